Source: an optimization exercise on an open RTL-to-GDS flow (aim: small area and a short achievable clock period). Production flows keep margins and buffers that such runs may drop.
RTL that was checked went through simulation tests only; none was proved equivalent to the original.
Order is by start time. A run may have started before the one above it ended, and the first run may already hold edits.
Not every run is shown, and edits may drop behaviour that the tests do not exercise.
The RTL of runs 2, 3, 7, 9, 10, 12, 13, 16, 20, 22 to 31, 33 and 35 was laid out without a check of its function.
Power and IR drop assume default switching activity.

## design/flow/config.mk

```make
export PLATFORM = sky130hd
export DESIGN_NAME = loadStoreUnit
export DESIGN_NICKNAME = loadStoreUnit
export VERILOG_FILES = /design/flow/design.v
export SDC_FILE = /design/flow/constraint.sdc
export NUM_CORES = 4
export LEC_CHECK = 0
export CAP_MARGIN = 20
export CORE_MARGIN = 2
export CORE_UTILIZATION = 40
export SLEW_MARGIN = 20
```

## design/flow/constraint.sdc

```tcl
create_clock -name core_clock -period 4.1 [get_ports {clk}]
set_input_delay 0.8200 -clock core_clock [delete_from_list [all_inputs] [get_ports {clk}]]
set_output_delay 0.8200 -clock core_clock [all_outputs]
set_load 0.01 [all_outputs]
```

## design/flow/design.v

```verilog
`default_nettype none
package rvMemPkg;
    localparam int xlen = 64;
    localparam int maskWidth = xlen / 8;
    typedef logic [2:0] widthCode;
    localparam widthCode lb  = 3'b000;
    localparam widthCode lh  = 3'b001;
    localparam widthCode lw  = 3'b010;
    localparam widthCode ld  = 3'b011;
    localparam widthCode lbu = 3'b100;
    localparam widthCode lhu = 3'b101;
    localparam widthCode lwu = 3'b110;
    typedef union packed {
        logic [xlen-1:0] dword;
        logic [1:0][31:0] word;
        logic [3:0][15:0] half;
        logic [7:0][7:0] bytes;
    } memWord;
endpackage
`default_nettype wire
`default_nettype none
package platformPkg;
    localparam logic [63:0] mtimecmpAddr = 64'h0000_0000_0200_4000;
    localparam logic [63:0] mtimeAddr = 64'h0000_0000_0200_bff8;
    localparam logic [63:0] mtimecmpReset = '1;
endpackage
`default_nettype wire
`timescale 1ns/1ps
`default_nettype none
module accessControl (
    input  logic clk,
    input  logic arstN,
    input  logic reqValid,
    input  logic reqWrite,
    input  rvMemPkg::widthCode reqWidth,
    input  logic [rvMemPkg::xlen-1:0] reqAddr,
    input  logic [rvMemPkg::xlen-1:0] reqWdata,
    input  logic memStall,
    output logic busy,
    output logic done,
    output logic weMem,
    output logic reMem,
    output logic heldWrite,
    output rvMemPkg::widthCode heldWidth,
    output logic [rvMemPkg::xlen-1:0] heldAddr,
    output logic [rvMemPkg::xlen-1:0] heldWdata,
    output logic captureLoad,
    output logic timerWrite
);
    typedef enum logic [1:0] {
        stateIdle,
        stateAccess,
        stateDone
    } ctrlState;
    ctrlState state;
    ctrlState stateNext;
    logic accept;
    logic isTimer;
    logic accessEnd;
    assign accept = reqValid && (state == stateIdle);
    always_ff @(posedge clk) begin
        if (accept) begin
            heldWrite <= reqWrite;
            heldWidth <= reqWidth;
            heldAddr <= reqAddr;
            heldWdata <= reqWdata;
        end
    end
    assign isTimer = (heldAddr == platformPkg::mtimeAddr) ||
                     (heldAddr == platformPkg::mtimecmpAddr);
    assign accessEnd = isTimer || !memStall;
    always_comb begin
        stateNext = state;
        case (state)
            stateIdle: begin
                if (accept) begin
                    stateNext = stateAccess;
                end
            end
            stateAccess: begin
                if (accessEnd) begin
                    stateNext = stateDone;
                end
            end
            default: begin
                stateNext = stateIdle;
            end
        endcase
    end
    always_ff @(posedge clk or negedge arstN) begin
        if (!arstN) begin
            state <= stateIdle;
        end else begin
            state <= stateNext;
        end
    end
    assign busy = (state != stateIdle);
    assign done = (state == stateDone);
    assign weMem = (state == stateAccess) && !isTimer && heldWrite;
    assign reMem = (state == stateAccess) && !isTimer && !heldWrite;
    assign captureLoad = (state == stateAccess) && !heldWrite && accessEnd;
    assign timerWrite = (state == stateAccess) && heldWrite && isTimer;
endmodule
`default_nettype wire
`timescale 1ns/1ps
`default_nettype none
module storeFormatter (
    input  logic heldWrite,
    input  rvMemPkg::widthCode heldWidth,
    input  logic [rvMemPkg::xlen-1:0] heldAddr,
    input  logic [rvMemPkg::xlen-1:0] heldWdata,
    input  logic captureLoad,
    input  logic timerWrite,
    output logic [rvMemPkg::xlen-1:0] wdataMem,
    output logic [rvMemPkg::maskWidth-1:0] wmaskMem
);
    rvMemPkg::memWord lanes;
    logic [2:0] offset;
    assign offset = heldAddr[2:0];
    always_comb begin
        lanes = '0;
        wmaskMem = '0;
        case (heldWidth)
            rvMemPkg::lb, rvMemPkg::lbu: begin
                lanes.bytes[offset] = heldWdata[7:0];
                wmaskMem[offset] = 1'b1;
            end
            rvMemPkg::lh, rvMemPkg::lhu: begin
                lanes.half[offset[2:1]] = heldWdata[15:0];
                wmaskMem[{offset[2:1], 1'b0} +: 2] = 2'b11;
            end
            rvMemPkg::lw, rvMemPkg::lwu: begin
                lanes.word[offset[2]] = heldWdata[31:0];
                wmaskMem[{offset[2], 2'b00} +: 4] = 4'hf;
            end
            default: begin
                lanes.dword = heldWdata;
                wmaskMem = '1;
            end
        endcase
        wdataMem = lanes;
    end
endmodule
`default_nettype wire
`timescale 1ns/1ps
`default_nettype none
module loadAligner (
    input  logic clk,
    input  logic arstN,
    input  logic heldWrite,
    input  rvMemPkg::widthCode heldWidth,
    input  logic [rvMemPkg::xlen-1:0] heldAddr,
    input  logic [rvMemPkg::xlen-1:0] heldWdata,
    input  logic captureLoad,
    input  logic timerWrite,
    input  logic [rvMemPkg::xlen-1:0] rdataMem,
    input  logic [rvMemPkg::xlen-1:0] timerData,
    output logic [rvMemPkg::xlen-1:0] rdData
);
    localparam int xlen = rvMemPkg::xlen;
    rvMemPkg::memWord src;
    logic [2:0] offset;
    logic isTimer;
    logic [xlen-1:0] loadValue;
    logic [7:0] byteLane;
    logic [15:0] halfLane;
    logic [31:0] wordLane;
    assign isTimer = (heldAddr == platformPkg::mtimeAddr) ||
                     (heldAddr == platformPkg::mtimecmpAddr);
    assign src = isTimer ? timerData : rdataMem;
    assign offset = heldAddr[2:0];
    assign byteLane = src.bytes[offset];
    assign halfLane = src.half[offset[2:1]];
    assign wordLane = src.word[offset[2]];
    always_comb begin
        case (heldWidth)
            rvMemPkg::lb: begin
                loadValue = {{(xlen-8){byteLane[7]}}, byteLane};
            end
            rvMemPkg::lbu: begin
                loadValue = {{(xlen-8){1'b0}}, byteLane};
            end
            rvMemPkg::lh: begin
                loadValue = {{(xlen-16){halfLane[15]}}, halfLane};
            end
            rvMemPkg::lhu: begin
                loadValue = {{(xlen-16){1'b0}}, halfLane};
            end
            rvMemPkg::lw: begin
                loadValue = {{(xlen-32){wordLane[31]}}, wordLane};
            end
            rvMemPkg::lwu: begin
                loadValue = {{(xlen-32){1'b0}}, wordLane};
            end
            default: begin
                loadValue = src.dword;
            end
        endcase
    end
    always_ff @(posedge clk or negedge arstN) begin
        if (!arstN) begin
            rdData <= '0;
        end else if (captureLoad) begin
            rdData <= loadValue;
        end
    end
endmodule
`default_nettype wire
`timescale 1ns/1ps
`default_nettype none
module mmioTimer #(
    parameter int unsigned TimerStep = 1
) (
    input  logic clk,
    input  logic arstN,
    input  logic heldWrite,
    input  rvMemPkg::widthCode heldWidth,
    input  logic [rvMemPkg::xlen-1:0] heldAddr,
    input  logic [rvMemPkg::xlen-1:0] heldWdata,
    input  logic captureLoad,
    input  logic timerWrite,
    output logic [rvMemPkg::xlen-1:0] timerData,
    output logic timerIrq
);
    localparam int xlen = rvMemPkg::xlen;
    logic [xlen-1:0] mtime;
    logic [xlen-1:0] mtimecmp;
    logic hitMtime;
    logic hitMtimecmp;
    assign hitMtime = (heldAddr == platformPkg::mtimeAddr);
    assign hitMtimecmp = (heldAddr == platformPkg::mtimecmpAddr);
    always_ff @(posedge clk or negedge arstN) begin
        if (!arstN) begin
            mtime <= '0;
        end else if (timerWrite && hitMtime) begin
            mtime <= heldWdata;
        end else begin
            mtime <= mtime + xlen'(TimerStep);
        end
    end
    always_ff @(posedge clk or negedge arstN) begin
        if (!arstN) begin
            mtimecmp <= platformPkg::mtimecmpReset;
        end else if (timerWrite && hitMtimecmp) begin
            mtimecmp <= heldWdata;
        end
    end
    assign timerData = hitMtimecmp ? mtimecmp : mtime;
    assign timerIrq = (mtime >= mtimecmp);
endmodule
`default_nettype wire
`timescale 1ns/1ps
`default_nettype none
module loadStoreUnit #(
    parameter int unsigned TimerStep = 1
) (
    input  logic clk,
    input  logic arstN,
    input  logic reqValid,
    input  logic reqWrite,
    input  rvMemPkg::widthCode reqWidth,
    input  logic [rvMemPkg::xlen-1:0] reqAddr,
    input  logic [rvMemPkg::xlen-1:0] reqWdata,
    input  logic [rvMemPkg::xlen-1:0] rdataMem,
    input  logic memStall,
    output logic busy,
    output logic done,
    output logic [rvMemPkg::xlen-1:0] rdData,
    output logic [rvMemPkg::xlen-1:0] address,
    output logic weMem,
    output logic reMem,
    output logic [rvMemPkg::xlen-1:0] wdataMem,
    output logic [rvMemPkg::maskWidth-1:0] wmaskMem,
    output logic timerIrq
);
    logic heldWrite;
    rvMemPkg::widthCode heldWidth;
    logic [rvMemPkg::xlen-1:0] heldAddr;
    logic [rvMemPkg::xlen-1:0] heldWdata;
    logic captureLoad;
    logic timerWrite;
    logic [rvMemPkg::xlen-1:0] timerData;
    accessControl uAccessControl (
        .clk(clk),
        .arstN(arstN),
        .reqValid(reqValid),
        .reqWrite(reqWrite),
        .reqWidth(reqWidth),
        .reqAddr(reqAddr),
        .reqWdata(reqWdata),
        .memStall(memStall),
        .busy(busy),
        .done(done),
        .weMem(weMem),
        .reMem(reMem),
        .heldWrite(heldWrite),
        .heldWidth(heldWidth),
        .heldAddr(heldAddr),
        .heldWdata(heldWdata),
        .captureLoad(captureLoad),
        .timerWrite(timerWrite)
    );
    storeFormatter uStoreFormatter (
        .heldWrite(heldWrite),
        .heldWidth(heldWidth),
        .heldAddr(heldAddr),
        .heldWdata(heldWdata),
        .captureLoad(captureLoad),
        .timerWrite(timerWrite),
        .wdataMem(wdataMem),
        .wmaskMem(wmaskMem)
    );
    loadAligner uLoadAligner (
        .clk(clk),
        .arstN(arstN),
        .heldWrite(heldWrite),
        .heldWidth(heldWidth),
        .heldAddr(heldAddr),
        .heldWdata(heldWdata),
        .captureLoad(captureLoad),
        .timerWrite(timerWrite),
        .rdataMem(rdataMem),
        .timerData(timerData),
        .rdData(rdData)
    );
    mmioTimer #(
        .TimerStep(TimerStep)
    ) uMmioTimer (
        .clk(clk),
        .arstN(arstN),
        .heldWrite(heldWrite),
        .heldWidth(heldWidth),
        .heldAddr(heldAddr),
        .heldWdata(heldWdata),
        .captureLoad(captureLoad),
        .timerWrite(timerWrite),
        .timerData(timerData),
        .timerIrq(timerIrq)
    );
    assign address = heldAddr;
endmodule
`default_nettype wire
```

## design/flow/run.sh

```bash
#!/bin/bash
# synth_recipe.tcl (not shown) runs the flow's synth.tcl, then flattens the netlist and writes it again
# the make line also repeats each setting of config.mk as NAME=value (left out here)
make -C /OpenROAD-flow-scripts/flow DESIGN_CONFIG=/design/flow/config.mk WORK_HOME=/design/flow/orfs CLKGATE_MAP_FILE= SYNTH_SCRIPT=/design/flow/synth_recipe.tcl finish
```

==> metrics.md, run 1 <==
| Metric | Value |
|---|---|
| Period utilization | 0.983 |
| Vias in the first global route | around 17000 |
| Routability Congestion | roughly 0.97 |
| Final Max Tran Viols | 0 |
| Cell area after layout | between 0.02 and 0.03 mm^2 |
| Register area | between 0.008 and 0.009 mm^2 |
| Pwr Total | around 11 mW |
| Initial antenna violation count | 0 |
| Ys flop type | edfxtp_1 |
| Clock tree root buffer cell | clkbuf_16 |
| Synth top area share | 0.223 |
| Deepest level of the CTS H-tree | 2 |
| Max transition margin | 0.435 |
| Post-synth ARST share | 0.595 |
| Share of layout cells above drive strength 1 | 0.154 |
| Post-Syn Instances | about 1900 |
| DIE AREA | approximately 0.046 mm^2 |
| Final net count | approximately 2600 |
| Worst vdd ir | roughly 0.00037 V |
| Congestion Overflow GR | 0 |
| Max-cap viol count | 0 |
| Pre-CTS setup slack | -0.203 ns |
| Row count | 77 |
| Reg2Reg Setup Slack | 0.23 ns |
| # hold bufs at CTS | 0 |
| Total number of vias | around 17000 |
| Avg Inst Size Synth | 9.51 um^2 |
| Final cell utilization of the core | 0.571 |
| Fmax | approximately 250 MHz |
| Post-synth EDFFs | around 130 |
| First-pass GRT wire length | 111000 um |
| Initial drt markers | around 1900 |
| TritonCTS Buffers | 40 |
| Worst R2R Start | uAccessControl.heldAddr[0] |
| Die span in y | about 210 um |
| Setup crit end | wdataMem[29] |
| TNS Setup | 0 ns |
| Worst-Margin Slew | around 0.84 ns |
| Post-synthesis cell area | approximately 0.018 mm^2 |
| Worst Setup SP | uAccessControl.heldAddr[2] |
| Worst hold path type | in -> async |
| Core area | 0.0440 mm^2 |
| Final hold violation count | 0 |
| Pwr dens | between 400 and 500 mW/mm^2 |
| LEAKAGE | 9.95 nW |
| DRC Markers | 0 |
| Placed Cells | around 2900 |
| Crit Path Max Fanout | 32 |
| Worst reg2reg path endpoint | uLoadAligner.rdData[0] |
| Largest net degree at the start of global routing | 76 |
| R2R depth | 13 |
| Warning count from the yosys run | 4 |
| Clk buf depth | 3 |
| Drt wl/cell | approximately 26 um |
| Crit end category | output pin |
| TritonCTS clock tree | done |
| ANT nets after route | 0 |
| Worst Path Arrival | 3.21 ns |
| Placed cell areas | around 0.023 mm^2 |
| IO Pins | 405 |
| Worst hold slack | between 0.2 and 0.3 ns |
| Run status | complete, no violations |
| Dpl hpwl | 60300 um |
| Required time of the critical path | roughly 3.3 ns |
| Unrepaired setup endpoints after global routing | yes |
| Clock-pin slew on the worst setup and hold paths | 0.05 ns |
| Routed WL | 77200 um |
| TritonRoute pass-1 iters | 6 |
| Netlist cell types | 70 |
| Fillers | 3949 |
| Setup ws final | around 0.071 ns |
| Largest area contributor in the netlist | edfxtp_1 |
| Area taken by multi-input logic gates | around 0.0084 mm^2 |
| Worst Skew | between 0.02 and 0.025 ns |
| GRT Util Overall | 0.327 |
| Worst setup path class | reg -> out |
| Buffers on Ports | just over 400 |
| Crit start category | flop |
| Starting density of the core | 0.403 |
| Non-filler cells in the finished layout | 2972 |
| Routed vias/inst | 5.75 |
| Area growth syn-to-layout | 41.5% |
| Seq cells post-synth | 326 |
| Sequential area share after synthesis | 0.501 |
| Main area contributors after synthesis | edfxtp_1 (22%), dfrtp_1 (18%), dfstp_2 (9.5%) |
| # clock sinks | about 330 |
| Die width | about 210 um |
| Final min period | 4.03 ns |
| # setup viols final | 0 |
| Clk latency of the worst-skew pair | between 0.5 and 0.6 ns |
-- kinds of logic (layout without fill, tap and decap cells) --
group	Yosys count	after routing	share of synthesized area
other cells	0	1	0
mux	18	18	0.0157
buf+inv	204	716	0.0443
compound gates	539	539	0.193
fa+ha+maj	74	74	0.0521
flops	326	326	0.501
xor+xnor	62	62	0.0306
simple gates	644	644	0.164
-- timing repair --
item | 4_1_cts | 5_1_grt
endpoints found under the setup margin | 100 | 71
resized for setup | 35 | 37
setup buffers | 2 | 1
pin swaps | 8 | 18
-- final cells by class --
class / count / share of cell area
diodes: 1 / 0.0000996
clock buffers: 50 / 0.0443
clock inverters: 24 / 0.0103
inverters: 89 / 0.0133
multi-input cells: 1337 / 0.333
flip-flops and latches: 326 / 0.354
well taps: 592 / 0.0295
repair buffers: 553 / 0.215
-- state kept, by name (all words and copies together) (netlist names) --
name,count
uAccessControl.heldWdata,64
uAccessControl.state,2
uMmioTimer.mtime,64
uAccessControl.heldAddr,64
uAccessControl.heldWidth,3
uAccessControl.heldWrite,1
uLoadAligner.rdData,64
uMmioTimer.mtimecmp,64
-- worst max-delay path, cell delays in order, from the launching register on --
cell and delay [ns]:
edfxtp_1 0.44, buf_4 0.38, nand2b_1 0.13, and2_1 0.31
buf_4 0.28, a22oi_1 0.38, o21ai_0 0.19, clkdlybuf4s50_1 0.52
-- layout by cell type (no fill, tap or decap), types with 35 or more instances in the layout --
master	n
nand2_1	222
nor2_1	204
o21ai_0	98
clkbuf_16	43
inv_1	87
buf_4	129
dfrtp_1	130
nand3_1	54
edfxtp_1	132
a21oi_1	191
xor2_1	35
ha_1	67
clkdlybuf4s50_1	387
dfstp_2	64
-- layer usage --
metal | track usage | share of wire
met5 | 0 | 0
met4 | 0.116 | 0.037
met3 | 0.0524 | 0.072
met2 | 0.525 | 0.46
met1 | 0.451 | 0.43
-- worst min path at each step --
stage                            startpoint                       to  slack, ns  depth (start not counted)
3_5_place_dp         uLoadAligner.rdData[1]   uLoadAligner.rdData[1]       0.47                          2
5_1_grt                               arstN  uLoadAligner.rdData[59]       0.32                          1
3_3_place_gp         uLoadAligner.rdData[2]   uLoadAligner.rdData[2]       0.46                          2
6_report                              arstN  uLoadAligner.rdData[58]       0.27                          1
2_1_floorplan  uAccessControl.heldWdata[56]  uMmioTimer.mtimecmp[56]       0.48                          2
4_1_cts                               arstN     uMmioTimer.mtime[17]       0.28                          1
-- power breakdown --
group	leakage [nW]	switching [mW]	internal [mW]	total, mW
Combinational	5.73	1.50	1.57	3.07
Sequential	3.55	0.443	3.97	4.41
Clock	0.671	1.46	2.24	3.71
-- synth_stat cells (10+ instances only) --
| library cell | instances |
|---|---|
| and3_1 | 16 |
| xor2_1 | 35 |
| xnor2_1 | 27 |
| a22oi_1 | 19 |
| clkbuf_1 | 91 |
| buf_2 | 13 |
| nand2b_1 | 10 |
| o221ai_1 | 12 |
| inv_1 | 88 |
| nand4_1 | 28 |
| a21oi_1 | 198 |
| ha_1 | 74 |
| dfrtp_1 | 130 |
| or3_1 | 10 |
| o22ai_1 | 26 |
| a211o_1 | 16 |
| nor2_1 | 208 |
| edfxtp_1 | 132 |
| nand2_1 | 223 |
| buf_1 | 10 |
| a211oi_1 | 10 |
| nor2b_1 | 11 |
| nor3_1 | 27 |
| a21o_1 | 33 |
| o221a_2 | 16 |
| a221o_1 | 12 |
| dfstp_2 | 64 |
| nand3_1 | 54 |
| nor4_1 | 17 |
| o21ai_0 | 105 |
| and2_1 | 13 |
| a31oi_1 | 31 |
| a22o_1 | 19 |
==> run 2, diff against run 1 <==
==> design/flow/design.v (replaced) <==
`default_nettype none
package rvMemPkg;
    localparam int xlen = 64;
    localparam int maskWidth = xlen / 8;
    typedef logic [2:0] widthCode;
    localparam widthCode lb  = 3'b000;
    localparam widthCode lh  = 3'b001;
    localparam widthCode lw  = 3'b010;
    localparam widthCode ld  = 3'b011;
    localparam widthCode lbu = 3'b100;
    localparam widthCode lhu = 3'b101;
    localparam widthCode lwu = 3'b110;
    typedef union packed {
        logic [xlen-1:0] dword;
        logic [1:0][31:0] word;
        logic [3:0][15:0] half;
        logic [7:0][7:0] bytes;
    } memWord;
endpackage
`default_nettype wire
`default_nettype none
package platformPkg;
    localparam logic [63:0] mtimecmpAddr = 64'h0000_0000_0200_4000;
    localparam logic [63:0] mtimeAddr = 64'h0000_0000_0200_bff8;
    localparam logic [63:0] mtimecmpReset = '1;
endpackage
`default_nettype wire
`timescale 1ns/1ps
`default_nettype none
module accessControl (
    input  logic clk,
    input  logic arstN,
    input  logic reqValid,
    input  logic reqWrite,
    input  rvMemPkg::widthCode reqWidth,
    input  logic [rvMemPkg::xlen-1:0] reqAddr,
    input  logic [rvMemPkg::xlen-1:0] reqWdata,
    input  logic memStall,
    output logic busy,
    output logic done,
    output logic weMem,
    output logic reMem,
    output logic [rvMemPkg::xlen-1:0] heldAddr,
    output logic [rvMemPkg::xlen-1:0] heldWdata,
    output logic [rvMemPkg::maskWidth-1:0] heldMask,
    output logic [1:0] heldSize,
    output logic heldUnsigned,
    output logic captureLoad,
    output logic timerRead,
    output logic timerReadCmp,
    output logic writeMtime,
    output logic writeMtimecmp
);
    logic accept;
    logic hitMtime;
    logic hitMtimecmp;
    logic isTimer;
    logic [rvMemPkg::xlen-1:0] fmtData;
    logic [rvMemPkg::maskWidth-1:0] fmtMask;
    assign accept = reqValid && !busy;
    assign hitMtime = (reqAddr == platformPkg::mtimeAddr);
    assign hitMtimecmp = (reqAddr == platformPkg::mtimecmpAddr);
    assign isTimer = hitMtime || hitMtimecmp;
    storeFormatter uStoreFormatter (
        .size(reqWidth[1:0]),
        .offset(reqAddr[2:0]),
        .isTimer(isTimer),
        .wdata(reqWdata),
        .fmtData(fmtData),
        .fmtMask(fmtMask)
    );
    always_ff @(posedge clk) begin
        if (!busy) begin
            heldAddr <= reqAddr;
            heldWdata <= fmtData;
            heldMask <= fmtMask;
            heldSize <= reqWidth[1:0];
            heldUnsigned <= reqWidth[2];
            timerReadCmp <= hitMtimecmp;
        end
    end
    always_ff @(posedge clk or negedge arstN) begin
        if (!arstN) begin
            busy <= 1'b0;
            done <= 1'b0;
            weMem <= 1'b0;
            reMem <= 1'b0;
            timerRead <= 1'b0;
            writeMtime <= 1'b0;
            writeMtimecmp <= 1'b0;
        end else begin
            busy <= accept || (busy && !done);
            done <= ((weMem || reMem) && !memStall) || timerRead || writeMtime || writeMtimecmp;
            weMem <= (accept && reqWrite && !isTimer) || (weMem && memStall);
            reMem <= (accept && !reqWrite && !isTimer) || (reMem && memStall);
            timerRead <= accept && !reqWrite && isTimer;
            writeMtime <= accept && reqWrite && hitMtime;
            writeMtimecmp <= accept && reqWrite && hitMtimecmp;
        end
    end
    assign captureLoad = (reMem && !memStall) || timerRead;
endmodule
`default_nettype wire
`timescale 1ns/1ps
`default_nettype none
module storeFormatter (
    input  logic [1:0] size,         
    input  logic [2:0] offset,
    input  logic isTimer,
    input  logic [rvMemPkg::xlen-1:0] wdata,
    output logic [rvMemPkg::xlen-1:0] fmtData,
    output logic [rvMemPkg::maskWidth-1:0] fmtMask
);
    logic atLeastHalf;
    logic atLeastWord;
    logic isDouble;
    logic halfSel;
    logic wordSel;
    logic dwordSel;
    logic [7:0][7:0] b;
    logic [7:0][7:0] lane;
    logic [7:0] t1;
    logic [7:0] u3;
    logic [7:0] v2;
    assign atLeastHalf = (size != 2'd0);
    assign atLeastWord = size[1];
    assign isDouble = (size == 2'd3);
    assign halfSel = atLeastHalf || isTimer;
    assign wordSel = atLeastWord || isTimer;
    assign dwordSel = isDouble || isTimer;
    assign b = wdata;
    assign t1 = atLeastHalf ? b[1] : b[0];
    assign u3 = atLeastWord ? b[3] : t1;
    assign v2 = atLeastWord ? b[2] : b[0];
    assign lane[0] = b[0];
    assign lane[1] = halfSel ? b[1] : b[0];
    assign lane[2] = wordSel ? b[2] : b[0];
    assign lane[3] = wordSel ? b[3] : t1;
    assign lane[4] = dwordSel ? b[4] : b[0];
    assign lane[5] = dwordSel ? b[5] : t1;
    assign lane[6] = dwordSel ? b[6] : v2;
    assign lane[7] = dwordSel ? b[7] : u3;
    assign fmtData = lane;
    always_comb begin
        for (int k = 0; k < 8; k++) begin
            fmtMask[k] = isDouble ||
                         ((k[2] == offset[2]) &&
                          (atLeastWord ||
                           ((k[1] == offset[1]) &&
                            (atLeastHalf || (k[0] == offset[0])))));
        end
    end
endmodule
`default_nettype wire
`timescale 1ns/1ps
`default_nettype none
module loadAligner (
    input  logic clk,
    input  logic arstN,
    input  logic [2:0] offset,
    input  logic [1:0] size,
    input  logic isUnsigned,
    input  logic captureLoad,
    input  logic timerRead,
    input  logic timerReadCmp,
    input  logic [rvMemPkg::xlen-1:0] rdataMem,
    input  logic [rvMemPkg::xlen-1:0] mtime,
    input  logic [rvMemPkg::xlen-1:0] mtimecmp,
    output logic [rvMemPkg::xlen-1:0] rdData
);
    localparam int xlen = rvMemPkg::xlen;
    logic [7:0][7:0] src;
    logic atLeastHalf;
    logic atLeastWord;
    logic isDouble;
    logic [2:0] base;
    logic [2:0] top;
    logic ext;
    logic [7:0][7:0] res;
    assign src = timerRead ? (timerReadCmp ? mtimecmp : mtime) : rdataMem;
    assign atLeastHalf = (size != 2'd0);
    assign atLeastWord = size[1];
    assign isDouble = (size == 2'd3);
    assign base = offset & ~{isDouble, atLeastWord, atLeastHalf};
    assign top = base | {1'b0, atLeastWord, atLeastHalf};
    assign ext = !isUnsigned && src[top][7];
    assign res[0] = src[base];
    assign res[1] = atLeastHalf ? src[{base[2:1], 1'b1}] : {8{ext}};
    assign res[2] = atLeastWord ? src[{base[2], 2'b10}] : {8{ext}};
    assign res[3] = atLeastWord ? src[{base[2], 2'b11}] : {8{ext}};
    assign res[4] = isDouble ? src[4] : {8{ext}};
    assign res[5] = isDouble ? src[5] : {8{ext}};
    assign res[6] = isDouble ? src[6] : {8{ext}};
    assign res[7] = isDouble ? src[7] : {8{ext}};
    always_ff @(posedge clk or negedge arstN) begin
        if (!arstN) begin
            rdData <= '0;
        end else if (captureLoad) begin
            rdData <= res;
        end
    end
endmodule
`default_nettype wire
`timescale 1ns/1ps
`default_nettype none
module mmioTimer #(
    parameter int unsigned TimerStep = 1
) (
    input  logic clk,
    input  logic arstN,
    input  logic writeMtime,
    input  logic writeMtimecmp,
    input  logic [rvMemPkg::xlen-1:0] wdata,
    output logic [rvMemPkg::xlen-1:0] mtime,
    output logic [rvMemPkg::xlen-1:0] mtimecmp,
    output logic timerIrq
);
    localparam int xlen = rvMemPkg::xlen;
    logic [xlen-1:0] mtimeInc;
    logic mtimeAllOnes;
    logic [xlen-1:0] mtimeNext;
    logic [xlen-1:0] mtimecmpNext;
    logic [xlen-1:0] other;
    logic wdataGt;
    logic wdataLt;
    logic incEqCmp;
    logic irqNext;
    timerIncrement uIncrement (
        .value(mtime),
        .inc(mtimeInc),
        .allOnes(mtimeAllOnes)
    );
    assign mtimeNext = writeMtime ? wdata : ((TimerStep == 1) ? mtimeInc : mtime + xlen'(TimerStep));
    assign mtimecmpNext = writeMtimecmp ? wdata : mtimecmp;
    assign other = writeMtime ? mtimecmp : mtime;
    treeCompare uCompare (
        .a(wdata),
        .b(other),
        .gt(wdataGt),
        .lt(wdataLt)
    );
    incEqual uIncEqual (
        .value(mtime),
        .target(mtimecmpNext),
        .eq(incEqCmp)
    );
    always_comb begin
        if (writeMtime) begin
            irqNext = !wdataLt;
        end else if (writeMtimecmp) begin
            irqNext = incEqCmp || (!mtimeAllOnes && !wdataGt);
        end else begin
            irqNext = incEqCmp || (!mtimeAllOnes && timerIrq);
        end
    end
    always_ff @(posedge clk or negedge arstN) begin
        if (!arstN) begin
            mtime <= '0;
            mtimecmp <= platformPkg::mtimecmpReset;
            timerIrq <= 1'b0;
        end else begin
            mtime <= mtimeNext;
            mtimecmp <= mtimecmpNext;
            timerIrq <= irqNext;
        end
    end
endmodule
module timerIncrement (
    input  logic [63:0] value,
    output logic [63:0] inc,
    output logic allOnes
);
    logic [3:0][3:0][3:0] notRun;
    logic [3:0][3:0] notBlocks;
    logic [3:0] groupOnes;
    logic [3:0] notGroups;
    logic [63:0] carry;
    for (genvar a = 0; a < 4; a++) begin : gGroup
        for (genvar b = 0; b < 4; b++) begin : gBlock
            gateNand #(.N(1)) uRun0 (.a(value[16*a+4*b]), .y(notRun[a][b][0]));
            for (genvar c = 1; c < 4; c++) begin : gRun
                gateNand #(.N(c + 1)) uRun (
                    .a(value[16*a+4*b +: c + 1]),
                    .y(notRun[a][b][c])
                );
            end
        end
        assign notBlocks[a][0] = 1'b0;
        assign notBlocks[a][1] = notRun[a][0][3];
        gateOr #(.N(2)) uBlocks2 (
            .a({notRun[a][1][3], notRun[a][0][3]}),
            .y(notBlocks[a][2])
        );
        gateOr #(.N(3)) uBlocks3 (
            .a({notRun[a][2][3], notRun[a][1][3], notRun[a][0][3]}),
            .y(notBlocks[a][3])
        );
        gateNor #(.N(4)) uGroupOnes (
            .a({notRun[a][3][3], notRun[a][2][3], notRun[a][1][3], notRun[a][0][3]}),
            .y(groupOnes[a])
        );
    end
    assign notGroups[0] = 1'b0;
    gateNand #(.N(1)) uGroups1 (.a(groupOnes[0]), .y(notGroups[1]));
    gateNand #(.N(2)) uGroups2 (.a(groupOnes[1:0]), .y(notGroups[2]));
    gateNand #(.N(3)) uGroups3 (.a(groupOnes[2:0]), .y(notGroups[3]));
    gateAnd #(.N(4)) uAllOnes (.a(groupOnes), .y(allOnes));
    assign carry[0] = 1'b1;
    for (genvar i = 0; i < 63; i++) begin : gCarry
        localparam int a = i / 16;
        localparam int b = (i / 4) % 4;
        localparam int c = i % 4;
        if (a == 0 && b == 0) begin : gRunOnly
            gateNor #(.N(1)) uCarry (.a(notRun[a][b][c]), .y(carry[i+1]));
        end else if (a == 0) begin : gBlocksRun
            gateNor #(.N(2)) uCarry (
                .a({notBlocks[a][b], notRun[a][b][c]}),
                .y(carry[i+1])
            );
        end else if (b == 0) begin : gGroupsRun
            gateNor #(.N(2)) uCarry (
                .a({notGroups[a], notRun[a][b][c]}),
                .y(carry[i+1])
            );
        end else begin : gAll
            gateNor #(.N(3)) uCarry (
                .a({notGroups[a], notBlocks[a][b], notRun[a][b][c]}),
                .y(carry[i+1])
            );
        end
    end
    assign inc = value ^ carry;
endmodule
module treeCompare (
    input  logic [63:0] a,
    input  logic [63:0] b,
    output logic gt,
    output logic lt
);
    logic [6:0][63:0] g;
    logic [6:0][63:0] l;
    assign g[0] = a & ~b;
    assign l[0] = ~a & b;
    for (genvar lv = 0; lv < 6; lv++) begin : gLevel
        for (genvar i = 0; i < (64 >> (lv + 1)); i++) begin : gNode
            if (lv % 2 == 0) begin : gPos
                compareNodePos uNode (
                    .gtHigh(g[lv][2*i+1]),
                    .ltHigh(l[lv][2*i+1]),
                    .gtLow(g[lv][2*i]),
                    .ltLow(l[lv][2*i]),
                    .notGt(g[lv+1][i]),
                    .notLt(l[lv+1][i])
                );
            end else begin : gNeg
                compareNodeNeg uNode (
                    .notGtHigh(g[lv][2*i+1]),
                    .notLtHigh(l[lv][2*i+1]),
                    .notGtLow(g[lv][2*i]),
                    .notLtLow(l[lv][2*i]),
                    .gt(g[lv+1][i]),
                    .lt(l[lv+1][i])
                );
            end
        end
        assign g[lv+1][63:(64 >> (lv + 1))] = '0;
        assign l[lv+1][63:(64 >> (lv + 1))] = '0;
    end
    assign gt = g[6][0];
    assign lt = l[6][0];
endmodule
module compareNodePos (
    input  logic gtHigh,
    input  logic ltHigh,
    input  logic gtLow,
    input  logic ltLow,
    output logic notGt,
    output logic notLt
);
    assign notGt = !((gtHigh || gtLow) && !ltHigh);
    assign notLt = !((ltHigh || ltLow) && !gtHigh);
endmodule
module compareNodeNeg (
    input  logic notGtHigh,
    input  logic notLtHigh,
    input  logic notGtLow,
    input  logic notLtLow,
    output logic gt,
    output logic lt
);
    assign gt = !((notGtHigh && notGtLow) || !notLtHigh);
    assign lt = !((notLtHigh && notLtLow) || !notGtHigh);
endmodule
module incEqual (
    input  logic [63:0] value,
    input  logic [63:0] target,
    output logic eq
);
    logic [63:0] diff;
    logic [63:0] below;
    logic [63:0] ok;
    logic [15:0] notOk4;
    logic [3:0] ok16;
    logic notEq;
    assign diff = value ^ target;
    assign below = value & ~target;
    for (genvar i = 0; i < 63; i++) begin : gStep
        assign ok[i] = (diff[i+1] == below[i]);
    end
    assign ok[63] = diff[0];
    for (genvar i = 0; i < 16; i++) begin : gAnd4
        gateNand #(.N(4)) uAnd (.a(ok[4*i +: 4]), .y(notOk4[i]));
    end
    for (genvar i = 0; i < 4; i++) begin : gAnd16
        gateNor #(.N(4)) uAnd (.a(notOk4[4*i +: 4]), .y(ok16[i]));
    end
    gateNand #(.N(4)) uAnd64 (.a(ok16), .y(notEq));
    assign eq = !notEq;
endmodule
module gateNand #(
    parameter int N = 2
) (
    input  logic [N-1:0] a,
    output logic y
);
    assign y = !(&a);
endmodule
module gateNor #(
    parameter int N = 2
) (
    input  logic [N-1:0] a,
    output logic y
);
    assign y = !(|a);
endmodule
module gateOr #(
    parameter int N = 2
) (
    input  logic [N-1:0] a,
    output logic y
);
    assign y = |a;
endmodule
module gateAnd #(
    parameter int N = 2
) (
    input  logic [N-1:0] a,
    output logic y
);
    assign y = &a;
endmodule
`default_nettype wire
`timescale 1ns/1ps
`default_nettype none
module loadStoreUnit #(
    parameter int unsigned TimerStep = 1
) (
    input  logic clk,
    input  logic arstN,
    input  logic reqValid,
    input  logic reqWrite,
    input  rvMemPkg::widthCode reqWidth,
    input  logic [rvMemPkg::xlen-1:0] reqAddr,
    input  logic [rvMemPkg::xlen-1:0] reqWdata,
    input  logic [rvMemPkg::xlen-1:0] rdataMem,
    input  logic memStall,
    output logic busy,
    output logic done,
    output logic [rvMemPkg::xlen-1:0] rdData,
    output logic [rvMemPkg::xlen-1:0] address,
    output logic weMem,
    output logic reMem,
    output logic [rvMemPkg::xlen-1:0] wdataMem,
    output logic [rvMemPkg::maskWidth-1:0] wmaskMem,
    output logic timerIrq
);
    logic [rvMemPkg::xlen-1:0] heldAddr;
    logic [rvMemPkg::xlen-1:0] heldWdata;
    logic [rvMemPkg::maskWidth-1:0] heldMask;
    logic [1:0] heldSize;
    logic heldUnsigned;
    logic captureLoad;
    logic timerRead;
    logic timerReadCmp;
    logic writeMtime;
    logic writeMtimecmp;
    logic [rvMemPkg::xlen-1:0] mtime;
    logic [rvMemPkg::xlen-1:0] mtimecmp;
    accessControl uAccessControl (
        .clk(clk),
        .arstN(arstN),
        .reqValid(reqValid),
        .reqWrite(reqWrite),
        .reqWidth(reqWidth),
        .reqAddr(reqAddr),
        .reqWdata(reqWdata),
        .memStall(memStall),
        .busy(busy),
        .done(done),
        .weMem(weMem),
        .reMem(reMem),
        .heldAddr(heldAddr),
        .heldWdata(heldWdata),
        .heldMask(heldMask),
        .heldSize(heldSize),
        .heldUnsigned(heldUnsigned),
        .captureLoad(captureLoad),
        .timerRead(timerRead),
        .timerReadCmp(timerReadCmp),
        .writeMtime(writeMtime),
        .writeMtimecmp(writeMtimecmp)
    );
    loadAligner uLoadAligner (
        .clk(clk),
        .arstN(arstN),
        .offset(heldAddr[2:0]),
        .size(heldSize),
        .isUnsigned(heldUnsigned),
        .captureLoad(captureLoad),
        .timerRead(timerRead),
        .timerReadCmp(timerReadCmp),
        .rdataMem(rdataMem),
        .mtime(mtime),
        .mtimecmp(mtimecmp),
        .rdData(rdData)
    );
    mmioTimer #(
        .TimerStep(TimerStep)
    ) uMmioTimer (
        .clk(clk),
        .arstN(arstN),
        .writeMtime(writeMtime),
        .writeMtimecmp(writeMtimecmp),
        .wdata(heldWdata),
        .mtime(mtime),
        .mtimecmp(mtimecmp),
        .timerIrq(timerIrq)
    );
    assign address = heldAddr;
    assign wdataMem = heldWdata;
    assign wmaskMem = heldMask;
endmodule
`default_nettype wire
--- a/design/flow/config.mk
+++ b/design/flow/config.mk
@@ -9,3 +9,5 @@
 export CORE_MARGIN = 2
 export CORE_UTILIZATION = 40
+export SETUP_SLACK_MARGIN = 2.0
 export SLEW_MARGIN = 20
+export SYNTH_HIERARCHICAL = 1
==> metrics.md, run 2 <==
| Metric | Value |
|---|---|
| Worst hold path type | in -> async |
| CP top delay family | compound AO/OA/AOI/OAI gates |
| Initial antenna violation count | 5 (+5) |
| Worst vdd ir | 0.000474 V (+29%) |
| Max-cap viol count | 0 (unchanged) |
| Compound-Gate Fraction of Synth Area | 0.138 (-0.0542) |
| CP bufs+invs | 3 (unchanged) |
| Die span in y | 241 um (+12%) |
| Post-synth ARST share | 0.588 (-0.00686) |
| Clk buf depth | 3 (unchanged) |
| # clock sinks | 340 (+4.3%) |
| Warning count from the yosys run | 10 (+6) |
| Main area contributors after synthesis | edfxtp_1 (19%), dfrtp_1 (15%), mux2_2 (11%) |
| ANT nets after route | 0 (unchanged) |
| XOR/XNOR Fraction of Synth Area | 0.0499 (+0.0194) |
| DRC Markers | 0 (unchanged) |
| Synth top cells by count | mux2_2 (211), nor2_1 (148), edfxtp_1 (140) |
| Period utilization | 0.723 (-0.259) |
| Avg Inst Size Synth | 10.8 um^2 (+14%) |
| # setup viols final | 0 (unchanged) |
| DIE AREA | 0.0578 mm^2 (+25%) |
| Clock-pin slew on the worst setup and hold paths | 0.06 ns (about the same) |
| Most common cell after layout, fill and taps aside | mux2_2 |
| TritonCTS clock tree | done |
| Crit end category | flop |
| Unrepaired setup endpoints after global routing | yes |
| Ys flop type | edfxtp_1 |
| Netlist cell types | 71 (+1.4%) |
| Crit path top cell by count | o21bai_4 |
| Starting density of the core | 0.405 (+0.00204) |
| Final hold violation count | 0 (unchanged) |
| Worst Skew | 0.0486 ns (+0.0251 ns) |
| Final min period | 2.97 ns (-1.06 ns) |
| Final Max Tran Viols | 0 (unchanged) |
| IO Pins | 405 (unchanged) |
| Dpl hpwl | 60100 um (-0.30%) |
| Post-synthesis cell area | 0.0224 mm^2 (+26%) |
| Worst Path Arrival | 3.46 ns (+0.25 ns) |
| Post-synth EDFFs | 140 (+6.1%) |
| Largest area contributor in the netlist | edfxtp_1 |
| GRT Util Overall | 0.295 (-0.0322) |
| TritonCTS Buffers | 43 (+7.5%) |
| Worst path slowest cell | dfrtp_4 |
| Most common cell in the netlist | mux2_2 |
| Buffers on Ports | 404 (unchanged) |
| CP peak stage delay | 0.49 ns (-0.03 ns) |
| Clk latency of the worst-skew pair | 0.62 ns (+0.04 ns) |
| Vias in the first global route | 19800 (+19%) |
| TritonRoute pass-1 iters | 8 (+2) |
| Simple-gate share of the synthesized area | 0.164 (+0.000341) |
| Initial drt markers | 1499 (-20%) |
| TNS Setup | 0 ns (unchanged) |
| Worst R2R Start | uAccessControl.writeMtime |
| Area growth syn-to-layout | 49.6% |
| Core area | 0.0552 mm^2 (+25%) |
| Post-synthesis adder-cell area fraction | 0.0352 (-0.0169) |
| Pwr dens | 456 mW/mm^2 (+2.5%) |
| Fmax | 337 MHz (+36%) |
| Routability Congestion | 0.917 (-5.6%) |
| Fillers | 4493 (+14%) |
| Most frequent cells in the layout | mux2_2 (198), buf_4 (145), edfxtp_1 (140) |
| Required time of the critical path | 4.59 ns (+1.31 ns) |
| Drt wl/cell | 25.2 um (-3.2%) |
| Worst-Margin Slew | 0.861 ns (+0.0170 ns) |
| Clock tree root buffer cell | clkbuf_16 |
| Deepest level of the CTS H-tree | 2 (unchanged) |
| # hold bufs at CTS | 0 (unchanged) |
| Max transition margin | 0.426 (-0.00872) |
| First-pass GRT wire length | 126000 um (+14%) |
| Seq cells post-synth | 340 (+4.3%) |
| Final net count | 2982 (+14%) |
| Share of layout cells above drive strength 1 | 0.471 (+0.316) |
| Largest family of logic cells by synthesized area | simple AND/OR/NAND/NOR gates |
| Sequential area share after synthesis | 0.415 (-0.0860) |
| Row count | 86 (+12%) |
| Crit Path Max Fanout | 9 (-72%) |
| Pwr Total | 15.3 mW (+37%) |
| Mux share of post-synthesis cell area | 0.147 (+0.131) |
| Routed WL | 88100 um (+14%) |
| Synth top area share | 0.188 (-0.0353) |
| Post-Syn Instances | 2071 (+11%) |
| Run status | complete, no violations |
| Crit start category | flop |
| Die width | 241 um (+12%) |
| Worst setup path class | reg -> reg |
| Largest net degree at the start of global routing | 98 (+29%) |
| LEAKAGE | 14.5 nW (+46%) |
| Routed vias/inst | 5.60 (-2.7%) |
| Total number of vias | 19600 (+15%) |
| Critical-path cell list | buf_12 -> buf_16 -> mux2_2 -> and2b_2 -> o21bai_4 -> a21boi_4 -> buf_4 -> o21bai_4 -> a21boi_2 -> o21bai_4 -> a21boi_2 -> nand2b_1 -> a21oi_1 -> o31a_1 |
| Congestion Overflow GR | 0 (unchanged) |
| Worst Setup SP | uAccessControl.writeMtime |
run 2: path summary, 6_finish.rpt:
check,slack (ns),cells after the start,endpoint
worst max-delay path,1.13,14,uMmioTimer.timerIrq
worst min-delay path,0.22,1,uMmioTimer.mtime[50]
worst max register to register,1.13,14,uMmioTimer.timerIrq
worst min register to register,0.47,1,uAccessControl.busy
max in group asynchronous,2.90,2,uMmioTimer.mtimecmp[60]
min in group core_clock,0.41,1,uAccessControl.heldAddr[53]
run 2: through the flow:
step | instance area [um^2] | worst slack (ns) | std cells | hold slack, ns | util
final | 33500 | 1.13 | 3503 | 0.223 | 0.606
after global routing | 33500 | 1.06 | 3503 | 0.253 | 0.606
after CTS | 32200 | 1.15 | 3465 | 0.246 | 0.583
after detailed placement | 27100 | 0.241 | 3155 | 0.463 | 0.491
after global placement | 27100 | 0.337 | 3155 | 0.469 | 0.491
after floorplan | 22600 | 1.23 | 2071 | 0.483 | -
run 2: cell type report:
type                       count  area, um^2  area share
multi-input combinational   1528       14100       0.421
timing repair buffer         706        7220       0.216
inverter                     100         387      0.0116
clock buffer                  49        1110      0.0331
clock inverter                31         413      0.0123
sequential                   340        9320       0.278
antenna                        1        2.50   0.0000748
tap                          748         936      0.0280
run 2: worst reg2reg max path: stages, from the launching register on:
cell,delay [ns]
dfrtp_4,0.49
buf_12,0.17
buf_16,0.16
mux2_2,0.27
and2b_2,0.22
o21bai_4,0.20
a21boi_4,0.21
buf_4,0.14
o21bai_4,0.07
a21boi_2,0.18
o21bai_4,0.20
a21boi_2,0.13
nand2b_1,0.10
a21oi_1,0.07
o31a_1,0.24
run 2: logic make-up (layout without fill, tap and decap cells):
| group | after synthesis | in the layout |
|---|---|---|
| compound gates | 444 | 445 |
| xor+xnor | 126 | 126 |
| fa+ha+maj | 63 | 63 |
| buf+inv | 208 | 886 |
| flops | 340 | 340 |
| mux | 291 | 291 |
| other cells | 0 | 1 |
| simple gates | 599 | 603 |
run 2: power breakdown:
group | internal (mW) | switching [mW] | leakage, nW
logic | 3.01 | 3.00 | 9.95
clock network | 2.48 | 1.67 | 0.743
registers | 4.49 | 0.618 | 3.79
run 2: timing repair:
action / CTS / global route
cloned: 19 / 5
setup buffers: 211 / 32
endpoints found under the setup margin: 385 / 271
pin swaps: 109 / 94
gates resized for setup: 1008 / 338
run 2: modules after synthesis (local to each module, per instance), a selection:
module,copies in the design,cells inside
accessControl,1,198
compareNodeNeg,21,2
incEqual,1,191
loadAligner,1,626
storeFormatter,1,227
timerIncrement,1,64
treeCompare,1,128
run 2: per-layer routing:
metal / global-route usage / vias up / share of wire
li1: - / 8761 / -
met1: 0.370 / 9728 / 0.40
met2: 0.497 / 915 / 0.48
met3: 0.0637 / 193 / 0.079
met4: 0.116 / 4 / 0.046
met5: 0 / - / 0.00026
==> run 3, diff against run 2 <==
--- a/design/flow/config.mk
+++ b/design/flow/config.mk
@@ -9,5 +9,4 @@
 export CORE_MARGIN = 2
 export CORE_UTILIZATION = 40
-export SETUP_SLACK_MARGIN = 2.0
 export SLEW_MARGIN = 20
 export SYNTH_HIERARCHICAL = 1
==> metrics.md, run 3 <==
| Metric | Value |
|---|---|
| Ys flop type | edfxtp_1 |
| Sw frac | 0.342 (-0.00388) |
| Crit start category | primary input |
| Final min period | 3.33 ns (+0.365 ns) |
| R2R depth | 12 (-2) |
| Psw | 4.71 mW (-11%) |
| Avg Inst Size Synth | 10.8 um^2 (unchanged) |
| Deepest level of the CTS H-tree | 2 (unchanged) |
| Pwr dens | 483 mW/mm^2 (+5.9%) |
| Setup ws final | 0.769 ns (-0.365 ns) |
| Die span in y | 241 um (unchanged) |
| TritonCTS clock tree | done |
| Reg2Reg Setup Slack | 0.79 ns (-0.34 ns) |
| Die width | 241 um (unchanged) |
| Row count | 86 (unchanged) |
| Clk latency of the worst-skew pair | 0.59 ns (-0.03 ns) |
| Worst hold slack | 0.301 ns (+0.0787 ns) |
| Comb power frac | 0.330 (-0.063) |
| Worst Skew | 0.0243 ns (-0.0244 ns) |
| Seq cells post-synth | 340 (unchanged) |
| Total number of vias | 18000 (-8.1%) |
| TritonCTS Buffers | 42 (-2.3%) |
| Clock-pin slew on the worst setup and hold paths | 0.06 ns (about the same) |
| Max transition margin | 0.285 (-0.141) |
| Routability Congestion | 0.897 (-2.1%) |
| Netlist cell types | 71 (unchanged) |
| DIE AREA | 0.0578 mm^2 (unchanged) |
| Fillers | 4942 (+10%) |
| Post-CTS Setup Inserts | 0 (-100%) |
| Main area contributors after synthesis | edfxtp_1 (19%), dfrtp_1 (15%), mux2_2 (11%) |
| Routed WL | 79800 um (-9.5%) |
| Most common cell in the netlist | mux2_2 |
| Final net count | 2717 (-8.9%) |
| Antenna Cells | 0 (-1) |
| Run status | complete, no violations |
| IO Pins | 405 (unchanged) |
| Post-synth EDFFs | 140 (unchanged) |
| Clk pwr share | 0.283 (+0.011) |
| Final hold violation count | 0 (unchanged) |
| Worst setup path class | in -> reg |
| Setup crit end | uAccessControl.heldWdata[25] |
| Area taken by multi-input logic gates | 0.0120 mm^2 (-15%) |
| Worst Path Arrival | 3.66 ns (+0.20 ns) |
| Clk buf depth | 3 (unchanged) |
| Cell area after layout | 0.0285 mm^2 (-15%) |
| Post-synthesis cell area | 0.0224 mm^2 (unchanged) |
| Most common cell after layout, fill and taps aside | clkdlybuf4s50_1 |
| # setup viols final | 0 (unchanged) |
| ANT nets after route | 0 (unchanged) |
| # clock sinks | 340 (unchanged) |
| Vias in the first global route | 18200 (-7.9%) |
| TNS Setup | 0 ns (unchanged) |
| Worst-Margin Slew | 1.07 ns (+0.208 ns) |
| Critical-path cell list | clkdlybuf4s50_1 -> nor4_2 -> nand4_1 -> or4_1 -> nor2_1 -> nor2_1 -> buf_4 -> nor2_1 -> nor2_1 |
| CP peak stage delay | 0.64 ns (+0.15 ns) |
| Required time of the critical path | 4.43 ns (-0.16 ns) |
| Sequential share of power | 0.387 (+0.052) |
| Starting density of the core | 0.405 (unchanged) |
| DRC Markers | 0 (unchanged) |
| Core area | 0.0552 mm^2 (unchanged) |
| Post-synth ARST share | 0.588 (unchanged) |
| Synth top area share | 0.188 (unchanged) |
| Resize count post-CTS | 0 (-100%) |
| TritonRoute pass-1 iters | 5 (-3) |
| Dpl hpwl | 60800 um (+1.0%) |
| Worst hold path type | in -> async |
| Share of layout cells above drive strength 1 | 0.252 (-0.218) |
| Congestion Overflow GR | 0 (unchanged) |
| Largest area contributor in the netlist | edfxtp_1 |
| Period utilization | 0.813 (+0.0891) |
| Worst vdd ir | 0.000458 V (-3.4%) |
| Routed vias/inst | 5.57 (-0.51%) |
| Worst reg2reg path endpoint | uMmioTimer.timerIrq |
| Crit Path Max Fanout | 13 (+4) |
| Worst path slowest cell | or4_1 |
| Warning count from the yosys run | 10 (unchanged) |
| Buffers on Ports | 404 (unchanged) |
| Initial antenna violation count | 1 (-4) |
| Clock tree root buffer cell | clkbuf_16 |
| Synth top cells by count | mux2_2 (211), nor2_1 (148), edfxtp_1 (140) |
| Most frequent cells in the layout | clkdlybuf4s50_1 (403), mux2_2 (211), nor2_1 (148) |
| Fmax | 300 MHz (-11%) |
| First-pass GRT wire length | 117000 um (-7.3%) |
| Initial drt markers | 1474 (-1.7%) |
| Worst R2R Start | uAccessControl.writeMtime |
| Drt wl/cell | 24.7 um (-2.0%) |
| Sequential area share after synthesis | 0.415 (unchanged) |
| Area growth syn-to-layout | 27.2% |
| Register area | 0.00930 mm^2 (-0.23%) |
| Post-Syn Instances | 2071 (unchanged) |
| Max-cap viol count | 0 (unchanged) |
| Crit path top cell by count | nor2_1 |
| Unrepaired setup endpoints after global routing | no |
| Final Max Tran Viols | 0 (unchanged) |
| Crit end category | flop |
| LEAKAGE | 11.6 nW (-20%) |
| Pre-CTS setup slack | 0.150 ns (-0.0908 ns) |
| Largest net degree at the start of global routing | 124 (+27%) |
| GRT Util Overall | 0.272 (-0.0233) |
| Worst Setup SP | reqAddr[26] |
| # hold bufs at CTS | 0 (unchanged) |
| Placed cell areas | 0.0270 mm^2 (-0.33%) |
| Int Pwr | 9.05 mW (-9.4%) |
[run 3: critical path, delay by kind of cell]
| family | cells | cell delay (ns) |
|---|---|---|
| AND/OR/NAND/NOR | 7 | 2.09 |
| buffers and inverters | 2 | 0.75 |
[run 3: per-stage QoR]
| step | power (mW) | utilization | cells |
|---|---|---|---|
| finish | 13.8 | 0.516 | 3235 |
| global route | 14.3 | 0.516 | 3235 |
| CTS | 13.8 | 0.516 | 3235 |
| detailed placement | 9.89 | 0.490 | 3158 |
| global placement | 9.84 | 0.490 | 3158 |
| floorplan | 7.32 | - | 2071 |
[run 3: area by class of cell]
class / instances / area share
clock buffer: 59 / 0.0428
clock inverter: 18 / 0.00765
inverter: 100 / 0.0134
multi-input combinational: 1523 / 0.420
sequential: 340 / 0.327
tap: 748 / 0.0329
timing repair buffer: 447 / 0.157
[run 3: layer usage]
layer | track usage | vias to the layer above | share of wire
li1 | - | 8212 | -
met2 | 0.460 | 750 | 0.48
met4 | 0.0832 | 0 | 0.029
met5 | 0 | - | 0
met1 | 0.351 | 8915 | 0.41
met3 | 0.0532 | 132 | 0.077
[run 3: modules after synthesis, one instance, submodules excluded, a selection]
module,cells inside,copies in the design,cell area [um^2]
treeCompare,128,1,1120
compareNodeNeg,2,21,15.0
storeFormatter,227,1,1240
compareNodePos,2,42,15.0
incEqual,191,1,1600
timerIncrement,64,1,556
accessControl,198,1,4720
loadAligner,626,1,5470
[run 3: worst min-delay path by stage]
stage                           endpoint  cells after the start  slack [ns]
finish              uMmioTimer.mtime[49]                      1        0.30
global route        uMmioTimer.mtime[49]                      1        0.36
CTS                 uMmioTimer.mtime[49]                      1        0.34
detailed placement   uAccessControl.busy                      1        0.43
global placement     uAccessControl.busy                      1        0.44
floorplan            uAccessControl.busy                      1        0.48
[run 3: logic make-up after synthesis]
group | share of synthesized area
DFF | 0.415
buffers and inverters | 0.0508
xor gates and xnor gates | 0.0499
and+or+nand+nor | 0.164
adders and majority gates | 0.0352
muxes | 0.147
AOI/OAI and AO/OA | 0.138
[run 3: power groups by stage]
| stage | Sequential (mW) | Clock, mW | Combinational (mW) |
|---|---|---|---|
| floorplan | 5.34 | 0 | 1.98 |
| global placement | 5.36 | 0 | 4.48 |
| detailed placement | 5.37 | 0 | 4.52 |
| CTS | 5.32 | 3.95 | 4.55 |
| global route | 5.39 | 4.09 | 4.84 |
| finish | 5.32 | 3.90 | 4.54 |
==> run 4, diff against run 3 <==
--- a/design/flow/design.v
+++ b/design/flow/design.v
@@ -50,5 +50,6 @@
     output logic timerReadCmp,
     output logic writeMtime,
-    output logic writeMtimecmp
+    output logic writeMtimecmp,
+    output logic acceptMtimecmpWrite
 );
     logic accept;
@@ -59,11 +60,14 @@
     logic [rvMemPkg::maskWidth-1:0] fmtMask;
     assign accept = reqValid && !busy;
-    assign hitMtime = (reqAddr == platformPkg::mtimeAddr);
-    assign hitMtimecmp = (reqAddr == platformPkg::mtimecmpAddr);
+    timerAddrMatch uMatch (
+        .addr(reqAddr),
+        .hitMtime(hitMtime),
+        .hitMtimecmp(hitMtimecmp)
+    );
     assign isTimer = hitMtime || hitMtimecmp;
+    assign acceptMtimecmpWrite = accept && reqWrite && hitMtimecmp;
     storeFormatter uStoreFormatter (
         .size(reqWidth[1:0]),
         .offset(reqAddr[2:0]),
-        .isTimer(isTimer),
         .wdata(reqWdata),
         .fmtData(fmtData),
@@ -96,9 +100,55 @@
             timerRead <= accept && !reqWrite && isTimer;
             writeMtime <= accept && reqWrite && hitMtime;
-            writeMtimecmp <= accept && reqWrite && hitMtimecmp;
+            writeMtimecmp <= acceptMtimecmpWrite;
         end
     end
     assign captureLoad = (reMem && !memStall) || timerRead;
 endmodule
+module timerAddrMatch (
+    input  logic [63:0] addr,
+    output logic hitMtime,
+    output logic hitMtimecmp
+);
+    localparam logic [63:0] mtimeAddr = platformPkg::mtimeAddr;
+    localparam logic [63:0] mtimecmpAddr = platformPkg::mtimecmpAddr;
+    logic [15:0] sharedHit;
+    logic [3:0] mtimeLowHit;
+    logic [3:0] mtimecmpLowHit;
+    logic [2:0] notShared;
+    logic notMtimeLow;
+    logic notMtimecmpLow;
+    for (genvar k = 4; k < 16; k++) begin : gShared
+        nibbleMatch #(.K(mtimeAddr[4*k +: 4])) uNibble (
+            .a(addr[4*k +: 4]),
+            .y(sharedHit[k])
+        );
+    end
+    assign sharedHit[3:0] = '0;
+    for (genvar k = 0; k < 4; k++) begin : gLow
+        nibbleMatch #(.K(mtimeAddr[4*k +: 4])) uMtime (
+            .a(addr[4*k +: 4]),
+            .y(mtimeLowHit[k])
+        );
+        nibbleMatch #(.K(mtimecmpAddr[4*k +: 4])) uMtimecmp (
+            .a(addr[4*k +: 4]),
+            .y(mtimecmpLowHit[k])
+        );
+    end
+    for (genvar j = 0; j < 3; j++) begin : gSharedAnd
+        gateNand #(.N(4)) uAnd (.a(sharedHit[4*j+4 +: 4]), .y(notShared[j]));
+    end
+    gateNand #(.N(4)) uMtimeAnd (.a(mtimeLowHit), .y(notMtimeLow));
+    gateNand #(.N(4)) uMtimecmpAnd (.a(mtimecmpLowHit), .y(notMtimecmpLow));
+    gateNor #(.N(4)) uMtimeHit (.a({notShared, notMtimeLow}), .y(hitMtime));
+    gateNor #(.N(4)) uMtimecmpHit (.a({notShared, notMtimecmpLow}), .y(hitMtimecmp));
+endmodule
+module nibbleMatch #(
+    parameter logic [3:0] K = 4'h0
+) (
+    input  logic [3:0] a,
+    output logic y
+);
+    assign y = (a == K);
+endmodule
 `default_nettype wire
 `timescale 1ns/1ps
@@ -107,48 +157,42 @@
     input  logic [1:0] size,         
     input  logic [2:0] offset,
-    input  logic isTimer,
     input  logic [rvMemPkg::xlen-1:0] wdata,
     output logic [rvMemPkg::xlen-1:0] fmtData,
     output logic [rvMemPkg::maskWidth-1:0] fmtMask
 );
-    logic atLeastHalf;
-    logic atLeastWord;
+    logic isByte;
+    logic isHalf;
+    logic isWord;
     logic isDouble;
-    logic halfSel;
-    logic wordSel;
-    logic dwordSel;
     logic [7:0][7:0] b;
     logic [7:0][7:0] lane;
-    logic [7:0] t1;
-    logic [7:0] u3;
-    logic [7:0] v2;
-    assign atLeastHalf = (size != 2'd0);
-    assign atLeastWord = size[1];
+    assign isByte = (size == 2'd0);
+    assign isHalf = (size == 2'd1);
+    assign isWord = (size == 2'd2);
     assign isDouble = (size == 2'd3);
-    assign halfSel = atLeastHalf || isTimer;
-    assign wordSel = atLeastWord || isTimer;
-    assign dwordSel = isDouble || isTimer;
-    assign b = wdata;
-    assign t1 = atLeastHalf ? b[1] : b[0];
-    assign u3 = atLeastWord ? b[3] : t1;
-    assign v2 = atLeastWord ? b[2] : b[0];
-    assign lane[0] = b[0];
-    assign lane[1] = halfSel ? b[1] : b[0];
-    assign lane[2] = wordSel ? b[2] : b[0];
-    assign lane[3] = wordSel ? b[3] : t1;
-    assign lane[4] = dwordSel ? b[4] : b[0];
-    assign lane[5] = dwordSel ? b[5] : t1;
-    assign lane[6] = dwordSel ? b[6] : v2;
-    assign lane[7] = dwordSel ? b[7] : u3;
-    assign fmtData = lane;
     always_comb begin
         for (int k = 0; k < 8; k++) begin
             fmtMask[k] = isDouble ||
                          ((k[2] == offset[2]) &&
-                          (atLeastWord ||
+                          (size[1] ||
                            ((k[1] == offset[1]) &&
-                            (atLeastHalf || (k[0] == offset[0])))));
+                            (size[0] || (k[0] == offset[0])))));
         end
     end
+    assign b = wdata;
+    assign lane[0] = b[0];
+    assign lane[1] = (fmtMask[1] && isByte) ? b[0] : b[1];
+    assign lane[2] = (fmtMask[2] && !size[1]) ? b[0] : b[2];
+    assign lane[3] = (fmtMask[3] && isByte) ? b[0] :
+                     (fmtMask[3] && isHalf) ? b[1] : b[3];
+    assign lane[4] = (fmtMask[4] && !isDouble) ? b[0] : b[4];
+    assign lane[5] = (fmtMask[5] && isByte) ? b[0] :
+                     (fmtMask[5] && (isHalf || isWord)) ? b[1] : b[5];
+    assign lane[6] = (fmtMask[6] && !size[1]) ? b[0] :
+                     (fmtMask[6] && isWord) ? b[2] : b[6];
+    assign lane[7] = (fmtMask[7] && isByte) ? b[0] :
+                     (fmtMask[7] && isHalf) ? b[1] :
+                     (fmtMask[7] && isWord) ? b[3] : b[7];
+    assign fmtData = lane;
 endmodule
 `default_nettype wire
@@ -169,5 +213,5 @@
     output logic [rvMemPkg::xlen-1:0] rdData
 );
-    localparam int xlen = rvMemPkg::xlen;
+    logic [7:0][7:0] timerValue;
     logic [7:0][7:0] src;
     logic atLeastHalf;
@@ -176,7 +220,11 @@
     logic [2:0] base;
     logic [2:0] top;
+    logic [7:0] memTops;
+    logic [7:0] timerTops;
+    logic msb;
     logic ext;
     logic [7:0][7:0] res;
-    assign src = timerRead ? (timerReadCmp ? mtimecmp : mtime) : rdataMem;
+    assign timerValue = timerReadCmp ? mtimecmp : mtime;
+    assign src = timerRead ? timerValue : rdataMem;
     assign atLeastHalf = (size != 2'd0);
     assign atLeastWord = size[1];
@@ -184,5 +232,10 @@
     assign base = offset & ~{isDouble, atLeastWord, atLeastHalf};
     assign top = base | {1'b0, atLeastWord, atLeastHalf};
-    assign ext = !isUnsigned && src[top][7];
+    for (genvar k = 0; k < 8; k++) begin : gTops
+        assign memTops[k] = rdataMem[8*k+7];
+        assign timerTops[k] = timerValue[k][7];
+    end
+    assign msb = timerRead ? timerTops[top] : memTops[top];
+    assign ext = !isUnsigned && msb;
     assign res[0] = src[base];
     assign res[1] = atLeastHalf ? src[{base[2:1], 1'b1}] : {8{ext}};
@@ -209,7 +262,10 @@
     input  logic clk,
     input  logic arstN,
-    input  logic writeMtime,
-    input  logic writeMtimecmp,
-    input  logic [rvMemPkg::xlen-1:0] wdata,
+    input  logic [rvMemPkg::xlen-1:0] reqWdata,
+    input  logic reqAddrBit3,                
+    input  logic acceptMtimecmpWrite,
+    input  logic writeMtime,                 
+    input  logic writeMtimecmp,              
+    input  logic [rvMemPkg::xlen-1:0] heldWdata,
     output logic [rvMemPkg::xlen-1:0] mtime,
     output logic [rvMemPkg::xlen-1:0] mtimecmp,
@@ -222,7 +278,13 @@
     logic [xlen-1:0] mtimecmpNext;
     logic [xlen-1:0] other;
-    logic wdataGt;
-    logic wdataLt;
+    logic [7:0] halfNotGt;
+    logic [7:0] halfNotLt;
+    logic [7:0] heldNotGt;
+    logic [7:0] heldNotLt;
+    logic dataGt;
+    logic dataLt;
+    logic mtimeWasAllOnes;
     logic incEqCmp;
+    logic eqCmp;
     logic irqNext;
     timerIncrement uIncrement (
@@ -231,23 +293,39 @@
         .allOnes(mtimeAllOnes)
     );
-    assign mtimeNext = writeMtime ? wdata : ((TimerStep == 1) ? mtimeInc : mtime + xlen'(TimerStep));
-    assign mtimecmpNext = writeMtimecmp ? wdata : mtimecmp;
-    assign other = writeMtime ? mtimecmp : mtime;
-    treeCompare uCompare (
-        .a(wdata),
+    assign mtimeNext = writeMtime ? heldWdata :
+                       ((TimerStep == 1) ? mtimeInc : mtime + xlen'(TimerStep));
+    assign mtimecmpNext = acceptMtimecmpWrite ? reqWdata : mtimecmp;
+    assign other = reqAddrBit3 ? mtimecmp : mtime;
+    compareFront uFront (
+        .a(reqWdata),
         .b(other),
-        .gt(wdataGt),
-        .lt(wdataLt)
+        .notGt(halfNotGt),
+        .notLt(halfNotLt)
+    );
+    always_ff @(posedge clk) begin
+        heldNotGt <= halfNotGt;
+        heldNotLt <= halfNotLt;
+        mtimeWasAllOnes <= mtimeAllOnes;
+    end
+    compareBack uBack (
+        .notGtIn(heldNotGt),
+        .notLtIn(heldNotLt),
+        .gt(dataGt),
+        .lt(dataLt)
     );
     incEqual uIncEqual (
         .value(mtime),
-        .target(mtimecmpNext),
-        .eq(incEqCmp)
+        .target(mtimecmp),
+        .incEq(incEqCmp),
+        .eq(eqCmp)
     );
     always_comb begin
-        if (writeMtime) begin
-            irqNext = !wdataLt;
+        if (TimerStep != 1) begin
+            irqNext = (mtimeNext >= mtimecmp);
+        end else if (writeMtime) begin
+            irqNext = !dataLt;
         end else if (writeMtimecmp) begin
-            irqNext = incEqCmp || (!mtimeAllOnes && !wdataGt);
+            irqNext = incEqCmp ||
+                      (!mtimeAllOnes && (eqCmp || (!mtimeWasAllOnes && !dataGt)));
         end else begin
             irqNext = incEqCmp || (!mtimeAllOnes && timerIrq);
@@ -332,41 +410,69 @@
     assign inc = value ^ carry;
 endmodule
-module treeCompare (
+module compareFront (
     input  logic [63:0] a,
     input  logic [63:0] b,
+    output logic [7:0] notGt,
+    output logic [7:0] notLt
+);
+    logic [63:0] g0;
+    logic [63:0] l0;
+    logic [31:0] g1;
+    logic [31:0] l1;
+    logic [15:0] g2;
+    logic [15:0] l2;
+    assign g0 = a & ~b;
+    assign l0 = ~a & b;
+    for (genvar i = 0; i < 32; i++) begin : gL1
+        compareNodePos uNode (
+            .gtHigh(g0[2*i+1]), .ltHigh(l0[2*i+1]),
+            .gtLow(g0[2*i]), .ltLow(l0[2*i]),
+            .notGt(g1[i]), .notLt(l1[i])
+        );
+    end
+    for (genvar i = 0; i < 16; i++) begin : gL2
+        compareNodeNeg uNode (
+            .notGtHigh(g1[2*i+1]), .notLtHigh(l1[2*i+1]),
+            .notGtLow(g1[2*i]), .notLtLow(l1[2*i]),
+            .gt(g2[i]), .lt(l2[i])
+        );
+    end
+    for (genvar i = 0; i < 8; i++) begin : gL3
+        compareNodePos uNode (
+            .gtHigh(g2[2*i+1]), .ltHigh(l2[2*i+1]),
+            .gtLow(g2[2*i]), .ltLow(l2[2*i]),
+            .notGt(notGt[i]), .notLt(notLt[i])
+        );
+    end
+endmodule
+module compareBack (
+    input  logic [7:0] notGtIn,
+    input  logic [7:0] notLtIn,
     output logic gt,
     output logic lt
 );
-    logic [6:0][63:0] g;
-    logic [6:0][63:0] l;
-    assign g[0] = a & ~b;
-    assign l[0] = ~a & b;
-    for (genvar lv = 0; lv < 6; lv++) begin : gLevel
-        for (genvar i = 0; i < (64 >> (lv + 1)); i++) begin : gNode
-            if (lv % 2 == 0) begin : gPos
-                compareNodePos uNode (
-                    .gtHigh(g[lv][2*i+1]),
-                    .ltHigh(l[lv][2*i+1]),
-                    .gtLow(g[lv][2*i]),
-                    .ltLow(l[lv][2*i]),
-                    .notGt(g[lv+1][i]),
-                    .notLt(l[lv+1][i])
-                );
-            end else begin : gNeg
-                compareNodeNeg uNode (
-                    .notGtHigh(g[lv][2*i+1]),
-                    .notLtHigh(l[lv][2*i+1]),
-                    .notGtLow(g[lv][2*i]),
-                    .notLtLow(l[lv][2*i]),
-                    .gt(g[lv+1][i]),
-                    .lt(l[lv+1][i])
-                );
-            end
-        end
-        assign g[lv+1][63:(64 >> (lv + 1))] = '0;
-        assign l[lv+1][63:(64 >> (lv + 1))] = '0;
+    logic [3:0] g4;
+    logic [3:0] l4;
+    logic [1:0] g5;
+    logic [1:0] l5;
+    for (genvar i = 0; i < 4; i++) begin : gL4
+        compareNodeNeg uNode (
+            .notGtHigh(notGtIn[2*i+1]), .notLtHigh(notLtIn[2*i+1]),
+            .notGtLow(notGtIn[2*i]), .notLtLow(notLtIn[2*i]),
+            .gt(g4[i]), .lt(l4[i])
+        );
     end
-    assign gt = g[6][0];
-    assign lt = l[6][0];
+    for (genvar i = 0; i < 2; i++) begin : gL5
+        compareNodePos uNode (
+            .gtHigh(g4[2*i+1]), .ltHigh(l4[2*i+1]),
+            .gtLow(g4[2*i]), .ltLow(l4[2*i]),
+            .notGt(g5[i]), .notLt(l5[i])
+        );
+    end
+    compareNodeNeg uTop (
+        .notGtHigh(g5[1]), .notLtHigh(l5[1]),
+        .notGtLow(g5[0]), .notLtLow(l5[0]),
+        .gt(gt), .lt(lt)
+    );
 endmodule
 module compareNodePos (
@@ -395,4 +501,5 @@
     input  logic [63:0] value,
     input  logic [63:0] target,
+    output logic incEq,
     output logic eq
 );
@@ -402,4 +509,7 @@
     logic [15:0] notOk4;
     logic [3:0] ok16;
+    logic notIncEq;
+    logic [15:0] notSame4;
+    logic [3:0] same16;
     logic notEq;
     assign diff = value ^ target;
@@ -411,9 +521,13 @@
     for (genvar i = 0; i < 16; i++) begin : gAnd4
         gateNand #(.N(4)) uAnd (.a(ok[4*i +: 4]), .y(notOk4[i]));
+        gateOr #(.N(4)) uSame (.a(diff[4*i +: 4]), .y(notSame4[i]));
     end
     for (genvar i = 0; i < 4; i++) begin : gAnd16
         gateNor #(.N(4)) uAnd (.a(notOk4[4*i +: 4]), .y(ok16[i]));
+        gateNor #(.N(4)) uSame (.a(notSame4[4*i +: 4]), .y(same16[i]));
     end
-    gateNand #(.N(4)) uAnd64 (.a(ok16), .y(notEq));
+    gateNand #(.N(4)) uAnd64 (.a(ok16), .y(notIncEq));
+    gateNand #(.N(4)) uSame64 (.a(same16), .y(notEq));
+    assign incEq = !notIncEq;
     assign eq = !notEq;
 endmodule
@@ -485,4 +599,5 @@
     logic writeMtime;
     logic writeMtimecmp;
+    logic acceptMtimecmpWrite;
     logic [rvMemPkg::xlen-1:0] mtime;
     logic [rvMemPkg::xlen-1:0] mtimecmp;
@@ -509,5 +624,6 @@
         .timerReadCmp(timerReadCmp),
         .writeMtime(writeMtime),
-        .writeMtimecmp(writeMtimecmp)
+        .writeMtimecmp(writeMtimecmp),
+        .acceptMtimecmpWrite(acceptMtimecmpWrite)
     );
     loadAligner uLoadAligner (
@@ -530,7 +646,10 @@
         .clk(clk),
         .arstN(arstN),
+        .reqWdata(reqWdata),
+        .reqAddrBit3(reqAddr[3]),
+        .acceptMtimecmpWrite(acceptMtimecmpWrite),
         .writeMtime(writeMtime),
         .writeMtimecmp(writeMtimecmp),
-        .wdata(heldWdata),
+        .heldWdata(heldWdata),
         .mtime(mtime),
         .mtimecmp(mtimecmp),
==> metrics.md, run 4 <==
| Metric | Value |
|---|---|
| Run status | complete, no violations |
| Synth top cells by count | mux2_2 (180), inv_1 (172), edfxtp_1 (140) |
| Worst path slowest cell | edfxtp_1 |
| Warning count from the yosys run | 10 (unchanged) |
| CP peak stage delay | 0.68 ns (+0.04 ns) |
| Unrepaired setup endpoints after global routing | no |
| # setup viols final | 0 (unchanged) |
| Total number of vias | 18800 (+4.4%) |
| Starting density of the core | 0.406 (+0.000938) |
| Avg Inst Size Synth | 11.0 um^2 (+2.0%) |
| Final net count | 2802 (+3.1%) |
| Most common cell after layout, fill and taps aside | clkdlybuf4s50_1 |
| Clock tree root buffer cell | clkbuf_16 |
| Worst Skew | 0.0219 ns (-0.00236 ns) |
| Crit end category | flop |
| Crit Path Max Fanout | 23 (+10) |
| Worst hold path type | in -> async |
| Final hold violation count | 0 (unchanged) |
| Die span in y | 247 um (+2.5%) |
| Routed WL | 88000 um (+10%) |
| Final Max Tran Viols | 0 (unchanged) |
| Reg2Reg Setup Slack | 1.02 ns (+0.23 ns) |
| First-pass GRT wire length | 128000 um (+9.1%) |
| Dpl hpwl | 67700 um (+11%) |
| Clk latency of the worst-skew pair | 0.60 ns (about the same) |
| Deepest level of the CTS H-tree | 2 (unchanged) |
| Crit path top cell by count | buf_4 |
| Psw | 4.37 mW (-7.2%) |
| Worst-Margin Slew | 1.05 ns (-0.0197 ns) |
| Sequential share of power | 0.387 (about the same) |
| Int Pwr | 9.02 mW (-0.31%) |
| Most frequent cells in the layout | clkdlybuf4s50_1 (402), mux2_2 (180), inv_1 (171) |
| Most common cell in the netlist | mux2_2 |
| Drt wl/cell | 26.4 um (+6.9%) |
| Worst reg2reg path endpoint | uLoadAligner.rdData[61] |
| Setup ws final | 1.02 ns (+0.253 ns) |
| TritonCTS Buffers | 44 (+4.8%) |
| Sw frac | 0.326 (-0.0160) |
| Post-synth ARST share | 0.560 (-0.0280) |
| Initial antenna violation count | 10 (+9) |
| Pwr dens | 451 mW/mm^2 (-6.8%) |
| # clock sinks | 357 (+5.0%) |
| Vias in the first global route | 19100 (+4.8%) |
| Routability Congestion | 0.946 (+5.5%) |
| Netlist cell types | 86 (+21%) |
| TritonRoute pass-1 iters | 7 (+2) |
| Worst vdd ir | 0.000502 V (+9.7%) |
| TritonCTS clock tree | done |
| Main area contributors after synthesis | edfxtp_1 (18%), dfrtp_1 (14%), mux2_2 (8.6%) |
| ANT nets after route | 0 (unchanged) |
| Share of layout cells above drive strength 1 | 0.262 (+0.00965) |
| Cell area after layout | 0.0297 mm^2 (+4.4%) |
| Clk pwr share | 0.302 (+0.019) |
| Fmax | 325 MHz (+8.2%) |
| Ys flop type | edfxtp_1 |
| CP bufs+invs | 3 (+1) |
| DIE AREA | 0.0608 mm^2 (+5.1%) |
| Final cell utilization of the core | 0.513 (-0.00249) |
| Worst Path Arrival | 3.54 ns (-0.12 ns) |
| Critical-path cell list | buf_4 -> mux2i_1 -> buf_4 -> a211oi_1 -> o21a_1 -> o21ai_4 -> buf_4 -> o21ai_1 |
| R2R depth | 8 (-4) |
| Synth top area share | 0.179 (-0.00922) |
| DRC Markers | 0 (unchanged) |
| Crit start category | flop |
| Sequential area share after synthesis | 0.409 (-0.00591) |
| Pre-CTS setup slack | 0.528 ns (+0.378 ns) |
| # hold bufs at CTS | 0 (unchanged) |
| GRT Util Overall | 0.285 (+0.0133) |
| Post-CTS Setup Inserts | 0 (unchanged) |
| Largest area contributor in the netlist | edfxtp_1 |
| Required time of the critical path | 4.56 ns (+0.13 ns) |
| CP top delay family | buffers and inverters |
| Pwr Total | 13.4 mW (-2.7%) |
| Row count | 88 (+2.3%) |
| Clk buf depth | 3 (unchanged) |
| Core area | 0.0579 mm^2 (+4.9%) |
| LEAKAGE | 12.6 nW (+9.4%) |
| Period utilization | 0.751 (-0.0617) |
| Placed Cells | 3254 (+3.0%) |
| Congestion Overflow GR | 0 (unchanged) |
| Resize count post-CTS | 0 (unchanged) |
| Worst setup path class | reg -> reg |
| Max transition margin | 0.300 (+0.0154) |
| Die width | 247 um (+2.5%) |
| IO Pins | 405 (unchanged) |
| Non-filler cells in the finished layout | 3338 (+3.2%) |
| Routed vias/inst | 5.63 (+1.2%) |
| Buffers on Ports | 404 (unchanged) |
| Largest net degree at the start of global routing | 103 (-17%) |
| Final min period | 3.08 ns (-0.253 ns) |
| Max-cap viol count | 0 (unchanged) |
| Placed cell areas | 0.0283 mm^2 (+4.5%) |
| Area growth syn-to-layout | 26.3% |
| Post-synthesis cell area | 0.0235 mm^2 (+5.2%) |
| Comb power frac | 0.312 (-0.018) |
| Initial drt markers | 1542 (+4.6%) |
| Post-synth EDFFs | 140 (unchanged) |
| Worst hold slack | 0.300 ns (-0.00178 ns) |
| Worst R2R Start | uAccessControl.timerReadCmp |
| Seq cells post-synth | 357 (+5.0%) |
| Post-Syn Instances | 2135 (+3.1%) |
| TNS Setup | 0 ns (unchanged) |
| Clock-pin slew on the worst setup and hold paths | 0.06 ns (about the same) |
[run 4: cell types whose count changed after synthesis, sizes merged, moves of 10 or more]
cell,previous run,this run
dfxtp,0,17
o211ai,4,15
inv,100,173
nor2,149,109
nand3,20,42
or4,2,16
nand2,98,40
a21oi,94,84
[run 4: layout make-up]
cell class                      instances  area (um^2)
Clock inverter                         18          170
Multi-Input combinational cell       1500        12500
Fill cell                            5262        28200
Antenna cell                            2         5.00
Inverter                              173          654
Tap cell                              765          957
Sequential cell                       357         9640
Timing Repair Buffer                  459         4510
Clock buffer                           64         1300
[run 4: power groups by stage]
stage / sequential (mW) / clock, mW / combinational, mW
final: 5.18 / 4.04 / 4.17
after global placement: 5.23 / 0 / 4.16
after global routing: 5.24 / 4.23 / 4.43
after floorplan: 5.37 / 0 / 1.65
after CTS: 5.18 / 4.10 / 4.20
after detailed placement: 5.23 / 0 / 4.18
[run 4: per-module statistics from Yosys, one instance, submodules excluded, a selection]
module          area, um^2  cells
compareFront          1120    128
compareNodePos        15.0      2
storeFormatter        1370    195
incEqual              1840    255
loadAligner           5480    627
accessControl         4490    163
timerIncrement         556     64
compareNodeNeg        15.0      2
[run 4: cell families after synthesis]
group	synth area share
simple gates	0.157
buf+inv	0.0604
xor+xnor	0.0479
mux	0.146
compound gates	0.144
fa+ha+maj	0.0356
flops	0.409
[run 4: layer usage]
layer	share of wire	vias to the layer above	routed length [um]	GRT usage
li1	-	8523	-	-
met1	0.42	9386	36700	0.371
met2	0.48	722	42000	0.472
met3	0.071	158	6240	0.0586
met4	0.034	12	2970	0.0957
met5	0.00089	-	78	0
[run 4: worst max path at each step]
stage / slack [ns] / from / cells past startpoint / to
2_1_floorplan: 0.42 / uAccessControl.busy / 1 / uAccessControl.heldAddr[0]
3_3_place_gp: 0.56 / reqAddr[1] / 8 / uMmioTimer.mtimecmp[47]
3_5_place_dp: 0.53 / reqAddr[1] / 8 / uMmioTimer.mtimecmp[54]
4_1_cts: 1.00 / uAccessControl.timerReadCmp / 8 / uLoadAligner.rdData[61]
5_1_grt: 0.90 / uAccessControl.timerReadCmp / 8 / uLoadAligner.rdData[61]
6_report: 1.02 / uAccessControl.timerReadCmp / 8 / uLoadAligner.rdData[61]
==> run 5, diff against run 4 <==
--- a/design/flow/config.mk
+++ b/design/flow/config.mk
@@ -9,4 +9,5 @@
 export CORE_MARGIN = 2
 export CORE_UTILIZATION = 40
+export SETUP_SLACK_MARGIN = 1.9
 export SLEW_MARGIN = 20
 export SYNTH_HIERARCHICAL = 1
==> metrics.md, run 5 <==
| Metric | Value |
|---|---|
| Run status | complete, no violations |
| Final cell utilization of the core | 0.567 (+0.0537) |
| Netlist cell types | 86 (unchanged) |
| TritonCTS Buffers | 44 (unchanged) |
| Area growth syn-to-layout | 39.5% |
| Vias in the first global route | 19400 (+1.5%) |
| Non-filler cells in the finished layout | 3486 (+4.4%) |
| ANT nets after route | 0 (unchanged) |
| Required time of the critical path | 4.61 ns (+0.05 ns) |
| Worst R2R Start | uMmioTimer.mtimecmp[31] |
| Seq cells post-synth | 357 (unchanged) |
| Worst hold path type | in -> async |
| Worst-Margin Slew | 0.997 ns (-0.0525 ns) |
| Worst vdd ir | 0.000356 V (-29%) |
| Dpl hpwl | 65100 um (-3.8%) |
| Placed cell areas | 0.0284 mm^2 (+0.62%) |
| Largest area contributor in the netlist | edfxtp_1 |
| # setup viols final | 0 (unchanged) |
| LEAKAGE | 14.8 nW (+17%) |
| IO Pins | 405 (unchanged) |
| Placed Cells | 3239 (-0.46%) |
| Most common cell after layout, fill and taps aside | dlygate4sd2_1 |
| Worst Skew | 0.0336 ns (+0.0117 ns) |
| Clk buf depth | 3 (unchanged) |
| Worst Setup SP | uMmioTimer.mtimecmp[31] |
| Synth top cells by count | mux2_2 (180), inv_1 (172), edfxtp_1 (140) |
| Warning count from the yosys run | 10 (unchanged) |
| Final min period | 2.61 ns (-0.471 ns) |
| Starting density of the core | 0.406 (unchanged) |
| TNS Setup | 0 ns (unchanged) |
| Largest net degree at the start of global routing | 101 (-1.9%) |
| Crit start category | flop |
| Congestion Overflow GR | 0 (unchanged) |
| Pwr dens | 411 mW/mm^2 (-8.8%) |
| Total number of vias | 19800 (+5.3%) |
| Final hold violation count | 0 (unchanged) |
| DIE AREA | 0.0608 mm^2 (unchanged) |
| Clock-pin slew on the worst setup and hold paths | 0.07 ns (about the same) |
| Max-cap viol count | 0 (unchanged) |
| Routed vias/inst | 5.68 (+0.79%) |
| Period utilization | 0.636 (-0.115) |
| TritonRoute pass-1 iters | 6 (-1) |
| Fillers | 4968 (-5.6%) |
| Clock tree root buffer cell | clkbuf_16 |
| Final Max Tran Viols | 0 (unchanged) |
| Unrepaired setup endpoints after global routing | yes |
| Share of layout cells above drive strength 1 | 0.377 (+0.116) |
| Post-synth EDFFs | 140 (unchanged) |
| Main area contributors after synthesis | edfxtp_1 (18%), dfrtp_1 (14%), mux2_2 (8.6%) |
| Row count | 88 (unchanged) |
| Die width | 247 um (unchanged) |
| Buffers on Ports | 404 (unchanged) |
| Post-Syn Instances | 2135 (unchanged) |
| Most frequent cells in the layout | dlygate4sd2_1 (195), inv_1 (158), edfxtp_1 (140) |
| Max transition margin | 0.335 (+0.0350) |
| Deepest level of the CTS H-tree | 2 (unchanged) |
| Area taken by multi-input logic gates | 0.0141 mm^2 (+12%) |
| # clock sinks | 357 (unchanged) |
| Worst Path Arrival | 3.12 ns (-0.42 ns) |
| Avg Inst Size Synth | 11.0 um^2 (unchanged) |
| Initial drt markers | 1757 (+14%) |
| Crit Path Max Fanout | 4 (-83%) |
| Cell area after layout | 0.0328 mm^2 (+10%) |
| Drt wl/cell | 27.0 um (+2.6%) |
| First-pass GRT wire length | 130000 um (+1.9%) |
| Post-synth ARST share | 0.560 (unchanged) |
| Most common cell in the netlist | mux2_2 |
| Crit end category | flop |
| Routability Congestion | 0.946 (about the same) |
| DRC Markers | 0 (unchanged) |
| Sequential area share after synthesis | 0.409 (unchanged) |
| Core area | 0.0579 mm^2 (unchanged) |
| Synth top area share | 0.179 (unchanged) |
| TritonCTS clock tree | done |
| Clk latency of the worst-skew pair | 0.60 ns (about the same) |
| Final net count | 2950 (+5.3%) |
| Post-synthesis cell area | 0.0235 mm^2 (unchanged) |
| Ys flop type | edfxtp_1 |
| Die span in y | 247 um (unchanged) |
| Worst setup path class | reg -> reg |
| GRT Util Overall | 0.292 (+0.00686) |
| Routed WL | 94300 um (+7.1%) |
| Register area | 0.00966 mm^2 (+0.25%) |
| Fmax | 384 MHz (+18%) |
| Initial antenna violation count | 5 (-5) |
==> run 5: final timing paths <==
check,end,slack [ns],cells after the start
max in group asynchronous,uMmioTimer.mtimecmp[48],2.79,2
setup reg to reg,uMmioTimer.timerIrq,1.49,10
hold reg to reg,uAccessControl.busy,0.48,1
hold / removal,uLoadAligner.rdData[38],0.32,1
setup / recovery,uMmioTimer.timerIrq,1.49,10
min in group core_clock,uAccessControl.heldAddr[40],0.40,1
==> run 5: repair_timing <==
action | in CTS | in global routing
gates cloned | 15 | 13
gates resized for setup | 570 | 185
setup endpoints to repair | 452 | 204
pin swaps | 41 | 39
hold buffers | 0 | 0
setup buffers | 82 | 53
==> run 5: kinds of logic after synthesis <==
family          after synthesis  share of synthesized area
compound gates              468                      0.144
xor+xnor                    127                     0.0479
fa+ha+maj                    67                     0.0356
buf+inv                     278                     0.0604
flops                       357                      0.409
mux                         292                      0.146
simple gates                546                      0.157
==> run 5: cell type report <==
class	instances	share of cell area
clock inverters	18	0.00526
flip-flops and latches	357	0.294
multi-input cells	1501	0.428
inverters	173	0.0201
diodes	2	0.000152
clock buffers	64	0.0380
well taps	765	0.0292
repair buffers	606	0.185
==> run 5: modules after synthesis (local to each module, per instance), excerpt <==
| module | cells inside | area, um^2 | times used |
|---|---|---|---|
| accessControl | 163 | 4490 | 1 |
| compareFront | 128 | 1120 | 1 |
| compareNodeNeg | 2 | 15.0 | 21 |
| compareNodePos | 2 | 15.0 | 42 |
| incEqual | 255 | 1840 | 1 |
| loadAligner | 627 | 5480 | 1 |
| storeFormatter | 195 | 1370 | 1 |
| timerIncrement | 64 | 556 | 1 |
==> run 5: worst max-delay path: stages, from the launching register on <==
cell      delay (ns)
dfstp_2         0.62
inv_1           0.06
ha_1            0.31
inv_1           0.04
or4_1           0.55
nor4_4          0.33
nand4_1         0.13
inv_1           0.09
inv_2           0.04
a311oi_2        0.18
o31a_1          0.16
==> run 5: metal layers <==
layer / share of wire / vias to the layer above / GRT usage / routed length (um)
met2: 0.47 / 833 / 0.471 / 44000
met4: 0.040 / 2 / 0.106 / 3750
met1: 0.43 / 9979 / 0.397 / 40300
met3: 0.066 / 160 / 0.0447 / 6240
li1: - / 8816 / - / -
met5: 0.00015 / - / 0 / 14
==> run 5: where the power goes <==
part,switching (mW),total [mW],leakage (nW),internal [mW]
clock,1.65,3.90,0.698,2.25
combinational,2.48,4.50,10.2,2.01
sequential,0.484,5.10,3.91,4.61
total,4.62,13.5,14.8,8.87
==> run 5: metrics by stage <==
| step | power (mW) | setup WS, ns | hold WS [ns] |
|---|---|---|---|
| 2_1_floorplan | 7.00 | 1.18 | 0.469 |
| 3_3_place_gp | 9.35 | 0.665 | 0.460 |
| 3_5_place_dp | 9.36 | 0.651 | 0.466 |
| 4_1_cts | 13.0 | 1.49 | 0.379 |
| 5_1_grt | 14.0 | 1.41 | 0.389 |
| 6_report | 13.5 | 1.49 | 0.321 |
==> run 6, diff against run 5 <==
==> design/flow/flow/run.sh (new file) <==
#!/bin/bash
# The standard layout, with plain buffers on the ports instead of the
# delay cells buffer_ports picks by default. Every port still gets a buffer.
set -euo pipefail
export BUFFER_PORTS_ARGS="-buffer_cell sky130_fd_sc_hd__buf_1"
bash standard.sh > standard.log 2>&1
==> design/flow/standard.sh (new file) <==
#!/bin/bash
# synth_recipe.tcl (not shown) runs the flow's synth.tcl, then flattens the netlist and writes it again
# the make line also repeats each setting of config.mk as NAME=value (left out here)
make -C /OpenROAD-flow-scripts/flow DESIGN_CONFIG=/design/flow/config.mk WORK_HOME=/design/flow/orfs CLKGATE_MAP_FILE= SYNTH_SCRIPT=/design/flow/synth_recipe.tcl "${@:-finish}"
removed: design/flow/run.sh
==> metrics.md, run 6 <==
| Metric | Value |
|---|---|
| Crit start category | flop |
| Sequential area share after synthesis | 0.409 (unchanged) |
| Worst-Margin Slew | 1.11 ns (+0.116 ns) |
| Vias in the first global route | 19500 (+0.57%) |
| Dpl hpwl | 64100 um (-1.6%) |
| Clk latency of the worst-skew pair | 0.60 ns (about the same) |
| Routed vias/inst | 5.78 (+1.8%) |
| Total number of vias | 20000 (+0.97%) |
| Clk buf depth | 3 (unchanged) |
| CP bufs+invs | 4 (unchanged) |
| Placed Cells | 3238 (-0.031%) |
| CP peak stage delay | 0.57 ns (-0.05 ns) |
| Post-synthesis adder-cell area fraction | 0.0356 (unchanged) |
| Comb power frac | 0.311 (-0.022) |
| Netlist cell types | 86 (unchanged) |
| Worst path slowest cell | dfstp_2 |
| Required time of the critical path | 4.61 ns (about the same) |
| Run status | complete, no violations |
| Final Max Tran Viols | 0 (unchanged) |
| Max transition margin | 0.258 (-0.0773) |
| Core area | 0.0579 mm^2 (unchanged) |
| Worst vdd ir | 0.000382 V (+7.4%) |
| Initial antenna violation count | 14 (+9) |
| Sw frac | 0.351 (+0.00856) |
| Crit end category | flop |
| IO Pins | 405 (unchanged) |
| Worst setup path class | reg -> reg |
| Int Pwr | 8.47 mW (-4.5%) |
| Fmax | 389 MHz (+1.3%) |
| CP top delay family | simple AND/OR/NAND/NOR gates |
| # clock sinks | 357 (unchanged) |
| Synth top area share | 0.179 (unchanged) |
| Routability Congestion | 0.977 (+3.3%) |
| GRT Util Overall | 0.288 (-0.00454) |
| Post-synthesis cell area | 0.0235 mm^2 (unchanged) |
| TritonCTS clock tree | done |
| Congestion Overflow GR | 0 (unchanged) |
| Period utilization | 0.628 (-0.00826) |
| Clk pwr share | 0.299 (+0.010) |
| # hold bufs at CTS | 0 (unchanged) |
| TritonCTS Buffers | 44 (unchanged) |
| XOR/XNOR Fraction of Synth Area | 0.0479 (unchanged) |
| Non-filler cells in the finished layout | 3457 (-0.83%) |
| TNS Setup | 0 ns (unchanged) |
| Synth top cells by count | mux2_2 (180), inv_1 (172), edfxtp_1 (140) |
| Most common cell in the netlist | mux2_2 |
| Row count | 88 (unchanged) |
| DIE AREA | 0.0608 mm^2 (unchanged) |
| Compound-Gate Fraction of Synth Area | 0.144 (unchanged) |
| Post-synth EDFFs | 140 (unchanged) |
| Main area contributors after synthesis | edfxtp_1 (18%), dfrtp_1 (14%), mux2_2 (8.6%) |
| Critical-path cell list | inv_2 -> ha_4 -> inv_2 -> or4_4 -> nor4_4 -> nand4_1 -> inv_1 -> inv_1 -> a311oi_2 -> o31a_1 |
| Largest net degree at the start of global routing | 82 (-19%) |
| Warning count from the yosys run | 10 (unchanged) |
| Worst Path Arrival | 3.09 ns (-0.03 ns) |
| Largest family of logic cells by synthesized area | simple AND/OR/NAND/NOR gates |
| Clock-pin slew on the worst setup and hold paths | 0.06 ns (about the same) |
| Largest area contributor in the netlist | edfxtp_1 |
| Psw | 4.58 mW (-0.85%) |
| Buffers on Ports | 404 (unchanged) |
| DRC Markers | 0 (unchanged) |
| Die span in y | 247 um (unchanged) |
| Most frequent cells in the layout | buf_1 (392), inv_1 (162), edfxtp_1 (140) |
| Drt wl/cell | 26.5 um (-2.0%) |
| Mux share of post-synthesis cell area | 0.146 (unchanged) |
| LEAKAGE | 13.1 nW (-11%) |
| Initial drt markers | 1935 (+10%) |
| Post-synth ARST share | 0.560 (unchanged) |
| Pwr dens | 425 mW/mm^2 (+3.5%) |
| Clock tree root buffer cell | clkbuf_16 |
| Final hold violation count | 0 (unchanged) |
| Starting density of the core | 0.406 (unchanged) |
| Deepest level of the CTS H-tree | 2 (unchanged) |
| Area growth syn-to-layout | 30.4% |
| Sequential share of power | 0.390 (+0.012) |
| Post-Syn Instances | 2135 (unchanged) |
| Avg Inst Size Synth | 11.0 um^2 (unchanged) |
| Pwr Total | 13.1 mW (-3.3%) |
| First-pass GRT wire length | 128000 um (-1.4%) |
| Routed WL | 91600 um (-2.8%) |
| Fillers | 5111 (+2.9%) |
| Seq cells post-synth | 357 (unchanged) |
| Final min period | 2.57 ns (-0.0339 ns) |
| Reg2Reg Setup Slack | 1.53 ns (+0.03 ns) |
| # setup viols final | 0 (unchanged) |
| Die width | 247 um (unchanged) |
| Simple-gate share of the synthesized area | 0.157 (unchanged) |
| Final cell utilization of the core | 0.530 (-0.0370) |
| Share of layout cells above drive strength 1 | 0.369 (-0.00816) |
| Most common cell after layout, fill and taps aside | buf_1 |
| Max-cap viol count | 0 (unchanged) |
| Worst Skew | 0.0295 ns (-0.00411 ns) |
| Crit Path Max Fanout | 4 (unchanged) |
| ANT nets after route | 0 (unchanged) |
| Ys flop type | edfxtp_1 |
| Unrepaired setup endpoints after global routing | yes |
| TritonRoute pass-1 iters | 8 (+2) |
| Worst hold path type | in -> async |
| Final net count | 2918 (-1.1%) |
run 6: cell counts after synthesis:
No cell type changed its count.
run 6: kinds of logic (layout without fill, tap and decap cells):
kind of cell               Yosys count  in the layout
and+or+nand+nor                    546            546
AOI/OAI and AO/OA                  468            468
DFF                                357            357
muxes                              292            292
buffers and inverters              278            830
xor gates and xnor gates           127            127
adders and majority gates           67             67
other                                0              5
run 6: area by class of cell:
| class | instances | area [um^2] | area share |
|---|---|---|---|
| Clock inverter | 16 | 173 | 0.00563 |
| Sequential cell | 357 | 9660 | 0.315 |
| Inverter | 173 | 659 | 0.0215 |
| Clock buffer | 66 | 1250 | 0.0408 |
| Antenna cell | 5 | 12.5 | 0.000408 |
| Tap cell | 765 | 957 | 0.0312 |
| Timing Repair Buffer | 575 | 3800 | 0.124 |
| Multi-Input combinational cell | 1500 | 14200 | 0.462 |
run 6: final timing paths:
check / start / end / cells past startpoint
setup / recovery: uMmioTimer.mtimecmp[1] / uMmioTimer.timerIrq / 10
hold / removal: arstN / uMmioTimer.mtime[29] / 1
setup reg to reg: uMmioTimer.mtimecmp[1] / uMmioTimer.timerIrq / 10
hold reg to reg: uAccessControl.done / uAccessControl.busy / 1
max in group asynchronous: arstN / uMmioTimer.mtimecmp[51] / 2
min in group core_clock: reqAddr[52] / uAccessControl.heldAddr[52] / 1
run 6: Yosys stat by module (local to each module, per instance), excerpt:
module          cell area [um^2]  cells inside  flip-flops and latches
compareNodePos              15.0             2                       0
compareFront                1120           128                       0
incEqual                    1840           255                       0
compareNodeNeg              15.0             2                       0
loadAligner                 5480           627                      64
timerIncrement               556            64                       0
accessControl               4490           163                     147
storeFormatter              1370           195                       0
run 6: per-layer routing:
metal | global-route usage | vias up | part of all wire
li1 | - | 8798 | -
met1 | 0.381 | 9985 | 0.41
met2 | 0.460 | 965 | 0.47
met5 | 0 | - | 0.0012
met3 | 0.0559 | 215 | 0.080
met4 | 0.120 | 18 | 0.045
run 6: per-stage QoR:
step	area [um^2]	hold WS (ns)	setup WS, ns
global route	30700	0.316	1.42
finish	30700	0.302	1.53
CTS	29300	0.283	1.47
global placement	25900	0.467	0.977
floorplan	23800	0.469	1.18
detailed placement	25900	0.484	0.889
run 6: power by group through the flow:
stage                     Sequential, mW  Clock (mW)  Combinational, mW
after floorplan                     5.35           0               1.65
after global placement              5.18           0               3.14
after detailed placement            5.19           0               3.16
after CTS                           5.09        3.96               3.74
after global routing                5.15        4.11               4.29
final                               5.10        3.90               4.05
run 6: repair_timing:
item | 4_1_cts | 5_1_grt
setup buffers | 82 | 27
endpoints found under the setup margin | 227 | 218
endpoints found under the hold margin | 0 | 0
pin swaps | 72 | 53
resized for setup | 197 | 190
gates cloned | 15 | 8
==> run 7, diff against run 6 <==
--- a/design/flow/design.v
+++ b/design/flow/design.v
@@ -211,7 +211,7 @@
     input  logic [rvMemPkg::xlen-1:0] mtime,
     input  logic [rvMemPkg::xlen-1:0] mtimecmp,
+    input  logic [rvMemPkg::xlen-1:0] timerValue,    
     output logic [rvMemPkg::xlen-1:0] rdData
 );
-    logic [7:0][7:0] timerValue;
     logic [7:0][7:0] src;
     logic atLeastHalf;
@@ -221,9 +221,10 @@
     logic [2:0] top;
     logic [7:0] memTops;
-    logic [7:0] timerTops;
+    logic [7:0] mtimeTops;
+    logic [7:0] mtimecmpTops;
+    logic timerMsb;
     logic msb;
     logic ext;
     logic [7:0][7:0] res;
-    assign timerValue = timerReadCmp ? mtimecmp : mtime;
     assign src = timerRead ? timerValue : rdataMem;
     assign atLeastHalf = (size != 2'd0);
@@ -234,7 +235,9 @@
     for (genvar k = 0; k < 8; k++) begin : gTops
         assign memTops[k] = rdataMem[8*k+7];
-        assign timerTops[k] = timerValue[k][7];
+        assign mtimeTops[k] = mtime[8*k+7];
+        assign mtimecmpTops[k] = mtimecmp[8*k+7];
     end
-    assign msb = timerRead ? timerTops[top] : memTops[top];
+    assign timerMsb = timerReadCmp ? mtimecmpTops[top] : mtimeTops[top];
+    assign msb = timerRead ? timerMsb : memTops[top];
     assign ext = !isUnsigned && msb;
     assign res[0] = src[base];
@@ -263,5 +266,7 @@
     input  logic arstN,
     input  logic [rvMemPkg::xlen-1:0] reqWdata,
+    input  logic busy,
     input  logic reqAddrBit3,                
+    input  logic timerReadCmp,               
     input  logic acceptMtimecmpWrite,
     input  logic writeMtime,                 
@@ -270,4 +275,5 @@
     output logic [rvMemPkg::xlen-1:0] mtime,
     output logic [rvMemPkg::xlen-1:0] mtimecmp,
+    output logic [rvMemPkg::xlen-1:0] timerValue,
     output logic timerIrq
 );
@@ -285,5 +291,5 @@
     logic dataLt;
     logic mtimeWasAllOnes;
-    logic incEqCmp;
+    logic notIncEqCmp;
     logic eqCmp;
     logic irqNext;
@@ -296,5 +302,6 @@
                        ((TimerStep == 1) ? mtimeInc : mtime + xlen'(TimerStep));
     assign mtimecmpNext = acceptMtimecmpWrite ? reqWdata : mtimecmp;
-    assign other = reqAddrBit3 ? mtimecmp : mtime;
+    assign other = (busy ? timerReadCmp : reqAddrBit3) ? mtimecmp : mtime;
+    assign timerValue = other;
     compareFront uFront (
         .a(reqWdata),
@@ -317,5 +324,5 @@
         .value(mtime),
         .target(mtimecmp),
-        .incEq(incEqCmp),
+        .notIncEq(notIncEqCmp),
         .eq(eqCmp)
     );
@@ -326,8 +333,8 @@
             irqNext = !dataLt;
         end else if (writeMtimecmp) begin
-            irqNext = incEqCmp ||
+            irqNext = !notIncEqCmp ||
                       (!mtimeAllOnes && (eqCmp || (!mtimeWasAllOnes && !dataGt)));
         end else begin
-            irqNext = incEqCmp || (!mtimeAllOnes && timerIrq);
+            irqNext = !notIncEqCmp || (!mtimeAllOnes && timerIrq);
         end
     end
@@ -501,18 +508,33 @@
     input  logic [63:0] value,
     input  logic [63:0] target,
-    output logic incEq,
+    output logic notIncEq,
     output logic eq
 );
     logic [63:0] diff;
+    xorVector #(.N(64)) uDiff (
+        .a(value),
+        .b(target),
+        .y(diff)
+    );
+    incEqualTree uTree (
+        .value(value),
+        .diff(diff),
+        .notIncEq(notIncEq),
+        .eq(eq)
+    );
+endmodule
+module incEqualTree (
+    input  logic [63:0] value,
+    input  logic [63:0] diff,
+    output logic notIncEq,
+    output logic eq
+);
     logic [63:0] below;
     logic [63:0] ok;
     logic [15:0] notOk4;
     logic [3:0] ok16;
-    logic notIncEq;
-    logic [15:0] notSame4;
-    logic [3:0] same16;
-    logic notEq;
-    assign diff = value ^ target;
-    assign below = value & ~target;
+    logic [15:0] same4;
+    logic [3:0] notSame16;
+    assign below = value & diff;
     for (genvar i = 0; i < 63; i++) begin : gStep
         assign ok[i] = (diff[i+1] == below[i]);
@@ -521,14 +543,21 @@
     for (genvar i = 0; i < 16; i++) begin : gAnd4
         gateNand #(.N(4)) uAnd (.a(ok[4*i +: 4]), .y(notOk4[i]));
-        gateOr #(.N(4)) uSame (.a(diff[4*i +: 4]), .y(notSame4[i]));
+        gateNor #(.N(4)) uSame (.a(diff[4*i +: 4]), .y(same4[i]));
     end
     for (genvar i = 0; i < 4; i++) begin : gAnd16
         gateNor #(.N(4)) uAnd (.a(notOk4[4*i +: 4]), .y(ok16[i]));
-        gateNor #(.N(4)) uSame (.a(notSame4[4*i +: 4]), .y(same16[i]));
+        gateNand #(.N(4)) uSame (.a(same4[4*i +: 4]), .y(notSame16[i]));
     end
     gateNand #(.N(4)) uAnd64 (.a(ok16), .y(notIncEq));
-    gateNand #(.N(4)) uSame64 (.a(same16), .y(notEq));
-    assign incEq = !notIncEq;
-    assign eq = !notEq;
+    gateNor #(.N(4)) uSame64 (.a(notSame16), .y(eq));
+endmodule
+module xorVector #(
+    parameter int N = 64
+) (
+    input  logic [N-1:0] a,
+    input  logic [N-1:0] b,
+    output logic [N-1:0] y
+);
+    assign y = a ^ b;
 endmodule
 module gateNand #(
@@ -602,4 +631,5 @@
     logic [rvMemPkg::xlen-1:0] mtime;
     logic [rvMemPkg::xlen-1:0] mtimecmp;
+    logic [rvMemPkg::xlen-1:0] timerValue;
     accessControl uAccessControl (
         .clk(clk),
@@ -639,4 +669,5 @@
         .mtime(mtime),
         .mtimecmp(mtimecmp),
+        .timerValue(timerValue),
         .rdData(rdData)
     );
@@ -647,5 +678,7 @@
         .arstN(arstN),
         .reqWdata(reqWdata),
+        .busy(busy),
         .reqAddrBit3(reqAddr[3]),
+        .timerReadCmp(timerReadCmp),
         .acceptMtimecmpWrite(acceptMtimecmpWrite),
         .writeMtime(writeMtime),
@@ -654,4 +687,5 @@
         .mtime(mtime),
         .mtimecmp(mtimecmp),
+        .timerValue(timerValue),
         .timerIrq(timerIrq)
     );
==> metrics.md, run 7 <==
| Metric | Value |
|---|---|
| Run status | complete, no violations |
| R2R depth | 12 (+2) |
| Initial antenna violation count | 10 (-4) |
| Worst Path Arrival | 3.10 ns (about the same) |
| Most common cell in the netlist | mux2_2 |
| Most common cell after layout, fill and taps aside | buf_1 |
| Synth top area share | 0.190 (+0.0110) |
| Sequential share of power | 0.385 (-0.005) |
| Reg2Reg Setup Slack | 1.53 ns (about the same) |
| Mux share of post-synthesis cell area | 0.182 (+0.0352) |
| Dpl hpwl | 66600 um (+3.9%) |
| Max-cap viol count | 0 (unchanged) |
| Setup crit end | uLoadAligner.rdData[0] |
| TritonCTS Buffers | 42 (-4.5%) |
| Placed cell areas | 0.0253 mm^2 (-2.5%) |
| Routed WL | 92200 um (+0.59%) |
| Post-synthesis cell area | 0.0222 mm^2 (-5.8%) |
| Final net count | 2637 (-9.6%) |
| # setup viols final | 0 (unchanged) |
| Sequential area share after synthesis | 0.434 (+0.0252) |
| Deepest level of the CTS H-tree | 2 (unchanged) |
| Post-synthesis adder-cell area fraction | 0.00226 (-0.0334) |
| Seq cells post-synth | 357 (unchanged) |
| Required time of the critical path | 4.63 ns (+0.02 ns) |
| Pre-CTS setup slack | 0.681 ns (-0.209 ns) |
| Starting density of the core | 0.403 (-0.00317) |
| Met3 Track Usage GR | 0.0734 (+0.0175) |
| Area growth syn-to-layout | 34.0% |
| Cell area after layout | 0.0297 mm^2 (-3.2%) |
| Routed vias/inst | 5.88 (+1.7%) |
| Clock tree root buffer cell | clkbuf_16 |
| Clock-pin slew on the worst setup and hold paths | 0.07 ns (about the same) |
| Crit Path Max Fanout | 5 (+1) |
| CP top delay family | multiplexers |
| Pwr Total | 13.5 mW (+3.2%) |
| Share of layout cells above drive strength 1 | 0.413 (+0.0439) |
| Setup ws final | 1.53 ns (+0.00481 ns) |
| Register area | 0.00969 mm^2 (+0.27%) |
| Vias in the first global route | 18700 (-3.8%) |
| Ys flop type | edfxtp_1 |
| Worst reg2reg path endpoint | uLoadAligner.rdData[0] |
| Crit end category | flop |
| Largest net degree at the start of global routing | 73 (-11%) |
| Initial drt markers | 1954 (+0.98%) |
| Main area contributors after synthesis | edfxtp_1 (19%), dfrtp_1 (15%), mux2_2 (12%) |
| Buffers on Ports | 404 (unchanged) |
| Period utilization | 0.626 (-0.00117) |
| Pwr dens | 453 mW/mm^2 (+6.6%) |
| Sw frac | 0.356 (+0.00468) |
| Gr busiest metal | met2 |
| Worst R2R Start | uAccessControl.timerReadCmp |
| First-pass GRT wire length | 130000 um (+1.4%) |
| Most frequent cells in the layout | buf_1 (397), xor2_1 (144), edfxtp_1 (140) |
| Largest area contributor in the netlist | edfxtp_1 |
| XOR/XNOR Fraction of Synth Area | 0.0751 (+0.0272) |
| Post-synth ARST share | 0.560 (unchanged) |
| Die width | 239 um (-2.9%) |
| Final Max Tran Viols | 0 (unchanged) |
| Crit start category | flop |
| Post-synth EDFFs | 140 (unchanged) |
| Row count | 86 (-2.3%) |
| GRT met1 Usage | 0.406 (+0.0256) |
| M2 GR Usage | 0.497 (+0.0376) |
| Fmax | 389 MHz (+0.19%) |
| TNS Setup | 0 ns (unchanged) |
| Final cell utilization of the core | 0.540 (+0.0104) |
| Total number of vias | 18900 (-5.3%) |
| Worst Skew | 0.0342 ns (+0.00466 ns) |
| Worst-Margin Slew | 0.895 ns (-0.218 ns) |
| Final min period | 2.57 ns (-0.00481 ns) |
| # clock sinks | 357 (unchanged) |
| Worst setup path class | reg -> reg |
| LEAKAGE | 12.1 nW (-7.7%) |
| Drt wl/cell | 28.6 um (+8.1%) |
| Synth top cells by count | mux2_2 (229), xor2_1 (190), edfxtp_1 (140) |
| DIE AREA | 0.0573 mm^2 (-5.7%) |
| Core area | 0.0550 mm^2 (-5.1%) |
| Area taken by multi-input logic gates | 0.0139 mm^2 (-2.0%) |
| Worst vdd ir | 0.000507 V (+33%) |
| Post-Syn Instances | 1912 (-10%) |
| Final hold violation count | 0 (unchanged) |
| Worst Setup SP | uAccessControl.timerReadCmp |
| Stages on worst setup path | 12 (+2) |
| Clk pwr share | 0.309 (+0.010) |
| Psw | 4.79 mW (+4.5%) |
| Congestion Overflow GR | 0 (unchanged) |
| Int Pwr | 8.68 mW (+2.4%) |
| Largest family of logic cells by synthesized area | multiplexers |
| Unrepaired setup endpoints after global routing | yes |
| Clk latency of the worst-skew pair | 0.61 ns (about the same) |
| ANT nets after route | 0 (unchanged) |
| TritonRoute pass-1 iters | 5 (-3) |
| Compound-Gate Fraction of Synth Area | 0.119 (-0.0246) |
| Clk buf depth | 3 (unchanged) |
| Critical-path cell list | buf_4 -> mux2i_4 -> buf_12 -> buf_6 -> buf_16 -> mux2_4 -> mux2i_2 -> buf_4 -> mux4_2 -> o21ai_2 -> o21ai_2 -> o21ai_1 |
| GRT Util Overall | 0.314 (+0.0261) |
| Avg Inst Size Synth | 11.6 um^2 (+5.2%) |
| Worst hold path type | in -> async |
| Simple-gate share of the synthesized area | 0.155 (-0.00148) |
| TritonCTS clock tree | done |
| Warning count from the yosys run | 10 (unchanged) |
| Routability Congestion | 0.953 (-2.5%) |
| Comb power frac | 0.306 (-0.005) |
| Max transition margin | 0.403 (+0.145) |
| Fillers | 4788 (-6.3%) |
| DRC Markers | 0 (unchanged) |
| Netlist cell types | 74 (-14%) |
| Die span in y | 239 um (-2.9%) |
| CP bufs+invs | 5 (+1) |
| IO Pins | 405 (unchanged) |
| Worst path slowest cell | mux4_2 |
| CP peak stage delay | 0.48 ns (-0.09 ns) |
-- run 7: per-stage QoR --
step | hold WS [ns] | instances
finish | 0.319 | 3218
global route | 0.341 | 3217
CTS | 0.315 | 3175
detailed placement | 0.477 | 3016
global placement | 0.464 | 3016
floorplan | 0.461 | 1912
-- run 7: final cells by class --
| class | instances | area share |
|---|---|---|
| multi-input combinational | 1410 | 0.467 |
| sequential | 357 | 0.326 |
| timing repair buffer | 569 | 0.117 |
| clock buffer | 48 | 0.0368 |
| tap | 748 | 0.0315 |
| clock inverter | 30 | 0.0143 |
| inverter | 53 | 0.00682 |
| antenna | 3 | 0.000253 |
-- run 7: per-module statistics from Yosys, one instance, submodules excluded, excerpt --
module          copies in the design  area (um^2)
accessControl                      1         4490
compareNodeNeg                    21         15.0
compareNodePos                    42         15.0
incEqualTree                       1          788
storeFormatter                     1         1370
compareFront                       1         1120
-- run 7: repair_timing --
| action | in CTS | in global routing |
|---|---|---|
| cloned | 10 | 7 |
| setup buffers | 71 | 33 |
| pin swaps | 34 | 30 |
| setup endpoints to repair | 239 | 230 |
| gates resized for setup | 213 | 120 |
| hold buffers | 0 | 0 |
-- run 7: power groups by stage --
stage                     Clock [mW]  Sequential (mW)  Combinational, mW
final                           4.16             5.18               4.12
after global routing            4.34             5.24               4.35
after CTS                       4.21             5.18               3.86
after detailed placement           0             5.26               3.38
after global placement             0             5.25               3.36
after floorplan                    0             5.41               1.62
-- run 7: cells by family after synthesis --
logic type / count (synthesis)
AO/OA/AOI/OAI: 384
XOR/XNOR: 190
adder cells (fa/ha/maj): 4
buffers and inverters: 145
flip-flops: 357
multiplexers: 340
AND/OR/NAND/NOR: 492
-- run 7: how the worst min path moves through the flow --
stage	from	to	slack [ns]	depth (start not counted)
2_1_floorplan	uAccessControl.writeMtimecmp	uAccessControl.done	0.46	2
3_3_place_gp	uAccessControl.done	uAccessControl.busy	0.46	1
3_5_place_dp	uAccessControl.done	uAccessControl.busy	0.48	1
4_1_cts	arstN	uLoadAligner.rdData[7]	0.31	1
5_1_grt	arstN	uLoadAligner.rdData[7]	0.34	1
6_report	arstN	uLoadAligner.rdData[7]	0.32	1
-- run 7: metal layers --
metal / share of wire / up-vias
met3: 0.098 / 235
met1: 0.39 / 9597
met2: 0.46 / 1057
met5: 0.00012 / -
met4: 0.052 / 2
li1: - / 8029
==> run 8, diff against run 7 <==
--- a/design/flow/design.v
+++ b/design/flow/design.v
@@ -211,7 +211,7 @@
     input  logic [rvMemPkg::xlen-1:0] mtime,
     input  logic [rvMemPkg::xlen-1:0] mtimecmp,
-    input  logic [rvMemPkg::xlen-1:0] timerValue,    
     output logic [rvMemPkg::xlen-1:0] rdData
 );
+    logic [7:0][7:0] timerValue;
     logic [7:0][7:0] src;
     logic atLeastHalf;
@@ -227,4 +227,5 @@
     logic ext;
     logic [7:0][7:0] res;
+    assign timerValue = timerReadCmp ? mtimecmp : mtime;
     assign src = timerRead ? timerValue : rdataMem;
     assign atLeastHalf = (size != 2'd0);
@@ -266,7 +267,5 @@
     input  logic arstN,
     input  logic [rvMemPkg::xlen-1:0] reqWdata,
-    input  logic busy,
     input  logic reqAddrBit3,                
-    input  logic timerReadCmp,               
     input  logic acceptMtimecmpWrite,
     input  logic writeMtime,                 
@@ -275,5 +274,4 @@
     output logic [rvMemPkg::xlen-1:0] mtime,
     output logic [rvMemPkg::xlen-1:0] mtimecmp,
-    output logic [rvMemPkg::xlen-1:0] timerValue,
     output logic timerIrq
 );
@@ -302,6 +300,5 @@
                        ((TimerStep == 1) ? mtimeInc : mtime + xlen'(TimerStep));
     assign mtimecmpNext = acceptMtimecmpWrite ? reqWdata : mtimecmp;
-    assign other = (busy ? timerReadCmp : reqAddrBit3) ? mtimecmp : mtime;
-    assign timerValue = other;
+    assign other = reqAddrBit3 ? mtimecmp : mtime;
     compareFront uFront (
         .a(reqWdata),
@@ -631,5 +628,4 @@
     logic [rvMemPkg::xlen-1:0] mtime;
     logic [rvMemPkg::xlen-1:0] mtimecmp;
-    logic [rvMemPkg::xlen-1:0] timerValue;
     accessControl uAccessControl (
         .clk(clk),
@@ -669,5 +665,4 @@
         .mtime(mtime),
         .mtimecmp(mtimecmp),
-        .timerValue(timerValue),
         .rdData(rdData)
     );
@@ -678,7 +673,5 @@
         .arstN(arstN),
         .reqWdata(reqWdata),
-        .busy(busy),
         .reqAddrBit3(reqAddr[3]),
-        .timerReadCmp(timerReadCmp),
         .acceptMtimecmpWrite(acceptMtimecmpWrite),
         .writeMtime(writeMtime),
@@ -687,5 +680,4 @@
         .mtime(mtime),
         .mtimecmp(mtimecmp),
-        .timerValue(timerValue),
         .timerIrq(timerIrq)
     );
--- a/design/flow/config.mk
+++ b/design/flow/config.mk
@@ -8,5 +8,6 @@
 export CAP_MARGIN = 20
 export CORE_MARGIN = 2
-export CORE_UTILIZATION = 40
+export CORE_UTILIZATION = 55
+export CTS_BUF_LIST = sky130_fd_sc_hd__clkbuf_8
 export SETUP_SLACK_MARGIN = 1.9
 export SLEW_MARGIN = 20
==> metrics.md, run 8 <==
| Metric | Value |
|---|---|
| Run status | complete, no violations |
| Crit path top cell by count | buf_12 |
| TritonRoute pass-1 iters | 6 (+1) |
| Initial drt markers | 1699 (-13%) |
| CP peak stage delay | 0.60 ns (+0.12 ns) |
| Post-synth ARST share | 0.560 (unchanged) |
| Post-synthesis adder-cell area fraction | 0.00222 (-0.0000422) |
| Worst Path Arrival | 2.97 ns (-0.13 ns) |
| Final hold violation count | 0 (unchanged) |
| Initial antenna violation count | 7 (-3) |
| Max transition margin | 0.255 (-0.148) |
| TritonCTS Buffers | 61 (+45%) |
| CP top delay family | simple AND/OR/NAND/NOR gates |
| Unrepaired setup endpoints after global routing | yes |
| CP bufs+invs | 3 (-2) |
| Post-synthesis cell area | 0.0226 mm^2 (+1.9%) |
| Avg Inst Size Synth | 11.1 um^2 (-4.1%) |
| Fmax | 421 MHz (+8.2%) |
| IO Pins | 405 (unchanged) |
| Share of layout cells above drive strength 1 | 0.384 (-0.0287) |
| Starting density of the core | 0.556 (+0.153) |
| Pwr Total | 12.0 mW (-11%) |
| Worst path slowest cell | or4_4 |
| Ys flop type | edfxtp_1 |
| Congestion Overflow GR | 0 (unchanged) |
| # setup viols final | 0 (unchanged) |
| Non-filler cells in the finished layout | 3170 (-1.5%) |
| Vias in the first global route | 18400 (-1.6%) |
| Buffers on Ports | 404 (unchanged) |
| Clk buf depth | 3 (unchanged) |
| Seq cells post-synth | 357 (unchanged) |
| Die width | 207 um (-14%) |
| Netlist cell types | 77 (+4.1%) |
| DRC Markers | 0 (unchanged) |
| DIE AREA | 0.0427 mm^2 (-25%) |
| Crit Path Max Fanout | 12 (+7) |
| Dpl hpwl | 56900 um (-15%) |
| Crit end category | flop |
| Largest family of logic cells by synthesized area | simple AND/OR/NAND/NOR gates |
| Main area contributors after synthesis | edfxtp_1 (19%), dfrtp_1 (15%), mux2_2 (11%) |
| Synth top cells by count | mux2_2 (218), xor2_1 (190), edfxtp_1 (140) |
| First-pass GRT wire length | 116000 um (-11%) |
| Deepest level of the CTS H-tree | 2 (unchanged) |
| R2R depth | 8 (-4) |
| Stages on worst setup path | 8 (-4) |
| Area taken by multi-input logic gates | 0.0137 mm^2 (-1.4%) |
| Core area | 0.0406 mm^2 (-26%) |
| Post-Syn Instances | 2032 (+6.3%) |
| TritonCTS clock tree | done |
| Most common cell in the netlist | mux2_2 |
| Clock tree root buffer cell | clkbuf_8 |
| Simple-gate share of the synthesized area | 0.175 (+0.0201) |
| Die span in y | 207 um (-14%) |
| Row count | 74 (-14%) |
| Setup ws final | 1.73 ns (+0.194 ns) |
| Clock-pin slew on the worst setup and hold paths | 0.06 ns (about the same) |
| TNS Setup | 0 ns (unchanged) |
| Largest net degree at the start of global routing | 94 (+29%) |
| Max-cap viol count | 0 (unchanged) |
| Pwr dens | 413 mW/mm^2 (-8.8%) |
| GRT Util Overall | 0.368 (+0.0547) |
| Required time of the critical path | 4.70 ns (+0.07 ns) |
| Most frequent cells in the layout | buf_1 (393), mux2_2 (153), xor2_1 (145) |
| Register area | 0.00970 mm^2 (about the same) |
| Area growth syn-to-layout | 28.3% |
| XOR/XNOR Fraction of Synth Area | 0.0737 (-0.00140) |
| Period utilization | 0.579 (-0.0473) |
| Fillers | 3040 (-37%) |
| Worst-Margin Slew | 1.12 ns (+0.222 ns) |
| Largest area contributor in the netlist | edfxtp_1 |
| Clk latency of the worst-skew pair | 0.69 ns (+0.08 ns) |
| Synth top area share | 0.186 (-0.00354) |
| Crit start category | flop |
| LEAKAGE | 12.3 nW (+1.1%) |
| Final cell utilization of the core | 0.713 (+0.173) |
| Sequential area share after synthesis | 0.426 (-0.00811) |
| Placed Cells | 2906 (-3.6%) |
| Mux share of post-synthesis cell area | 0.149 (-0.0327) |
| Routed vias/inst | 6.14 (+4.4%) |
| Compound-Gate Fraction of Synth Area | 0.138 (+0.0184) |
| Worst vdd ir | 0.000509 V (+0.30%) |
| ANT nets after route | 0 (unchanged) |
| Final net count | 2786 (+5.7%) |
| Post-synth EDFFs | 140 (unchanged) |
| Worst setup path class | reg -> reg |
| Routability Congestion | 0.968 (+1.5%) |
| Final min period | 2.37 ns (-0.194 ns) |
| Routed WL | 82600 um (-10%) |
| Total number of vias | 19500 (+2.8%) |
| Worst hold path type | in -> async |
| Final Max Tran Viols | 0 (unchanged) |
| Pre-CTS setup slack | 0.681 ns (+0.000847 ns) |
| # clock sinks | 357 (unchanged) |
| Warning count from the yosys run | 10 (unchanged) |
| # hold bufs at CTS | 0 (unchanged) |
| Drt wl/cell | 26.1 um (-9.0%) |
| Most common cell after layout, fill and taps aside | buf_1 |
| Critical-path cell list | buf_12 -> mux2i_2 -> a21oi_2 -> a2111oi_1 -> or4_4 -> buf_12 -> clkbuf_16 -> o21ai_2 |
| Worst Skew | 0.0331 ns (-0.00108 ns) |
[run 8: cell count changes in the layout (fill, tap and decap cells not counted), moves of 20 or more]
cell and change:
a21oi_1 +49, o21ai_0 -57, clkbuf_8 +70, mux2_4 -69, buf_4 +27, nor2b_1 +21, clkbuf_16 -44, a21boi_1 +20
a211oi_1 +30, nor2_1 +83, mux2_2 +51, o21ai_1 -35
[run 8: worst paths after layout]
| kind | start | end | slack (ns) |
|---|---|---|---|
| hold reg to reg | uAccessControl.heldWdata[15] | uMmioTimer.mtime[15] | 0.50 |
| setup / recovery | uAccessControl.timerReadCmp | uLoadAligner.rdData[46] | 1.73 |
| min in group core_clock | reqWidth[2] | uAccessControl.heldUnsigned | 0.31 |
| hold / removal | arstN | uLoadAligner.rdData[44] | 0.21 |
| max in group asynchronous | arstN | uAccessControl.timerRead | 2.79 |
| setup reg to reg | uAccessControl.timerReadCmp | uLoadAligner.rdData[46] | 1.73 |
[run 8: what timing repair did]
item | 4_1_cts | 5_1_grt
pin swaps | 24 | 32
gates cloned | 9 | 4
setup buffers | 67 | 65
setup endpoints to repair | 248 | 179
hold endpoints to repair | 0 | 0
gates resized for setup | 168 | 145
[run 8: through the flow]
step | hold WS (ns) | area, um^2
after floorplan | 0.461 | 22900
after global placement | 0.484 | 24800
after detailed placement | 0.474 | 24800
after CTS | 0.205 | 27500
after global routing | 0.238 | 29000
final | 0.211 | 29000
[run 8: layout make-up]
| type | instances | share of cell area |
|---|---|---|
| Inverter | 44 | 0.00609 |
| Antenna cell | 5 | 0.000432 |
| Clock inverter | 42 | 0.00699 |
| Sequential cell | 357 | 0.335 |
| Timing Repair Buffer | 588 | 0.122 |
| Tap cell | 532 | 0.0230 |
| Multi-Input combinational cell | 1530 | 0.472 |
| Clock buffer | 72 | 0.0342 |
[run 8: cells by family (layout without fill, tap and decap cells)]
| family | Yosys count | after routing |
|---|---|---|
| and+or+nand+nor | 607 | 608 |
| AOI/OAI and AO/OA | 427 | 428 |
| DFF | 357 | 357 |
| muxes | 300 | 300 |
| xor gates and xnor gates | 190 | 190 |
| buffers and inverters | 147 | 746 |
| adders and majority gates | 4 | 4 |
| other | 0 | 5 |
[run 8: layer usage]
layer | part of all wire | GRT usage | wire length [um]
met1 | 0.40 | 0.503 | 33400
met2 | 0.46 | 0.576 | 37900
met3 | 0.087 | 0.0604 | 7200
met4 | 0.049 | 0.173 | 4040
met5 | 0.00028 | 0 | 23
[run 8: power by group]
part / internal [mW] / total, mW / switching [mW]
logic: 1.40 / 3.69 / 2.28
clock network: 1.65 / 3.20 / 1.55
registers: 4.63 / 5.09 / 0.458
[run 8: Yosys stat by module (local to each module, per instance), excerpt]
module / area [um^2] / flops+latches / cells / copies in the design
timerIncrement: 556 / 0 / 64 / 1
incEqualTree: 788 / 0 / 126 / 1
compareNodeNeg: 15.0 / 0 / 2 / 21
compareFront: 1120 / 0 / 128 / 1
compareNodePos: 15.0 / 0 / 2 / 42
accessControl: 4490 / 147 / 163 / 1
loadAligner: 5110 / 64 / 590 / 1
storeFormatter: 1370 / 0 / 195 / 1
==> run 9, diff against run 8 <==
--- a/design/flow/design.v
+++ b/design/flow/design.v
@@ -45,5 +45,6 @@
     output logic [rvMemPkg::maskWidth-1:0] heldMask,
     output logic [1:0] heldSize,
-    output logic heldUnsigned,
+    output logic [2:0] loadBase,
+    output logic [7:0] loadExtSel,
     output logic captureLoad,
     output logic timerRead,
@@ -59,4 +60,11 @@
     logic [rvMemPkg::xlen-1:0] fmtData;
     logic [rvMemPkg::maskWidth-1:0] fmtMask;
+    logic atLeastHalf;
+    logic atLeastWord;
+    logic isDouble;
+    logic [2:0] base;
+    logic [2:0] top;
+    logic signExt;
+    logic [7:0] extSel;
     assign accept = reqValid && !busy;
     timerAddrMatch uMatch (
@@ -74,11 +82,21 @@
         .fmtMask(fmtMask)
     );
+    assign atLeastHalf = (reqWidth[1:0] != 2'd0);
+    assign atLeastWord = reqWidth[1];
+    assign isDouble = (reqWidth[1:0] == 2'd3);
+    assign base = reqAddr[2:0] & ~{isDouble, atLeastWord, atLeastHalf};
+    assign top = base | {1'b0, atLeastWord, atLeastHalf};
+    assign signExt = !reqWidth[2] && !isDouble;
+    for (genvar k = 0; k < 8; k++) begin : gExtSel
+        assign extSel[k] = signExt && (top == 3'(k));
+    end
     always_ff @(posedge clk) begin
         if (!busy) begin
+            loadBase <= base;
+            loadExtSel <= extSel;
             heldAddr <= reqAddr;
             heldWdata <= fmtData;
             heldMask <= fmtMask;
             heldSize <= reqWidth[1:0];
-            heldUnsigned <= reqWidth[2];
             timerReadCmp <= hitMtimecmp;
         end
@@ -202,44 +220,34 @@
     input  logic clk,
     input  logic arstN,
-    input  logic [2:0] offset,
+    input  logic [2:0] base,                 
     input  logic [1:0] size,
-    input  logic isUnsigned,
+    input  logic [7:0] extSel,               
     input  logic captureLoad,
     input  logic timerRead,
-    input  logic timerReadCmp,
     input  logic [rvMemPkg::xlen-1:0] rdataMem,
-    input  logic [rvMemPkg::xlen-1:0] mtime,
-    input  logic [rvMemPkg::xlen-1:0] mtimecmp,
+    input  logic [rvMemPkg::xlen-1:0] timerValue,    
     output logic [rvMemPkg::xlen-1:0] rdData
 );
-    logic [7:0][7:0] timerValue;
     logic [7:0][7:0] src;
     logic atLeastHalf;
     logic atLeastWord;
     logic isDouble;
-    logic [2:0] base;
-    logic [2:0] top;
     logic [7:0] memTops;
-    logic [7:0] mtimeTops;
-    logic [7:0] mtimecmpTops;
-    logic timerMsb;
-    logic msb;
+    logic [7:0] timerTops;
+    logic memExt;
+    logic timerExt;
     logic ext;
     logic [7:0][7:0] res;
-    assign timerValue = timerReadCmp ? mtimecmp : mtime;
     assign src = timerRead ? timerValue : rdataMem;
     assign atLeastHalf = (size != 2'd0);
     assign atLeastWord = size[1];
     assign isDouble = (size == 2'd3);
-    assign base = offset & ~{isDouble, atLeastWord, atLeastHalf};
-    assign top = base | {1'b0, atLeastWord, atLeastHalf};
     for (genvar k = 0; k < 8; k++) begin : gTops
         assign memTops[k] = rdataMem[8*k+7];
-        assign mtimeTops[k] = mtime[8*k+7];
-        assign mtimecmpTops[k] = mtimecmp[8*k+7];
+        assign timerTops[k] = timerValue[8*k+7];
     end
-    assign timerMsb = timerReadCmp ? mtimecmpTops[top] : mtimeTops[top];
-    assign msb = timerRead ? timerMsb : memTops[top];
-    assign ext = !isUnsigned && msb;
+    assign memExt = |(extSel & memTops);
+    assign timerExt = |(extSel & timerTops);
+    assign ext = timerRead ? timerExt : memExt;
     assign res[0] = src[base];
     assign res[1] = atLeastHalf ? src[{base[2:1], 1'b1}] : {8{ext}};
@@ -267,5 +275,7 @@
     input  logic arstN,
     input  logic [rvMemPkg::xlen-1:0] reqWdata,
+    input  logic busy,
     input  logic reqAddrBit3,                
+    input  logic timerReadCmp,               
     input  logic acceptMtimecmpWrite,
     input  logic writeMtime,                 
@@ -274,4 +284,5 @@
     output logic [rvMemPkg::xlen-1:0] mtime,
     output logic [rvMemPkg::xlen-1:0] mtimecmp,
+    output logic [rvMemPkg::xlen-1:0] timerValue,
     output logic timerIrq
 );
@@ -290,5 +301,5 @@
     logic mtimeWasAllOnes;
     logic notIncEqCmp;
-    logic eqCmp;
+    logic notEqCmp;
     logic irqNext;
     timerIncrement uIncrement (
@@ -300,5 +311,6 @@
                        ((TimerStep == 1) ? mtimeInc : mtime + xlen'(TimerStep));
     assign mtimecmpNext = acceptMtimecmpWrite ? reqWdata : mtimecmp;
-    assign other = reqAddrBit3 ? mtimecmp : mtime;
+    assign other = (busy ? timerReadCmp : reqAddrBit3) ? mtimecmp : mtime;
+    assign timerValue = other;
     compareFront uFront (
         .a(reqWdata),
@@ -322,5 +334,5 @@
         .target(mtimecmp),
         .notIncEq(notIncEqCmp),
-        .eq(eqCmp)
+        .notEq(notEqCmp)
     );
     always_comb begin
@@ -331,5 +343,5 @@
         end else if (writeMtimecmp) begin
             irqNext = !notIncEqCmp ||
-                      (!mtimeAllOnes && (eqCmp || (!mtimeWasAllOnes && !dataGt)));
+                      (!mtimeAllOnes && (!notEqCmp || (!mtimeWasAllOnes && !dataGt)));
         end else begin
             irqNext = !notIncEqCmp || (!mtimeAllOnes && timerIrq);
@@ -506,5 +518,5 @@
     input  logic [63:0] target,
     output logic notIncEq,
-    output logic eq
+    output logic notEq
 );
     logic [63:0] diff;
@@ -518,5 +530,5 @@
         .diff(diff),
         .notIncEq(notIncEq),
-        .eq(eq)
+        .notEq(notEq)
     );
 endmodule
@@ -525,12 +537,15 @@
     input  logic [63:0] diff,
     output logic notIncEq,
-    output logic eq
+    output logic notEq
 );
     logic [63:0] below;
     logic [63:0] ok;
-    logic [15:0] notOk4;
-    logic [3:0] ok16;
-    logic [15:0] same4;
-    logic [3:0] notSame16;
+    logic [15:0] okA;
+    logic [7:0] okB;
+    logic [3:0] okC;
+    logic [1:0] okD;
+    logic [31:0] sameA;
+    logic [7:0] sameB;
+    logic [3:0] sameC;
     assign below = value & diff;
     for (genvar i = 0; i < 63; i++) begin : gStep
@@ -538,14 +553,27 @@
     end
     assign ok[63] = diff[0];
-    for (genvar i = 0; i < 16; i++) begin : gAnd4
-        gateNand #(.N(4)) uAnd (.a(ok[4*i +: 4]), .y(notOk4[i]));
-        gateNor #(.N(4)) uSame (.a(diff[4*i +: 4]), .y(same4[i]));
-    end
-    for (genvar i = 0; i < 4; i++) begin : gAnd16
-        gateNor #(.N(4)) uAnd (.a(notOk4[4*i +: 4]), .y(ok16[i]));
-        gateNand #(.N(4)) uSame (.a(same4[4*i +: 4]), .y(notSame16[i]));
+    for (genvar i = 0; i < 16; i++) begin : gOkA
+        gateNand #(.N(4)) uGate (.a(ok[4*i +: 4]), .y(okA[i]));
     end
-    gateNand #(.N(4)) uAnd64 (.a(ok16), .y(notIncEq));
-    gateNor #(.N(4)) uSame64 (.a(notSame16), .y(eq));
+    for (genvar i = 0; i < 8; i++) begin : gOkB
+        gateNor #(.N(2)) uGate (.a(okA[2*i +: 2]), .y(okB[i]));
+    end
+    for (genvar i = 0; i < 4; i++) begin : gOkC
+        gateNand #(.N(2)) uGate (.a(okB[2*i +: 2]), .y(okC[i]));
+    end
+    for (genvar i = 0; i < 2; i++) begin : gOkD
+        gateNor #(.N(2)) uGate (.a(okC[2*i +: 2]), .y(okD[i]));
+    end
+    gateNand #(.N(2)) uOk (.a(okD), .y(notIncEq));
+    for (genvar i = 0; i < 32; i++) begin : gSameA
+        gateNor #(.N(2)) uGate (.a(diff[2*i +: 2]), .y(sameA[i]));
+    end
+    for (genvar i = 0; i < 8; i++) begin : gSameB
+        gateNand #(.N(4)) uGate (.a(sameA[4*i +: 4]), .y(sameB[i]));
+    end
+    for (genvar i = 0; i < 4; i++) begin : gSameC
+        gateNor #(.N(2)) uGate (.a(sameB[2*i +: 2]), .y(sameC[i]));
+    end
+    gateNand #(.N(4)) uSame (.a(sameC), .y(notEq));
 endmodule
 module xorVector #(
@@ -619,5 +647,6 @@
     logic [rvMemPkg::maskWidth-1:0] heldMask;
     logic [1:0] heldSize;
-    logic heldUnsigned;
+    logic [2:0] loadBase;
+    logic [7:0] loadExtSel;
     logic captureLoad;
     logic timerRead;
@@ -628,4 +657,5 @@
     logic [rvMemPkg::xlen-1:0] mtime;
     logic [rvMemPkg::xlen-1:0] mtimecmp;
+    logic [rvMemPkg::xlen-1:0] timerValue;
     accessControl uAccessControl (
         .clk(clk),
@@ -645,5 +675,6 @@
         .heldMask(heldMask),
         .heldSize(heldSize),
-        .heldUnsigned(heldUnsigned),
+        .loadBase(loadBase),
+        .loadExtSel(loadExtSel),
         .captureLoad(captureLoad),
         .timerRead(timerRead),
@@ -656,13 +687,11 @@
         .clk(clk),
         .arstN(arstN),
-        .offset(heldAddr[2:0]),
+        .base(loadBase),
         .size(heldSize),
-        .isUnsigned(heldUnsigned),
+        .extSel(loadExtSel),
         .captureLoad(captureLoad),
         .timerRead(timerRead),
-        .timerReadCmp(timerReadCmp),
         .rdataMem(rdataMem),
-        .mtime(mtime),
-        .mtimecmp(mtimecmp),
+        .timerValue(timerValue),
         .rdData(rdData)
     );
@@ -673,5 +702,7 @@
         .arstN(arstN),
         .reqWdata(reqWdata),
+        .busy(busy),
         .reqAddrBit3(reqAddr[3]),
+        .timerReadCmp(timerReadCmp),
         .acceptMtimecmpWrite(acceptMtimecmpWrite),
         .writeMtime(writeMtime),
@@ -680,4 +711,5 @@
         .mtime(mtime),
         .mtimecmp(mtimecmp),
+        .timerValue(timerValue),
         .timerIrq(timerIrq)
     );
--- a/design/flow/config.mk
+++ b/design/flow/config.mk
@@ -8,6 +8,5 @@
 export CAP_MARGIN = 20
 export CORE_MARGIN = 2
-export CORE_UTILIZATION = 55
-export CTS_BUF_LIST = sky130_fd_sc_hd__clkbuf_8
+export CORE_UTILIZATION = 40
 export SETUP_SLACK_MARGIN = 1.9
 export SLEW_MARGIN = 20
==> metrics.md, run 9 <==
| Metric | Value |
|---|---|
| Starting density of the core | 0.406 (-0.149) |
| IO Pins | 405 (unchanged) |
| Area growth syn-to-layout | 29.7% |
| Largest area contributor in the netlist | edfxtp_1 |
| Seq cells post-synth | 367 (+2.8%) |
| Final hold violation count | 0 (unchanged) |
| Max-cap viol count | 0 (unchanged) |
| LEAKAGE | 12.0 nW (-2.3%) |
| Drt wl/cell | 27.8 um (+6.6%) |
| Total number of vias | 19000 (-2.2%) |
| First-pass GRT wire length | 124000 um (+6.7%) |
| Routed WL | 89900 um (+8.8%) |
| Buffers on Ports | 404 (unchanged) |
| Synth top cells by count | mux2_2 (259), xor2_1 (190), edfxtp_1 (150) |
| Worst Skew | 0.0210 ns (-0.0121 ns) |
| R2R depth | 9 (+1) |
| Final min period | 2.61 ns (+0.240 ns) |
| Initial drt markers | 1824 (+7.4%) |
| Required time of the critical path | 4.55 ns (-0.15 ns) |
| Worst Path Arrival | 3.06 ns (+0.09 ns) |
| Sequential area share after synthesis | 0.441 (+0.0146) |
| Final Max Tran Viols | 0 (unchanged) |
| Most frequent cells in the layout | buf_1 (389), xor2_1 (176), edfxtp_1 (150) |
| Initial antenna violation count | 8 (+1) |
| Deepest level of the CTS H-tree | 2 (unchanged) |
| Crit start category | flop |
| Max transition margin | 0.274 (+0.0185) |
| Synth top area share | 0.200 (+0.0139) |
| Post-synthesis cell area | 0.0225 mm^2 (-0.30%) |
| Die width | 241 um (+17%) |
| Crit Path Max Fanout | 5 (-7) |
| Most common cell in the netlist | mux2_2 |
| Clock-pin slew on the worst setup and hold paths | 0.06 ns (about the same) |
| Ys flop type | edfxtp_1 |
| Post-synth ARST share | 0.545 (-0.0153) |
| # clock sinks | 367 (+2.8%) |
| Share of layout cells above drive strength 1 | 0.378 (-0.00593) |
| GRT Util Overall | 0.292 (-0.0763) |
| Unrepaired setup endpoints after global routing | yes |
| Fmax | 382 MHz (-9.2%) |
| Netlist cell types | 74 (-3.9%) |
| TritonCTS Buffers | 44 (-28%) |
| Period utilization | 0.638 (+0.0586) |
| Worst vdd ir | 0.000402 V (-21%) |
| Avg Inst Size Synth | 11.6 um^2 (+4.6%) |
| Final net count | 2652 (-4.8%) |
| Dpl hpwl | 64600 um (+14%) |
| Post-Syn Instances | 1937 (-4.7%) |
| Clk latency of the worst-skew pair | 0.60 ns (-0.09 ns) |
| Die span in y | 241 um (+17%) |
| Warning count from the yosys run | 10 (unchanged) |
| Clk buf depth | 3 (unchanged) |
| Pwr dens | 456 mW/mm^2 (+10%) |
| Row count | 86 (+16%) |
| Post-synth EDFFs | 150 (+7.1%) |
| # setup viols final | 0 (unchanged) |
| Worst hold path type | in -> async |
| Core area | 0.0554 mm^2 (+36%) |
| Clock tree root buffer cell | clkbuf_16 |
| TNS Setup | 0 ns (unchanged) |
| Vias in the first global route | 18500 (+0.65%) |
| Most common cell after layout, fill and taps aside | buf_1 |
| Run status | complete, no violations |
| Worst hold slack | 0.0815 ns (-0.130 ns) |
| DIE AREA | 0.0582 mm^2 (+36%) |
| Main area contributors after synthesis | edfxtp_1 (20%), dfrtp_1 (15%), mux2_2 (13%) |
| Crit end category | flop |
| TritonCTS clock tree | done |
| TritonRoute pass-1 iters | 6 (unchanged) |
| ANT nets after route | 0 (unchanged) |
| Routed vias/inst | 5.88 (-4.1%) |
| Worst-Margin Slew | 1.09 ns (-0.0278 ns) |
| Congestion Overflow GR | 0 (unchanged) |
| Largest net degree at the start of global routing | 104 (+11%) |
| Worst setup path class | reg -> reg |
| Routability Congestion | 0.953 (-1.6%) |
| DRC Markers | 0 (unchanged) |
-- run 9: cell types whose count changed after synthesis, moves of 24 or more --
cell and delta:
a21oi_1 -72, o21ai_1 -32, o21ai_0 +29, inv_1 +25, nor2b_1 -31, mux4_2 +36, a211oi_1 -34, mux2i_1 -58
mux2_2 +41, a31oi_1 +24, o22ai_1 +39
-- run 9: path summary, 6_finish.rpt --
| path | startpoint | to | slack [ns] |
|---|---|---|---|
| worst max register to register | uAccessControl.busy | uLoadAligner.rdData[9] | 1.49 |
| worst max-delay path | uAccessControl.busy | uLoadAligner.rdData[9] | 1.49 |
| worst min-delay path | arstN | uMmioTimer.mtime[34] | 0.08 |
| max in group asynchronous | arstN | uMmioTimer.mtime[48] | 3.11 |
| min in group core_clock | reqAddr[58] | uAccessControl.heldAddr[58] | 0.41 |
| worst min register to register | uAccessControl.done | uAccessControl.busy | 0.48 |
-- run 9: metal layers --
layer | up-vias | wire [um] | track usage
met5 | - | 83 | 0
met4 | 12 | 3860 | 0.110
met3 | 225 | 9330 | 0.0757
met2 | 1072 | 41900 | 0.476
met1 | 9597 | 34700 | 0.374
li1 | 8122 | - | -
-- run 9: final cells by class --
class | instances | area, um^2
Clock inverter | 25 | 253
Sequential cell | 367 | 9980
Inverter | 70 | 270
Timing Repair inverter | 1 | 5.00
Antenna cell | 2 | 5.00
Tap cell | 748 | 936
Fill cell | 4871 | 26200
Clock buffer | 57 | 1170
Multi-Input combinational cell | 1414 | 13200
Timing Repair Buffer | 550 | 3350
-- run 9: stage by stage --
step | total power, mW | area [um^2] | utilization | setup slack, ns | cells
4_1_cts | 12.9 | 27800 | 0.502 | 1.50 | 3177
3_3_place_gp | 8.68 | 25400 | 0.459 | 0.772 | 3042
5_1_grt | 13.8 | 29200 | 0.527 | 1.42 | 3232
6_report | 13.3 | 29200 | 0.527 | 1.49 | 3234
2_1_floorplan | 7.21 | 23200 | - | 1.02 | 1937
3_5_place_dp | 8.72 | 25500 | 0.459 | 0.735 | 3043
-- run 9: worst max-delay path, cell delays in order (launching register included) --
cell	delay (ns)
dfrtp_2	0.40
mux2i_4	0.25
buf_12	0.14
buf_12	0.16
clkbuf_16	0.18
mux2_4	0.34
mux4_2	0.54
mux2_4	0.29
o22ai_1	0.11
nor2_1	0.06
-- run 9: power by group --
part	switching [mW]	internal, mW	total (mW)	leakage, nW
logic	2.40	1.56	3.96	7.39
registers	0.598	4.80	5.40	3.89
clock network	1.66	2.28	3.94	0.689
-- run 9: repair_timing --
item | CTS | global route
resized for setup | 95 | 161
endpoints found under the setup margin | 251 | 332
pin swaps | 19 | 47
setup buffers | 44 | 44
hold buffers | 0 | 0
cloned | 8 | 11
-- run 9: Yosys stat by module (local to each module, per instance), a selection --
module / flops+latches / cell area [um^2] / copies in the design / cells inside
incEqualTree: 0 / 788 / 1 / 126
loadAligner: 64 / 4750 / 1 / 434
accessControl: 157 / 4900 / 1 / 191
compareFront: 0 / 1120 / 1 / 128
storeFormatter: 0 / 1370 / 1 / 195
compareNodePos: 0 / 15.0 / 42 / 2
compareNodeNeg: 0 / 15.0 / 21 / 2
timerIncrement: 0 / 556 / 1 / 64
-- run 9: cells by family after synthesis --
group / after synthesis / share of synthesized area
mux: 330 / 0.189
xor+xnor: 190 / 0.0739
compound gates: 342 / 0.107
flops: 367 / 0.441
fa+ha+maj: 4 / 0.00222
buf+inv: 157 / 0.0342
simple gates: 547 / 0.152
==> run 10, diff against run 9 <==
--- a/design/flow/design.v
+++ b/design/flow/design.v
@@ -311,6 +311,6 @@
                        ((TimerStep == 1) ? mtimeInc : mtime + xlen'(TimerStep));
     assign mtimecmpNext = acceptMtimecmpWrite ? reqWdata : mtimecmp;
-    assign other = (busy ? timerReadCmp : reqAddrBit3) ? mtimecmp : mtime;
-    assign timerValue = other;
+    assign other = reqAddrBit3 ? mtimecmp : mtime;
+    assign timerValue = timerReadCmp ? mtimecmp : mtime;
     compareFront uFront (
         .a(reqWdata),
==> metrics.md, run 10 <==
| Metric | Value |
|---|---|
| Crit Path Max Fanout | 8 (+3) |
| Dpl hpwl | 63200 um (-2.3%) |
| Worst path slowest cell | mux4_2 |
| Buffers on Ports | 404 (unchanged) |
| Clock-pin slew on the worst setup and hold paths | 0.06 ns (about the same) |
| Largest net degree at the start of global routing | 67 (-36%) |
| Most common cell after layout, fill and taps aside | buf_1 |
| Crit start category | flop |
| Period utilization | 0.593 (-0.0447) |
| Largest area contributor in the netlist | edfxtp_1 |
| Die span in y | 246 um (+1.9%) |
| Drt wl/cell | 26.5 um (-4.5%) |
| Int Pwr | 8.82 mW (+2.0%) |
| TritonRoute pass-1 iters | 5 (-1) |
| Worst vdd ir | 0.000348 V (-13%) |
| First-pass GRT wire length | 124000 um (+0.59%) |
| Starting density of the core | 0.405 (-0.00103) |
| Initial antenna violation count | 14 (+6) |
| Final hold violation count | 0 (unchanged) |
| Most common cell in the netlist | mux2_2 |
| Synth top cells by count | mux2_2 (328), xor2_1 (190), edfxtp_1 (150) |
| DRC Markers | 0 (unchanged) |
| Max-cap viol count | 0 (unchanged) |
| # setup viols final | 0 (unchanged) |
| Share of layout cells above drive strength 1 | 0.413 (+0.0349) |
| Warning count from the yosys run | 10 (unchanged) |
| GRT Util Overall | 0.279 (-0.0131) |
| Pwr dens | 439 mW/mm^2 (-3.7%) |
| Row count | 88 (+2.3%) |
| Cell area after layout | 0.0305 mm^2 (+4.3%) |
| Worst hold path type | in -> async |
| Worst-Margin Slew | 1.12 ns (+0.0269 ns) |
| Clk latency of the worst-skew pair | 0.58 ns (-0.02 ns) |
| TritonCTS clock tree | done |
| Wire length on met2 | 42700 um (+1.9%) |
| Setup ws final | 1.67 ns (+0.183 ns) |
| Seq cells post-synth | 367 (unchanged) |
| IO Pins | 405 (unchanged) |
| Deepest level of the CTS H-tree | 2 (unchanged) |
| Comb power frac | 0.291 (-0.007) |
| Core area | 0.0577 mm^2 (+4.1%) |
| Worst setup path class | reg -> reg |
| Met3 wire length | 7150 um (-23%) |
| Final net count | 2732 (+3.0%) |
| Crit end category | flop |
| Initial drt markers | 1603 (-12%) |
| Clk buf depth | 3 (unchanged) |
| Clock tree root buffer cell | clkbuf_16 |
| CP peak stage delay | 0.49 ns (-0.05 ns) |
| Area growth syn-to-layout | 30.3% |
| Routability Congestion | 0.931 (-2.3%) |
| Vias in the first global route | 18800 (+1.5%) |
| Max transition margin | 0.251 (-0.0230) |
| DIE AREA | 0.0604 mm^2 (+3.8%) |
| Placed cell areas | 0.0260 mm^2 (+2.1%) |
| Sequential area share after synthesis | 0.425 (-0.0164) |
| ANT nets after route | 0 (unchanged) |
| Final min period | 2.43 ns (-0.183 ns) |
| Synth top area share | 0.193 (-0.00742) |
| Sw frac | 0.340 (-0.0102) |
| Worst Path Arrival | 2.89 ns (-0.17 ns) |
| Required time of the critical path | 4.56 ns (about the same) |
| Highest routed layer | met5 |
| Routed WL | 88500 um (-1.5%) |
| # clock sinks | 367 (unchanged) |
| Congestion Overflow GR | 0 (unchanged) |
| Clk pwr share | 0.304 (+0.008) |
| Post-synth EDFFs | 150 (unchanged) |
| TNS Setup | 0 ns (unchanged) |
| Metal-1 WL | 34700 um (-0.12%) |
| TritonCTS Buffers | 43 (-2.3%) |
| Post-synthesis cell area | 0.0234 mm^2 (+3.9%) |
| Psw | 4.55 mW (-2.5%) |
| Fmax | 411 MHz (+7.5%) |
| Most frequent cells in the layout | buf_1 (386), mux2_2 (214), xor2_1 (159) |
| Critical-path cell list | buf_12 -> buf_12 -> buf_4 -> buf_12 -> mux2_4 -> mux4_2 -> mux2_4 -> o22ai_2 -> nor2_4 |
| Run status | complete, no violations |
| Routed vias/inst | 5.77 (-1.9%) |
| LEAKAGE | 12.6 nW (+5.1%) |
| Die width | 246 um (+1.9%) |
| Unrepaired setup endpoints after global routing | yes |
| Crit path top cell by count | buf_12 |
| Pre-CTS setup slack | 0.587 ns (-0.149 ns) |
| Total number of vias | 19200 (+1.1%) |
| Post-synth ARST share | 0.545 (unchanged) |
| Ys flop type | edfxtp_1 |
| Post-Syn Instances | 2008 (+3.7%) |
| Sequential share of power | 0.405 (about the same) |
| Netlist cell types | 72 (-2.7%) |
| Avg Inst Size Synth | 11.6 um^2 (+0.18%) |
| Worst Skew | 0.0155 ns (-0.00543 ns) |
| Final Max Tran Viols | 0 (unchanged) |
| Main area contributors after synthesis | edfxtp_1 (19%), mux2_2 (16%), dfrtp_1 (15%) |
==> run 10: cell count changes after synthesis, moves of 5 or more <==
cell	change
mux2_2	+69
buf_2	-12
buf_6	+19
mux2_1	-5
==> run 10: cell families (layout without fill, tap and decap cells) <==
kind of cell	after synthesis	in the layout	synth area share
other	0	8	0
XOR/XNOR	190	190	0.0712
AO/OA/AOI/OAI	342	343	0.103
multiplexers	393	393	0.212
AND/OR/NAND/NOR	547	547	0.147
flip-flops	367	367	0.425
buffers and inverters	165	718	0.0398
adder cells (fa/ha/maj)	4	4	0.00214
==> run 10: worst max-delay path: cells and delay by family, from the launching register on <==
| family | cells | cell delay [ns] |
|---|---|---|
| flops | 1 | 0.41 |
| simple gates | 1 | 0.06 |
| mux | 3 | 1.11 |
| compound gates | 1 | 0.15 |
| buf+inv | 4 | 0.59 |
==> run 10: area by class of cell <==
| class | instances | area (um^2) |
|---|---|---|
| Antenna cell | 8 | 20.0 |
| Tap cell | 765 | 957 |
| Clock inverter | 23 | 265 |
| Timing Repair Buffer | 569 | 3650 |
| Fill cell | 5048 | 27200 |
| Inverter | 70 | 270 |
| Multi-Input combinational cell | 1477 | 14100 |
| Clock buffer | 56 | 1210 |
| Sequential cell | 367 | 10000 |
==> run 10: through the flow <==
step,instances,total power [mW],utilization,hold WS [ns]
2_1_floorplan,2008,7.02,-,0.469
3_5_place_dp,3127,8.54,0.450,0.450
3_3_place_gp,3126,8.48,0.450,0.447
6_report,3335,13.4,0.528,0.387
5_1_grt,3330,13.9,0.528,0.403
4_1_cts,3261,13.0,0.499,0.404
==> run 10: power by group through the flow <==
| stage | Sequential (mW) | Clock, mW | Combinational, mW |
|---|---|---|---|
| 2_1_floorplan | 5.59 | 0 | 1.43 |
| 5_1_grt | 5.47 | 4.29 | 4.13 |
| 6_report | 5.41 | 4.06 | 3.89 |
| 3_3_place_gp | 5.48 | 0 | 3.00 |
| 4_1_cts | 5.41 | 4.13 | 3.42 |
| 3_5_place_dp | 5.47 | 0 | 3.07 |
==> run 10: layer usage <==
layer  track usage  vias to the layer above
li1              -                     8426
met5             0                        -
met2         0.453                      856
met3        0.0628                      178
met1         0.357                     9773
met4         0.121                       12
==> run 10: per-module statistics from Yosys, one instance, submodules excluded, a selection <==
module          times used  flops+latches
accessControl            1            157
incEqualTree             1              0
compareNodeNeg          21              0
storeFormatter           1              0
compareFront             1              0
timerIncrement           1              0
loadAligner              1             64
compareNodePos          42              0
==> run 10: worst paths after layout <==
path | startpoint | to | slack [ns] | cells after the start
setup / recovery | uAccessControl.timerReadCmp | uLoadAligner.rdData[14] | 1.67 | 9
hold / removal | arstN | uMmioTimer.mtime[35] | 0.39 | 1
max in group asynchronous | arstN | uMmioTimer.mtimecmp[56] | 2.83 | 2
hold reg to reg | uAccessControl.done | uAccessControl.busy | 0.46 | 1
min in group core_clock | reqAddr[20] | uAccessControl.heldAddr[20] | 0.42 | 1
setup reg to reg | uAccessControl.timerReadCmp | uLoadAligner.rdData[14] | 1.67 | 9
==> run 10: what timing repair did <==
item	CTS	global route
setup buffers	46	56
hold buffers	0	0
gates resized for setup	173	189
pin swaps	26	54
gates cloned	9	9
endpoints found under the setup margin	252	200
==> run 11, diff against run 10 <==
==> design/flow/design.v: back to that of run 8 <==
==> metrics.md, run 11 <==
| Metric | Value |
|---|---|
| Initial antenna violation count | 3 (-11) |
| Main area contributors after synthesis | edfxtp_1 (19%), dfrtp_1 (15%), mux2_2 (11%) |
| Core area | 0.0561 mm^2 (-2.8%) |
| Final Max Tran Viols | 0 (unchanged) |
| Die span in y | 242 um (-1.7%) |
| Clock tree root buffer cell | clkbuf_16 |
| Sequential area share after synthesis | 0.426 (+0.00171) |
| Worst reg2reg path endpoint | uLoadAligner.rdData[47] |
| Placed Cells | 3130 (+0.096%) |
| # hold bufs at CTS | 0 (unchanged) |
| Required time of the critical path | 4.55 ns (about the same) |
| Netlist cell types | 77 (+6.9%) |
| Post-Syn Instances | 2032 (+1.2%) |
| Non-filler cells in the finished layout | 3330 (-0.15%) |
| Dpl hpwl | 61300 um (-3.0%) |
| Run status | complete, no violations |
| # setup viols final | 0 (unchanged) |
| CP peak stage delay | 0.41 ns (-0.08 ns) |
| Crit end category | flop |
| Share of layout cells above drive strength 1 | 0.348 (-0.0655) |
| Post-synthesis cell area | 0.0226 mm^2 (-3.4%) |
| Final cell utilization of the core | 0.514 (-0.0143) |
| Period utilization | 0.589 (-0.00406) |
| CP bufs+invs | 2 (-2) |
| Final net count | 2740 (+0.29%) |
| Routed WL | 86900 um (-1.8%) |
| Worst-Margin Slew | 1.01 ns (-0.108 ns) |
| Row count | 87 (-1.1%) |
| Crit start category | flop |
| Max-cap viol count | 0 (unchanged) |
| Most common cell in the netlist | mux2_2 |
| Buffers on Ports | 404 (unchanged) |
| Drt wl/cell | 26.1 um (-1.6%) |
| Routability Congestion | 0.957 (+2.8%) |
| Worst R2R Start | uAccessControl.timerReadCmp |
| Starting density of the core | 0.403 (-0.00242) |
| TritonCTS clock tree | done |
| First-pass GRT wire length | 125000 um (+0.18%) |
| R2R depth | 7 (-2) |
| Die width | 242 um (-1.7%) |
| CP top delay family | compound AO/OA/AOI/OAI gates |
| Vias in the first global route | 18800 (+0.090%) |
| Worst Skew | 0.0231 ns (+0.00754 ns) |
| Seq cells post-synth | 357 (-2.7%) |
| GRT Util Overall | 0.285 (+0.00593) |
| Largest net degree at the start of global routing | 97 (+45%) |
| Worst vdd ir | 0.000786 V (+130%) |
| Clk buf depth | 3 (unchanged) |
| Routed vias/inst | 5.69 (-1.4%) |
| Synth top cells by count | mux2_2 (218), xor2_1 (190), edfxtp_1 (140) |
| IO Pins | 405 (unchanged) |
| Area growth syn-to-layout | 27.5% |
| Highest routed layer | met4 |
| Most common cell after layout, fill and taps aside | buf_1 |
| Largest area contributor in the netlist | edfxtp_1 |
| TritonRoute pass-1 iters | 5 (unchanged) |
| # clock sinks | 357 (-2.7%) |
| TritonCTS Buffers | 42 (-2.3%) |
| Reg2Reg Setup Slack | 1.69 ns (+0.02 ns) |
| Fmax | 414 MHz (+0.69%) |
| LEAKAGE | 11.9 nW (-5.8%) |
| Unrepaired setup endpoints after global routing | yes |
| Critical-path cell list | buf_12 -> mux2i_4 -> a211oi_2 -> a2111oi_1 -> or4_4 -> bufbuf_16 -> o221ai_2 |
| Met3 wire length | 6110 um (-15%) |
| Total number of vias | 18900 (-1.5%) |
| ANT nets after route | 0 (unchanged) |
| Most frequent cells in the layout | buf_1 (390), xor2_1 (162), mux2_2 (154) |
| Metal-1 WL | 36300 um (+4.7%) |
| DIE AREA | 0.0584 mm^2 (-3.4%) |
| TNS Setup | 0 ns (unchanged) |
| Final min period | 2.41 ns (-0.0166 ns) |
| Crit Path Max Fanout | 28 (+20) |
| DRC Markers | 0 (unchanged) |
| Max transition margin | 0.328 (+0.0768) |
| Final hold violation count | 0 (unchanged) |
| Clock-pin slew on the worst setup and hold paths | 0.06 ns (about the same) |
| Wire length on met2 | 41100 um (-3.8%) |
| Worst Path Arrival | 2.86 ns (-0.03 ns) |
| Pwr Total | 12.4 mW (-7.2%) |
| Worst Setup SP | uAccessControl.timerReadCmp |
| Pwr dens | 431 mW/mm^2 (-1.8%) |
| Initial drt markers | 2001 (+25%) |
| Worst hold path type | in -> async |
| Worst setup path class | reg -> reg |
| Synth top area share | 0.186 (-0.00649) |
| Post-synth EDFFs | 140 (-6.7%) |
| Clk latency of the worst-skew pair | 0.59 ns (about the same) |
| Post-synth ARST share | 0.560 (+0.0153) |
| Deepest level of the CTS H-tree | 2 (unchanged) |
| Worst hold slack | 0.403 ns (+0.0157 ns) |
| Avg Inst Size Synth | 11.1 um^2 (-4.6%) |
| Worst path slowest cell | edfxtp_1 |
| Congestion Overflow GR | 0 (unchanged) |
| Warning count from the yosys run | 10 (unchanged) |
| Ys flop type | edfxtp_1 |
run 11: power breakdown:
group          total, mW  leakage, nW  switching (mW)  internal, mW
clock network       3.84        0.665            1.60          2.24
logic               3.47         7.31            2.18          1.28
registers           5.11         3.87           0.474          4.63
total               12.4         11.9            4.26          8.15
run 11: cells by family after synthesis:
kind of cell,after synthesis,synth area share
flip-flops,357,0.426
XOR/XNOR,190,0.0737
AO/OA/AOI/OAI,427,0.138
adder cells (fa/ha/maj),4,0.00222
buffers and inverters,147,0.0358
AND/OR/NAND/NOR,607,0.175
multiplexers,300,0.149
run 11: worst max-delay path by stage:
stage                                        end  depth (start not counted)
finish                   uLoadAligner.rdData[47]                          7
global route             uLoadAligner.rdData[53]                          8
CTS                       uLoadAligner.rdData[8]                          7
detailed placement  uAccessControl.heldWdata[57]                          7
global placement    uAccessControl.heldWdata[57]                          7
floorplan             uAccessControl.heldAddr[0]                          1
run 11: per-stage QoR:
step | setup WS [ns] | cell area (um^2)
after floorplan | 1.18 | 22900
after global placement | 0.588 | 25200
after detailed placement | 0.534 | 25200
after CTS | 1.70 | 28000
after global routing | 1.66 | 28800
final | 1.69 | 28800
run 11: area by class of cell:
cell class              instances  area [um^2]
repair buffers                562         3440
multi-input cells            1529        13200
clock buffers                  58         1160
flip-flops and latches        357         9680
clock inverters                20          219
diodes                          4         10.0
well taps                     756          946
inverters                      44          176
fillers                      4991        27300
run 11: repair_timing:
action | 4_1_cts | 5_1_grt
hold endpoints to repair | 0 | 0
gates cloned | 13 | 2
gates resized for setup | 148 | 83
endpoints found under the setup margin | 237 | 215
setup buffers | 58 | 45
pin swaps | 16 | 25
run 11: layer usage:
metal	up-vias	GRT usage
li1	8446	-
met1	9550	0.377
met2	800	0.466
met3	153	0.0513
met4	0	0.106
met5	-	0
run 11: Yosys stat by module, one instance, submodules excluded, excerpt:
module | cell area, um^2 | cells | times used
compareNodePos | 15.0 | 2 | 42
storeFormatter | 1370 | 195 | 1
compareFront | 1120 | 128 | 1
timerIncrement | 556 | 64 | 1
compareNodeNeg | 15.0 | 2 | 21
loadAligner | 5110 | 590 | 1
accessControl | 4490 | 163 | 1
incEqualTree | 788 | 126 | 1
run 11: worst register-to-register path, cell delays in order, from the launching register on:
cell and delay [ns]:
edfxtp_1 0.41, buf_12 0.21, mux2i_4 0.40, a211oi_2 0.15, a2111oi_1 0.41, or4_4 0.23
bufbuf_16 0.34, o221ai_2 0.11
==> run 12, diff against run 11 <==
--- a/design/flow/design.v
+++ b/design/flow/design.v
@@ -45,5 +45,6 @@
     output logic [rvMemPkg::maskWidth-1:0] heldMask,
     output logic [1:0] heldSize,
-    output logic heldUnsigned,
+    output logic [2:0] loadBase,
+    output logic [7:0] loadExtSel,
     output logic captureLoad,
     output logic timerRead,
@@ -59,4 +60,11 @@
     logic [rvMemPkg::xlen-1:0] fmtData;
     logic [rvMemPkg::maskWidth-1:0] fmtMask;
+    logic atLeastHalf;
+    logic atLeastWord;
+    logic isDouble;
+    logic [2:0] base;
+    logic [2:0] top;
+    logic signExt;
+    logic [7:0] extSel;
     assign accept = reqValid && !busy;
     timerAddrMatch uMatch (
@@ -74,11 +82,21 @@
         .fmtMask(fmtMask)
     );
+    assign atLeastHalf = (reqWidth[1:0] != 2'd0);
+    assign atLeastWord = reqWidth[1];
+    assign isDouble = (reqWidth[1:0] == 2'd3);
+    assign base = reqAddr[2:0] & ~{isDouble, atLeastWord, atLeastHalf};
+    assign top = base | {1'b0, atLeastWord, atLeastHalf};
+    assign signExt = !reqWidth[2] && !isDouble;
+    for (genvar k = 0; k < 8; k++) begin : gExtSel
+        assign extSel[k] = signExt && (top == 3'(k));
+    end
     always_ff @(posedge clk) begin
         if (!busy) begin
+            loadBase <= base;
+            loadExtSel <= extSel;
             heldAddr <= reqAddr;
             heldWdata <= fmtData;
             heldMask <= fmtMask;
             heldSize <= reqWidth[1:0];
-            heldUnsigned <= reqWidth[2];
             timerReadCmp <= hitMtimecmp;
         end
@@ -202,52 +220,52 @@
     input  logic clk,
     input  logic arstN,
-    input  logic [2:0] offset,
+    input  logic [2:0] base,                 
     input  logic [1:0] size,
-    input  logic isUnsigned,
+    input  logic [7:0] extSel,               
     input  logic captureLoad,
     input  logic timerRead,
-    input  logic timerReadCmp,
     input  logic [rvMemPkg::xlen-1:0] rdataMem,
-    input  logic [rvMemPkg::xlen-1:0] mtime,
-    input  logic [rvMemPkg::xlen-1:0] mtimecmp,
+    input  logic [rvMemPkg::xlen-1:0] timerValue,    
     output logic [rvMemPkg::xlen-1:0] rdData
 );
-    logic [7:0][7:0] timerValue;
-    logic [7:0][7:0] src;
+    logic [7:0][7:0] memBytes;
+    logic [7:0][7:0] timerBytes;
+    logic [7:0][7:0] lane;
     logic atLeastHalf;
     logic atLeastWord;
     logic isDouble;
-    logic [2:0] base;
-    logic [2:0] top;
     logic [7:0] memTops;
-    logic [7:0] mtimeTops;
-    logic [7:0] mtimecmpTops;
-    logic timerMsb;
-    logic msb;
+    logic [7:0] timerTops;
+    logic memExt;
+    logic timerExt;
     logic ext;
     logic [7:0][7:0] res;
-    assign timerValue = timerReadCmp ? mtimecmp : mtime;
-    assign src = timerRead ? timerValue : rdataMem;
+    assign memBytes = rdataMem;
+    assign timerBytes = timerValue;
     assign atLeastHalf = (size != 2'd0);
     assign atLeastWord = size[1];
     assign isDouble = (size == 2'd3);
-    assign base = offset & ~{isDouble, atLeastWord, atLeastHalf};
-    assign top = base | {1'b0, atLeastWord, atLeastHalf};
     for (genvar k = 0; k < 8; k++) begin : gTops
         assign memTops[k] = rdataMem[8*k+7];
-        assign mtimeTops[k] = mtime[8*k+7];
-        assign mtimecmpTops[k] = mtimecmp[8*k+7];
+        assign timerTops[k] = timerValue[8*k+7];
     end
-    assign timerMsb = timerReadCmp ? mtimecmpTops[top] : mtimeTops[top];
-    assign msb = timerRead ? timerMsb : memTops[top];
-    assign ext = !isUnsigned && msb;
-    assign res[0] = src[base];
-    assign res[1] = atLeastHalf ? src[{base[2:1], 1'b1}] : {8{ext}};
-    assign res[2] = atLeastWord ? src[{base[2], 2'b10}] : {8{ext}};
-    assign res[3] = atLeastWord ? src[{base[2], 2'b11}] : {8{ext}};
-    assign res[4] = isDouble ? src[4] : {8{ext}};
-    assign res[5] = isDouble ? src[5] : {8{ext}};
-    assign res[6] = isDouble ? src[6] : {8{ext}};
-    assign res[7] = isDouble ? src[7] : {8{ext}};
+    assign memExt = |(extSel & memTops);
+    assign timerExt = |(extSel & timerTops);
+    assign ext = timerRead ? timerExt : memExt;
+    assign lane[0] = timerRead ? timerBytes[0] : memBytes[base];
+    assign lane[1] = timerRead ? timerBytes[1] : memBytes[{base[2:1], 1'b1}];
+    assign lane[2] = timerRead ? timerBytes[2] : memBytes[{base[2], 2'b10}];
+    assign lane[3] = timerRead ? timerBytes[3] : memBytes[{base[2], 2'b11}];
+    for (genvar k = 4; k < 8; k++) begin : gHigh
+        assign lane[k] = timerRead ? timerBytes[k] : memBytes[k];
+    end
+    assign res[0] = lane[0];
+    assign res[1] = atLeastHalf ? lane[1] : {8{ext}};
+    assign res[2] = atLeastWord ? lane[2] : {8{ext}};
+    assign res[3] = atLeastWord ? lane[3] : {8{ext}};
+    assign res[4] = isDouble ? lane[4] : {8{ext}};
+    assign res[5] = isDouble ? lane[5] : {8{ext}};
+    assign res[6] = isDouble ? lane[6] : {8{ext}};
+    assign res[7] = isDouble ? lane[7] : {8{ext}};
     always_ff @(posedge clk or negedge arstN) begin
         if (!arstN) begin
@@ -267,5 +285,7 @@
     input  logic arstN,
     input  logic [rvMemPkg::xlen-1:0] reqWdata,
+    input  logic busy,
     input  logic reqAddrBit3,                
+    input  logic timerReadCmp,               
     input  logic acceptMtimecmpWrite,
     input  logic writeMtime,                 
@@ -274,4 +294,5 @@
     output logic [rvMemPkg::xlen-1:0] mtime,
     output logic [rvMemPkg::xlen-1:0] mtimecmp,
+    output logic [rvMemPkg::xlen-1:0] timerValue,
     output logic timerIrq
 );
@@ -290,5 +311,5 @@
     logic mtimeWasAllOnes;
     logic notIncEqCmp;
-    logic eqCmp;
+    logic notEqCmp;
     logic irqNext;
     timerIncrement uIncrement (
@@ -301,4 +322,5 @@
     assign mtimecmpNext = acceptMtimecmpWrite ? reqWdata : mtimecmp;
     assign other = reqAddrBit3 ? mtimecmp : mtime;
+    assign timerValue = timerReadCmp ? mtimecmp : mtime;
     compareFront uFront (
         .a(reqWdata),
@@ -322,5 +344,5 @@
         .target(mtimecmp),
         .notIncEq(notIncEqCmp),
-        .eq(eqCmp)
+        .notEq(notEqCmp)
     );
     always_comb begin
@@ -331,5 +353,5 @@
         end else if (writeMtimecmp) begin
             irqNext = !notIncEqCmp ||
-                      (!mtimeAllOnes && (eqCmp || (!mtimeWasAllOnes && !dataGt)));
+                      (!mtimeAllOnes && (!notEqCmp || (!mtimeWasAllOnes && !dataGt)));
         end else begin
             irqNext = !notIncEqCmp || (!mtimeAllOnes && timerIrq);
@@ -506,5 +528,5 @@
     input  logic [63:0] target,
     output logic notIncEq,
-    output logic eq
+    output logic notEq
 );
     logic [63:0] diff;
@@ -518,5 +540,5 @@
         .diff(diff),
         .notIncEq(notIncEq),
-        .eq(eq)
+        .notEq(notEq)
     );
 endmodule
@@ -525,12 +547,15 @@
     input  logic [63:0] diff,
     output logic notIncEq,
-    output logic eq
+    output logic notEq
 );
     logic [63:0] below;
     logic [63:0] ok;
-    logic [15:0] notOk4;
-    logic [3:0] ok16;
-    logic [15:0] same4;
-    logic [3:0] notSame16;
+    logic [15:0] okA;
+    logic [7:0] okB;
+    logic [3:0] okC;
+    logic [1:0] okD;
+    logic [31:0] sameA;
+    logic [7:0] sameB;
+    logic [3:0] sameC;
     assign below = value & diff;
     for (genvar i = 0; i < 63; i++) begin : gStep
@@ -538,14 +563,27 @@
     end
     assign ok[63] = diff[0];
-    for (genvar i = 0; i < 16; i++) begin : gAnd4
-        gateNand #(.N(4)) uAnd (.a(ok[4*i +: 4]), .y(notOk4[i]));
-        gateNor #(.N(4)) uSame (.a(diff[4*i +: 4]), .y(same4[i]));
-    end
-    for (genvar i = 0; i < 4; i++) begin : gAnd16
-        gateNor #(.N(4)) uAnd (.a(notOk4[4*i +: 4]), .y(ok16[i]));
-        gateNand #(.N(4)) uSame (.a(same4[4*i +: 4]), .y(notSame16[i]));
+    for (genvar i = 0; i < 16; i++) begin : gOkA
+        gateNand #(.N(4)) uGate (.a(ok[4*i +: 4]), .y(okA[i]));
+    end
+    for (genvar i = 0; i < 8; i++) begin : gOkB
+        gateNor #(.N(2)) uGate (.a(okA[2*i +: 2]), .y(okB[i]));
+    end
+    for (genvar i = 0; i < 4; i++) begin : gOkC
+        gateNand #(.N(2)) uGate (.a(okB[2*i +: 2]), .y(okC[i]));
+    end
+    for (genvar i = 0; i < 2; i++) begin : gOkD
+        gateNor #(.N(2)) uGate (.a(okC[2*i +: 2]), .y(okD[i]));
+    end
+    gateNand #(.N(2)) uOk (.a(okD), .y(notIncEq));
+    for (genvar i = 0; i < 32; i++) begin : gSameA
+        gateNor #(.N(2)) uGate (.a(diff[2*i +: 2]), .y(sameA[i]));
+    end
+    for (genvar i = 0; i < 8; i++) begin : gSameB
+        gateNand #(.N(4)) uGate (.a(sameA[4*i +: 4]), .y(sameB[i]));
     end
-    gateNand #(.N(4)) uAnd64 (.a(ok16), .y(notIncEq));
-    gateNor #(.N(4)) uSame64 (.a(notSame16), .y(eq));
+    for (genvar i = 0; i < 4; i++) begin : gSameC
+        gateNor #(.N(2)) uGate (.a(sameB[2*i +: 2]), .y(sameC[i]));
+    end
+    gateNand #(.N(4)) uSame (.a(sameC), .y(notEq));
 endmodule
 module xorVector #(
@@ -619,5 +657,6 @@
     logic [rvMemPkg::maskWidth-1:0] heldMask;
     logic [1:0] heldSize;
-    logic heldUnsigned;
+    logic [2:0] loadBase;
+    logic [7:0] loadExtSel;
     logic captureLoad;
     logic timerRead;
@@ -628,4 +667,5 @@
     logic [rvMemPkg::xlen-1:0] mtime;
     logic [rvMemPkg::xlen-1:0] mtimecmp;
+    logic [rvMemPkg::xlen-1:0] timerValue;
     accessControl uAccessControl (
         .clk(clk),
@@ -645,5 +685,6 @@
         .heldMask(heldMask),
         .heldSize(heldSize),
-        .heldUnsigned(heldUnsigned),
+        .loadBase(loadBase),
+        .loadExtSel(loadExtSel),
         .captureLoad(captureLoad),
         .timerRead(timerRead),
@@ -656,13 +697,11 @@
         .clk(clk),
         .arstN(arstN),
-        .offset(heldAddr[2:0]),
+        .base(loadBase),
         .size(heldSize),
-        .isUnsigned(heldUnsigned),
+        .extSel(loadExtSel),
         .captureLoad(captureLoad),
         .timerRead(timerRead),
-        .timerReadCmp(timerReadCmp),
         .rdataMem(rdataMem),
-        .mtime(mtime),
-        .mtimecmp(mtimecmp),
+        .timerValue(timerValue),
         .rdData(rdData)
     );
@@ -673,5 +712,7 @@
         .arstN(arstN),
         .reqWdata(reqWdata),
+        .busy(busy),
         .reqAddrBit3(reqAddr[3]),
+        .timerReadCmp(timerReadCmp),
         .acceptMtimecmpWrite(acceptMtimecmpWrite),
         .writeMtime(writeMtime),
@@ -680,4 +721,5 @@
         .mtime(mtime),
         .mtimecmp(mtimecmp),
+        .timerValue(timerValue),
         .timerIrq(timerIrq)
     );
==> metrics.md, run 12 <==
| Metric | Value |
|---|---|
| Largest net degree at the start of global routing | 152 (+57%) |
| Vias in the first global route | 18700 (-0.80%) |
| Worst Skew | 0.0182 ns (-0.00492 ns) |
| Clock tree root buffer cell | clkbuf_16 |
| # clock sinks | 367 (+2.8%) |
| Routed vias/inst | 5.75 (+1.1%) |
| Clk pwr share | 0.321 (+0.012) |
| Unrepaired setup endpoints after global routing | yes |
| GRT Util Overall | 0.286 (+0.000476) |
| Core area | 0.0566 mm^2 (+0.97%) |
| Pwr Total | 13.0 mW (+4.6%) |
| Worst vdd ir | 0.000530 V (-33%) |
| TritonCTS Buffers | 45 (+7.1%) |
| Sequential area share after synthesis | 0.431 (+0.00512) |
| Routability Congestion | 0.926 (-3.2%) |
| Clock-pin slew on the worst setup and hold paths | 0.06 ns (about the same) |
| Post-synth ARST share | 0.545 (-0.0153) |
| Share of layout cells above drive strength 1 | 0.344 (-0.00422) |
| Initial antenna violation count | 8 (+5) |
| TNS Setup | 0 ns (unchanged) |
| DIE AREA | 0.0595 mm^2 (+1.9%) |
| ANT nets after route | 0 (unchanged) |
| Warning count from the yosys run | 10 (unchanged) |
| Non-filler cells in the finished layout | 3283 (-1.4%) |
| Total number of vias | 18900 (-0.36%) |
| Worst hold path type | in -> async |
| Worst reg2reg path endpoint | uLoadAligner.rdData[35] |
| Comb power frac | 0.265 (-0.014) |
| Psw | 4.49 mW (+5.6%) |
| Most common cell in the netlist | mux2_2 |
| Reg2Reg Setup Slack | 1.81 ns (+0.12 ns) |
| Final Max Tran Viols | 0 (unchanged) |
| Post-synth EDFFs | 150 (+7.1%) |
| Post-synthesis cell area | 0.0230 mm^2 (+1.9%) |
| Dpl hpwl | 63200 um (+3.1%) |
| Drt wl/cell | 26.9 um (+3.2%) |
| Synth top area share | 0.196 (+0.00959) |
| Clk buf depth | 3 (unchanged) |
| Crit Path Max Fanout | 8 (-71%) |
| Fmax | 432 MHz (+4.3%) |
| Sw frac | 0.346 (+0.00331) |
| Crit start category | primary input |
| Congestion Overflow GR | 0 (unchanged) |
| Clk latency of the worst-skew pair | 0.60 ns (about the same) |
| Row count | 87 (unchanged) |
| Initial drt markers | 1522 (-24%) |
| Post-Syn Instances | 2000 (-1.6%) |
| Worst Path Arrival | 2.84 ns (-0.02 ns) |
| Worst R2R Start | uAccessControl.timerReadCmp |
| Synth top cells by count | mux2_2 (321), xor2_1 (190), edfxtp_1 (150) |
| Final hold violation count | 0 (unchanged) |
| Netlist cell types | 77 (unchanged) |
| Deepest level of the CTS H-tree | 2 (unchanged) |
| Setup crit end | uMmioTimer.mtimecmp[12] |
| Required time of the critical path | 4.62 ns (+0.07 ns) |
| R2R depth | 8 (+1) |
| Area growth syn-to-layout | 24.3% |
| # setup viols final | 0 (unchanged) |
| Max transition margin | 0.403 (+0.0750) |
| Placed Cells | 3107 (-0.73%) |
| LEAKAGE | 12.2 nW (+2.8%) |
| TritonCTS clock tree | done |
| Avg Inst Size Synth | 11.5 um^2 (+3.5%) |
| Routed WL | 88400 um (+1.7%) |
| Starting density of the core | 0.407 (+0.00369) |
| Seq cells post-synth | 367 (+2.8%) |
| Buffers on Ports | 404 (unchanged) |
| Worst Setup SP | reqAddr[16] |
| Die span in y | 244 um (+0.93%) |
| IO Pins | 405 (unchanged) |
| Crit end category | flop |
| Largest area contributor in the netlist | edfxtp_1 |
| Most common cell after layout, fill and taps aside | buf_1 |
| DRC Markers | 0 (unchanged) |
| Int Pwr | 8.48 mW (+4.0%) |
| TritonRoute pass-1 iters | 5 (unchanged) |
| Final net count | 2690 (-1.8%) |
| First-pass GRT wire length | 126000 um (+0.77%) |
| # hold bufs at CTS | 0 (unchanged) |
| Main area contributors after synthesis | edfxtp_1 (20%), mux2_2 (16%), dfrtp_1 (15%) |
| Final min period | 2.32 ns (-0.0987 ns) |
| Max-cap viol count | 0 (unchanged) |
| Worst-Margin Slew | 0.896 ns (-0.112 ns) |
| Die width | 244 um (+0.93%) |
| Period utilization | 0.565 (-0.0241) |
| Most frequent cells in the layout | buf_1 (392), mux2_2 (253), xor2_1 (184) |
| Ys flop type | edfxtp_1 |
| Pwr dens | 454 mW/mm^2 (+5.3%) |
| Worst setup path class | in -> reg |
| Run status | complete, no violations |
| Sequential share of power | 0.414 (+0.002) |
-- run 12: repair_timing --
action,CTS,global route
resized for setup,72,82
setup buffers,44,30
endpoints found under the hold margin,0,0
endpoints found under the setup margin,235,207
cloned,13,1
pin swaps,21,18
-- run 12: logic make-up (layout without fill, tap and decap cells) --
logic type | after synthesis | count (layout) | synth area share
AO/OA/AOI/OAI | 364 | 364 | 0.112
buffers and inverters | 171 | 693 | 0.0427
XOR/XNOR | 190 | 190 | 0.0723
adder cells (fa/ha/maj) | 4 | 4 | 0.00217
AND/OR/NAND/NOR | 542 | 543 | 0.150
multiplexers | 362 | 362 | 0.190
flip-flops | 367 | 367 | 0.431
other | 0 | 4 | 0
-- run 12: critical path, cell delays in order --
cell     delay [ns]
buf_1          0.13
nor4_4         0.28
nand4_1        0.24
nor4_4         0.35
and3_4         0.27
buf_12         0.14
buf_12         0.13
buf_16         0.16
mux2_4         0.31
-- run 12: area by class of cell --
cell class              count  area, um^2
flip-flops and latches    367        9970
repair buffers            530        3060
clock buffers              60        1250
diodes                      4        10.0
multi-input cells        1463       12800
clock inverters            24         275
well taps                 756         946
inverters                  79         304
fillers                  5199       28000
-- run 12: worst min-delay path by stage --
stage / startpoint / endpoint / slack, ns / depth (start not counted)
finish: arstN / uMmioTimer.mtime[7] / 0.29 / 1
global route: arstN / uMmioTimer.mtime[7] / 0.33 / 1
CTS: arstN / uMmioTimer.mtime[31] / 0.30 / 1
detailed placement: uAccessControl.done / uAccessControl.busy / 0.45 / 1
global placement: uAccessControl.done / uAccessControl.busy / 0.45 / 1
floorplan: uAccessControl.writeMtimecmp / uAccessControl.done / 0.47 / 2
-- run 12: layer usage --
layer  global-route usage  routed length (um)  vias to the layer above
met2                0.464               41700                      812
met1                0.369               35900                     9619
li1                     -                   -                     8274
met3               0.0599                6380                      166
met5                    0                  69                        -
met4                0.120                4380                       10
-- run 12: modules after synthesis (local to each module, per instance), excerpt --
| module | flops+latches | area [um^2] | cells inside |
|---|---|---|---|
| compareNodeNeg | 0 | 15.0 | 2 |
| loadAligner | 64 | 4380 | 426 |
| timerIncrement | 0 | 556 | 64 |
| accessControl | 157 | 4900 | 191 |
| incEqualTree | 0 | 788 | 126 |
| storeFormatter | 0 | 1370 | 195 |
-- run 12: metrics by stage --
| stage | hold slack (ns) | utilization | worst slack [ns] | instance area [um^2] |
|---|---|---|---|---|
| global route | 0.328 | 0.505 | 1.65 | 28600 |
| global placement | 0.454 | 0.450 | 0.957 | 25500 |
| floorplan | 0.469 | - | 1.08 | 23300 |
| detailed placement | 0.454 | 0.450 | 0.939 | 25500 |
| finish | 0.288 | 0.505 | 1.78 | 28600 |
| CTS | 0.298 | 0.495 | 1.76 | 28000 |
-- run 12: power groups by stage --
stage	Sequential, mW	Combinational [mW]	Clock, mW
floorplan	5.59	1.50	0
global placement	5.47	3.08	0
detailed placement	5.48	3.10	0
CTS	5.38	3.39	4.23
global route	5.45	3.66	4.36
finish	5.37	3.44	4.16
==> run 13, diff against run 12 <==
--- a/design/flow/config.mk
+++ b/design/flow/config.mk
@@ -8,6 +8,7 @@
 export CAP_MARGIN = 20
 export CORE_MARGIN = 2
-export CORE_UTILIZATION = 40
-export SETUP_SLACK_MARGIN = 1.9
+export CORE_UTILIZATION = 55
+export CTS_BUF_LIST = sky130_fd_sc_hd__clkbuf_8
+export SETUP_SLACK_MARGIN = 1.8
 export SLEW_MARGIN = 20
 export SYNTH_HIERARCHICAL = 1
==> metrics.md, run 13 <==
| Metric | Value |
|---|---|
| Run status | complete, no violations |
| TritonCTS Buffers | 67 (+49%) |
| Max-cap viol count | 0 (unchanged) |
| Setup ws final | 1.83 ns (+0.0414 ns) |
| Worst setup path class | reg -> reg |
| Post-Syn Instances | 2000 (unchanged) |
| Die width | 209 um (-14%) |
| Fmax | 440 MHz (+1.8%) |
| # setup viols final | 0 (unchanged) |
| Crit start category | flop |
| Routed vias/inst | 6.07 (+5.6%) |
| Avg Inst Size Synth | 11.5 um^2 (unchanged) |
| Required time of the critical path | 4.67 ns (+0.05 ns) |
| Crit Path Max Fanout | 16 (+8) |
| Vias in the first global route | 18400 (-1.5%) |
| Main area contributors after synthesis | edfxtp_1 (20%), mux2_2 (16%), dfrtp_1 (15%) |
| First-pass GRT wire length | 117000 um (-6.7%) |
| Final Max Tran Viols | 0 (unchanged) |
| Cell area after layout | 0.0276 mm^2 (-3.6%) |
| IO Pins | 405 (unchanged) |
| Final net count | 2684 (-0.22%) |
| Fillers | 3282 (-37%) |
| DIE AREA | 0.0435 mm^2 (-27%) |
| Area growth syn-to-layout | 19.8% |
| Seq cells post-synth | 367 (unchanged) |
| Synth top area share | 0.196 (unchanged) |
| Drt wl/cell | 26.5 um (-1.5%) |
| Ys flop type | edfxtp_1 |
| Pwr dens | 448 mW/mm^2 (-1.3%) |
| Die span in y | 209 um (-14%) |
| Worst Path Arrival | 2.84 ns (about the same) |
| Final hold violation count | 0 (unchanged) |
| TritonCTS clock tree | done |
| Share of layout cells above drive strength 1 | 0.334 (-0.00991) |
| Initial antenna violation count | 7 (-1) |
| TritonRoute pass-1 iters | 8 (+3) |
| Largest net degree at the start of global routing | 78 (-49%) |
| Final min period | 2.27 ns (-0.0414 ns) |
| Sequential area share after synthesis | 0.431 (unchanged) |
| Largest area contributor in the netlist | edfxtp_1 |
| Routability Congestion | 0.927 (about the same) |
| Clock-pin slew on the worst setup and hold paths | 0.06 ns (about the same) |
| ANT nets after route | 0 (unchanged) |
| Routed WL | 81400 um (-7.9%) |
| Congestion Overflow GR | 0 (unchanged) |
| Worst-Margin Slew | 0.950 ns (+0.0545 ns) |
| Starting density of the core | 0.560 (+0.153) |
| GRT Util Overall | 0.361 (+0.0751) |
| Most common cell in the netlist | mux2_2 |
| Clock tree root buffer cell | clkbuf_8 |
| Placed cell areas | 0.0252 mm^2 (-0.90%) |
| Post-synthesis cell area | 0.0230 mm^2 (unchanged) |
| Initial drt markers | 1742 (+14%) |
| Max transition margin | 0.366 (-0.0363) |
| Worst R2R Start | uMmioTimer.mtime[12] |
| Post-synth ARST share | 0.545 (unchanged) |
| R2R depth | 8 (unchanged) |
| Most common cell after layout, fill and taps aside | buf_1 |
| LEAKAGE | 11.8 nW (-3.5%) |
| Total number of vias | 18700 (-1.2%) |
| Worst Skew | 0.0239 ns (+0.00578 ns) |
| Worst Setup SP | uMmioTimer.mtime[12] |
| Register area | 0.00997 mm^2 (about the same) |
| Core area | 0.0411 mm^2 (-27%) |
| Worst hold path type | in -> async |
| Synth top cells by count | mux2_2 (321), xor2_1 (190), edfxtp_1 (150) |
| Deepest level of the CTS H-tree | 3 (+1) |
| Pre-CTS setup slack | 0.796 ns (-0.143 ns) |
| DRC Markers | 0 (unchanged) |
| Unrepaired setup endpoints after global routing | yes |
| Clk latency of the worst-skew pair | 0.64 ns (+0.04 ns) |
| Area taken by multi-input logic gates | 0.0126 mm^2 (-1.0%) |
| Period utilization | 0.555 (-0.0101) |
| Netlist cell types | 77 (unchanged) |
| Most frequent cells in the layout | buf_1 (401), mux2_2 (253), xor2_1 (186) |
| Crit end category | flop |
| # clock sinks | 367 (unchanged) |
| Clk buf depth | 3 (unchanged) |
| Warning count from the yosys run | 10 (unchanged) |
| Post-synth EDFFs | 150 (unchanged) |
| Worst vdd ir | 0.000741 V (+40%) |
| TNS Setup | 0 ns (unchanged) |
| Row count | 74 (-15%) |
| Dpl hpwl | 58600 um (-7.2%) |
| Buffers on Ports | 404 (unchanged) |
run 13: cell count changes in the layout (fill, tap and decap cells not counted), sizes merged, moves of 2 or more:
cell,before,now
buf,524,497
inv,80,105
clkbuf,64,78
clkinvlp,2,4
run 13: cell type report:
type / count / share of cell area
diodes: 3 / 0.000272
flip-flops and latches: 367 / 0.362
clock buffers: 74 / 0.0369
inverters: 79 / 0.0109
clock inverters: 50 / 0.0106
well taps: 532 / 0.0241
multi-input cells: 1462 / 0.459
repair buffers: 503 / 0.0966
run 13: through the flow:
step           instances  power [mW]   util  hold WS [ns]
2_1_floorplan       2000        7.09      -         0.469
3_3_place_gp        2885        8.47  0.614         0.452
3_5_place_dp        2885        8.52  0.614         0.449
4_1_cts             3035        12.2  0.656         0.299
5_1_grt             3069        12.8  0.670         0.346
6_report            3070        12.3  0.671         0.308
run 13: worst max-delay path, stage by stage, from the launching register on:
cell	delay (ns)
dfrtp_2	0.47
nand4_1	0.27
nor4_4	0.36
buf_4	0.22
inv_1	0.05
buf_4	0.21
nor2_1	0.17
xor2_1	0.25
mux2_2	0.21
run 13: cells by family after synthesis:
kind of cell               after synthesis  synth area share
adders and majority gates                4           0.00217
muxes                                  362             0.190
xor gates and xnor gates               190            0.0723
DFF                                    367             0.431
and+or+nand+nor                        542             0.150
AOI/OAI and AO/OA                      364             0.112
buffers and inverters                  171            0.0427
run 13: per-module statistics from Yosys (local to each module, per instance), a selection:
module,cell area [um^2],cells,times used
compareNodePos,15.0,2,42
compareNodeNeg,15.0,2,21
accessControl,4900,191,1
compareFront,1120,128,1
loadAligner,4380,426,1
incEqualTree,788,126,1
run 13: final timing paths:
| path | to | slack (ns) |
|---|---|---|
| worst max-delay path | uMmioTimer.mtime[19] | 1.83 |
| worst min-delay path | uMmioTimer.mtime[39] | 0.31 |
| worst max register to register | uMmioTimer.mtime[19] | 1.83 |
| worst min register to register | uAccessControl.busy | 0.49 |
| max in group asynchronous | uMmioTimer.mtimecmp[28] | 2.92 |
| min in group core_clock | uAccessControl.heldAddr[25] | 0.37 |
run 13: layer usage:
| layer | vias to the layer above | part of all wire | global-route usage |
|---|---|---|---|
| met5 | - | 0.00053 | 0 |
| met4 | 6 | 0.054 | 0.161 |
| met1 | 9343 | 0.41 | 0.490 |
| li1 | 8274 | - | - |
| met3 | 192 | 0.079 | 0.0667 |
| met2 | 835 | 0.45 | 0.565 |
run 13: power by group:
group	switching, mW	internal, mW	leakage (nW)	total, mW
clock	1.64	1.85	0.751	3.49
sequential	0.602	4.81	3.93	5.41
combinational	2.16	1.28	7.08	3.44
total	4.40	7.94	11.8	12.3
run 13: repair_timing:
action                                 4_1_cts  5_1_grt
cloned                                       4        3
hold buffers                                 0        0
resized for setup                           35       62
endpoints found under the hold margin        0        0
pin swaps                                   10       16
setup buffers                               22       29
setup endpoints to repair                  243      130
==> run 14, diff against run 13 <==
--- a/design/flow/design.v
+++ b/design/flow/design.v
@@ -227,4 +227,7 @@
     input  logic [rvMemPkg::xlen-1:0] rdataMem,
     input  logic [rvMemPkg::xlen-1:0] timerValue,    
+    input  logic timerReadCmp,
+    input  logic [rvMemPkg::xlen-1:0] mtime,
+    input  logic [rvMemPkg::xlen-1:0] mtimecmp,
     output logic [rvMemPkg::xlen-1:0] rdData
 );
@@ -236,5 +239,6 @@
     logic isDouble;
     logic [7:0] memTops;
-    logic [7:0] timerTops;
+    logic [7:0] mtimeTops;
+    logic [7:0] mtimecmpTops;
     logic memExt;
     logic timerExt;
@@ -248,8 +252,9 @@
     for (genvar k = 0; k < 8; k++) begin : gTops
         assign memTops[k] = rdataMem[8*k+7];
-        assign timerTops[k] = timerValue[8*k+7];
+        assign mtimeTops[k] = mtime[8*k+7];
+        assign mtimecmpTops[k] = mtimecmp[8*k+7];
     end
     assign memExt = |(extSel & memTops);
-    assign timerExt = |(extSel & timerTops);
+    assign timerExt = timerReadCmp ? |(extSel & mtimecmpTops) : |(extSel & mtimeTops);
     assign ext = timerRead ? timerExt : memExt;
     assign lane[0] = timerRead ? timerBytes[0] : memBytes[base];
@@ -312,4 +317,6 @@
     logic notIncEqCmp;
     logic notEqCmp;
+    logic irqRest;
+    logic irqStep;
     logic irqNext;
     timerIncrement uIncrement (
@@ -347,15 +354,19 @@
     );
     always_comb begin
-        if (TimerStep != 1) begin
-            irqNext = (mtimeNext >= mtimecmp);
-        end else if (writeMtime) begin
-            irqNext = !dataLt;
+        if (writeMtime) begin
+            irqRest = !dataLt;
         end else if (writeMtimecmp) begin
-            irqNext = !notIncEqCmp ||
-                      (!mtimeAllOnes && (!notEqCmp || (!mtimeWasAllOnes && !dataGt)));
+            irqRest = !mtimeAllOnes && (!notEqCmp || (!mtimeWasAllOnes && !dataGt));
         end else begin
-            irqNext = !notIncEqCmp || (!mtimeAllOnes && timerIrq);
+            irqRest = !mtimeAllOnes && timerIrq;
         end
     end
+    irqJoin uJoin (
+        .notIncEq(notIncEqCmp),
+        .writeMtime(writeMtime),
+        .rest(irqRest),
+        .irq(irqStep)
+    );
+    assign irqNext = (TimerStep == 1) ? irqStep : (mtimeNext >= mtimecmp);
     always_ff @(posedge clk or negedge arstN) begin
         if (!arstN) begin
@@ -596,4 +607,12 @@
     assign y = a ^ b;
 endmodule
+module irqJoin (
+    input  logic notIncEq,
+    input  logic writeMtime,
+    input  logic rest,
+    output logic irq
+);
+    assign irq = !(notIncEq || writeMtime) || rest;
+endmodule
 module gateNand #(
     parameter int N = 2
@@ -704,4 +723,7 @@
         .rdataMem(rdataMem),
         .timerValue(timerValue),
+        .timerReadCmp(timerReadCmp),
+        .mtime(mtime),
+        .mtimecmp(mtimecmp),
         .rdData(rdData)
     );
--- a/design/flow/config.mk
+++ b/design/flow/config.mk
@@ -8,7 +8,6 @@
 export CAP_MARGIN = 20
 export CORE_MARGIN = 2
-export CORE_UTILIZATION = 55
-export CTS_BUF_LIST = sky130_fd_sc_hd__clkbuf_8
-export SETUP_SLACK_MARGIN = 1.8
+export CORE_UTILIZATION = 40
+export SETUP_SLACK_MARGIN = 1.9
 export SLEW_MARGIN = 20
 export SYNTH_HIERARCHICAL = 1
==> metrics.md, run 14 <==
| Metric | Value |
|---|---|
| Seq cells post-synth | 367 (unchanged) |
| TritonCTS Buffers | 45 (-33%) |
| Worst vdd ir | 0.000357 V (-52%) |
| Worst hold path type | in -> async |
| Sequential area share after synthesis | 0.435 (+0.00333) |
| Clk buf depth | 3 (unchanged) |
| Period utilization | 0.562 (+0.00690) |
| Pwr dens | 450 mW/mm^2 (+0.60%) |
| Most common cell after layout, fill and taps aside | buf_1 |
| Initial drt markers | 1613 (-7.4%) |
| First-pass GRT wire length | 127000 um (+8.5%) |
| R2R depth | 5 (-3) |
| Area growth syn-to-layout | 22.7% |
| Clk latency of the worst-skew pair | 0.60 ns (-0.04 ns) |
| Buffers on Ports | 404 (unchanged) |
| Placed cell areas | 0.0253 mm^2 (+0.29%) |
| Warning count from the yosys run | 10 (unchanged) |
| # clock sinks | 367 (unchanged) |
| Final net count | 2670 (-0.52%) |
| Largest family of logic cells by synthesized area | multiplexers |
| Final Max Tran Viols | 0 (unchanged) |
| Post-synthesis cell area | 0.0228 mm^2 (-0.77%) |
| Post-synth ARST share | 0.545 (unchanged) |
| Largest net degree at the start of global routing | 99 (+27%) |
| Routed vias/inst | 5.71 (-6.0%) |
| Netlist cell types | 72 (-6.5%) |
| Max-cap viol count | 0 (unchanged) |
| Non-filler cells in the finished layout | 3261 (+6.2%) |
| Initial antenna violation count | 4 (-3) |
| Vias in the first global route | 18500 (+0.54%) |
| Total number of vias | 18600 (-0.20%) |
| Post-synthesis adder-cell area fraction | 0.00219 (+0.0000168) |
| Unrepaired setup endpoints after global routing | yes |
| Final min period | 2.30 ns (+0.0283 ns) |
| TritonRoute pass-1 iters | 6 (-2) |
| Crit Path Max Fanout | 7 (-9) |
| Congestion Overflow GR | 0 (unchanged) |
| Cell area after layout | 0.0280 mm^2 (+1.6%) |
| Routed WL | 88500 um (+8.7%) |
| Most common cell in the netlist | mux2_2 |
| ANT nets after route | 0 (unchanged) |
| Main area contributors after synthesis | edfxtp_1 (20%), dfrtp_1 (15%), mux2_2 (14%) |
| Required time of the critical path | 4.62 ns (-0.05 ns) |
| Register area | 0.00999 mm^2 (+0.23%) |
| Core area | 0.0564 mm^2 (+37%) |
| TNS Setup | 0 ns (unchanged) |
| XOR/XNOR Fraction of Synth Area | 0.0729 (+0.000559) |
| Worst Skew | 0.0177 ns (-0.00619 ns) |
| Routability Congestion | 0.930 (+0.28%) |
| Max transition margin | 0.334 (-0.0323) |
| Avg Inst Size Synth | 11.4 um^2 (-0.52%) |
| DRC Markers | 0 (unchanged) |
| Row count | 87 (+18%) |
| Synth top cells by count | mux2_2 (288), xor2_1 (190), edfxtp_1 (150) |
| Placed Cells | 3099 (+7.4%) |
| DIE AREA | 0.0590 mm^2 (+36%) |
| Crit end category | flop |
| Worst-Margin Slew | 0.999 ns (+0.0484 ns) |
| IO Pins | 405 (unchanged) |
| LEAKAGE | 11.5 nW (-2.4%) |
| Post-synth EDFFs | 150 (unchanged) |
| Share of layout cells above drive strength 1 | 0.337 (+0.00347) |
| Starting density of the core | 0.405 (-0.155) |
| Deepest level of the CTS H-tree | 2 (-1) |
| Mux share of post-synthesis cell area | 0.188 (-0.00242) |
| Synth top area share | 0.197 (+0.00151) |
| Dpl hpwl | 65700 um (+12%) |
| Die span in y | 243 um (+16%) |
| GRT Util Overall | 0.292 (-0.0687) |
| Crit start category | primary input |
| Most frequent cells in the layout | buf_1 (390), mux2_2 (224), xor2_1 (183) |
| Final cell utilization of the core | 0.497 (-0.174) |
| # setup viols final | 0 (unchanged) |
| Post-Syn Instances | 1995 (-0.25%) |
| Ys flop type | edfxtp_1 |
| Clock tree root buffer cell | clkbuf_16 |
| Compound-Gate Fraction of Synth Area | 0.115 (+0.00311) |
| Pwr Total | 12.6 mW (+2.3%) |
| Die width | 243 um (+16%) |
| Run status | complete, no violations |
| Area taken by multi-input logic gates | 0.0126 mm^2 (-0.32%) |
| Simple-gate share of the synthesized area | 0.153 (+0.00368) |
| Final hold violation count | 0 (unchanged) |
| TritonCTS clock tree | done |
| # hold bufs at CTS | 0 (unchanged) |
| Fillers | 5215 (+59%) |
| Fmax | 434 MHz (-1.2%) |
| Largest area contributor in the netlist | edfxtp_1 |
| Worst setup path class | in -> reg |
| Drt wl/cell | 27.1 um (+2.3%) |
| Worst Path Arrival | 2.83 ns (about the same) |
| Clock-pin slew on the worst setup and hold paths | 0.06 ns (about the same) |
==> run 14: cell types whose count changed after synthesis, sizes merged, moves of 18 or more <==
| cell | previous run | this run |
|---|---|---|
| o22ai | 55 | 8 |
| inv | 79 | 39 |
| o21ai | 67 | 107 |
| mux2 | 321 | 288 |
| mux2i | 17 | 49 |
| a21oi | 14 | 38 |
| a22oi | 14 | 38 |
| nor2 | 98 | 116 |
==> run 14: worst paths after layout <==
path,to,startpoint,slack [ns]
worst max-delay path,uMmioTimer.mtimecmp[50],reqAddr[24],1.80
worst min-delay path,uMmioTimer.mtime[4],arstN,0.24
worst max register to register,uLoadAligner.rdData[2],uAccessControl.loadBase[0],1.94
worst min register to register,uAccessControl.busy,uAccessControl.done,0.47
max in group asynchronous,uAccessControl.timerRead,arstN,2.86
min in group core_clock,uAccessControl.heldAddr[27],reqAddr[27],0.41
==> run 14: power by group <==
part	internal (mW)	switching, mW	leakage (nW)	total, mW
Combinational	1.08	2.00	6.80	3.08
Clock	2.43	1.73	0.738	4.16
Sequential	4.80	0.579	3.95	5.38
Total	8.31	4.31	11.5	12.6
==> run 14: routing by layer <==
metal / global-route usage / vias to the layer above / routed length (um)
met5: 0 / - / 26
met4: 0.0861 / 4 / 2800
met3: 0.0561 / 145 / 7050
met2: 0.487 / 846 / 42000
met1: 0.385 / 9372 / 36500
li1: - / 8246 / -
==> run 14: timing repair <==
item,4_1_cts,5_1_grt
setup buffers,40,28
pin swaps,14,21
setup endpoints to repair,231,181
cloned,8,0
resized for setup,65,62
==> run 14: stage by stage <==
| stage | hold slack, ns | setup WS [ns] |
|---|---|---|
| final | 0.237 | 1.80 |
| after global routing | 0.271 | 1.75 |
| after CTS | 0.234 | 1.82 |
| after detailed placement | 0.445 | 0.914 |
| after global placement | 0.458 | 1.02 |
| after floorplan | 0.469 | 1.08 |
==> run 14: critical path: stages <==
cell and delay (ns):
clkbuf_2 0.12, nor4b_4 0.28, nand4_1 0.15, buf_6 0.16, nor4_4 0.28, and3_4 0.29
buf_12 0.15, buf_12 0.11, buf_16 0.15, mux2_4 0.30
==> run 14: cells by family (layout without fill, tap and decap cells) <==
kind of cell	Yosys count	in the layout
adders and majority gates	4	4
buffers and inverters	131	638
other	0	2
AOI/OAI and AO/OA	383	384
muxes	361	361
DFF	367	367
and+or+nand+nor	559	559
xor gates and xnor gates	190	190
==> run 14: modules after synthesis (local to each module, per instance), excerpt <==
module | copies in the design | cell area (um^2)
irqJoin | 1 | 7.51
timerIncrement | 1 | 556
accessControl | 1 | 4900
compareFront | 1 | 1120
storeFormatter | 1 | 1370
compareNodeNeg | 21 | 15.0
loadAligner | 1 | 4200
compareNodePos | 42 | 15.0
==> run 14: layout make-up <==
class	instances	share of cell area
Antenna cell	2	0.000179
Clock buffer	62	0.0464
Clock inverter	22	0.00826
Inverter	39	0.00545
Multi-Input combinational cell	1498	0.450
Sequential cell	367	0.357
Tap cell	756	0.0338
Timing Repair Buffer	515	0.0993
==> run 15, diff against run 14 <==
--- a/design/flow/config.mk
+++ b/design/flow/config.mk
@@ -8,6 +8,7 @@
 export CAP_MARGIN = 20
 export CORE_MARGIN = 2
-export CORE_UTILIZATION = 40
-export SETUP_SLACK_MARGIN = 1.9
+export CORE_UTILIZATION = 65
+export CTS_BUF_LIST = sky130_fd_sc_hd__clkbuf_4
+export SETUP_SLACK_MARGIN = 1.75
 export SLEW_MARGIN = 20
 export SYNTH_HIERARCHICAL = 1
==> metrics.md, run 15 <==
| Metric | Value |
|---|---|
| Run status | complete, no violations |
| Most frequent cells in the layout | buf_1 (400), mux2_2 (228), xor2_1 (189) |
| Sequential area share after synthesis | 0.435 (unchanged) |
| Routed vias/inst | 6.37 (+12%) |
| Unrepaired setup endpoints after global routing | yes |
| Die width | 191 um (-21%) |
| GRT Util Overall | 0.419 (+0.127) |
| DRC Markers | 0 (unchanged) |
| CP bufs+invs | 1 (-4) |
| TritonRoute pass-1 iters | 9 (+3) |
| Clk buf depth | 3 (unchanged) |
| Crit Path Max Fanout | 2 (-5) |
| TNS Setup | 0 ns (unchanged) |
| Fmax | 427 MHz (-1.7%) |
| Post-synth ARST share | 0.545 (unchanged) |
| Congestion Overflow GR | 0 (unchanged) |
| Starting density of the core | 0.661 (+0.256) |
| Clock-pin slew on the worst setup and hold paths | 0.08 ns (+0.02 ns) |
| Most common cell after layout, fill and taps aside | buf_1 |
| Period utilization | 0.571 (+0.00948) |
| Largest area contributor in the netlist | edfxtp_1 |
| Largest net degree at the start of global routing | 103 (+4.0%) |
| Buffers on Ports | 404 (unchanged) |
| Post-synthesis cell area | 0.0228 mm^2 (unchanged) |
| Routed WL | 77700 um (-12%) |
| DIE AREA | 0.0367 mm^2 (-38%) |
| Initial drt markers | 1752 (+8.6%) |
| Vias in the first global route | 18700 (+0.96%) |
| Total number of vias | 19200 (+2.9%) |
| Pwr dens | 445 mW/mm^2 (-1.2%) |
| Final Max Tran Viols | 0 (unchanged) |
| Worst vdd ir | 0.000449 V (+26%) |
| CP peak stage delay | 0.50 ns (+0.20 ns) |
| Post-Syn Instances | 1995 (unchanged) |
| Final net count | 2659 (-0.41%) |
| ANT nets after route | 0 (unchanged) |
| Seq cells post-synth | 367 (unchanged) |
| LEAKAGE | 11.1 nW (-3.4%) |
| Placed Cells | 2796 (-9.8%) |
| Required time of the critical path | 3.28 ns (-1.34 ns) |
| TritonCTS Buffers | 99 (+120%) |
| TritonCTS clock tree | done |
| Max-cap viol count | 0 (unchanged) |
| Clock tree root buffer cell | clkbuf_4 |
| Critical-path cell list | clkbuf_2 |
| Core area | 0.0345 mm^2 (-39%) |
| Deepest level of the CTS H-tree | 3 (+1) |
| Synth top cells by count | mux2_2 (288), xor2_1 (190), edfxtp_1 (150) |
| Max transition margin | 0.375 (+0.0409) |
| Warning count from the yosys run | 10 (unchanged) |
| Drt wl/cell | 25.8 um (-4.8%) |
| Area growth syn-to-layout | 16.1% |
| Non-filler cells in the finished layout | 3007 (-7.8%) |
| Initial antenna violation count | 11 (+7) |
| Main area contributors after synthesis | edfxtp_1 (20%), dfrtp_1 (15%), mux2_2 (14%) |
| Synth top area share | 0.197 (unchanged) |
| Post-synth EDFFs | 150 (unchanged) |
| Worst setup path class | reg -> out |
| Worst hold path type | in -> async |
| Final min period | 2.34 ns (+0.0389 ns) |
| Worst path slowest cell | edfxtp_1 |
| Crit end category | output pin |
| Avg Inst Size Synth | 11.4 um^2 (unchanged) |
| Crit start category | flop |
| Routability Congestion | 0.946 (+1.8%) |
| # clock sinks | 367 (unchanged) |
| Worst Path Arrival | 1.52 ns (-1.31 ns) |
| IO Pins | 405 (unchanged) |
| Netlist cell types | 72 (unchanged) |
| Worst-Margin Slew | 0.938 ns (-0.0614 ns) |
| Worst Skew | 0.0764 ns (+0.0586 ns) |
| Ys flop type | edfxtp_1 |
| Row count | 68 (-22%) |
| First-pass GRT wire length | 113000 um (-11%) |
| Clk latency of the worst-skew pair | 0.87 ns (+0.27 ns) |
| Fillers | 2431 (-53%) |
| Share of layout cells above drive strength 1 | 0.326 (-0.0115) |
| Dpl hpwl | 57400 um (-13%) |
| Die span in y | 191 um (-21%) |
| CP top delay family | flip-flops |
| Reg2Reg Setup Slack | 1.77 ns (-0.17 ns) |
| # setup viols final | 0 (unchanged) |
| Final hold violation count | 0 (unchanged) |
| Most common cell in the netlist | mux2_2 |
[run 15: changes by cell type in the layout (fill, tap and decap cells not counted), sizes merged, moves of 2 or more]
cell and change:
buf -62, clkbuf +99, clkinv +7, clkinvlp -2
diode +8, inv -2
[run 15: Yosys stat by module, one instance, submodules excluded, a selection]
| module | cells | copies in the design | cell area, um^2 |
|---|---|---|---|
| incEqualTree | 126 | 1 | 788 |
| accessControl | 191 | 1 | 4900 |
| compareNodeNeg | 2 | 21 | 15.0 |
| timerIncrement | 64 | 1 | 556 |
| loadAligner | 420 | 1 | 4200 |
| compareNodePos | 2 | 42 | 15.0 |
| storeFormatter | 195 | 1 | 1370 |
| irqJoin | 1 | 1 | 7.51 |
| compareFront | 128 | 1 | 1120 |
[run 15: cells by family (layout without fill, tap and decap cells)]
family / after synthesis / in the layout / share of synthesized area
and+or+nand+nor: 559 / 559 / 0.153
AOI/OAI and AO/OA: 383 / 383 / 0.115
DFF: 367 / 367 / 0.435
muxes: 361 / 361 / 0.188
xor gates and xnor gates: 190 / 190 / 0.0729
buffers and inverters: 131 / 678 / 0.0344
adders and majority gates: 4 / 4 / 0.00219
other: 0 / 10 / 0
[run 15: where the power goes]
part           total [mW]  switching (mW)  internal (mW)
sequential           5.33           0.527           4.80
combinational        2.87            1.84           1.03
clock                3.60            1.67           1.93
total                11.8            4.04           7.76
[run 15: per-stage QoR]
stage / instance area (um^2) / setup slack, ns / total power [mW] / hold slack (ns) / util
2_1_floorplan: 23100 / 1.08 / 6.95 / 0.469 / -
3_3_place_gp: 24900 / 0.903 / 8.13 / 0.444 / 0.721
3_5_place_dp: 24900 / 0.792 / 8.18 / 0.447 / 0.721
4_1_cts: 26400 / 1.72 / 11.8 / 0.0832 / 0.765
5_1_grt: 26500 / 1.74 / 12.3 / 0.160 / 0.767
6_report: 26500 / 1.76 / 11.8 / 0.122 / 0.767
[run 15: cell type report]
cell class                      count  area, um^2  share of cell area
Clock inverter                     24         158             0.00595
Multi-Input combinational cell   1497       12400               0.469
Clock buffer                      164        1230              0.0464
Tap cell                          455         569              0.0215
Timing Repair Buffer              451        1980              0.0746
Sequential cell                   367        9960               0.376
Antenna cell                       10        25.0            0.000944
Inverter                           39         154             0.00581
[run 15: path summary, 6_finish.rpt]
path | cells past startpoint | endpoint | start
max in group asynchronous | 2 | uMmioTimer.mtimecmp[61] | arstN
hold reg to reg | 1 | uAccessControl.busy | uAccessControl.done
hold / removal | 1 | uMmioTimer.mtime[34] | arstN
setup reg to reg | 7 | uMmioTimer.mtime[63] | uMmioTimer.mtime[47]
setup / recovery | 1 | wdataMem[49] | uAccessControl.heldWdata[49]
min in group core_clock | 1 | uAccessControl.heldAddr[62] | reqAddr[62]
[run 15: layer usage]
| metal | part of all wire | vias up | GRT usage | wire (um) |
|---|---|---|---|---|
| met2 | 0.45 | 1172 | 0.641 | 35100 |
| li1 | - | 8283 | - | - |
| met5 | 0.00010 | - | 0 | 8 |
| met1 | 0.38 | 9467 | 0.548 | 29600 |
| met3 | 0.12 | 228 | 0.111 | 8950 |
| met4 | 0.052 | 2 | 0.216 | 4060 |
[run 15: repair_timing]
action	CTS	global route
gates resized for setup	13	19
setup buffers	12	1
setup endpoints to repair	72	105
pin swaps	7	2
hold buffers	0	0
endpoints found under the hold margin	0	0
==> run 16, diff against run 15 <==
--- a/design/flow/design.v
+++ b/design/flow/design.v
@@ -49,8 +49,10 @@
     output logic captureLoad,
     output logic timerRead,
-    output logic timerReadCmp,
+    output logic timerReadMtime,             
+    output logic timerReadMtimecmp,          
     output logic writeMtime,
     output logic writeMtimecmp,
-    output logic acceptMtimecmpWrite
+    output logic acceptMtimecmpWrite,
+    output logic [3:0] loadMtimecmp          
 );
     logic accept;
@@ -68,9 +70,21 @@
     logic [7:0] extSel;
     assign accept = reqValid && !busy;
+    logic [2:0] notShared;
+    logic notMtimecmpLow;
+    logic notAcceptWrite;
     timerAddrMatch uMatch (
         .addr(reqAddr),
         .hitMtime(hitMtime),
-        .hitMtimecmp(hitMtimecmp)
-    );
+        .hitMtimecmp(hitMtimecmp),
+        .notShared(notShared),
+        .notMtimecmpLow(notMtimecmpLow)
+    );
+    assign notAcceptWrite = !(reqValid && !busy && reqWrite);
+    for (genvar j = 0; j < 4; j++) begin : gLoadCmp
+        gateNor #(.N(5)) uLoad (
+            .a({notShared, notMtimecmpLow, notAcceptWrite}),
+            .y(loadMtimecmp[j])
+        );
+    end
     assign isTimer = hitMtime || hitMtimecmp;
     assign acceptMtimecmpWrite = accept && reqWrite && hitMtimecmp;
@@ -99,5 +113,4 @@
             heldMask <= fmtMask;
             heldSize <= reqWidth[1:0];
-            timerReadCmp <= hitMtimecmp;
         end
     end
@@ -108,5 +121,6 @@
             weMem <= 1'b0;
             reMem <= 1'b0;
-            timerRead <= 1'b0;
+            timerReadMtime <= 1'b0;
+            timerReadMtimecmp <= 1'b0;
             writeMtime <= 1'b0;
             writeMtimecmp <= 1'b0;
@@ -116,9 +130,11 @@
             weMem <= (accept && reqWrite && !isTimer) || (weMem && memStall);
             reMem <= (accept && !reqWrite && !isTimer) || (reMem && memStall);
-            timerRead <= accept && !reqWrite && isTimer;
+            timerReadMtime <= accept && !reqWrite && hitMtime;
+            timerReadMtimecmp <= accept && !reqWrite && hitMtimecmp;
             writeMtime <= accept && reqWrite && hitMtime;
             writeMtimecmp <= acceptMtimecmpWrite;
         end
     end
+    assign timerRead = timerReadMtime || timerReadMtimecmp;
     assign captureLoad = (reMem && !memStall) || timerRead;
 endmodule
@@ -126,5 +142,7 @@
     input  logic [63:0] addr,
     output logic hitMtime,
-    output logic hitMtimecmp
+    output logic hitMtimecmp,
+    output logic [2:0] notShared,
+    output logic notMtimecmpLow
 );
     localparam logic [63:0] mtimeAddr = platformPkg::mtimeAddr;
@@ -133,7 +151,5 @@
     logic [3:0] mtimeLowHit;
     logic [3:0] mtimecmpLowHit;
-    logic [2:0] notShared;
     logic notMtimeLow;
-    logic notMtimecmpLow;
     for (genvar k = 4; k < 16; k++) begin : gShared
         nibbleMatch #(.K(mtimeAddr[4*k +: 4])) uNibble (
@@ -179,10 +195,27 @@
     output logic [rvMemPkg::maskWidth-1:0] fmtMask
 );
+    logic [7:0][3:0] pick;           
+    storeSelects uSelects (
+        .size(size),
+        .offset(offset),
+        .mask(fmtMask),
+        .pick(pick)
+    );
+    storeLanes uLanes (
+        .wdata(wdata),
+        .pick(pick),
+        .lanes(fmtData)
+    );
+endmodule
+module storeSelects (
+    input  logic [1:0] size,
+    input  logic [2:0] offset,
+    output logic [7:0] mask,
+    output logic [7:0][3:0] pick
+);
     logic isByte;
     logic isHalf;
     logic isWord;
     logic isDouble;
-    logic [7:0][7:0] b;
-    logic [7:0][7:0] lane;
     assign isByte = (size == 2'd0);
     assign isHalf = (size == 2'd1);
@@ -191,26 +224,45 @@
     always_comb begin
         for (int k = 0; k < 8; k++) begin
-            fmtMask[k] = isDouble ||
-                         ((k[2] == offset[2]) &&
-                          (size[1] ||
-                           ((k[1] == offset[1]) &&
-                            (size[0] || (k[0] == offset[0])))));
+            mask[k] = isDouble ||
+                      ((k[2] == offset[2]) &&
+                       (size[1] ||
+                        ((k[1] == offset[1]) &&
+                         (size[0] || (k[0] == offset[0])))));
+        end
+    end
+    always_comb begin
+        for (int k = 0; k < 8; k++) begin
+            pick[k][0] = mask[k] && (k[2:0] & (isByte ? 3'd0 : isHalf ? 3'd1 : isWord ? 3'd3 : 3'd7)) == 3'd0;
+            pick[k][1] = mask[k] && (k[2:0] & (isHalf ? 3'd1 : isWord ? 3'd3 : 3'd7)) == 3'd1 && !isDouble && !isByte && k != 1;
+            pick[k][2] = mask[k] && isWord && k >= 6;
+        end
+        pick[0] = 4'b0001;
+        for (int k = 1; k < 8; k++) begin
+            pick[k][3] = !(pick[k][0] || pick[k][1] || pick[k][2]);
         end
     end
+endmodule
+module storeLanes (
+    input  logic [63:0] wdata,
+    input  logic [7:0][3:0] pick,
+    output logic [63:0] lanes
+);
+    logic [7:0][7:0] b;
+    logic [7:0][7:0] lane;
     assign b = wdata;
     assign lane[0] = b[0];
-    assign lane[1] = (fmtMask[1] && isByte) ? b[0] : b[1];
-    assign lane[2] = (fmtMask[2] && !size[1]) ? b[0] : b[2];
-    assign lane[3] = (fmtMask[3] && isByte) ? b[0] :
-                     (fmtMask[3] && isHalf) ? b[1] : b[3];
-    assign lane[4] = (fmtMask[4] && !isDouble) ? b[0] : b[4];
-    assign lane[5] = (fmtMask[5] && isByte) ? b[0] :
-                     (fmtMask[5] && (isHalf || isWord)) ? b[1] : b[5];
-    assign lane[6] = (fmtMask[6] && !size[1]) ? b[0] :
-                     (fmtMask[6] && isWord) ? b[2] : b[6];
-    assign lane[7] = (fmtMask[7] && isByte) ? b[0] :
-                     (fmtMask[7] && isHalf) ? b[1] :
-                     (fmtMask[7] && isWord) ? b[3] : b[7];
-    assign fmtData = lane;
+    for (genvar k = 1; k < 8; k++) begin : gLane
+        logic [7:0] deep;
+        if (k == 6) begin : gByte2
+            assign deep = b[2];
+        end else begin : gByte3
+            assign deep = b[3];
+        end
+        assign lane[k] = ({8{pick[k][0]}} & b[0]) |
+                         ({8{pick[k][1]}} & b[1]) |
+                         ({8{pick[k][2]}} & deep) |
+                         ({8{pick[k][3]}} & b[k]);
+    end
+    assign lanes = lane;
 endmodule
 `default_nettype wire
@@ -224,8 +276,7 @@
     input  logic [7:0] extSel,               
     input  logic captureLoad,
-    input  logic timerRead,
+    input  logic timerReadMtime,
+    input  logic timerReadMtimecmp,
     input  logic [rvMemPkg::xlen-1:0] rdataMem,
-    input  logic [rvMemPkg::xlen-1:0] timerValue,    
-    input  logic timerReadCmp,
     input  logic [rvMemPkg::xlen-1:0] mtime,
     input  logic [rvMemPkg::xlen-1:0] mtimecmp,
@@ -233,5 +284,8 @@
 );
     logic [7:0][7:0] memBytes;
-    logic [7:0][7:0] timerBytes;
+    logic [7:0][7:0] mtimeBytes;
+    logic [7:0][7:0] mtimecmpBytes;
+    logic [7:0][7:0] memLane;
+    logic timerRead;
     logic [7:0][7:0] lane;
     logic atLeastHalf;
@@ -246,5 +300,7 @@
     logic [7:0][7:0] res;
     assign memBytes = rdataMem;
-    assign timerBytes = timerValue;
+    assign mtimeBytes = mtime;
+    assign mtimecmpBytes = mtimecmp;
+    assign timerRead = timerReadMtime || timerReadMtimecmp;
     assign atLeastHalf = (size != 2'd0);
     assign atLeastWord = size[1];
@@ -256,12 +312,16 @@
     end
     assign memExt = |(extSel & memTops);
-    assign timerExt = timerReadCmp ? |(extSel & mtimecmpTops) : |(extSel & mtimeTops);
-    assign ext = timerRead ? timerExt : memExt;
-    assign lane[0] = timerRead ? timerBytes[0] : memBytes[base];
-    assign lane[1] = timerRead ? timerBytes[1] : memBytes[{base[2:1], 1'b1}];
-    assign lane[2] = timerRead ? timerBytes[2] : memBytes[{base[2], 2'b10}];
-    assign lane[3] = timerRead ? timerBytes[3] : memBytes[{base[2], 2'b11}];
-    for (genvar k = 4; k < 8; k++) begin : gHigh
-        assign lane[k] = timerRead ? timerBytes[k] : memBytes[k];
+    assign timerExt = (timerReadMtimecmp && |(extSel & mtimecmpTops)) ||
+                      (timerReadMtime && |(extSel & mtimeTops));
+    assign ext = timerExt || (!timerRead && memExt);
+    assign memLane[0] = memBytes[base];
+    assign memLane[1] = memBytes[{base[2:1], 1'b1}];
+    assign memLane[2] = memBytes[{base[2], 2'b10}];
+    assign memLane[3] = memBytes[{base[2], 2'b11}];
+    assign memLane[7:4] = memBytes[7:4];
+    for (genvar k = 0; k < 8; k++) begin : gLane
+        assign lane[k] = ({8{timerReadMtime}} & mtimeBytes[k]) |
+                         ({8{timerReadMtimecmp}} & mtimecmpBytes[k]) |
+                         ({8{!timerRead}} & memLane[k]);
     end
     assign res[0] = lane[0];
@@ -292,6 +352,5 @@
     input  logic busy,
     input  logic reqAddrBit3,                
-    input  logic timerReadCmp,               
-    input  logic acceptMtimecmpWrite,
+    input  logic [3:0] loadMtimecmp,         
     input  logic writeMtime,                 
     input  logic writeMtimecmp,              
@@ -299,5 +358,4 @@
     output logic [rvMemPkg::xlen-1:0] mtime,
     output logic [rvMemPkg::xlen-1:0] mtimecmp,
-    output logic [rvMemPkg::xlen-1:0] timerValue,
     output logic timerIrq
 );
@@ -327,7 +385,8 @@
     assign mtimeNext = writeMtime ? heldWdata :
                        ((TimerStep == 1) ? mtimeInc : mtime + xlen'(TimerStep));
-    assign mtimecmpNext = acceptMtimecmpWrite ? reqWdata : mtimecmp;
+    for (genvar j = 0; j < 4; j++) begin : gCmpNext
+        assign mtimecmpNext[16*j +: 16] = loadMtimecmp[j] ? reqWdata[16*j +: 16] : mtimecmp[16*j +: 16];
+    end
     assign other = reqAddrBit3 ? mtimecmp : mtime;
-    assign timerValue = timerReadCmp ? mtimecmp : mtime;
     compareFront uFront (
         .a(reqWdata),
@@ -680,11 +739,12 @@
     logic captureLoad;
     logic timerRead;
-    logic timerReadCmp;
+    logic timerReadMtime;
+    logic timerReadMtimecmp;
     logic writeMtime;
     logic writeMtimecmp;
     logic acceptMtimecmpWrite;
+    logic [3:0] loadMtimecmp;
     logic [rvMemPkg::xlen-1:0] mtime;
     logic [rvMemPkg::xlen-1:0] mtimecmp;
-    logic [rvMemPkg::xlen-1:0] timerValue;
     accessControl uAccessControl (
         .clk(clk),
@@ -708,8 +768,10 @@
         .captureLoad(captureLoad),
         .timerRead(timerRead),
-        .timerReadCmp(timerReadCmp),
+        .timerReadMtime(timerReadMtime),
+        .timerReadMtimecmp(timerReadMtimecmp),
         .writeMtime(writeMtime),
         .writeMtimecmp(writeMtimecmp),
-        .acceptMtimecmpWrite(acceptMtimecmpWrite)
+        .acceptMtimecmpWrite(acceptMtimecmpWrite),
+        .loadMtimecmp(loadMtimecmp)
     );
     loadAligner uLoadAligner (
@@ -720,8 +782,7 @@
         .extSel(loadExtSel),
         .captureLoad(captureLoad),
-        .timerRead(timerRead),
+        .timerReadMtime(timerReadMtime),
+        .timerReadMtimecmp(timerReadMtimecmp),
         .rdataMem(rdataMem),
-        .timerValue(timerValue),
-        .timerReadCmp(timerReadCmp),
         .mtime(mtime),
         .mtimecmp(mtimecmp),
@@ -736,6 +797,5 @@
         .busy(busy),
         .reqAddrBit3(reqAddr[3]),
-        .timerReadCmp(timerReadCmp),
-        .acceptMtimecmpWrite(acceptMtimecmpWrite),
+        .loadMtimecmp(loadMtimecmp),
         .writeMtime(writeMtime),
         .writeMtimecmp(writeMtimecmp),
@@ -743,5 +803,4 @@
         .mtime(mtime),
         .mtimecmp(mtimecmp),
-        .timerValue(timerValue),
         .timerIrq(timerIrq)
     );
--- a/design/flow/config.mk
+++ b/design/flow/config.mk
@@ -8,7 +8,7 @@
 export CAP_MARGIN = 20
 export CORE_MARGIN = 2
-export CORE_UTILIZATION = 65
-export CTS_BUF_LIST = sky130_fd_sc_hd__clkbuf_4
-export SETUP_SLACK_MARGIN = 1.75
+export CORE_UTILIZATION = 55
+export CTS_BUF_LIST = sky130_fd_sc_hd__clkbuf_8
+export SETUP_SLACK_MARGIN = 1.8
 export SLEW_MARGIN = 20
 export SYNTH_HIERARCHICAL = 1
==> metrics.md, run 16 <==
| Metric | Value |
|---|---|
| Run status | complete, no violations |
| Max-cap viol count | 0 (unchanged) |
| Max transition margin | 0.243 (-0.132) |
| Worst-Margin Slew | 1.14 ns (+0.198 ns) |
| LEAKAGE | 11.1 nW (about the same) |
| Total number of vias | 19100 (-0.068%) |
| Clock-pin slew on the worst setup and hold paths | 0.06 ns (-0.02 ns) |
| Final cell utilization of the core | 0.657 (-0.111) |
| DRC Markers | 0 (unchanged) |
| Worst vdd ir | 0.000476 V (+6.0%) |
| Dpl hpwl | 59800 um (+4.1%) |
| Worst Skew | 0.0489 ns (-0.0275 ns) |
| DIE AREA | 0.0428 mm^2 (+17%) |
| Pwr dens | 430 mW/mm^2 (-3.4%) |
| Row count | 74 (+8.8%) |
| Fmax | 431 MHz (+0.82%) |
| TritonCTS clock tree | done |
| Final net count | 2690 (+1.2%) |
| Int Pwr | 7.56 mW (-2.6%) |
| Worst Setup SP | reqAddr[24] |
| Required time of the critical path | 4.66 ns (+1.38 ns) |
| Crit end category | flop |
| # setup viols final | 0 (unchanged) |
| Initial antenna violation count | 2 (-9) |
| Unrepaired setup endpoints after global routing | yes |
| Register area | 0.00996 mm^2 (about the same) |
| Most frequent cells in the layout | buf_1 (397), nand2_1 (189), xor2_1 (189) |
| Worst setup path class | in -> reg |
| Sw frac | 0.343 (+0.000893) |
| Worst hold slack | 0.331 ns (+0.210 ns) |
| Comb power frac | 0.230 (-0.013) |
| Core area | 0.0407 mm^2 (+18%) |
| Psw | 3.95 mW (-2.2%) |
| TritonRoute pass-1 iters | 6 (-3) |
| Non-filler cells in the finished layout | 3072 (+2.2%) |
| Routed vias/inst | 6.23 (-2.2%) |
| Clk pwr share | 0.313 (+0.008) |
| Buffers on Ports | 404 (unchanged) |
| Post-Syn Instances | 2028 (+1.7%) |
| Placed Cells | 2902 (+3.8%) |
| Crit Path Max Fanout | 8 (+6) |
| Crit start category | primary input |
| Starting density of the core | 0.555 (-0.106) |
| ANT nets after route | 0 (unchanged) |
| Die width | 207 um (+8.0%) |
| Fillers | 3352 (+38%) |
| # hold bufs at CTS | 0 (unchanged) |
| Vias in the first global route | 18200 (-2.4%) |
| IO Pins | 405 (unchanged) |
| Initial drt markers | 1889 (+7.8%) |
| Area growth syn-to-layout | 18.3% |
| Largest net degree at the start of global routing | 86 (-17%) |
| Final min period | 2.32 ns (-0.0190 ns) |
| First-pass GRT wire length | 116000 um (+2.5%) |
| GRT Util Overall | 0.372 (-0.0471) |
| TritonCTS Buffers | 66 (-33%) |
| Routed WL | 81700 um (+5.1%) |
| # clock sinks | 367 (unchanged) |
| Most common cell after layout, fill and taps aside | buf_1 |
| Clk buf depth | 3 (unchanged) |
| Drt wl/cell | 26.6 um (+2.9%) |
| Clock tree root buffer cell | clkbuf_8 |
| Area taken by multi-input logic gates | 0.0123 mm^2 (-1.3%) |
| Post-synthesis cell area | 0.0226 mm^2 (-0.95%) |
| Routability Congestion | 0.960 (+1.5%) |
| TNS Setup | 0 ns (unchanged) |
| Congestion Overflow GR | 0 (unchanged) |
| Share of layout cells above drive strength 1 | 0.298 (-0.0275) |
| Clk latency of the worst-skew pair | 0.66 ns (-0.21 ns) |
| Final Max Tran Viols | 0 (unchanged) |
| Deepest level of the CTS H-tree | 3 (unchanged) |
| Worst R2R Start | uAccessControl.timerReadMtime |
| Final hold violation count | 0 (unchanged) |
| Worst hold path type | in -> async |
| Worst Path Arrival | 2.88 ns (+1.36 ns) |
| Period utilization | 0.567 (-0.00464) |
| Die span in y | 207 um (+8.0%) |
| Warning count from the yosys run | 10 (unchanged) |
| Sequential share of power | 0.458 (+0.006) |
| Pwr Total | 11.5 mW (-2.5%) |
| Avg Inst Size Synth | 11.2 um^2 (-2.6%) |
run 16: worst max-delay path, stage by stage:
cell and delay, ns:
buf_1 0.10, nor4b_2 0.30, nand4_1 0.15, buf_6 0.16
or4_4 0.53, nor2_4 0.27, clkbuf_16 0.23, mux2_4 0.30
run 16: routing by layer:
| metal | global-route usage | up-vias | wire (um) |
|---|---|---|---|
| li1 | - | 8382 | - |
| met2 | 0.570 | 1091 | 36500 |
| met4 | 0.166 | 2 | 3720 |
| met1 | 0.509 | 9467 | 33600 |
| met5 | 0 | - | 18 |
| met3 | 0.0782 | 197 | 7810 |
run 16: path summary, 6_finish.rpt:
path,end,slack (ns),depth (start not counted)
setup / recovery,uMmioTimer.mtimecmp[61],1.78,8
setup reg to reg,uLoadAligner.rdData[30],1.81,6
min in group core_clock,uAccessControl.heldAddr[34],0.38,1
hold reg to reg,uAccessControl.busy,0.47,1
max in group asynchronous,uMmioTimer.mtimecmp[36],2.80,2
hold / removal,uLoadAligner.rdData[5],0.33,1
run 16: final cells by class:
class / count / area share
Antenna cell: 2 / 0.000187
Multi-Input combinational cell: 1526 / 0.459
Tap cell: 532 / 0.0249
Sequential cell: 367 / 0.372
Inverter: 30 / 0.00449
Clock inverter: 50 / 0.0131
Timing Repair Buffer: 493 / 0.0891
Clock buffer: 72 / 0.0370
run 16: power groups by stage:
stage                     Sequential, mW  Combinational, mW  Clock, mW
after floorplan                     5.47               1.16          0
after global placement              5.32               2.53          0
after detailed placement            5.33               2.56          0
after CTS                           5.25               2.62       3.63
after global routing                5.32               2.85       3.80
final                               5.26               2.64       3.60
run 16: what timing repair did:
action	4_1_cts	5_1_grt
gates resized for setup	36	52
pin swaps	8	17
setup endpoints to repair	219	143
setup buffers	17	27
cloned	0	2
run 16: per-stage QoR:
| step | instance area, um^2 | worst slack [ns] |
|---|---|---|
| 3_3_place_gp | 24700 | 0.923 |
| 4_1_cts | 26300 | 1.78 |
| 5_1_grt | 26800 | 1.76 |
| 6_report | 26800 | 1.78 |
| 2_1_floorplan | 23000 | 1.08 |
| 3_5_place_dp | 24700 | 0.783 |
==> run 17, diff against run 16 <==
==> design/flow/design.v: back to that of run 14 <==
==> metrics.md, run 17 <==
| Metric | Value |
|---|---|
| Initial antenna violation count | 9 (+7) |
| Reg2Reg Setup Slack | 1.86 ns (+0.05 ns) |
| CP bufs+invs | 0 (-3) |
| TritonCTS clock tree | done |
| Share of layout cells above drive strength 1 | 0.311 (+0.0131) |
| Main area contributors after synthesis | edfxtp_1 (20%), dfrtp_1 (15%), mux2_2 (14%) |
| Area growth syn-to-layout | 17.3% |
| Routed vias/inst | 6.10 (-2.1%) |
| Worst Path Arrival | 2.78 ns (-0.10 ns) |
| IO Pins | 405 (unchanged) |
| Worst vdd ir | 0.00127 V (+170%) |
| Crit Path Max Fanout | 4 (-4) |
| Required time of the critical path | 4.64 ns (-0.02 ns) |
| Max-cap viol count | 0 (unchanged) |
| Period utilization | 0.547 (-0.0200) |
| TritonRoute pass-1 iters | 5 (-1) |
| Largest area contributor in the netlist | edfxtp_1 |
| Buffers on Ports | 404 (unchanged) |
| Die width | 208 um (+0.47%) |
| Vias in the first global route | 18400 (+0.89%) |
| CP top delay family | XOR/XNOR gates |
| Dpl hpwl | 59300 um (-0.93%) |
| Worst setup path class | reg -> reg |
| Worst path slowest cell | dfstp_2 |
| Most common cell in the netlist | mux2_2 |
| Sequential area share after synthesis | 0.435 |
| Unrepaired setup endpoints after global routing | no |
| ANT nets after route | 0 (unchanged) |
| Critical-path cell list | xor2_1 -> nand2_1 -> xor2_1 -> nand4_1 -> nor2_1 -> nand2_1 -> nor2_1 -> nand2_1 -> o21bai_1 |
| Synth top cells by count | mux2_2 (288), xor2_1 (190), edfxtp_1 (150) |
| # setup viols final | 0 (unchanged) |
| Total number of vias | 18600 (-3.0%) |
| Fillers | 3357 (+0.15%) |
| Final Max Tran Viols | 0 (unchanged) |
| Congestion Overflow GR | 0 (unchanged) |
| Final hold violation count | 0 (unchanged) |
| Seq cells post-synth | 367 |
| Post-synth ARST share | 0.545 |
| Routability Congestion | 0.983 (+2.4%) |
| Starting density of the core | 0.558 (+0.00278) |
| Netlist cell types | slightly above 70 |
| Register area | 0.00997 mm^2 (about the same) |
| TritonCTS Buffers | 69 (+4.5%) |
| First-pass GRT wire length | 118000 um (+1.4%) |
| Non-filler cells in the finished layout | 3046 (-0.85%) |
| Drt wl/cell | 26.3 um (-1.0%) |
| Synth top area share | 0.197 |
| Most frequent cells in the layout | buf_1 (400), mux2_2 (224), xor2_1 (190) |
| Row count | 74 (unchanged) |
| Die span in y | 208 um (+0.47%) |
| Largest net degree at the start of global routing | 136 (+58%) |
| Avg Inst Size Synth | 11.4 um^2 (+2.6%) |
| Final min period | 2.24 ns (-0.0821 ns) |
| DIE AREA | 0.0432 mm^2 (+0.94%) |
| Pwr dens | 437 mW/mm^2 (+1.6%) |
| Most common cell after layout, fill and taps aside | buf_1 |
| Core area | 0.0409 mm^2 (+0.45%) |
| Initial drt markers | 1645 (-13%) |
| Fmax | 446 MHz (+3.7%) |
| Warning count from the yosys run | 10 (unchanged) |
| Crit path top cell by count | nand2_1 |
| Clk latency of the worst-skew pair | 0.64 ns (-0.02 ns) |
| DRC Markers | 0 (unchanged) |
| Worst-Margin Slew | 0.921 ns (-0.214 ns) |
| Routed WL | 80200 um (-1.8%) |
| Worst Skew | 0.0247 ns (-0.0242 ns) |
| # clock sinks | 367 (unchanged) |
| Ys flop type | edfxtp_1 |
| Area taken by multi-input logic gates | 0.0124 mm^2 (+1.4%) |
| Deepest level of the CTS H-tree | 3 (unchanged) |
| Clock-pin slew on the worst setup and hold paths | 0.06 ns (about the same) |
| Final net count | 2656 (-1.3%) |
| Clock tree root buffer cell | clkbuf_8 |
| CP peak stage delay | 0.58 ns (+0.05 ns) |
| Post-synthesis cell area | 0.0228 mm^2 (+0.96%) |
| LEAKAGE | 11.1 nW (+0.45%) |
| Clk buf depth | 3 (unchanged) |
| Max transition margin | 0.386 (+0.142) |
| Crit end category | flop |
| Crit start category | flop |
| TNS Setup | 0 ns (unchanged) |
| Worst hold path type | in -> async |
| Placed Cells | 2875 (-0.93%) |
| GRT Util Overall | 0.364 (-0.00824) |
| Run status | complete, no violations |
| Post-synth EDFFs | 150 |
| Post-Syn Instances | 1995 (-1.6%) |
[run 17: Yosys stat by module, one instance, submodules excluded, a selection]
module,cell area (um^2),flops+latches
accessControl,4900,157
loadAligner,4200,64
storeFormatter,1370,0
compareFront,1120,0
incEqualTree,788,0
timerIncrement,556,0
compareNodeNeg,15.0,0
compareNodePos,15.0,0
irqJoin,7.51,0
[run 17: path summary, 6_finish.rpt]
path                                    startpoint                           to  cells after the start
setup / recovery            uMmioTimer.mtimecmp[0]          uMmioTimer.timerIrq                      9
hold / removal                               arstN          uMmioTimer.mtime[0]                      1
setup reg to reg            uMmioTimer.mtimecmp[0]          uMmioTimer.timerIrq                      9
hold reg to reg            uLoadAligner.rdData[35]      uLoadAligner.rdData[35]                      2
max in group asynchronous                    arstN      uMmioTimer.mtimecmp[63]                      2
min in group core_clock                reqAddr[25]  uAccessControl.heldAddr[25]                      1
[run 17: area by class of cell]
cell class                      instances  area share
Tap cell                              532      0.0249
Multi-Input combinational cell       1497       0.465
Clock inverter                         52     0.00860
Inverter                               39     0.00584
Sequential cell                       367       0.372
Timing Repair Buffer                  478      0.0847
Antenna cell                            6    0.000561
Clock buffer                           75      0.0385
[run 17: worst register-to-register path, cell delays in order, from the launching register on]
cell      delay (ns)
dfstp_2         0.58
xor2_1          0.56
nand2_1         0.14
xor2_1          0.16
nand4_1         0.13
nor2_1          0.16
nand2_1         0.08
nor2_1          0.15
nand2_1         0.07
o21bai_1        0.13
[run 17: cell families (layout without fill, tap and decap cells)]
logic type	after synthesis	count (layout)	share of synthesized area
AO/OA/AOI/OAI	383	383	0.115
XOR/XNOR	190	190	0.0729
adder cells (fa/ha/maj)	4	4	0.00219
buffers and inverters	131	644	0.0344
flip-flops	367	367	0.435
multiplexers	361	361	0.188
other	0	6	0
AND/OR/NAND/NOR	559	559	0.153
[run 17: report_power, final]
part	total (mW)	leakage (nW)	switching (mW)	internal, mW
combinational	2.96	6.44	1.90	1.06
sequential	5.39	3.97	0.584	4.81
clock	3.34	0.726	1.65	1.69
[run 17: stage by stage]
stage	hold slack (ns)	util	area, um^2	total power [mW]	setup slack (ns)
floorplan	0.469	-	23100	6.95	1.08
global placement	0.481	0.611	25000	8.27	0.964
detailed placement	0.480	0.611	25000	8.31	0.904
CTS	0.280	0.647	26500	11.7	1.79
global route	0.325	0.654	26800	12.2	1.77
finish	0.293	0.654	26800	11.7	1.86
[run 17: per-layer routing]
metal | GRT usage | routed length [um] | vias up
met3 | 0.0732 | 6880 | 155
li1 | - | - | 8240
met2 | 0.565 | 37100 | 920
met1 | 0.499 | 33100 | 9250
met5 | 0 | 48 | -
met4 | 0.149 | 3080 | 8
[run 17: what timing repair did]
item                                    in CTS  in global routing
gates resized for setup                     14                 27
setup buffers                               14                 19
pin swaps                                    5                  9
cloned                                       1                  4
hold buffers                                 0                  0
endpoints found under the setup margin     164                156
hold endpoints to repair                     0                  0
==> run 18, diff against run 17 <==
--- a/design/flow/config.mk
+++ b/design/flow/config.mk
@@ -10,5 +10,5 @@
 export CORE_UTILIZATION = 55
 export CTS_BUF_LIST = sky130_fd_sc_hd__clkbuf_8
-export SETUP_SLACK_MARGIN = 1.8
+export SETUP_SLACK_MARGIN = 2.0
 export SLEW_MARGIN = 20
 export SYNTH_HIERARCHICAL = 1
==> metrics.md, run 18 <==
| Metric | Value |
|---|---|
| Period utilization | 0.551 (+0.00446) |
| Worst-Margin Slew | 0.957 ns (+0.0356 ns) |
| Clk buf depth | 3 (unchanged) |
| Avg Inst Size Synth | 11.4 um^2 (unchanged) |
| TritonCTS Buffers | 69 (unchanged) |
| Pwr Total | 11.9 mW (+1.4%) |
| Area growth syn-to-layout | 23.8% |
| TritonCTS clock tree | done |
| Post-Syn Instances | 1995 (unchanged) |
| Final min period | 2.26 ns (+0.0183 ns) |
| Crit start category | primary input |
| Largest area contributor in the netlist | edfxtp_1 |
| Warning count from the yosys run | 10 (unchanged) |
| Reg2Reg Setup Slack | 1.98 ns (+0.12 ns) |
| Synth top cells by count | mux2_2 (288), xor2_1 (190), edfxtp_1 (150) |
| Clk latency of the worst-skew pair | 0.66 ns (+0.02 ns) |
| DIE AREA | 0.0432 mm^2 (unchanged) |
| Run status | complete, no violations |
| Clock tree root buffer cell | clkbuf_8 |
| ANT nets after route | 0 (unchanged) |
| Deepest level of the CTS H-tree | 3 (unchanged) |
| Routability Congestion | 0.933 (-5.1%) |
| Clock-pin slew on the worst setup and hold paths | 0.06 ns (about the same) |
| Setup ws final | 1.84 ns (-0.0183 ns) |
| Sequential area share after synthesis | 0.435 (unchanged) |
| Max transition margin | 0.359 (-0.0272) |
| Routed vias/inst | 6.12 (+0.33%) |
| Vias in the first global route | 18700 (+1.5%) |
| Worst Path Arrival | 2.83 ns (+0.05 ns) |
| Post-synth ARST share | 0.545 (unchanged) |
| Worst Skew | 0.0471 ns (+0.0224 ns) |
| TNS Setup | 0 ns (unchanged) |
| Final Max Tran Viols | 0 (unchanged) |
| Core area | 0.0409 mm^2 (unchanged) |
| Crit end category | flop |
| Buffers on Ports | 404 (unchanged) |
| Initial antenna violation count | 2 (-7) |
| Die width | 208 um (unchanged) |
| Seq cells post-synth | 367 (unchanged) |
| Total number of vias | 19200 (+3.2%) |
| Drt wl/cell | 25.9 um (-1.5%) |
| Post-synthesis cell area | 0.0228 mm^2 (unchanged) |
| Gr busiest metal | met2 |
| GRT Util Overall | 0.363 (-0.000521) |
| Worst Setup SP | reqAddr[50] |
| DRC Markers | 0 (unchanged) |
| Main area contributors after synthesis | edfxtp_1 (20%), dfrtp_1 (15%), mux2_2 (14%) |
| Pre-CTS setup slack | 0.832 ns (-0.0722 ns) |
| LEAKAGE | 12.1 nW (+9.0%) |
| Most frequent cells in the layout | buf_1 (382), mux2_2 (209), xor2_1 (179) |
| Placed Cells | 2870 (-0.17%) |
| Worst vdd ir | 0.000436 V (-66%) |
| First-pass GRT wire length | 118000 um (+0.63%) |
| Largest net degree at the start of global routing | 106 (-22%) |
| Synth top area share | 0.197 (unchanged) |
| Starting density of the core | 0.558 (unchanged) |
| Worst R2R Start | uAccessControl.busy |
| Share of layout cells above drive strength 1 | 0.363 (+0.0516) |
| Row count | 74 (unchanged) |
| Unrepaired setup endpoints after global routing | yes |
| Worst hold path type | in -> async |
| # hold bufs at CTS | 0 (unchanged) |
| M2 GR Usage | 0.558 (-0.00733) |
| Final net count | 2747 (+3.4%) |
| Pwr dens | 419 mW/mm^2 (-4.0%) |
| Worst setup path class | in -> reg |
| Post-synth EDFFs | 150 (unchanged) |
| # clock sinks | 367 (unchanged) |
| Non-filler cells in the finished layout | 3132 (+2.8%) |
| # setup viols final | 0 (unchanged) |
| Required time of the critical path | 4.67 ns (+0.03 ns) |
| IO Pins | 405 (unchanged) |
| Max-cap viol count | 0 (unchanged) |
| Congestion Overflow GR | 0 (unchanged) |
| GRT met1 Usage | 0.506 (+0.00641) |
| Final hold violation count | 0 (unchanged) |
| TritonRoute pass-1 iters | 6 (+1) |
| Routed WL | 81200 um (+1.3%) |
| Die span in y | 208 um (unchanged) |
| Fmax | 443 MHz (-0.81%) |
| Crit Path Max Fanout | 5 (+1) |
| Met3 Track Usage GR | 0.0762 (+0.00303) |
| Most common cell after layout, fill and taps aside | buf_1 |
| Dpl hpwl | 58000 um (-2.2%) |
| Fillers | 3183 (-5.2%) |
| Initial drt markers | 1756 (+6.7%) |
| Ys flop type | edfxtp_1 |
| Netlist cell types | 72 (unchanged) |
| Most common cell in the netlist | mux2_2 |
## run 18: final timing paths
check | endpoint | cells past startpoint
hold / removal | uMmioTimer.mtime[10] | 1
max in group asynchronous | uMmioTimer.mtime[61] | 2
setup / recovery | uMmioTimer.mtimecmp[2] | 11
min in group core_clock | uAccessControl.heldAddr[50] | 1
setup reg to reg | uMmioTimer.mtimecmp[2] | 7
hold reg to reg | uAccessControl.busy | 1
## run 18: cell families (layout without fill, tap and decap cells)
logic type	after synthesis	after routing	synth area share
xor gates and xnor gates	190	190	0.0729
and+or+nand+nor	559	561	0.153
adders and majority gates	4	4	0.00219
other	0	2	0
DFF	367	367	0.435
buffers and inverters	131	732	0.0344
muxes	361	361	0.188
AOI/OAI and AO/OA	383	383	0.115
## run 18: per-module statistics from Yosys (local to each module, per instance), a selection
module | cell area (um^2) | times used
storeFormatter | 1370 | 1
compareNodeNeg | 15.0 | 21
accessControl | 4900 | 1
timerIncrement | 556 | 1
compareNodePos | 15.0 | 42
incEqualTree | 788 | 1
loadAligner | 4200 | 1
irqJoin | 7.51 | 1
compareFront | 1120 | 1
## run 18: area by class of cell
type                       instances  area (um^2)  share of cell area
timing repair inverter             1         5.00            0.000177
tap                              532          666              0.0235
multi-input combinational       1499        12900               0.457
clock buffer                      74         1020              0.0360
clock inverter                    52          288              0.0102
antenna                            2         5.00            0.000177
sequential                       367        10000               0.354
timing repair buffer             566         3230               0.114
inverter                          39          159             0.00562
## run 18: where the power goes
part           leakage (nW)  switching [mW]  internal (mW)
Clock                 0.761            1.72           1.76
Sequential             3.93           0.492           4.80
Combinational          7.46            1.96           1.13
## run 18: repair_timing
item                       CTS  global route
pin swaps                   20            20
setup endpoints to repair  263           214
hold endpoints to repair     0             0
setup buffers               59            67
gates resized for setup     84           102
cloned                       6             2
## run 18: metal layers
metal	up-vias	part of all wire
met5	-	0
met4	0	0.037
met3	155	0.095
met2	1009	0.45
met1	9602	0.42
li1	8394	-
## run 18: metrics by stage
step	hold slack [ns]	instance area (um^2)	utilization
finish	0.140	28300	0.691
global route	0.149	28300	0.691
CTS	0.108	27400	0.669
detailed placement	0.459	25100	0.614
global placement	0.458	25100	0.614
floorplan	0.469	23300	-
## run 18: worst max-delay path, stage by stage
cell     delay, ns
buf_8         0.10
nor4_4        0.29
nand4_1       0.14
buf_6         0.15
nor4_4        0.29
and3_4        0.28
buf_12        0.12
buf_12        0.10
buf_12        0.10
buf_16        0.12
mux2_4        0.29
==> run 19, diff against run 18 <==
--- a/design/flow/design.v
+++ b/design/flow/design.v
@@ -49,8 +49,10 @@
     output logic captureLoad,
     output logic timerRead,
-    output logic timerReadCmp,
+    output logic timerReadMtime,             
+    output logic timerReadMtimecmp,          
     output logic writeMtime,
     output logic writeMtimecmp,
-    output logic acceptMtimecmpWrite
+    output logic acceptMtimecmpWrite,
+    output logic [3:0] notLoadMtimecmp       
 );
     logic accept;
@@ -68,9 +70,24 @@
     logic [7:0] extSel;
     assign accept = reqValid && !busy;
+    logic [2:0] notShared;
+    logic notMtimecmpLow;
+    logic notAcceptWrite;
     timerAddrMatch uMatch (
         .addr(reqAddr),
         .hitMtime(hitMtime),
-        .hitMtimecmp(hitMtimecmp)
-    );
+        .hitMtimecmp(hitMtimecmp),
+        .notShared(notShared),
+        .notMtimecmpLow(notMtimecmpLow)
+    );
+    assign notAcceptWrite = !(reqValid && !busy && reqWrite);
+    for (genvar j = 0; j < 4; j++) begin : gLoadCmp
+        localparam int r = j % 3;
+        cmpLoadGate uLoad (
+            .notShared({notShared[(r+2)%3], notShared[(r+1)%3], notShared[r]}),
+            .notLow(j < 2 ? notMtimecmpLow : notAcceptWrite),
+            .notAccept(j < 2 ? notAcceptWrite : notMtimecmpLow),
+            .notLoad(notLoadMtimecmp[j])
+        );
+    end
     assign isTimer = hitMtime || hitMtimecmp;
     assign acceptMtimecmpWrite = accept && reqWrite && hitMtimecmp;
@@ -99,5 +116,4 @@
             heldMask <= fmtMask;
             heldSize <= reqWidth[1:0];
-            timerReadCmp <= hitMtimecmp;
         end
     end
@@ -108,5 +124,6 @@
             weMem <= 1'b0;
             reMem <= 1'b0;
-            timerRead <= 1'b0;
+            timerReadMtime <= 1'b0;
+            timerReadMtimecmp <= 1'b0;
             writeMtime <= 1'b0;
             writeMtimecmp <= 1'b0;
@@ -116,9 +133,11 @@
             weMem <= (accept && reqWrite && !isTimer) || (weMem && memStall);
             reMem <= (accept && !reqWrite && !isTimer) || (reMem && memStall);
-            timerRead <= accept && !reqWrite && isTimer;
+            timerReadMtime <= accept && !reqWrite && hitMtime;
+            timerReadMtimecmp <= accept && !reqWrite && hitMtimecmp;
             writeMtime <= accept && reqWrite && hitMtime;
             writeMtimecmp <= acceptMtimecmpWrite;
         end
     end
+    assign timerRead = timerReadMtime || timerReadMtimecmp;
     assign captureLoad = (reMem && !memStall) || timerRead;
 endmodule
@@ -126,5 +145,7 @@
     input  logic [63:0] addr,
     output logic hitMtime,
-    output logic hitMtimecmp
+    output logic hitMtimecmp,
+    output logic [2:0] notShared,
+    output logic notMtimecmpLow
 );
     localparam logic [63:0] mtimeAddr = platformPkg::mtimeAddr;
@@ -133,7 +154,5 @@
     logic [3:0] mtimeLowHit;
     logic [3:0] mtimecmpLowHit;
-    logic [2:0] notShared;
     logic notMtimeLow;
-    logic notMtimecmpLow;
     for (genvar k = 4; k < 16; k++) begin : gShared
         nibbleMatch #(.K(mtimeAddr[4*k +: 4])) uNibble (
@@ -161,4 +180,16 @@
     gateNor #(.N(4)) uMtimecmpHit (.a({notShared, notMtimecmpLow}), .y(hitMtimecmp));
 endmodule
+module cmpLoadGate (
+    input  logic [2:0] notShared,
+    input  logic notLow,
+    input  logic notAccept,
+    output logic notLoad
+);
+    logic sharedHigh;
+    logic rest;
+    gateNor #(.N(2)) uA (.a(notShared[1:0]), .y(sharedHigh));
+    gateNor #(.N(3)) uB (.a({notShared[2], notLow, notAccept}), .y(rest));
+    gateNand #(.N(2)) uY (.a({sharedHigh, rest}), .y(notLoad));
+endmodule
 module nibbleMatch #(
     parameter logic [3:0] K = 4'h0
@@ -179,38 +210,89 @@
     output logic [rvMemPkg::maskWidth-1:0] fmtMask
 );
+    logic [7:0][3:0] pick;           
+    storeSelects uSelects (
+        .size(size),
+        .offset(offset),
+        .mask(fmtMask),
+        .pick(pick)
+    );
+    storeLanes uLanes (
+        .wdata(wdata),
+        .pick(pick),
+        .lanes(fmtData)
+    );
+endmodule
+module storeSelects (
+    input  logic [1:0] size,
+    input  logic [2:0] offset,
+    output logic [7:0] mask,
+    output logic [7:0][3:0] pick
+);
     logic isByte;
     logic isHalf;
     logic isWord;
     logic isDouble;
-    logic [7:0][7:0] b;
-    logic [7:0][7:0] lane;
-    assign isByte = (size == 2'd0);
-    assign isHalf = (size == 2'd1);
-    assign isWord = (size == 2'd2);
-    assign isDouble = (size == 2'd3);
+    sizeDecode uSize (
+        .size(size),
+        .isByte(isByte),
+        .isHalf(isHalf),
+        .isWord(isWord),
+        .isDouble(isDouble)
+    );
     always_comb begin
         for (int k = 0; k < 8; k++) begin
-            fmtMask[k] = isDouble ||
-                         ((k[2] == offset[2]) &&
-                          (size[1] ||
-                           ((k[1] == offset[1]) &&
-                            (size[0] || (k[0] == offset[0])))));
+            mask[k] = isDouble ||
+                      ((k[2] == offset[2]) &&
+                       (isWord ||
+                        ((k[1] == offset[1]) &&
+                         (isHalf || (k[0] == offset[0])))));
         end
     end
+    always_comb begin
+        for (int k = 0; k < 8; k++) begin
+            pick[k][0] = mask[k] && (k[2:0] & (isByte ? 3'd0 : isHalf ? 3'd1 : isWord ? 3'd3 : 3'd7)) == 3'd0;
+            pick[k][1] = mask[k] && (k[2:0] & (isHalf ? 3'd1 : isWord ? 3'd3 : 3'd7)) == 3'd1 && !isDouble && !isByte && k != 1;
+            pick[k][2] = mask[k] && isWord && k >= 6;
+        end
+        pick[0] = 4'b0001;
+        for (int k = 1; k < 8; k++) begin
+            pick[k][3] = !(pick[k][0] || pick[k][1] || pick[k][2]);
+        end
+    end
+endmodule
+module sizeDecode (
+    input  logic [1:0] size,
+    output logic isByte,
+    output logic isHalf,
+    output logic isWord,
+    output logic isDouble
+);
+    assign isByte = (size == 2'd0);
+    assign isHalf = (size == 2'd1);
+    assign isWord = (size == 2'd2);
+    assign isDouble = (size == 2'd3);
+endmodule
+module storeLanes (
+    input  logic [63:0] wdata,
+    input  logic [7:0][3:0] pick,
+    output logic [63:0] lanes
+);
+    logic [7:0][7:0] b;
+    logic [7:0][7:0] lane;
     assign b = wdata;
     assign lane[0] = b[0];
-    assign lane[1] = (fmtMask[1] && isByte) ? b[0] : b[1];
-    assign lane[2] = (fmtMask[2] && !size[1]) ? b[0] : b[2];
-    assign lane[3] = (fmtMask[3] && isByte) ? b[0] :
-                     (fmtMask[3] && isHalf) ? b[1] : b[3];
-    assign lane[4] = (fmtMask[4] && !isDouble) ? b[0] : b[4];
-    assign lane[5] = (fmtMask[5] && isByte) ? b[0] :
-                     (fmtMask[5] && (isHalf || isWord)) ? b[1] : b[5];
-    assign lane[6] = (fmtMask[6] && !size[1]) ? b[0] :
-                     (fmtMask[6] && isWord) ? b[2] : b[6];
-    assign lane[7] = (fmtMask[7] && isByte) ? b[0] :
-                     (fmtMask[7] && isHalf) ? b[1] :
-                     (fmtMask[7] && isWord) ? b[3] : b[7];
-    assign fmtData = lane;
+    for (genvar k = 1; k < 8; k++) begin : gLane
+        logic [7:0] deep;
+        if (k == 6) begin : gByte2
+            assign deep = b[2];
+        end else begin : gByte3
+            assign deep = b[3];
+        end
+        assign lane[k] = ({8{pick[k][0]}} & b[0]) |
+                         ({8{pick[k][1]}} & b[1]) |
+                         ({8{pick[k][2]}} & deep) |
+                         ({8{pick[k][3]}} & b[k]);
+    end
+    assign lanes = lane;
 endmodule
 `default_nettype wire
@@ -224,8 +306,7 @@
     input  logic [7:0] extSel,               
     input  logic captureLoad,
-    input  logic timerRead,
+    input  logic timerReadMtime,
+    input  logic timerReadMtimecmp,
     input  logic [rvMemPkg::xlen-1:0] rdataMem,
-    input  logic [rvMemPkg::xlen-1:0] timerValue,    
-    input  logic timerReadCmp,
     input  logic [rvMemPkg::xlen-1:0] mtime,
     input  logic [rvMemPkg::xlen-1:0] mtimecmp,
@@ -233,5 +314,8 @@
 );
     logic [7:0][7:0] memBytes;
-    logic [7:0][7:0] timerBytes;
+    logic [7:0][7:0] mtimeBytes;
+    logic [7:0][7:0] mtimecmpBytes;
+    logic [7:0][7:0] memLane;
+    logic timerRead;
     logic [7:0][7:0] lane;
     logic atLeastHalf;
@@ -246,5 +330,7 @@
     logic [7:0][7:0] res;
     assign memBytes = rdataMem;
-    assign timerBytes = timerValue;
+    assign mtimeBytes = mtime;
+    assign mtimecmpBytes = mtimecmp;
+    assign timerRead = timerReadMtime || timerReadMtimecmp;
     assign atLeastHalf = (size != 2'd0);
     assign atLeastWord = size[1];
@@ -256,12 +342,16 @@
     end
     assign memExt = |(extSel & memTops);
-    assign timerExt = timerReadCmp ? |(extSel & mtimecmpTops) : |(extSel & mtimeTops);
-    assign ext = timerRead ? timerExt : memExt;
-    assign lane[0] = timerRead ? timerBytes[0] : memBytes[base];
-    assign lane[1] = timerRead ? timerBytes[1] : memBytes[{base[2:1], 1'b1}];
-    assign lane[2] = timerRead ? timerBytes[2] : memBytes[{base[2], 2'b10}];
-    assign lane[3] = timerRead ? timerBytes[3] : memBytes[{base[2], 2'b11}];
-    for (genvar k = 4; k < 8; k++) begin : gHigh
-        assign lane[k] = timerRead ? timerBytes[k] : memBytes[k];
+    assign timerExt = (timerReadMtimecmp && |(extSel & mtimecmpTops)) ||
+                      (timerReadMtime && |(extSel & mtimeTops));
+    assign ext = timerExt || (!timerRead && memExt);
+    assign memLane[0] = memBytes[base];
+    assign memLane[1] = memBytes[{base[2:1], 1'b1}];
+    assign memLane[2] = memBytes[{base[2], 2'b10}];
+    assign memLane[3] = memBytes[{base[2], 2'b11}];
+    assign memLane[7:4] = memBytes[7:4];
+    for (genvar k = 0; k < 8; k++) begin : gLane
+        assign lane[k] = ({8{timerReadMtime}} & mtimeBytes[k]) |
+                         ({8{timerReadMtimecmp}} & mtimecmpBytes[k]) |
+                         ({8{!timerRead}} & memLane[k]);
     end
     assign res[0] = lane[0];
@@ -292,6 +382,5 @@
     input  logic busy,
     input  logic reqAddrBit3,                
-    input  logic timerReadCmp,               
-    input  logic acceptMtimecmpWrite,
+    input  logic [3:0] notLoadMtimecmp,      
     input  logic writeMtime,                 
     input  logic writeMtimecmp,              
@@ -299,5 +388,4 @@
     output logic [rvMemPkg::xlen-1:0] mtime,
     output logic [rvMemPkg::xlen-1:0] mtimecmp,
-    output logic [rvMemPkg::xlen-1:0] timerValue,
     output logic timerIrq
 );
@@ -327,7 +415,8 @@
     assign mtimeNext = writeMtime ? heldWdata :
                        ((TimerStep == 1) ? mtimeInc : mtime + xlen'(TimerStep));
-    assign mtimecmpNext = acceptMtimecmpWrite ? reqWdata : mtimecmp;
+    for (genvar j = 0; j < 4; j++) begin : gCmpNext
+        assign mtimecmpNext[16*j +: 16] = notLoadMtimecmp[j] ? mtimecmp[16*j +: 16] : reqWdata[16*j +: 16];
+    end
     assign other = reqAddrBit3 ? mtimecmp : mtime;
-    assign timerValue = timerReadCmp ? mtimecmp : mtime;
     compareFront uFront (
         .a(reqWdata),
@@ -680,11 +769,12 @@
     logic captureLoad;
     logic timerRead;
-    logic timerReadCmp;
+    logic timerReadMtime;
+    logic timerReadMtimecmp;
     logic writeMtime;
     logic writeMtimecmp;
     logic acceptMtimecmpWrite;
+    logic [3:0] notLoadMtimecmp;
     logic [rvMemPkg::xlen-1:0] mtime;
     logic [rvMemPkg::xlen-1:0] mtimecmp;
-    logic [rvMemPkg::xlen-1:0] timerValue;
     accessControl uAccessControl (
         .clk(clk),
@@ -708,8 +798,10 @@
         .captureLoad(captureLoad),
         .timerRead(timerRead),
-        .timerReadCmp(timerReadCmp),
+        .timerReadMtime(timerReadMtime),
+        .timerReadMtimecmp(timerReadMtimecmp),
         .writeMtime(writeMtime),
         .writeMtimecmp(writeMtimecmp),
-        .acceptMtimecmpWrite(acceptMtimecmpWrite)
+        .acceptMtimecmpWrite(acceptMtimecmpWrite),
+        .notLoadMtimecmp(notLoadMtimecmp)
     );
     loadAligner uLoadAligner (
@@ -720,8 +812,7 @@
         .extSel(loadExtSel),
         .captureLoad(captureLoad),
-        .timerRead(timerRead),
+        .timerReadMtime(timerReadMtime),
+        .timerReadMtimecmp(timerReadMtimecmp),
         .rdataMem(rdataMem),
-        .timerValue(timerValue),
-        .timerReadCmp(timerReadCmp),
         .mtime(mtime),
         .mtimecmp(mtimecmp),
@@ -736,6 +827,5 @@
         .busy(busy),
         .reqAddrBit3(reqAddr[3]),
-        .timerReadCmp(timerReadCmp),
-        .acceptMtimecmpWrite(acceptMtimecmpWrite),
+        .notLoadMtimecmp(notLoadMtimecmp),
         .writeMtime(writeMtime),
         .writeMtimecmp(writeMtimecmp),
@@ -743,5 +833,4 @@
         .mtime(mtime),
         .mtimecmp(mtimecmp),
-        .timerValue(timerValue),
         .timerIrq(timerIrq)
     );
--- a/design/flow/config.mk
+++ b/design/flow/config.mk
@@ -10,5 +10,5 @@
 export CORE_UTILIZATION = 55
 export CTS_BUF_LIST = sky130_fd_sc_hd__clkbuf_8
-export SETUP_SLACK_MARGIN = 2.0
+export SETUP_SLACK_MARGIN = 1.8
 export SLEW_MARGIN = 20
 export SYNTH_HIERARCHICAL = 1
==> metrics.md, run 19 <==
| Metric | Value |
|---|---|
| Sw frac | 0.348 (-0.00422) |
| Max transition margin | 0.285 (-0.0740) |
| Clk buf depth | 3 (unchanged) |
| Worst Skew | 0.0405 ns (-0.00658 ns) |
| Post-synthesis cell area | 0.0227 mm^2 (-0.81%) |
| Final Max Tran Viols | 0 (unchanged) |
| Worst Path Arrival | 2.78 ns (-0.05 ns) |
| Starting density of the core | 0.556 (-0.00201) |
| Die span in y | 207 um (-0.40%) |
| Largest net degree at the start of global routing | 102 (-3.8%) |
| CP peak stage delay | 0.44 ns (+0.15 ns) |
| Pwr Total | 11.6 mW (-2.6%) |
| Setup ws final | 1.84 ns (-0.00127 ns) |
| # clock sinks | 367 (unchanged) |
| Reg2Reg Setup Slack | 1.84 ns (-0.14 ns) |
| Area growth syn-to-layout | 16.4% |
| Clock tree root buffer cell | clkbuf_8 |
| Crit path top cell by count | buf_4 |
| Vias in the first global route | 18100 (-3.3%) |
| Pre-CTS setup slack | 0.860 ns (+0.0281 ns) |
| IO Pins | 405 (unchanged) |
| CP bufs+invs | 4 (-2) |
| Int Pwr | 7.54 mW (-2.0%) |
| TNS Setup | 0 ns (unchanged) |
| Routed vias/inst | 6.24 (+2.0%) |
| Sequential share of power | 0.458 (+0.012) |
| Final net count | 2688 (-2.1%) |
| Worst path slowest cell | dfrtp_2 |
| Post-Syn Instances | 2032 (+1.9%) |
| CP top delay family | buffers and inverters |
| Congestion Overflow GR | 0 (unchanged) |
| First-pass GRT wire length | 116000 um (-2.3%) |
| Die width | 207 um (-0.40%) |
| Crit end category | flop |
| ANT nets after route | 0 (unchanged) |
| Fmax | 442 MHz (about the same) |
| Final hold violation count | 0 (unchanged) |
| R2R depth | 9 (+2) |
| Routed WL | 81000 um (-0.25%) |
| Initial drt markers | 1962 (+12%) |
| TritonCTS clock tree | done |
| Max-cap viol count | 0 (unchanged) |
| Worst setup path class | reg -> reg |
| DRC Markers | 0 (unchanged) |
| Psw | 4.02 mW (-3.8%) |
| Required time of the critical path | 4.62 ns (-0.05 ns) |
| # setup viols final | 0 (unchanged) |
| Worst vdd ir | 0.000387 V (-11%) |
| LEAKAGE | 11.0 nW (-9.3%) |
| Crit Path Max Fanout | 9 (+4) |
| Share of layout cells above drive strength 1 | 0.303 (-0.0598) |
| Initial antenna violation count | 4 (+2) |
| Routability Congestion | 0.955 (+2.4%) |
| Worst-Margin Slew | 1.07 ns (+0.116 ns) |
| Core area | 0.0407 mm^2 (-0.45%) |
| Avg Inst Size Synth | 11.1 um^2 (-2.6%) |
| Most common cell after layout, fill and taps aside | buf_1 |
| Clk pwr share | 0.314 (+0.021) |
| Dpl hpwl | 59800 um (+3.1%) |
| Warning count from the yosys run | 10 (unchanged) |
| Row count | 74 (unchanged) |
| # hold bufs at CTS | 0 (unchanged) |
| TritonCTS Buffers | 68 (-1.4%) |
| Total number of vias | 19200 (+0.22%) |
| Clock-pin slew on the worst setup and hold paths | 0.07 ns (about the same) |
| Deepest level of the CTS H-tree | 3 (unchanged) |
| Buffers on Ports | 404 (unchanged) |
| Worst hold path type | in -> async |
| Pwr dens | 438 mW/mm^2 (+4.5%) |
| Most frequent cells in the layout | buf_1 (400), mux2_2 (199), nand2_1 (191) |
| Worst R2R Start | uMmioTimer.mtime[3] |
| Crit start category | flop |
| Critical-path cell list | nand4_1 -> buf_4 -> nor4_2 -> buf_4 -> clkinvlp_4 -> buf_4 -> nor3_2 -> xor2_1 -> mux2_2 |
| Final min period | 2.26 ns (+0.00127 ns) |
| GRT Util Overall | 0.370 (+0.00641) |
| Comb power frac | 0.227 (-0.033) |
| DIE AREA | 0.0428 mm^2 (-0.80%) |
| Worst reg2reg path endpoint | uMmioTimer.mtime[31] |
| Clk latency of the worst-skew pair | 0.65 ns (about the same) |
| Drt wl/cell | 26.3 um (+1.6%) |
| Run status | complete, no violations |
| Unrepaired setup endpoints after global routing | no |
| Period utilization | 0.551 (about the same) |
| TritonRoute pass-1 iters | 6 (unchanged) |
==> run 19: cell types whose count changed in the layout (fill, tap and decap cells not counted), moves of 28 or more <==
cell and change:
mux2_4 -79, a22oi_1 +118, nand2_1 +80, nor2_1 +42
a311oi_2 +30, buf_4 -50, nand3_1 -29, o21ai_0 -59
a21oi_1 -28, mux2i_1 -30
==> run 19: how the worst max path moves through the flow <==
stage / startpoint / endpoint / slack [ns] / cells past startpoint
after CTS: reqWidth[0] / uAccessControl.heldWdata[46] / 1.73 / 7
after global placement: reqWidth[0] / uAccessControl.heldWdata[23] / 0.98 / 7
after detailed placement: reqWidth[0] / uAccessControl.heldWdata[47] / 0.86 / 7
after global routing: uMmioTimer.mtime[20] / uMmioTimer.mtime[37] / 1.80 / 9
final: uMmioTimer.mtime[3] / uMmioTimer.mtime[31] / 1.84 / 9
after floorplan: uAccessControl.busy / uAccessControl.heldAddr[0] / 1.08 / 1
==> run 19: worst register-to-register path, stage by stage, from the launching register on <==
cell and delay (ns):
dfrtp_2 0.44, nand4_1 0.13, buf_4 0.18, nor4_2 0.25, buf_4 0.22, clkinvlp_4 0.16
buf_4 0.22, nor3_2 0.15, xor2_1 0.10, mux2_2 0.27
==> run 19: power by group through the flow <==
stage / Sequential (mW) / Clock, mW / Combinational, mW
floorplan: 5.47 / 0 / 1.16
global placement: 5.35 / 0 / 2.52
detailed placement: 5.35 / 0 / 2.56
CTS: 5.30 / 3.68 / 2.57
global route: 5.35 / 3.84 / 2.85
finish: 5.29 / 3.63 / 2.63
==> run 19: layout make-up <==
cell class                      count  area (um^2)
Tap cell                          532          666
Fill cell                        3423        14400
Sequential cell                   367         9970
Clock buffer                       83         1140
Timing Repair Buffer              492         2280
Antenna cell                        1         2.50
Clock inverter                     42          233
Inverter                           30          120
Multi-Input combinational cell   1529        12000
==> run 19: what timing repair did <==
action / CTS / global route
pin swaps: 7 / 4
setup buffers: 7 / 31
endpoints found under the setup margin: 179 / 145
cloned: 1 / 0
gates resized for setup: 27 / 33
endpoints found under the hold margin: 0 / 0
==> run 19: through the flow <==
stage	hold slack (ns)	utilization	cells	cell area, um^2
2_1_floorplan	0.486	-	2040	22700
3_3_place_gp	0.487	0.602	2911	24500
3_5_place_dp	0.500	0.602	2911	24500
4_1_cts	0.140	0.639	3044	26000
5_1_grt	0.172	0.647	3075	26400
6_report	0.169	0.647	3076	26400
==> run 19: routing by layer <==
layer | up-vias | routed length, um | track usage
met4 | 8 | 3580 | 0.164
met2 | 1072 | 36100 | 0.568
met1 | 9542 | 33200 | 0.492
met3 | 207 | 8100 | 0.0964
li1 | 8373 | - | -
met5 | - | 56 | 0
==> run 20, diff against run 19 <==
--- a/design/flow/design.v
+++ b/design/flow/design.v
@@ -408,8 +408,23 @@
     logic irqStep;
     logic irqNext;
+    logic [3:0] notCarryIn;                  
+    logic [4:1] onesBelowNext;
+    for (genvar a = 1; a <= 4; a++) begin : gOnesBelow
+        assign onesBelowNext[a] = writeMtime ? (&heldWdata[16*a-1:0]) :
+                                  ((&mtime[16*a-1:1]) && !mtime[0]);
+    end
+    always_ff @(posedge clk or negedge arstN) begin
+        if (!arstN) begin
+            notCarryIn <= '1;
+            mtimeAllOnes <= 1'b0;
+        end else begin
+            notCarryIn <= {~onesBelowNext[3:1], 1'b1};
+            mtimeAllOnes <= onesBelowNext[4];
+        end
+    end
     timerIncrement uIncrement (
         .value(mtime),
-        .inc(mtimeInc),
-        .allOnes(mtimeAllOnes)
+        .notCarryIn(notCarryIn[3:1]),
+        .inc(mtimeInc)
     );
     assign mtimeNext = writeMtime ? heldWdata :
@@ -472,11 +487,9 @@
 module timerIncrement (
     input  logic [63:0] value,
-    output logic [63:0] inc,
-    output logic allOnes
+    input  logic [3:1] notCarryIn,           
+    output logic [63:0] inc
 );
     logic [3:0][3:0][3:0] notRun;
     logic [3:0][3:0] notBlocks;
-    logic [3:0] groupOnes;
-    logic [3:0] notGroups;
     logic [63:0] carry;
     for (genvar a = 0; a < 4; a++) begin : gGroup
@@ -500,35 +513,29 @@
             .y(notBlocks[a][3])
         );
-        gateNor #(.N(4)) uGroupOnes (
-            .a({notRun[a][3][3], notRun[a][2][3], notRun[a][1][3], notRun[a][0][3]}),
-            .y(groupOnes[a])
-        );
     end
-    assign notGroups[0] = 1'b0;
-    gateNand #(.N(1)) uGroups1 (.a(groupOnes[0]), .y(notGroups[1]));
-    gateNand #(.N(2)) uGroups2 (.a(groupOnes[1:0]), .y(notGroups[2]));
-    gateNand #(.N(3)) uGroups3 (.a(groupOnes[2:0]), .y(notGroups[3]));
-    gateAnd #(.N(4)) uAllOnes (.a(groupOnes), .y(allOnes));
     assign carry[0] = 1'b1;
     for (genvar i = 0; i < 63; i++) begin : gCarry
+        localparam int j = i + 1;            
         localparam int a = i / 16;
         localparam int b = (i / 4) % 4;
         localparam int c = i % 4;
-        if (a == 0 && b == 0) begin : gRunOnly
-            gateNor #(.N(1)) uCarry (.a(notRun[a][b][c]), .y(carry[i+1]));
+        if (j % 16 == 0) begin : gGroupStart
+            gateNor #(.N(1)) uCarry (.a(notCarryIn[j/16]), .y(carry[j]));
+        end else if (a == 0 && b == 0) begin : gRunOnly
+            gateNor #(.N(1)) uCarry (.a(notRun[a][b][c]), .y(carry[j]));
         end else if (a == 0) begin : gBlocksRun
             gateNor #(.N(2)) uCarry (
                 .a({notBlocks[a][b], notRun[a][b][c]}),
-                .y(carry[i+1])
+                .y(carry[j])
             );
         end else if (b == 0) begin : gGroupsRun
             gateNor #(.N(2)) uCarry (
-                .a({notGroups[a], notRun[a][b][c]}),
-                .y(carry[i+1])
+                .a({notCarryIn[a], notRun[a][b][c]}),
+                .y(carry[j])
             );
         end else begin : gAll
             gateNor #(.N(3)) uCarry (
-                .a({notGroups[a], notBlocks[a][b], notRun[a][b][c]}),
-                .y(carry[i+1])
+                .a({notCarryIn[a], notBlocks[a][b], notRun[a][b][c]}),
+                .y(carry[j])
             );
         end
@@ -631,4 +638,5 @@
 );
     logic [63:0] diff;
+    logic [63:0] below;
     xorVector #(.N(64)) uDiff (
         .a(value),
@@ -636,6 +644,11 @@
         .y(diff)
     );
+    andNotVector #(.N(64)) uBelow (
+        .a(value),
+        .b(target),
+        .y(below)
+    );
     incEqualTree uTree (
-        .value(value),
+        .below(below),
         .diff(diff),
         .notIncEq(notIncEq),
@@ -644,10 +657,9 @@
 endmodule
 module incEqualTree (
-    input  logic [63:0] value,
+    input  logic [63:0] below,
     input  logic [63:0] diff,
     output logic notIncEq,
     output logic notEq
 );
-    logic [63:0] below;
     logic [63:0] ok;
     logic [15:0] okA;
@@ -658,5 +670,4 @@
     logic [7:0] sameB;
     logic [3:0] sameC;
-    assign below = value & diff;
     for (genvar i = 0; i < 63; i++) begin : gStep
         assign ok[i] = (diff[i+1] == below[i]);
@@ -687,4 +698,13 @@
     gateNand #(.N(4)) uSame (.a(sameC), .y(notEq));
 endmodule
+module andNotVector #(
+    parameter int N = 64
+) (
+    input  logic [N-1:0] a,
+    input  logic [N-1:0] b,
+    output logic [N-1:0] y
+);
+    assign y = a & ~b;
+endmodule
 module xorVector #(
     parameter int N = 64
==> metrics.md, run 20 <==
| Metric | Value |
|---|---|
| # setup viols final | 0 (unchanged) |
| Die width | 211 um (+1.9%) |
| Worst vdd ir | 0.000396 V (+2.3%) |
| # hold bufs at CTS | 0 (unchanged) |
| Drt wl/cell | 26.5 um (+0.43%) |
| Final hold violation count | 0 (unchanged) |
| Run status | complete, no violations |
| Dpl hpwl | 60200 um (+0.77%) |
| TNS Setup | 0 ns (unchanged) |
| Final net count | 2699 (+0.41%) |
| Clk latency of the worst-skew pair | 0.65 ns (about the same) |
| Pwr dens | 430 mW/mm^2 (-1.8%) |
| Congestion Overflow GR | 0 (unchanged) |
| Non-filler cells in the finished layout | 3103 (+0.88%) |
| Area growth syn-to-layout | 14.8% |
| Fmax | 447 MHz (+1.1%) |
| Final min period | 2.24 ns (-0.0249 ns) |
| Max transition margin | 0.197 (-0.0879) |
| Deepest level of the CTS H-tree | 3 (unchanged) |
| TritonRoute pass-1 iters | 7 (+1) |
| Worst reg2reg path endpoint | uMmioTimer.timerIrq |
| Avg Inst Size Synth | 11.3 um^2 (+1.6%) |
| Period utilization | 0.545 (-0.00606) |
| Clock tree root buffer cell | clkbuf_8 |
| Unrepaired setup endpoints after global routing | yes |
| Buffers on Ports | 404 (unchanged) |
| Max-cap viol count | 0 (unchanged) |
| Worst setup path class | in -> reg |
| Worst Skew | 0.0262 ns (-0.0143 ns) |
| Total number of vias | 19400 (+0.89%) |
| Core area | 0.0420 mm^2 (+3.2%) |
| Worst R2R Start | uMmioTimer.mtime[0] |
| Initial drt markers | 2286 (+17%) |
| Most common cell after layout, fill and taps aside | buf_1 |
| Warning count from the yosys run | 10 (unchanged) |
| Required time of the critical path | 4.46 ns (-0.16 ns) |
| Routed vias/inst | 6.24 (about the same) |
| Reg2Reg Setup Slack | 1.87 ns (+0.03 ns) |
| Starting density of the core | 0.560 (+0.00365) |
| Crit start category | primary input |
| Initial antenna violation count | 7 (+3) |
| Crit end category | flop |
| DIE AREA | 0.0445 mm^2 (+3.8%) |
| DRC Markers | 0 (unchanged) |
| Worst hold slack | 0.192 ns (+0.0232 ns) |
| Worst hold path type | in -> async |
| Clock-pin slew on the worst setup and hold paths | 0.06 ns (about the same) |
| IO Pins | 405 (unchanged) |
| LEAKAGE | 10.9 nW (-0.65%) |
| Clk buf depth | 3 (unchanged) |
| Crit Path Max Fanout | 10 (+1) |
| Row count | 75 (+1.4%) |
| Die span in y | 211 um (+1.9%) |
| Placed Cells | 2952 (+1.4%) |
| Share of layout cells above drive strength 1 | 0.308 (+0.00523) |
| Routed WL | 82100 um (+1.3%) |
| ANT nets after route | 0 (unchanged) |
| Worst Path Arrival | 2.60 ns (-0.18 ns) |
| First-pass GRT wire length | 120000 um (+3.8%) |
| Vias in the first global route | 19000 (+5.4%) |
| Largest net degree at the start of global routing | 82 (-20%) |
| Worst-Margin Slew | 1.21 ns (+0.132 ns) |
| # clock sinks | 371 (+1.1%) |
| TritonCTS Buffers | 69 (+1.5%) |
| Post-synthesis cell area | 0.0235 mm^2 (+3.9%) |
| Most frequent cells in the layout | buf_1 (400), mux2_2 (198), a22oi_1 (157) |
| GRT Util Overall | 0.367 (-0.00267) |
| Final Max Tran Viols | 0 (unchanged) |
| Fillers | 3521 (+2.9%) |
| TritonCTS clock tree | done |
| Post-Syn Instances | 2078 (+2.3%) |
| Routability Congestion | 0.935 (-2.1%) |
| R2R depth | 10 (+1) |
## run 20: cell types whose count changed in the layout (fill, tap and decap cells not counted), sizes merged, moves of 8 or more
cell,delta
nor2b,+63
xnor2,+63
xor2,-63
nand2,-61
buf,-35
nand4,+27
clkinv,+9
diode,+8
## run 20: layer usage
layer  GRT usage  routed length, um  up-vias
li1            -                  -     8503
met1       0.499              34000     9600
met2       0.560              36400     1074
met3      0.0926               8100      194
met4       0.154               3550        2
met5           0                 12        -
## run 20: where the power goes
part	leakage [nW]	switching (mW)	internal, mW
Clock	0.789	1.72	1.95
Sequential	3.89	0.568	4.78
Combinational	6.27	1.74	0.859
Total	10.9	4.03	7.59
## run 20: layout make-up
type / instances / area [um^2] / area share
clock buffers: 84 / 1160 / 0.0428
well taps: 539 / 674 / 0.0250
diodes: 9 / 22.5 / 0.000834
clock inverters: 43 / 245 / 0.00908
flip-flops and latches: 371 / 10100 / 0.372
multi-input cells: 1565 / 12700 / 0.472
inverters: 34 / 131 / 0.00486
repair buffers: 458 / 1980 / 0.0733
## run 20: worst max-delay path by stage
stage,from,to,slack (ns),depth (start not counted)
after floorplan,uAccessControl.busy,uAccessControl.heldAddr[0],1.08,1
after global placement,reqAddr[1],uMmioTimer.mtimecmp[60],0.77,6
after detailed placement,reqAddr[1],uMmioTimer.mtimecmp[57],0.69,6
after CTS,reqAddr[2],uAccessControl.heldWdata[50],1.80,6
after global routing,uAccessControl.timerReadMtimecmp,uLoadAligner.rdData[61],1.78,7
final,reqWidth[0],uAccessControl.heldWdata[9],1.86,7
## run 20: worst max-delay path, stage by stage
cell and delay (ns):
buf_1 0.32, and2b_2 0.36, nor2b_4 0.16, a211oi_2 0.38
nor2b_1 0.22, a22oi_1 0.23, nand2_1 0.11
## run 20: timing repair
action / in CTS / in global routing
resized for setup: 15 / 27
setup buffers: 7 / 8
setup endpoints to repair: 141 / 117
gates cloned: 0 / 0
pin swaps: 4 / 4
## run 20: metrics by stage
| step | setup slack, ns | utilization | total power, mW | instance area (um^2) |
|---|---|---|---|---|
| finish | 1.86 | 0.642 | 11.6 | 27000 |
| global route | 1.78 | 0.642 | 12.1 | 27000 |
| CTS | 1.80 | 0.639 | 11.7 | 26900 |
| detailed placement | 0.687 | 0.604 | 7.97 | 25400 |
| global placement | 0.765 | 0.604 | 7.94 | 25400 |
| floorplan | 1.08 | - | 6.72 | 23600 |
==> run 21, diff against run 20 <==
==> design/flow/design.v: back to that of run 19 <==
--- a/design/flow/config.mk
+++ b/design/flow/config.mk
@@ -10,4 +10,6 @@
 export CORE_UTILIZATION = 55
 export CTS_BUF_LIST = sky130_fd_sc_hd__clkbuf_8
+export CTS_CLUSTER_DIAMETER = 70
+export CTS_CLUSTER_SIZE = 12
 export SETUP_SLACK_MARGIN = 1.8
 export SLEW_MARGIN = 20
==> metrics.md, run 21 <==
| Metric | Value |
|---|---|
| GRT Util Overall | 0.366 (about the same) |
| Worst-Margin Slew | 1.15 ns (-0.0553 ns) |
| Pwr dens | 403 mW/mm^2 (-6.3%) |
| Post-Syn Instances | 2032 (-2.2%) |
| TritonCTS clock tree | done |
| R2R depth | 9 (-1) |
| Worst Path Arrival | 2.75 ns (+0.15 ns) |
| Initial drt markers | 1875 (-18%) |
| Max transition margin | 0.233 (+0.0368) |
| Critical-path cell list | nand4_1 -> buf_4 -> nor4_4 -> buf_4 -> nand3_2 -> buf_4 -> nor3_2 -> xor2_1 -> mux2_2 |
| Pwr Total | 10.4 mW (-11%) |
| Dpl hpwl | 59800 um (-0.76%) |
| IO Pins | 405 (unchanged) |
| Clk buf depth | 3 (unchanged) |
| # clock sinks | 367 (-1.1%) |
| Routability Congestion | 0.955 (+2.2%) |
| CP top delay family | simple AND/OR/NAND/NOR gates |
| CP peak stage delay | 0.48 ns (+0.10 ns) |
| Total number of vias | 18800 (-2.8%) |
| Required time of the critical path | 4.62 ns (+0.16 ns) |
| Setup ws final | 1.87 ns (+0.00687 ns) |
| Unrepaired setup endpoints after global routing | yes |
| Row count | 74 (-1.3%) |
| Reg2Reg Setup Slack | 1.87 ns (about the same) |
| Vias in the first global route | 17600 (-7.3%) |
| Final net count | 2662 (-1.4%) |
| Area growth syn-to-layout | 13.8% |
| TritonRoute pass-1 iters | 6 (-1) |
| Clock-pin slew on the worst setup and hold paths | 0.09 ns (+0.03 ns) |
| ANT nets after route | 0 (unchanged) |
| Worst vdd ir | 0.000380 V (-4.2%) |
| Clock tree root buffer cell | clkbuf_8 |
| # hold bufs at CTS | 0 (unchanged) |
| Non-filler cells in the finished layout | 3026 (-2.5%) |
| Final cell utilization of the core | 0.633 (-0.00970) |
| Share of layout cells above drive strength 1 | 0.291 (-0.0178) |
| Crit path top cell by count | buf_4 |
| DRC Markers | 0 (unchanged) |
| Congestion Overflow GR | 0 (unchanged) |
| DIE AREA | 0.0428 mm^2 (-3.7%) |
| # setup viols final | 0 (unchanged) |
| Placed Cells | 2911 (-1.4%) |
| TNS Setup | 0 ns (unchanged) |
| Worst R2R Start | uMmioTimer.mtime[34] |
| Register area | 0.00998 mm^2 (-0.76%) |
| Cell area after layout | 0.0258 mm^2 (-4.6%) |
| Starting density of the core | 0.556 (-0.00365) |
| Fillers | 3479 (-1.2%) |
| Worst Skew | 0.0320 ns (+0.00583 ns) |
| Deepest level of the CTS H-tree | 2 (-1) |
| Warning count from the yosys run | 10 (unchanged) |
| Run status | complete, no violations |
| Placed cell areas | 0.0245 mm^2 (-3.3%) |
| Pre-CTS setup slack | 0.860 ns (+0.173 ns) |
| Area taken by multi-input logic gates | 0.0120 mm^2 (-6.2%) |
| Buffers on Ports | 404 (unchanged) |
| Initial antenna violation count | 2 (-5) |
| LEAKAGE | 10.7 nW (-2.2%) |
| Period utilization | 0.544 (-0.00168) |
| Max-cap viol count | 0 (unchanged) |
| Avg Inst Size Synth | 11.1 um^2 (-1.5%) |
| Crit Path Max Fanout | 15 (+5) |
| Clk latency of the worst-skew pair | 0.65 ns (about the same) |
| Worst hold path type | in -> async |
| Final Max Tran Viols | 0 (unchanged) |
| Worst hold slack | 0.168 ns (-0.0242 ns) |
| TritonCTS Buffers | 37 (-46%) |
| Worst setup path class | reg -> reg |
| Crit end category | flop |
| Routed vias/inst | 6.22 (-0.37%) |
| Routed WL | 80300 um (-2.1%) |
| Most frequent cells in the layout | buf_1 (400), mux2_2 (199), nand2_1 (191) |
| Core area | 0.0407 mm^2 (-3.1%) |
| Post-synthesis cell area | 0.0227 mm^2 (-3.7%) |
| CP bufs+invs | 3 (+2) |
| Fmax | 449 MHz (+0.31%) |
| First-pass GRT wire length | 115000 um (-4.6%) |
| Drt wl/cell | 26.6 um (+0.37%) |
| Largest net degree at the start of global routing | 102 (+24%) |
| Die span in y | 207 um (-1.8%) |
| Most common cell after layout, fill and taps aside | buf_1 |
| Die width | 207 um (-1.8%) |
| Final hold violation count | 0 (unchanged) |
| Crit start category | flop |
| Worst path slowest cell | dfrtp_1 |
| Worst reg2reg path endpoint | uMmioTimer.mtime[55] |
| Final min period | 2.23 ns (-0.00687 ns) |
==> run 21: cell types whose count changed in the layout (fill, tap and decap cells not counted), moves of 6 or more <==
cell | before | now
nand4_1 | 73 | 46
diode_2 | 9 | 3
dfrtp_1 | 119 | 100
nor2b_4 | 64 | 2
dfrtp_2 | 19 | 35
clkinv_2 | 14 | 0
clkinv_1 | 8 | 1
buf_4 | 48 | 82
xor2_1 | 125 | 189
nand2_1 | 127 | 191
xnor2_1 | 63 | 0
clkbuf_8 | 85 | 38
==> run 21: worst max-delay path by stage <==
stage,start,cells past startpoint,to
after floorplan,uAccessControl.busy,1,uAccessControl.heldAddr[0]
after global placement,reqWidth[0],7,uAccessControl.heldWdata[23]
after detailed placement,reqWidth[0],7,uAccessControl.heldWdata[47]
after CTS,reqWidth[0],7,uAccessControl.heldWdata[47]
after global routing,uAccessControl.timerReadMtime,6,uLoadAligner.rdData[13]
final,uMmioTimer.mtime[34],9,uMmioTimer.mtime[55]
==> run 21: final cells by class <==
type | instances | area share
clock inverter | 30 | 0.00796
sequential | 367 | 0.387
timing repair buffer | 497 | 0.0900
clock buffer | 38 | 0.0203
inverter | 30 | 0.00466
antenna | 3 | 0.000291
tap | 532 | 0.0258
multi-input combinational | 1529 | 0.464
==> run 21: what timing repair did <==
action / CTS / global route
setup buffers: 11 / 32
setup endpoints to repair: 179 / 168
pin swaps: 7 / 3
gates cloned: 1 / 0
resized for setup: 28 / 35
==> run 21: metal layers <==
metal,GRT usage,vias to the layer above,share of wire
li1,-,8296,-
met3,0.0821,184,0.10
met4,0.146,0,0.043
met2,0.571,1046,0.45
met5,0,-,0
met1,0.498,9296,0.40
==> run 21: report_power, final <==
part | leakage, nW | total (mW) | internal, mW | switching, mW
logic | 6.43 | 2.66 | 0.901 | 1.76
registers | 3.82 | 5.27 | 4.73 | 0.542
clock network | 0.449 | 2.46 | 1.07 | 1.40
==> run 22, diff against run 21 <==
--- a/design/flow/design.v
+++ b/design/flow/design.v
@@ -210,27 +210,10 @@
     output logic [rvMemPkg::maskWidth-1:0] fmtMask
 );
-    logic [7:0][3:0] pick;           
-    storeSelects uSelects (
-        .size(size),
-        .offset(offset),
-        .mask(fmtMask),
-        .pick(pick)
-    );
-    storeLanes uLanes (
-        .wdata(wdata),
-        .pick(pick),
-        .lanes(fmtData)
-    );
-endmodule
-module storeSelects (
-    input  logic [1:0] size,
-    input  logic [2:0] offset,
-    output logic [7:0] mask,
-    output logic [7:0][3:0] pick
-);
     logic isByte;
     logic isHalf;
     logic isWord;
     logic isDouble;
+    logic [7:0][7:0] b;
+    logic [7:0][7:0] lane;
     sizeDecode uSize (
         .size(size),
@@ -242,22 +225,26 @@
     always_comb begin
         for (int k = 0; k < 8; k++) begin
-            mask[k] = isDouble ||
-                      ((k[2] == offset[2]) &&
-                       (isWord ||
-                        ((k[1] == offset[1]) &&
-                         (isHalf || (k[0] == offset[0])))));
-        end
-    end
-    always_comb begin
-        for (int k = 0; k < 8; k++) begin
-            pick[k][0] = mask[k] && (k[2:0] & (isByte ? 3'd0 : isHalf ? 3'd1 : isWord ? 3'd3 : 3'd7)) == 3'd0;
-            pick[k][1] = mask[k] && (k[2:0] & (isHalf ? 3'd1 : isWord ? 3'd3 : 3'd7)) == 3'd1 && !isDouble && !isByte && k != 1;
-            pick[k][2] = mask[k] && isWord && k >= 6;
-        end
-        pick[0] = 4'b0001;
-        for (int k = 1; k < 8; k++) begin
-            pick[k][3] = !(pick[k][0] || pick[k][1] || pick[k][2]);
+            fmtMask[k] = isDouble ||
+                         ((k[2] == offset[2]) &&
+                          (isWord ||
+                           ((k[1] == offset[1]) &&
+                            (isHalf || (k[0] == offset[0])))));
         end
     end
+    assign b = wdata;
+    assign lane[0] = b[0];
+    assign lane[1] = (fmtMask[1] && isByte) ? b[0] : b[1];
+    assign lane[2] = (fmtMask[2] && (isByte || isHalf)) ? b[0] : b[2];
+    assign lane[3] = (fmtMask[3] && isByte) ? b[0] :
+                     (fmtMask[3] && isHalf) ? b[1] : b[3];
+    assign lane[4] = (fmtMask[4] && !isDouble) ? b[0] : b[4];
+    assign lane[5] = (fmtMask[5] && isByte) ? b[0] :
+                     (fmtMask[5] && (isHalf || isWord)) ? b[1] : b[5];
+    assign lane[6] = (fmtMask[6] && (isByte || isHalf)) ? b[0] :
+                     (fmtMask[6] && isWord) ? b[2] : b[6];
+    assign lane[7] = (fmtMask[7] && isByte) ? b[0] :
+                     (fmtMask[7] && isHalf) ? b[1] :
+                     (fmtMask[7] && isWord) ? b[3] : b[7];
+    assign fmtData = lane;
 endmodule
 module sizeDecode (
@@ -273,27 +260,4 @@
     assign isDouble = (size == 2'd3);
 endmodule
-module storeLanes (
-    input  logic [63:0] wdata,
-    input  logic [7:0][3:0] pick,
-    output logic [63:0] lanes
-);
-    logic [7:0][7:0] b;
-    logic [7:0][7:0] lane;
-    assign b = wdata;
-    assign lane[0] = b[0];
-    for (genvar k = 1; k < 8; k++) begin : gLane
-        logic [7:0] deep;
-        if (k == 6) begin : gByte2
-            assign deep = b[2];
-        end else begin : gByte3
-            assign deep = b[3];
-        end
-        assign lane[k] = ({8{pick[k][0]}} & b[0]) |
-                         ({8{pick[k][1]}} & b[1]) |
-                         ({8{pick[k][2]}} & deep) |
-                         ({8{pick[k][3]}} & b[k]);
-    end
-    assign lanes = lane;
-endmodule
 `default_nettype wire
 `timescale 1ns/1ps
==> metrics.md, run 22 <==
| Metric | Value |
|---|---|
| Routed WL | 78700 um (-2.1%) |
| # clock sinks | 367 (unchanged) |
| Worst-Margin Slew | 1.06 ns (-0.0929 ns) |
| Dpl hpwl | 57800 um (-3.3%) |
| Crit start category | flop |
| Most frequent cells in the layout | buf_1 (400), mux2_2 (224), xor2_1 (189) |
| Pwr dens | 400 mW/mm^2 (-0.92%) |
| TritonRoute pass-1 iters | 8 (+2) |
| Crit Path Max Fanout | 7 (-8) |
| Final net count | 2578 (-3.2%) |
| Drt wl/cell | 26.8 um (+1.0%) |
| Largest net degree at the start of global routing | 105 (+2.9%) |
| Die width | 206 um (-0.57%) |
| IO Pins | 405 (unchanged) |
| # setup viols final | 0 (unchanged) |
| Post-synthesis cell area | 0.0224 mm^2 (-1.2%) |
| Final cell utilization of the core | 0.642 (+0.00928) |
| Congestion Overflow GR | 0 (unchanged) |
| Max transition margin | 0.295 (+0.0612) |
| Clock-pin slew on the worst setup and hold paths | 0.09 ns (about the same) |
| CP top delay family | simple AND/OR/NAND/NOR gates |
| Row count | 73 (-1.4%) |
| Routability Congestion | 1.01 (+5.3%) |
| Post-Syn Instances | 1960 (-3.5%) |
| Fmax | 436 MHz (-2.8%) |
| Final Max Tran Viols | 0 (unchanged) |
| Register area | 0.00996 mm^2 (-0.18%) |
| Worst path slowest cell | dfrtp_2 |
| CP bufs+invs | 1 (-2) |
| TritonCTS clock tree | done |
| Critical-path cell list | nand4_1 -> buf_4 -> or3_1 -> nor2_1 -> xor2_1 -> mux2_2 |
| Worst Skew | 0.0320 ns (+0.00000990 ns) |
| DIE AREA | 0.0423 mm^2 (-1.1%) |
| Area taken by multi-input logic gates | 0.0121 mm^2 (+1.1%) |
| Fillers | 3198 (-8.1%) |
| Worst vdd ir | 0.000517 V (+36%) |
| Final hold violation count | 0 (unchanged) |
| Clk buf depth | 3 (unchanged) |
| Initial drt markers | 1743 (-7.0%) |
| Initial antenna violation count | 3 (+1) |
| Warning count from the yosys run | 10 (unchanged) |
| Core area | 0.0399 mm^2 (-2.0%) |
| Buffers on Ports | 404 (unchanged) |
| Crit end category | flop |
| # hold bufs at CTS | 0 (unchanged) |
| CP peak stage delay | 0.46 ns (-0.02 ns) |
| Share of layout cells above drive strength 1 | 0.308 (+0.0176) |
| First-pass GRT wire length | 113000 um (-1.6%) |
| Pwr Total | 10.2 mW (-1.5%) |
| Area growth syn-to-layout | 14.4% |
| Required time of the critical path | 4.62 ns (about the same) |
| DRC Markers | 0 (unchanged) |
| Worst Path Arrival | 2.81 ns (+0.06 ns) |
| TritonCTS Buffers | 37 (unchanged) |
| Deepest level of the CTS H-tree | 2 (unchanged) |
| TNS Setup | 0 ns (unchanged) |
| Routed vias/inst | 6.19 (-0.48%) |
| Total number of vias | 18200 (-3.5%) |
| ANT nets after route | 0 (unchanged) |
| Max-cap viol count | 0 (unchanged) |
| Run status | complete, no violations |
| Most common cell after layout, fill and taps aside | buf_1 |
| Avg Inst Size Synth | 11.4 um^2 (+2.5%) |
| Clk latency of the worst-skew pair | 0.63 ns (-0.02 ns) |
| GRT Util Overall | 0.367 (about the same) |
| Starting density of the core | 0.561 (+0.00494) |
| Period utilization | 0.559 (+0.0154) |
| Worst setup path class | reg -> reg |
| Unrepaired setup endpoints after global routing | yes |
| LEAKAGE | 10.7 nW (-0.20%) |
| Vias in the first global route | 17500 (-0.96%) |
| Die span in y | 206 um (-0.57%) |
| Worst hold path type | in -> async |
| Final min period | 2.29 ns (+0.0631 ns) |
| Clock tree root buffer cell | clkbuf_8 |
==> run 22: layout make-up <==
| class | instances | share of cell area |
|---|---|---|
| antenna | 2 | 0.000195 |
| clock buffer | 44 | 0.0236 |
| clock inverter | 24 | 0.00376 |
| inverter | 33 | 0.00498 |
| multi-input combinational | 1474 | 0.472 |
| sequential | 367 | 0.389 |
| tap | 525 | 0.0256 |
| timing repair buffer | 465 | 0.0814 |
==> run 22: power breakdown <==
group / leakage [nW] / switching [mW] / internal (mW)
Sequential: 3.86 / 0.488 / 4.74
Combinational: 6.39 / 1.76 / 0.895
Clock: 0.436 / 1.37 / 0.981
==> run 22: stage by stage <==
step           area, um^2  setup slack (ns)  hold slack (ns)  instances
3_5_place_dp        24600             0.800            0.457       2843
6_report            25600              1.81            0.339       2934
4_1_cts             25500              1.80            0.349       2921
5_1_grt             25600              1.76            0.386       2932
2_1_floorplan       22600              1.08            0.486       1960
3_3_place_gp        24600             0.854            0.467       2843
==> run 22: what timing repair did <==
action	CTS	global route
endpoints found under the setup margin	201	142
setup buffers	9	11
cloned	1	0
resized for setup	25	26
pin swaps	10	4
==> run 22: path summary, 6_finish.rpt <==
path	cells after the start	slack [ns]	endpoint	from
min in group core_clock	1	0.39	uAccessControl.heldAddr[25]	reqAddr[25]
worst min register to register	1	0.49	uAccessControl.busy	uAccessControl.done
worst max-delay path	6	1.81	uMmioTimer.mtime[16]	uMmioTimer.mtime[2]
worst min-delay path	1	0.34	uLoadAligner.rdData[37]	arstN
worst max register to register	6	1.81	uMmioTimer.mtime[16]	uMmioTimer.mtime[2]
max in group asynchronous	2	2.81	uMmioTimer.mtimecmp[47]	arstN
==> run 22: metal layers <==
| layer | track usage | vias up | wire length [um] |
|---|---|---|---|
| li1 | - | 7983 | - |
| met5 | 0 | - | 13 |
| met1 | 0.493 | 8996 | 31700 |
| met4 | 0.163 | 2 | 3520 |
| met2 | 0.577 | 1010 | 35800 |
| met3 | 0.0725 | 171 | 7680 |
==> run 22: worst reg2reg max path, stage by stage, from the launching register on <==
cell     delay (ns)
dfrtp_2        0.46
nand4_1        0.28
buf_4          0.27
or3_1          0.43
nor2_1         0.36
xor2_1         0.12
mux2_2         0.27
==> run 23, diff against run 22 <==
--- a/design/flow/design.v
+++ b/design/flow/design.v
@@ -47,4 +47,5 @@
     output logic [2:0] loadBase,
     output logic [7:0] loadExtSel,
+    output logic [2:0] loadSource,           
     output logic captureLoad,
     output logic timerRead,
@@ -112,4 +113,5 @@
             loadBase <= base;
             loadExtSel <= extSel;
+            loadSource <= {hitMtimecmp, hitMtime, !isTimer};
             heldAddr <= reqAddr;
             heldWdata <= fmtData;
@@ -272,4 +274,5 @@
     input  logic timerReadMtime,
     input  logic timerReadMtimecmp,
+    input  logic [2:0] source,               
     input  logic [rvMemPkg::xlen-1:0] rdataMem,
     input  logic [rvMemPkg::xlen-1:0] mtime,
@@ -306,7 +309,7 @@
     end
     assign memExt = |(extSel & memTops);
-    assign timerExt = (timerReadMtimecmp && |(extSel & mtimecmpTops)) ||
-                      (timerReadMtime && |(extSel & mtimeTops));
-    assign ext = timerExt || (!timerRead && memExt);
+    assign timerExt = (source[2] && |(extSel & mtimecmpTops)) ||
+                      (source[1] && |(extSel & mtimeTops));
+    assign ext = timerExt || (source[0] && memExt);
     assign memLane[0] = memBytes[base];
     assign memLane[1] = memBytes[{base[2:1], 1'b1}];
@@ -315,7 +318,7 @@
     assign memLane[7:4] = memBytes[7:4];
     for (genvar k = 0; k < 8; k++) begin : gLane
-        assign lane[k] = ({8{timerReadMtime}} & mtimeBytes[k]) |
-                         ({8{timerReadMtimecmp}} & mtimecmpBytes[k]) |
-                         ({8{!timerRead}} & memLane[k]);
+        assign lane[k] = ({8{source[1]}} & mtimeBytes[k]) |
+                         ({8{source[2]}} & mtimecmpBytes[k]) |
+                         ({8{source[0]}} & memLane[k]);
     end
     assign res[0] = lane[0];
@@ -731,4 +734,5 @@
     logic [2:0] loadBase;
     logic [7:0] loadExtSel;
+    logic [2:0] loadSource;
     logic captureLoad;
     logic timerRead;
@@ -760,4 +764,5 @@
         .loadBase(loadBase),
         .loadExtSel(loadExtSel),
+        .loadSource(loadSource),
         .captureLoad(captureLoad),
         .timerRead(timerRead),
@@ -778,4 +783,5 @@
         .timerReadMtime(timerReadMtime),
         .timerReadMtimecmp(timerReadMtimecmp),
+        .source(loadSource),
         .rdataMem(rdataMem),
         .mtime(mtime),
==> metrics.md, run 23 <==
| Metric | Value |
|---|---|
| Run status | complete, no violations |
| Starting density of the core | 0.556 (-0.00539) |
| Crit start category | flop |
| Post-Syn Instances | 2017 (+2.9%) |
| Most common cell after layout, fill and taps aside | buf_1 |
| Clk latency of the worst-skew pair | 0.65 ns (+0.02 ns) |
| Worst Skew | 0.0311 ns (-0.000931 ns) |
| Initial antenna violation count | 4 (+1) |
| First-pass GRT wire length | 112000 um (-1.0%) |
| Routability Congestion | 0.975 (-3.1%) |
| Final hold violation count | 0 (unchanged) |
| Die width | 207 um (+0.42%) |
| Fmax | 428 MHz (-2.0%) |
| Largest net degree at the start of global routing | 128 (+22%) |
| CP bufs+invs | 1 (unchanged) |
| Total number of vias | 18400 (+1.1%) |
| Core area | 0.0406 mm^2 (+1.8%) |
| Worst Path Arrival | 2.85 ns (+0.04 ns) |
| Area growth syn-to-layout | 15.1% |
| TritonRoute pass-1 iters | 9 (+1) |
| DIE AREA | 0.0427 mm^2 (+0.84%) |
| TNS Setup | 0 ns (unchanged) |
| Worst hold path type | in -> async |
| Final cell utilization of the core | 0.639 (-0.00260) |
| LEAKAGE | 11.1 nW (+4.3%) |
| Drt wl/cell | 25.9 um (-3.6%) |
| Crit end category | flop |
| Worst-Margin Slew | 1.03 ns (-0.0238 ns) |
| GRT Util Overall | 0.358 (-0.00841) |
| Clock-pin slew on the worst setup and hold paths | 0.09 ns (about the same) |
| Vias in the first global route | 17400 (-0.45%) |
| DRC Markers | 0 (unchanged) |
| Period utilization | 0.570 (+0.0112) |
| Routed WL | 77900 um (-1.0%) |
| Required time of the critical path | 4.61 ns (about the same) |
| Worst setup path class | reg -> reg |
| Cell area after layout | 0.0260 mm^2 (+1.4%) |
| Register area | 0.0101 mm^2 (+0.97%) |
| Worst vdd ir | 0.000347 V (-33%) |
| Routed vias/inst | 6.09 (-1.6%) |
| Unrepaired setup endpoints after global routing | yes |
| Worst path slowest cell | dfrtp_1 |
| Max-cap viol count | 0 (unchanged) |
| Max transition margin | 0.311 (+0.0166) |
| Final min period | 2.34 ns (+0.0461 ns) |
| ANT nets after route | 0 (unchanged) |
| Critical-path cell list | nand4_1 -> nor4_4 -> buf_4 -> nand3_4 -> nor3_2 -> xor2_1 -> mux2_2 |
| Post-synthesis cell area | 0.0226 mm^2 (+0.85%) |
| Share of layout cells above drive strength 1 | 0.297 (-0.0111) |
| TritonCTS Buffers | 38 (+2.7%) |
| TritonCTS clock tree | done |
| Final Max Tran Viols | 0 (unchanged) |
| Placed cell areas | 0.0247 mm^2 (+0.63%) |
| Worst hold slack | 0.260 ns (-0.0787 ns) |
| # clock sinks | 370 (+0.82%) |
| Crit Path Max Fanout | 9 (+2) |
| Final net count | 2647 (+2.7%) |
| Row count | 74 (+1.4%) |
| Pwr dens | 418 mW/mm^2 (+4.7%) |
| Dpl hpwl | 58400 um (+0.98%) |
| Clock tree root buffer cell | clkbuf_8 |
| CP peak stage delay | 0.56 ns (+0.10 ns) |
| Avg Inst Size Synth | 11.2 um^2 (-2.0%) |
| # setup viols final | 0 (unchanged) |
| Warning count from the yosys run | 10 (unchanged) |
| Congestion Overflow GR | 0 (unchanged) |
| Fillers | 3391 (+6.0%) |
| Initial drt markers | 1760 (+0.98%) |
| IO Pins | 405 (unchanged) |
| CP top delay family | simple AND/OR/NAND/NOR gates |
| Most frequent cells in the layout | buf_1 (400), mux2_2 (224), xor2_1 (188) |
| Pwr Total | 10.9 mW (+6.2%) |
| Clk buf depth | 3 (unchanged) |
| Buffers on Ports | 404 (unchanged) |
| Die span in y | 207 um (+0.42%) |
| Deepest level of the CTS H-tree | 2 (unchanged) |
| Area taken by multi-input logic gates | 0.0122 mm^2 (+0.66%) |
==> run 23: final timing paths <==
kind                       slack [ns]                  from  cells past startpoint                           to
setup / recovery                 1.76  uMmioTimer.mtime[40]                      7         uMmioTimer.mtime[54]
hold / removal                   0.26                 arstN                      1         uMmioTimer.mtime[35]
setup reg to reg                 1.76  uMmioTimer.mtime[40]                      7         uMmioTimer.mtime[54]
hold reg to reg                  0.51   uAccessControl.done                      1          uAccessControl.busy
max in group asynchronous        2.92                 arstN                      2      uMmioTimer.mtimecmp[31]
min in group core_clock          0.38           reqAddr[25]                      1  uAccessControl.heldAddr[25]
==> run 23: where the power goes <==
part           internal, mW  switching (mW)  total, mW
sequential             4.82           0.509       5.33
clock                 0.975            1.42       2.40
combinational          1.01            2.13       3.14
==> run 23: what timing repair did <==
action | in CTS | in global routing
endpoints found under the setup margin | 214 | 180
hold buffers | 0 | 0
pin swaps | 10 | 8
cloned | 1 | 1
resized for setup | 43 | 22
setup buffers | 13 | 22
==> run 23: area by class of cell <==
cell class | instances | area share
repair buffers | 480 | 0.0866
diodes | 3 | 0.000289
well taps | 532 | 0.0256
inverters | 34 | 0.00506
flip-flops and latches | 370 | 0.387
clock buffers | 39 | 0.0207
multi-input cells | 1523 | 0.468
clock inverters | 31 | 0.00664
==> run 23: per-stage QoR <==
stage / instances / setup slack (ns)
after CTS: 2986 / 1.79
after global routing: 3011 / 1.72
after floorplan: 2017 / 1.03
final: 3012 / 1.76
after detailed placement: 2902 / 0.826
after global placement: 2902 / 0.916
==> run 23: routing by layer <==
metal | up-vias | GRT usage | share of wire
met5 | - | 0 | 0.00028
met1 | 9148 | 0.502 | 0.43
li1 | 8200 | - | -
met3 | 128 | 0.0736 | 0.091
met2 | 874 | 0.556 | 0.45
met4 | 4 | 0.120 | 0.031
==> run 24, diff against run 23 <==
--- a/design/flow/design.v
+++ b/design/flow/design.v
@@ -375,8 +375,23 @@
     logic irqStep;
     logic irqNext;
+    logic [3:0] notCarryIn;                  
+    logic [4:1] onesBelowNext;
+    for (genvar a = 1; a <= 4; a++) begin : gOnesBelow
+        assign onesBelowNext[a] = writeMtime ? (&heldWdata[16*a-1:0]) :
+                                  ((&mtime[16*a-1:1]) && !mtime[0]);
+    end
+    always_ff @(posedge clk or negedge arstN) begin
+        if (!arstN) begin
+            notCarryIn <= '1;
+            mtimeAllOnes <= 1'b0;
+        end else begin
+            notCarryIn <= {~onesBelowNext[3:1], 1'b1};
+            mtimeAllOnes <= onesBelowNext[4];
+        end
+    end
     timerIncrement uIncrement (
         .value(mtime),
-        .inc(mtimeInc),
-        .allOnes(mtimeAllOnes)
+        .notCarryIn(notCarryIn[3:1]),
+        .inc(mtimeInc)
     );
     assign mtimeNext = writeMtime ? heldWdata :
@@ -439,11 +454,9 @@
 module timerIncrement (
     input  logic [63:0] value,
-    output logic [63:0] inc,
-    output logic allOnes
+    input  logic [3:1] notCarryIn,           
+    output logic [63:0] inc
 );
     logic [3:0][3:0][3:0] notRun;
     logic [3:0][3:0] notBlocks;
-    logic [3:0] groupOnes;
-    logic [3:0] notGroups;
     logic [63:0] carry;
     for (genvar a = 0; a < 4; a++) begin : gGroup
@@ -467,35 +480,29 @@
             .y(notBlocks[a][3])
         );
-        gateNor #(.N(4)) uGroupOnes (
-            .a({notRun[a][3][3], notRun[a][2][3], notRun[a][1][3], notRun[a][0][3]}),
-            .y(groupOnes[a])
-        );
     end
-    assign notGroups[0] = 1'b0;
-    gateNand #(.N(1)) uGroups1 (.a(groupOnes[0]), .y(notGroups[1]));
-    gateNand #(.N(2)) uGroups2 (.a(groupOnes[1:0]), .y(notGroups[2]));
-    gateNand #(.N(3)) uGroups3 (.a(groupOnes[2:0]), .y(notGroups[3]));
-    gateAnd #(.N(4)) uAllOnes (.a(groupOnes), .y(allOnes));
     assign carry[0] = 1'b1;
     for (genvar i = 0; i < 63; i++) begin : gCarry
+        localparam int j = i + 1;            
         localparam int a = i / 16;
         localparam int b = (i / 4) % 4;
         localparam int c = i % 4;
-        if (a == 0 && b == 0) begin : gRunOnly
-            gateNor #(.N(1)) uCarry (.a(notRun[a][b][c]), .y(carry[i+1]));
+        if (j % 16 == 0) begin : gGroupStart
+            gateNor #(.N(1)) uCarry (.a(notCarryIn[j/16]), .y(carry[j]));
+        end else if (a == 0 && b == 0) begin : gRunOnly
+            gateNor #(.N(1)) uCarry (.a(notRun[a][b][c]), .y(carry[j]));
         end else if (a == 0) begin : gBlocksRun
             gateNor #(.N(2)) uCarry (
                 .a({notBlocks[a][b], notRun[a][b][c]}),
-                .y(carry[i+1])
+                .y(carry[j])
             );
         end else if (b == 0) begin : gGroupsRun
             gateNor #(.N(2)) uCarry (
-                .a({notGroups[a], notRun[a][b][c]}),
-                .y(carry[i+1])
+                .a({notCarryIn[a], notRun[a][b][c]}),
+                .y(carry[j])
             );
         end else begin : gAll
             gateNor #(.N(3)) uCarry (
-                .a({notGroups[a], notBlocks[a][b], notRun[a][b][c]}),
-                .y(carry[i+1])
+                .a({notCarryIn[a], notBlocks[a][b], notRun[a][b][c]}),
+                .y(carry[j])
             );
         end
@@ -598,4 +605,5 @@
 );
     logic [63:0] diff;
+    logic [63:0] below;
     xorVector #(.N(64)) uDiff (
         .a(value),
@@ -603,6 +611,7 @@
         .y(diff)
     );
+    assign below = value & diff;
     incEqualTree uTree (
-        .value(value),
+        .below(below),
         .diff(diff),
         .notIncEq(notIncEq),
@@ -611,10 +620,9 @@
 endmodule
 module incEqualTree (
-    input  logic [63:0] value,
+    input  logic [63:0] below,
     input  logic [63:0] diff,
     output logic notIncEq,
     output logic notEq
 );
-    logic [63:0] below;
     logic [63:0] ok;
     logic [15:0] okA;
@@ -625,5 +633,4 @@
     logic [7:0] sameB;
     logic [3:0] sameC;
-    assign below = value & diff;
     for (genvar i = 0; i < 63; i++) begin : gStep
         assign ok[i] = (diff[i+1] == below[i]);
@@ -654,4 +661,13 @@
     gateNand #(.N(4)) uSame (.a(sameC), .y(notEq));
 endmodule
+module andNotVector #(
+    parameter int N = 64
+) (
+    input  logic [N-1:0] a,
+    input  logic [N-1:0] b,
+    output logic [N-1:0] y
+);
+    assign y = a & ~b;
+endmodule
 module xorVector #(
     parameter int N = 64
==> metrics.md, run 24 <==
| Metric | Value |
|---|---|
| Initial antenna violation count | 3 (-1) |
| Crit end category | output pin |
| DIE AREA | 0.0434 mm^2 (+1.8%) |
| CP bufs+invs | 1 (unchanged) |
| Max transition margin | 0.279 (-0.0323) |
| Unrepaired setup endpoints after global routing | no |
| CP top delay family | flip-flops |
| Register area | 0.0102 mm^2 (+0.98%) |
| Comb power frac | 0.282 (-0.007) |
| Drt wl/cell | 26.8 um (+3.7%) |
| DRC Markers | 0 (unchanged) |
| Int Pwr | 6.79 mW (-0.27%) |
| Die span in y | 208 um (+0.87%) |
| Final min period | 2.24 ns (-0.100 ns) |
| Dpl hpwl | 61000 um (+4.5%) |
| Cell area after layout | 0.0261 mm^2 (+0.59%) |
| Pwr Total | 11.0 mW (+1.1%) |
| Worst vdd ir | 0.000490 V (+41%) |
| Post-Syn Instances | 2063 (+2.3%) |
| Congestion Overflow GR | 0 (unchanged) |
| Vias in the first global route | 18100 (+4.4%) |
| First-pass GRT wire length | 119000 um (+6.3%) |
| Setup crit end | wdataMem[43] |
| TritonRoute pass-1 iters | 5 (-4) |
| Stages on worst setup path | 1 (-6) |
| Critical-path cell list | buf_1 |
| Worst hold path type | in -> async |
| Worst-Margin Slew | 1.08 ns (+0.0485 ns) |
| Worst path slowest cell | edfxtp_1 |
| R2R depth | 5 (-2) |
| # clock sinks | 374 (+1.1%) |
| Warning count from the yosys run | 10 (unchanged) |
| Avg Inst Size Synth | 11.1 um^2 (-0.48%) |
| Total number of vias | 18800 (+2.4%) |
| Clk latency of the worst-skew pair | 0.65 ns (about the same) |
| Worst Skew | 0.0214 ns (-0.00967 ns) |
| Placed cell areas | 0.0251 mm^2 (+1.6%) |
| Placed Cells | 2937 (+1.2%) |
| CP peak stage delay | 0.57 ns (about the same) |
| Clk buf depth | 3 (unchanged) |
| Initial drt markers | 1966 (+12%) |
| Max-cap viol count | 0 (unchanged) |
| IO Pins | 405 (unchanged) |
| Area taken by multi-input logic gates | 0.0124 mm^2 (+2.3%) |
| Deepest level of the CTS H-tree | 2 (unchanged) |
| Worst reg2reg path endpoint | uLoadAligner.rdData[6] |
| Sequential share of power | 0.502 (+0.011) |
| Non-filler cells in the finished layout | 3033 (+0.70%) |
| Starting density of the core | 0.560 (+0.00484) |
| TritonCTS clock tree | done |
| Row count | 74 (unchanged) |
| LEAKAGE | 10.8 nW (-2.7%) |
| ANT nets after route | 0 (unchanged) |
| Largest net degree at the start of global routing | 120 (-6.3%) |
| Final net count | 2667 (+0.76%) |
| GRT met1 Usage | 0.512 (+0.00957) |
| Final hold violation count | 0 (unchanged) |
| Worst setup path class | reg -> out |
| Die width | 208 um (+0.87%) |
| Routed WL | 81300 um (+4.5%) |
| Final Max Tran Viols | 0 (unchanged) |
| Worst R2R Start | uAccessControl.loadBase[2] |
| Final cell utilization of the core | 0.637 (-0.00205) |
| M2 GR Usage | 0.566 (+0.0101) |
| Fillers | 3445 (+1.6%) |
| Required time of the critical path | 3.28 ns (-1.33 ns) |
| Met3 Track Usage GR | 0.0808 (+0.00713) |
| Clk pwr share | 0.216 (-0.005) |
| Worst Path Arrival | 1.42 ns (-1.43 ns) |
| Run status | complete, no violations |
| TNS Setup | 0 ns (unchanged) |
| TritonCTS Buffers | 39 (+2.6%) |
| Clock-pin slew on the worst setup and hold paths | 0.10 ns (about the same) |
| Clock tree root buffer cell | clkbuf_8 |
| # setup viols final | 0 (unchanged) |
| Crit start category | flop |
| Crit Path Max Fanout | 3 (-6) |
| Gr busiest metal | met2 |
| Most common cell after layout, fill and taps aside | buf_1 |
| Buffers on Ports | 404 (unchanged) |
| Sw frac | 0.382 (+0.00848) |
| Core area | 0.0410 mm^2 (+0.91%) |
| Psw | 4.20 mW (+3.4%) |
| Pwr dens | 420 mW/mm^2 (+0.50%) |
| Post-synthesis cell area | 0.0230 mm^2 (+1.8%) |
| GRT Util Overall | 0.368 (+0.00996) |
| Most frequent cells in the layout | buf_1 (400), mux2_2 (223), nor2_1 (156) |
| Routed vias/inst | 6.20 (+1.7%) |
| # hold bufs at CTS | 0 (unchanged) |
| Share of layout cells above drive strength 1 | 0.281 (-0.0161) |
| Fmax | 447 MHz (+4.5%) |
| Reg2Reg Setup Slack | 1.88 ns (+0.12 ns) |
| Worst Setup SP | uAccessControl.heldWdata[43] |
| Area growth syn-to-layout | 13.7% |
| Period utilization | 0.546 (-0.0245) |
| Routability Congestion | 0.973 (-0.22%) |
[run 24: worst min-delay path by stage]
stage                                  from                          to  slack [ns]  depth (start not counted)
global route                          arstN     uLoadAligner.rdData[33]        0.33                          1
CTS                                   arstN     uLoadAligner.rdData[33]        0.29                          1
global placement    uMmioTimer.mtimeAllOnes  uMmioTimer.mtimeWasAllOnes        0.35                          0
floorplan           uMmioTimer.mtimeAllOnes  uMmioTimer.mtimeWasAllOnes        0.34                          0
detailed placement  uMmioTimer.mtimeAllOnes  uMmioTimer.mtimeWasAllOnes        0.35                          0
finish                                arstN     uLoadAligner.rdData[43]        0.29                          1
[run 24: cell type report]
| class | count | share of cell area |
|---|---|---|
| timing repair buffer | 455 | 0.0771 |
| multi-input combinational | 1559 | 0.476 |
| sequential | 374 | 0.388 |
| tap | 532 | 0.0255 |
| antenna | 3 | 0.000287 |
| inverter | 38 | 0.00560 |
| clock inverter | 33 | 0.00632 |
| clock buffer | 39 | 0.0205 |
[run 24: routing by layer]
metal / vias up / share of wire
met1: 9374 / 0.42
met4: 2 / 0.040
li1: 8326 / -
met5: - / 0.00015
met3: 148 / 0.092
met2: 943 / 0.44
[run 24: what timing repair did]
| action | CTS | global route |
|---|---|---|
| endpoints found under the setup margin | 189 | 49 |
| gates resized for setup | 16 | 29 |
| pin swaps | 4 | 7 |
| setup buffers | 8 | 13 |
[run 24: stage by stage]
| step | hold slack (ns) | worst slack (ns) |
|---|---|---|
| after floorplan | 0.341 | 1.03 |
| after global placement | 0.345 | 0.997 |
| after detailed placement | 0.348 | 0.912 |
| after CTS | 0.293 | 1.80 |
| after global routing | 0.328 | 1.80 |
| final | 0.291 | 1.86 |
[run 24: power by group through the flow]
stage | logic (mW) | clock network (mW) | registers (mW)
after global routing | 3.31 | 2.53 | 5.57
after floorplan | 1.41 | 0 | 5.69
after detailed placement | 3.02 | 0 | 5.58
final | 3.10 | 2.37 | 5.52
after global placement | 2.98 | 0 | 5.57
after CTS | 3.07 | 2.41 | 5.48
==> run 25, diff against run 24 <==
--- a/design/flow/config.mk
+++ b/design/flow/config.mk
@@ -8,8 +8,8 @@
 export CAP_MARGIN = 20
 export CORE_MARGIN = 2
-export CORE_UTILIZATION = 55
+export CORE_UTILIZATION = 60
 export CTS_BUF_LIST = sky130_fd_sc_hd__clkbuf_8
-export CTS_CLUSTER_DIAMETER = 70
-export CTS_CLUSTER_SIZE = 12
+export CTS_CLUSTER_DIAMETER = 60
+export CTS_CLUSTER_SIZE = 16
 export SETUP_SLACK_MARGIN = 1.8
 export SLEW_MARGIN = 20
==> metrics.md, run 25 <==
| Metric | Value |
|---|---|
| Run status | complete, no violations |
| Worst R2R Start | uMmioTimer.mtimecmp[39] |
| Worst setup path class | reg -> reg |
| Deepest level of the CTS H-tree | 2 (unchanged) |
| Crit end category | flop |
| Vias in the first global route | 17900 (-1.2%) |
| Final min period | 2.29 ns (+0.0562 ns) |
| Fillers | 3021 (-12%) |
| Clock-pin slew on the worst setup and hold paths | 0.10 ns (about the same) |
| # setup viols final | 0 (unchanged) |
| IO Pins | 405 (unchanged) |
| Final Max Tran Viols | 0 (unchanged) |
| Pwr dens | 425 mW/mm^2 (+0.98%) |
| Routed WL | 77400 um (-4.8%) |
| Total number of vias | 18800 (-0.20%) |
| Crit start category | flop |
| Warning count from the yosys run | 10 (unchanged) |
| Post-Syn Instances | 2063 (unchanged) |
| Share of layout cells above drive strength 1 | 0.277 (-0.00381) |
| Period utilization | 0.559 (+0.0137) |
| Placed cell areas | 0.0251 mm^2 (about the same) |
| Placed Cells | 2920 (-0.58%) |
| Clk buf depth | 3 (unchanged) |
| Area taken by multi-input logic gates | 0.0124 mm^2 (about the same) |
| Buffers on Ports | 404 (unchanged) |
| Starting density of the core | 0.610 (+0.0499) |
| Max transition margin | 0.287 (+0.00805) |
| Core area | 0.0377 mm^2 (-8.2%) |
| Final net count | 2662 (-0.19%) |
| Fmax | 436 MHz (-2.4%) |
| First-pass GRT wire length | 113000 um (-5.0%) |
| Pwr Total | 11.1 mW (+0.98%) |
| TritonCTS clock tree | done |
| Max-cap viol count | 0 (unchanged) |
| Crit Path Max Fanout | 5 (+2) |
| Most frequent cells in the layout | buf_1 (400), mux2_2 (223), nor2_1 (156) |
| Clock tree root buffer cell | clkbuf_8 |
| Reg2Reg Setup Slack | 1.81 ns (-0.07 ns) |
| Worst Skew | 0.0359 ns (+0.0145 ns) |
| Congestion Overflow GR | 0 (unchanged) |
| Register area | 0.0101 mm^2 (-0.21%) |
| Cell area after layout | 0.0261 mm^2 (unchanged) |
| TritonCTS Buffers | 35 (-10%) |
| Row count | 71 (-4.1%) |
| Dpl hpwl | 58800 um (-3.7%) |
| Die width | 200 um (-4.2%) |
| TritonRoute pass-1 iters | 6 (+1) |
| Required time of the critical path | 4.64 ns (+1.36 ns) |
| Clk latency of the worst-skew pair | 0.65 ns (about the same) |
| Worst vdd ir | 0.000467 V (-4.7%) |
| GRT Util Overall | 0.386 (+0.0180) |
| Largest net degree at the start of global routing | 133 (+11%) |
| TNS Setup | 0 ns (unchanged) |
| DRC Markers | 0 (unchanged) |
| Final hold violation count | 0 (unchanged) |
| Worst hold path type | in -> async |
| Initial drt markers | 1858 (-5.5%) |
| Routability Congestion | 0.966 (-0.69%) |
| Worst-Margin Slew | 1.07 ns (-0.0121 ns) |
| Worst Path Arrival | 2.83 ns (+1.41 ns) |
| Avg Inst Size Synth | 11.1 um^2 (unchanged) |
| Worst reg2reg path endpoint | uMmioTimer.timerIrq |
| R2R depth | 10 (+5) |
| LEAKAGE | 10.8 nW (-0.25%) |
| # clock sinks | 374 (unchanged) |
| Unrepaired setup endpoints after global routing | yes |
| DIE AREA | 0.0399 mm^2 (-8.2%) |
| Area growth syn-to-layout | 13.7% (unchanged) |
| # hold bufs at CTS | 0 (unchanged) |
| Drt wl/cell | 25.8 um (-3.8%) |
| Most common cell after layout, fill and taps aside | buf_1 |
| Die span in y | 200 um (-4.2%) |
| Routed vias/inst | 6.25 (+0.83%) |
| ANT nets after route | 0 (unchanged) |
| Non-filler cells in the finished layout | 3002 (-1.0%) |
| Post-synthesis cell area | 0.0230 mm^2 (unchanged) |
| Initial antenna violation count | 4 (+1) |
-- run 25: critical path: stages (launching register included) --
cell and delay [ns]:
dfstp_2 0.66, xor2_1 0.16, nor2_1 0.14, nand4_1 0.17, nor2_2 0.20, nand4_1 0.16, o211ai_1 0.12, o21ai_0 0.10
or3_1 0.30, o21ai_0 0.08, o21bai_1 0.13
-- run 25: per-layer routing --
metal | vias to the layer above | share of wire | track usage
li1 | 8305 | - | -
met1 | 9217 | 0.41 | 0.545
met2 | 1074 | 0.44 | 0.576
met3 | 159 | 0.10 | 0.0738
met4 | 0 | 0.047 | 0.186
met5 | - | 0 | 0
-- run 25: final cells by class --
| cell class | instances | share of cell area |
|---|---|---|
| antenna | 2 | 0.000191 |
| tap | 511 | 0.0245 |
| clock inverter | 27 | 0.00996 |
| timing repair buffer | 454 | 0.0765 |
| multi-input combinational | 1559 | 0.476 |
| inverter | 38 | 0.00560 |
| sequential | 374 | 0.388 |
| clock buffer | 37 | 0.0195 |
-- run 25: how the worst max path moves through the flow --
stage                                        from                    endpoint  slack, ns  depth (start not counted)
after floorplan               uAccessControl.busy  uAccessControl.heldAddr[0]       1.03                          1
after global placement                reqAddr[61]      uMmioTimer.mtimecmp[1]       1.06                          6
after detailed placement              reqAddr[61]      uMmioTimer.mtimecmp[6]       0.93                          6
after CTS                    uMmioTimer.mtime[32]         uMmioTimer.timerIrq       1.65                         10
after global routing         uMmioTimer.mtime[36]         uMmioTimer.timerIrq       1.72                         10
final                     uMmioTimer.mtimecmp[39]         uMmioTimer.timerIrq       1.81                         10
-- run 25: through the flow --
stage	hold slack [ns]	util	setup slack, ns
after floorplan	0.341	-	1.03
after global placement	0.348	0.668	1.06
after detailed placement	0.357	0.668	0.935
after CTS	0.353	0.691	1.65
after global routing	0.392	0.694	1.72
final	0.351	0.694	1.81
-- run 25: repair_timing --
item                                    in CTS  in global routing
gates resized for setup                     10                 16
endpoints found under the setup margin     121                 91
pin swaps                                    4                  3
setup buffers                                5                 11
endpoints found under the hold margin        0                  0
-- run 25: power by group --
part / leakage, nW / total (mW) / internal, mW / switching [mW]
Clock: 0.392 / 2.53 / 1.08 / 1.45
Sequential: 3.94 / 5.49 / 4.87 / 0.619
Combinational: 6.48 / 3.08 / 0.999 / 2.08
==> run 26, diff against run 25 <==
--- a/design/flow/config.mk
+++ b/design/flow/config.mk
@@ -8,9 +8,9 @@
 export CAP_MARGIN = 20
 export CORE_MARGIN = 2
-export CORE_UTILIZATION = 60
+export CORE_UTILIZATION = 55
 export CTS_BUF_LIST = sky130_fd_sc_hd__clkbuf_8
-export CTS_CLUSTER_DIAMETER = 60
-export CTS_CLUSTER_SIZE = 16
-export SETUP_SLACK_MARGIN = 1.8
+export CTS_CLUSTER_DIAMETER = 70
+export CTS_CLUSTER_SIZE = 12
+export SETUP_SLACK_MARGIN = 1.7
 export SLEW_MARGIN = 20
 export SYNTH_HIERARCHICAL = 1
==> metrics.md, run 26 <==
| Metric | Value |
|---|---|
| Run status | complete, no violations |
| TritonCTS Buffers | 38 (+8.6%) |
| Critical-path cell list | buf_2 -> buf_8 -> mux2_2 -> and2b_2 -> o21bai_1 -> a21boi_1 -> o21bai_1 |
| Unrepaired setup endpoints after global routing | no |
| Routability Congestion | 0.960 (-0.62%) |
| Final cell utilization of the core | 0.637 (-0.0573) |
| DIE AREA | 0.0434 mm^2 (+8.9%) |
| Final net count | 2676 (+0.53%) |
| Die width | 208 um (+4.4%) |
| TritonCTS clock tree | done |
| Worst path slowest cell | buf_8 |
| Worst-Margin Slew | 1.03 ns (-0.0394 ns) |
| # setup viols final | 0 (unchanged) |
| Area growth syn-to-layout | 13.6% (about the same) |
| Worst vdd ir | 0.000661 V (+42%) |
| Crit start category | primary input |
| Max-cap viol count | 0 (unchanged) |
| Congestion Overflow GR | 0 (unchanged) |
| DRC Markers | 0 (unchanged) |
| TNS Setup | 0 ns (unchanged) |
| Worst hold slack | 0.293 ns (-0.0578 ns) |
| Crit Path Max Fanout | 56 (+51) |
| Worst reg2reg path endpoint | uLoadAligner.rdData[8] |
| Starting density of the core | 0.560 (-0.0499) |
| Most frequent cells in the layout | buf_1 (400), mux2_2 (237), nor2_1 (156) |
| Period utilization | 0.566 (+0.00626) |
| Worst Setup SP | reqAddr[3] |
| # hold bufs at CTS | 0 (unchanged) |
| Cell area after layout | 0.0261 mm^2 (about the same) |
| Row count | 74 (+4.2%) |
| Fmax | 431 MHz (-1.1%) |
| Required time of the critical path | 4.68 ns (+0.04 ns) |
| Worst hold path type | in -> async |
| Deepest level of the CTS H-tree | 2 (unchanged) |
| Post-Syn Instances | 2063 (unchanged) |
| Clock-pin slew on the worst setup and hold paths | 0.09 ns (about the same) |
| CP bufs+invs | 2 (+2) |
| Routed WL | 82000 um (+5.9%) |
| Pwr Total | 10.9 mW (-1.4%) |
| R2R depth | 5 (-5) |
| Non-filler cells in the finished layout | 3044 (+1.4%) |
| ANT nets after route | 0 (unchanged) |
| Most common cell after layout, fill and taps aside | buf_1 |
| Routed vias/inst | 6.23 (-0.27%) |
| Core area | 0.0410 mm^2 (+8.9%) |
| Buffers on Ports | 404 (unchanged) |
| Worst R2R Start | uAccessControl.loadBase[2] |
| TritonRoute pass-1 iters | 5 (-1) |
| Placed cell areas | 0.0251 mm^2 (-0.31%) |
| Avg Inst Size Synth | 11.1 um^2 (unchanged) |
| Final min period | 2.32 ns (+0.0256 ns) |
| Reg2Reg Setup Slack | 1.78 ns (-0.03 ns) |
| Clk latency of the worst-skew pair | 0.65 ns (about the same) |
| Setup ws final | 1.78 ns (-0.0256 ns) |
| Drt wl/cell | 26.9 um (+4.4%) |
| Final Max Tran Viols | 0 (unchanged) |
| Worst setup path class | in -> reg |
| Clk buf depth | 3 (unchanged) |
| Initial antenna violation count | 8 (+4) |
| Max transition margin | 0.313 (+0.0263) |
| Crit end category | flop |
| Dpl hpwl | 59900 um (+1.9%) |
| Crit path top cell by count | o21bai_1 |
| Pwr dens | 419 mW/mm^2 (-1.3%) |
| Pre-CTS setup slack | 0.642 ns (-0.293 ns) |
| # clock sinks | 374 (unchanged) |
| Largest net degree at the start of global routing | 81 (-39%) |
| Share of layout cells above drive strength 1 | 0.276 (-0.000972) |
| Placed Cells | 2942 (+0.75%) |
| CP peak stage delay | 0.48 ns (-0.18 ns) |
| Post-synthesis cell area | 0.0230 mm^2 (unchanged) |
| First-pass GRT wire length | 119000 um (+5.1%) |
| CP top delay family | buffers and inverters |
| Initial drt markers | 1968 (+5.9%) |
| Worst Skew | 0.0316 ns (-0.00432 ns) |
| Final hold violation count | 0 (unchanged) |
| Total number of vias | 19000 (+1.1%) |
| Warning count from the yosys run | 10 (unchanged) |
| Vias in the first global route | 18400 (+2.7%) |
| IO Pins | 405 (unchanged) |
| LEAKAGE | 10.8 nW (+0.28%) |
| Clock tree root buffer cell | clkbuf_8 |
| Worst Path Arrival | 2.90 ns (+0.07 ns) |
| Fillers | 3513 (+16%) |
| GRT Util Overall | 0.368 (-0.0179) |
| Die span in y | 208 um (+4.4%) |
[run 26: cell types whose count changed in the layout (fill, tap and decap cells not counted), moves of 5 or more]
cell        change
buf_4           +9
clkinvlp_4      -6
diode_2         +5
inv_1          +17
mux2_2         +14
mux2_4         -14
[run 26: routing by layer]
layer  vias to the layer above  wire (um)  track usage
li1                       8346          -            -
met1                      9523      32700        0.479
met2                       907      37800        0.582
met3                       188       7170       0.0835
met4                         2       4320        0.181
met5                         -         14            0
[run 26: layout make-up]
type / instances / area, um^2 / area share
flip-flops and latches: 374 / 10100 / 0.388
well taps: 532 / 666 / 0.0255
clock buffers: 39 / 537 / 0.0206
inverters: 38 / 146 / 0.00561
clock inverters: 30 / 156 / 0.00599
diodes: 7 / 17.5 / 0.000671
repair buffers: 465 / 2080 / 0.0798
multi-input cells: 1559 / 12400 / 0.474
[run 26: worst register-to-register path: cells and delay by family, from the launching register on]
| family | cells | cell delay [ns] |
|---|---|---|
| AOI/OAI and AO/OA | 2 | 0.72 |
| buffers and inverters | 1 | 0.44 |
| and+or+nand+nor | 1 | 0.17 |
| DFF | 1 | 0.33 |
| muxes | 1 | 0.49 |
[run 26: how the worst max path moves through the flow]
stage                                    to  slack, ns  cells after the start
5_1_grt                 uMmioTimer.timerIrq       1.70                     10
3_5_place_dp   uAccessControl.heldWdata[35]       0.64                      6
2_1_floorplan    uAccessControl.heldAddr[0]       1.03                      1
4_1_cts        uAccessControl.heldWdata[48]       1.68                      6
3_3_place_gp        uMmioTimer.mtimecmp[54]       0.70                      6
6_report            uMmioTimer.heldNotLt[3]       1.78                      7
[run 26: power breakdown]
group	leakage [nW]	internal, mW	total, mW	switching (mW)
combinational	6.46	0.996	3.12	2.13
clock	0.440	0.964	2.36	1.40
sequential	3.94	4.87	5.46	0.591
[run 26: timing repair]
item,4_1_cts,5_1_grt
pin swaps,4,6
setup endpoints to repair,125,151
setup buffers,6,20
gates resized for setup,11,20
==> run 27, diff against run 26 <==
--- a/design/flow/design.v
+++ b/design/flow/design.v
@@ -362,5 +362,4 @@
     logic [xlen-1:0] mtimeNext;
     logic [xlen-1:0] mtimecmpNext;
-    logic [xlen-1:0] other;
     logic [7:0] halfNotGt;
     logic [7:0] halfNotLt;
@@ -400,8 +399,9 @@
         assign mtimecmpNext[16*j +: 16] = notLoadMtimecmp[j] ? mtimecmp[16*j +: 16] : reqWdata[16*j +: 16];
     end
-    assign other = reqAddrBit3 ? mtimecmp : mtime;
     compareFront uFront (
         .a(reqWdata),
-        .b(other),
+        .bSel(reqAddrBit3),
+        .bOne(mtimecmp),
+        .bZero(mtime),
         .notGt(halfNotGt),
         .notLt(halfNotLt)
@@ -512,8 +512,12 @@
 module compareFront (
     input  logic [63:0] a,
-    input  logic [63:0] b,
+    input  logic bSel,
+    input  logic [63:0] bOne,
+    input  logic [63:0] bZero,
     output logic [7:0] notGt,
     output logic [7:0] notLt
 );
+    logic [63:0] notB;
+    assign notB = ~(bSel ? bOne : bZero);
     logic [63:0] g0;
     logic [63:0] l0;
@@ -522,6 +526,6 @@
     logic [15:0] g2;
     logic [15:0] l2;
-    assign g0 = a & ~b;
-    assign l0 = ~a & b;
+    assign g0 = a & notB;
+    assign l0 = ~(a | notB);
     for (genvar i = 0; i < 32; i++) begin : gL1
         compareNodePos uNode (
--- a/design/flow/config.mk
+++ b/design/flow/config.mk
@@ -12,5 +12,5 @@
 export CTS_CLUSTER_DIAMETER = 70
 export CTS_CLUSTER_SIZE = 12
-export SETUP_SLACK_MARGIN = 1.7
+export SETUP_SLACK_MARGIN = 1.9
 export SLEW_MARGIN = 20
 export SYNTH_HIERARCHICAL = 1
==> metrics.md, run 27 <==
| Metric | Value |
|---|---|
| Die span in y | 206 um (-1.1%) |
| Worst-Margin Slew | 1.04 ns (+0.00628 ns) |
| Total number of vias | 18800 (-0.92%) |
| GRT Util Overall | 0.372 (+0.00345) |
| Final net count | 2677 (+0.037%) |
| Clk latency of the worst-skew pair | 0.64 ns (about the same) |
| Setup ws final | 1.85 ns (+0.0677 ns) |
| Core area | 0.0406 mm^2 (-1.1%) |
| # hold bufs at CTS | 0 (unchanged) |
| Largest net degree at the start of global routing | 91 (+12%) |
| Int Pwr | 6.85 mW (+0.36%) |
| LEAKAGE | 10.7 nW (-1.7%) |
| Buffers on Ports | 404 (unchanged) |
| Comb power frac | 0.289 (+0.004) |
| Drt wl/cell | 26.5 um (-1.7%) |
| Dpl hpwl | 60200 um (+0.58%) |
| Share of layout cells above drive strength 1 | 0.213 (-0.0636) |
| Most common cell after layout, fill and taps aside | buf_1 |
| Worst R2R Start | uMmioTimer.mtime[32] |
| Routability Congestion | 0.949 (-1.2%) |
| Routed WL | 80500 um (-1.8%) |
| Worst vdd ir | 0.000372 V (-44%) |
| Final min period | 2.25 ns (-0.0678 ns) |
| Die width | 206 um (-1.1%) |
| Reg2Reg Setup Slack | 1.85 ns (+0.07 ns) |
| Crit Path Max Fanout | 10 (-82%) |
| Sequential share of power | 0.497 (-0.002) |
| Max-cap viol count | 0 (unchanged) |
| Starting density of the core | 0.554 (-0.00594) |
| DIE AREA | 0.0425 mm^2 (-2.1%) |
| Initial drt markers | 1989 (+1.1%) |
| Worst Skew | 0.0270 ns (-0.00460 ns) |
| Worst setup path class | reg -> reg |
| Final cell utilization of the core | 0.638 (+0.00134) |
| Row count | 74 (unchanged) |
| Pre-CTS setup slack | 0.939 ns (+0.297 ns) |
| Max transition margin | 0.303 (-0.0106) |
| Crit start category | flop |
| Sw frac | 0.370 (-0.00610) |
| Congestion Overflow GR | 0 (unchanged) |
| Warning count from the yosys run | 10 (unchanged) |
| # clock sinks | 374 (unchanged) |
| Worst Path Arrival | 2.79 ns (-0.11 ns) |
| Period utilization | 0.549 (-0.0165) |
| Worst hold path type | in -> async |
| Crit end category | flop |
| Required time of the critical path | 4.64 ns (-0.04 ns) |
| Most frequent cells in the layout | buf_1 (400), nor2_1 (215), edfxtp_1 (152) |
| TritonRoute pass-1 iters | 6 (+1) |
| Post-Syn Instances | 2061 (-0.097%) |
| Run status | complete, no violations |
| Psw | 4.02 mW (-2.2%) |
| # setup viols final | 0 (unchanged) |
| Unrepaired setup endpoints after global routing | yes |
| IO Pins | 405 (unchanged) |
| Vias in the first global route | 17600 (-4.4%) |
| Clock tree root buffer cell | clkbuf_8 |
| ANT nets after route | 0 (unchanged) |
| Fmax | 444 MHz (+3.0%) |
| TritonCTS Buffers | 38 (unchanged) |
| Worst reg2reg path endpoint | uMmioTimer.timerIrq |
| Routed vias/inst | 6.18 (-0.82%) |
| Final Max Tran Viols | 0 (unchanged) |
| Pwr dens | 420 mW/mm^2 (+0.31%) |
| TNS Setup | 0 ns (unchanged) |
| Post-synthesis cell area | 0.0225 mm^2 (-2.2%) |
| TritonCTS clock tree | done |
| Area growth syn-to-layout | 15.1% |
| Deepest level of the CTS H-tree | 2 (unchanged) |
| DRC Markers | 0 (unchanged) |
| First-pass GRT wire length | 115000 um (-3.1%) |
| R2R depth | 10 (+5) |
| Clk pwr share | 0.214 (-0.002) |
| Avg Inst Size Synth | 10.9 um^2 (-2.1%) |
| Final hold violation count | 0 (unchanged) |
| Clock-pin slew on the worst setup and hold paths | 0.09 ns (about the same) |
| Clk buf depth | 3 (unchanged) |
| Initial antenna violation count | 1 (-7) |
[run 27: power by group through the flow]
stage / Sequential [mW] / Clock, mW / Combinational, mW
2_1_floorplan: 5.69 / 0 / 1.42
3_3_place_gp: 5.49 / 0 / 2.98
3_5_place_dp: 5.51 / 0 / 3.02
4_1_cts: 5.40 / 2.39 / 3.12
5_1_grt: 5.48 / 2.51 / 3.38
6_report: 5.41 / 2.32 / 3.14
[run 27: repair_timing]
item | CTS | global route
pin swaps | 6 | 6
endpoints found under the setup margin | 179 | 154
gates resized for setup | 12 | 43
setup buffers | 13 | 11
[run 27: worst max-delay path by stage]
stage / startpoint / endpoint / slack [ns] / depth (start not counted)
after floorplan: uAccessControl.busy / uAccessControl.heldAddr[0] / 1.03 / 1
after global placement: reqAddr[0] / uMmioTimer.mtimecmp[6] / 0.99 / 7
after detailed placement: reqAddr[0] / uMmioTimer.mtimecmp[13] / 0.94 / 7
after CTS: uMmioTimer.mtime[0] / uMmioTimer.timerIrq / 1.64 / 10
after global routing: uMmioTimer.mtime[32] / uMmioTimer.timerIrq / 1.79 / 10
final: uMmioTimer.mtime[32] / uMmioTimer.timerIrq / 1.85 / 10
[run 27: layout make-up]
class,instances,area [um^2]
Antenna cell,2,5.00
Multi-Input combinational cell,1557,12000
Tap cell,532,666
Sequential cell,374,10200
Clock buffer,38,523
Timing Repair Buffer,468,2150
Inverter,38,156
Fill cell,3424,14700
Clock inverter,32,170
[run 27: per-layer routing]
metal / vias to the layer above / track usage / share of wire
li1: 8344 / - / -
met1: 9274 / 0.515 / 0.41
met2: 988 / 0.570 / 0.45
met3: 185 / 0.0716 / 0.095
met4: 0 / 0.161 / 0.044
met5: - / 0 / 0
[run 27: stage by stage]
| stage | cell area [um^2] | power, mW | std cells | hold WS [ns] |
|---|---|---|---|---|
| after floorplan | 22900 | 7.11 | 2061 | 0.341 |
| after global placement | 24800 | 8.47 | 2945 | 0.382 |
| after detailed placement | 24800 | 8.53 | 2945 | 0.380 |
| after CTS | 25600 | 10.9 | 3028 | 0.359 |
| after global routing | 25900 | 11.4 | 3040 | 0.386 |
| final | 25900 | 10.9 | 3041 | 0.357 |
[run 27: critical path, stage by stage, from the launching register on]
cell	delay (ns)
dfrtp_2	0.54
xor2_2	0.25
nor2_1	0.13
nand4_1	0.16
nor2_2	0.18
nand4_1	0.15
o211ai_1	0.12
o21ai_0	0.10
or3_1	0.30
o21ai_0	0.08
o21bai_1	0.14
==> run 28, diff against run 27 <==
--- a/design/flow/config.mk
+++ b/design/flow/config.mk
@@ -12,5 +12,5 @@
 export CTS_CLUSTER_DIAMETER = 70
 export CTS_CLUSTER_SIZE = 12
-export SETUP_SLACK_MARGIN = 1.9
+export SETUP_SLACK_MARGIN = 1.8
 export SLEW_MARGIN = 20
 export SYNTH_HIERARCHICAL = 1
==> metrics.md, run 28 <==
| Metric | Value |
|---|---|
| Non-filler cells in the finished layout | 3020 (-0.69%) |
| Period utilization | 0.561 (+0.0121) |
| Final net count | 2655 (-0.82%) |
| Clk latency of the worst-skew pair | 0.65 ns (about the same) |
| Worst-Margin Slew | 1.03 ns (-0.0104 ns) |
| Post-synthesis cell area | 0.0225 mm^2 (unchanged) |
| Clk pwr share | 0.217 (+0.003) |
| Largest net degree at the start of global routing | 91 (unchanged) |
| Placed cell areas | 0.0246 mm^2 (-0.85%) |
| Congestion Overflow GR | 0 (unchanged) |
| Crit start category | flop |
| Reg2Reg Setup Slack | 1.80 ns (-0.05 ns) |
| Pre-CTS setup slack | 0.785 ns (-0.154 ns) |
| Final hold violation count | 0 (unchanged) |
| GRT Util Overall | 0.368 (-0.00399) |
| Routed vias/inst | 6.17 (-0.18%) |
| Clock tree root buffer cell | clkbuf_8 |
| Drt wl/cell | 26.3 um (-0.62%) |
| Initial antenna violation count | 3 (+2) |
| TritonCTS clock tree | done |
| Core area | 0.0406 mm^2 (unchanged) |
| Worst Path Arrival | 2.87 ns (+0.08 ns) |
| Most frequent cells in the layout | buf_1 (399), nor2_1 (217), mux2_2 (159) |
| Setup ws final | 1.80 ns (-0.0497 ns) |
| Unrepaired setup endpoints after global routing | no |
| Cell area after layout | 0.0255 mm^2 (-1.5%) |
| Dpl hpwl | 59200 um (-1.8%) |
| Crit Path Max Fanout | 35 (+25) |
| Worst setup path class | reg -> reg |
| Most common cell after layout, fill and taps aside | buf_1 |
| Worst vdd ir | 0.000333 V (-10%) |
| Comb power frac | 0.282 (-0.007) |
| Warning count from the yosys run | 10 (unchanged) |
| Run status | complete, no violations |
| Area growth syn-to-layout | 13.3% |
| # setup viols final | 0 (unchanged) |
| Crit end category | flop |
| Worst Skew | 0.0414 ns (+0.0144 ns) |
| Pwr dens | 427 mW/mm^2 (+1.5%) |
| Pwr Total | 10.9 mW (about the same) |
| Int Pwr | 6.81 mW (-0.53%) |
| Max-cap viol count | 0 (unchanged) |
| Clock-pin slew on the worst setup and hold paths | 0.09 ns (about the same) |
| DIE AREA | 0.0425 mm^2 (unchanged) |
| Deepest level of the CTS H-tree | 2 (unchanged) |
| Routed WL | 79400 um (-1.3%) |
| Initial drt markers | 1714 (-14%) |
| Final Max Tran Viols | 0 (unchanged) |
| Starting density of the core | 0.554 (unchanged) |
| Buffers on Ports | 404 (unchanged) |
| Psw | 4.06 mW (+0.85%) |
| Die span in y | 206 um (unchanged) |
| Routability Congestion | 0.913 (-3.7%) |
| Final min period | 2.30 ns (+0.0497 ns) |
| Die width | 206 um (unchanged) |
| TritonRoute pass-1 iters | 8 (+2) |
| Post-Syn Instances | 2061 (unchanged) |
| Row count | 74 (unchanged) |
| Clk buf depth | 3 (unchanged) |
| Max transition margin | 0.310 (+0.00698) |
| Fillers | 3485 (+1.8%) |
| Placed Cells | 2935 (-0.34%) |
| IO Pins | 405 (unchanged) |
| LEAKAGE | 10.5 nW (-1.7%) |
| Worst hold path type | in -> async |
| # clock sinks | 374 (unchanged) |
| Required time of the critical path | 4.67 ns (+0.03 ns) |
| ANT nets after route | 0 (unchanged) |
| Avg Inst Size Synth | 10.9 um^2 (unchanged) |
| TritonCTS Buffers | 38 (unchanged) |
| Sequential share of power | 0.501 (+0.004) |
| Fmax | 435 MHz (-2.2%) |
| Share of layout cells above drive strength 1 | 0.196 (-0.0170) |
| Vias in the first global route | 17800 (+0.98%) |
| First-pass GRT wire length | 114000 um (-0.89%) |
| Total number of vias | 18600 (-0.87%) |
| TNS Setup | 0 ns (unchanged) |
| DRC Markers | 0 (unchanged) |
| Sw frac | 0.373 (+0.00322) |
-- run 28: layout make-up --
cell class              count  area (um^2)  share of cell area
clock inverters            32          170             0.00668
clock buffers              38          523              0.0205
repair buffers            446         1940              0.0761
multi-input cells        1557        11900               0.467
diodes                      3         7.51            0.000295
inverters                  38          146             0.00575
well taps                 532          666              0.0261
flip-flops and latches    374        10100               0.398
-- run 28: worst paths after layout --
| check | startpoint | to | cells after the start |
|---|---|---|---|
| worst max-delay path | uAccessControl.writeMtime | uMmioTimer.notCarryIn[3] | 4 |
| worst min-delay path | arstN | uMmioTimer.mtime[34] | 1 |
| worst max register to register | uAccessControl.writeMtime | uMmioTimer.notCarryIn[3] | 4 |
| worst min register to register | uMmioTimer.mtimeAllOnes | uMmioTimer.mtimeWasAllOnes | 0 |
| max in group asynchronous | arstN | uMmioTimer.mtime[16] | 2 |
| min in group core_clock | reqAddr[25] | uAccessControl.heldAddr[25] | 1 |
-- run 28: metrics by stage --
stage | hold WS (ns) | utilization
5_1_grt | 0.268 | 0.628
3_3_place_gp | 0.347 | 0.605
3_5_place_dp | 0.357 | 0.606
2_1_floorplan | 0.341 | -
4_1_cts | 0.228 | 0.624
6_report | 0.239 | 0.628
-- run 28: repair_timing --
action	in CTS	in global routing
hold endpoints to repair	0	0
pin swaps	4	6
setup buffers	2	10
hold buffers	0	0
resized for setup	14	20
setup endpoints to repair	134	117
-- run 28: power by group through the flow --
stage | clock network (mW) | registers (mW) | logic [mW]
floorplan | 0 | 5.69 | 1.40
global placement | 0 | 5.50 | 2.97
detailed placement | 0 | 5.51 | 3.02
CTS | 2.42 | 5.44 | 3.03
global route | 2.55 | 5.51 | 3.31
finish | 2.36 | 5.44 | 3.07
-- run 28: layer usage --
| layer | up-vias | routed length [um] | track usage |
|---|---|---|---|
| met3 | 192 | 6460 | 0.0634 |
| met4 | 2 | 4760 | 0.206 |
| met1 | 9228 | 32600 | 0.493 |
| met5 | - | 15 | 0 |
| met2 | 908 | 35600 | 0.567 |
| li1 | 8298 | - | - |
-- run 28: worst max-delay path: stages (launching register included) --
cell and delay, ns:
dfrtp_4 0.71, nand4b_1 0.29, nor4_1 0.72, nand4_1 0.27, o21a_1 0.24
==> run 29, diff against run 28 <==
--- a/design/flow/design.v
+++ b/design/flow/design.v
@@ -376,8 +376,17 @@
     logic [3:0] notCarryIn;                  
     logic [4:1] onesBelowNext;
-    for (genvar a = 1; a <= 4; a++) begin : gOnesBelow
-        assign onesBelowNext[a] = writeMtime ? (&heldWdata[16*a-1:0]) :
-                                  ((&mtime[16*a-1:1]) && !mtime[0]);
-    end
+    logic [4:1] dataOnesBelow;
+    logic [4:1] stepOnesBelow;
+    onesBelowGroups uDataOnes (
+        .value(heldWdata),
+        .lowInverted(1'b0),
+        .onesBelow(dataOnesBelow)
+    );
+    onesBelowGroups uStepOnes (
+        .value(mtime),
+        .lowInverted(1'b1),
+        .onesBelow(stepOnesBelow)
+    );
+    assign onesBelowNext = writeMtime ? dataOnesBelow : stepOnesBelow;
     always_ff @(posedge clk or negedge arstN) begin
         if (!arstN) begin
@@ -510,4 +519,24 @@
     assign inc = value ^ carry;
 endmodule
+module onesBelowGroups (
+    input  logic [63:0] value,
+    input  logic lowInverted,
+    output logic [4:1] onesBelow
+);
+    logic [63:0] bits;
+    logic [15:0] notQuad;
+    logic [3:0] group;
+    assign bits = {value[63:1], value[0] ^ lowInverted};
+    for (genvar i = 0; i < 16; i++) begin : gQuad
+        gateNand #(.N(4)) uQuad (.a(bits[4*i +: 4]), .y(notQuad[i]));
+    end
+    for (genvar a = 0; a < 4; a++) begin : gGroup
+        gateNor #(.N(4)) uGroup (.a(notQuad[4*a +: 4]), .y(group[a]));
+    end
+    assign onesBelow[1] = group[0];
+    gateAnd #(.N(2)) uBelow2 (.a(group[1:0]), .y(onesBelow[2]));
+    gateAnd #(.N(3)) uBelow3 (.a(group[2:0]), .y(onesBelow[3]));
+    gateAnd #(.N(4)) uBelow4 (.a(group[3:0]), .y(onesBelow[4]));
+endmodule
 module compareFront (
     input  logic [63:0] a,
==> metrics.md, run 29 <==
| Metric | Value |
|---|---|
| LEAKAGE | 10.6 nW (+1.5%) |
| Die width | 207 um (+0.39%) |
| Run status | complete, no violations |
| TritonRoute pass-1 iters | 8 (unchanged) |
| Crit start category | flop |
| Pre-CTS setup slack | 0.896 ns (+0.111 ns) |
| Required time of the critical path | 4.65 ns (-0.02 ns) |
| CP peak stage delay | 0.66 ns (-0.06 ns) |
| IO Pins | 405 (unchanged) |
| Crit end category | flop |
| Avg Inst Size Synth | 11.0 um^2 (+0.55%) |
| Routability Congestion | 0.965 (+5.7%) |
| Post-synthesis cell area | 0.0227 mm^2 (+0.79%) |
| Worst Path Arrival | 2.82 ns (-0.05 ns) |
| Core area | 0.0407 mm^2 (+0.46%) |
| Congestion Overflow GR | 0 (unchanged) |
| TritonCTS Buffers | 40 (+5.3%) |
| Row count | 74 (unchanged) |
| Routed vias/inst | 6.20 (+0.59%) |
| Routed WL | 80000 um (+0.75%) |
| Fillers | 3458 (-0.77%) |
| Psw | 4.16 mW (+2.6%) |
| Starting density of the core | 0.556 (+0.00184) |
| GRT Util Overall | 0.366 (-0.00197) |
| Worst reg2reg path endpoint | uMmioTimer.timerIrq |
| Drt wl/cell | 26.4 um (+0.35%) |
| Sw frac | 0.375 (+0.00217) |
| Reg2Reg Setup Slack | 1.83 ns (+0.03 ns) |
| Final min period | 2.27 ns (-0.0283 ns) |
| Int Pwr | 6.93 mW (+1.6%) |
| Final cell utilization of the core | 0.630 (+0.00184) |
| Most common cell after layout, fill and taps aside | buf_1 |
| DRC Markers | 0 (unchanged) |
| Vias in the first global route | 17400 (-1.9%) |
| TritonCTS clock tree | done |
| Worst path slowest cell | dfstp_2 |
| Unrepaired setup endpoints after global routing | yes |
| Area growth syn-to-layout | 13.3% (about the same) |
| Sequential share of power | 0.493 (-0.008) |
| Pwr Total | 11.1 mW (+2.0%) |
| Worst setup path class | reg -> reg |
| Worst-Margin Slew | 1.18 ns (+0.152 ns) |
| Max-cap viol count | 0 (unchanged) |
| Clock tree root buffer cell | clkbuf_8 |
| Setup ws final | 1.83 ns (+0.0283 ns) |
| # hold bufs at CTS | 0 (unchanged) |
| Worst R2R Start | uMmioTimer.mtimecmp[31] |
| Die span in y | 207 um (+0.39%) |
| DIE AREA | 0.0428 mm^2 (+0.77%) |
| Final hold violation count | 0 (unchanged) |
| ANT nets after route | 0 (unchanged) |
| Placed cell areas | 0.0247 mm^2 (+0.55%) |
| TNS Setup | 0 ns (unchanged) |
| # setup viols final | 0 (unchanged) |
| Dpl hpwl | 58900 um (-0.53%) |
| Clk latency of the worst-skew pair | 0.65 ns (about the same) |
| Largest net degree at the start of global routing | 128 (+41%) |
| Pwr dens | 432 mW/mm^2 (+1.2%) |
| Buffers on Ports | 404 (unchanged) |
| Clk buf depth | 3 (unchanged) |
| Clk pwr share | 0.228 (+0.011) |
| Final net count | 2665 (+0.38%) |
| Worst Skew | 0.0209 ns (-0.0205 ns) |
| Post-Syn Instances | 2066 (+0.24%) |
| First-pass GRT wire length | 114000 um (+0.49%) |
| Warning count from the yosys run | 10 (unchanged) |
| Critical-path cell list | xor2_1 -> nor2_1 -> nand4_1 -> nor2_1 -> nand4_1 -> o211a_1 -> o41ai_2 -> o21bai_1 |
| Crit Path Max Fanout | 5 (-86%) |
| Final Max Tran Viols | 0 (unchanged) |
| Worst vdd ir | 0.000402 V (+21%) |
| R2R depth | 8 (+4) |
| Clock-pin slew on the worst setup and hold paths | 0.09 ns (about the same) |
| Worst hold path type | in -> async |
| Fmax | 440 MHz (+1.2%) |
| Initial antenna violation count | 5 (+2) |
| Most frequent cells in the layout | buf_1 (399), nor2_1 (221), mux2_2 (161) |
| Period utilization | 0.554 (-0.00690) |
| Initial drt markers | 2067 (+21%) |
| Total number of vias | 18800 (+0.99%) |
| # clock sinks | 374 (unchanged) |
| Comb power frac | 0.280 (-0.002) |
| Max transition margin | 0.215 (-0.0947) |
| CP bufs+invs | 0 (unchanged) |
| CP top delay family | simple AND/OR/NAND/NOR gates |
| Deepest level of the CTS H-tree | 2 (unchanged) |
| Cell area after layout | 0.0257 mm^2 (+0.75%) |
| Share of layout cells above drive strength 1 | 0.198 (+0.00234) |
[run 29: worst max path at each step]
stage,from,endpoint,slack [ns],cells past startpoint
finish,uMmioTimer.mtimecmp[31],uMmioTimer.timerIrq,1.83,8
global route,reqAddr[3],uAccessControl.weMem,1.77,6
CTS,uMmioTimer.mtime[16],uMmioTimer.timerIrq,1.84,9
detailed placement,reqWidth[0],uAccessControl.heldWdata[35],0.90,6
global placement,reqWidth[1],uAccessControl.heldWdata[35],0.99,6
floorplan,uAccessControl.busy,uAccessControl.heldAddr[0],1.03,1
[run 29: area by class of cell]
class | count | area (um^2) | area share
Timing Repair Buffer | 451 | 1990 | 0.0776
Clock buffer | 42 | 578 | 0.0225
Inverter | 36 | 139 | 0.00541
Tap cell | 532 | 666 | 0.0259
Multi-Input combinational cell | 1562 | 12000 | 0.466
Clock inverter | 31 | 184 | 0.00717
Sequential cell | 374 | 10100 | 0.395
Antenna cell | 4 | 10.0 | 0.000390
[run 29: power groups by stage]
| stage | registers, mW | clock network (mW) | logic [mW] |
|---|---|---|---|
| 2_1_floorplan | 5.70 | 0 | 1.41 |
| 3_3_place_gp | 5.53 | 0 | 2.97 |
| 3_5_place_dp | 5.55 | 0 | 3.01 |
| 4_1_cts | 5.45 | 2.56 | 3.05 |
| 5_1_grt | 5.53 | 2.70 | 3.34 |
| 6_report | 5.46 | 2.52 | 3.10 |
[run 29: stage by stage]
step           std cells  hold WS [ns]
6_report            3032         0.228
3_5_place_dp        2941         0.378
5_1_grt             3029         0.262
3_3_place_gp        2941         0.381
4_1_cts             3024         0.213
2_1_floorplan       2066         0.366
[run 29: timing repair]
action / in CTS / in global routing
setup endpoints to repair: 150 / 28
pin swaps: 3 / 2
gates resized for setup: 13 / 9
setup buffers: 10 / 3
[run 29: routing by layer]
metal / part of all wire / GRT usage / routed length, um / up-vias
met5: 0.00010 / 0 / 8 / -
met4: 0.031 / 0.120 / 2490 / 2
met3: 0.097 / 0.0837 / 7760 / 128
met2: 0.45 / 0.560 / 36100 / 963
met1: 0.42 / 0.515 / 33600 / 9394
li1: - / - / - / 8326
==> run 30, diff against run 29 <==
--- a/design/flow/config.mk
+++ b/design/flow/config.mk
@@ -6,5 +6,5 @@
 export NUM_CORES = 4
 export LEC_CHECK = 0
-export CAP_MARGIN = 20
+export CAP_MARGIN = 5
 export CORE_MARGIN = 2
 export CORE_UTILIZATION = 55
@@ -13,4 +13,4 @@
 export CTS_CLUSTER_SIZE = 12
 export SETUP_SLACK_MARGIN = 1.8
-export SLEW_MARGIN = 20
+export SLEW_MARGIN = 5
 export SYNTH_HIERARCHICAL = 1
==> metrics.md, run 30 <==
| Metric | Value |
|---|---|
| Placed cell areas | 0.0247 mm^2 (unchanged) |
| DIE AREA | 0.0428 mm^2 (unchanged) |
| Max-cap viol count | 0 (unchanged) |
| Worst path slowest cell | mux2_2 |
| Pwr Total | 11.1 mW (-0.16%) |
| Worst vdd ir | 0.000441 V (+9.6%) |
| Worst Skew | 0.0265 ns (+0.00559 ns) |
| # clock sinks | 374 (unchanged) |
| Worst hold path type | in -> async |
| Area growth syn-to-layout | 13.2% (about the same) |
| Core area | 0.0407 mm^2 (unchanged) |
| Sequential share of power | 0.494 (about the same) |
| Clock tree root buffer cell | clkbuf_8 |
| Post-synthesis cell area | 0.0227 mm^2 (unchanged) |
| Warning count from the yosys run | 10 (unchanged) |
| Drt wl/cell | 26.4 um (about the same) |
| TritonCTS clock tree | done |
| Starting density of the core | 0.556 (unchanged) |
| Row count | 74 (unchanged) |
| Worst setup path class | in -> reg |
| Routed WL | 80000 um (about the same) |
| GRT Util Overall | 0.366 (unchanged) |
| TNS Setup | 0 ns (unchanged) |
| Final net count | 2665 (unchanged) |
| LEAKAGE | 10.6 nW (about the same) |
| Worst Path Arrival | 2.83 ns (about the same) |
| Die width | 207 um (unchanged) |
| Largest net degree at the start of global routing | 128 (unchanged) |
| Most common cell after layout, fill and taps aside | buf_1 |
| Critical-path cell list | clkbuf_4 -> nor4_2 -> nand4_1 -> nor3_2 -> nand2_2 -> mux2_2 |
| Worst-Margin Slew | 1.18 ns (+0.00333 ns) |
| Crit Path Max Fanout | 24 (+19) |
| Final hold violation count | 0 (unchanged) |
| Final Max Tran Viols | 0 (unchanged) |
| Psw | 4.15 mW (-0.14%) |
| Vias in the first global route | 17400 (unchanged) |
| Max transition margin | 0.213 (-0.00222) |
| Clock-pin slew on the worst setup and hold paths | 0.09 ns (about the same) |
| Clk latency of the worst-skew pair | 0.65 ns (about the same) |
| Dpl hpwl | 58900 um (unchanged) |
| ANT nets after route | 0 (unchanged) |
| TritonRoute pass-1 iters | 5 (-3) |
| Clk pwr share | 0.228 (about the same) |
| Final cell utilization of the core | 0.630 (about the same) |
| Deepest level of the CTS H-tree | 2 (unchanged) |
| Final min period | 2.25 ns (-0.0199 ns) |
| First-pass GRT wire length | 114000 um (unchanged) |
| Initial drt markers | 1904 (-7.9%) |
| Comb power frac | 0.278 (-0.002) |
| # hold bufs at CTS | 0 (unchanged) |
| Post-Syn Instances | 2066 (unchanged) |
| Clk buf depth | 3 (unchanged) |
| IO Pins | 405 (unchanged) |
| Most frequent cells in the layout | buf_1 (399), nor2_1 (221), mux2_2 (161) |
| Unrepaired setup endpoints after global routing | yes |
| Buffers on Ports | 404 (unchanged) |
| Share of layout cells above drive strength 1 | 0.198 (unchanged) |
| # setup viols final | 0 (unchanged) |
| Routability Congestion | 0.965 (unchanged) |
| CP peak stage delay | 0.38 ns (-0.28 ns) |
| Avg Inst Size Synth | 11.0 um^2 (unchanged) |
| Initial antenna violation count | 5 (unchanged) |
| Required time of the critical path | 4.68 ns (+0.03 ns) |
| Run status | complete, no violations |
| Total number of vias | 18800 (-0.14%) |
| Pwr dens | 431 mW/mm^2 (about the same) |
| Congestion Overflow GR | 0 (unchanged) |
| Die span in y | 207 um (unchanged) |
| DRC Markers | 0 (unchanged) |
| Fmax | 444 MHz (+0.88%) |
| Worst hold slack | 0.229 ns (+0.000932 ns) |
| TritonCTS Buffers | 40 (unchanged) |
| Routed vias/inst | 6.20 (-0.11%) |
| Sw frac | 0.375 (about the same) |
| Cell area after layout | 0.0257 mm^2 (about the same) |
| Crit start category | primary input |
| Fillers | 3462 (+0.12%) |
| Crit end category | flop |
| Int Pwr | 6.91 mW (-0.17%) |
| Period utilization | 0.550 (-0.00485) |
[run 30: timing repair]
action | in CTS | in global routing
setup endpoints to repair | 150 | 109
gates resized for setup | 13 | 9
setup buffers | 10 | 3
gates cloned | 0 | 1
pin swaps | 3 | 2
[run 30: worst max-delay path, delay by kind of cell]
family                 cells  cell delay (ns)
buffers and inverters      1             0.33
and+or+nand+nor            4             1.28
muxes                      1             0.38
[run 30: worst paths after layout]
check	from	endpoint	slack [ns]	depth (start not counted)
setup / recovery	reqAddr[3]	uMmioTimer.mtimecmp[27]	1.85	6
hold / removal	arstN	uMmioTimer.mtime[41]	0.23	1
setup reg to reg	uMmioTimer.mtimecmp[31]	uMmioTimer.timerIrq	1.86	8
hold reg to reg	uMmioTimer.mtimeAllOnes	uMmioTimer.mtimeWasAllOnes	0.40	0
max in group asynchronous	arstN	uMmioTimer.mtimecmp[3]	2.82	2
min in group core_clock	reqAddr[25]	uAccessControl.heldAddr[25]	0.37	1
[run 30: area by class of cell]
cell class / count / area, um^2 / share of cell area
clock inverters: 31 / 184 / 0.00717
inverters: 36 / 139 / 0.00541
repair buffers: 450 / 1970 / 0.0769
well taps: 532 / 666 / 0.0259
diodes: 3 / 7.51 / 0.000293
clock buffers: 42 / 578 / 0.0225
multi-input cells: 1562 / 12000 / 0.467
repair inverters: 1 / 5.00 / 0.000195
flip-flops and latches: 374 / 10100 / 0.395
[run 30: per-layer routing]
layer,GRT usage,part of all wire,vias to the layer above
met5,0,0.00010,-
met4,0.120,0.032,2
met3,0.0837,0.098,125
met2,0.560,0.45,949
met1,0.515,0.42,9380
li1,-,-,8331
[run 30: power by group through the flow]
stage                     Combinational [mW]  Clock (mW)  Sequential (mW)
after floorplan                         1.41           0             5.70
after global placement                  2.97           0             5.53
after detailed placement                3.01           0             5.55
after CTS                               3.05        2.56             5.45
after global routing                    3.33        2.70             5.54
final                                   3.08        2.52             5.47
[run 30: stage by stage]
stage	cells	setup slack, ns
3_3_place_gp	2941	0.991
6_report	3031	1.85
3_5_place_dp	2941	0.896
5_1_grt	3029	1.77
4_1_cts	3024	1.84
2_1_floorplan	2066	1.03
==> run 31, diff against run 30 <==
--- a/design/flow/config.mk
+++ b/design/flow/config.mk
@@ -6,5 +6,5 @@
 export NUM_CORES = 4
 export LEC_CHECK = 0
-export CAP_MARGIN = 5
+export CAP_MARGIN = 20
 export CORE_MARGIN = 2
 export CORE_UTILIZATION = 55
@@ -12,5 +12,6 @@
 export CTS_CLUSTER_DIAMETER = 70
 export CTS_CLUSTER_SIZE = 12
+export PLACE_DENSITY = 0.75
 export SETUP_SLACK_MARGIN = 1.8
-export SLEW_MARGIN = 5
+export SLEW_MARGIN = 20
 export SYNTH_HIERARCHICAL = 1
==> metrics.md, run 31 <==
| Metric | Value |
|---|---|
| Crit end category | flop |
| Routed WL | 76200 um (-4.8%) |
| Clock-pin slew on the worst setup and hold paths | 0.08 ns (about the same) |
| Worst setup path class | in -> reg |
| Post-Syn Instances | 2066 (unchanged) |
| Worst path slowest cell | nand4_1 |
| Worst vdd ir | 0.000330 V (-25%) |
| Run status | complete, no violations |
| Placed Cells | 2939 (-0.068%) |
| Initial antenna violation count | 4 (-1) |
| Critical-path cell list | buf_1 -> nor4_2 -> nand4_1 -> nor2_1 -> nand2_2 -> mux2_2 |
| ANT nets after route | 0 (unchanged) |
| Share of layout cells above drive strength 1 | 0.192 (-0.00556) |
| Unrepaired setup endpoints after global routing | no |
| Worst hold path type | in -> async |
| IO Pins | 405 (unchanged) |
| Pre-CTS setup slack | 0.942 ns (+0.0461 ns) |
| Deepest level of the CTS H-tree | 2 (unchanged) |
| Final min period | 2.22 ns (-0.0308 ns) |
| Required time of the critical path | 4.66 ns (-0.02 ns) |
| TritonCTS clock tree | done |
| Worst hold slack | 0.368 ns (+0.139 ns) |
| First-pass GRT wire length | 110000 um (-4.1%) |
| Max-cap viol count | 0 (unchanged) |
| Row count | 74 (unchanged) |
| Crit start category | primary input |
| Cell area after layout | 0.0256 mm^2 (-0.38%) |
| Most common cell after layout, fill and taps aside | buf_1 |
| LEAKAGE | 10.6 nW (-0.15%) |
| Final hold violation count | 0 (unchanged) |
| Clock tree root buffer cell | clkbuf_8 |
| TritonRoute pass-1 iters | 6 (+1) |
| Most frequent cells in the layout | buf_1 (400), nor2_1 (221), mux2_2 (161) |
| DIE AREA | 0.0428 mm^2 (unchanged) |
| Core area | 0.0407 mm^2 (unchanged) |
| Worst Skew | 0.0294 ns (+0.00294 ns) |
| Die span in y | 207 um (unchanged) |
| Pwr dens | 424 mW/mm^2 (-1.7%) |
| Warning count from the yosys run | 10 (unchanged) |
| Clk buf depth | 3 (unchanged) |
| CP peak stage delay | 0.48 ns (+0.10 ns) |
| Fmax | 450 MHz (+1.4%) |
| Worst Path Arrival | 2.78 ns (-0.05 ns) |
| DRC Markers | 0 (unchanged) |
| Routed vias/inst | 6.26 (+0.97%) |
| GRT Util Overall | 0.347 (-0.0186) |
| TritonCTS Buffers | 38 (-5.0%) |
| Pwr Total | 10.8 mW (-2.1%) |
| Routability Congestion | 0.969 (+0.35%) |
| Total number of vias | 18900 (+0.64%) |
| Buffers on Ports | 404 (unchanged) |
| Post-synthesis cell area | 0.0227 mm^2 (unchanged) |
| Period utilization | 0.542 (-0.00750) |
| # setup viols final | 0 (unchanged) |
| Setup ws final | 1.88 ns (+0.0308 ns) |
| Starting density of the core | 0.556 (unchanged) |
| Crit Path Max Fanout | 16 (-33%) |
| TNS Setup | 0 ns (unchanged) |
| Congestion Overflow GR | 0 (unchanged) |
| # clock sinks | 374 (unchanged) |
| Final cell utilization of the core | 0.627 (-0.00236) |
| Largest net degree at the start of global routing | 85 (-34%) |
| Placed cell areas | 0.0246 mm^2 (-0.21%) |
| Final net count | 2656 (-0.34%) |
| Non-filler cells in the finished layout | 3021 (-0.33%) |
| Avg Inst Size Synth | 11.0 um^2 (unchanged) |
| Area growth syn-to-layout | 12.8% |
| Drt wl/cell | 25.2 um (-4.5%) |
| Clk latency of the worst-skew pair | 0.66 ns (about the same) |
| Vias in the first global route | 17900 (+2.4%) |
| Initial drt markers | 1871 (-1.7%) |
| Dpl hpwl | 57800 um (-1.8%) |
| Die width | 207 um (unchanged) |
| Worst-Margin Slew | 1.25 ns (+0.0642 ns) |
| Final Max Tran Viols | 0 (unchanged) |
| Max transition margin | 0.170 (-0.0428) |
[run 31: cell types whose count changed in the layout (fill, tap and decap cells not counted), sizes merged]
cell,before,now
diode,3,4
inv,61,62
clkinv,1,2
clkbuf,44,43
clkinvlp,5,1
buf,448,440
[run 31: final cells by class]
cell class	instances	area [um^2]
fillers	3291	15200
multi-input cells	1562	12000
flip-flops and latches	374	10100
repair buffers	444	1920
well taps	532	666
clock buffers	39	537
clock inverters	30	168
inverters	36	139
diodes	4	10.0
[run 31: what timing repair did]
action                     CTS  global route
gates resized for setup     12             6
hold endpoints to repair     0             0
setup buffers                5             4
pin swaps                    6             3
hold buffers                 0             0
setup endpoints to repair  107           118
[run 31: path summary, 6_finish.rpt]
| check | start | to | slack [ns] | depth (start not counted) |
|---|---|---|---|---|
| setup reg to reg | uAccessControl.loadSource[1] | uLoadAligner.rdData[13] | 1.89 | 4 |
| max in group asynchronous | arstN | uLoadAligner.rdData[4] | 2.76 | 2 |
| setup / recovery | reqAddr[21] | uMmioTimer.mtimecmp[1] | 1.88 | 6 |
| hold reg to reg | uMmioTimer.mtimeAllOnes | uMmioTimer.mtimeWasAllOnes | 0.41 | 0 |
| min in group core_clock | reqAddr[29] | uAccessControl.heldAddr[29] | 0.38 | 1 |
| hold / removal | arstN | uLoadAligner.rdData[33] | 0.37 | 1 |
[run 31: critical path: cells and delay by family]
| family | cells | cell delay, ns |
|---|---|---|
| buffers and inverters | 1 | 0.09 |
| multiplexers | 1 | 0.39 |
| AND/OR/NAND/NOR | 4 | 1.45 |
[run 31: layer usage]
layer / vias up / wire, um / global-route usage
met5: - / 0 / 0
met4: 0 / 3550 / 0.163
met3: 185 / 7450 / 0.0695
met2: 1082 / 34700 / 0.545
met1: 9345 / 30500 / 0.464
li1: 8295 / - / -
[run 31: where the power goes]
part	switching (mW)	leakage (nW)	internal, mW
Sequential	0.591	3.97	4.87
Combinational	2.00	6.20	0.987
Clock	1.43	0.446	0.972
Total	4.01	10.6	6.83
==> run 32, diff against run 31 <==
--- a/design/flow/design.v
+++ b/design/flow/design.v
@@ -47,5 +47,4 @@
     output logic [2:0] loadBase,
     output logic [7:0] loadExtSel,
-    output logic [2:0] loadSource,           
     output logic captureLoad,
     output logic timerRead,
@@ -113,5 +112,4 @@
             loadBase <= base;
             loadExtSel <= extSel;
-            loadSource <= {hitMtimecmp, hitMtime, !isTimer};
             heldAddr <= reqAddr;
             heldWdata <= fmtData;
@@ -212,10 +210,27 @@
     output logic [rvMemPkg::maskWidth-1:0] fmtMask
 );
+    logic [7:0][3:0] pick;           
+    storeSelects uSelects (
+        .size(size),
+        .offset(offset),
+        .mask(fmtMask),
+        .pick(pick)
+    );
+    storeLanes uLanes (
+        .wdata(wdata),
+        .pick(pick),
+        .lanes(fmtData)
+    );
+endmodule
+module storeSelects (
+    input  logic [1:0] size,
+    input  logic [2:0] offset,
+    output logic [7:0] mask,
+    output logic [7:0][3:0] pick
+);
     logic isByte;
     logic isHalf;
     logic isWord;
     logic isDouble;
-    logic [7:0][7:0] b;
-    logic [7:0][7:0] lane;
     sizeDecode uSize (
         .size(size),
@@ -227,26 +242,22 @@
     always_comb begin
         for (int k = 0; k < 8; k++) begin
-            fmtMask[k] = isDouble ||
-                         ((k[2] == offset[2]) &&
-                          (isWord ||
-                           ((k[1] == offset[1]) &&
-                            (isHalf || (k[0] == offset[0])))));
+            mask[k] = isDouble ||
+                      ((k[2] == offset[2]) &&
+                       (isWord ||
+                        ((k[1] == offset[1]) &&
+                         (isHalf || (k[0] == offset[0])))));
+        end
+    end
+    always_comb begin
+        for (int k = 0; k < 8; k++) begin
+            pick[k][0] = mask[k] && (k[2:0] & (isByte ? 3'd0 : isHalf ? 3'd1 : isWord ? 3'd3 : 3'd7)) == 3'd0;
+            pick[k][1] = mask[k] && (k[2:0] & (isHalf ? 3'd1 : isWord ? 3'd3 : 3'd7)) == 3'd1 && !isDouble && !isByte && k != 1;
+            pick[k][2] = mask[k] && isWord && k >= 6;
+        end
+        pick[0] = 4'b0001;
+        for (int k = 1; k < 8; k++) begin
+            pick[k][3] = !(pick[k][0] || pick[k][1] || pick[k][2]);
         end
     end
-    assign b = wdata;
-    assign lane[0] = b[0];
-    assign lane[1] = (fmtMask[1] && isByte) ? b[0] : b[1];
-    assign lane[2] = (fmtMask[2] && (isByte || isHalf)) ? b[0] : b[2];
-    assign lane[3] = (fmtMask[3] && isByte) ? b[0] :
-                     (fmtMask[3] && isHalf) ? b[1] : b[3];
-    assign lane[4] = (fmtMask[4] && !isDouble) ? b[0] : b[4];
-    assign lane[5] = (fmtMask[5] && isByte) ? b[0] :
-                     (fmtMask[5] && (isHalf || isWord)) ? b[1] : b[5];
-    assign lane[6] = (fmtMask[6] && (isByte || isHalf)) ? b[0] :
-                     (fmtMask[6] && isWord) ? b[2] : b[6];
-    assign lane[7] = (fmtMask[7] && isByte) ? b[0] :
-                     (fmtMask[7] && isHalf) ? b[1] :
-                     (fmtMask[7] && isWord) ? b[3] : b[7];
-    assign fmtData = lane;
 endmodule
 module sizeDecode (
@@ -262,4 +273,27 @@
     assign isDouble = (size == 2'd3);
 endmodule
+module storeLanes (
+    input  logic [63:0] wdata,
+    input  logic [7:0][3:0] pick,
+    output logic [63:0] lanes
+);
+    logic [7:0][7:0] b;
+    logic [7:0][7:0] lane;
+    assign b = wdata;
+    assign lane[0] = b[0];
+    for (genvar k = 1; k < 8; k++) begin : gLane
+        logic [7:0] deep;
+        if (k == 6) begin : gByte2
+            assign deep = b[2];
+        end else begin : gByte3
+            assign deep = b[3];
+        end
+        assign lane[k] = ({8{pick[k][0]}} & b[0]) |
+                         ({8{pick[k][1]}} & b[1]) |
+                         ({8{pick[k][2]}} & deep) |
+                         ({8{pick[k][3]}} & b[k]);
+    end
+    assign lanes = lane;
+endmodule
 `default_nettype wire
 `timescale 1ns/1ps
@@ -274,5 +308,4 @@
     input  logic timerReadMtime,
     input  logic timerReadMtimecmp,
-    input  logic [2:0] source,               
     input  logic [rvMemPkg::xlen-1:0] rdataMem,
     input  logic [rvMemPkg::xlen-1:0] mtime,
@@ -309,7 +342,7 @@
     end
     assign memExt = |(extSel & memTops);
-    assign timerExt = (source[2] && |(extSel & mtimecmpTops)) ||
-                      (source[1] && |(extSel & mtimeTops));
-    assign ext = timerExt || (source[0] && memExt);
+    assign timerExt = (timerReadMtimecmp && |(extSel & mtimecmpTops)) ||
+                      (timerReadMtime && |(extSel & mtimeTops));
+    assign ext = timerExt || (!timerRead && memExt);
     assign memLane[0] = memBytes[base];
     assign memLane[1] = memBytes[{base[2:1], 1'b1}];
@@ -318,7 +351,7 @@
     assign memLane[7:4] = memBytes[7:4];
     for (genvar k = 0; k < 8; k++) begin : gLane
-        assign lane[k] = ({8{source[1]}} & mtimeBytes[k]) |
-                         ({8{source[2]}} & mtimecmpBytes[k]) |
-                         ({8{source[0]}} & memLane[k]);
+        assign lane[k] = ({8{timerReadMtime}} & mtimeBytes[k]) |
+                         ({8{timerReadMtimecmp}} & mtimecmpBytes[k]) |
+                         ({8{!timerRead}} & memLane[k]);
     end
     assign res[0] = lane[0];
@@ -362,4 +395,5 @@
     logic [xlen-1:0] mtimeNext;
     logic [xlen-1:0] mtimecmpNext;
+    logic [xlen-1:0] other;
     logic [7:0] halfNotGt;
     logic [7:0] halfNotLt;
@@ -376,17 +410,8 @@
     logic [3:0] notCarryIn;                  
     logic [4:1] onesBelowNext;
-    logic [4:1] dataOnesBelow;
-    logic [4:1] stepOnesBelow;
-    onesBelowGroups uDataOnes (
-        .value(heldWdata),
-        .lowInverted(1'b0),
-        .onesBelow(dataOnesBelow)
-    );
-    onesBelowGroups uStepOnes (
-        .value(mtime),
-        .lowInverted(1'b1),
-        .onesBelow(stepOnesBelow)
-    );
-    assign onesBelowNext = writeMtime ? dataOnesBelow : stepOnesBelow;
+    for (genvar a = 1; a <= 4; a++) begin : gOnesBelow
+        assign onesBelowNext[a] = writeMtime ? (&heldWdata[16*a-1:0]) :
+                                  ((&mtime[16*a-1:1]) && !mtime[0]);
+    end
     always_ff @(posedge clk or negedge arstN) begin
         if (!arstN) begin
@@ -408,9 +433,8 @@
         assign mtimecmpNext[16*j +: 16] = notLoadMtimecmp[j] ? mtimecmp[16*j +: 16] : reqWdata[16*j +: 16];
     end
+    assign other = reqAddrBit3 ? mtimecmp : mtime;
     compareFront uFront (
         .a(reqWdata),
-        .bSel(reqAddrBit3),
-        .bOne(mtimecmp),
-        .bZero(mtime),
+        .b(other),
         .notGt(halfNotGt),
         .notLt(halfNotLt)
@@ -519,34 +543,10 @@
     assign inc = value ^ carry;
 endmodule
-module onesBelowGroups (
-    input  logic [63:0] value,
-    input  logic lowInverted,
-    output logic [4:1] onesBelow
-);
-    logic [63:0] bits;
-    logic [15:0] notQuad;
-    logic [3:0] group;
-    assign bits = {value[63:1], value[0] ^ lowInverted};
-    for (genvar i = 0; i < 16; i++) begin : gQuad
-        gateNand #(.N(4)) uQuad (.a(bits[4*i +: 4]), .y(notQuad[i]));
-    end
-    for (genvar a = 0; a < 4; a++) begin : gGroup
-        gateNor #(.N(4)) uGroup (.a(notQuad[4*a +: 4]), .y(group[a]));
-    end
-    assign onesBelow[1] = group[0];
-    gateAnd #(.N(2)) uBelow2 (.a(group[1:0]), .y(onesBelow[2]));
-    gateAnd #(.N(3)) uBelow3 (.a(group[2:0]), .y(onesBelow[3]));
-    gateAnd #(.N(4)) uBelow4 (.a(group[3:0]), .y(onesBelow[4]));
-endmodule
 module compareFront (
     input  logic [63:0] a,
-    input  logic bSel,
-    input  logic [63:0] bOne,
-    input  logic [63:0] bZero,
+    input  logic [63:0] b,
     output logic [7:0] notGt,
     output logic [7:0] notLt
 );
-    logic [63:0] notB;
-    assign notB = ~(bSel ? bOne : bZero);
     logic [63:0] g0;
     logic [63:0] l0;
@@ -555,6 +555,6 @@
     logic [15:0] g2;
     logic [15:0] l2;
-    assign g0 = a & notB;
-    assign l0 = ~(a | notB);
+    assign g0 = a & ~b;
+    assign l0 = ~a & b;
     for (genvar i = 0; i < 32; i++) begin : gL1
         compareNodePos uNode (
@@ -783,5 +783,4 @@
     logic [2:0] loadBase;
     logic [7:0] loadExtSel;
-    logic [2:0] loadSource;
     logic captureLoad;
     logic timerRead;
@@ -813,5 +812,4 @@
         .loadBase(loadBase),
         .loadExtSel(loadExtSel),
-        .loadSource(loadSource),
         .captureLoad(captureLoad),
         .timerRead(timerRead),
@@ -832,5 +830,4 @@
         .timerReadMtime(timerReadMtime),
         .timerReadMtimecmp(timerReadMtimecmp),
-        .source(loadSource),
         .rdataMem(rdataMem),
         .mtime(mtime),
==> metrics.md, run 32 <==
| Metric | Value |
|---|---|
| Run status | complete, no violations |
| Routed WL | 80200 um (+5.3%) |
| Post-synthesis cell area | 0.0231 mm^2 (+1.7%) |
| Vias in the first global route | 18900 (+5.6%) |
| # setup viols final | 0 (unchanged) |
| Worst hold path type | in -> async |
| Unrepaired setup endpoints after global routing | yes |
| CP peak stage delay | 0.50 ns (+0.02 ns) |
| Pwr Total | 10.4 mW (-3.9%) |
| Worst hold slack | 0.334 ns (-0.0341 ns) |
| Worst Path Arrival | 2.74 ns (-0.04 ns) |
| Crit end category | flop |
| Worst Skew | 0.0334 ns (+0.00402 ns) |
| ANT nets after route | 0 (unchanged) |
| Max-cap viol count | 0 (unchanged) |
| LEAKAGE | 10.5 nW (-1.2%) |
| Congestion Overflow GR | 0 (unchanged) |
| Most common cell after layout, fill and taps aside | buf_1 |
| Non-filler cells in the finished layout | 3030 (+0.30%) |
| Most frequent cells in the layout | buf_1 (400), mux2_2 (198), a22oi_1 (157) |
| Warning count from the yosys run | 10 (unchanged) |
| Die width | 209 um (+0.85%) |
| TNS Setup | 0 ns (unchanged) |
| Drt wl/cell | 26.5 um (+4.9%) |
| Starting density of the core | 0.553 (-0.00293) |
| Required time of the critical path | 4.60 ns (-0.06 ns) |
| Fillers | 3504 (+6.5%) |
| Max transition margin | 0.268 (+0.0983) |
| Clk buf depth | 3 (unchanged) |
| Setup ws final | 1.86 ns (-0.0147 ns) |
| TritonCTS Buffers | 38 (unchanged) |
| GRT Util Overall | 0.361 (+0.0138) |
| Critical-path cell list | nor2_1 -> o21ai_4 -> buf_4 -> nand2_1 -> a221o_1 -> a21oi_1 -> nor3_1 |
| TritonRoute pass-1 iters | 6 (unchanged) |
| Dpl hpwl | 59700 um (+3.3%) |
| Pwr dens | 403 mW/mm^2 (-4.9%) |
| TritonCTS clock tree | done |
| Final net count | 2662 (+0.23%) |
| # clock sinks | 371 (-0.80%) |
| Largest net degree at the start of global routing | 88 (+3.5%) |
| Clock tree root buffer cell | clkbuf_8 |
| IO Pins | 405 (unchanged) |
| Total number of vias | 19200 (+1.5%) |
| Deepest level of the CTS H-tree | 2 (unchanged) |
| Core area | 0.0417 mm^2 (+2.3%) |
| Worst setup path class | reg -> reg |
| Clock-pin slew on the worst setup and hold paths | 0.09 ns (about the same) |
| DIE AREA | 0.0436 mm^2 (+1.7%) |
| DRC Markers | 0 (unchanged) |
| Initial drt markers | 2022 (+8.1%) |
| Crit Path Max Fanout | 38 (+22) |
| Clk latency of the worst-skew pair | 0.63 ns (-0.03 ns) |
| Worst vdd ir | 0.000420 V (+27%) |
| Buffers on Ports | 404 (unchanged) |
| Routed vias/inst | 6.34 (+1.2%) |
| Period utilization | 0.546 (+0.00358) |
| Final Max Tran Viols | 0 (unchanged) |
| Area growth syn-to-layout | 12.0% |
| Pre-CTS setup slack | 0.907 ns (-0.0359 ns) |
| Crit start category | flop |
| Worst-Margin Slew | 1.10 ns (-0.147 ns) |
| Routability Congestion | 0.976 (+0.76%) |
| Final hold violation count | 0 (unchanged) |
| Initial antenna violation count | 5 (+1) |
| Worst path slowest cell | dfrtp_2 |
| Share of layout cells above drive strength 1 | 0.261 (+0.0691) |
| Avg Inst Size Synth | 11.1 um^2 (+1.1%) |
| Die span in y | 209 um (+0.85%) |
| Post-Syn Instances | 2078 (+0.58%) |
| First-pass GRT wire length | 118000 um (+7.6%) |
| Final min period | 2.24 ns (+0.0147 ns) |
| Row count | 75 (+1.4%) |
| Placed Cells | 2946 (+0.24%) |
| Fmax | 447 MHz (-0.66%) |
-- run 32: worst paths after layout --
| path | to | slack [ns] | start | cells after the start |
|---|---|---|---|---|
| min in group core_clock | uMmioTimer.mtimeWasAllOnes | 0.39 | uMmioTimer.mtimeAllOnes | 0 |
| worst max register to register | uLoadAligner.rdData[24] | 1.86 | uAccessControl.timerReadMtimecmp | 7 |
| worst min-delay path | uLoadAligner.rdData[9] | 0.33 | arstN | 1 |
| max in group asynchronous | uMmioTimer.mtimecmp[40] | 2.88 | arstN | 2 |
| worst min register to register | uMmioTimer.mtimeWasAllOnes | 0.39 | uMmioTimer.mtimeAllOnes | 0 |
| worst max-delay path | uLoadAligner.rdData[24] | 1.86 | uAccessControl.timerReadMtimecmp | 7 |
-- run 32: power breakdown --
group,internal [mW],switching [mW]
sequential,4.77,0.579
clock,1.04,1.38
combinational,0.882,1.76
-- run 32: area by class of cell --
class / count / area (um^2) / share of cell area
Clock buffer: 40 / 551 / 0.0213
Tap cell: 539 / 674 / 0.0261
Timing Repair Buffer: 452 / 1980 / 0.0767
Antenna cell: 1 / 2.50 / 0.0000969
Sequential cell: 371 / 10000 / 0.389
Clock inverter: 28 / 166 / 0.00644
Inverter: 34 / 131 / 0.00509
Multi-Input combinational cell: 1565 / 12300 / 0.475
-- run 32: timing repair --
item                                    CTS  global route
resized for setup                        10            22
hold buffers                              0             0
pin swaps                                 1             3
setup buffers                             0            14
endpoints found under the setup margin  138            78
-- run 32: routing by layer --
layer  GRT usage  part of all wire
met3      0.0745             0.097
met4       0.166             0.047
met1       0.473              0.40
met5           0           0.00055
met2       0.579              0.46
-- run 32: critical path: cells and delay by family, from the launching register on --
family / cells / cell delay, ns
AO/OA/AOI/OAI: 3 / 0.71
buffers and inverters: 1 / 0.39
flip-flops: 1 / 0.50
AND/OR/NAND/NOR: 3 / 0.51
-- run 32: per-stage QoR --
step,area [um^2],util
4_1_cts,25600,0.615
6_report,25800,0.620
3_3_place_gp,24900,0.597
5_1_grt,25800,0.620
3_5_place_dp,24900,0.597
2_1_floorplan,23100,-
==> run 33, diff against run 32 <==
==> design/flow/design.v: back to that of run 29 <==
--- a/design/flow/config.mk
+++ b/design/flow/config.mk
@@ -12,5 +12,5 @@
 export CTS_CLUSTER_DIAMETER = 70
 export CTS_CLUSTER_SIZE = 12
-export PLACE_DENSITY = 0.75
+export PLACE_DENSITY = 0.85
 export SETUP_SLACK_MARGIN = 1.8
 export SLEW_MARGIN = 20
==> metrics.md, run 33 <==
| Metric | Value |
|---|---|
| Final net count | 2657 (-0.19%) |
| Clock tree root buffer cell | clkbuf_8 |
| # hold bufs at CTS | 0 (unchanged) |
| GRT Util Overall | 0.349 (-0.0121) |
| TNS Setup | 0 ns (unchanged) |
| Crit start category | flop |
| ANT nets after route | 0 (unchanged) |
| Pwr dens | 424 mW/mm^2 (+5.1%) |
| Congestion Overflow GR | 0 (unchanged) |
| Starting density of the core | 0.556 (+0.00293) |
| Clk latency of the worst-skew pair | 0.63 ns (about the same) |
| Share of layout cells above drive strength 1 | 0.191 (-0.0707) |
| Max-cap viol count | 0 (unchanged) |
| Area growth syn-to-layout | 12.7% |
| Buffers on Ports | 404 (unchanged) |
| Fmax | 426 MHz (-4.7%) |
| Vias in the first global route | 18400 (-2.2%) |
| Routed vias/inst | 6.32 (-0.20%) |
| Unrepaired setup endpoints after global routing | yes |
| TritonRoute pass-1 iters | 7 (+1) |
| Die span in y | 207 um (-0.84%) |
| LEAKAGE | 10.6 nW (+1.2%) |
| Worst Skew | 0.0358 ns (+0.00240 ns) |
| Worst setup path class | reg -> reg |
| Crit end category | flop |
| TritonCTS clock tree | done |
| # clock sinks | 374 (+0.81%) |
| Max transition margin | 0.196 (-0.0721) |
| Period utilization | 0.573 (+0.0270) |
| Most frequent cells in the layout | buf_1 (400), nor2_1 (221), mux2_2 (161) |
| Post-synthesis cell area | 0.0227 mm^2 (-1.7%) |
| Cell area after layout | 0.0255 mm^2 (-1.1%) |
| Dpl hpwl | 57400 um (-3.9%) |
| Core area | 0.0407 mm^2 (-2.2%) |
| Worst-Margin Slew | 1.21 ns (+0.108 ns) |
| Warning count from the yosys run | 10 (unchanged) |
| Die width | 207 um (-0.84%) |
| Final Max Tran Viols | 0 (unchanged) |
| Routability Congestion | 0.970 (-0.57%) |
| Placed cell areas | 0.0246 mm^2 (-1.1%) |
| Required time of the critical path | 4.65 ns (+0.05 ns) |
| Initial antenna violation count | 3 (-2) |
| Deepest level of the CTS H-tree | 2 (unchanged) |
| Initial drt markers | 2131 (+5.4%) |
| Worst vdd ir | 0.000384 V (-8.7%) |
| Drt wl/cell | 25.3 um (-4.3%) |
| Worst Path Arrival | 2.89 ns (+0.15 ns) |
| IO Pins | 405 (unchanged) |
| Row count | 74 (-1.3%) |
| Total number of vias | 19100 (-0.53%) |
| Final hold violation count | 0 (unchanged) |
| Clk buf depth | 3 (unchanged) |
| Run status | complete, no violations |
| # setup viols final | 0 (unchanged) |
| Avg Inst Size Synth | 11.0 um^2 (-1.1%) |
| DIE AREA | 0.0428 mm^2 (-1.7%) |
| Clock-pin slew on the worst setup and hold paths | 0.08 ns (about the same) |
| First-pass GRT wire length | 111000 um (-6.0%) |
| TritonCTS Buffers | 37 (-2.6%) |
| Largest net degree at the start of global routing | 128 (+45%) |
| Most common cell after layout, fill and taps aside | buf_1 |
| Routed WL | 76500 um (-4.6%) |
| Worst hold slack | 0.323 ns (-0.0109 ns) |
| Final min period | 2.35 ns (+0.111 ns) |
| Crit Path Max Fanout | 7 (-82%) |
| Worst hold path type | in -> async |
| Post-Syn Instances | 2066 (-0.58%) |
| DRC Markers | 0 (unchanged) |
==> run 33: timing repair <==
item / CTS / global route
setup buffers: 7 / 5
pin swaps: 4 / 5
endpoints found under the setup margin: 167 / 92
resized for setup: 10 / 6
gates cloned: 1 / 0
==> run 33: worst paths after layout <==
path                                         start                          to  slack (ns)  cells past startpoint
setup reg to reg              uMmioTimer.mtime[31]         uMmioTimer.timerIrq        1.75                      8
setup / recovery              uMmioTimer.mtime[31]         uMmioTimer.timerIrq        1.75                      8
min in group core_clock    uMmioTimer.mtimeAllOnes  uMmioTimer.mtimeWasAllOnes        0.43                      0
max in group asynchronous                    arstN     uMmioTimer.mtimecmp[33]        2.87                      2
hold / removal                               arstN     uLoadAligner.rdData[22]        0.32                      1
hold reg to reg            uMmioTimer.mtimeAllOnes  uMmioTimer.mtimeWasAllOnes        0.43                      0
==> run 33: where the power goes <==
| group | internal [mW] | leakage (nW) | switching (mW) |
|---|---|---|---|
| Sequential | 4.87 | 3.97 | 0.607 |
| Clock | 1.01 | 0.442 | 1.34 |
| Combinational | 0.982 | 6.19 | 2.00 |
==> run 33: cell type report <==
| cell class | count | area [um^2] |
|---|---|---|
| fill | 3311 | 15200 |
| timing repair buffer | 445 | 1920 |
| multi-input combinational | 1562 | 12000 |
| tap | 532 | 666 |
| clock buffer | 39 | 537 |
| antenna | 3 | 7.51 |
| timing repair inverter | 1 | 7.51 |
| clock inverter | 28 | 161 |
| sequential | 374 | 10100 |
| inverter | 36 | 139 |
==> run 33: critical path: stages (launching register included) <==
cell      delay, ns
dfrtp_1        0.66
xor2_1         0.20
nor2_1         0.14
nand4_1        0.13
nor2_1         0.31
nand4_1        0.22
o211a_1        0.19
o41ai_2        0.28
o21bai_1       0.15
==> run 33: metrics by stage <==
stage / power [mW] / setup slack [ns] / cells / util
2_1_floorplan: 7.11 / 1.03 / 2066 / -
5_1_grt: 11.3 / 1.64 / 3018 / 0.627
3_5_place_dp: 8.46 / 0.860 / 2935 / 0.604
4_1_cts: 10.8 / 1.69 / 3010 / 0.623
3_3_place_gp: 8.38 / 0.879 / 2935 / 0.604
6_report: 10.8 / 1.75 / 3020 / 0.627
==> run 33: per-layer routing <==
metal / GRT usage / part of all wire / wire (um) / vias to the layer above
met1: 0.457 / 0.39 / 29700 / 9290
li1: - / - / - / 8307
met3: 0.0871 / 0.11 / 8650 / 229
met5: 0 / 0.00017 / 13 / -
met4: 0.193 / 0.055 / 4210 / 2
met2: 0.532 / 0.44 / 34000 / 1268
==> run 34, diff against run 33 <==
==> design/flow/design.v: back to that of run 32 <==
--- a/design/flow/config.mk
+++ b/design/flow/config.mk
@@ -12,5 +12,4 @@
 export CTS_CLUSTER_DIAMETER = 70
 export CTS_CLUSTER_SIZE = 12
-export PLACE_DENSITY = 0.85
 export SETUP_SLACK_MARGIN = 1.8
 export SLEW_MARGIN = 20
==> metrics.md, run 34 <==
| Metric | Value |
|---|---|
| Worst vdd ir | 0.000765 V (+99%) |
| # clock sinks | 371 (-0.80%) |
| Crit Path Max Fanout | 8 (+1) |
| Worst-Margin Slew | 1.02 ns (-0.189 ns) |
| ANT nets after route | 0 (unchanged) |
| TNS Setup | 0 ns (unchanged) |
| Buffers on Ports | 404 (unchanged) |
| DRC Markers | 0 (unchanged) |
| First-pass GRT wire length | 117000 um (+5.4%) |
| GRT Util Overall | 0.361 (+0.0116) |
| Starting density of the core | 0.553 (-0.00293) |
| Cell area after layout | 0.0260 mm^2 (+2.0%) |
| Avg Inst Size Synth | 11.1 um^2 (+1.1%) |
| # setup viols final | 0 (unchanged) |
| Final hold violation count | 0 (unchanged) |
| Wire length on met2 | 37000 um (+8.9%) |
| Period utilization | 0.535 (-0.0372) |
| Setup ws final | 1.90 ns (+0.152 ns) |
| Clock-pin slew on the worst setup and hold paths | 0.08 ns (about the same) |
| Placed Cells | 2954 (+0.65%) |
| Pre-CTS setup slack | 0.769 ns (-0.0908 ns) |
| Max-cap viol count | 0 (unchanged) |
| Unrepaired setup endpoints after global routing | no |
| TritonRoute pass-1 iters | 10 (+3) |
| Pwr dens | 404 mW/mm^2 (-4.7%) |
| TritonCTS clock tree | done |
| Initial antenna violation count | 2 (-1) |
| Metal-1 WL | 33100 um (+11%) |
| Core area | 0.0417 mm^2 (+2.3%) |
| Initial drt markers | 2199 (+3.2%) |
| Fmax | 455 MHz (+6.9%) |
| Highest routed layer | met4 |
| Crit start category | flop |
| Crit end category | flop |
| Dpl hpwl | 59200 um (+3.1%) |
| Share of layout cells above drive strength 1 | 0.276 (+0.0850) |
| # hold bufs at CTS | 0 (unchanged) |
| R2R depth | 5 (-3) |
| Final min period | 2.20 ns (-0.152 ns) |
| Drt wl/cell | 26.7 um (+5.3%) |
| Final net count | 2680 (+0.87%) |
| Worst path slowest cell | or3_1 |
| Worst Path Arrival | 2.71 ns (-0.18 ns) |
| Met3 wire length | 7420 um (-14%) |
| Congestion Overflow GR | 0 (unchanged) |
| Die width | 209 um (+0.85%) |
| Required time of the critical path | 4.61 ns (-0.04 ns) |
| Row count | 75 (+1.4%) |
| Final Max Tran Viols | 0 (unchanged) |
| Run status | complete, no violations |
| Routability Congestion | 1.02 (+5.5%) |
| IO Pins | 405 (unchanged) |
| Pwr Total | 10.5 mW (-2.8%) |
| Worst setup path class | reg -> reg |
| Vias in the first global route | 18200 (-1.5%) |
| Worst R2R Start | uMmioTimer.mtime[18] |
| Fillers | 3503 (+5.8%) |
| Worst Skew | 0.0337 ns (-0.00215 ns) |
| Most common cell after layout, fill and taps aside | buf_1 |
| Clock tree root buffer cell | clkbuf_8 |
| Deepest level of the CTS H-tree | 2 (unchanged) |
| Routed vias/inst | 6.31 (-0.16%) |
| Critical-path cell list | nand4_1 -> or3_1 -> nor3_2 -> xor2_1 -> mux2_2 |
| Post-Syn Instances | 2078 (+0.58%) |
| Max transition margin | 0.322 (+0.126) |
| CP peak stage delay | 0.58 ns (-0.08 ns) |
| Clk buf depth | 3 (unchanged) |
| Area growth syn-to-layout | 13.0% |
| DIE AREA | 0.0436 mm^2 (+1.7%) |
| Routed WL | 81400 um (+6.4%) |
| Die span in y | 209 um (+0.85%) |
| Largest net degree at the start of global routing | 127 (-0.78%) |
| Non-filler cells in the finished layout | 3051 (+1.0%) |
| Worst hold slack | 0.249 ns (-0.0743 ns) |
| Placed cell areas | 0.0249 mm^2 (+1.3%) |
| Reg2Reg Setup Slack | 1.90 ns (+0.15 ns) |
| Warning count from the yosys run | 10 (unchanged) |
| Clk latency of the worst-skew pair | 0.64 ns (about the same) |
| Most frequent cells in the layout | buf_1 (400), mux2_2 (198), a22oi_1 (157) |
| Total number of vias | 19300 (+0.86%) |
| Post-synthesis cell area | 0.0231 mm^2 (+1.7%) |
| Worst hold path type | in -> async |
| TritonCTS Buffers | 39 (+5.4%) |
| LEAKAGE | 10.5 nW (-0.61%) |
| Final cell utilization of the core | 0.625 (-0.00165) |
| Worst Setup SP | uMmioTimer.mtime[18] |
-- run 34: cell count changes in the layout (fill, tap and decap cells not counted), sizes merged, moves of 19 or more --
cell    previous run  this run
nor2             223       156
o21ai             15        42
and2             132        72
nand2             84       132
a22oi             68       165
a211oi            24         1
mux2i             83        19
nor3              76        51
mux2             217       198
buf              443       465
and3              36         3
a311oi             8        40
a21oi             61        11
and2b              1       130
-- run 34: report_power, final --
part / total [mW] / leakage [nW] / internal, mW / switching (mW)
Combinational: 2.62 / 6.19 / 0.887 / 1.74
Sequential: 5.36 / 3.87 / 4.77 / 0.593
Clock: 2.53 / 0.470 / 1.10 / 1.42
Total: 10.5 / 10.5 / 6.76 / 3.75
-- run 34: final timing paths --
check                                        endpoint
hold reg to reg            uMmioTimer.mtimeWasAllOnes
min in group core_clock    uMmioTimer.mtimeWasAllOnes
setup reg to reg                 uMmioTimer.mtime[31]
max in group asynchronous        uMmioTimer.mtime[47]
setup / recovery                 uMmioTimer.mtime[31]
hold / removal                uLoadAligner.rdData[21]
-- run 34: layout make-up --
class	instances	area (um^2)	share of cell area
clock buffer	43	592	0.0227
multi-input combinational	1565	12300	0.472
antenna	2	5.00	0.000192
timing repair buffer	469	2100	0.0806
inverter	34	131	0.00504
sequential	371	10100	0.387
clock inverter	28	173	0.00663
tap	539	674	0.0259
-- run 34: metal layers --
metal	up-vias	GRT usage
li1	8435	-
met1	9475	0.486
met2	1142	0.567
met3	209	0.0694
met4	0	0.163
met5	-	0
-- run 34: timing repair --
| item | CTS | global route |
|---|---|---|
| pin swaps | 0 | 7 |
| endpoints found under the setup margin | 148 | 116 |
| gates resized for setup | 17 | 40 |
| setup buffers | 0 | 24 |
-- run 34: critical path: cells and delay by family, from the launching register on --
| kind | cells | cell delay (ns) |
|---|---|---|
| AND/OR/NAND/NOR | 3 | 1.19 |
| flip-flops | 1 | 0.51 |
| multiplexers | 1 | 0.28 |
| XOR/XNOR | 1 | 0.09 |
==> run 35, diff against run 34 <==
--- a/design/flow/design.v
+++ b/design/flow/design.v
@@ -47,4 +47,5 @@
     output logic [2:0] loadBase,
     output logic [7:0] loadExtSel,
+    output logic [2:0] loadSource,           
     output logic captureLoad,
     output logic timerRead,
@@ -54,5 +55,5 @@
     output logic writeMtimecmp,
     output logic acceptMtimecmpWrite,
-    output logic [3:0] notLoadMtimecmp       
+    output logic [7:0] notLoadMtimecmp       
 );
     logic accept;
@@ -60,4 +61,5 @@
     logic hitMtimecmp;
     logic isTimer;
+    logic notTimer;
     logic [rvMemPkg::xlen-1:0] fmtData;
     logic [rvMemPkg::maskWidth-1:0] fmtMask;
@@ -71,4 +73,5 @@
     assign accept = reqValid && !busy;
     logic [2:0] notShared;
+    logic notMtimeLow;
     logic notMtimecmpLow;
     logic notAcceptWrite;
@@ -78,17 +81,24 @@
         .hitMtimecmp(hitMtimecmp),
         .notShared(notShared),
+        .notMtimeLow(notMtimeLow),
         .notMtimecmpLow(notMtimecmpLow)
     );
     assign notAcceptWrite = !(reqValid && !busy && reqWrite);
-    for (genvar j = 0; j < 4; j++) begin : gLoadCmp
+    for (genvar j = 0; j < 8; j++) begin : gLoadCmp
         localparam int r = j % 3;
         cmpLoadGate uLoad (
             .notShared({notShared[(r+2)%3], notShared[(r+1)%3], notShared[r]}),
-            .notLow(j < 2 ? notMtimecmpLow : notAcceptWrite),
-            .notAccept(j < 2 ? notAcceptWrite : notMtimecmpLow),
+            .notLow(j < 4 ? notMtimecmpLow : notAcceptWrite),
+            .notAccept(j < 4 ? notAcceptWrite : notMtimecmpLow),
             .notLoad(notLoadMtimecmp[j])
         );
     end
-    assign isTimer = hitMtime || hitMtimecmp;
+    notTimerGate uNotTimer (
+        .notShared(notShared),
+        .notMtimeLow(notMtimeLow),
+        .notMtimecmpLow(notMtimecmpLow),
+        .notTimer(notTimer)
+    );
+    assign isTimer = !notTimer;
     assign acceptMtimecmpWrite = accept && reqWrite && hitMtimecmp;
     storeFormatter uStoreFormatter (
@@ -112,4 +122,5 @@
             loadBase <= base;
             loadExtSel <= extSel;
+            loadSource <= {hitMtimecmp, hitMtime, notTimer};
             heldAddr <= reqAddr;
             heldWdata <= fmtData;
@@ -131,6 +142,6 @@
             busy <= accept || (busy && !done);
             done <= ((weMem || reMem) && !memStall) || timerRead || writeMtime || writeMtimecmp;
-            weMem <= (accept && reqWrite && !isTimer) || (weMem && memStall);
-            reMem <= (accept && !reqWrite && !isTimer) || (reMem && memStall);
+            weMem <= (accept && reqWrite && notTimer) || (weMem && memStall);
+            reMem <= (accept && !reqWrite && notTimer) || (reMem && memStall);
             timerReadMtime <= accept && !reqWrite && hitMtime;
             timerReadMtimecmp <= accept && !reqWrite && hitMtimecmp;
@@ -147,4 +158,5 @@
     output logic hitMtimecmp,
     output logic [2:0] notShared,
+    output logic notMtimeLow,
     output logic notMtimecmpLow
 );
@@ -154,5 +166,4 @@
     logic [3:0] mtimeLowHit;
     logic [3:0] mtimecmpLowHit;
-    logic notMtimeLow;
     for (genvar k = 4; k < 16; k++) begin : gShared
         nibbleMatch #(.K(mtimeAddr[4*k +: 4])) uNibble (
@@ -192,4 +203,12 @@
     gateNand #(.N(2)) uY (.a({sharedHigh, rest}), .y(notLoad));
 endmodule
+module notTimerGate (
+    input  logic [2:0] notShared,
+    input  logic notMtimeLow,
+    input  logic notMtimecmpLow,
+    output logic notTimer
+);
+    assign notTimer = (|notShared) || (notMtimeLow && notMtimecmpLow);
+endmodule
 module nibbleMatch #(
     parameter logic [3:0] K = 4'h0
@@ -210,27 +229,10 @@
     output logic [rvMemPkg::maskWidth-1:0] fmtMask
 );
-    logic [7:0][3:0] pick;           
-    storeSelects uSelects (
-        .size(size),
-        .offset(offset),
-        .mask(fmtMask),
-        .pick(pick)
-    );
-    storeLanes uLanes (
-        .wdata(wdata),
-        .pick(pick),
-        .lanes(fmtData)
-    );
-endmodule
-module storeSelects (
-    input  logic [1:0] size,
-    input  logic [2:0] offset,
-    output logic [7:0] mask,
-    output logic [7:0][3:0] pick
-);
     logic isByte;
     logic isHalf;
     logic isWord;
     logic isDouble;
+    logic [7:0][7:0] b;
+    logic [7:0][7:0] lane;
     sizeDecode uSize (
         .size(size),
@@ -242,22 +244,26 @@
     always_comb begin
         for (int k = 0; k < 8; k++) begin
-            mask[k] = isDouble ||
-                      ((k[2] == offset[2]) &&
-                       (isWord ||
-                        ((k[1] == offset[1]) &&
-                         (isHalf || (k[0] == offset[0])))));
-        end
-    end
-    always_comb begin
-        for (int k = 0; k < 8; k++) begin
-            pick[k][0] = mask[k] && (k[2:0] & (isByte ? 3'd0 : isHalf ? 3'd1 : isWord ? 3'd3 : 3'd7)) == 3'd0;
-            pick[k][1] = mask[k] && (k[2:0] & (isHalf ? 3'd1 : isWord ? 3'd3 : 3'd7)) == 3'd1 && !isDouble && !isByte && k != 1;
-            pick[k][2] = mask[k] && isWord && k >= 6;
-        end
-        pick[0] = 4'b0001;
-        for (int k = 1; k < 8; k++) begin
-            pick[k][3] = !(pick[k][0] || pick[k][1] || pick[k][2]);
+            fmtMask[k] = isDouble ||
+                         ((k[2] == offset[2]) &&
+                          (isWord ||
+                           ((k[1] == offset[1]) &&
+                            (isHalf || (k[0] == offset[0])))));
         end
     end
+    assign b = wdata;
+    assign lane[0] = b[0];
+    assign lane[1] = (fmtMask[1] && isByte) ? b[0] : b[1];
+    assign lane[2] = (fmtMask[2] && (isByte || isHalf)) ? b[0] : b[2];
+    assign lane[3] = (fmtMask[3] && isByte) ? b[0] :
+                     (fmtMask[3] && isHalf) ? b[1] : b[3];
+    assign lane[4] = (fmtMask[4] && !isDouble) ? b[0] : b[4];
+    assign lane[5] = (fmtMask[5] && isByte) ? b[0] :
+                     (fmtMask[5] && (isHalf || isWord)) ? b[1] : b[5];
+    assign lane[6] = (fmtMask[6] && (isByte || isHalf)) ? b[0] :
+                     (fmtMask[6] && isWord) ? b[2] : b[6];
+    assign lane[7] = (fmtMask[7] && isByte) ? b[0] :
+                     (fmtMask[7] && isHalf) ? b[1] :
+                     (fmtMask[7] && isWord) ? b[3] : b[7];
+    assign fmtData = lane;
 endmodule
 module sizeDecode (
@@ -273,27 +279,4 @@
     assign isDouble = (size == 2'd3);
 endmodule
-module storeLanes (
-    input  logic [63:0] wdata,
-    input  logic [7:0][3:0] pick,
-    output logic [63:0] lanes
-);
-    logic [7:0][7:0] b;
-    logic [7:0][7:0] lane;
-    assign b = wdata;
-    assign lane[0] = b[0];
-    for (genvar k = 1; k < 8; k++) begin : gLane
-        logic [7:0] deep;
-        if (k == 6) begin : gByte2
-            assign deep = b[2];
-        end else begin : gByte3
-            assign deep = b[3];
-        end
-        assign lane[k] = ({8{pick[k][0]}} & b[0]) |
-                         ({8{pick[k][1]}} & b[1]) |
-                         ({8{pick[k][2]}} & deep) |
-                         ({8{pick[k][3]}} & b[k]);
-    end
-    assign lanes = lane;
-endmodule
 `default_nettype wire
 `timescale 1ns/1ps
@@ -308,4 +291,5 @@
     input  logic timerReadMtime,
     input  logic timerReadMtimecmp,
+    input  logic [2:0] source,               
     input  logic [rvMemPkg::xlen-1:0] rdataMem,
     input  logic [rvMemPkg::xlen-1:0] mtime,
@@ -342,7 +326,7 @@
     end
     assign memExt = |(extSel & memTops);
-    assign timerExt = (timerReadMtimecmp && |(extSel & mtimecmpTops)) ||
-                      (timerReadMtime && |(extSel & mtimeTops));
-    assign ext = timerExt || (!timerRead && memExt);
+    assign timerExt = (source[2] && |(extSel & mtimecmpTops)) ||
+                      (source[1] && |(extSel & mtimeTops));
+    assign ext = timerExt || (source[0] && memExt);
     assign memLane[0] = memBytes[base];
     assign memLane[1] = memBytes[{base[2:1], 1'b1}];
@@ -351,7 +335,7 @@
     assign memLane[7:4] = memBytes[7:4];
     for (genvar k = 0; k < 8; k++) begin : gLane
-        assign lane[k] = ({8{timerReadMtime}} & mtimeBytes[k]) |
-                         ({8{timerReadMtimecmp}} & mtimecmpBytes[k]) |
-                         ({8{!timerRead}} & memLane[k]);
+        assign lane[k] = ({8{source[1]}} & mtimeBytes[k]) |
+                         ({8{source[2]}} & mtimecmpBytes[k]) |
+                         ({8{source[0]}} & memLane[k]);
     end
     assign res[0] = lane[0];
@@ -382,5 +366,5 @@
     input  logic busy,
     input  logic reqAddrBit3,                
-    input  logic [3:0] notLoadMtimecmp,      
+    input  logic [7:0] notLoadMtimecmp,      
     input  logic writeMtime,                 
     input  logic writeMtimecmp,              
@@ -395,5 +379,4 @@
     logic [xlen-1:0] mtimeNext;
     logic [xlen-1:0] mtimecmpNext;
-    logic [xlen-1:0] other;
     logic [7:0] halfNotGt;
     logic [7:0] halfNotLt;
@@ -410,8 +393,17 @@
     logic [3:0] notCarryIn;                  
     logic [4:1] onesBelowNext;
-    for (genvar a = 1; a <= 4; a++) begin : gOnesBelow
-        assign onesBelowNext[a] = writeMtime ? (&heldWdata[16*a-1:0]) :
-                                  ((&mtime[16*a-1:1]) && !mtime[0]);
-    end
+    logic [4:1] dataOnesBelow;
+    logic [4:1] stepOnesBelow;
+    onesBelowGroups uDataOnes (
+        .value(heldWdata),
+        .lowInverted(1'b0),
+        .onesBelow(dataOnesBelow)
+    );
+    onesBelowGroups uStepOnes (
+        .value(mtime),
+        .lowInverted(1'b1),
+        .onesBelow(stepOnesBelow)
+    );
+    assign onesBelowNext = writeMtime ? dataOnesBelow : stepOnesBelow;
     always_ff @(posedge clk or negedge arstN) begin
         if (!arstN) begin
@@ -430,11 +422,12 @@
     assign mtimeNext = writeMtime ? heldWdata :
                        ((TimerStep == 1) ? mtimeInc : mtime + xlen'(TimerStep));
-    for (genvar j = 0; j < 4; j++) begin : gCmpNext
-        assign mtimecmpNext[16*j +: 16] = notLoadMtimecmp[j] ? mtimecmp[16*j +: 16] : reqWdata[16*j +: 16];
+    for (genvar j = 0; j < 8; j++) begin : gCmpNext
+        assign mtimecmpNext[8*j +: 8] = notLoadMtimecmp[j] ? mtimecmp[8*j +: 8] : reqWdata[8*j +: 8];
     end
-    assign other = reqAddrBit3 ? mtimecmp : mtime;
     compareFront uFront (
         .a(reqWdata),
-        .b(other),
+        .bSel(reqAddrBit3),
+        .bOne(mtimecmp),
+        .bZero(mtime),
         .notGt(halfNotGt),
         .notLt(halfNotLt)
@@ -543,10 +536,34 @@
     assign inc = value ^ carry;
 endmodule
+module onesBelowGroups (
+    input  logic [63:0] value,
+    input  logic lowInverted,
+    output logic [4:1] onesBelow
+);
+    logic [63:0] bits;
+    logic [15:0] notQuad;
+    logic [3:0] group;
+    assign bits = {value[63:1], value[0] ^ lowInverted};
+    for (genvar i = 0; i < 16; i++) begin : gQuad
+        gateNand #(.N(4)) uQuad (.a(bits[4*i +: 4]), .y(notQuad[i]));
+    end
+    for (genvar a = 0; a < 4; a++) begin : gGroup
+        gateNor #(.N(4)) uGroup (.a(notQuad[4*a +: 4]), .y(group[a]));
+    end
+    assign onesBelow[1] = group[0];
+    gateAnd #(.N(2)) uBelow2 (.a(group[1:0]), .y(onesBelow[2]));
+    gateAnd #(.N(3)) uBelow3 (.a(group[2:0]), .y(onesBelow[3]));
+    gateAnd #(.N(4)) uBelow4 (.a(group[3:0]), .y(onesBelow[4]));
+endmodule
 module compareFront (
     input  logic [63:0] a,
-    input  logic [63:0] b,
+    input  logic bSel,
+    input  logic [63:0] bOne,
+    input  logic [63:0] bZero,
     output logic [7:0] notGt,
     output logic [7:0] notLt
 );
+    logic [63:0] notB;
+    assign notB = ~(bSel ? bOne : bZero);
     logic [63:0] g0;
     logic [63:0] l0;
@@ -555,6 +572,6 @@
     logic [15:0] g2;
     logic [15:0] l2;
-    assign g0 = a & ~b;
-    assign l0 = ~a & b;
+    assign g0 = a & notB;
+    assign l0 = ~(a | notB);
     for (genvar i = 0; i < 32; i++) begin : gL1
         compareNodePos uNode (
@@ -783,4 +800,5 @@
     logic [2:0] loadBase;
     logic [7:0] loadExtSel;
+    logic [2:0] loadSource;
     logic captureLoad;
     logic timerRead;
@@ -790,5 +808,5 @@
     logic writeMtimecmp;
     logic acceptMtimecmpWrite;
-    logic [3:0] notLoadMtimecmp;
+    logic [7:0] notLoadMtimecmp;
     logic [rvMemPkg::xlen-1:0] mtime;
     logic [rvMemPkg::xlen-1:0] mtimecmp;
@@ -812,4 +830,5 @@
         .loadBase(loadBase),
         .loadExtSel(loadExtSel),
+        .loadSource(loadSource),
         .captureLoad(captureLoad),
         .timerRead(timerRead),
@@ -830,4 +849,5 @@
         .timerReadMtime(timerReadMtime),
         .timerReadMtimecmp(timerReadMtimecmp),
+        .source(loadSource),
         .rdataMem(rdataMem),
         .mtime(mtime),
--- a/design/flow/config.mk
+++ b/design/flow/config.mk
@@ -12,4 +12,5 @@
 export CTS_CLUSTER_DIAMETER = 70
 export CTS_CLUSTER_SIZE = 12
+export PLACE_DENSITY = 0.75
 export SETUP_SLACK_MARGIN = 1.8
 export SLEW_MARGIN = 20
==> metrics.md, run 35 <==
| Metric | Value |
|---|---|
| Setup ws final | 1.83 ns (-0.0736 ns) |
| Starting density of the core | 0.556 (+0.00290) |
| # clock sinks | 374 (+0.81%) |
| Worst vdd ir | 0.000362 V (-53%) |
| Post-synthesis cell area | 0.0227 mm^2 (-1.5%) |
| Max transition margin | 0.271 (-0.0507) |
| Initial antenna violation count | 4 (+2) |
| Comb power frac | 0.283 (+0.034) |
| Final Max Tran Viols | 0 (unchanged) |
| Pwr Total | 10.9 mW (+3.5%) |
| Final hold violation count | 0 (unchanged) |
| TritonRoute pass-1 iters | 6 (-4) |
| Psw | 4.08 mW (+8.8%) |
| Routed WL | 77500 um (-4.8%) |
| Area growth syn-to-layout | 13.0% (about the same) |
| Drt wl/cell | 25.5 um (-4.4%) |
| CP peak stage delay | 0.67 ns (+0.09 ns) |
| Fillers | 3417 (-2.5%) |
| Int Pwr | 6.80 mW (+0.58%) |
| Dpl hpwl | 58200 um (-1.7%) |
| Post-Syn Instances | 2078 (unchanged) |
| Routability Congestion | 0.952 (-7.0%) |
| Pre-CTS setup slack | 0.992 ns (+0.223 ns) |
| Clk latency of the worst-skew pair | 0.65 ns (about the same) |
| Crit Path Max Fanout | 4 (-4) |
| Most frequent cells in the layout | buf_1 (399), nor2_1 (224), mux2_2 (161) |
| Initial drt markers | 2078 (-5.5%) |
| TritonCTS Buffers | 38 (-2.6%) |
| Sequential share of power | 0.502 (-0.008) |
| Congestion Overflow GR | 0 (unchanged) |
| Clock-pin slew on the worst setup and hold paths | 0.09 ns (about the same) |
| Die width | 207 um (-0.73%) |
| Register area | 0.0101 mm^2 (+0.60%) |
| # setup viols final | 0 (unchanged) |
| Buffers on Ports | 404 (unchanged) |
| Fmax | 441 MHz (-3.2%) |
| LEAKAGE | 10.6 nW (+0.78%) |
| Core area | 0.0408 mm^2 (-2.0%) |
| CP bufs+invs | 0 (unchanged) |
| Largest net degree at the start of global routing | 131 (+3.1%) |
| Deepest level of the CTS H-tree | 2 (unchanged) |
| Clock tree root buffer cell | clkbuf_8 |
| Sw frac | 0.375 (+0.0182) |
| Max-cap viol count | 0 (unchanged) |
| Avg Inst Size Synth | 10.9 um^2 (-1.5%) |
| IO Pins | 405 (unchanged) |
| Final min period | 2.27 ns (+0.0736 ns) |
| Crit end category | flop |
| Worst Skew | 0.0420 ns (+0.00829 ns) |
| Vias in the first global route | 18400 (+1.2%) |
| Run status | complete, no violations |
| TritonCTS clock tree | done |
| Final net count | 2675 (-0.19%) |
| Worst Path Arrival | 2.82 ns (+0.11 ns) |
| First-pass GRT wire length | 114000 um (-2.8%) |
| Critical-path cell list | xor2_4 -> and2_1 -> xnor2_1 -> nand4_1 -> nor2_1 -> nand2_1 -> nor2_1 -> nand2_1 -> o21bai_1 |
| Clk buf depth | 3 (unchanged) |
| Cell area after layout | 0.0257 mm^2 (-1.5%) |
| Share of layout cells above drive strength 1 | 0.196 (-0.0801) |
| Area taken by multi-input logic gates | 0.0121 mm^2 (-2.0%) |
| Total number of vias | 18900 (-1.8%) |
| Worst setup path class | reg -> reg |
| Die span in y | 207 um (-0.73%) |
| Pwr dens | 424 mW/mm^2 (+5.0%) |
| # hold bufs at CTS | 0 (unchanged) |
| Worst-Margin Slew | 1.09 ns (+0.0761 ns) |
| DRC Markers | 0 (unchanged) |
| DIE AREA | 0.0429 mm^2 (-1.5%) |
| Worst path slowest cell | dfstp_2 |
| Clk pwr share | 0.215 (-0.025) |
| Routed vias/inst | 6.22 (-1.4%) |
| ANT nets after route | 0 (unchanged) |
| Placed cell areas | 0.0247 mm^2 (-0.84%) |
| GRT Util Overall | 0.349 (-0.0113) |
| TNS Setup | 0 ns (unchanged) |
| Required time of the critical path | 4.65 ns (+0.04 ns) |
| Most common cell after layout, fill and taps aside | buf_1 |
| Worst hold path type | in -> async |
| CP top delay family | simple AND/OR/NAND/NOR gates |
| Period utilization | 0.553 (+0.0179) |
| Warning count from the yosys run | 10 (unchanged) |
| Row count | 74 (-1.3%) |
| Crit start category | flop |
| Unrepaired setup endpoints after global routing | no |
run 35: power groups by stage:
stage                     clock (mW)  sequential [mW]  combinational [mW]
after global placement             0             5.50                2.95
final                           2.35             5.46                3.08
after global routing            2.50             5.53                3.30
after floorplan                    0             5.70                1.41
after CTS                       2.39             5.45                3.02
after detailed placement           0             5.52                3.01
run 35: what timing repair did:
action | CTS | global route
cloned | 0 | 1
endpoints found under the setup margin | 106 | 92
setup buffers | 4 | 12
gates resized for setup | 8 | 13
pin swaps | 6 | 4
run 35: final cells by class:
class / count / area share
multi-input cells: 1575 / 0.470
flip-flops and latches: 374 / 0.395
repair buffers: 451 / 0.0774
well taps: 532 / 0.0259
clock buffers: 38 / 0.0204
clock inverters: 32 / 0.00663
inverters: 35 / 0.00527
diodes: 2 / 0.000195
run 35: path summary, 6_finish.rpt:
kind,from,to,slack (ns),cells past startpoint
worst min register to register,uMmioTimer.mtimeAllOnes,uMmioTimer.mtimeWasAllOnes,0.37,0
worst max-delay path,uMmioTimer.mtimecmp[32],uMmioTimer.timerIrq,1.83,9
min in group core_clock,uMmioTimer.mtimeAllOnes,uMmioTimer.mtimeWasAllOnes,0.37,0
worst min-delay path,arstN,uLoadAligner.rdData[42],0.14,1
max in group asynchronous,arstN,uMmioTimer.mtime[59],3.03,2
worst max register to register,uMmioTimer.mtimecmp[32],uMmioTimer.timerIrq,1.83,9
run 35: stage by stage:
step            util  instances  hold slack (ns)
3_5_place_dp   0.606       2950            0.376
4_1_cts        0.625       3024            0.128
3_3_place_gp   0.606       2950            0.371
2_1_floorplan      -       2078            0.366
6_report       0.629       3039            0.143
5_1_grt        0.629       3039            0.140
run 35: metal layers:
layer | global-route usage | part of all wire | vias up
li1 | - | - | 8348
met5 | 0 | 0.00030 | -
met1 | 0.475 | 0.40 | 9272
met3 | 0.0849 | 0.10 | 194
met4 | 0.150 | 0.045 | 4
met2 | 0.536 | 0.45 | 1095
==> run 36, diff against run 35 <==
==> design/flow/design.v: back to that of run 32 <==
--- a/design/flow/config.mk
+++ b/design/flow/config.mk
@@ -12,6 +12,6 @@
 export CTS_CLUSTER_DIAMETER = 70
 export CTS_CLUSTER_SIZE = 12
-export PLACE_DENSITY = 0.75
-export SETUP_SLACK_MARGIN = 1.8
+export SETUP_SLACK_MARGIN = 1.9
 export SLEW_MARGIN = 20
 export SYNTH_HIERARCHICAL = 1
+export TNS_END_PERCENT = 0
==> metrics.md, run 36 <==
| Metric | Value |
|---|---|
| Final Max Tran Viols | 0 (unchanged) |
| Critical-path cell list | buf_1 -> buf_4 -> nor2b_2 -> nor2_1 -> o21ai_1 -> o21ai_0 -> a22oi_1 -> nand2_1 |
| Buffers on Ports | 404 (unchanged) |
| Pwr dens | 403 mW/mm^2 (-5.1%) |
| Initial drt markers | 2189 (+5.3%) |
| Worst path slowest cell | nor2b_2 |
| # setup viols final | 0 (unchanged) |
| GRT Util Overall | 0.366 (+0.0167) |
| Cell area after layout | 0.0258 mm^2 (+0.46%) |
| Worst setup path class | in -> reg |
| Final min period | 2.39 ns (+0.126 ns) |
| Fmax | 418 MHz (-5.3%) |
| LEAKAGE | 10.5 nW (-1.6%) |
| Crit Path Max Fanout | 12 (+8) |
| Initial antenna violation count | 3 (-1) |
| Final hold violation count | 0 (unchanged) |
| DRC Markers | 0 (unchanged) |
| Comb power frac | 0.249 (-0.034) |
| IO Pins | 405 (unchanged) |
| Clk buf depth | 3 (unchanged) |
| Post-synthesis cell area | 0.0231 mm^2 (+1.5%) |
| Routed vias/inst | 6.32 (+1.5%) |
| Share of layout cells above drive strength 1 | 0.260 (+0.0642) |
| Run status | complete, no violations |
| Psw | 3.73 mW (-8.7%) |
| TritonRoute pass-1 iters | 6 (unchanged) |
| Max-cap viol count | 0 (unchanged) |
| Worst Path Arrival | 2.79 ns (-0.03 ns) |
| Final net count | 2664 (-0.41%) |
| Worst-Margin Slew | 1.19 ns (+0.0991 ns) |
| Vias in the first global route | 18600 (+0.94%) |
| Most common cell after layout, fill and taps aside | buf_1 |
| TritonCTS Buffers | 38 (unchanged) |
| Antenna Cells | 0 (-2) |
| Crit end category | flop |
| Unrepaired setup endpoints after global routing | yes |
| Sequential share of power | 0.519 (+0.017) |
| # hold bufs at CTS | 0 (unchanged) |
| Clk pwr share | 0.232 (+0.017) |
| CP peak stage delay | 0.49 ns (-0.18 ns) |
| Int Pwr | 6.65 mW (-2.2%) |
| Area growth syn-to-layout | 11.8% |
| TritonCTS clock tree | done |
| TNS Setup | 0 ns (unchanged) |
| Avg Inst Size Synth | 11.1 um^2 (+1.5%) |
| Post-Syn Instances | 2078 (unchanged) |
| Period utilization | 0.584 (+0.0307) |
| Die width | 209 um (+0.74%) |
| First-pass GRT wire length | 119000 um (+4.4%) |
| Warning count from the yosys run | 10 (unchanged) |
| Dpl hpwl | 60700 um (+4.3%) |
| Deepest level of the CTS H-tree | 2 (unchanged) |
| DIE AREA | 0.0436 mm^2 (+1.5%) |
| Core area | 0.0417 mm^2 (+2.0%) |
| # clock sinks | 371 (-0.80%) |
| Worst Skew | 0.0259 ns (-0.0161 ns) |
| Crit start category | primary input |
| Starting density of the core | 0.553 (-0.00290) |
| Routability Congestion | 0.964 (+1.3%) |
| Congestion Overflow GR | 0 (unchanged) |
| Largest net degree at the start of global routing | 67 (-49%) |
| Worst vdd ir | 0.000480 V (+32%) |
| Placed cell areas | 0.0250 mm^2 (+0.98%) |
| Total number of vias | 19200 (+1.3%) |
| Clock tree root buffer cell | clkbuf_8 |
| Worst hold path type | in -> async |
| Row count | 75 (+1.4%) |
| ANT nets after route | 0 (unchanged) |
| Clock-pin slew on the worst setup and hold paths | 0.10 ns (about the same) |
| Max transition margin | 0.197 (-0.0745) |
| Clk latency of the worst-skew pair | 0.64 ns (about the same) |
| Routed WL | 81100 um (+4.7%) |
| Sw frac | 0.359 (-0.0159) |
| Most frequent cells in the layout | buf_1 (401), mux2_2 (198), a22oi_1 (157) |
| Required time of the critical path | 4.50 ns (-0.15 ns) |
| Die span in y | 209 um (+0.74%) |
| Drt wl/cell | 26.8 um (+4.9%) |
-- run 36: cell count changes in the layout (fill, tap and decap cells not counted), sizes merged, moves of 44 or more --
cell / previous run / this run
a21oi: 61 / 11
a22oi: 68 / 165
and2: 132 / 72
nor2: 228 / 156
mux2i: 83 / 19
and2b: 1 / 130
nand2: 88 / 132
-- run 36: routing by layer --
metal  share of wire  global-route usage
met3           0.087              0.0679
met2            0.46               0.580
met1            0.42               0.501
met5         0.00032                   0
met4           0.040               0.142
-- run 36: critical path: cells and delay by family --
family                 cells  cell delay [ns]
AO/OA/AOI/OAI              3             0.99
AND/OR/NAND/NOR            3             0.69
buffers and inverters      2             0.27
-- run 36: stage by stage --
stage	setup slack (ns)	util	cells	power [mW]	hold WS, ns
2_1_floorplan	1.08	-	2086	6.72	0.341
3_3_place_gp	0.936	0.599	2960	7.98	0.344
3_5_place_dp	0.841	0.599	2960	8.02	0.359
4_1_cts	1.70	0.618	3030	10.4	0.323
5_1_grt	1.63	0.619	3033	10.8	0.366
6_report	1.71	0.619	3033	10.4	0.315
-- run 36: final timing paths --
check	to	slack (ns)	startpoint	depth (start not counted)
max	uAccessControl.heldWdata[46]	1.71	reqWidth[0]	8
min	uLoadAligner.rdData[27]	0.32	arstN	1
max reg2reg	uMmioTimer.timerIrq	1.71	uMmioTimer.mtime[16]	9
min reg2reg	uMmioTimer.mtimeWasAllOnes	0.39	uMmioTimer.mtimeAllOnes	0
max in group asynchronous	uMmioTimer.mtimecmp[4]	2.82	arstN	2
min in group core_clock	uMmioTimer.mtimeWasAllOnes	0.39	uMmioTimer.mtimeAllOnes	0
-- run 36: repair_timing --
action,CTS,global route
pin swaps,0,1
setup buffers,0,3
endpoints found under the setup margin,202,240
resized for setup,15,8
-- run 36: area by class of cell --
class	instances	area [um^2]
tap	539	674
clock inverter	29	158
fill	3585	15900
sequential	371	10000
multi-input combinational	1565	12300
timing repair buffer	454	1950
clock buffer	41	564
inverter	34	131
-- run 36: power groups by stage --
stage	Combinational, mW	Clock, mW	Sequential [mW]
2_1_floorplan	1.18	0	5.54
3_3_place_gp	2.54	0	5.44
3_5_place_dp	2.57	0	5.45
4_1_cts	2.59	2.46	5.38
5_1_grt	2.78	2.59	5.45
6_report	2.59	2.41	5.39
==> run 37, diff against run 36 <==
--- a/design/flow/config.mk
+++ b/design/flow/config.mk
@@ -15,3 +15,3 @@
 export SLEW_MARGIN = 20
 export SYNTH_HIERARCHICAL = 1
-export TNS_END_PERCENT = 0
+export TNS_END_PERCENT = 20
==> metrics.md, run 37 <==
| Metric | Value |
|---|---|
| Run status | complete, no violations |
| Worst-Margin Slew | 1.13 ns (-0.0594 ns) |
| Routed vias/inst | 6.31 (-0.21%) |
| Max transition margin | 0.238 (+0.0410) |
| First-pass GRT wire length | 119000 um (+0.48%) |
| Share of layout cells above drive strength 1 | 0.283 (+0.0233) |
| Worst Path Arrival | 2.83 ns (+0.04 ns) |
| Worst path slowest cell | buf_6 |
| LEAKAGE | 10.6 nW (+1.5%) |
| Die span in y | 209 um (unchanged) |
| Dpl hpwl | 60700 um (unchanged) |
| Die width | 209 um (unchanged) |
| Drt wl/cell | 26.7 um (about the same) |
| DRC Markers | 0 (unchanged) |
| Initial drt markers | 2208 (+0.87%) |
| # setup viols final | 0 (unchanged) |
| Fillers | 3565 (-0.56%) |
| Unrepaired setup endpoints after global routing | yes |
| IO Pins | 405 (unchanged) |
| Largest net degree at the start of global routing | 67 (unchanged) |
| Clk latency of the worst-skew pair | 0.64 ns (about the same) |
| Post-synthesis cell area | 0.0231 mm^2 (unchanged) |
| Row count | 75 (unchanged) |
| Worst hold path type | in -> async |
| Clock-pin slew on the worst setup and hold paths | 0.10 ns (about the same) |
| Initial antenna violation count | 4 (+1) |
| Reg2Reg Setup Slack | 1.83 ns (+0.12 ns) |
| Worst setup path class | in -> reg |
| Routed WL | 82000 um (+1.1%) |
| Worst hold slack | 0.309 ns (-0.00652 ns) |
| TritonCTS Buffers | 38 (unchanged) |
| Warning count from the yosys run | 10 (unchanged) |
| Crit start category | primary input |
| Total number of vias | 19300 (+0.94%) |
| TritonRoute pass-1 iters | 7 (+1) |
| Worst vdd ir | 0.000481 V (+0.18%) |
| Final Max Tran Viols | 0 (unchanged) |
| Final min period | 2.29 ns (-0.109 ns) |
| Final net count | 2699 (+1.3%) |
| Post-Syn Instances | 2078 (unchanged) |
| Avg Inst Size Synth | 11.1 um^2 (unchanged) |
| Period utilization | 0.557 (-0.0267) |
| GRT Util Overall | 0.368 (+0.00230) |
| # hold bufs at CTS | 0 (unchanged) |
| Max-cap viol count | 0 (unchanged) |
| Vias in the first global route | 18600 (+0.40%) |
| Starting density of the core | 0.553 (unchanged) |
| Clk buf depth | 3 (unchanged) |
| Pre-CTS setup slack | 0.841 ns (unchanged) |
| Crit end category | flop |
| Pwr Total | 10.4 mW (+0.32%) |
| Core area | 0.0417 mm^2 (unchanged) |
| Setup ws final | 1.81 ns (+0.109 ns) |
| Deepest level of the CTS H-tree | 2 (unchanged) |
| Required time of the critical path | 4.64 ns (+0.14 ns) |
| Pwr dens | 398 mW/mm^2 (-1.2%) |
| CP peak stage delay | 0.53 ns (+0.04 ns) |
| Congestion Overflow GR | 0 (unchanged) |
| DIE AREA | 0.0436 mm^2 (unchanged) |
| Antenna Cells | 0 (unchanged) |
| Most common cell after layout, fill and taps aside | buf_1 |
| TritonCTS clock tree | done |
| Routability Congestion | 0.964 (unchanged) |
| TNS Setup | 0 ns (unchanged) |
| Crit Path Max Fanout | 66 (+54) |
| Crit path top cell by count | o21bai_1 |
| Critical-path cell list | clkbuf_2 -> buf_6 -> mux2_2 -> and2b_2 -> o21bai_1 -> a21boi_1 -> o21bai_1 |
| Fmax | 438 MHz (+4.8%) |
| Clock tree root buffer cell | clkbuf_8 |
| Worst Skew | 0.0316 ns (+0.00573 ns) |
| Area growth syn-to-layout | 13.5% |
| Final hold violation count | 0 (unchanged) |
| Most frequent cells in the layout | buf_1 (400), mux2_2 (198), a22oi_1 (157) |
| # clock sinks | 371 (unchanged) |
| ANT nets after route | 0 (unchanged) |
| Buffers on Ports | 404 (unchanged) |
## run 37: per-stage QoR
step,instances,util,area (um^2)
2_1_floorplan,2086,-,23100
4_1_cts,3037,0.620,25800
3_3_place_gp,2960,0.599,25000
5_1_grt,3068,0.628,26200
3_5_place_dp,2960,0.599,25000
6_report,3068,0.628,26200
## run 37: area by class of cell
cell class,instances,area (um^2),share of cell area
Clock buffer,41,564,0.0216
Clock inverter,29,158,0.00602
Inverter,34,131,0.00502
Multi-Input combinational cell,1565,12300,0.471
Sequential cell,371,10100,0.385
Tap cell,539,674,0.0258
Timing Repair Buffer,489,2240,0.0854
## run 37: routing by layer
| metal | track usage | up-vias | share of wire |
|---|---|---|---|
| met5 | 0 | - | 0.00055 |
| met4 | 0.150 | 8 | 0.041 |
| met3 | 0.0720 | 191 | 0.093 |
| met2 | 0.581 | 1090 | 0.46 |
| met1 | 0.501 | 9576 | 0.41 |
| li1 | - | 8479 | - |
## run 37: critical path, delay by kind of cell
kind	cells	cell delay [ns]
buf+inv	2	0.64
simple gates	1	0.19
mux	1	0.42
compound gates	3	0.68
## run 37: final timing paths
check / start / end / depth (start not counted)
setup / recovery: reqAddr[3] / uMmioTimer.heldNotLt[2] / 7
max in group asynchronous: arstN / uMmioTimer.mtimecmp[4] / 2
hold / removal: arstN / uLoadAligner.rdData[27] / 1
hold reg to reg: uMmioTimer.mtimeAllOnes / uMmioTimer.mtimeWasAllOnes / 0
setup reg to reg: uMmioTimer.mtime[49] / uMmioTimer.mtime[62] / 5
min in group core_clock: uMmioTimer.mtimeAllOnes / uMmioTimer.mtimeWasAllOnes / 0
## run 37: power breakdown
part / switching, mW / internal, mW
registers: 0.597 / 4.77
logic: 1.74 / 0.900
clock network: 1.40 / 1.00
## run 37: what timing repair did
action | in CTS | in global routing
setup buffers | 7 | 31
pin swaps | 1 | 9
gates resized for setup | 19 | 50
hold endpoints to repair | 0 | 0
setup endpoints to repair | 202 | 207
==> run 38, diff against run 37 <==
--- a/design/flow/config.mk
+++ b/design/flow/config.mk
@@ -12,6 +12,6 @@
 export CTS_CLUSTER_DIAMETER = 70
 export CTS_CLUSTER_SIZE = 12
-export SETUP_SLACK_MARGIN = 1.9
+export PLACE_DENSITY = 0.7
+export SETUP_SLACK_MARGIN = 1.85
 export SLEW_MARGIN = 20
 export SYNTH_HIERARCHICAL = 1
-export TNS_END_PERCENT = 20
==> metrics.md, run 38 <==
| Metric | Value |
|---|---|
| Core area | 0.0417 mm^2 (unchanged) |
| GRT Util Overall | 0.368 (about the same) |
| TNS Setup | 0 ns (unchanged) |
| Initial drt markers | 2162 (-2.1%) |
| CP peak stage delay | 0.65 ns (+0.12 ns) |
| Initial antenna violation count | 4 (unchanged) |
| DIE AREA | 0.0436 mm^2 (unchanged) |
| Run status | complete, no violations |
| Vias in the first global route | 18800 (+1.0%) |
| Worst reg2reg path endpoint | uMmioTimer.timerIrq |
| Fmax | 453 MHz (+3.4%) |
| Area growth syn-to-layout | 12.3% |
| Psw | 3.74 mW (about the same) |
| Row count | 75 (unchanged) |
| Die width | 209 um (unchanged) |
| Worst-Margin Slew | 1.25 ns (+0.117 ns) |
| CP top delay family | simple AND/OR/NAND/NOR gates |
| Post-Syn Instances | 2078 (unchanged) |
| Share of layout cells above drive strength 1 | 0.269 (-0.0138) |
| Most common cell after layout, fill and taps aside | buf_1 |
| Worst Skew | 0.0189 ns (-0.0127 ns) |
| Crit end category | flop |
| Worst hold slack | 0.308 ns (-0.000967 ns) |
| Unrepaired setup endpoints after global routing | yes |
| Setup ws final | 1.89 ns (+0.0756 ns) |
| Worst Path Arrival | 2.77 ns (-0.06 ns) |
| Post-synthesis cell area | 0.0231 mm^2 (unchanged) |
| TritonCTS Buffers | 38 (unchanged) |
| TritonCTS clock tree | done |
| Worst hold path type | in -> async |
| Final net count | 2665 (-1.3%) |
| IO Pins | 405 (unchanged) |
| Congestion Overflow GR | 0 (unchanged) |
| Crit Path Max Fanout | 5 (-92%) |
| Avg Inst Size Synth | 11.1 um^2 (unchanged) |
| Warning count from the yosys run | 10 (unchanged) |
| Max transition margin | 0.167 (-0.0710) |
| Sw frac | 0.362 (+0.00256) |
| Final hold violation count | 0 (unchanged) |
| Most frequent cells in the layout | buf_1 (399), mux2_2 (198), edfxtp_1 (149) |
| R2R depth | 10 (+5) |
| Period utilization | 0.539 (-0.0184) |
| ANT nets after route | 0 (unchanged) |
| Clk pwr share | 0.228 (-0.003) |
| Required time of the critical path | 4.66 ns (+0.02 ns) |
| Total number of vias | 19200 (-0.74%) |
| Sequential share of power | 0.516 (about the same) |
| Starting density of the core | 0.553 (unchanged) |
| LEAKAGE | 10.5 nW (-1.4%) |
| Deepest level of the CTS H-tree | 2 (unchanged) |
| Pre-CTS setup slack | 0.718 ns (-0.123 ns) |
| Pwr Total | 10.3 mW (-0.71%) |
| Worst path slowest cell | dfstp_2 |
| Clk latency of the worst-skew pair | 0.64 ns (about the same) |
| Final cell utilization of the core | 0.621 (-0.00694) |
| Clock tree root buffer cell | clkbuf_8 |
| Max-cap viol count | 0 (unchanged) |
| Die span in y | 209 um (unchanged) |
| TritonRoute pass-1 iters | 6 (-1) |
| Routed vias/inst | 6.32 (+0.20%) |
| First-pass GRT wire length | 120000 um (+0.39%) |
| Crit start category | flop |
| Routed WL | 82000 um (about the same) |
| Final min period | 2.21 ns (-0.0756 ns) |
| Buffers on Ports | 404 (unchanged) |
| Worst setup path class | reg -> reg |
| CP bufs+invs | 0 (-2) |
| Pwr dens | 399 mW/mm^2 (+0.40%) |
| Worst vdd ir | 0.000468 V (-2.7%) |
| Clock-pin slew on the worst setup and hold paths | 0.09 ns (about the same) |
| Comb power frac | 0.256 (+0.002) |
| Worst R2R Start | uMmioTimer.mtimecmp[47] |
| Stages on worst setup path | 10 (+3) |
| # clock sinks | 371 (unchanged) |
| Clk buf depth | 3 (unchanged) |
| Routability Congestion | 0.969 (+0.45%) |
| Critical-path cell list | xor2_1 -> nor2_1 -> nand4_1 -> nor2_2 -> nand4_1 -> o211ai_1 -> o21ai_0 -> or3_1 -> o21ai_0 -> o21bai_1 |
| DRC Markers | 0 (unchanged) |
| Worst Setup SP | uMmioTimer.mtimecmp[47] |
| Reg2Reg Setup Slack | 1.89 ns (+0.06 ns) |
| Setup crit end | uMmioTimer.timerIrq |
| # setup viols final | 0 (unchanged) |
| Int Pwr | 6.60 mW (-1.1%) |
| Drt wl/cell | 27.0 um (+0.87%) |
| # hold bufs at CTS | 0 (unchanged) |
| Dpl hpwl | 61100 um (+0.69%) |
| Largest net degree at the start of global routing | 86 (+28%) |
| Final Max Tran Viols | 0 (unchanged) |
## run 38: power by group through the flow
| stage | Combinational, mW | Sequential, mW | Clock, mW |
|---|---|---|---|
| 6_report | 2.65 | 5.34 | 2.35 |
| 5_1_grt | 2.84 | 5.39 | 2.52 |
| 4_1_cts | 2.64 | 5.33 | 2.40 |
| 3_5_place_dp | 2.61 | 5.41 | 0 |
| 3_3_place_gp | 2.57 | 5.40 | 0 |
| 2_1_floorplan | 1.19 | 5.54 | 0 |
## run 38: layout make-up
cell class	count	area [um^2]
clock inverters	32	171
clock buffers	38	523
fillers	3541	15800
well taps	539	674
inverters	34	131
diodes	5	12.5
flip-flops and latches	371	10000
repair buffers	455	1980
multi-input cells	1565	12300
## run 38: per-stage QoR
step / area (um^2) / std cells
after floorplan: 23200 / 2086
after global placement: 25000 / 2950
after detailed placement: 25000 / 2950
after CTS: 25800 / 3026
after global routing: 25900 / 3038
final: 25900 / 3039
## run 38: what timing repair did
| action | in CTS | in global routing |
|---|---|---|
| setup endpoints to repair | 185 | 108 |
| setup buffers | 6 | 8 |
| gates resized for setup | 16 | 17 |
| pin swaps | 2 | 3 |
## run 38: layer usage
layer | wire, um | global-route usage
met3 | 7340 | 0.0676
met4 | 3440 | 0.164
met1 | 32600 | 0.482
met2 | 38500 | 0.598
met5 | 0 | 0.00667
## run 38: worst min path at each step
stage,endpoint,slack [ns],cells after the start
after CTS,uLoadAligner.rdData[24],0.31,1
after global routing,uLoadAligner.rdData[10],0.34,1
final,uLoadAligner.rdData[22],0.31,1
after global placement,uMmioTimer.mtimeWasAllOnes,0.35,0
after detailed placement,uMmioTimer.mtimeWasAllOnes,0.36,0
after floorplan,uMmioTimer.mtimeWasAllOnes,0.34,0
==> run 39, diff against run 38 <==
--- a/design/flow/config.mk
+++ b/design/flow/config.mk
@@ -8,10 +8,10 @@
 export CAP_MARGIN = 20
 export CORE_MARGIN = 2
-export CORE_UTILIZATION = 55
+export CORE_UTILIZATION = 50
 export CTS_BUF_LIST = sky130_fd_sc_hd__clkbuf_8
 export CTS_CLUSTER_DIAMETER = 70
 export CTS_CLUSTER_SIZE = 12
 export PLACE_DENSITY = 0.7
-export SETUP_SLACK_MARGIN = 1.85
+export SETUP_SLACK_MARGIN = 1.8
 export SLEW_MARGIN = 20
 export SYNTH_HIERARCHICAL = 1
==> metrics.md, run 39 <==
| Metric | Value |
|---|---|
| Max transition margin | 0.247 (+0.0801) |
| Worst Path Arrival | 2.89 ns (+0.12 ns) |
| Area growth syn-to-layout | 12.7% |
| Placed cell areas | 0.0250 mm^2 (about the same) |
| CP bufs+invs | 0 (unchanged) |
| CP peak stage delay | 0.65 ns (about the same) |
| First-pass GRT wire length | 119000 um (-0.85%) |
| Initial drt markers | 2370 (+9.6%) |
| TNS Setup | 0 ns (unchanged) |
| Avg Inst Size Synth | 11.1 um^2 (unchanged) |
| Final min period | 2.33 ns (+0.117 ns) |
| Clk latency of the worst-skew pair | 0.64 ns (about the same) |
| Clock-pin slew on the worst setup and hold paths | 0.09 ns (about the same) |
| Worst path slowest cell | dfrtp_1 |
| Worst R2R Start | uMmioTimer.mtime[15] |
| Run status | complete, no violations |
| Total number of vias | 19300 (+0.61%) |
| # setup viols final | 0 (unchanged) |
| Deepest level of the CTS H-tree | 2 (unchanged) |
| Pwr dens | 402 mW/mm^2 (+0.64%) |
| Final Max Tran Viols | 0 (unchanged) |
| Worst Setup SP | uMmioTimer.mtime[15] |
| Most common cell after layout, fill and taps aside | buf_1 |
| Most frequent cells in the layout | buf_1 (399), mux2_2 (198), a22oi_1 (157) |
| Register area | 0.0100 mm^2 (about the same) |
| Cell area after layout | 0.0260 mm^2 (+0.42%) |
| GRT Util Overall | 0.337 (-0.0311) |
| Warning count from the yosys run | 10 (unchanged) |
| Core area | 0.0455 mm^2 (+9.2%) |
| Fmax | 430 MHz (-5.0%) |
| Area taken by multi-input logic gates | 0.0123 mm^2 (-0.57%) |
| TritonRoute pass-1 iters | 7 (+1) |
| Post-Syn Instances | 2078 (unchanged) |
| Die width | 219 um (+4.8%) |
| Max-cap viol count | 0 (unchanged) |
| Crit start category | flop |
| IO Pins | 405 (unchanged) |
| Vias in the first global route | 18700 (-0.61%) |
| Dpl hpwl | 61100 um (about the same) |
| Worst Skew | 0.0252 ns (+0.00635 ns) |
| Routed WL | 82300 um (+0.42%) |
| TritonCTS clock tree | done |
| Period utilization | 0.568 (+0.0285) |
| Worst hold path type | in -> async |
| Final hold violation count | 0 (unchanged) |
| Crit Path Max Fanout | 7 (+2) |
| Routed vias/inst | 6.23 (-1.4%) |
| Share of layout cells above drive strength 1 | 0.262 (-0.00774) |
| Critical-path cell list | xor2_1 -> nor2_1 -> nand4_1 -> nor2_1 -> nand4_1 -> o211ai_1 -> o21ai_0 -> or3_1 -> o21ai_0 -> o21bai_1 |
| Row count | 78 (+4.0%) |
| Drt wl/cell | 26.5 um (-1.6%) |
| Clock tree root buffer cell | clkbuf_8 |
| # clock sinks | 371 (unchanged) |
| ANT nets after route | 0 (unchanged) |
| DRC Markers | 0 (unchanged) |
| Fillers | 4007 (+13%) |
| TritonCTS Buffers | 39 (+2.6%) |
| Congestion Overflow GR | 0 (unchanged) |
| Unrepaired setup endpoints after global routing | yes |
| Worst-Margin Slew | 1.13 ns (-0.120 ns) |
| Clk buf depth | 3 (unchanged) |
| Crit end category | flop |
| Required time of the critical path | 4.67 ns (about the same) |
| Routability Congestion | 0.995 (+2.7%) |
| Largest net degree at the start of global routing | 116 (+35%) |
| Final net count | 2669 (+0.15%) |
| Worst setup path class | reg -> reg |
| Worst vdd ir | 0.000415 V (-11%) |
| Die span in y | 219 um (+4.8%) |
| Buffers on Ports | 404 (unchanged) |
| Post-synthesis cell area | 0.0231 mm^2 (unchanged) |
| LEAKAGE | 10.6 nW (+0.82%) |
| Starting density of the core | 0.507 (-0.0464) |
| DIE AREA | 0.0478 mm^2 (+9.8%) |
| CP top delay family | simple AND/OR/NAND/NOR gates |
| Initial antenna violation count | 3 (-1) |
## run 39: repair_timing
| action | 4_1_cts | 5_1_grt |
|---|---|---|
| pin swaps | 1 | 4 |
| gates cloned | 0 | 0 |
| gates resized for setup | 15 | 15 |
| setup endpoints to repair | 168 | 163 |
| setup buffers | 2 | 14 |
| hold buffers | 0 | 0 |
## run 39: final timing paths
check                      slack [ns]  cells past startpoint                         end
setup / recovery                 1.77                     10         uMmioTimer.timerIrq
hold / removal                   0.36                      1      uLoadAligner.rdData[4]
setup reg to reg                 1.77                     10         uMmioTimer.timerIrq
hold reg to reg                  0.38                      0  uMmioTimer.mtimeWasAllOnes
max in group asynchronous        2.79                      2     uMmioTimer.mtimecmp[48]
min in group core_clock          0.38                      0  uMmioTimer.mtimeWasAllOnes
## run 39: layout make-up
cell class	count	area share
Clock buffer	42	0.0222
Timing Repair Buffer	458	0.0790
Antenna cell	2	0.000193
Multi-Input combinational cell	1565	0.472
Clock inverter	30	0.00611
Sequential cell	371	0.386
Tap cell	600	0.0289
Inverter	34	0.00505
## run 39: power by group
group	total [mW]	switching [mW]	internal, mW	leakage [nW]
Sequential	5.35	0.576	4.78	3.90
Combinational	2.65	1.77	0.876	6.20
Clock	2.45	1.43	1.03	0.453
## run 39: stage by stage
step | instances | hold slack (ns) | utilization | power (mW) | setup slack, ns
CTS | 3085 | 0.357 | 0.568 | 10.5 | 1.80
detailed placement | 3011 | 0.359 | 0.550 | 8.04 | 0.884
finish | 3102 | 0.363 | 0.572 | 10.4 | 1.77
global placement | 3010 | 0.352 | 0.549 | 7.98 | 0.975
global route | 3102 | 0.381 | 0.572 | 10.9 | 1.66
floorplan | 2086 | 0.341 | - | 6.72 | 1.08
## run 39: routing by layer
metal	GRT usage	part of all wire	vias to the layer above	wire, um
li1	-	-	8425	-
met1	0.445	0.40	9573	33100
met2	0.535	0.46	1113	37600
met3	0.0672	0.094	205	7720
met4	0.153	0.048	2	3980
met5	0	0.00013	-	11

-- re-timing with driven ports --
In the flow no input, the clock included, has a driving cell. The finished layouts below were timed again as built, in two steps. Step 1 assumes that a clkbuf_16 drives the clock port and a buf_2 every other input. Step 2, shift: input delay + t, output delay - t, t = (earliest + latest rising clock arrival at the registers) / 2. This alone moves slack from input paths to output paths. a / b / c = ideal ports / drivers / drivers and shift; a / b = the first two.
| run | t, ns | slack for setup (ns) | worst hold slack (ns) | latest minus earliest clock arrival (ns) | worst slew at a driven data input, ns |
|---|---|---|---|---|---|
| run 1 | 0.622 | 0.071 / 0.015 / 0.230 | 0.273 / 0.258 / 0.486 | 0.023 / 0.024 | 0.06 |
| run 2 | 0.645 | 1.134 / 1.134 / 0.831 | 0.223 / 0.212 / 0.466 | 0.049 / 0.049 | 0.11 |
| run 3 | 0.639 | 0.769 / 0.793 / 0.167 | 0.301 / 0.282 / 0.452 | 0.025 / 0.025 | 0.09 |
| run 4 | 0.644 | 1.021 / 1.021 / 0.586 | 0.300 / 0.284 / 0.487 | 0.023 / 0.022 | 0.10 |
| run 5 | 0.645 | 1.493 / 1.493 / 1.123 | 0.321 / 0.297 / 0.478 | 0.034 / 0.033 | 0.10 |
| run 6 | 0.643 | 1.527 / 1.527 / 1.181 | 0.302 / 0.274 / 0.495 | 0.031 / 0.031 | 0.11 |
| run 7 | 0.655 | 1.531 / 1.531 / 0.955 | 0.319 / 0.290 / 0.484 | 0.035 / 0.035 | 0.10 |
| run 8 | 0.725 | 1.725 / 1.725 / 1.208 | 0.211 / 0.180 / 0.502 | 0.033 / 0.034 | 0.10 |
| run 9 | 0.643 | 1.485 / 1.485 / 0.958 | 0.082 / 0.059 / 0.481 | 0.021 / 0.021 | 0.12 |
| run 10 | 0.636 | 1.669 / 1.669 / 1.190 | 0.387 / 0.358 / 0.460 | 0.017 / 0.016 | 0.12 |
| run 11 | 0.636 | 1.685 / 1.685 / 1.125 | 0.403 / 0.380 / 0.492 | 0.024 / 0.024 | 0.10 |
| run 12 | 0.645 | 1.784 / 1.800 / 1.155 | 0.288 / 0.265 / 0.460 | 0.018 / 0.019 | 0.13 |
| run 13 | 0.667 | 1.825 / 1.825 / 1.177 | 0.308 / 0.290 / 0.488 | 0.025 / 0.025 | 0.09 |
| run 14 | 0.657 | 1.797 / 1.829 / 1.172 | 0.237 / 0.219 / 0.471 | 0.018 / 0.019 | 0.12 |
| run 15 | 0.885 | 1.758 / 1.706 / 0.899 | 0.122 / 0.094 / 0.448 | 0.076 / 0.076 | 0.13 |
| run 16 | 0.689 | 1.777 / 1.810 / 1.121 | 0.331 / 0.298 / 0.471 | 0.050 / 0.050 | 0.10 |
| run 17 | 0.683 | 1.859 / 1.859 / 1.201 | 0.293 / 0.261 / 0.495 | 0.026 / 0.026 | 0.13 |
| run 18 | 0.694 | 1.841 / 1.845 / 1.151 | 0.140 / 0.109 / 0.468 | 0.049 / 0.050 | 0.11 |
| run 19 | 0.686 | 1.840 / 1.840 / 1.281 | 0.169 / 0.140 / 0.509 | 0.041 / 0.041 | 0.10 |
| run 20 | 0.685 | 1.865 / 1.868 / 1.202 | 0.192 / 0.168 / 0.373 | 0.026 / 0.026 | 0.09 |
| run 21 | 0.680 | 1.871 / 1.871 / 1.276 | 0.168 / 0.140 / 0.515 | 0.041 / 0.041 | 0.11 |
| run 22 | 0.667 | 1.808 / 1.808 / 1.238 | 0.339 / 0.310 / 0.488 | 0.033 / 0.033 | 0.08 |
| run 23 | 0.687 | 1.762 / 1.762 / 1.210 | 0.260 / 0.228 / 0.509 | 0.032 / 0.032 | 0.08 |
| run 24 | 0.693 | 1.862 / 1.809 / 1.195 | 0.291 / 0.261 / 0.380 | 0.024 / 0.024 | 0.11 |
| run 25 | 0.685 | 1.806 / 1.806 / 1.206 | 0.351 / 0.321 / 0.384 | 0.036 / 0.036 | 0.08 |
| run 26 | 0.691 | 1.781 / 1.781 / 1.117 | 0.293 / 0.263 / 0.377 | 0.034 / 0.034 | 0.10 |
| run 27 | 0.675 | 1.848 / 1.848 / 1.292 | 0.357 / 0.327 / 0.401 | 0.027 / 0.027 | 0.07 |
| run 28 | 0.692 | 1.799 / 1.799 / 1.199 | 0.239 / 0.205 / 0.381 | 0.042 / 0.042 | 0.06 |
| run 29 | 0.694 | 1.827 / 1.827 / 1.147 | 0.228 / 0.197 / 0.407 | 0.027 / 0.027 | 0.10 |
| run 30 | 0.692 | 1.847 / 1.828 / 1.136 | 0.229 / 0.198 / 0.402 | 0.028 / 0.028 | 0.10 |
| run 31 | 0.698 | 1.878 / 1.865 / 1.212 | 0.368 / 0.340 / 0.413 | 0.031 / 0.032 | 0.09 |
| run 32 | 0.670 | 1.863 / 1.863 / 1.258 | 0.334 / 0.308 / 0.387 | 0.041 / 0.041 | 0.09 |
| run 33 | 0.663 | 1.752 / 1.752 / 1.162 | 0.323 / 0.297 / 0.427 | 0.036 / 0.036 | 0.08 |
| run 34 | 0.679 | 1.905 / 1.884 / 1.246 | 0.249 / 0.227 / 0.369 | 0.034 / 0.034 | 0.09 |
| run 35 | 0.683 | 1.831 / 1.831 / 1.194 | 0.143 / 0.122 / 0.370 | 0.044 / 0.044 | 0.17 |
| run 36 | 0.675 | 1.705 / 1.713 / 1.051 | 0.315 / 0.289 / 0.389 | 0.034 / 0.034 | 0.10 |
| run 37 | 0.677 | 1.815 / 1.827 / 1.167 | 0.309 / 0.282 / 0.390 | 0.040 / 0.040 | 0.11 |
| run 38 | 0.686 | 1.890 / 1.813 / 1.127 | 0.308 / 0.278 / 0.391 | 0.029 / 0.030 | 0.15 |
| run 39 | 0.688 | 1.773 / 1.773 / 1.149 | 0.363 / 0.335 / 0.379 | 0.028 / 0.028 | 0.13 |
After both steps every run listed still meets setup and hold. The setup slack of run 15, which loses most, moves by -0.052 ns with the drivers and by -0.859 ns with both steps.
